From an optimization exercise on the open Yosys and OpenROAD flow, aimed at small area, a short achievable clock period and few clock cycles per item; shortcuts taken in it are not production practice.
Where RTL was checked, it was by simulation tests only, not by an equivalence proof against the original.
Runs are listed by start time; runs that overlapped did not see each other's results, and the first one shown may already differ from the original design.
Not every run is shown, and edits may drop behaviour that the tests do not exercise.
Function not checked in runs 3, 5 to 12 and 15 to 21: the RTL went through the layout flow alone.
No activity file was given, so power comes from the tool's default toggle rates.

**flow/run.sh**
```bash
#!/bin/bash
# synth_recipe.tcl (not shown) runs the flow's synth.tcl, then flattens the netlist and writes it again
# the make line also repeats each setting of config.mk as NAME=value (left out here)
make -C /OpenROAD-flow-scripts/flow DESIGN_CONFIG=/design/flow/config.mk WORK_HOME=/design/flow/orfs CLKGATE_MAP_FILE= SYNTH_SCRIPT=/design/flow/synth_recipe.tcl finish
```
**flow/config.mk**
```make
export PLATFORM = sky130hd
export DESIGN_NAME = date_text_to_day_number
export DESIGN_NICKNAME = date_text_to_day_number
export VERILOG_FILES = /design/flow/design.v
export SDC_FILE = /design/flow/constraint.sdc
export NUM_CORES = 4
export LEC_CHECK = 0
export CAP_MARGIN = 20
export CORE_MARGIN = 2
export CORE_UTILIZATION = 40
export SLEW_MARGIN = 20
```
**flow/constraint.sdc**
```tcl
create_clock -name core_clock -period 7.5 [get_ports {i_clk}]
set_input_delay 1.5000 -clock core_clock [delete_from_list [all_inputs] [get_ports {i_clk}]]
set_output_delay 1.5000 -clock core_clock [all_outputs]
set_load 0.01 [all_outputs]
```
**flow/design.v**
```verilog
`timescale 1ns / 1ps
`default_nettype none
package dtdn_pkg;
    localparam int QUEUE_DEPTH = 4;
    localparam int QPTR_W      = $clog2(QUEUE_DEPTH);
    localparam int QCNT_W      = $clog2(QUEUE_DEPTH + 1);
    localparam int JOB_W       = 29;   
    localparam logic [13:0] FIRST_YEAR    = 14'd1752;
    localparam logic [6:0]  MAX_MONTH     = 7'd12;
    localparam logic [8:0]  DAYS_PER_YEAR = 9'd365;
    localparam logic [21:0] LEAPS_BEFORE  = 22'd424;
    localparam logic [11:0] RECIP_25      = 12'd2622;
    typedef struct packed {
        logic        ok;
        logic [6:0]  month;
        logic [6:0]  day;
        logic [13:0] year;
    } t_job;
    function automatic logic [8:0] cum_days(input logic [3:0] month);
        logic [8:0] d;
        case (month)
            4'd2:    d = 9'd31;
            4'd3:    d = 9'd59;
            4'd4:    d = 9'd90;
            4'd5:    d = 9'd120;
            4'd6:    d = 9'd151;
            4'd7:    d = 9'd181;
            4'd8:    d = 9'd212;
            4'd9:    d = 9'd243;
            4'd10:   d = 9'd273;
            4'd11:   d = 9'd304;
            4'd12:   d = 9'd334;
            default: d = 9'd0;
        endcase
        cum_days = d;
    endfunction
endpackage
`default_nettype wire
`timescale 1ns / 1ps
`default_nettype none
module dtdn_queue (
    input  wire logic           i_clk,
    input  wire logic           i_rst_n,
    input  wire logic           i_push,
    input  dtdn_pkg::t_job      i_job,
    output logic                o_full,
    input  wire logic           i_pop,
    output logic                o_valid,
    output dtdn_pkg::t_job      o_job
);
    logic [dtdn_pkg::JOB_W-1:0] r_mem [dtdn_pkg::QUEUE_DEPTH];
    logic [dtdn_pkg::QPTR_W-1:0]   r_wptr;
    logic [dtdn_pkg::QPTR_W-1:0]   r_rptr;
    logic [dtdn_pkg::QCNT_W-1:0]   r_count;
    logic                          do_push;
    logic                          do_pop;
    assign o_full  = (r_count == dtdn_pkg::QCNT_W'(dtdn_pkg::QUEUE_DEPTH));
    assign o_valid = (r_count != '0);
    assign o_job   = r_mem[r_rptr];
    assign do_push = i_push && !o_full;
    assign do_pop  = i_pop && o_valid;
    always_ff @(posedge i_clk) begin
        if (do_push) begin
            r_mem[r_wptr] <= i_job;
        end
    end
    always_ff @(posedge i_clk) begin
        if (!i_rst_n) begin
            r_wptr  <= '0;
            r_rptr  <= '0;
            r_count <= '0;
        end else begin
            if (do_push) begin
                r_wptr <= r_wptr + 1'b1;
            end
            if (do_pop) begin
                r_rptr <= r_rptr + 1'b1;
            end
            if (do_push && !do_pop) begin
                r_count <= r_count + 1'b1;
            end else if (do_pop && !do_push) begin
                r_count <= r_count - 1'b1;
            end
        end
    end
endmodule
`default_nettype wire
`timescale 1ns / 1ps
`default_nettype none
module dtdn_front (
    input  wire logic           i_clk,
    input  wire logic           i_rst_n,
    input  wire logic           i_char_valid,
    output logic                o_char_ready,
    input  wire logic [7:0]     i_char_code,
    input  wire logic           i_char_last,
    input  wire logic           i_full,
    output logic                o_push,
    output dtdn_pkg::t_job      o_job
);
    typedef enum logic [1:0] {
        PH_MONTH = 2'd0,
        PH_DAY   = 2'd1,
        PH_YEAR  = 2'd2,
        PH_DONE  = 2'd3
    } t_phase;
    localparam logic [7:0] CHAR_ZERO  = 8'h30;
    localparam logic [7:0] CHAR_NINE  = 8'h39;
    localparam logic [7:0] CHAR_SLASH = 8'h2F;
    t_phase      r_phase, n_phase;
    logic [2:0]  r_count, n_count;
    logic [6:0]  r_month, n_month;
    logic [6:0]  r_day, n_day;
    logic [13:0] r_year, n_year;
    logic       is_digit;
    logic       is_slash;
    logic [3:0] dig;
    logic       accept;
    assign o_char_ready = !i_full;
    assign accept       = i_char_valid && o_char_ready;
    always_comb begin
        is_digit = (i_char_code >= CHAR_ZERO) && (i_char_code <= CHAR_NINE);
        is_slash = (i_char_code == CHAR_SLASH);
        dig      = is_digit ? 4'(i_char_code - CHAR_ZERO) : 4'd0;
        n_phase = r_phase;
        n_count = r_count;
        n_month = r_month;
        n_day   = r_day;
        n_year  = r_year;
        unique case (r_phase)
            PH_MONTH: begin
                if (is_digit && r_count < 3'd2) begin
                    n_month = 7'(r_month * 7'd10 + {3'b0, dig});
                    n_count = r_count + 3'd1;
                end else if (is_slash) begin
                    n_phase = PH_DAY;
                    n_count = 3'd0;
                end else if (is_digit) begin
                    n_phase = PH_DAY;
                    n_day   = {3'b0, dig};
                    n_count = 3'd1;
                end else begin
                    n_phase = PH_DONE;
                    n_count = 3'd0;
                end
            end
            PH_DAY: begin
                if (is_digit && r_count < 3'd2) begin
                    n_day   = 7'(r_day * 7'd10 + {3'b0, dig});
                    n_count = r_count + 3'd1;
                end else if (is_slash) begin
                    n_phase = PH_YEAR;
                    n_count = 3'd0;
                end else if (is_digit) begin
                    n_phase = PH_YEAR;
                    n_year  = {10'b0, dig};
                    n_count = 3'd1;
                end else begin
                    n_phase = PH_DONE;
                    n_count = 3'd0;
                end
            end
            PH_YEAR: begin
                if (is_digit) begin
                    n_year  = 14'(r_year * 14'd10 + {10'b0, dig});
                    n_count = r_count + 3'd1;
                    if (r_count == 3'd3) begin
                        n_phase = PH_DONE;
                    end
                end else begin
                    n_phase = PH_DONE;
                    n_count = 3'd0;
                end
            end
            PH_DONE: begin
            end
            default: begin
                n_phase = PH_DONE;
            end
        endcase
    end
    always_comb begin
        o_push      = accept && i_char_last;
        o_job.ok    = (n_phase == PH_DONE) && (n_count == 3'd4) &&
                      (n_year >= dtdn_pkg::FIRST_YEAR) && (n_month <= dtdn_pkg::MAX_MONTH);
        o_job.month = n_month;
        o_job.day   = n_day;
        o_job.year  = n_year;
    end
    always_ff @(posedge i_clk) begin
        if (!i_rst_n) begin
            r_phase <= PH_MONTH;
            r_count <= 3'd0;
            r_month <= 7'd0;
            r_day   <= 7'd0;
            r_year  <= 14'd0;
        end else if (accept) begin
            if (i_char_last) begin
                r_phase <= PH_MONTH;
                r_count <= 3'd0;
                r_month <= 7'd0;
                r_day   <= 7'd0;
                r_year  <= 14'd0;
            end else begin
                r_phase <= n_phase;
                r_count <= n_count;
                r_month <= n_month;
                r_day   <= n_day;
                r_year  <= n_year;
            end
        end
    end
endmodule
`default_nettype wire
`timescale 1ns / 1ps
`default_nettype none
module dtdn_back (
    input  wire logic           i_clk,
    input  wire logic           i_rst_n,
    input  wire logic           i_valid,
    input  dtdn_pkg::t_job      i_job,
    output logic                o_pop,
    output logic                o_day_valid,
    input  wire logic           i_day_ready,
    output logic [21:0]         o_day_number,
    output logic                o_day_status
);
    logic en;
    logic [13:0] ym1;
    logic [11:0] q0, q1;
    logic [23:0] p0, p1;
    logic [13:0] yoff;
    logic [21:0] yd;
    logic [8:0]  base;
    logic        r_v1, r1_ok, r1_gt2;
    logic [8:0]  r1_base;
    logic [21:0] r1_yd;
    logic [11:0] r1_q0, r1_q1;
    logic [7:0]  r1_c0, r1_c1;
    logic [11:0] l0, l1;
    logic        leap;
    logic        r_v2, r2_ok;
    logic [21:0] r2_sum;
    logic [11:0] r2_l1;
    logic        r_v3, r_status;
    logic [21:0] r_day;
    assign en    = !r_v3 || i_day_ready;
    assign o_pop = en && i_valid;
    always_comb begin
        ym1  = i_job.year - 14'd1;
        q0   = i_job.year[13:2];
        q1   = ym1[13:2];
        p0   = 24'(q0) * 24'(dtdn_pkg::RECIP_25);
        p1   = 24'(q1) * 24'(dtdn_pkg::RECIP_25);
        yoff = i_job.year - dtdn_pkg::FIRST_YEAR;
        yd   = 22'(yoff) * 22'(dtdn_pkg::DAYS_PER_YEAR);
        base = 9'({2'b0, i_job.day} + dtdn_pkg::cum_days(i_job.month[3:0]));
    end
    always_comb begin
        l0   = r1_q0 - 12'(r1_c0) + 12'(r1_c0[7:2]);
        l1   = r1_q1 - 12'(r1_c1) + 12'(r1_c1[7:2]);
        leap = (l0 != l1);
    end
    always_ff @(posedge i_clk) begin
        if (en) begin
            r1_ok   <= i_job.ok;
            r1_gt2  <= (i_job.month > 7'd2);
            r1_base <= base;
            r1_yd   <= yd;
            r1_q0   <= q0;
            r1_q1   <= q1;
            r1_c0   <= p0[23:16];
            r1_c1   <= p1[23:16];
            r2_ok   <= r1_ok;
            r2_sum  <= r1_yd + 22'(r1_base) + 22'(r1_gt2 && leap);
            r2_l1   <= l1;
            r_status <= !r2_ok;
            r_day    <= r2_ok ? 22'(r2_sum + 22'(r2_l1) - dtdn_pkg::LEAPS_BEFORE) : 22'd0;
        end
    end
    always_ff @(posedge i_clk) begin
        if (!i_rst_n) begin
            r_v1 <= 1'b0;
            r_v2 <= 1'b0;
            r_v3 <= 1'b0;
        end else if (en) begin
            r_v1 <= i_valid;
            r_v2 <= r_v1;
            r_v3 <= r_v2;
        end
    end
    assign o_day_valid      = r_v3;
    assign o_day_number = r_day;
    assign o_day_status     = r_status;
endmodule
`default_nettype wire
`timescale 1ns / 1ps
`default_nettype none
module date_text_to_day_number (
    input  wire logic   i_clk,
    input  wire logic   i_rst_n,
    input  wire logic          i_char_valid,
    output logic               o_char_ready,
    input  wire logic [7:0]    i_char_code,
    input  wire logic          i_char_last,
    output logic               o_day_valid,
    input  wire logic          i_day_ready,
    output logic [21:0]        o_day_number,
    output logic               o_day_status
);
    logic            push;
    logic            full;
    logic            pop;
    logic            q_valid;
    dtdn_pkg::t_job  push_job;
    dtdn_pkg::t_job  head_job;
    dtdn_front u_front (
        .i_clk   (i_clk),
        .i_rst_n (i_rst_n),
        .i_char_valid (i_char_valid),
        .o_char_ready (o_char_ready),
        .i_char_code  (i_char_code),
        .i_char_last  (i_char_last),
        .i_full  (full),
        .o_push  (push),
        .o_job   (push_job)
    );
    dtdn_queue u_queue (
        .i_clk   (i_clk),
        .i_rst_n (i_rst_n),
        .i_push  (push),
        .i_job   (push_job),
        .o_full  (full),
        .i_pop   (pop),
        .o_valid (q_valid),
        .o_job   (head_job)
    );
    dtdn_back u_back (
        .i_clk   (i_clk),
        .i_rst_n (i_rst_n),
        .i_valid (q_valid),
        .i_job   (head_job),
        .o_pop   (pop),
        .o_day_valid  (o_day_valid),
        .i_day_ready  (i_day_ready),
        .o_day_number (o_day_number),
        .o_day_status (o_day_status)
    );
endmodule
`default_nettype wire
```
==> results of run 1 <==
synthesized netlist by cell type, types with 6 or more instances:
| library cell | instances |
|---|---|
| mux2_2 | 8 |
| dfxtp_1 | 45 |
| and3_1 | 14 |
| nand2b_1 | 11 |
| o31a_1 | 6 |
| xor2_1 | 44 |
| and2_1 | 10 |
| o21ai_0 | 70 |
| mux2i_1 | 8 |
| clkbuf_1 | 23 |
| o211ai_1 | 15 |
| ha_1 | 377 |
| o21a_1 | 20 |
| nand2_1 | 87 |
| a211oi_1 | 13 |
| or3_1 | 13 |
| a221oi_1 | 9 |
| a21o_1 | 36 |
| o21bai_1 | 9 |
| nand4_1 | 10 |
| fa_1 | 146 |
| nor2_1 | 113 |
| edfxtp_1 | 247 |
| inv_1 | 362 |
| nor3_1 | 24 |
| nand3_1 | 31 |
| nor3b_1 | 6 |
| or2_2 | 7 |
| mux4_2 | 26 |
| o22ai_1 | 6 |
| a21oi_1 | 81 |
| a22oi_1 | 33 |
| xnor2_1 | 110 |
| nor2b_1 | 16 |
logic make-up (layout without fill, tap and decap cells):
family                   count (synthesis)  count (layout)  synth area share (%)
adder cells (fa/ha/maj)                523             523                  32.0
buffers and inverters                  396             502                  6.28
AND/OR/NAND/NOR                        367             367                  7.60
AO/OA/AOI/OAI                          363             363                  10.2
flip-flops                             292             292                  34.9
XOR/XNOR                               157             157                  5.88
multiplexers                            43              43                  3.21
worst reg2reg max path, stage by stage, from the launching register on:
cell and delay, ns:
dfxtp_2 0.43, mux4_2 0.70, inv_1 0.23, ha_1 0.18, nand2_1 0.08, a21bo_1 0.22, a21bo_2 0.26, a21boi_1 0.25
nand2_1 0.15, xnor2_1 0.18, fa_1 0.49, inv_1 0.04, ha_1 0.32, fa_1 0.47, fa_1 0.55, inv_1 0.06
fa_1 0.54, inv_1 0.05, ha_1 0.30, a211oi_1 0.22, a31oi_1 0.16, o21ai_2 0.32, a2111oi_4 0.14, or2_2 0.34
o211ai_1 0.17
flip-flops by register name, summed over array words and instances (netlist names), 12 cells and up, named ones only:
name,cells
u_back.r1_q1,12
u_queue.r_mem,116
u_back.r2_l1,12
u_back.r1_q0,12
u_back.r1_yd,22
u_back.r_day,22
u_front.r_year,14
u_back.r2_sum,22
cell type report:
class                           instances  share of cell area (%)
Clock buffer                           40                    3.38
Clock inverter                         23                   0.746
Inverter                              366                    5.22
Multi-Input combinational cell       1453                    53.2
Sequential cell                       292                    31.4
Tap cell                              773                    3.65
Timing Repair Buffer                   73                    2.42
layer usage:
layer  wire length [um]  GRT usage (%)
met4               1270           5.08
met2              23700           28.6
met5                  0              0
met1              21600           20.6
met3               1480           1.98
worst paths after layout:
kind / from / to
hold reg to reg: u_back.r1_ok / u_back.r2_ok
hold / removal: u_back.r1_ok / u_back.r2_ok
setup / recovery: register / u_back.r1_c1[7]
setup reg to reg: register / u_back.r1_c1[7]
per-stage QoR:
step / setup WS (ns) / setup TNS, ns / cells
2_1_floorplan: 0.170 / 0 / 2141
3_3_place_gp: 0.120 / 0 / 2957
3_5_place_dp: -0.0937 / -0.174 / 2957
4_1_cts: 0.00451 / 0 / 3020
5_1_grt: 0.0810 / 0 / 3020
6_report: 0.492 / 0 / 3020
==> results.py, run 1 <==
metrics = {
    "setup_path": {
        "cpMaxStageDelayCell": "mux4_2",
        "slowest_delay_ns": 0.70,
        "r2r_cells": 24,
        "path_delay_family": "adder cells",
        "crit_path_start_kind": "register",
        "crit_chain": "mux4_2 > inv_1 > ha_1 > nand2_1 > a21bo_1 > a21bo_2 > a21boi_1 > nand2_1 > xnor2_1 > fa_1 > inv_1 > ha_1 > fa_1 > fa_1 > inv_1 > fa_1 > inv_1 > ha_1 > a211oi_1 > a31oi_1 > o21ai_2 > a2111oi_4 > or2_2 > o211ai_1",
        "path_buf_inv": 4,
        "critical_path_class": "reg2reg",
        "crit_path_end_kind": "register",
        "crit_fanout": 8,
        "r2r_setup_slack_ns": 0.49,
        "crit_arrival_ns": 7.38,
        "required_ns": 7.87,
        "cp_num_cells": 24,
    },
    "sta": {
        "skew_ns": 0.0245,
        "hold_violations": 0,
        "slew_viol_final": 0,
        "slew-limit-headroom_pct": 36.9,
        "fmax_mhz": 143,
        "whs_ns": 0.422,
        "min_period_over_period_pct": 93.4,
        "setup_viol": 0,
        "period_needed_ns": 7.01,
        "rsz0062_at_grt": "false",
        "worstMarginPinSlew_ns": 0.937,
    },
    "global_route": {
        "grt_max_degree": 73,
        "grt-ovfl-total": 0,
        "grt_pass1_vias": 15900,
        "antenna_found_initial": 0,
        "grt_pass1_wl_um": 79800,
        "globalRouteTotalUtil_pct": 16.2,
    },
    "logic_synthesis": {
        "synth_area_per_cell_sq_um": 11.1,
        "ys.warnings.count": 3,
        "synth_edf_count": 247,
        "syn_inst": 2141,
        "ys_seq_elements": 292,
        "ys_seq_area_share_pct": 34.9,
        "syn_area_sq_um": 23900,
        "async_reset_ff_share_pct": 0,
        "synth_nets": 2677,
        "ys_types": 88,
        "synth.largest_area_cell": "edfxtp_1",
        "synth_top_cell_area_share_pct": 31.1,
        "synth_ff_type": "edfxtp_1",
        "synth.area.top_cells": "edfxtp_1 (31%), ha_1 (20%), fa_1 (12%), inv_1 (5.7%), xnor2_1 (4.0%)",
    },
    "clock_tree": {
        "cts_setup_buffers": 0,
        "cts_tree": "done",
        "path_clk_slew_ns": 0.06,
        "cts-root-buf": "clkbuf_16",
        "clockBufferDepth": 3,
        "htreeDepth": 2,
        "ctsResizeCount": 1,
        "clk_latency_ns": 0.55,
        "numCtsBuffers": 35,
        "cts.sink_count": 292,
        "hold_buffers": 0,
    },
    "min_path": {
        "hold_class": "reg2reg",
        "worstHoldPathCells": 0,
    },
    "cells_and_area": {
        "final_core_util_pct": 44.9,
        "area_growth_pct": 11.0,
        "final_layout_size_suffix_gt1_share_pct": 7.21,
        "mostFrequentLayoutCells": "ha_1 (377), inv_1 (360), edfxtp_1 (247)",
        "fillCellCount": 5426,
        "stdcell_area_sq_um": 26500,
        "finalNetCount": 2757,
        "multiInputGateArea_sq_um": 14100,
        "ff_latch_area_sq_um": 8320,
        "final_common_cell": "ha_1",
        "n_antenna_cell": 0,
    },
    "routing": {
        "drt-total-wl_um": 48000,
        "dr.pass1.iters": 5,
        "viasPerCell": 5.07,
        "first_iter_violations": 674,
        "vias": 15300,
        "ant_nets": 0,
        "routedWlPerCell_um": 15.9,
        "drc": 0,
    },
    "die": {
        "fp.dieW_um": 248,
        "initial_core_util_pct": 40.4,
        "num_rows": 89,
        "die_height_um": 248,
        "ioPinCount": 38,
        "core_sq_um": 59000,
        "die_area_sq_um": 61600,
    },
    "placed_design": {
        "dpl_cell_area_sq_um": 25400,
        "io_buffers": 37,
        "gp_congestion": 0.860,
        "dp_hpwl_um": 37600,
    },
    "outcome": {
        "status": "no timing/DRC/antenna violations",
    },
    "run": {
        "max_cap_viol_count": 0,
    },
}
Testbench counts, summed over its fixed seeds: cycles 28,553, items 3,200.
Power of run 1 is left out: the tool's default activity adds up to more than one toggle a clock period on the data nets, which glitch-free logic cannot reach.
==> run 2: changes to the inputs <==
==> flow/design.v (replaced) <==
`timescale 1ns / 1ps
`default_nettype none
package dtdn_pkg;
    function automatic logic [8:0] cum_days(input logic [3:0] k);
        cum_days = ({9{k == 4'd2}} & 9'd31)
            | ({9{k == 4'd3}} & 9'd59)
            | ({9{k == 4'd4}} & 9'd90)
            | ({9{k == 4'd5}} & 9'd120)
            | ({9{k == 4'd6}} & 9'd151)
            | ({9{k == 4'd7}} & 9'd181)
            | ({9{k == 4'd8}} & 9'd212)
            | ({9{k == 4'd9}} & 9'd243)
            | ({9{k == 4'd10}} & 9'd273)
            | ({9{k == 4'd11}} & 9'd304)
            | ({9{k == 4'd12}} & 9'd334);
    endfunction
    function automatic logic [21:0] tab0(input logic [3:0] k);
        tab0 = ({22{k == 4'd0}} & 22'd3554400)
            | ({22{k == 4'd1}} & 22'd3919642)
            | ({22{k == 4'd2}} & 22'd90581)
            | ({22{k == 4'd3}} & 22'd455823)
            | ({22{k == 4'd4}} & 22'd821066)
            | ({22{k == 4'd5}} & 22'd1186308)
            | ({22{k == 4'd6}} & 22'd1551551)
            | ({22{k == 4'd7}} & 22'd1916793)
            | ({22{k == 4'd8}} & 22'd2282036)
            | ({22{k == 4'd9}} & 22'd2647278);
    endfunction
    function automatic logic [21:0] tab1(input logic [4:0] k);
        tab1 = ({22{k == 5'd1}} & 22'd36524)
            | ({22{k == 5'd2}} & 22'd73048)
            | ({22{k == 5'd3}} & 22'd109572)
            | ({22{k == 5'd4}} & 22'd146097)
            | ({22{k == 5'd5}} & 22'd182621)
            | ({22{k == 5'd6}} & 22'd219145)
            | ({22{k == 5'd7}} & 22'd255669)
            | ({22{k == 5'd8}} & 22'd292194)
            | ({22{k == 5'd9}} & 22'd328718)
            | ({22{k == 5'd17}} & 22'd36524)
            | ({22{k == 5'd18}} & 22'd73049)
            | ({22{k == 5'd19}} & 22'd109573)
            | ({22{k == 5'd20}} & 22'd146097)
            | ({22{k == 5'd21}} & 22'd182621)
            | ({22{k == 5'd22}} & 22'd219146)
            | ({22{k == 5'd23}} & 22'd255670)
            | ({22{k == 5'd24}} & 22'd292194)
            | ({22{k == 5'd25}} & 22'd328718);
    endfunction
    function automatic logic [21:0] tab2(input logic [3:0] k);
        tab2 = ({22{k == 4'd1}} & 22'd3652)
            | ({22{k == 4'd2}} & 22'd7305)
            | ({22{k == 4'd3}} & 22'd10957)
            | ({22{k == 4'd4}} & 22'd14610)
            | ({22{k == 4'd5}} & 22'd18262)
            | ({22{k == 4'd6}} & 22'd21915)
            | ({22{k == 4'd7}} & 22'd25567)
            | ({22{k == 4'd8}} & 22'd29220)
            | ({22{k == 4'd9}} & 22'd32872);
    endfunction
    function automatic logic [21:0] tab3(input logic [7:0] k);
        tab3 = ({22{k == 8'd0}} & 22'd4194303)
            | ({22{k == 8'd1}} & 22'd365)
            | ({22{k == 8'd2}} & 22'd730)
            | ({22{k == 8'd3}} & 22'd1095)
            | ({22{k == 8'd4}} & 22'd1460)
            | ({22{k == 8'd5}} & 22'd1826)
            | ({22{k == 8'd6}} & 22'd2191)
            | ({22{k == 8'd7}} & 22'd2556)
            | ({22{k == 8'd8}} & 22'd2921)
            | ({22{k == 8'd9}} & 22'd3287)
            | ({22{k == 8'd17}} & 22'd365)
            | ({22{k == 8'd18}} & 22'd730)
            | ({22{k == 8'd19}} & 22'd1095)
            | ({22{k == 8'd20}} & 22'd1461)
            | ({22{k == 8'd21}} & 22'd1826)
            | ({22{k == 8'd22}} & 22'd2191)
            | ({22{k == 8'd23}} & 22'd2556)
            | ({22{k == 8'd24}} & 22'd2922)
            | ({22{k == 8'd25}} & 22'd3287)
            | ({22{k == 8'd32}} & 22'd4194303)
            | ({22{k == 8'd33}} & 22'd365)
            | ({22{k == 8'd34}} & 22'd730)
            | ({22{k == 8'd35}} & 22'd1095)
            | ({22{k == 8'd36}} & 22'd1460)
            | ({22{k == 8'd37}} & 22'd1826)
            | ({22{k == 8'd38}} & 22'd2191)
            | ({22{k == 8'd39}} & 22'd2556)
            | ({22{k == 8'd40}} & 22'd2921)
            | ({22{k == 8'd41}} & 22'd3287)
            | ({22{k == 8'd49}} & 22'd365)
            | ({22{k == 8'd50}} & 22'd730)
            | ({22{k == 8'd51}} & 22'd1095)
            | ({22{k == 8'd52}} & 22'd1461)
            | ({22{k == 8'd53}} & 22'd1826)
            | ({22{k == 8'd54}} & 22'd2191)
            | ({22{k == 8'd55}} & 22'd2556)
            | ({22{k == 8'd56}} & 22'd2922)
            | ({22{k == 8'd57}} & 22'd3287)
            | ({22{k == 8'd65}} & 22'd365)
            | ({22{k == 8'd66}} & 22'd730)
            | ({22{k == 8'd67}} & 22'd1095)
            | ({22{k == 8'd68}} & 22'd1460)
            | ({22{k == 8'd69}} & 22'd1826)
            | ({22{k == 8'd70}} & 22'd2191)
            | ({22{k == 8'd71}} & 22'd2556)
            | ({22{k == 8'd72}} & 22'd2921)
            | ({22{k == 8'd73}} & 22'd3287)
            | ({22{k == 8'd81}} & 22'd365)
            | ({22{k == 8'd82}} & 22'd730)
            | ({22{k == 8'd83}} & 22'd1095)
            | ({22{k == 8'd84}} & 22'd1461)
            | ({22{k == 8'd85}} & 22'd1826)
            | ({22{k == 8'd86}} & 22'd2191)
            | ({22{k == 8'd87}} & 22'd2556)
            | ({22{k == 8'd88}} & 22'd2922)
            | ({22{k == 8'd89}} & 22'd3287)
            | ({22{k == 8'd96}} & 22'd4194303)
            | ({22{k == 8'd97}} & 22'd365)
            | ({22{k == 8'd98}} & 22'd730)
            | ({22{k == 8'd99}} & 22'd1095)
            | ({22{k == 8'd100}} & 22'd1460)
            | ({22{k == 8'd101}} & 22'd1826)
            | ({22{k == 8'd102}} & 22'd2191)
            | ({22{k == 8'd103}} & 22'd2556)
            | ({22{k == 8'd104}} & 22'd2921)
            | ({22{k == 8'd105}} & 22'd3287)
            | ({22{k == 8'd113}} & 22'd365)
            | ({22{k == 8'd114}} & 22'd730)
            | ({22{k == 8'd115}} & 22'd1095)
            | ({22{k == 8'd116}} & 22'd1461)
            | ({22{k == 8'd117}} & 22'd1826)
            | ({22{k == 8'd118}} & 22'd2191)
            | ({22{k == 8'd119}} & 22'd2556)
            | ({22{k == 8'd120}} & 22'd2922)
            | ({22{k == 8'd121}} & 22'd3287)
            | ({22{k == 8'd129}} & 22'd365)
            | ({22{k == 8'd130}} & 22'd730)
            | ({22{k == 8'd131}} & 22'd1096)
            | ({22{k == 8'd132}} & 22'd1461)
            | ({22{k == 8'd133}} & 22'd1826)
            | ({22{k == 8'd134}} & 22'd2191)
            | ({22{k == 8'd135}} & 22'd2557)
            | ({22{k == 8'd136}} & 22'd2922)
            | ({22{k == 8'd137}} & 22'd3287)
            | ({22{k == 8'd145}} & 22'd365)
            | ({22{k == 8'd146}} & 22'd731)
            | ({22{k == 8'd147}} & 22'd1096)
            | ({22{k == 8'd148}} & 22'd1461)
            | ({22{k == 8'd149}} & 22'd1826)
            | ({22{k == 8'd150}} & 22'd2192)
            | ({22{k == 8'd151}} & 22'd2557)
            | ({22{k == 8'd152}} & 22'd2922)
            | ({22{k == 8'd153}} & 22'd3287)
            | ({22{k == 8'd161}} & 22'd365)
            | ({22{k == 8'd162}} & 22'd730)
            | ({22{k == 8'd163}} & 22'd1096)
            | ({22{k == 8'd164}} & 22'd1461)
            | ({22{k == 8'd165}} & 22'd1826)
            | ({22{k == 8'd166}} & 22'd2191)
            | ({22{k == 8'd167}} & 22'd2557)
            | ({22{k == 8'd168}} & 22'd2922)
            | ({22{k == 8'd169}} & 22'd3287)
            | ({22{k == 8'd177}} & 22'd365)
            | ({22{k == 8'd178}} & 22'd731)
            | ({22{k == 8'd179}} & 22'd1096)
            | ({22{k == 8'd180}} & 22'd1461)
            | ({22{k == 8'd181}} & 22'd1826)
            | ({22{k == 8'd182}} & 22'd2192)
            | ({22{k == 8'd183}} & 22'd2557)
            | ({22{k == 8'd184}} & 22'd2922)
            | ({22{k == 8'd185}} & 22'd3287)
            | ({22{k == 8'd193}} & 22'd365)
            | ({22{k == 8'd194}} & 22'd730)
            | ({22{k == 8'd195}} & 22'd1096)
            | ({22{k == 8'd196}} & 22'd1461)
            | ({22{k == 8'd197}} & 22'd1826)
            | ({22{k == 8'd198}} & 22'd2191)
            | ({22{k == 8'd199}} & 22'd2557)
            | ({22{k == 8'd200}} & 22'd2922)
            | ({22{k == 8'd201}} & 22'd3287)
            | ({22{k == 8'd209}} & 22'd365)
            | ({22{k == 8'd210}} & 22'd731)
            | ({22{k == 8'd211}} & 22'd1096)
            | ({22{k == 8'd212}} & 22'd1461)
            | ({22{k == 8'd213}} & 22'd1826)
            | ({22{k == 8'd214}} & 22'd2192)
            | ({22{k == 8'd215}} & 22'd2557)
            | ({22{k == 8'd216}} & 22'd2922)
            | ({22{k == 8'd217}} & 22'd3287)
            | ({22{k == 8'd224}} & 22'd4194303)
            | ({22{k == 8'd225}} & 22'd365)
            | ({22{k == 8'd226}} & 22'd730)
            | ({22{k == 8'd227}} & 22'd1096)
            | ({22{k == 8'd228}} & 22'd1461)
            | ({22{k == 8'd229}} & 22'd1826)
            | ({22{k == 8'd230}} & 22'd2191)
            | ({22{k == 8'd231}} & 22'd2557)
            | ({22{k == 8'd232}} & 22'd2922)
            | ({22{k == 8'd233}} & 22'd3287)
            | ({22{k == 8'd241}} & 22'd365)
            | ({22{k == 8'd242}} & 22'd731)
            | ({22{k == 8'd243}} & 22'd1096)
            | ({22{k == 8'd244}} & 22'd1461)
            | ({22{k == 8'd245}} & 22'd1826)
            | ({22{k == 8'd246}} & 22'd2192)
            | ({22{k == 8'd247}} & 22'd2557)
            | ({22{k == 8'd248}} & 22'd2922)
            | ({22{k == 8'd249}} & 22'd3287);
    endfunction
endpackage
`default_nettype wire
`timescale 1ns / 1ps
`timescale 1ns / 1ps
`timescale 1ns / 1ps
`timescale 1ns / 1ps
`default_nettype none
module date_text_to_day_number (
    input  wire logic   i_clk,
    input  wire logic   i_rst_n,
    input  wire logic          i_char_valid,
    output logic               o_char_ready,
    input  wire logic [7:0]    i_char_code,
    input  wire logic          i_char_last,
    output logic               o_day_valid,
    input  wire logic          i_day_ready,
    output logic [21:0]        o_day_number,
    output logic               o_day_status
);
    localparam logic [3:0] S_M0 = 4'd0, S_M1 = 4'd1, S_M2 = 4'd2,
                           S_D0 = 4'd4, S_D1 = 4'd5, S_D2 = 4'd6,
                           S_Y0 = 4'd8, S_Y1 = 4'd9, S_Y2 = 4'd10, S_Y3 = 4'd11,
                           S_OK = 4'd12, S_BAD = 4'd13;
    logic       r_rdy;
    logic       e_v, e_dig, e_sl, e_last;
    logic [3:0] e_d;
    logic [3:0]  r_st;
    logic [3:0]  r_mon;
    logic        r_mbad;
    logic [6:0]  r_day;
    logic [8:0]  r_base;
    logic        r_f1;       
    logic        r_codd;     
    logic        r_cz;       
    logic        r_gt, r_eq;  
    logic [21:0] r_acc;
    logic        r_status;
    logic        r_ov;
    logic        yd;         
    logic [1:0]  pos;        
    logic        acc_evt, consume, fin;
    logic [3:0]  n_st;
    logic [3:0]  n_mon;
    logic        n_mbad;
    logic [6:0]  n_day;
    logic [21:0] op1, op2, sum;
    logic        ok;
    logic        n_gt, n_eq;
    logic [3:0]  ref_d;
    logic        ov_next;
    logic        ev_next_v, ev_next_dig, ev_next_last, first_next;
    logic        in_dig, in_sl;
    always_comb begin
        yd  = e_dig && ((r_st[3:2] == 2'b10) || (r_st == S_D2));
        pos = (r_st == S_D2) ? 2'd0 : r_st[1:0];
        acc_evt = e_last || yd;
        consume = e_v && !(acc_evt && r_ov);
        fin     = consume && e_last;
        n_st   = r_st;
        n_mon  = r_mon;
        n_mbad = r_mbad;
        n_day  = r_day;
        case (r_st)
            S_M0: begin
                if (e_dig)     begin n_st = S_M1; n_mon = e_d; end
                else if (e_sl) n_st = S_D0;
                else           n_st = S_BAD;
            end
            S_M1: begin
                if (e_dig) begin
                    n_st = S_M2;
                    if (r_mon == 4'd0)                        n_mon = e_d;
                    else if (r_mon == 4'd1 && e_d <= 4'd2)     n_mon = 4'd10 + e_d;
                    else                                       n_mbad = 1'b1;
                end
                else if (e_sl) n_st = S_D0;
                else           n_st = S_BAD;
            end
            S_M2: begin
                if (e_dig)     begin n_st = S_D1; n_day = {3'd0, e_d}; end
                else if (e_sl) n_st = S_D0;
                else           n_st = S_BAD;
            end
            S_D0: begin
                if (e_dig)     begin n_st = S_D1; n_day = {3'd0, e_d}; end
                else if (e_sl) n_st = S_Y0;
                else           n_st = S_BAD;
            end
            S_D1: begin
                if (e_dig)     begin n_st = S_D2; n_day = 7'(r_day * 7'd10 + {3'd0, e_d}); end
                else if (e_sl) n_st = S_Y0;
                else           n_st = S_BAD;
            end
            S_D2: begin
                if (e_dig)     n_st = S_Y1;
                else if (e_sl) n_st = S_Y0;
                else           n_st = S_BAD;
            end
            S_Y0, S_Y1, S_Y2: begin
                if (e_dig)     n_st = r_st + 4'd1;
                else           n_st = S_BAD;
            end
            S_Y3: begin
                if (e_dig)     n_st = S_OK;
                else           n_st = S_BAD;
            end
            S_OK:    ;
            default: n_st = S_BAD;
        endcase
        case (pos)
            2'd0:    ref_d = 4'd1;
            2'd1:    ref_d = 4'd7;
            2'd2:    ref_d = 4'd5;
            default: ref_d = 4'd2;
        endcase
        n_gt = r_gt;
        n_eq = r_eq;
        if (yd) begin
            if (pos == 2'd0 || r_eq) begin
                n_gt = (e_d > ref_d);
                n_eq = (e_d == ref_d);
            end
        end
        op1 = (pos == 2'd0) ? {13'd0, r_base} : r_acc;
        case (pos)
            2'd0:    op2 = dtdn_pkg::tab0(e_d);
            2'd1:    op2 = dtdn_pkg::tab1({r_f1, e_d});
            2'd2:    op2 = dtdn_pkg::tab2(e_d);
            default: op2 = dtdn_pkg::tab3({r_codd, r_cz, r_f1, (r_mon > 4'd2), e_d});
        endcase
        sum = yd ? 22'(op1 + op2) : r_acc;
        ok  = (n_st == S_OK) && (n_gt || n_eq) && !r_mbad;
    end
    assign in_dig = (i_char_code[7:4] == 4'h3) && (i_char_code[3:0] <= 4'd9);
    assign in_sl  = (i_char_code == 8'h2F);
    always_comb begin
        ov_next = (r_ov && !i_day_ready) || fin;
        if (r_rdy) begin
            ev_next_v    = i_char_valid;
            ev_next_dig  = in_dig;
            ev_next_last = i_char_last;
        end else begin
            ev_next_v    = e_v && !consume;
            ev_next_dig  = e_dig;
            ev_next_last = e_last;
        end
        first_next = consume ? e_last : (r_st == S_M0);
    end
    always_ff @(posedge i_clk) begin
        if (!i_rst_n) begin
            e_v   <= 1'b0;
            r_rdy <= 1'b1;
        end else begin
            e_v   <= ev_next_v;
            r_rdy <= !(ov_next && ev_next_v &&
                       (ev_next_last || (ev_next_dig && !first_next)));
        end
    end
    always_ff @(posedge i_clk) begin
        if (r_rdy) begin
            e_dig  <= in_dig;
            e_sl   <= in_sl;
            e_last <= i_char_last;
            e_d    <= i_char_code[3:0];
        end
    end
    always_ff @(posedge i_clk) begin
        if (!i_rst_n) begin
            r_st   <= S_M0;
            r_mon  <= 4'd0;
            r_mbad <= 1'b0;
            r_day  <= 7'd0;
            r_ov   <= 1'b0;
        end else begin
            r_ov <= ov_next;
            if (consume) begin
                if (e_last) begin
                    r_st   <= S_M0;
                    r_mon  <= 4'd0;
                    r_mbad <= 1'b0;
                    r_day  <= 7'd0;
                end else begin
                    r_st   <= n_st;
                    r_mon  <= n_mon;
                    r_mbad <= n_mbad;
                    r_day  <= n_day;
                end
            end
        end
    end
    always_ff @(posedge i_clk) begin
        r_base <= 9'(dtdn_pkg::cum_days(r_mon) + {2'd0, (consume ? n_day : r_day)});
        if (consume && yd) begin
            r_gt <= n_gt;
            r_eq <= n_eq;
            case (pos)
                2'd0: r_f1 <= e_d[0];
                2'd1: r_f1 <= !e_d[0] && (e_d[1] == r_f1);
                2'd2: begin
                    r_codd <= e_d[0];
                    r_cz   <= (e_d == 4'd0);
                end
                default: ;
            endcase
        end
        if (consume && (yd || e_last)) begin
            r_acc <= (e_last && !ok) ? 22'd0 : sum;
        end
        if (fin) begin
            r_status <= !ok;
        end
    end
    assign o_char_ready = r_rdy;
    assign o_day_valid  = r_ov;
    assign o_day_number = r_acc;
    assign o_day_status = r_status;
endmodule
`default_nettype wire
==> run 2 against run 1 <==
Sequential share of layout area decreased by 12 points; die area shrank 68%; final area down 69%; clock-buffer cell count is 30 lower; critical endpoint is now r_acc[17].
==> results.py, run 2 <==
metrics = {
    "sta": {
        "setup_viol": 0,
        "hold_violations": 0,
        "fmax_mhz": 188,
        "rsz0062_at_grt": "false",
        "period_needed_ns": 5.32,
        "final.setup.tns_ns": 0,
        "min_period_over_period_pct": 70.9,
        "slew-limit-headroom_pct": 20.6,
        "worstMarginPinSlew_ns": 1.19,
        "skew_ns": 0.0140,
        "slew_viol_final": 0,
    },
    "power": {
        "irDropWorstVdd_v": 0.000112,
        "power.leakage_nw": 3.01,
        "p_per_area_nw_per_um2": 137,
    },
    "cells_and_area": {
        "finalNetCount": 1034,
        "final_common_cell": "nor2_1",
        "multiInputGateArea_sq_um": 5390,
        "fillCellCount": 1779,
        "ff_latch_area_sq_um": 1590,
        "largest_register": "r_acc",
        "top_regs": "r_acc (22), r_base (9), r_day (7)",
        "final_core_util_pct": 45.6,
        "largest_reg_flops": 22,
        "area_growth_pct": 10.9,
        "n_antenna_cell": 0,
        "mostFrequentLayoutCells": "nor2_1 (93), a21oi_1 (82), nand2_1 (72)",
        "final_layout_size_suffix_gt1_share_pct": 7.68,
    },
    "routing": {
        "highest_layer": "met4",
        "viasPerCell": 6.57,
        "first_iter_violations": 1083,
        "route.met2.wl_um": 10000,
        "wl_met1_um": 11400,
        "met3_length_um": 2540,
        "ant_nets": 0,
        "drt-total-wl_um": 24800,
        "vias": 7922,
        "dr.pass1.iters": 9,
        "drc": 0,
        "routedWlPerCell_um": 20.6,
    },
    "logic_synthesis": {
        "synth_top_cell_area_share_pct": 13.3,
        "synth_common_cells": "nor2_1 (93), a21oi_1 (82), nand2_1 (72)",
        "syn_area_sq_um": 7440,
        "synth.area.top_cells": "edfxtp_1 (13%), dfxtp_1 (8.1%), ha_1 (7.7%), a21oi_1 (5.5%), o21ai_0 (4.7%)",
        "ys_seq_area_share_pct": 21.4,
        "synthAdderAreaFrac_pct": 9.22,
        "ys_types": 94,
        "synth.area.mux_share_pct": 2.41,
        "ys_seq_elements": 63,
        "synth_comb_area_leader": "compound AO/OA/AOI/OAI gates",
        "synth_area_per_cell_sq_um": 7.62,
        "ys.warnings.count": 1,
        "synth.largest_area_cell": "edfxtp_1",
        "synth_ff_type": "edfxtp_1",
        "synth_xor_area_share_pct": 3.18,
        "syn_inst": 976,
        "synth_edf_count": 33,
        "synth_most_common_cell": "nor2_1",
        "async_reset_ff_share_pct": 0,
        "synthSimpleGateAreaFrac_pct": 26.6,
        "synth_nets": 1039,
        "synth_compound_gate_area_share_pct": 31.1,
    },
    "die": {
        "ioPinCount": 38,
        "die_height_um": 140,
        "num_rows": 49,
        "initial_core_util_pct": 41.1,
        "core_sq_um": 18100,
        "fp.dieW_um": 140,
        "die_area_sq_um": 19700,
    },
    "setup_path": {
        "crit_arrival_ns": 5.45,
        "critical_path_class": "reg2reg",
        "crit_path_end_kind": "register",
        "path_buf_inv": 1,
        "crit_fanout": 19,
        "path_delay_family": "compound AO/OA/AOI/OAI gates",
        "crit_path_start_kind": "register",
        "cpMaxStageDelayCell": "a211oi_2",
        "required_ns": 7.63,
        "crit_chain": "a211oi_2 > buf_4 > nor2_1 > o211ai_1 > nand3_1 > nor4b_1 > a41oi_1 > ha_1 > and2_1 > a2111oi_0 > or2_2 > a211oi_1 > nor2_1 > a2111oi_0",
        "slowest_delay_ns": 0.88,
        "worstSetupStartpoint": "r_mon[2]",
        "r2r-start": "r_mon[2]",
    },
    "outcome": {
        "status": "no timing/DRC/antenna violations",
    },
    "clock_tree": {
        "htreeDepth": 3,
        "cts_setup_buffers": 0,
        "hold_buffers": 0,
        "ctsResizeCount": 0,
        "clockBufferDepth": 2,
        "cts-root-buf": "clkbuf_16",
        "clk_latency_ns": 0.34,
        "cts_tree": "done",
        "numCtsBuffers": 9,
        "path_clk_slew_ns": 0.07,
        "cts.sink_count": 63,
    },
    "global_route": {
        "grt_pass1_wl_um": 39500,
        "globalRouteTotalUtil_pct": 25.0,
        "grt_pass1_vias": 7098,
        "antenna_found_initial": 0,
        "grt_max_degree": 39,
        "grt-ovfl-total": 0,
    },
    "run": {
        "max_cap_viol_count": 0,
    },
    "min_path": {
        "hold_class": "reg2reg",
        "min_from": "r_day[6]",
    },
    "placed_design": {
        "dp_hpwl_um": 17900,
        "gp_congestion": 1.01,
        "io_buffers": 37,
    },
}
## run 2: worst paths after layout
kind                            slack, ns  depth (start not counted)   endpoint
worst max-delay path                 2.18                         14  r_acc[17]
worst min register to register       0.48                          2   r_day[6]
worst max register to register       2.18                         14  r_acc[17]
worst min-delay path                 0.48                          2   r_day[6]
## run 2: where the power goes
group,internal (W),switching (W)
sequential,0.000374,0.0000123
clock,0.000312,0.000169
combinational,0.000101,0.000159
total,0.000788,0.000341
## run 2: final cells by class
type | instances | area share (%)
Inverter | 39 | 1.77
Sequential cell | 63 | 19.3
Multi-Input combinational cell | 805 | 65.4
Timing Repair Buffer | 53 | 5.95
Clock inverter | 6 | 1.09
Tap cell | 229 | 3.47
Clock buffer | 10 | 3.03
## run 2: kinds of logic (layout without fill, tap and decap cells)
family          after synthesis  after routing
simple gates                366            366
compound gates              343            343
buf+inv                     108            108
flops                        63             63
fa+ha+maj                    53             53
xor+xnor                     27             27
mux                          16             16
## run 2: worst reg2reg max path, cell delays in order, from the launching register on
cell and delay [ns]:
dfxtp_1 0.49, a211oi_2 0.88, buf_4 0.38, nor2_1 0.11
o211ai_1 0.29, nand3_1 0.12, nor4b_1 0.43, a41oi_1 0.27
ha_1 0.39, and2_1 0.19, a2111oi_0 0.14, or2_2 0.33
a211oi_1 0.62, nor2_1 0.11, a2111oi_0 0.37
## run 2: through the flow
step | power [W] | hold WS (ns) | instances | cell area (sq um) | setup slack (ns)
global route | 0.00118 | 0.505 | 1205 | 8250 | 1.85
detailed placement | 0.000645 | 0.474 | 1189 | 7910 | 2.38
floorplan | 0.000572 | 0.432 | 976 | 7440 | 3.19
global placement | 0.000648 | 0.458 | 1189 | 7910 | 2.31
finish | 0.00113 | 0.479 | 1205 | 8250 | 2.18
CTS | 0.00113 | 0.483 | 1205 | 8250 | 2.36
## run 2: per-layer routing
layer / vias to the layer above / global-route usage [%]
met4: 0 / 8.83
met3: 97 / 4.96
li1: 3692 / -
met2: 503 / 35.9
met1: 3630 / 36.9
met5: - / 0
Testbench counts for the RTL of run 2, summed over its fixed seeds: cycles 28,540, items 3,200.
==> run 3: changes to the inputs <==
==> flow/design.v (replaced) <==
`timescale 1ns / 1ps
`default_nettype none
package dtdn_pkg;
    function automatic logic [9:0] cum_days_b(input logic [3:0] k);
        cum_days_b = ({10{k == 4'd0}} & 10'd95)
            | ({10{k == 4'd1}} & 10'd95)
            | ({10{k == 4'd2}} & 10'd126)
            | ({10{k == 4'd3}} & 10'd154)
            | ({10{k == 4'd4}} & 10'd185)
            | ({10{k == 4'd5}} & 10'd215)
            | ({10{k == 4'd6}} & 10'd246)
            | ({10{k == 4'd7}} & 10'd276)
            | ({10{k == 4'd8}} & 10'd307)
            | ({10{k == 4'd9}} & 10'd338)
            | ({10{k == 4'd10}} & 10'd368)
            | ({10{k == 4'd11}} & 10'd399)
            | ({10{k == 4'd12}} & 10'd429)
            | ({10{k == 4'd13}} & 10'd95)
            | ({10{k == 4'd14}} & 10'd95)
            | ({10{k == 4'd15}} & 10'd95);
    endfunction
    function automatic logic [11:0] tab_y(input logic [5:0] k);
        tab_y = ({12{k == 6'd1}} & 12'd365)
            | ({12{k == 6'd2}} & 12'd730)
            | ({12{k == 6'd3}} & 12'd1095)
            | ({12{k == 6'd4}} & 12'd1461)
            | ({12{k == 6'd5}} & 12'd1826)
            | ({12{k == 6'd6}} & 12'd2191)
            | ({12{k == 6'd7}} & 12'd2556)
            | ({12{k == 6'd8}} & 12'd2922)
            | ({12{k == 6'd9}} & 12'd3287)
            | ({12{k == 6'd16}} & 12'd2)
            | ({12{k == 6'd17}} & 12'd367)
            | ({12{k == 6'd18}} & 12'd733)
            | ({12{k == 6'd19}} & 12'd1098)
            | ({12{k == 6'd20}} & 12'd1463)
            | ({12{k == 6'd21}} & 12'd1828)
            | ({12{k == 6'd22}} & 12'd2194)
            | ({12{k == 6'd23}} & 12'd2559)
            | ({12{k == 6'd24}} & 12'd2924)
            | ({12{k == 6'd25}} & 12'd3289)
            | ({12{k == 6'd32}} & 12'd5)
            | ({12{k == 6'd33}} & 12'd370)
            | ({12{k == 6'd34}} & 12'd735)
            | ({12{k == 6'd35}} & 12'd1100)
            | ({12{k == 6'd36}} & 12'd1466)
            | ({12{k == 6'd37}} & 12'd1831)
            | ({12{k == 6'd38}} & 12'd2196)
            | ({12{k == 6'd39}} & 12'd2561)
            | ({12{k == 6'd40}} & 12'd2927)
            | ({12{k == 6'd41}} & 12'd3292)
            | ({12{k == 6'd48}} & 12'd7)
            | ({12{k == 6'd49}} & 12'd372)
            | ({12{k == 6'd50}} & 12'd738)
            | ({12{k == 6'd51}} & 12'd1103)
            | ({12{k == 6'd52}} & 12'd1468)
            | ({12{k == 6'd53}} & 12'd1833)
            | ({12{k == 6'd54}} & 12'd2199)
            | ({12{k == 6'd55}} & 12'd2564)
            | ({12{k == 6'd56}} & 12'd2929)
            | ({12{k == 6'd57}} & 12'd3294);
    endfunction
    function automatic logic [9:0] tab_nca(input logic [3:0] k);
        tab_nca = ({10{k == 4'd1}} & 10'd1017)
            | ({10{k == 4'd2}} & 10'd1009)
            | ({10{k == 4'd3}} & 10'd1002)
            | ({10{k == 4'd4}} & 10'd994)
            | ({10{k == 4'd5}} & 10'd987)
            | ({10{k == 4'd6}} & 10'd979)
            | ({10{k == 4'd7}} & 10'd972)
            | ({10{k == 4'd8}} & 10'd964)
            | ({10{k == 4'd9}} & 10'd957);
    endfunction
    function automatic logic [9:0] tab_ncb(input logic [4:0] k);
        tab_ncb = ({10{k == 5'd1}} & 10'd1023)
            | ({10{k == 5'd2}} & 10'd1022)
            | ({10{k == 5'd3}} & 10'd1021)
            | ({10{k == 5'd4}} & 10'd1021)
            | ({10{k == 5'd5}} & 10'd1020)
            | ({10{k == 5'd6}} & 10'd1019)
            | ({10{k == 5'd7}} & 10'd1018)
            | ({10{k == 5'd8}} & 10'd1018)
            | ({10{k == 5'd9}} & 10'd1017)
            | ({10{k == 5'd16}} & 10'd1023)
            | ({10{k == 5'd17}} & 10'd1022)
            | ({10{k == 5'd18}} & 10'd1022)
            | ({10{k == 5'd19}} & 10'd1021)
            | ({10{k == 5'd20}} & 10'd1020)
            | ({10{k == 5'd21}} & 10'd1019)
            | ({10{k == 5'd22}} & 10'd1019)
            | ({10{k == 5'd23}} & 10'd1018)
            | ({10{k == 5'd24}} & 10'd1017)
            | ({10{k == 5'd25}} & 10'd1016);
    endfunction
endpackage
`default_nettype wire
`timescale 1ns / 1ps
`timescale 1ns / 1ps
`timescale 1ns / 1ps
`timescale 1ns / 1ps
`default_nettype none
module date_text_to_day_number (
    input  wire logic   i_clk,
    input  wire logic   i_rst_n,
    input  wire logic          i_char_valid,
    output logic               o_char_ready,
    input  wire logic [7:0]    i_char_code,
    input  wire logic          i_char_last,
    output logic               o_day_valid,
    input  wire logic          i_day_ready,
    output logic [21:0]        o_day_number,
    output logic               o_day_status
);
    localparam logic [3:0] S_M0 = 4'd0, S_M1 = 4'd1, S_M2 = 4'd2,
                           S_D0 = 4'd4, S_D1 = 4'd5, S_D2 = 4'd6,
                           S_Y0 = 4'd8, S_Y1 = 4'd9, S_Y2 = 4'd10, S_Y3 = 4'd11,
                           S_OK = 4'd12, S_BAD = 4'd13;
    logic       r_rdy;
    logic       e_v, e_dig, e_sl, e_last;
    logic [3:0] e_d;
    logic [3:0]  r_st;
    logic [3:0]  r_mon;
    logic        r_mbad;
    logic [6:0]  r_day;
    logic [9:0]  r_b;        
    logic [1:0]  r_r;        
    logic        r_h0;       
    logic        r_cz;       
    logic        r_gt, r_eq;  
    logic [21:0] r_acc;
    logic        r_status;
    logic        r_ov;
    logic        yd;         
    logic [1:0]  pos;        
    logic        acc_evt, consume, fin;
    logic [3:0]  n_st;
    logic [3:0]  n_mon;
    logic        n_mbad;
    logic [6:0]  n_day;
    logic [21:0] op1, sum;
    logic [11:0] op2;
    logic [9:0]  op3;
    logic [1:0]  r_in;
    logic        leap_y, cin, b_free;
    logic [9:0]  n_b, b_x, b_y;
    logic        ok;
    logic        n_gt, n_eq;
    logic [3:0]  ref_d;
    logic        ov_next;
    logic        ev_next_v, ev_next_dig, ev_next_last, first_next;
    logic        in_dig, in_sl;
    always_comb begin
        yd  = e_dig && ((r_st[3:2] == 2'b10) || (r_st == S_D2));
        pos = (r_st == S_D2) ? 2'd0 : r_st[1:0];
        acc_evt = e_last || yd;
        consume = e_v && !(acc_evt && r_ov);
        fin     = consume && e_last;
        n_st   = r_st;
        n_mon  = r_mon;
        n_mbad = r_mbad;
        n_day  = r_day;
        case (r_st)
            S_M0: begin
                if (e_dig)     begin n_st = S_M1; n_mon = e_d; end
                else if (e_sl) n_st = S_D0;
                else           n_st = S_BAD;
            end
            S_M1: begin
                if (e_dig) begin
                    n_st = S_M2;
                    if (r_mon == 4'd0)                        n_mon = e_d;
                    else if (r_mon == 4'd1 && e_d <= 4'd2)     n_mon = 4'd10 + e_d;
                    else                                       n_mbad = 1'b1;
                end
                else if (e_sl) n_st = S_D0;
                else           n_st = S_BAD;
            end
            S_M2: begin
                if (e_dig)     begin n_st = S_D1; n_day = {3'd0, e_d}; end
                else if (e_sl) n_st = S_D0;
                else           n_st = S_BAD;
            end
            S_D0: begin
                if (e_dig)     begin n_st = S_D1; n_day = {3'd0, e_d}; end
                else if (e_sl) n_st = S_Y0;
                else           n_st = S_BAD;
            end
            S_D1: begin
                if (e_dig)     begin n_st = S_D2; n_day = 7'(r_day * 7'd10 + {3'd0, e_d}); end
                else if (e_sl) n_st = S_Y0;
                else           n_st = S_BAD;
            end
            S_D2: begin
                if (e_dig)     n_st = S_Y1;
                else if (e_sl) n_st = S_Y0;
                else           n_st = S_BAD;
            end
            S_Y0, S_Y1, S_Y2: begin
                if (e_dig)     n_st = r_st + 4'd1;
                else           n_st = S_BAD;
            end
            S_Y3: begin
                if (e_dig)     n_st = S_OK;
                else           n_st = S_BAD;
            end
            S_OK:    ;
            default: n_st = S_BAD;
        endcase
        case (pos)
            2'd0:    ref_d = 4'd1;
            2'd1:    ref_d = 4'd7;
            2'd2:    ref_d = 4'd5;
            default: ref_d = 4'd2;
        endcase
        n_gt = r_gt;
        n_eq = r_eq;
        if (yd) begin
            if (pos == 2'd0 || r_eq) begin
                n_gt = (e_d > ref_d);
                n_eq = (e_d == ref_d);
            end
        end
        r_in   = (pos == 2'd0) ? 2'd0 : r_r;
        op1    = (pos == 2'd0) ? -22'd64 : r_acc;
        leap_y = ({r_r[0], 1'b0} + e_d[1:0] == 2'd0) && (!(r_cz && e_d == 4'd0) || r_h0);
        op2    = dtdn_pkg::tab_y({r_in, e_d});
        op3    = (pos == 2'd3) ? r_b : 10'd0;
        cin    = (pos == 2'd3) && !(leap_y && !(r_mon > 4'd2));
        sum    = yd ? 22'({op1[18:0], 3'd0} + {op1[20:0], 1'd0} + {10'd0, op2} + {12'd0, op3} + {21'd0, cin})
                    : r_acc;
        b_free = !(consume && yd && pos[1] == 1'b0) && (r_st[3:2] != 2'b10);
        if (b_free) begin
            b_x = dtdn_pkg::cum_days_b(r_mon);
            b_y = {3'd0, (consume ? n_day : r_day)};
        end else begin
            b_x = r_b;
            b_y = 10'd0;
            if (consume && yd && pos == 2'd0)      b_y = dtdn_pkg::tab_nca(e_d);
            else if (consume && yd && pos == 2'd1) b_y = dtdn_pkg::tab_ncb({r_r[0], e_d});
        end
        n_b = b_x + b_y;
        ok  = (n_st == S_OK) && (n_gt || n_eq) && !r_mbad;
    end
    assign in_dig = (i_char_code[7:4] == 4'h3) && (i_char_code[3:0] <= 4'd9);
    assign in_sl  = (i_char_code == 8'h2F);
    always_comb begin
        ov_next = (r_ov && !i_day_ready) || fin;
        if (r_rdy) begin
            ev_next_v    = i_char_valid;
            ev_next_dig  = in_dig;
            ev_next_last = i_char_last;
        end else begin
            ev_next_v    = e_v && !consume;
            ev_next_dig  = e_dig;
            ev_next_last = e_last;
        end
        first_next = consume ? e_last : (r_st == S_M0);
    end
    always_ff @(posedge i_clk) begin
        if (!i_rst_n) begin
            e_v   <= 1'b0;
            r_rdy <= 1'b1;
        end else begin
            e_v   <= ev_next_v;
            r_rdy <= !(ov_next && ev_next_v &&
                       (ev_next_last || (ev_next_dig && !first_next)));
        end
    end
    always_ff @(posedge i_clk) begin
        if (r_rdy) begin
            e_dig  <= in_dig;
            e_sl   <= in_sl;
            e_last <= i_char_last;
            e_d    <= i_char_code[3:0];
        end
    end
    always_ff @(posedge i_clk) begin
        if (!i_rst_n) begin
            r_st   <= S_M0;
            r_mon  <= 4'd0;
            r_mbad <= 1'b0;
            r_day  <= 7'd0;
            r_ov   <= 1'b0;
        end else begin
            r_ov <= ov_next;
            if (consume) begin
                if (e_last) begin
                    r_st   <= S_M0;
                    r_mon  <= 4'd0;
                    r_mbad <= 1'b0;
                    r_day  <= 7'd0;
                end else begin
                    r_st   <= n_st;
                    r_mon  <= n_mon;
                    r_mbad <= n_mbad;
                    r_day  <= n_day;
                end
            end
        end
    end
    always_ff @(posedge i_clk) begin
        r_b <= n_b;
        if (consume && yd) begin
            r_gt <= n_gt;
            r_eq <= n_eq;
            r_r  <= {r_in[0], 1'b0} + e_d[1:0];
            if (pos == 2'd2) begin
                r_h0 <= (r_r == 2'd0);
                r_cz <= (e_d == 4'd0);
            end
        end
        if (consume && (yd || e_last)) begin
            r_acc <= (e_last && !ok) ? 22'd0 : sum;
        end
        if (fin) begin
            r_status <= !ok;
        end
    end
    assign o_char_ready = r_rdy;
    assign o_day_valid  = r_ov;
    assign o_day_number = r_acc;
    assign o_day_status = r_status;
endmodule
`default_nettype wire
==> run 3 against run 2 <==
Still clean; first-iteration DRC count shrank 57%; final area decreased by 6.4%; sequential share of layout area rose by 2.0 points; clock power is 4% lower; critical path type unchanged; largest cell class unchanged.
==> results.py, run 3 <==
metrics = {
    "outcome": {
        "status": "no timing/DRC/antenna violations",
    },
    "setup_path": {
        "critical_path_class": "reg2reg",
        "crit_fanout": 15,
        "r2r-start": "r_st[0]",
        "required_ns": 7.59,
        "crit_arrival_ns": 6.54,
        "worstSetupStartpoint": "r_st[0]",
        "crit_path_end_kind": "register",
        "crit_path_start_kind": "register",
    },
    "sta": {
        "skew_ns": 0.00649,
        "rsz0062_at_grt": "false",
        "min_period_over_period_pct": 85.9,
        "fmax_mhz": 155,
        "setup_viol": 0,
        "slew_viol_final": 0,
        "slew-limit-headroom_pct": 26.0,
        "worstMarginPinSlew_ns": 1.11,
        "final.setup.tns_ns": 0,
        "period_needed_ns": 6.45,
        "hold_violations": 0,
    },
    "logic_synthesis": {
        "synth.area.top_cells": "edfxtp_1 (15%), ha_1 (12%), dfxtp_1 (9.0%), fa_1 (6.7%), a21oi_1 (5.0%)",
        "synth_xor_area_share_pct": 4.46,
        "synth_compound_gate_area_share_pct": 24.3,
        "synthAdderAreaFrac_pct": 19.2,
        "ys.warnings.count": 1,
        "synth_comb_area_leader": "compound AO/OA/AOI/OAI gates",
        "synth_area_per_cell_sq_um": 8.15,
        "synth_most_common_cell": "nor2_1",
        "synthSimpleGateAreaFrac_pct": 21.5,
        "ys_seq_area_share_pct": 23.9,
        "async_reset_ff_share_pct": 0,
        "synth.largest_area_cell": "edfxtp_1",
        "synth_ff_type": "edfxtp_1",
        "synth_top_cell_area_share_pct": 14.8,
        "synth_common_cells": "nor2_1 (73), nand2_1 (71), a21oi_1 (69)",
        "syn_inst": 844,
        "ys_types": 78,
        "synth_nets": 948,
        "synth_edf_count": 34,
        "ys_seq_elements": 65,
        "syn_area_sq_um": 6880,
        "synth.area.mux_share_pct": 0.928,
    },
    "min_path": {
        "min_from": "r_day[6]",
        "hold_class": "reg2reg",
    },
    "routing": {
        "vias": 6246,
        "ant_nets": 0,
        "dr.pass1.iters": 5,
        "drc": 0,
        "viasPerCell": 5.80,
        "routedWlPerCell_um": 16.9,
        "first_iter_violations": 469,
        "drt-total-wl_um": 18200,
    },
    "cells_and_area": {
        "top_regs": "r_acc (22), r_b (10), r_day (7)",
        "area_growth_pct": 12.3,
        "layout.cells.non_filler": 1077,
        "largest_reg_flops": 22,
        "final_common_cell": "nor2_1",
        "fillCellCount": 1682,
        "finalNetCount": 956,
        "mostFrequentLayoutCells": "nor2_1 (73), nand2_1 (71), a21oi_1 (69)",
        "final_layout_size_suffix_gt1_share_pct": 7.23,
        "n_antenna_cell": 0,
        "largest_register": "r_acc",
    },
    "placed_design": {
        "dp_hpwl_um": 13600,
        "io_buffers": 37,
        "gp_congestion": 0.948,
        "dp_cells": 1061,
    },
    "global_route": {
        "globalRouteTotalUtil_pct": 20.6,
        "grt_max_degree": 32,
        "grt_pass1_vias": 5755,
        "grt_pass1_wl_um": 30100,
        "antenna_found_initial": 0,
        "grt-ovfl-total": 0,
    },
    "power": {
        "p_per_area_nw_per_um2": 164,
        "power.leakage_nw": 3.14,
        "irDropWorstVdd_v": 0.000107,
    },
    "clock_tree": {
        "cts.sink_count": 65,
        "ctsResizeCount": 0,
        "numCtsBuffers": 9,
        "clockBufferDepth": 2,
        "htreeDepth": 3,
        "hold_buffers": 0,
        "cts-root-buf": "clkbuf_16",
        "clk_latency_ns": 0.35,
        "cts_tree": "done",
        "path_clk_slew_ns": 0.06,
        "cts_setup_buffers": 0,
    },
    "die": {
        "ioPinCount": 38,
        "fp.dieW_um": 135,
        "die_area_sq_um": 18300,
        "num_rows": 47,
        "initial_core_util_pct": 41.2,
        "core_sq_um": 16700,
        "die_height_um": 135,
    },
    "run": {
        "max_cap_viol_count": 0,
    },
}
run 3: changes by cell type after synthesis, sizes merged, moves of 14 or more:
cell,delta
nand3,-15
buf,-22
nor2,-21
a21oi,-14
fa,+19
ha,+22
o21ai,-17
run 3: where the power goes:
group / leakage [nW] / internal (W) / switching [W]
Sequential: 0.573 / 0.000398 / 0.0000161
Clock: 0.160 / 0.000291 / 0.000174
Combinational: 2.41 / 0.000164 / 0.000221
run 3: cells by family (layout without fill, tap and decap cells):
group	count (synthesis)	count (layout)
AOI/OAI and AO/OA	253	253
buffers and inverters	101	114
adders and majority gates	92	92
muxes	6	6
DFF	65	65
xor gates and xnor gates	35	35
and+or+nand+nor	292	292
run 3: layout make-up:
type	count	area (sq um)	area share [%]
clock buffers	9	225	2.92
clock inverters	7	93.8	1.21
inverters	50	188	2.43
multi-input cells	678	4850	62.8
flip-flops and latches	65	1640	21.3
well taps	220	275	3.56
repair buffers	48	453	5.86
run 3: worst paths after layout:
| check | end | slack (ns) | cells after the start |
|---|---|---|---|
| hold / removal | r_day[6] | 0.48 | 2 |
| hold reg to reg | r_day[6] | 0.48 | 2 |
| setup reg to reg | r_acc[15] | 1.05 | 23 |
| setup / recovery | r_acc[15] | 1.05 | 23 |
run 3: routing by layer:
metal / vias up / part of all wire, % / track usage (%)
met1: 2951 / 50 / 31.3
met4: 0 / 1.1 / 5.96
met5: - / 0 / 0
li1: 3076 / - / -
met3: 15 / 5.6 / 3.19
met2: 204 / 44 / 29.9
run 3: critical path, stage by stage (launching register included):
cell       delay, ns
dfxtp_1         0.46
inv_1           0.12
ha_1            0.37
nand3b_1        0.24
nand2_1         0.12
ha_1            0.39
buf_4           0.28
or2_2           0.38
nand2_1         0.09
o21ai_0         0.08
a22oi_1         0.14
o22a_1          0.16
nand2_1         0.06
fa_1            0.49
inv_1           0.06
fa_1            0.53
inv_1           0.07
ha_1            0.31
a211oi_1        0.36
o211ai_1        0.16
a31oi_1         0.38
o21ai_0         0.30
a2111oi_0       0.56
nor4_2          0.09
run 3: per-stage QoR:
stage                     setup slack [ns]  power [W]  instance area [sq um]  utilization, %  hold WS (ns)
after floorplan                       1.89   0.000707                   6880               -         0.440
after detailed placement              1.10   0.000802                   7400            44.3         0.469
final                                 1.05    0.00126                   7720            46.2         0.477
after global placement                1.28   0.000805                   7400            44.3         0.453
after CTS                             1.06    0.00127                   7720            46.2         0.477
after global routing                 0.522    0.00134                   7720            46.2         0.487
==> run 4: changes to the inputs <==
==> flow/design.v: back to that of run 2 <==
--- a/flow/config.mk
+++ b/flow/config.mk
@@ -7,2 +7,3 @@
 export LEC_CHECK = 0
+export ABC_CLOCK_PERIOD_IN_PS = 4000
 export CAP_MARGIN = 20
@@ -10,2 +11,3 @@
 export CORE_UTILIZATION = 40
+export SETUP_SLACK_MARGIN = 3.0
 export SLEW_MARGIN = 20
==> run 4 against run 3 <==
Area after synthesis up 8.2%; still clean on timing, DRC and antenna; critical path type unchanged; final area up 12%; clock skew up 0.0098 ns; routed wire length up 40%; die area up 7.9%; synthesized cell count up 16%; utilization up 1.6 points.
==> results.py, run 4 <==
metrics = {
    "setup_path": {
        "cpMaxStageDelayCell": "fa_1",
        "crit_chain": "buf_4 > and4b_2 > a32oi_1 > o22ai_1 > a211oi_1 > a31oi_1 > ha_1 > fa_1 > a211oi_2 > o21ai_0 > nand4b_1 > nand3_1 > a2111oi_2 > nor4_2",
        "crit_arrival_ns": 4.53,
        "slowest_delay_ns": 0.50,
        "critical_path_class": "reg2reg",
        "crit_path_end_kind": "register",
        "crit_path_start_kind": "register",
        "required_ns": 7.58,
        "crit_fanout": 16,
    },
    "die": {
        "die_height_um": 140,
        "initial_core_util_pct": 41.1,
        "ioPinCount": 38,
        "fp.dieW_um": 140,
        "core_sq_um": 18100,
        "die_area_sq_um": 19700,
        "num_rows": 49,
    },
    "sta": {
        "min_period_over_period_pct": 59.3,
        "period_needed_ns": 4.45,
        "slew_viol_final": 0,
        "rsz0062_at_grt": "false",
        "hold_violations": 0,
        "final.setup.tns_ns": 0,
        "fmax_mhz": 225,
        "worstMarginPinSlew_ns": 0.846,
        "slew-limit-headroom_pct": 43.6,
        "skew_ns": 0.0163,
        "setup_viol": 0,
        "layout_setup_ws_ns": 3.05,
    },
    "routing": {
        "viasPerCell": 6.58,
        "drc": 0,
        "ant_nets": 0,
        "drt-total-wl_um": 25400,
        "vias": 8076,
        "first_iter_violations": 1227,
        "dr.pass1.iters": 9,
        "routedWlPerCell_um": 20.7,
    },
    "cells_and_area": {
        "top_regs": "r_acc (22), r_base (9), r_day (7)",
        "area_growth_pct": 16.5,
        "fillCellCount": 1743,
        "final_core_util_pct": 47.9,
        "final_common_cell": "nor2_1",
        "largest_reg_flops": 22,
        "largest_register": "r_acc",
        "finalNetCount": 1056,
        "mostFrequentLayoutCells": "nor2_1 (91), a21oi_1 (81), nand2_1 (72)",
        "n_antenna_cell": 0,
        "final_layout_size_suffix_gt1_share_pct": 13.6,
        "layout.cells.non_filler": 1227,
    },
    "logic_synthesis": {
        "synth_most_common_cell": "nor2_1",
        "synth.area.mux_share_pct": 2.41,
        "synthSimpleGateAreaFrac_pct": 26.6,
        "synth_comb_area_leader": "compound AO/OA/AOI/OAI gates",
        "synth_ff_type": "edfxtp_1",
        "async_reset_ff_share_pct": 0,
        "ys_seq_elements": 63,
        "ys_types": 94,
        "synth_compound_gate_area_share_pct": 31.1,
        "synth_top_cell_area_share_pct": 13.3,
        "synth_nets": 1039,
        "synth_area_per_cell_sq_um": 7.62,
        "ys_seq_area_share_pct": 21.4,
        "synth_xor_area_share_pct": 3.18,
        "synth.area.top_cells": "edfxtp_1 (13%), dfxtp_1 (8.1%), ha_1 (7.7%), a21oi_1 (5.5%), o21ai_0 (4.7%)",
        "synthAdderAreaFrac_pct": 9.22,
        "syn_inst": 976,
        "synth_common_cells": "nor2_1 (93), a21oi_1 (82), nand2_1 (72)",
        "ys.warnings.count": 1,
        "synth_edf_count": 33,
        "synth.largest_area_cell": "edfxtp_1",
        "syn_area_sq_um": 7440,
    },
    "clock_tree": {
        "htreeDepth": 3,
        "clockBufferDepth": 2,
        "hold_buffers": 0,
        "cts_tree": "done",
        "cts-root-buf": "clkbuf_16",
        "clk_latency_ns": 0.35,
        "numCtsBuffers": 9,
        "path_clk_slew_ns": 0.06,
        "cts.sink_count": 63,
    },
    "placed_design": {
        "dp_cells": 1189,
        "dp_hpwl_um": 17900,
        "io_buffers": 37,
        "dp_slack_ns": 2.38,
        "gp_congestion": 1.01,
    },
    "global_route": {
        "grt_pass1_wl_um": 40400,
        "antenna_found_initial": 0,
        "grt_max_degree": 39,
        "grt-ovfl-total": 0,
        "globalRouteTotalUtil_pct": 25.5,
        "grt_pass1_vias": 7287,
    },
    "power": {
        "power.leakage_nw": 3.17,
        "p_per_area_nw_per_um2": 132,
        "irDropWorstVdd_v": 0.000113,
    },
    "min_path": {
        "hold_class": "reg2reg",
    },
    "run": {
        "max_cap_viol_count": 0,
    },
    "outcome": {
        "status": "no timing/DRC/antenna violations",
    },
}
[run 4: through the flow]
step	area, sq um	total power [W]	hold WS, ns
2_1_floorplan	7440	0.000572	0.432
6_report	8660	0.00114	0.478
5_1_grt	8660	0.00120	0.505
4_1_cts	8490	0.00114	0.483
3_5_place_dp	7910	0.000645	0.474
3_3_place_gp	7910	0.000648	0.458
[run 4: worst paths after layout]
| kind | from | end | slack, ns | cells after the start |
|---|---|---|---|---|
| max | e_d[1] | r_acc[14] | 3.05 | 14 |
| min | r_day[6] | r_day[6] | 0.48 | 2 |
| max reg2reg | e_d[1] | r_acc[14] | 3.05 | 14 |
| min reg2reg | r_day[6] | r_day[6] | 0.48 | 2 |
[run 4: kinds of logic (layout without fill, tap and decap cells)]
group | count (synthesis) | in the layout
buf+inv | 108 | 130
fa+ha+maj | 53 | 53
mux | 16 | 16
simple gates | 366 | 366
xor+xnor | 27 | 27
flops | 63 | 63
compound gates | 343 | 343
[run 4: where the power goes]
group          total (W)  leakage [nW]  switching (W)  internal (W)
registers       0.000385         0.559      0.0000109      0.000374
logic           0.000277          2.44       0.000166      0.000111
clock network   0.000483         0.166       0.000170      0.000312
total            0.00114          3.17       0.000347      0.000797
[run 4: area by class of cell]
type                       count  area (sq um)  area share (%)
clock buffer                  10           250            2.89
clock inverter                 6          90.1            1.04
inverter                      39           158            1.82
multi-input combinational    805          5600            64.6
sequential                    63          1600            18.5
tap                          229           287            3.31
timing repair buffer          75           682            7.87
[run 4: critical path: cells and delay by family, from the launching register on]
family	cells	cell delay (ns)
and+or+nand+nor	4	0.85
adders and majority gates	2	0.80
buffers and inverters	1	0.24
DFF	1	0.48
AOI/OAI and AO/OA	7	1.80
[run 4: metal layers]
layer	part of all wire, %	vias up	track usage [%]	wire length (um)
li1	-	3741	-	-
met1	45	3720	37.7	11500
met2	41	507	36.6	10400
met3	10	108	4.65	2590
met4	4.0	0	10.1	1020
met5	0	-	0	0
[run 4: repair_timing]
item / CTS / global route
gates resized for setup: 28 / 35
setup buffers: 18 / 4
hold endpoints to repair: 0 / 0
setup endpoints to repair: 15 / 14
pin swaps: 3 / 1
Testbench counts for the RTL of run 4, summed over its fixed seeds: cycles 28,540, items 3,200.
==> run 5: changes to the inputs <==
==> flow/design.v: back to that of run 3 <==
==> run 5 against run 4 <==
Final cell count down 9.6%; clock skew down 0.0083 ns; fmax down 7.9%; still clean on timing, DRC and antenna; critical endpoint is now r_acc[20].
==> results.py, run 5 <==
metrics = {
    "global_route": {
        "grt-ovfl-total": 0,
        "globalRouteTotalUtil_pct": 21.3,
        "grt_pass1_vias": 5886,
        "grt_pass1_wl_um": 31100,
        "antenna_found_initial": 0,
        "grt_max_degree": 33,
    },
    "routing": {
        "drt-total-wl_um": 19300,
        "drc": 0,
        "routedWlPerCell_um": 17.4,
        "vias": 6430,
        "first_iter_violations": 514,
        "ant_nets": 0,
        "dr.pass1.iters": 5,
        "viasPerCell": 5.80,
    },
    "cells_and_area": {
        "largest_reg_flops": 22,
        "final_common_cell": "nor2_1",
        "layout.cells.non_filler": 1109,
        "stdcell_area_sq_um": 8340,
        "n_antenna_cell": 0,
        "area_growth_pct": 21.3,
        "final_layout_size_suffix_gt1_share_pct": 16.6,
        "finalNetCount": 988,
        "top_regs": "r_acc (22), r_b (10), r_day (7)",
        "largest_register": "r_acc",
        "mostFrequentLayoutCells": "nor2_1 (70), nand2_1 (67), a21oi_1 (62)",
    },
    "die": {
        "initial_core_util_pct": 41.2,
        "num_rows": 47,
        "ioPinCount": 38,
        "die_height_um": 135,
        "fp.dieW_um": 135,
        "core_sq_um": 16700,
        "die_area_sq_um": 18300,
    },
    "outcome": {
        "status": "no timing/DRC/antenna violations",
    },
    "logic_synthesis": {
        "synth_edf_count": 34,
        "synth_area_per_cell_sq_um": 8.15,
        "synth.area.top_cells": "edfxtp_1 (15%), ha_1 (12%), dfxtp_1 (9.0%), fa_1 (6.7%), a21oi_1 (5.0%)",
        "synth_nets": 948,
        "synth_common_cells": "nor2_1 (73), nand2_1 (71), a21oi_1 (69)",
        "synth_most_common_cell": "nor2_1",
        "ys.warnings.count": 1,
        "ys_seq_elements": 65,
        "syn_area_sq_um": 6880,
        "synth_top_cell_area_share_pct": 14.8,
        "synth_ff_type": "edfxtp_1",
        "syn_inst": 844,
        "synth.largest_area_cell": "edfxtp_1",
        "async_reset_ff_share_pct": 0,
        "ys_seq_area_share_pct": 23.9,
        "ys_types": 78,
    },
    "sta": {
        "whs_ns": 0.471,
        "skew_ns": 0.00799,
        "slew-limit-headroom_pct": 43.7,
        "min_period_over_period_pct": 64.4,
        "hold_violations": 0,
        "worstMarginPinSlew_ns": 0.842,
        "final.setup.tns_ns": 0,
        "period_needed_ns": 4.83,
        "fmax_mhz": 207,
        "setup_viol": 0,
        "rsz0062_at_grt": "true",
        "slew_viol_final": 0,
    },
    "setup_path": {
        "crit_path_end_kind": "register",
        "crit_fanout": 8,
        "crit_arrival_ns": 4.91,
        "critical_path_class": "reg2reg",
        "crit_path_start_kind": "register",
        "r2r_setup_slack_ns": 2.67,
        "slowest_delay_ns": 0.50,
        "required_ns": 7.58,
        "cpMaxStageDelayCell": "fa_1",
        "crit_chain": "inv_4 > ha_4 > nand3b_1 > nand2_2 > ha_4 > nand2b_2 > o32a_1 > nor2_1 > a31oi_1 > nand2_2 > fa_1 > inv_1 > fa_1 > inv_2 > fa_2 > a211oi_2 > o21ai_2 > a21oi_2 > o211ai_1 > or2_4 > a21oi_4 > nor4_2",
    },
    "placed_design": {
        "dp_cells": 1059,
        "gp_congestion": 0.893,
        "io_buffers": 37,
        "dpl_cell_area_sq_um": 7470,
        "dp_hpwl_um": 13300,
    },
    "clock_tree": {
        "clockBufferDepth": 2,
        "cts_tree": "done",
        "cts.sink_count": 65,
        "htreeDepth": 3,
        "cts-root-buf": "clkbuf_16",
        "clk_latency_ns": 0.35,
        "hold_buffers": 0,
        "numCtsBuffers": 9,
        "path_clk_slew_ns": 0.06,
    },
    "power": {
        "irDropWorstVdd_v": 0.000107,
        "p_per_area_nw_per_um2": 161,
        "power.leakage_nw": 3.35,
        "total_power_w": 0.00135,
    },
    "run": {
        "max_cap_viol_count": 0,
    },
    "min_path": {
        "hold_class": "reg2reg",
    },
}
==> run 5: cell types whose count changed after synthesis, moves of 10 or more <==
cell,previous run,this run
buf_2,21,4
mux2_2,15,3
nand3_1,29,15
nor2b_1,33,23
nor2_1,93,73
inv_1,34,47
fa_1,4,23
ha_1,46,68
or2_2,7,18
nor3_1,28,17
a21oi_1,82,69
o21ai_0,70,52
==> run 5: metal layers <==
metal	wire length, um	vias up	share of wire, %	track usage [%]
li1	-	3140	-	-
met1	9200	3036	48	31.5
met2	8650	223	45	32.1
met3	1140	31	5.9	3.27
met4	332	0	1.7	5.90
met5	0	-	0	0
==> run 5: cell families (layout without fill, tap and decap cells) <==
| family | after synthesis | count (layout) | synth area share (%) |
|---|---|---|---|
| AOI/OAI and AO/OA | 253 | 253 | 24.3 |
| xor gates and xnor gates | 35 | 35 | 4.46 |
| adders and majority gates | 92 | 92 | 19.2 |
| buffers and inverters | 101 | 146 | 5.75 |
| DFF | 65 | 65 | 23.9 |
| muxes | 6 | 6 | 0.928 |
| and+or+nand+nor | 292 | 292 | 21.5 |
==> run 5: area by class of cell <==
cell class	count	area (sq um)
clock buffer	12	289
multi-input combinational	678	5150
tap	220	275
clock inverter	4	53.8
fill	1619	8360
inverter	50	195
timing repair buffer	80	716
sequential	65	1660
==> run 5: critical path: cells and delay by family (launching register included) <==
family                   cells  cell delay [ns]
AND/OR/NAND/NOR              7             0.99
adder cells (fa/ha/maj)      5             1.70
flip-flops                   1             0.36
buffers and inverters        3             0.16
AO/OA/AOI/OAI                7             1.33
==> run 5: repair_timing <==
item,4_1_cts,5_1_grt
setup buffers,24,10
pin swaps,23,20
endpoints found under the setup margin,20,17
hold endpoints to repair,0,0
resized for setup,36,19
==> run 5: where the power goes <==
group          internal [W]  total, W  switching [W]  leakage [nW]
clock              0.000308  0.000479       0.000171         0.170
sequential         0.000397  0.000412      0.0000147         0.576
combinational      0.000195  0.000455       0.000259          2.60
total              0.000900   0.00135       0.000445          3.35
==> run 5: worst paths after layout <==
kind                               from  depth (start not counted)         to
worst max-delay path            r_st[0]                         22  r_acc[20]
worst min-delay path             r_mbad                          2     r_mbad
worst max register to register  r_st[0]                         22  r_acc[20]
worst min register to register   r_mbad                          2     r_mbad
==> run 5: metrics by stage <==
step                      setup slack [ns]  util [%]
final                                 2.67      49.9
after global routing                  2.46      49.9
after floorplan                       2.59         -
after detailed placement              1.63      44.7
after CTS                             2.76      48.8
after global placement                1.65      44.7
==> run 6: changes to the inputs <==
==> flow/design.v (replaced) <==
`timescale 1ns / 1ps
`default_nettype none
package dtdn_pkg;
    function automatic logic [9:0] cum_days_b(input logic [3:0] k);
        cum_days_b = ({10{k == 4'd0}} & 10'd95)
            | ({10{k == 4'd1}} & 10'd95)
            | ({10{k == 4'd2}} & 10'd126)
            | ({10{k == 4'd3}} & 10'd154)
            | ({10{k == 4'd4}} & 10'd185)
            | ({10{k == 4'd5}} & 10'd215)
            | ({10{k == 4'd6}} & 10'd246)
            | ({10{k == 4'd7}} & 10'd276)
            | ({10{k == 4'd8}} & 10'd307)
            | ({10{k == 4'd9}} & 10'd338)
            | ({10{k == 4'd10}} & 10'd368)
            | ({10{k == 4'd11}} & 10'd399)
            | ({10{k == 4'd12}} & 10'd429)
            | ({10{k == 4'd13}} & 10'd95)
            | ({10{k == 4'd14}} & 10'd95)
            | ({10{k == 4'd15}} & 10'd95);
    endfunction
    function automatic logic [21:0] tab0(input logic [3:0] k);
        tab0 = ({22{k == 4'd1}} & 22'd365242)
            | ({22{k == 4'd2}} & 22'd730485)
            | ({22{k == 4'd3}} & 22'd1095727)
            | ({22{k == 4'd4}} & 22'd1460970)
            | ({22{k == 4'd5}} & 22'd1826212)
            | ({22{k == 4'd6}} & 22'd2191455)
            | ({22{k == 4'd7}} & 22'd2556697)
            | ({22{k == 4'd8}} & 22'd2921940)
            | ({22{k == 4'd9}} & 22'd3287182);
    endfunction
    function automatic logic [21:0] tab1(input logic [3:0] k);
        tab1 = ({22{k == 4'd1}} & 22'd36524)
            | ({22{k == 4'd2}} & 22'd73048)
            | ({22{k == 4'd3}} & 22'd109572)
            | ({22{k == 4'd4}} & 22'd146096)
            | ({22{k == 4'd5}} & 22'd182620)
            | ({22{k == 4'd6}} & 22'd219144)
            | ({22{k == 4'd7}} & 22'd255668)
            | ({22{k == 4'd8}} & 22'd292192)
            | ({22{k == 4'd9}} & 22'd328716);
    endfunction
    function automatic logic [21:0] tab2(input logic [3:0] k);
        tab2 = ({22{k == 4'd1}} & 22'd3652)
            | ({22{k == 4'd2}} & 22'd7305)
            | ({22{k == 4'd3}} & 22'd10957)
            | ({22{k == 4'd4}} & 22'd14610)
            | ({22{k == 4'd5}} & 22'd18262)
            | ({22{k == 4'd6}} & 22'd21915)
            | ({22{k == 4'd7}} & 22'd25567)
            | ({22{k == 4'd8}} & 22'd29220)
            | ({22{k == 4'd9}} & 22'd32872);
    endfunction
    function automatic logic [11:0] tab3(input logic [6:0] k);
        logic [11:0] v;
        case (k)
            7'd0: v = 12'd0;
            7'd1: v = 12'd365;
            7'd2: v = 12'd730;
            7'd3: v = 12'd1095;
            7'd4: v = 12'd1460;
            7'd5: v = 12'd1825;
            7'd6: v = 12'd2190;
            7'd7: v = 12'd2555;
            7'd8: v = 12'd2920;
            7'd9: v = 12'd3285;
            7'd16: v = 12'd1;
            7'd17: v = 12'd366;
            7'd18: v = 12'd731;
            7'd19: v = 12'd1096;
            7'd20: v = 12'd1461;
            7'd21: v = 12'd1826;
            7'd22: v = 12'd2191;
            7'd23: v = 12'd2556;
            7'd24: v = 12'd2921;
            7'd25: v = 12'd3286;
            7'd32: v = 12'd2;
            7'd33: v = 12'd367;
            7'd34: v = 12'd732;
            7'd35: v = 12'd1097;
            7'd36: v = 12'd1462;
            7'd37: v = 12'd1827;
            7'd38: v = 12'd2192;
            7'd39: v = 12'd2557;
            7'd40: v = 12'd2922;
            7'd41: v = 12'd3287;
            7'd48: v = 12'd3;
            7'd49: v = 12'd368;
            7'd50: v = 12'd733;
            7'd51: v = 12'd1098;
            7'd52: v = 12'd1463;
            7'd53: v = 12'd1828;
            7'd54: v = 12'd2193;
            7'd55: v = 12'd2558;
            7'd56: v = 12'd2923;
            7'd57: v = 12'd3288;
            7'd64: v = 12'd4;
            7'd65: v = 12'd369;
            7'd66: v = 12'd734;
            7'd67: v = 12'd1099;
            7'd68: v = 12'd1464;
            7'd69: v = 12'd1829;
            7'd70: v = 12'd2194;
            7'd71: v = 12'd2559;
            7'd72: v = 12'd2924;
            7'd73: v = 12'd3289;
            default: v = 12'd0;
        endcase
        tab3 = v;
    endfunction
endpackage
`default_nettype wire
`timescale 1ns / 1ps
`timescale 1ns / 1ps
`timescale 1ns / 1ps
`timescale 1ns / 1ps
`default_nettype none
module date_text_to_day_number (
    input  wire logic   i_clk,
    input  wire logic   i_rst_n,
    input  wire logic          i_char_valid,
    output logic               o_char_ready,
    input  wire logic [7:0]    i_char_code,
    input  wire logic          i_char_last,
    output logic               o_day_valid,
    input  wire logic          i_day_ready,
    output logic [21:0]        o_day_number,
    output logic               o_day_status
);
    localparam logic [3:0] S_M0 = 4'd0, S_M1 = 4'd1, S_M2 = 4'd2,
                           S_D0 = 4'd4, S_D1 = 4'd5, S_OK = 4'd6, S_BAD = 4'd7,
                           S_Y0 = 4'd8, S_Y1 = 4'd9, S_Y2 = 4'd10, S_Y3 = 4'd11,
                           S_D2 = 4'd12;
    logic       r_rdy;
    logic       e_v, e_dig, e_sl, e_last;
    logic [3:0] e_d;
    logic [3:0]  r_st;
    logic [3:0]  r_mon;
    logic        r_mbad;
    logic        r_gt2;      
    logic [6:0]  r_day;
    logic [9:0]  r_base;     
    logic        r_aodd;     
    logic        r_codd;     
    logic        r_cz;       
    logic        r_gt, r_eq;  
    logic [10:0] r_lo;       
    logic [10:0] r_hi;       
    logic        r_c;        
    logic        r_status;
    logic        r_wait;     
    logic        r_ov;
    logic        yd;         
    logic [1:0]  pos;        
    logic        acc_evt, busy, consume, fin;
    logic [3:0]  n_st, st_next;
    logic [3:0]  n_mon;
    logic        n_mbad;
    logic [6:0]  n_day;
    logic [21:0] op1, op2;
    logic [11:0] lo_sum;
    logic [10:0] hi_sum;
    logic [1:0]  c1;
    logic [3:0]  l4;
    logic [2:0]  x3;
    logic        ok;
    logic        n_gt, n_eq;
    logic [3:0]  ref_d;
    logic        ov_next, wait_next;
    logic        ev_next_v, ev_next_dig, ev_next_last;
    logic        in_dig, in_sl;
    always_comb begin
        yd      = e_dig && r_st[3];
        pos     = r_st[1:0];
        acc_evt = e_last || yd;
        busy    = r_ov || r_wait;
        consume = e_v && !(acc_evt && busy);
        fin     = consume && e_last;
        n_st   = r_st;
        n_mon  = r_mon;
        n_mbad = r_mbad;
        n_day  = r_day;
        case (r_st)
            S_M0: begin
                if (e_dig)     begin n_st = S_M1; n_mon = e_d; end
                else if (e_sl) n_st = S_D0;
                else           n_st = S_BAD;
            end
            S_M1: begin
                if (e_dig) begin
                    n_st = S_M2;
                    if (r_mon == 4'd0)                         n_mon = e_d;
                    else if (r_mon == 4'd1 && e_d <= 4'd2)     n_mon = 4'd10 + e_d;
                    else                                       n_mbad = 1'b1;
                end
                else if (e_sl) n_st = S_D0;
                else           n_st = S_BAD;
            end
            S_M2: begin
                if (e_dig)     begin n_st = S_D1; n_day = {3'd0, e_d}; end
                else if (e_sl) n_st = S_D0;
                else           n_st = S_BAD;
            end
            S_D0: begin
                if (e_dig)     begin n_st = S_D1; n_day = {3'd0, e_d}; end
                else if (e_sl) n_st = S_Y0;
                else           n_st = S_BAD;
            end
            S_D1: begin
                if (e_dig)     begin n_st = S_D2; n_day = 7'(r_day * 7'd10 + {3'd0, e_d}); end
                else if (e_sl) n_st = S_Y0;
                else           n_st = S_BAD;
            end
            S_D2: begin
                if (e_dig)     n_st = S_Y1;
                else if (e_sl) n_st = S_Y0;
                else           n_st = S_BAD;
            end
            S_Y0: begin
                if (e_dig)     n_st = S_Y1;
                else           n_st = S_BAD;
            end
            S_Y1: begin
                if (e_dig)     n_st = S_Y2;
                else           n_st = S_BAD;
            end
            S_Y2: begin
                if (e_dig)     n_st = S_Y3;
                else           n_st = S_BAD;
            end
            S_Y3: begin
                if (e_dig)     n_st = S_OK;
                else           n_st = S_BAD;
            end
            S_OK:    ;
            default: n_st = S_BAD;
        endcase
        case (pos)
            2'd0:    ref_d = 4'd1;
            2'd1:    ref_d = 4'd7;
            2'd2:    ref_d = 4'd5;
            default: ref_d = 4'd2;
        endcase
        n_gt = r_gt;
        n_eq = r_eq;
        if (yd) begin
            if (pos == 2'd0 || r_eq) begin
                n_gt = (e_d > ref_d);
                n_eq = (e_d == ref_d);
            end
        end
        ok = (n_st == S_OK) && (n_gt || n_eq) && !r_mbad;
        c1 = 2'(({2'd0, r_aodd, 1'b0} + {1'b0, e_d}) >> 2);
        l4 = {2'd0, r_codd, 1'b0} + e_d;
        if (r_cz && e_d == 4'd0) x3 = (r_aodd && !r_gt2) ? 3'd0 : 3'd1;
        else                     x3 = 3'(({1'b0, l4} + 5'd3) >> 2) + 3'(r_gt2 && l4[1:0] == 2'd0);
        case (pos)
            2'd0:    op2 = dtdn_pkg::tab0(e_d);
            2'd1:    op2 = dtdn_pkg::tab1(e_d) | {20'd0, c1};
            2'd2:    op2 = dtdn_pkg::tab2(e_d);
            default: op2 = {10'd0, dtdn_pkg::tab3({x3, e_d})};
        endcase
        op1 = (r_st[3] && pos == 2'd0) ? {12'd3471, r_base} : {r_hi, r_lo};
        lo_sum = {1'b0, op1[10:0]} + {1'b0, op2[10:0]};
        hi_sum = op1[21:11] + ((consume && yd) ? op2[21:11] : 11'd0) + {10'd0, r_c};
    end
    assign in_dig = (i_char_code[7:4] == 4'h3) && (i_char_code[3:0] <= 4'd9);
    assign in_sl  = (i_char_code == 8'h2F);
    always_comb begin
        ov_next   = (r_ov && !i_day_ready) || r_wait;
        wait_next = fin;
        if (r_rdy) begin
            ev_next_v    = i_char_valid;
            ev_next_dig  = in_dig;
            ev_next_last = i_char_last;
        end else begin
            ev_next_v    = e_v && !consume;
            ev_next_dig  = e_dig;
            ev_next_last = e_last;
        end
        st_next = !consume ? r_st : (e_last ? S_M0 : n_st);
    end
    always_ff @(posedge i_clk) begin
        if (!i_rst_n) begin
            e_v   <= 1'b0;
            r_rdy <= 1'b1;
        end else begin
            e_v   <= ev_next_v;
            r_rdy <= !((ov_next || wait_next) && ev_next_v &&
                       (ev_next_last || (ev_next_dig && st_next[3])));
        end
    end
    always_ff @(posedge i_clk) begin
        if (r_rdy) begin
            e_dig  <= in_dig;
            e_sl   <= in_sl;
            e_last <= i_char_last;
            e_d    <= i_char_code[3:0];
        end
    end
    always_ff @(posedge i_clk) begin
        if (!i_rst_n) begin
            r_st   <= S_M0;
            r_mon  <= 4'd0;
            r_mbad <= 1'b0;
            r_gt2  <= 1'b0;
            r_day  <= 7'd0;
            r_ov   <= 1'b0;
            r_wait <= 1'b0;
            r_c    <= 1'b0;
        end else begin
            r_ov   <= ov_next;
            r_wait <= wait_next;
            r_c    <= consume && yd && !(fin && !ok) && lo_sum[11];
            if (consume) begin
                if (e_last) begin
                    r_st   <= S_M0;
                    r_mon  <= 4'd0;
                    r_mbad <= 1'b0;
                    r_gt2  <= 1'b0;
                    r_day  <= 7'd0;
                end else begin
                    r_st   <= n_st;
                    r_mon  <= n_mon;
                    r_mbad <= n_mbad;
                    r_gt2  <= (n_mon > 4'd2);
                    r_day  <= n_day;
                end
            end
        end
    end
    always_ff @(posedge i_clk) begin
        r_base <= dtdn_pkg::cum_days_b(r_mon) + {3'd0, (consume ? n_day : r_day)};
        if (consume && yd) begin
            r_gt <= n_gt;
            r_eq <= n_eq;
            case (pos)
                2'd0: r_aodd <= e_d[0];
                2'd1: r_aodd <= (2'({r_aodd, 1'b0} + e_d[1:0]) == 2'd0);
                2'd2: begin
                    r_codd <= e_d[0];
                    r_cz   <= (e_d == 4'd0);
                end
                default: ;
            endcase
        end
        if (fin && !ok) begin
            r_lo <= 11'd0;
            r_hi <= 11'd0;
        end else if (consume && yd) begin
            r_lo <= lo_sum[10:0];
            r_hi <= hi_sum;
        end else if (r_c) begin
            r_hi <= hi_sum;
        end
        if (fin) begin
            r_status <= !ok;
        end
    end
    assign o_char_ready = r_rdy;
    assign o_day_valid  = r_ov;
    assign o_day_number = {r_hi, r_lo};
    assign o_day_status = r_status;
endmodule
`default_nettype wire
--- a/flow/config.mk
+++ b/flow/config.mk
@@ -7,3 +7,2 @@
 export LEC_CHECK = 0
-export ABC_CLOCK_PERIOD_IN_PS = 4000
 export CAP_MARGIN = 20
@@ -11,3 +10,2 @@
 export CORE_UTILIZATION = 40
-export SETUP_SLACK_MARGIN = 3.0
 export SLEW_MARGIN = 20
==> run 6 against run 5 <==
Worst hold slack worse by 0.012 ns; area after synthesis is 6.3% lower; setup slack worse by 0.56 ns; non-clock buffer count is 36 lower; highest routed layer unchanged.
==> results.py, run 6 <==
metrics = {
    "placed_design": {
        "gp_congestion": 0.915,
        "dp_hpwl_um": 13300,
        "dp_cells": 1053,
        "io_buffers": 37,
        "dp_slack_ns": 2.18,
    },
    "logic_synthesis": {
        "synth_most_common_cell": "nand2_1",
        "ys_seq_elements": 67,
        "synth.largest_area_cell": "dfxtp_1",
        "synth_top_cell_area_share_pct": 17.4,
        "synth_ff_type": "dfxtp_1",
        "synth.area.top_cells": "dfxtp_1 (17%), ha_1 (11%), a21oi_1 (5.5%), o21ai_0 (5.3%), edfxtp_1 (5.1%)",
        "synth_edf_count": 11,
        "synth_nets": 924,
        "synth_common_cells": "nand2_1 (81), nor2_1 (80), a21oi_1 (71)",
        "ys_types": 72,
        "async_reset_ff_share_pct": 0,
        "syn_area_sq_um": 6440,
        "syn_inst": 849,
        "synth_area_per_cell_sq_um": 7.59,
        "ys.warnings.count": 1,
        "ys_seq_area_share_pct": 22.5,
    },
    "cells_and_area": {
        "top_regs": "r_hi (11), r_lo (11), r_base (10)",
        "finalNetCount": 923,
        "area_growth_pct": 11.8,
        "n_antenna_cell": 0,
        "layout.cells.non_filler": 1069,
        "final_common_cell": "nand2_1",
        "final_layout_size_suffix_gt1_share_pct": 7.03,
        "mostFrequentLayoutCells": "nand2_1 (81), nor2_1 (80), a21oi_1 (71)",
    },
    "power": {
        "irDropWorstVdd_v": 0.000114,
        "p_sw_w": 0.000319,
        "p_per_area_nw_per_um2": 143,
        "clock_power_share_pct": 43.1,
        "combPwrFrac_pct": 20.2,
        "swShare_pct": 31.0,
        "seq_power_share_pct": 36.8,
        "p_int_w": 0.000709,
        "power.leakage_nw": 2.85,
    },
    "sta": {
        "fmax_mhz": 186,
        "min_period_over_period_pct": 71.8,
        "setup_viol": 0,
        "period_needed_ns": 5.39,
        "rsz0062_at_grt": "false",
        "worstMarginPinSlew_ns": 0.981,
        "skew_ns": 0.0130,
        "final.setup.tns_ns": 0,
        "hold_violations": 0,
        "layout_setup_ws_ns": 2.11,
        "slew_viol_final": 0,
        "slew-limit-headroom_pct": 34.4,
    },
    "setup_path": {
        "crit_chain": "ha_1 > ha_1 > o21ai_0 > xor2_1 > ha_1 > or3_1 > a21oi_1 > o21ai_1 > a21oi_1 > nor3_1 > fa_1 > inv_1 > fa_1 > nor2b_1 > o31a_1 > o221ai_1 > o21ai_0 > and3_1 > nor4_2",
        "cpMaxStageDelayCell": "edfxtp_1",
        "crit_path_end_kind": "register",
        "path_buf_inv": 1,
        "required_ns": 7.76,
        "critical_path_class": "reg2reg",
        "crit_top_cell": "ha_1",
        "crit_fanout": 17,
        "slowest_delay_ns": 0.70,
        "path_delay_family": "compound AO/OA/AOI/OAI gates",
        "crit_arrival_ns": 5.65,
        "crit_path_start_kind": "register",
    },
    "routing": {
        "dr.pass1.iters": 6,
        "ant_nets": 0,
        "drc": 0,
        "drt-total-wl_um": 18700,
        "first_iter_violations": 576,
        "viasPerCell": 5.87,
        "vias": 6270,
        "routedWlPerCell_um": 17.4,
    },
    "clock_tree": {
        "hold_buffers": 0,
        "htreeDepth": 3,
        "cts_setup_buffers": 0,
        "clockBufferDepth": 2,
        "cts-root-buf": "clkbuf_16",
        "path_clk_slew_ns": 0.06,
        "ctsResizeCount": 0,
        "cts_tree": "done",
        "cts.sink_count": 67,
        "numCtsBuffers": 9,
        "clk_latency_ns": 0.34,
    },
    "die": {
        "die_height_um": 131,
        "fp.dieW_um": 131,
        "initial_core_util_pct": 40.7,
        "num_rows": 46,
        "ioPinCount": 38,
        "die_area_sq_um": 17100,
        "core_sq_um": 15800,
    },
    "global_route": {
        "grt_max_degree": 50,
        "grt-ovfl-total": 0,
        "grt_pass1_vias": 5823,
        "antenna_found_initial": 0,
        "globalRouteTotalUtil_pct": 22.6,
        "grt_pass1_wl_um": 30600,
    },
    "run": {
        "max_cap_viol_count": 0,
    },
    "min_path": {
        "hold_class": "reg2reg",
    },
    "outcome": {
        "status": "no timing/DRC/antenna violations",
    },
}
[run 6: cell types whose count changed after synthesis, sizes merged, moves of 12 or more]
cell    previous run  this run
o21ai             53        71
ha                68        56
inv               47        31
edfxtp            34        11
or2               18         6
dfxtp             31        56
fa                23         6
[run 6: routing by layer]
layer  global-route usage [%]  part of all wire, %
met1                     30.5                   46
met2                     36.2                   46
met3                     3.66                  5.4
met4                     8.64                  3.0
met5                        0                    0
[run 6: layout make-up]
| class | instances | area, sq um |
|---|---|---|
| timing repair buffer | 44 | 423 |
| fill | 1600 | 8620 |
| sequential | 67 | 1450 |
| clock inverter | 7 | 81.3 |
| clock buffer | 9 | 225 |
| tap | 216 | 270 |
| inverter | 33 | 124 |
| multi-input combinational | 693 | 4630 |
[run 6: tightest hold or removal path: cells and delay by family (launching register included)]
family	cells	cell delay, ns
DFF	1	0.31
AOI/OAI and AO/OA	1	0.05
and+or+nand+nor	1	0.05
[run 6: cell families after synthesis]
logic type,count (synthesis),share of synthesized area [%]
xor+xnor,25,3.40
buf+inv,89,5.63
fa+ha+maj,62,12.7
mux,23,3.88
simple gates,297,22.6
compound gates,286,29.2
flops,67,22.5
[run 6: through the flow]
stage | hold WS, ns | cell area, sq um | utilization (%) | total power, W
6_report | 0.459 | 7200 | 45.5 | 0.00103
5_1_grt | 0.487 | 7200 | 45.5 | 0.00107
3_3_place_gp | 0.451 | 6900 | 43.6 | 0.000589
3_5_place_dp | 0.453 | 6900 | 43.6 | 0.000589
2_1_floorplan | 0.431 | 6440 | - | 0.000535
4_1_cts | 0.460 | 7200 | 45.5 | 0.00103
[run 6: power by group through the flow]
stage / combinational, W / clock [W] / sequential [W]
after global placement: 0.000203 / 0 / 0.000386
final: 0.000207 / 0.000443 / 0.000378
after global routing: 0.000230 / 0.000461 / 0.000379
after floorplan: 0.000153 / 0 / 0.000382
after CTS: 0.000204 / 0.000450 / 0.000378
after detailed placement: 0.000203 / 0 / 0.000386
[run 6: path summary, 6_finish.rpt]
kind | start | depth (start not counted) | to | slack, ns
worst max register to register | e_d[1] | 19 | r_hi[10] | 2.11
worst min register to register | r_hi[7] | 2 | r_hi[7] | 0.46
worst max-delay path | e_d[1] | 19 | r_hi[10] | 2.11
worst min-delay path | r_hi[7] | 2 | r_hi[7] | 0.46
==> run 7: changes to the inputs <==
--- a/flow/design.v
+++ b/flow/design.v
@@ -164,3 +164,4 @@
     logic [1:0]  c1;
-    logic [3:0]  l4;
+    logic [1:0]  x_b;
+    logic        x_l;
     logic [2:0]  x3;
@@ -253,6 +254,25 @@
         ok = (n_st == S_OK) && (n_gt || n_eq) && !r_mbad;
-        c1 = 2'(({2'd0, r_aodd, 1'b0} + {1'b0, e_d}) >> 2);
-        l4 = {2'd0, r_codd, 1'b0} + e_d;
-        if (r_cz && e_d == 4'd0) x3 = (r_aodd && !r_gt2) ? 3'd0 : 3'd1;
-        else                     x3 = 3'(({1'b0, l4} + 5'd3) >> 2) + 3'(r_gt2 && l4[1:0] == 2'd0);
+        c1[1] = r_aodd ? (e_d >= 4'd6) : (e_d >= 4'd8);
+        c1[0] = r_aodd ? (e_d >= 4'd2 && e_d <= 4'd5) : (e_d >= 4'd4 && e_d <= 4'd7);
+        if (!r_codd) begin
+            case (e_d)
+                4'd0:                   begin x_b = 2'd0; x_l = 1'b1; end
+                4'd1, 4'd2, 4'd3:       begin x_b = 2'd1; x_l = 1'b0; end
+                4'd4:                   begin x_b = 2'd1; x_l = 1'b1; end
+                4'd5, 4'd6, 4'd7:       begin x_b = 2'd2; x_l = 1'b0; end
+                4'd8:                   begin x_b = 2'd2; x_l = 1'b1; end
+                default:                begin x_b = 2'd3; x_l = 1'b0; end
+            endcase
+        end else begin
+            case (e_d)
+                4'd0, 4'd1:             begin x_b = 2'd1; x_l = 1'b0; end
+                4'd2:                   begin x_b = 2'd1; x_l = 1'b1; end
+                4'd3, 4'd4, 4'd5:       begin x_b = 2'd2; x_l = 1'b0; end
+                4'd6:                   begin x_b = 2'd2; x_l = 1'b1; end
+                default:                begin x_b = 2'd3; x_l = 1'b0; end
+            endcase
+        end
+        if (r_cz && e_d == 4'd0) x3 = {2'd0, !(r_aodd && !r_gt2)};
+        else if (r_gt2 && x_l)   x3 = {1'b0, x_b} + 3'd1;
+        else                     x3 = {1'b0, x_b};
         case (pos)
--- a/flow/config.mk
+++ b/flow/config.mk
@@ -7,2 +7,3 @@
 export LEC_CHECK = 0
+export ABC_CLOCK_PERIOD_IN_PS = 3500
 export CAP_MARGIN = 20
@@ -10,2 +11,3 @@
 export CORE_UTILIZATION = 40
+export SETUP_SLACK_MARGIN = 3.0
 export SLEW_MARGIN = 20
==> run 7 against run 6 <==
Non-clock buffer count is 39 higher; area after synthesis is 1.8% higher; largest power group unchanged; first-iteration DRC count is 15% higher; die area is 1.8% higher; sequential power is 4% higher; final cell count is 6.9% higher; final area is 11% higher; setup slack better by 0.84 ns; clock skew is 0.0058 ns lower.
==> results.py, run 7 <==
metrics = {
    "outcome": {
        "status": "no timing/DRC/antenna violations",
    },
    "setup_path": {
        "crit_path_start_kind": "register",
        "cpMaxStageDelayCell": "edfxtp_1",
        "path_delay_family": "compound AO/OA/AOI/OAI gates",
        "crit_chain": "clkinvlp_4 > ha_4 > o31ai_4 > a21oi_2 > o31a_1 > buf_6 > ha_4 > nand2b_4 > o21ai_0 > o311ai_0 > a41oi_2 > ha_1 > o21a_1 > a2111oi_4 > or3_4 > o21a_1 > xnor2_1 > nand2_1 > a21oi_1",
        "required_ns": 7.77,
        "r2r-start": "e_d[0]",
        "critical_path_class": "reg2reg",
        "crit_fanout": 7,
        "crit_arrival_ns": 4.82,
        "worstSetupStartpoint": "e_d[0]",
        "path_buf_inv": 2,
        "crit_path_end_kind": "register",
        "slowest_delay_ns": 0.41,
    },
    "sta": {
        "layout_setup_ws_ns": 2.96,
        "hold_violations": 0,
        "fmax_mhz": 220,
        "skew_ns": 0.00722,
        "slew_viol_final": 0,
        "min_period_over_period_pct": 60.6,
        "rsz0062_at_grt": "true",
        "setup_viol": 0,
        "period_needed_ns": 4.54,
        "final.setup.tns_ns": 0,
        "whs_ns": 0.471,
        "worstMarginPinSlew_ns": 0.996,
        "slew-limit-headroom_pct": 33.3,
    },
    "cells_and_area": {
        "final_common_cell": "nor2_1",
        "multiInputGateArea_sq_um": 4990,
        "n_antenna_cell": 0,
        "stdcell_area_sq_um": 8020,
        "fillCellCount": 1570,
        "top_regs": "r_hi (11), r_lo (11), r_base (10)",
        "final_core_util_pct": 50.3,
        "ff_latch_area_sq_um": 1510,
        "mostFrequentLayoutCells": "nor2_1 (102), nand2_1 (91), a21oi_1 (87)",
        "finalNetCount": 994,
        "area_growth_pct": 22.3,
        "final_layout_size_suffix_gt1_share_pct": 16.3,
    },
    "global_route": {
        "globalRouteTotalUtil_pct": 23.2,
        "antenna_found_initial": 1,
        "grt-ovfl-total": 0,
        "grt_max_degree": 40,
        "grt_pass1_wl_um": 32900,
        "grt_pass1_vias": 6349,
    },
    "clock_tree": {
        "cts_tree": "done",
        "cts.sink_count": 70,
        "clk_latency_ns": 0.35,
        "numCtsBuffers": 9,
        "clockBufferDepth": 2,
        "cts-root-buf": "clkbuf_16",
        "htreeDepth": 3,
        "hold_buffers": 0,
        "path_clk_slew_ns": 0.06,
    },
    "die": {
        "fp.dieW_um": 132,
        "ioPinCount": 38,
        "die_height_um": 132,
        "die_area_sq_um": 17400,
        "core_sq_um": 15900,
        "initial_core_util_pct": 41.2,
        "num_rows": 46,
    },
    "routing": {
        "vias": 6654,
        "drt-total-wl_um": 20300,
        "ant_nets": 0,
        "dr.pass1.iters": 6,
        "viasPerCell": 5.82,
        "drc": 0,
        "routedWlPerCell_um": 17.8,
        "first_iter_violations": 664,
    },
    "logic_synthesis": {
        "syn_area_sq_um": 6560,
        "synth_common_cells": "nor2_1 (104), a21oi_1 (93), nand2_1 (93)",
        "ys_seq_elements": 70,
        "synth_nets": 955,
        "synth_area_per_cell_sq_um": 7.43,
        "synth_top_cell_area_share_pct": 18.0,
        "ys.warnings.count": 1,
        "synth.area.top_cells": "dfxtp_1 (18%), ha_1 (10%), a21oi_1 (7.1%), nor2_1 (5.9%), o21ai_0 (5.3%)",
        "ys_types": 82,
        "ys_seq_area_share_pct": 23.0,
        "synth_most_common_cell": "nor2_1",
        "synth.largest_area_cell": "dfxtp_1",
        "synth_edf_count": 11,
        "syn_inst": 883,
        "synth_ff_type": "dfxtp_1",
        "async_reset_ff_share_pct": 0,
    },
    "placed_design": {
        "dp_slack_ns": 2.07,
        "dp_hpwl_um": 14200,
        "dpl_cell_area_sq_um": 7090,
        "io_buffers": 37,
        "gp_congestion": 0.975,
    },
    "min_path": {
        "min_from": "r_hi[1]",
        "hold_class": "reg2reg",
    },
    "power": {
        "p_per_area_nw_per_um2": 141,
        "power.leakage_nw": 3.14,
        "irDropWorstVdd_v": 0.000110,
    },
    "run": {
        "max_cap_viol_count": 0,
    },
}
## run 7: layout make-up
class / instances / area share, %
Multi-Input combinational cell: 721 / 62.3
Sequential cell: 70 / 18.9
Timing Repair Buffer: 83 / 9.47
Tap cell: 216 / 3.37
Clock buffer: 10 / 2.98
Inverter: 37 / 1.89
Clock inverter: 6 / 1.15
## run 7: power by group
part / leakage, nW / switching [W] / internal (W) / total, W
clock: 0.164 / 0.000180 / 0.000303 / 0.000483
combinational: 2.39 / 0.000150 / 0.000105 / 0.000255
sequential: 0.585 / 0.00000687 / 0.000387 / 0.000393
## run 7: worst min-delay path, delay by kind of cell, from the launching register on
family | cells | cell delay, ns
AO/OA/AOI/OAI | 1 | 0.05
AND/OR/NAND/NOR | 1 | 0.06
flip-flops | 1 | 0.32
## run 7: repair_timing
action	4_1_cts	5_1_grt
pin swaps	20	24
gates cloned	0	0
resized for setup	31	35
setup buffers	29	8
endpoints found under the setup margin	21	12
## run 7: cells by family (layout without fill, tap and decap cells)
kind of cell	Yosys count	after routing	synth area share, %
AOI/OAI and AO/OA	288	288	27.9
xor gates and xnor gates	31	31	4.14
adders and majority gates	60	60	12.1
buffers and inverters	92	136	6.10
DFF	70	70	23.0
muxes	18	18	3.17
and+or+nand+nor	324	324	23.6
## run 7: per-stage QoR
| stage | instances | total power, W |
|---|---|---|
| global route | 1143 | 0.00118 |
| global placement | 1090 | 0.000612 |
| floorplan | 883 | 0.000557 |
| detailed placement | 1090 | 0.000609 |
| CTS | 1135 | 0.00112 |
| finish | 1143 | 0.00113 |
## run 7: final timing paths
kind | slack [ns] | depth (start not counted) | end
worst max-delay path | 2.96 | 19 | r_lo[9]
worst min-delay path | 0.47 | 2 | r_hi[1]
worst max register to register | 2.96 | 19 | r_lo[9]
worst min register to register | 0.47 | 2 | r_hi[1]
## run 7: routing by layer
| layer | GRT usage (%) | part of all wire, % |
|---|---|---|
| met5 | 0 | 0 |
| met4 | 11.4 | 3.9 |
| met3 | 3.88 | 6.3 |
| met2 | 37.6 | 47 |
| met1 | 29.9 | 43 |
==> run 8: changes to the inputs <==
--- a/flow/config.mk
+++ b/flow/config.mk
@@ -7,3 +7,3 @@
 export LEC_CHECK = 0
-export ABC_CLOCK_PERIOD_IN_PS = 3500
+export ABC_CLOCK_PERIOD_IN_PS = 3000
 export CAP_MARGIN = 20
@@ -11,3 +11,3 @@
 export CORE_UTILIZATION = 40
-export SETUP_SLACK_MARGIN = 3.0
+export SETUP_SLACK_MARGIN = 4.0
 export SLEW_MARGIN = 20
==> run 8 against run 7 <==
Fmax shrank 0.75%; total power shrank 1.5%; die area is the same; first-iteration DRC count grew 17%; setup slack lost 0.034 ns; sequential power is essentially flat; register-to-register slack lost 0.03 ns; flip-flop and latch count is the same; highest routed layer unchanged; clock skew grew 0.0040 ns.
==> results.py, run 8 <==
metrics = {
    "outcome": {
        "status": "no timing/DRC/antenna violations",
    },
    "setup_path": {
        "crit_path_start_kind": "register",
        "critical_path_class": "reg2reg",
        "required_ns": 7.78,
        "cpMaxStageDelayCell": "edfxtp_1",
        "crit_arrival_ns": 4.86,
        "slowest_delay_ns": 0.44,
        "crit_fanout": 4,
        "crit_path_end_kind": "register",
        "crit_chain": "clkinvlp_4 > ha_4 > o31ai_4 > a21oi_2 > o31a_1 > ha_4 > buf_4 > nor3_1 > a311o_1 > nand4_1 > nand3_1 > a32oi_2 > ha_1 > a21oi_1 > o21ai_1 > a2111oi_2 > or3_1 > o21a_1 > xnor2_1 > nand2_1 > a21oi_1",
    },
    "routing": {
        "routedWlPerCell_um": 18.3,
        "ant_nets": 0,
        "dr.pass1.iters": 5,
        "drc": 0,
        "viasPerCell": 5.81,
        "first_iter_violations": 777,
        "vias": 6827,
        "drt-total-wl_um": 21500,
    },
    "min_path": {
        "hold_class": "reg2reg",
    },
    "logic_synthesis": {
        "synth_top_cell_area_share_pct": 18.0,
        "async_reset_ff_share_pct": 0,
        "synth_most_common_cell": "nor2_1",
        "ys.warnings.count": 1,
        "synth_area_per_cell_sq_um": 7.43,
        "ys_seq_area_share_pct": 23.0,
        "synth_common_cells": "nor2_1 (104), a21oi_1 (93), nand2_1 (93)",
        "synth.area.top_cells": "dfxtp_1 (18%), ha_1 (10%), a21oi_1 (7.1%), nor2_1 (5.9%), o21ai_0 (5.3%)",
        "synth_nets": 955,
        "synth_ff_type": "dfxtp_1",
        "syn_inst": 883,
        "ys_types": 82,
        "synth_edf_count": 11,
        "ys_seq_elements": 70,
        "syn_area_sq_um": 6560,
        "synth.largest_area_cell": "dfxtp_1",
    },
    "placed_design": {
        "gp_congestion": 0.968,
        "io_buffers": 37,
        "dp_cells": 1088,
        "dpl_cell_area_sq_um": 7100,
        "dp_hpwl_um": 14200,
    },
    "clock_tree": {
        "clockBufferDepth": 2,
        "hold_buffers": 0,
        "cts-root-buf": "clkbuf_16",
        "htreeDepth": 3,
        "clk_latency_ns": 0.35,
        "cts.sink_count": 70,
        "numCtsBuffers": 9,
        "cts_tree": "done",
        "path_clk_slew_ns": 0.06,
    },
    "run": {
        "max_cap_viol_count": 0,
    },
    "die": {
        "core_sq_um": 15900,
        "die_area_sq_um": 17400,
        "num_rows": 46,
        "fp.dieW_um": 132,
        "initial_core_util_pct": 41.2,
        "die_height_um": 132,
        "ioPinCount": 38,
    },
    "sta": {
        "final.setup.tns_ns": 0,
        "skew_ns": 0.0113,
        "setup_viol": 0,
        "whs_ns": 0.470,
        "slew_viol_final": 0,
        "worstMarginPinSlew_ns": 0.975,
        "rsz0062_at_grt": "true",
        "period_needed_ns": 4.58,
        "slew-limit-headroom_pct": 34.8,
        "hold_violations": 0,
        "fmax_mhz": 218,
        "min_period_over_period_pct": 61.0,
    },
    "cells_and_area": {
        "n_antenna_cell": 0,
        "area_growth_pct": 30.4,
        "final_layout_size_suffix_gt1_share_pct": 21.8,
        "mostFrequentLayoutCells": "nor2_1 (102), nand2_1 (92), a21oi_1 (80)",
        "finalNetCount": 1026,
        "stdcell_area_sq_um": 8550,
        "top_regs": "r_hi (11), r_lo (11), r_base (10)",
        "final_common_cell": "nor2_1",
        "layout.cells.non_filler": 1175,
        "final_core_util_pct": 53.7,
    },
    "power": {
        "power.leakage_nw": 3.38,
        "p_per_area_nw_per_um2": 130,
        "irDropWorstVdd_v": 0.000119,
    },
    "global_route": {
        "grt_max_degree": 47,
        "grt_pass1_vias": 6648,
        "grt-ovfl-total": 0,
        "globalRouteTotalUtil_pct": 24.7,
        "grt_pass1_wl_um": 34700,
        "antenna_found_initial": 0,
    },
}
-- run 8: cell types whose count changed in the layout (fill, tap and decap cells not counted), sizes merged --
cell	change
bufbuf	+3
buf	+29
clkbuf	+1
bufinv	-2
inv	-1
clkinvlp	+1
clkinv	+1
-- run 8: layer usage --
layer / track usage [%] / vias to the layer above / wire (um)
met4: 12.2 / 0 / 904
met3: 4.27 / 83 / 1200
met5: 0 / - / 0
met1: 31.1 / 3165 / 9210
li1: - / 3295 / -
met2: 40.6 / 284 / 10200
-- run 8: worst paths after layout --
check,slack [ns],startpoint,endpoint,depth (start not counted)
worst max register to register,2.92,e_d[1],r_lo[9],21
worst max-delay path,2.92,e_d[1],r_lo[9],21
worst min-delay path,0.47,r_hi[0],r_hi[0],2
worst min register to register,0.47,r_hi[0],r_hi[0],2
-- run 8: critical path, delay by kind of cell, from the launching register on --
family | cells | cell delay (ns)
compound gates | 10 | 2.16
xor+xnor | 1 | 0.12
fa+ha+maj | 3 | 0.83
buf+inv | 2 | 0.35
flops | 1 | 0.44
simple gates | 5 | 0.59
-- run 8: cells by family (layout without fill, tap and decap cells) --
kind of cell,after synthesis,after routing,synth area share [%]
buffers and inverters,92,168,6.10
AOI/OAI and AO/OA,288,288,27.9
xor gates and xnor gates,31,31,4.14
adders and majority gates,60,60,12.1
muxes,18,18,3.17
and+or+nand+nor,324,324,23.6
DFF,70,70,23.0
-- run 8: timing repair --
item,in CTS,in global routing
resized for setup,78,43
endpoints found under the hold margin,0,0
gates cloned,3,0
pin swaps,43,48
setup buffers,50,18
setup endpoints to repair,28,27
-- run 8: area by class of cell --
type,count,area [sq um]
clock buffers,11,264
well taps,216,270
repair buffers,115,1120
fillers,1490,7390
multi-input cells,721,5190
flip-flops and latches,70,1520
clock inverters,5,40.0
inverters,37,159
-- run 8: stage by stage --
| step | setup slack (ns) | total power [W] |
|---|---|---|
| final | 2.92 | 0.00111 |
| after global placement | 2.08 | 0.000613 |
| after floorplan | 2.84 | 0.000559 |
| after global routing | 2.70 | 0.00116 |
| after CTS | 2.99 | 0.00110 |
| after detailed placement | 1.94 | 0.000612 |
-- run 8: report_power, final --
part,leakage [nW],switching (W),internal [W]
Clock,0.147,0.000183,0.000255
Combinational,2.64,0.000157,0.000126
Sequential,0.586,0.00000785,0.000386
==> run 9: changes to the inputs <==
--- a/flow/design.v
+++ b/flow/design.v
@@ -54,58 +54,42 @@
     endfunction
-    function automatic logic [11:0] tab3(input logic [6:0] k);
-        logic [11:0] v;
-        case (k)
-            7'd0: v = 12'd0;
-            7'd1: v = 12'd365;
-            7'd2: v = 12'd730;
-            7'd3: v = 12'd1095;
-            7'd4: v = 12'd1460;
-            7'd5: v = 12'd1825;
-            7'd6: v = 12'd2190;
-            7'd7: v = 12'd2555;
-            7'd8: v = 12'd2920;
-            7'd9: v = 12'd3285;
-            7'd16: v = 12'd1;
-            7'd17: v = 12'd366;
-            7'd18: v = 12'd731;
-            7'd19: v = 12'd1096;
-            7'd20: v = 12'd1461;
-            7'd21: v = 12'd1826;
-            7'd22: v = 12'd2191;
-            7'd23: v = 12'd2556;
-            7'd24: v = 12'd2921;
-            7'd25: v = 12'd3286;
-            7'd32: v = 12'd2;
-            7'd33: v = 12'd367;
-            7'd34: v = 12'd732;
-            7'd35: v = 12'd1097;
-            7'd36: v = 12'd1462;
-            7'd37: v = 12'd1827;
-            7'd38: v = 12'd2192;
-            7'd39: v = 12'd2557;
-            7'd40: v = 12'd2922;
-            7'd41: v = 12'd3287;
-            7'd48: v = 12'd3;
-            7'd49: v = 12'd368;
-            7'd50: v = 12'd733;
-            7'd51: v = 12'd1098;
-            7'd52: v = 12'd1463;
-            7'd53: v = 12'd1828;
-            7'd54: v = 12'd2193;
-            7'd55: v = 12'd2558;
-            7'd56: v = 12'd2923;
-            7'd57: v = 12'd3288;
-            7'd64: v = 12'd4;
-            7'd65: v = 12'd369;
-            7'd66: v = 12'd734;
-            7'd67: v = 12'd1099;
-            7'd68: v = 12'd1464;
-            7'd69: v = 12'd1829;
-            7'd70: v = 12'd2194;
-            7'd71: v = 12'd2559;
-            7'd72: v = 12'd2924;
-            7'd73: v = 12'd3289;
-            default: v = 12'd0;
-        endcase
-        tab3 = v;
+    function automatic logic [11:0] tab3(input logic [5:0] k);
+        tab3 = ({12{k == 6'd1}} & 12'd366)
+            | ({12{k == 6'd2}} & 12'd731)
+            | ({12{k == 6'd3}} & 12'd1096)
+            | ({12{k == 6'd4}} & 12'd1461)
+            | ({12{k == 6'd5}} & 12'd1827)
+            | ({12{k == 6'd6}} & 12'd2192)
+            | ({12{k == 6'd7}} & 12'd2557)
+            | ({12{k == 6'd8}} & 12'd2922)
+            | ({12{k == 6'd9}} & 12'd3288)
+            | ({12{k == 6'd16}} & 12'd1)
+            | ({12{k == 6'd17}} & 12'd366)
+            | ({12{k == 6'd18}} & 12'd731)
+            | ({12{k == 6'd19}} & 12'd1096)
+            | ({12{k == 6'd20}} & 12'd1461)
+            | ({12{k == 6'd21}} & 12'd1827)
+            | ({12{k == 6'd22}} & 12'd2192)
+            | ({12{k == 6'd23}} & 12'd2557)
+            | ({12{k == 6'd24}} & 12'd2922)
+            | ({12{k == 6'd25}} & 12'd3288)
+            | ({12{k == 6'd32}} & 12'd1)
+            | ({12{k == 6'd33}} & 12'd366)
+            | ({12{k == 6'd34}} & 12'd731)
+            | ({12{k == 6'd35}} & 12'd1097)
+            | ({12{k == 6'd36}} & 12'd1462)
+            | ({12{k == 6'd37}} & 12'd1827)
+            | ({12{k == 6'd38}} & 12'd2192)
+            | ({12{k == 6'd39}} & 12'd2558)
+            | ({12{k == 6'd40}} & 12'd2923)
+            | ({12{k == 6'd41}} & 12'd3288)
+            | ({12{k == 6'd48}} & 12'd1)
+            | ({12{k == 6'd49}} & 12'd366)
+            | ({12{k == 6'd50}} & 12'd731)
+            | ({12{k == 6'd51}} & 12'd1097)
+            | ({12{k == 6'd52}} & 12'd1462)
+            | ({12{k == 6'd53}} & 12'd1827)
+            | ({12{k == 6'd54}} & 12'd2192)
+            | ({12{k == 6'd55}} & 12'd2558)
+            | ({12{k == 6'd56}} & 12'd2923)
+            | ({12{k == 6'd57}} & 12'd3288);
     endfunction
@@ -145,3 +129,3 @@
     logic        r_codd;     
-    logic        r_cz;       
+    logic        r_z;        
     logic        r_gt, r_eq;  
@@ -163,6 +147,6 @@
     logic [10:0] hi_sum;
+    logic [11:0] hi_sum_c;
     logic [1:0]  c1;
-    logic [1:0]  x_b;
-    logic        x_l;
-    logic [2:0]  x3;
+    logic        leap_c;
+    logic [12:0] lo_sum_c;
     logic        ok;
@@ -211,3 +195,3 @@
             S_D1: begin
-                if (e_dig)     begin n_st = S_D2; n_day = 7'(r_day * 7'd10 + {3'd0, e_d}); end
+                if (e_dig)     begin n_st = S_D2; n_day = 7'({3'd0, r_day[3:0]} * 7'd10 + {3'd0, e_d}); end
                 else if (e_sl) n_st = S_Y0;
@@ -256,23 +240,4 @@
         c1[0] = r_aodd ? (e_d >= 4'd2 && e_d <= 4'd5) : (e_d >= 4'd4 && e_d <= 4'd7);
-        if (!r_codd) begin
-            case (e_d)
-                4'd0:                   begin x_b = 2'd0; x_l = 1'b1; end
-                4'd1, 4'd2, 4'd3:       begin x_b = 2'd1; x_l = 1'b0; end
-                4'd4:                   begin x_b = 2'd1; x_l = 1'b1; end
-                4'd5, 4'd6, 4'd7:       begin x_b = 2'd2; x_l = 1'b0; end
-                4'd8:                   begin x_b = 2'd2; x_l = 1'b1; end
-                default:                begin x_b = 2'd3; x_l = 1'b0; end
-            endcase
-        end else begin
-            case (e_d)
-                4'd0, 4'd1:             begin x_b = 2'd1; x_l = 1'b0; end
-                4'd2:                   begin x_b = 2'd1; x_l = 1'b1; end
-                4'd3, 4'd4, 4'd5:       begin x_b = 2'd2; x_l = 1'b0; end
-                4'd6:                   begin x_b = 2'd2; x_l = 1'b1; end
-                default:                begin x_b = 2'd3; x_l = 1'b0; end
-            endcase
-        end
-        if (r_cz && e_d == 4'd0) x3 = {2'd0, !(r_aodd && !r_gt2)};
-        else if (r_gt2 && x_l)   x3 = {1'b0, x_b} + 3'd1;
-        else                     x3 = {1'b0, x_b};
+        if (e_d == 4'd0) leap_c = r_gt2 && !r_codd && !r_z;
+        else             leap_c = r_gt2 && (2'({r_codd, 1'b0} + e_d[1:0]) == 2'd0);
         case (pos)
@@ -281,7 +246,9 @@
             2'd2:    op2 = dtdn_pkg::tab2(e_d);
-            default: op2 = {10'd0, dtdn_pkg::tab3({x3, e_d})};
+            default: op2 = {10'd0, dtdn_pkg::tab3({r_codd, r_z, e_d})};
         endcase
         op1 = (r_st[3] && pos == 2'd0) ? {12'd3471, r_base} : {r_hi, r_lo};
-        lo_sum = {1'b0, op1[10:0]} + {1'b0, op2[10:0]};
-        hi_sum = op1[21:11] + ((consume && yd) ? op2[21:11] : 11'd0) + {10'd0, r_c};
+        lo_sum_c = {1'b0, op1[10:0], 1'b1} + {1'b0, op2[10:0], (pos == 2'd3) && leap_c};
+        lo_sum   = lo_sum_c[12:1];
+        hi_sum_c = {op1[21:11], 1'b1} + {((consume && yd) ? op2[21:11] : 11'd0), r_c};
+        hi_sum   = hi_sum_c[11:1];
     end
@@ -362,3 +329,3 @@
                     r_codd <= e_d[0];
-                    r_cz   <= (e_d == 4'd0);
+                    r_z    <= (e_d == 4'd0) && !r_aodd;
                 end
--- a/flow/config.mk
+++ b/flow/config.mk
@@ -11,3 +11,4 @@
 export CORE_UTILIZATION = 40
-export SETUP_SLACK_MARGIN = 4.0
+export PLACE_DENSITY = 0.45
+export SETUP_SLACK_MARGIN = 3.5
 export SLEW_MARGIN = 20
==> run 9 against run 8 <==
Still clean on timing, DRC and antenna; first-iteration DRC count is 25% lower; die area is 8.6% lower; combinational power down 39%; sequential share of layout area grew 3.3 points; critical path depth fell by 6; final cell count decreased by 14%; register-to-register slack gained 0.73 ns.
==> results.py, run 9 <==
metrics = {
    "die": {
        "die_area_sq_um": 15900,
        "die_height_um": 126,
        "core_sq_um": 14600,
        "num_rows": 44,
        "fp.dieW_um": 126,
        "ioPinCount": 38,
        "initial_core_util_pct": 41.0,
    },
    "clock_tree": {
        "path_clk_slew_ns": 0.06,
        "cts-root-buf": "clkbuf_16",
        "cts.sink_count": 67,
        "hold_buffers": 0,
        "htreeDepth": 3,
        "clockBufferDepth": 2,
        "clk_latency_ns": 0.35,
        "cts_tree": "done",
        "numCtsBuffers": 9,
    },
    "setup_path": {
        "crit_fanout": 26,
        "r2r_end": "r_c",
        "crit_path_start_kind": "register",
        "crit_arrival_ns": 4.06,
        "r2r_cells": 15,
        "critical_path_class": "reg2reg",
        "r2r-start": "e_d[1]",
        "crit_path_end_kind": "register",
        "r2r_setup_slack_ns": 3.66,
        "required_ns": 7.72,
    },
    "placed_design": {
        "dpl_cell_area_sq_um": 6410,
        "dp_cells": 980,
        "dp_hpwl_um": 14200,
        "gp_congestion": 0.877,
        "io_buffers": 37,
    },
    "routing": {
        "first_iter_violations": 586,
        "vias": 6095,
        "drt-total-wl_um": 19700,
        "viasPerCell": 6.02,
        "drc": 0,
        "routedWlPerCell_um": 19.4,
        "dr.pass1.iters": 5,
        "ant_nets": 0,
    },
    "logic_synthesis": {
        "ys_seq_elements": 67,
        "synth.area.top_cells": "dfxtp_1 (19%), ha_1 (9.2%), a21oi_1 (8.0%), o21ai_0 (5.6%), edfxtp_1 (5.5%)",
        "synth_nets": 866,
        "syn_inst": 804,
        "synth_area_per_cell_sq_um": 7.44,
        "ys_types": 75,
        "ys.warnings.count": 1,
        "synth_common_cells": "a21oi_1 (96), nand2_1 (83), nor2_1 (83)",
        "synth_most_common_cell": "a21oi_1",
        "synth.largest_area_cell": "dfxtp_1",
        "syn_area_sq_um": 5980,
        "synth_ff_type": "dfxtp_1",
        "synth_edf_count": 11,
        "ys_seq_area_share_pct": 24.3,
        "async_reset_ff_share_pct": 0,
        "synth_top_cell_area_share_pct": 18.7,
    },
    "cells_and_area": {
        "final_layout_size_suffix_gt1_share_pct": 9.90,
        "stdcell_area_sq_um": 6920,
        "layout.cells.non_filler": 1012,
        "n_antenna_cell": 0,
        "final_common_cell": "a21oi_1",
        "mostFrequentLayoutCells": "a21oi_1 (96), nand2_1 (82), nor2_1 (80)",
        "area_growth_pct": 15.7,
        "top_regs": "r_hi (11), r_lo (11), r_base (10)",
        "finalNetCount": 885,
    },
    "power": {
        "p_per_area_nw_per_um2": 138,
        "power.leakage_nw": 2.71,
        "irDropWorstVdd_v": 0.000102,
    },
    "sta": {
        "hold_violations": 0,
        "rsz0062_at_grt": "true",
        "min_period_over_period_pct": 51.3,
        "period_needed_ns": 3.84,
        "fmax_mhz": 260,
        "whs_ns": 0.465,
        "setup_viol": 0,
        "slew_viol_final": 0,
        "slew-limit-headroom_pct": 45.0,
        "worstMarginPinSlew_ns": 0.816,
        "final.setup.tns_ns": 0,
        "skew_ns": 0.00680,
    },
    "global_route": {
        "grt_max_degree": 39,
        "grt-ovfl-total": 0,
        "grt_pass1_vias": 5907,
        "grt_pass1_wl_um": 31800,
        "antenna_found_initial": 0,
        "globalRouteTotalUtil_pct": 25.2,
    },
    "min_path": {
        "worstHoldPathCells": 2,
        "min_from": "r_hi[9]",
        "hold_class": "reg2reg",
        "whs_endpoint": "r_hi[9]",
    },
    "run": {
        "max_cap_viol_count": 0,
    },
    "outcome": {
        "status": "no timing/DRC/antenna violations",
    },
}
==> run 9: cell types whose count changed after synthesis, moves of 8 or more <==
cell / before / now
buf_1: 2 / 10
ha_1: 53 / 44
inv_1: 34 / 23
nand2_1: 93 / 83
nor2_1: 104 / 83
==> run 9: worst max-delay path, stage by stage (launching register included) <==
cell and delay, ns:
edfxtp_1 0.41, buf_8 0.24, clkinvlp_4 0.15, ha_1 0.25
nand2_1 0.19, a21oi_1 0.15, o21ai_0 0.34, a31oi_1 0.18
ha_1 0.37, and3_1 0.24, a221oi_2 0.30, o21ai_0 0.17
and2_1 0.22, o21ai_0 0.15, nor4b_1 0.26, nor4_1 0.08
==> run 9: cells by family after synthesis <==
logic type / after synthesis / share of synthesized area (%)
AOI/OAI and AO/OA: 278 / 29.1
xor gates and xnor gates: 27 / 3.95
adders and majority gates: 51 / 11.2
buffers and inverters: 76 / 5.29
DFF: 67 / 24.3
muxes: 13 / 2.43
and+or+nand+nor: 292 / 23.7
==> run 9: layout make-up <==
cell class / count / area [sq um]
clock inverter: 7 / 52.6
tap: 184 / 230
clock buffer: 9 / 225
timing repair buffer: 60 / 569
sequential: 67 / 1450
multi-input combinational: 661 / 4270
fill: 1527 / 7670
inverter: 24 / 113
==> run 9: how the worst max path moves through the flow <==
stage	start	endpoint	slack [ns]	cells after the start
5_1_grt	r_st[0]	r_c	3.43	13
3_3_place_gp	e_d[1]	r_c	2.96	15
4_1_cts	e_d[0]	r_c	3.50	15
2_1_floorplan	e_d[2]	r_hi[10]	3.93	16
6_report	e_d[1]	r_c	3.66	15
3_5_place_dp	e_dig	r_hi[9]	2.78	13
==> run 9: timing repair <==
action                     4_1_cts  5_1_grt
pin swaps                        0        3
setup buffers                    8        8
resized for setup               10       24
setup endpoints to repair       14       10
==> run 9: metal layers <==
layer	routed length [um]	up-vias	GRT usage [%]
met4	559	0	9.76
li1	-	2955	-
met1	8440	2892	32.2
met2	9660	209	42.3
met5	0	-	0
met3	1020	39	4.46
==> run 9: stage by stage <==
step / setup WS (ns) / utilization, % / total power, W
6_report: 3.66 / 47.4 / 0.000956
5_1_grt: 3.43 / 47.4 / 0.00100
4_1_cts: 3.50 / 46.5 / 0.000955
3_5_place_dp: 2.78 / 43.9 / 0.000540
3_3_place_gp: 2.96 / 43.9 / 0.000540
2_1_floorplan: 3.93 / - / 0.000492
==> run 9: report_power, final <==
group          leakage (nW)  total, W  switching, W  internal, W
combinational          2.01  0.000172      0.000109    0.0000632
sequential            0.554  0.000376    0.00000683     0.000369
clock                 0.141  0.000408      0.000181     0.000227
==> run 10: changes to the inputs <==
--- a/flow/config.mk
+++ b/flow/config.mk
@@ -7,3 +7,3 @@
 export LEC_CHECK = 0
-export ABC_CLOCK_PERIOD_IN_PS = 3000
+export ABC_CLOCK_PERIOD_IN_PS = 3500
 export CAP_MARGIN = 20
@@ -11,4 +11,3 @@
 export CORE_UTILIZATION = 40
-export PLACE_DENSITY = 0.45
-export SETUP_SLACK_MARGIN = 3.5
+export SETUP_SLACK_MARGIN = 3.0
 export SLEW_MARGIN = 20
==> run 10 against run 9 <==
Clock-buffer cell count did not move; worst hold slack improved by 0.0066 ns; sequential share of layout area rose by 0.52 points; critical endpoint unchanged; highest routed layer unchanged.
==> results.py, run 10 <==
metrics = {
    "placed_design": {
        "dp_slack_ns": 2.77,
        "dpl_cell_area_sq_um": 6410,
        "io_buffers": 37,
        "dp_hpwl_um": 13600,
        "dp_cells": 980,
        "gp_congestion": 0.931,
    },
    "clock_tree": {
        "hold_buffers": 0,
        "cts-root-buf": "clkbuf_16",
        "path_clk_slew_ns": 0.06,
        "cts.sink_count": 67,
        "numCtsBuffers": 9,
        "cts_tree": "done",
        "clockBufferDepth": 2,
        "htreeDepth": 3,
        "clk_latency_ns": 0.35,
    },
    "logic_synthesis": {
        "syn_inst": 804,
        "synth_nets": 866,
        "ys_seq_area_share_pct": 24.3,
        "synth_most_common_cell": "a21oi_1",
        "synth_top_cell_area_share_pct": 18.7,
        "ys_seq_elements": 67,
        "synth_ff_type": "dfxtp_1",
        "synth_xor_area_share_pct": 3.95,
        "synth_area_per_cell_sq_um": 7.44,
        "syn_area_sq_um": 5980,
        "ys_types": 75,
        "synth.largest_area_cell": "dfxtp_1",
        "synth.area.top_cells": "dfxtp_1 (19%), ha_1 (9.2%), a21oi_1 (8.0%), o21ai_0 (5.6%), edfxtp_1 (5.5%)",
        "synthSimpleGateAreaFrac_pct": 23.7,
        "synth_comb_area_leader": "compound AO/OA/AOI/OAI gates",
        "ys.warnings.count": 1,
        "synth_edf_count": 11,
        "async_reset_ff_share_pct": 0,
        "synth.area.mux_share_pct": 2.43,
        "synthAdderAreaFrac_pct": 11.2,
        "synth_common_cells": "a21oi_1 (96), nand2_1 (83), nor2_1 (83)",
        "synth_compound_gate_area_share_pct": 29.1,
    },
    "global_route": {
        "globalRouteTotalUtil_pct": 23.6,
        "grt_pass1_vias": 5782,
        "grt_max_degree": 39,
        "grt-ovfl-total": 0,
        "antenna_found_initial": 0,
        "grt_pass1_wl_um": 30000,
    },
    "power": {
        "power.leakage_nw": 2.64,
        "irDropWorstVdd_v": 0.000128,
        "p_per_area_nw_per_um2": 143,
    },
    "run": {
        "max_cap_viol_count": 0,
    },
    "routing": {
        "drc": 0,
        "wl_met1_um": 8090,
        "route.met2.wl_um": 9010,
        "drt-total-wl_um": 18800,
        "ant_nets": 0,
        "vias": 6125,
        "viasPerCell": 6.13,
        "dr.pass1.iters": 8,
        "first_iter_violations": 540,
        "met3_length_um": 958,
        "routedWlPerCell_um": 18.8,
        "highest_layer": "met4",
    },
    "cells_and_area": {
        "area_growth_pct": 12.9,
        "final_core_util_pct": 46.3,
        "finalNetCount": 872,
        "final_layout_size_suffix_gt1_share_pct": 6.99,
        "final_common_cell": "a21oi_1",
        "mostFrequentLayoutCells": "a21oi_1 (96), nor2_1 (83), nand2_1 (82)",
        "stdcell_area_sq_um": 6750,
        "n_antenna_cell": 0,
        "layout.cells.non_filler": 999,
        "top_regs": "r_hi (11), r_lo (11), r_base (10)",
    },
    "die": {
        "die_area_sq_um": 15900,
        "num_rows": 44,
        "ioPinCount": 38,
        "fp.dieW_um": 126,
        "core_sq_um": 14600,
        "initial_core_util_pct": 41.0,
        "die_height_um": 126,
    },
    "sta": {
        "rsz0062_at_grt": "true",
        "period_needed_ns": 4.29,
        "skew_ns": 0.00652,
        "min_period_over_period_pct": 57.2,
        "slew_viol_final": 0,
        "hold_violations": 0,
        "slew-limit-headroom_pct": 32.0,
        "fmax_mhz": 233,
        "final.setup.tns_ns": 0,
        "setup_viol": 0,
        "worstMarginPinSlew_ns": 1.02,
        "layout_setup_ws_ns": 3.21,
    },
    "outcome": {
        "status": "no timing/DRC/antenna violations",
    },
    "setup_path": {
        "crit_path_end_kind": "register",
        "crit_path_start_kind": "register",
        "critical_path_class": "reg2reg",
        "crit_fanout": 30,
        "required_ns": 7.71,
        "crit_arrival_ns": 4.50,
    },
    "min_path": {
        "hold_class": "reg2reg",
    },
}
## run 10: changes by cell type in the layout (fill, tap and decap cells not counted), moves of 3 or more
cell,before,now
inv_1,17,20
o21ai_1,7,3
buf_4,18,9
o21ai_0,63,67
nor2_1,80,83
nor2_2,3,0
## run 10: power breakdown
part | leakage [nW] | total [W] | internal [W] | switching (W)
sequential | 0.554 | 0.000375 | 0.000369 | 0.00000606
clock | 0.143 | 0.000431 | 0.000256 | 0.000175
combinational | 1.95 | 0.000162 | 0.0000566 | 0.000105
## run 10: critical path, cell delays in order (launching register included)
cell and delay (ns):
edfxtp_1 0.32, buf_4 0.35, nand2b_1 0.40, nor2_1 0.10
a21oi_1 0.14, nor4b_1 0.06, nor4_1 0.43, o311a_1 0.29
a41oi_1 0.11, ha_1 0.41, a21o_1 0.23, a221oi_1 0.39
o21ai_0 0.18, and2_1 0.23, o21ai_0 0.17, nor4b_1 0.26
nor4_1 0.08
## run 10: cells by family after synthesis
group / Yosys count
AOI/OAI and AO/OA: 278
xor gates and xnor gates: 27
adders and majority gates: 51
buffers and inverters: 76
DFF: 67
muxes: 13
and+or+nand+nor: 292
## run 10: repair_timing
item	4_1_cts	5_1_grt
gates resized for setup	2	7
endpoints found under the setup margin	2	3
setup buffers	0	3
## run 10: through the flow
| stage | hold slack (ns) | power (W) |
|---|---|---|
| 2_1_floorplan | 0.421 | 0.000492 |
| 3_3_place_gp | 0.454 | 0.000537 |
| 3_5_place_dp | 0.469 | 0.000538 |
| 4_1_cts | 0.476 | 0.000974 |
| 5_1_grt | 0.496 | 0.00100 |
| 6_report | 0.472 | 0.000968 |
## run 10: final cells by class
cell class,instances,area (sq um)
sequential,67,1450
timing repair buffer,47,449
inverter,24,101
clock buffer,9,225
clock inverter,7,68.8
multi-input combinational,661,4220
fill,1470,7840
tap,184,230
## run 10: final timing paths
kind / startpoint / end / slack (ns) / cells past startpoint
setup / recovery: e_d[3] / r_c / 3.21 / 16
hold / removal: r_hi[9] / r_hi[9] / 0.47 / 2
setup reg to reg: e_d[3] / r_c / 3.21 / 16
hold reg to reg: r_hi[9] / r_hi[9] / 0.47 / 2
## run 10: routing by layer
metal  vias up  track usage (%)
li1       2924                -
met1      2923             29.2
met2       231             40.0
met3        47             3.65
met4         0             11.6
met5         -                0
==> run 11: changes to the inputs <==
==> flow/design.v (replaced) <==
`timescale 1ns / 1ps
`default_nettype none
package dtdn_pkg;
    function automatic logic [9:0] cum_days_b(input logic [3:0] k);
        cum_days_b = ({10{k == 4'd0}} & 10'd95)
            | ({10{k == 4'd1}} & 10'd95)
            | ({10{k == 4'd2}} & 10'd126)
            | ({10{k == 4'd3}} & 10'd154)
            | ({10{k == 4'd4}} & 10'd185)
            | ({10{k == 4'd5}} & 10'd215)
            | ({10{k == 4'd6}} & 10'd246)
            | ({10{k == 4'd7}} & 10'd276)
            | ({10{k == 4'd8}} & 10'd307)
            | ({10{k == 4'd9}} & 10'd338)
            | ({10{k == 4'd10}} & 10'd368)
            | ({10{k == 4'd11}} & 10'd399)
            | ({10{k == 4'd12}} & 10'd429)
            | ({10{k == 4'd13}} & 10'd95)
            | ({10{k == 4'd14}} & 10'd95)
            | ({10{k == 4'd15}} & 10'd95);
    endfunction
    function automatic logic [21:0] tab0(input logic [9:0] k);
        tab0 = ({22{k[1]}} & 22'd365242)
            | ({22{k[2]}} & 22'd730485)
            | ({22{k[3]}} & 22'd1095727)
            | ({22{k[4]}} & 22'd1460970)
            | ({22{k[5]}} & 22'd1826212)
            | ({22{k[6]}} & 22'd2191455)
            | ({22{k[7]}} & 22'd2556697)
            | ({22{k[8]}} & 22'd2921940)
            | ({22{k[9]}} & 22'd3287182);
    endfunction
    function automatic logic [21:0] tab1(input logic [9:0] k);
        tab1 = ({22{k[1]}} & 22'd36524)
            | ({22{k[2]}} & 22'd73048)
            | ({22{k[3]}} & 22'd109572)
            | ({22{k[4]}} & 22'd146096)
            | ({22{k[5]}} & 22'd182620)
            | ({22{k[6]}} & 22'd219144)
            | ({22{k[7]}} & 22'd255668)
            | ({22{k[8]}} & 22'd292192)
            | ({22{k[9]}} & 22'd328716);
    endfunction
    function automatic logic [21:0] tab2(input logic [9:0] k);
        tab2 = ({22{k[1]}} & 22'd3652)
            | ({22{k[2]}} & 22'd7305)
            | ({22{k[3]}} & 22'd10957)
            | ({22{k[4]}} & 22'd14610)
            | ({22{k[5]}} & 22'd18262)
            | ({22{k[6]}} & 22'd21915)
            | ({22{k[7]}} & 22'd25567)
            | ({22{k[8]}} & 22'd29220)
            | ({22{k[9]}} & 22'd32872);
    endfunction
    function automatic logic [11:0] tab3(input logic [9:0] k, input logic codd, input logic z);
        tab3 = ({12{k[1] && !codd && !z}} & 12'd366)
            | ({12{k[2] && !codd && !z}} & 12'd731)
            | ({12{k[3] && !codd && !z}} & 12'd1096)
            | ({12{k[4] && !codd && !z}} & 12'd1461)
            | ({12{k[5] && !codd && !z}} & 12'd1827)
            | ({12{k[6] && !codd && !z}} & 12'd2192)
            | ({12{k[7] && !codd && !z}} & 12'd2557)
            | ({12{k[8] && !codd && !z}} & 12'd2922)
            | ({12{k[9] && !codd && !z}} & 12'd3288)
            | ({12{k[0] && !codd && z}} & 12'd1)
            | ({12{k[1] && !codd && z}} & 12'd366)
            | ({12{k[2] && !codd && z}} & 12'd731)
            | ({12{k[3] && !codd && z}} & 12'd1096)
            | ({12{k[4] && !codd && z}} & 12'd1461)
            | ({12{k[5] && !codd && z}} & 12'd1827)
            | ({12{k[6] && !codd && z}} & 12'd2192)
            | ({12{k[7] && !codd && z}} & 12'd2557)
            | ({12{k[8] && !codd && z}} & 12'd2922)
            | ({12{k[9] && !codd && z}} & 12'd3288)
            | ({12{k[0] && codd && !z}} & 12'd1)
            | ({12{k[1] && codd && !z}} & 12'd366)
            | ({12{k[2] && codd && !z}} & 12'd731)
            | ({12{k[3] && codd && !z}} & 12'd1097)
            | ({12{k[4] && codd && !z}} & 12'd1462)
            | ({12{k[5] && codd && !z}} & 12'd1827)
            | ({12{k[6] && codd && !z}} & 12'd2192)
            | ({12{k[7] && codd && !z}} & 12'd2558)
            | ({12{k[8] && codd && !z}} & 12'd2923)
            | ({12{k[9] && codd && !z}} & 12'd3288)
            | ({12{k[0] && codd && z}} & 12'd1)
            | ({12{k[1] && codd && z}} & 12'd366)
            | ({12{k[2] && codd && z}} & 12'd731)
            | ({12{k[3] && codd && z}} & 12'd1097)
            | ({12{k[4] && codd && z}} & 12'd1462)
            | ({12{k[5] && codd && z}} & 12'd1827)
            | ({12{k[6] && codd && z}} & 12'd2192)
            | ({12{k[7] && codd && z}} & 12'd2558)
            | ({12{k[8] && codd && z}} & 12'd2923)
            | ({12{k[9] && codd && z}} & 12'd3288);
    endfunction
endpackage
`default_nettype wire
`timescale 1ns / 1ps
`timescale 1ns / 1ps
`timescale 1ns / 1ps
`timescale 1ns / 1ps
`default_nettype none
module date_text_to_day_number (
    input  wire logic   i_clk,
    input  wire logic   i_rst_n,
    input  wire logic          i_char_valid,
    output logic               o_char_ready,
    input  wire logic [7:0]    i_char_code,
    input  wire logic          i_char_last,
    output logic               o_day_valid,
    input  wire logic          i_day_ready,
    output logic [21:0]        o_day_number,
    output logic               o_day_status
);
    localparam logic [3:0] S_M0 = 4'd0, S_M1 = 4'd1, S_M2 = 4'd2,
                           S_D0 = 4'd4, S_D1 = 4'd5, S_OK = 4'd6, S_BAD = 4'd7,
                           S_Y0 = 4'd8, S_Y1 = 4'd9, S_Y2 = 4'd10, S_Y3 = 4'd11,
                           S_D2 = 4'd12;
    logic       r_rdy;
    logic       e_v, e_sl, e_last;
    logic [9:0] e_oh;       
    logic       e_dig;
    logic [3:0] e_d;
    logic [3:0]  r_st;
    logic [3:0]  r_mon;
    logic        r_mbad;
    logic        r_gt2;      
    logic [6:0]  r_day;
    logic [9:0]  r_base;     
    logic        r_aodd;     
    logic        r_codd;     
    logic        r_z;        
    logic        r_gt, r_eq;  
    logic [21:0] r_acc;      
    logic        r_c1;       
    logic        r_c2;       
    logic        r_status;
    logic        r_pend;     
    logic        r_ov;
    logic        yd;         
    logic [1:0]  pos;        
    logic        acc_evt, busy, consume, fin;
    logic [3:0]  n_st, st_next;
    logic [3:0]  n_mon;
    logic        n_mbad;
    logic [6:0]  n_day;
    logic [21:0] op1, op2, op2m;
    logic        add, zero;
    logic [9:0]  s0;
    logic [8:0]  s1;
    logic [7:0]  s2;
    logic [1:0]  c1;
    logic        leap_c;
    logic        ok;
    logic        n_gt, n_eq;
    logic [3:0]  ref_d;
    logic        ov_next, pend_next;
    logic        ev_next_v, ev_next_dig, ev_next_last;
    logic        in_dig, in_sl;
    logic [9:0]  in_oh;
    always_comb begin
        e_dig   = |e_oh;
        e_d[0]  = e_oh[1] | e_oh[3] | e_oh[5] | e_oh[7] | e_oh[9];
        e_d[1]  = e_oh[2] | e_oh[3] | e_oh[6] | e_oh[7];
        e_d[2]  = e_oh[4] | e_oh[5] | e_oh[6] | e_oh[7];
        e_d[3]  = e_oh[8] | e_oh[9];
        yd      = e_dig && r_st[3];
        pos     = r_st[1:0];
        acc_evt = e_last || yd;
        busy    = r_ov || r_pend;
        consume = e_v && !(acc_evt && busy);
        fin     = consume && e_last;
        n_st   = r_st;
        n_mon  = r_mon;
        n_mbad = r_mbad;
        n_day  = r_day;
        case (r_st)
            S_M0: begin
                n_mbad = 1'b0;
                if (e_dig)     begin n_st = S_M1; n_mon = e_d; end
                else if (e_sl) begin n_st = S_D0; n_mon = 4'd0; n_day = 7'd0; end
                else           n_st = S_BAD;
            end
            S_M1: begin
                if (e_dig) begin
                    n_st = S_M2;
                    if (r_mon == 4'd0)                         n_mon = e_d;
                    else if (r_mon == 4'd1 && e_d <= 4'd2)     n_mon = 4'd10 + e_d;
                    else                                       n_mbad = 1'b1;
                end
                else if (e_sl) begin n_st = S_D0; n_day = 7'd0; end
                else           n_st = S_BAD;
            end
            S_M2: begin
                if (e_dig)     begin n_st = S_D1; n_day = {3'd0, e_d}; end
                else if (e_sl) begin n_st = S_D0; n_day = 7'd0; end
                else           n_st = S_BAD;
            end
            S_D0: begin
                if (e_dig)     begin n_st = S_D1; n_day = {3'd0, e_d}; end
                else if (e_sl) n_st = S_Y0;
                else           n_st = S_BAD;
            end
            S_D1: begin
                if (e_dig)     begin n_st = S_D2; n_day = 7'({3'd0, r_day[3:0]} * 7'd10 + {3'd0, e_d}); end
                else if (e_sl) n_st = S_Y0;
                else           n_st = S_BAD;
            end
            S_D2: begin
                if (e_dig)     n_st = S_Y1;
                else if (e_sl) n_st = S_Y0;
                else           n_st = S_BAD;
            end
            S_Y0: begin
                if (e_dig)     n_st = S_Y1;
                else           n_st = S_BAD;
            end
            S_Y1: begin
                if (e_dig)     n_st = S_Y2;
                else           n_st = S_BAD;
            end
            S_Y2: begin
                if (e_dig)     n_st = S_Y3;
                else           n_st = S_BAD;
            end
            S_Y3: begin
                if (e_dig)     n_st = S_OK;
                else           n_st = S_BAD;
            end
            S_OK:    ;
            default: n_st = S_BAD;
        endcase
        case (pos)
            2'd0:    ref_d = 4'd1;
            2'd1:    ref_d = 4'd7;
            2'd2:    ref_d = 4'd5;
            default: ref_d = 4'd2;
        endcase
        n_gt = r_gt;
        n_eq = r_eq;
        if (yd) begin
            if (pos == 2'd0 || r_eq) begin
                n_gt = (e_d > ref_d);
                n_eq = (e_d == ref_d);
            end
        end
        ok = (n_st == S_OK) && (n_gt || n_eq) && !r_mbad;
        c1[1] = r_aodd ? (|e_oh[9:6]) : (|e_oh[9:8]);
        c1[0] = r_aodd ? (|e_oh[5:2]) : (|e_oh[7:4]);
        if (e_oh[0]) leap_c = r_gt2 && !r_codd && !r_z;
        else         leap_c = r_gt2 && (r_codd ? (e_oh[2] | e_oh[6]) : (e_oh[4] | e_oh[8]));
        case (pos)
            2'd0:    op2 = dtdn_pkg::tab0(e_oh);
            2'd1:    op2 = dtdn_pkg::tab1(e_oh) | {20'd0, c1};
            2'd2:    op2 = dtdn_pkg::tab2(e_oh);
            default: op2 = {10'd0, dtdn_pkg::tab3(e_oh, r_codd, r_z)};
        endcase
        add  = consume && yd;
        zero = fin && !ok;
        op1  = (r_st[3] && pos == 2'd0) ? {12'd3471, r_base} : r_acc;
        op2m = add ? op2 : 22'd0;
        s0 = {1'b0, op1[7:0], 1'b1}   + {1'b0, op2m[7:0], add && pos == 2'd3 && leap_c};
        s1 = {1'b0, op1[14:8], 1'b1}  + {1'b0, op2m[14:8], r_c1};
        s2 = {op1[21:15], 1'b1}       + {op2m[21:15], r_c2};
    end
    assign in_dig = (i_char_code[7:4] == 4'h3) && (i_char_code[3:0] <= 4'd9);
    always_comb begin
        for (int k = 0; k < 10; k++) in_oh[k] = (i_char_code == 8'(8'h30 + k));
    end
    assign in_sl  = (i_char_code == 8'h2F);
    always_comb begin
        ov_next   = (r_ov && !i_day_ready) || (r_pend && !r_c1 && !r_c2);
        pend_next = fin || (r_pend && (r_c1 || r_c2));
        if (r_rdy) begin
            ev_next_v    = i_char_valid;
            ev_next_dig  = in_dig;
            ev_next_last = i_char_last;
        end else begin
            ev_next_v    = e_v && !consume;
            ev_next_dig  = e_dig;
            ev_next_last = e_last;
        end
        st_next = !consume ? r_st : (e_last ? S_M0 : n_st);
    end
    always_ff @(posedge i_clk) begin
        if (!i_rst_n) begin
            e_v   <= 1'b0;
            r_rdy <= 1'b1;
        end else begin
            e_v   <= ev_next_v;
            r_rdy <= !((ov_next || pend_next) && ev_next_v &&
                       (ev_next_last || (ev_next_dig && st_next[3])));
        end
    end
    always_ff @(posedge i_clk) begin
        if (!e_v || consume) begin
            e_oh   <= in_oh;
            e_sl   <= in_sl;
            e_last <= i_char_last;
        end
    end
    always_ff @(posedge i_clk) begin
        if (!i_rst_n) begin
            r_st   <= S_M0;
            r_ov   <= 1'b0;
            r_pend <= 1'b0;
            r_c1   <= 1'b0;
            r_c2   <= 1'b0;
        end else begin
            r_ov   <= ov_next;
            r_pend <= pend_next;
            r_c1   <= add && !zero && s0[9];
            r_c2   <= (add || r_c1) && !zero && s1[8];
            if (consume) begin
                r_st <= e_last ? S_M0 : n_st;
            end
        end
    end
    always_ff @(posedge i_clk) begin
        if (consume) begin
            r_mon  <= n_mon;
            r_mbad <= n_mbad;
            r_gt2  <= (n_mon > 4'd2);
            r_day  <= n_day;
        end
        r_base <= dtdn_pkg::cum_days_b(r_mon) + {3'd0, (consume ? n_day : r_day)};
        if (consume && yd) begin
            r_gt <= n_gt;
            r_eq <= n_eq;
            case (pos)
                2'd0: r_aodd <= e_d[0];
                2'd1: r_aodd <= (2'({r_aodd, 1'b0} + e_d[1:0]) == 2'd0);
                2'd2: begin
                    r_codd <= e_d[0];
                    r_z    <= (e_d == 4'd0) && !r_aodd;
                end
                default: ;
            endcase
        end
        if (zero) begin
            r_acc <= 22'd0;
        end else begin
            if (add)          r_acc[7:0]   <= s0[8:1];
            if (add || r_c1)  r_acc[14:8]  <= s1[7:1];
            if (add || r_c2)  r_acc[21:15] <= s2[7:1];
        end
        if (fin) begin
            r_status <= !ok;
        end
    end
    assign o_char_ready = r_rdy;
    assign o_day_valid  = r_ov;
    assign o_day_number = r_acc;
    assign o_day_status = r_status;
endmodule
`default_nettype wire
--- a/flow/config.mk
+++ b/flow/config.mk
@@ -7,3 +7,3 @@
 export LEC_CHECK = 0
-export ABC_CLOCK_PERIOD_IN_PS = 3500
+export ABC_CLOCK_PERIOD_IN_PS = 3000
 export CAP_MARGIN = 20
@@ -11,3 +11,3 @@
 export CORE_UTILIZATION = 40
-export SETUP_SLACK_MARGIN = 3.0
+export SETUP_SLACK_MARGIN = 4.2
 export SLEW_MARGIN = 20
==> run 11 against run 10 <==
Still clean; combinational power increased by 130%; sequential power is 27% higher; register-to-register slack better by 0.78 ns; global-route usage grew 1.7 points; area after synthesis rose by 1.7%; critical endpoint is now r_acc[4]; highest routed layer unchanged.
==> results.py, run 11 <==
metrics = {
    "power": {
        "clock_power_share_pct": 34.0,
        "swShare_pct": 33.2,
        "seq_power_share_pct": 36.7,
        "combPwrFrac_pct": 29.2,
        "p_sw_w": 0.000431,
        "irDropWorstVdd_v": 0.000118,
        "power.leakage_nw": 3.21,
        "p_int_w": 0.000867,
        "p_per_area_nw_per_um2": 162,
    },
    "cells_and_area": {
        "largest_register": "r_acc",
        "final_layout_size_suffix_gt1_share_pct": 25.2,
        "largest_reg_flops": 22,
        "stdcell_area_sq_um": 8030,
        "area_growth_pct": 32.1,
        "n_antenna_cell": 0,
        "layout.cells.non_filler": 1048,
        "mostFrequentLayoutCells": "nor2_1 (73), buf_4 (67), nand2_1 (66)",
        "finalNetCount": 917,
        "final_common_cell": "nor2_1",
        "fillCellCount": 1402,
        "top_regs": "r_acc (22), e_oh (10), r_base (10)",
    },
    "sta": {
        "final.setup.tns_ns": 0,
        "worstMarginPinSlew_ns": 0.815,
        "min_period_over_period_pct": 46.7,
        "layout_setup_ws_ns": 4.00,
        "slew-limit-headroom_pct": 45.5,
        "fmax_mhz": 285,
        "slew_viol_final": 0,
        "rsz0062_at_grt": "true",
        "skew_ns": 0.0105,
        "period_needed_ns": 3.50,
        "hold_violations": 0,
        "setup_viol": 0,
    },
    "logic_synthesis": {
        "synth_edf_count": 24,
        "ys_seq_elements": 73,
        "synth_nets": 831,
        "async_reset_ff_share_pct": 0,
        "synth_common_cells": "nor2_1 (82), a21oi_1 (76), nand2_1 (71)",
        "ys.warnings.count": 1,
        "synth.largest_area_cell": "dfxtp_1",
        "syn_area_sq_um": 6080,
        "synth_area_per_cell_sq_um": 7.90,
        "syn_inst": 769,
        "synth_ff_type": "dfxtp_1",
        "ys_types": 77,
        "synth_most_common_cell": "nor2_1",
        "synth_top_cell_area_share_pct": 16.1,
        "ys_seq_area_share_pct": 28.0,
        "synth.area.top_cells": "dfxtp_1 (16%), edfxtp_1 (12%), ha_1 (8.9%), a21oi_1 (6.3%), nor2_1 (5.1%)",
    },
    "routing": {
        "viasPerCell": 6.16,
        "vias": 6455,
        "dr.pass1.iters": 6,
        "routedWlPerCell_um": 20.4,
        "drc": 0,
        "drt-total-wl_um": 21400,
        "ant_nets": 0,
        "first_iter_violations": 987,
    },
    "setup_path": {
        "crit_path_end_kind": "register",
        "critical_path_class": "reg2reg",
        "crit_arrival_ns": 3.79,
        "crit_fanout": 9,
        "crit_path_start_kind": "register",
        "required_ns": 7.78,
    },
    "run": {
        "max_cap_viol_count": 0,
    },
    "placed_design": {
        "dp_slack_ns": 2.72,
        "io_buffers": 37,
        "dpl_cell_area_sq_um": 6560,
        "dp_hpwl_um": 13800,
        "dp_cells": 951,
        "gp_congestion": 0.969,
    },
    "min_path": {
        "hold_class": "reg2reg",
    },
    "clock_tree": {
        "cts-root-buf": "clkbuf_16",
        "htreeDepth": 3,
        "clk_latency_ns": 0.35,
        "clockBufferDepth": 2,
        "cts.sink_count": 73,
        "cts_tree": "done",
        "path_clk_slew_ns": 0.06,
        "numCtsBuffers": 9,
    },
    "die": {
        "num_rows": 45,
        "core_sq_um": 15000,
        "fp.dieW_um": 127,
        "initial_core_util_pct": 40.4,
        "die_height_um": 127,
        "die_area_sq_um": 16200,
        "ioPinCount": 38,
    },
    "global_route": {
        "grt-ovfl-total": 0,
        "antenna_found_initial": 0,
        "grt_pass1_wl_um": 32200,
        "globalRouteTotalUtil_pct": 25.3,
        "grt_max_degree": 26,
        "grt_pass1_vias": 5935,
    },
    "outcome": {
        "status": "no timing/DRC/antenna violations",
    },
}
run 11: cell count changes after synthesis, moves of 7 or more:
| cell | before | now |
|---|---|---|
| a21oi_1 | 96 | 76 |
| edfxtp_1 | 11 | 24 |
| nand2_1 | 83 | 71 |
| o21ai_0 | 67 | 56 |
| buf_1 | 10 | 1 |
| nor3_1 | 19 | 28 |
| a21oi_2 | 0 | 8 |
| a31oi_1 | 13 | 6 |
| dfxtp_1 | 56 | 49 |
| o41ai_1 | 0 | 7 |
run 11: metal layers:
layer  up-vias  share of wire [%]  track usage [%]  wire, um
met5         -                  0                0         0
met4         0                4.2             11.3       899
met3        74                8.5             4.77      1820
met2       358                 46             39.4      9760
met1      3031                 42             34.0      8900
li1       2992                  -                -         -
run 11: power groups by stage:
stage	logic (W)	registers [W]	clock network [W]
2_1_floorplan	0.000208	0.000467	0
3_3_place_gp	0.000255	0.000484	0
3_5_place_dp	0.000258	0.000486	0
4_1_cts	0.000320	0.000477	0.000449
5_1_grt	0.000411	0.000480	0.000465
6_report	0.000379	0.000477	0.000442
run 11: cells by family after synthesis:
group           Yosys count  share of synthesized area, %
compound gates          247                          26.6
xor+xnor                 29                          4.18
fa+ha+maj                49                          10.8
buf+inv                  76                          5.31
flops                    73                          28.0
mux                      12                          2.16
simple gates            283                          22.9
run 11: worst paths after layout:
kind | slack (ns) | endpoint | startpoint | cells past startpoint
worst max-delay path | 4.00 | r_acc[4] | e_oh[5] | 13
worst min-delay path | 0.48 | r_acc[15] | r_acc[15] | 2
worst max register to register | 4.00 | r_acc[4] | e_oh[5] | 13
worst min register to register | 0.48 | r_acc[15] | r_acc[15] | 2
run 11: layout make-up:
| class | instances | area, sq um | share of cell area, % |
|---|---|---|---|
| Inverter | 30 | 125 | 1.56 |
| Clock buffer | 10 | 250 | 3.12 |
| Sequential cell | 73 | 1710 | 21.3 |
| Tap cell | 188 | 235 | 2.93 |
| Multi-Input combinational cell | 622 | 4610 | 57.4 |
| Timing Repair Buffer | 119 | 1060 | 13.2 |
| Clock inverter | 6 | 43.8 | 0.545 |
run 11: worst max-delay path, cell delays in order (launching register included):
cell	delay (ns)
edfxtp_1	0.49
buf_6	0.19
nor2_2	0.28
nand2_4	0.18
a21oi_1	0.31
a311oi_2	0.17
ha_1	0.39
nand4_1	0.14
or4b_4	0.60
a31oi_4	0.20
buf_4	0.16
xor2_1	0.13
nand2_1	0.08
a21oi_2	0.13
run 11: stage by stage:
stage	util [%]	total power (W)	hold slack (ns)
4_1_cts	50.2	0.00125	0.474
3_5_place_dp	43.6	0.000744	0.466
6_report	53.4	0.00130	0.476
2_1_floorplan	-	0.000674	0.449
5_1_grt	53.4	0.00136	0.491
3_3_place_gp	43.6	0.000739	0.456
run 11: repair_timing:
action | in CTS | in global routing
resized for setup | 73 | 64
pin swaps | 19 | 44
setup endpoints to repair | 32 | 19
gates cloned | 2 | 1
setup buffers | 47 | 31
hold buffers | 0 | 0
==> run 12: changes to the inputs <==
--- a/flow/config.mk
+++ b/flow/config.mk
@@ -7,3 +7,3 @@
 export LEC_CHECK = 0
-export ABC_CLOCK_PERIOD_IN_PS = 3000
+export ABC_CLOCK_PERIOD_IN_PS = 3500
 export CAP_MARGIN = 20
@@ -11,3 +11,3 @@
 export CORE_UTILIZATION = 40
-export SETUP_SLACK_MARGIN = 4.2
+export SETUP_SLACK_MARGIN = 3.0
 export SLEW_MARGIN = 20
==> run 12 against run 11 <==
Via count is 8.1% lower; clock power rose by 4%; sequential power about the same.
==> results.py, run 12 <==
metrics = {
    "routing": {
        "drt-total-wl_um": 17800,
        "routedWlPerCell_um": 18.4,
        "viasPerCell": 6.12,
        "ant_nets": 0,
        "dr.pass1.iters": 6,
        "first_iter_violations": 633,
        "drc": 0,
        "vias": 5929,
    },
    "cells_and_area": {
        "largest_reg_flops": 22,
        "final_layout_size_suffix_gt1_share_pct": 8.07,
        "n_antenna_cell": 0,
        "top_regs": "r_acc (22), e_oh (10), r_base (10)",
        "finalNetCount": 838,
        "mostFrequentLayoutCells": "nor2_1 (82), a21oi_1 (76), nand2_1 (71)",
        "layout.cells.non_filler": 969,
        "area_growth_pct": 12.9,
        "largest_register": "r_acc",
        "stdcell_area_sq_um": 6860,
        "fillCellCount": 1492,
        "final_common_cell": "nor2_1",
    },
    "die": {
        "fp.dieW_um": 127,
        "die_height_um": 127,
        "num_rows": 45,
        "die_area_sq_um": 16200,
        "ioPinCount": 38,
        "initial_core_util_pct": 40.4,
        "core_sq_um": 15000,
    },
    "global_route": {
        "met2_usage_pct": 34.3,
        "globalRouteTotalUtil_pct": 22.4,
        "grt_pass1_vias": 5421,
        "grt.met1_usage_pct": 31.8,
        "busiest_layer": "met2",
        "antenna_found_initial": 0,
        "grt-ovfl-total": 0,
        "grt_pass1_wl_um": 28900,
        "met3_usage_pct": 3.18,
        "grt_max_degree": 35,
    },
    "power": {
        "total_power_w": 0.00120,
        "power.leakage_nw": 2.70,
        "p_per_area_nw_per_um2": 175,
        "swShare_pct": 31.5,
        "seq_power_share_pct": 39.7,
        "irDropWorstVdd_v": 0.000108,
        "p_sw_w": 0.000379,
        "p_int_w": 0.000824,
        "combPwrFrac_pct": 22.1,
        "clock_power_share_pct": 38.2,
    },
    "sta": {
        "setup_viol": 0,
        "period_needed_ns": 4.26,
        "slew-limit-headroom_pct": 26.5,
        "slew_viol_final": 0,
        "min_period_over_period_pct": 56.8,
        "rsz0062_at_grt": "true",
        "skew_ns": 0.0140,
        "final.setup.tns_ns": 0,
        "worstMarginPinSlew_ns": 1.10,
        "fmax_mhz": 235,
        "hold_violations": 0,
    },
    "logic_synthesis": {
        "synth.area.top_cells": "dfxtp_1 (16%), edfxtp_1 (12%), ha_1 (8.9%), a21oi_1 (6.3%), nor2_1 (5.1%)",
        "ys_seq_area_share_pct": 28.0,
        "syn_area_sq_um": 6080,
        "synth_area_per_cell_sq_um": 7.90,
        "synth.largest_area_cell": "dfxtp_1",
        "syn_inst": 769,
        "async_reset_ff_share_pct": 0,
        "synth_top_cell_area_share_pct": 16.1,
        "ys_types": 77,
        "synth_nets": 831,
        "ys_seq_elements": 73,
        "ys.warnings.count": 1,
        "synth_common_cells": "nor2_1 (82), a21oi_1 (76), nand2_1 (71)",
        "synth_edf_count": 24,
        "synth_ff_type": "dfxtp_1",
        "synth_most_common_cell": "nor2_1",
    },
    "setup_path": {
        "crit_fanout": 25,
        "cpMaxStageDelayCell": "edfxtp_1",
        "crit_arrival_ns": 4.52,
        "slowest_delay_ns": 0.74,
        "crit_chain": "nor3_2 > a31oi_2 > nand3_4 > clkinv_1 > buf_4 > o41ai_1 > a31oi_1 > ha_1 > a21o_1 > a21oi_1 > o21ai_0 > o41ai_1 > xnor2_1 > o21ai_0 > a21oi_1",
        "crit_path_end_kind": "register",
        "crit_path_start_kind": "register",
        "critical_path_class": "reg2reg",
        "required_ns": 7.76,
    },
    "clock_tree": {
        "numCtsBuffers": 9,
        "cts_tree": "done",
        "cts-root-buf": "clkbuf_16",
        "htreeDepth": 3,
        "path_clk_slew_ns": 0.06,
        "hold_buffers": 0,
        "clk_latency_ns": 0.35,
        "cts.sink_count": 73,
        "cts_setup_buffers": 0,
        "clockBufferDepth": 2,
    },
    "placed_design": {
        "dp_cells": 953,
        "gp_congestion": 0.976,
        "dp_hpwl_um": 13200,
        "io_buffers": 37,
        "dpl_cell_area_sq_um": 6510,
    },
    "outcome": {
        "status": "no timing/DRC/antenna violations",
    },
    "run": {
        "max_cap_viol_count": 0,
    },
    "min_path": {
        "hold_class": "reg2reg",
    },
}
run 12: cell counts after synthesis:
Identical to the previous run, type by type.
run 12: layout make-up:
type                       count  area, sq um  share of cell area [%]
multi-input combinational    620         4090                    59.5
tap                          188          235                    3.43
clock buffer                  11          275                    4.01
timing repair buffer          42          408                    5.95
clock inverter                 5         41.3                   0.602
sequential                    73         1700                    24.8
inverter                      30          113                    1.64
run 12: cells by family after synthesis:
| family | after synthesis | share of synthesized area [%] |
|---|---|---|
| buf+inv | 76 | 5.31 |
| xor+xnor | 29 | 4.18 |
| flops | 73 | 28.0 |
| simple gates | 283 | 22.9 |
| compound gates | 247 | 26.6 |
| mux | 12 | 2.16 |
| fa+ha+maj | 49 | 10.8 |
run 12: final timing paths:
path	end	start	slack (ns)	cells past startpoint
max	r_acc[14]	e_oh[7]	3.24	15
min	r_acc[20]	r_acc[20]	0.48	2
max reg2reg	r_acc[14]	e_oh[7]	3.24	15
min reg2reg	r_acc[20]	r_acc[20]	0.48	2
run 12: per-stage QoR:
stage                     utilization [%]  setup slack (ns)  hold slack [ns]
after floorplan                         -              3.75            0.449
after global placement               43.3              2.97            0.462
final                                45.6              3.24            0.478
after CTS                            45.5              3.09            0.483
after global routing                 45.6              2.95            0.501
after detailed placement             43.3              2.86            0.468
run 12: timing repair:
action	4_1_cts	5_1_grt
resized for setup	1	6
setup endpoints to repair	2	8
cloned	0	0
run 12: power by group through the flow:
| stage | registers (W) | clock network, W | logic [W] |
|---|---|---|---|
| after floorplan | 0.000467 | 0 | 0.000205 |
| after global routing | 0.000481 | 0.000483 | 0.000299 |
| after CTS | 0.000476 | 0.000466 | 0.000263 |
| after detailed placement | 0.000484 | 0 | 0.000261 |
| final | 0.000477 | 0.000460 | 0.000266 |
| after global placement | 0.000483 | 0 | 0.000254 |
run 12: critical path, delay by kind of cell, from the launching register on:
| family | cells | cell delay (ns) |
|---|---|---|
| adder cells (fa/ha/maj) | 1 | 0.30 |
| XOR/XNOR | 1 | 0.16 |
| buffers and inverters | 2 | 0.43 |
| flip-flops | 1 | 0.74 |
| AO/OA/AOI/OAI | 9 | 2.03 |
| AND/OR/NAND/NOR | 2 | 0.49 |
run 12: per-layer routing:
metal,vias to the layer above,wire length [um]
met5,-,0
met4,0,472
met3,39,1120
met2,283,7800
met1,2789,8450
li1,2818,-
==> run 13: changes to the inputs <==
--- a/flow/design.v
+++ b/flow/design.v
@@ -128,3 +128,3 @@
     logic [6:0]  r_day;
-    logic [9:0]  r_base;     
+    logic        r_dadd;     
     logic        r_aodd;     
@@ -148,2 +148,3 @@
     logic        add, zero;
+    logic [9:0]  cum_b;
     logic [9:0]  s0;
@@ -259,4 +260,5 @@
         zero = fin && !ok;
-        op1  = (r_st[3] && pos == 2'd0) ? {12'd3471, r_base} : r_acc;
-        op2m = add ? op2 : 22'd0;
+        cum_b = dtdn_pkg::cum_days_b(r_mon);
+        op1  = (add && r_st[3] && pos == 2'd0) ? {13'd6942, cum_b[8:0]} : r_acc;
+        op2m = add ? op2 : (r_dadd ? {15'd0, r_day} : 22'd0);
         s0 = {1'b0, op1[7:0], 1'b1}   + {1'b0, op2m[7:0], add && pos == 2'd3 && leap_c};
@@ -271,4 +273,4 @@
     always_comb begin
-        ov_next   = (r_ov && !i_day_ready) || (r_pend && !r_c1 && !r_c2);
-        pend_next = fin || (r_pend && (r_c1 || r_c2));
+        ov_next   = (r_ov && !i_day_ready) || (r_pend && !r_c1 && !r_c2 && !r_dadd);
+        pend_next = fin || (r_pend && (r_c1 || r_c2 || r_dadd));
         if (r_rdy) begin
@@ -308,2 +310,3 @@
             r_c2   <= 1'b0;
+            r_dadd <= 1'b0;
         end else begin
@@ -311,4 +314,5 @@
             r_pend <= pend_next;
-            r_c1   <= add && !zero && s0[9];
-            r_c2   <= (add || r_c1) && !zero && s1[8];
+            r_c1   <= !zero && s0[9];
+            r_dadd <= add && pos == 2'd3 && !zero;
+            r_c2   <= !zero && s1[8];
             if (consume) begin
@@ -325,3 +329,2 @@
         end
-        r_base <= dtdn_pkg::cum_days_b(r_mon) + {3'd0, (consume ? n_day : r_day)};
         if (consume && yd) begin
@@ -342,5 +345,3 @@
         end else begin
-            if (add)          r_acc[7:0]   <= s0[8:1];
-            if (add || r_c1)  r_acc[14:8]  <= s1[7:1];
-            if (add || r_c2)  r_acc[21:15] <= s2[7:1];
+            r_acc <= {s2[7:1], s1[7:1], s0[8:1]};
         end
--- a/flow/config.mk
+++ b/flow/config.mk
@@ -7,3 +7,3 @@
 export LEC_CHECK = 0
-export ABC_CLOCK_PERIOD_IN_PS = 3500
+export ABC_CLOCK_PERIOD_IN_PS = 3000
 export CAP_MARGIN = 20
@@ -11,3 +11,4 @@
 export CORE_UTILIZATION = 40
-export SETUP_SLACK_MARGIN = 3.0
+export PLACE_DENSITY = 0.45
+export SETUP_SLACK_MARGIN = 3.5
 export SLEW_MARGIN = 20
==> run 13 against run 12 <==
Still clean; setup slack better by 0.49 ns; area after synthesis fell by 10%; first-iteration DRC count shrank 4.9%.
==> results.py, run 13 <==
metrics = {
    "outcome": {
        "status": "no timing/DRC/antenna violations",
    },
    "placed_design": {
        "dp_cells": 863,
        "dpl_cell_area_sq_um": 5890,
        "dp_hpwl_um": 12500,
        "gp_congestion": 0.938,
        "io_buffers": 37,
    },
    "power": {
        "irDropWorstVdd_v": 0.0000938,
        "p_per_area_nw_per_um2": 154,
        "power.leakage_nw": 2.56,
        "total_power_w": 0.000969,
    },
    "die": {
        "initial_core_util_pct": 41.1,
        "ioPinCount": 38,
        "die_height_um": 121,
        "core_sq_um": 13200,
        "fp.dieW_um": 121,
        "die_area_sq_um": 14500,
        "num_rows": 42,
    },
    "setup_path": {
        "slowest_delay_ns": 0.44,
        "crit_top_cell": "a21oi_1",
        "critical_path_class": "reg2reg",
        "r2r_cells": 16,
        "crit_fanout": 27,
        "r2r_end": "r_acc[7]",
        "path_buf_inv": 3,
        "cp_num_cells": 16,
        "r2r_setup_slack_ns": 3.73,
        "crit_chain": "inv_1 > ha_1 > buf_4 > clkinvlp_4 > nand2_1 > a21oi_1 > a211oi_2 > a31oi_1 > fa_1 > nor2b_1 > o21ai_0 > a21oi_1 > o21ai_0 > a21oi_1 > xnor2_1 > nor2_1",
        "crit_path_start_kind": "register",
        "path_delay_family": "compound AO/OA/AOI/OAI gates",
        "crit_arrival_ns": 4.00,
        "crit_path_end_kind": "register",
        "cpMaxStageDelayCell": "fa_1",
        "r2r-start": "r_st[1]",
        "required_ns": 7.73,
    },
    "sta": {
        "worstMarginPinSlew_ns": 0.710,
        "setup_viol": 0,
        "slew-limit-headroom_pct": 52.5,
        "period_needed_ns": 3.77,
        "min_period_over_period_pct": 50.2,
        "rsz0062_at_grt": "true",
        "fmax_mhz": 265,
        "skew_ns": 0.0110,
        "hold_violations": 0,
        "slew_viol_final": 0,
        "final.setup.tns_ns": 0,
    },
    "logic_synthesis": {
        "syn_area_sq_um": 5440,
        "synth_top_cell_area_share_pct": 17.1,
        "synth_nets": 743,
        "synth_most_common_cell": "nor2_1",
        "synth_common_cells": "nor2_1 (84), nand2_1 (58), a21oi_1 (53)",
        "synth.largest_area_cell": "edfxtp_1",
        "ys_seq_elements": 64,
        "synth_edf_count": 31,
        "syn_inst": 689,
        "async_reset_ff_share_pct": 0,
        "synth.area.top_cells": "edfxtp_1 (17%), dfxtp_1 (12%), ha_1 (8.3%), nor2_1 (5.8%), a21oi_1 (4.9%)",
        "ys_types": 75,
        "synth_ff_type": "dfxtp_1",
        "synth_area_per_cell_sq_um": 7.90,
        "ys.warnings.count": 1,
        "ys_seq_area_share_pct": 29.3,
    },
    "cells_and_area": {
        "fillCellCount": 1355,
        "finalNetCount": 759,
        "final_layout_size_suffix_gt1_share_pct": 8.31,
        "mostFrequentLayoutCells": "nor2_1 (83), nand2_1 (57), a21oi_1 (53)",
        "ff_latch_area_sq_um": 1590,
        "multiInputGateArea_sq_um": 3600,
        "layout.cells.non_filler": 886,
        "top_regs": "r_acc (22), e_oh (10), r_day (7)",
        "final_common_cell": "nor2_1",
        "area_growth_pct": 15.5,
        "largest_reg_flops": 22,
        "largest_register": "r_acc",
        "n_antenna_cell": 0,
        "stdcell_area_sq_um": 6280,
    },
    "global_route": {
        "grt_pass1_wl_um": 27000,
        "grt-ovfl-total": 0,
        "globalRouteTotalUtil_pct": 24.4,
        "grt_pass1_vias": 4919,
        "busiest_layer": "met2",
        "antenna_found_initial": 0,
        "met2_usage_pct": 37.7,
        "grt_max_degree": 33,
        "met3_usage_pct": 4.58,
        "grt.met1_usage_pct": 33.5,
    },
    "clock_tree": {
        "clk_latency_ns": 0.35,
        "numCtsBuffers": 9,
        "cts-root-buf": "clkbuf_16",
        "htreeDepth": 3,
        "hold_buffers": 0,
        "clockBufferDepth": 2,
        "cts.sink_count": 64,
        "path_clk_slew_ns": 0.06,
        "cts_tree": "done",
    },
    "routing": {
        "drt-total-wl_um": 17300,
        "dr.pass1.iters": 8,
        "viasPerCell": 5.93,
        "first_iter_violations": 602,
        "vias": 5258,
        "routedWlPerCell_um": 19.5,
        "drc": 0,
        "ant_nets": 0,
    },
    "min_path": {
        "worstHoldPathCells": 2,
        "whs_endpoint": "r_pend",
        "min_from": "r_pend",
        "hold_class": "reg2reg",
    },
    "run": {
        "max_cap_viol_count": 0,
    },
}
-- run 13: cell types whose count changed in the layout (fill, tap and decap cells not counted), sizes merged, moves of 8 or more --
cell,change
dfxtp,-16
a21oi,-31
o21ai,-8
nand2,-13
-- run 13: metal layers --
layer | vias to the layer above | share of wire (%)
met3 | 45 | 6.3
met1 | 2455 | 45
met2 | 214 | 45
li1 | 2544 | -
met4 | 0 | 3.0
met5 | - | 0
-- run 13: worst register-to-register path, cell delays in order, from the launching register on --
cell	delay, ns
dfxtp_1	0.37
inv_1	0.11
ha_1	0.14
buf_4	0.31
clkinvlp_4	0.35
nand2_1	0.26
a21oi_1	0.11
a211oi_2	0.34
a31oi_1	0.12
fa_1	0.44
nor2b_1	0.19
o21ai_0	0.13
a21oi_1	0.24
o21ai_0	0.16
a21oi_1	0.19
xnor2_1	0.14
nor2_1	0.05
-- run 13: cell type report --
cell class / count / area share (%)
sequential: 64 / 25.4
multi-input combinational: 548 / 57.4
clock inverter: 7 / 0.876
inverter: 34 / 2.09
timing repair buffer: 48 / 7.21
tap: 176 / 3.51
clock buffer: 9 / 3.59
-- run 13: how the worst max path moves through the flow --
stage | slack, ns | end | start
6_report | 3.73 | r_acc[7] | r_st[1]
3_3_place_gp | 3.25 | r_acc[20] | e_oh[7]
5_1_grt | 3.47 | r_acc[7] | r_st[1]
3_5_place_dp | 3.11 | r_acc[20] | e_oh[7]
2_1_floorplan | 3.75 | r_acc[14] | e_oh[7]
4_1_cts | 3.53 | r_acc[7] | r_st[0]
-- run 13: cell families (layout without fill, tap and decap cells) --
kind of cell,Yosys count,in the layout,synth area share [%]
buf+inv,78,98,5.73
flops,64,64,29.3
simple gates,273,274,25.3
fa+ha+maj,42,42,10.3
mux,5,5,0.966
xor+xnor,24,24,3.86
compound gates,203,203,24.6
-- run 13: timing repair --
item,CTS,global route
endpoints found under the setup margin,24,25
pin swaps,1,2
setup buffers,1,5
cloned,0,1
gates resized for setup,6,9
-- run 13: report_power, final --
part / internal [W] / switching [W] / leakage, nW / total, W
logic: 0.0000637 / 0.000103 / 1.84 / 0.000167
registers: 0.000378 / 0.0000210 / 0.587 / 0.000399
clock network: 0.000227 / 0.000177 / 0.133 / 0.000404
total: 0.000668 / 0.000301 / 2.56 / 0.000969
-- run 13: stage by stage --
step | util [%] | hold WS (ns) | setup slack, ns
after floorplan | - | 0.512 | 3.75
after detailed placement | 44.4 | 0.565 | 3.11
final | 47.4 | 0.578 | 3.73
after global routing | 47.4 | 0.624 | 3.47
after CTS | 46.8 | 0.575 | 3.53
after global placement | 44.4 | 0.558 | 3.25
Testbench counts for the RTL of run 13, summed over its fixed seeds: cycles 28,566, items 3,200.
==> run 14: changes to the inputs <==
--- a/flow/config.mk
+++ b/flow/config.mk
@@ -11,4 +11,3 @@
 export CORE_UTILIZATION = 40
-export PLACE_DENSITY = 0.45
-export SETUP_SLACK_MARGIN = 3.5
+export SETUP_SLACK_MARGIN = 4.2
 export SLEW_MARGIN = 20
==> run 14 against run 13 <==
Non-clock buffer count increased by 53; still clean on timing, DRC and antenna; clock-buffer cell count increased by 4; synthesized cell count unchanged; setup slack better by 0.50 ns; worst hold slack improved by 0.0068 ns; sequential power is essentially flat; largest cell class unchanged; utilization is 5.4 points higher; sequential share of layout area down 2.4 points; combinational power rose by 13%; routed wire length grew 7.3%; critical endpoint is now r_acc[6].
==> results.py, run 14 <==
metrics = {
    "logic_synthesis": {
        "synth_comb_area_leader": "simple AND/OR/NAND/NOR gates",
        "synthSimpleGateAreaFrac_pct": 25.3,
        "syn_inst": 689,
        "synth.area.mux_share_pct": 0.966,
        "synth_most_common_cell": "nor2_1",
        "synth_common_cells": "nor2_1 (84), nand2_1 (58), a21oi_1 (53)",
        "ys_seq_area_share_pct": 29.3,
        "ys_seq_elements": 64,
        "syn_area_sq_um": 5440,
        "synth_compound_gate_area_share_pct": 24.6,
        "synth.area.top_cells": "edfxtp_1 (17%), dfxtp_1 (12%), ha_1 (8.3%), nor2_1 (5.8%), a21oi_1 (4.9%)",
        "synth_edf_count": 31,
        "synthAdderAreaFrac_pct": 10.3,
        "synth_nets": 743,
        "ys.warnings.count": 1,
        "ys_types": 75,
        "synth_area_per_cell_sq_um": 7.90,
        "synth_xor_area_share_pct": 3.86,
        "async_reset_ff_share_pct": 0,
        "synth.largest_area_cell": "edfxtp_1",
        "synth_top_cell_area_share_pct": 17.1,
        "synth_ff_type": "dfxtp_1",
    },
    "cells_and_area": {
        "largest_register": "r_acc",
        "area_growth_pct": 28.5,
        "final_common_cell": "nor2_1",
        "mostFrequentLayoutCells": "nor2_1 (81), nand2_1 (53), buf_4 (53)",
        "finalNetCount": 814,
        "n_antenna_cell": 0,
        "largest_reg_flops": 22,
        "top_regs": "r_acc (22), e_oh (10), r_day (7)",
        "final_layout_size_suffix_gt1_share_pct": 19.5,
    },
    "clock_tree": {
        "clk_latency_ns": 0.34,
        "numCtsBuffers": 9,
        "cts.sink_count": 64,
        "cts_tree": "done",
        "htreeDepth": 3,
        "clockBufferDepth": 2,
        "cts-root-buf": "clkbuf_16",
        "path_clk_slew_ns": 0.05,
    },
    "die": {
        "ioPinCount": 38,
        "core_sq_um": 13200,
        "initial_core_util_pct": 41.1,
        "die_area_sq_um": 14500,
        "fp.dieW_um": 121,
        "num_rows": 42,
        "die_height_um": 121,
    },
    "sta": {
        "setup_viol": 0,
        "slew_viol_final": 0,
        "whs_ns": 0.585,
        "worstMarginPinSlew_ns": 0.666,
        "fmax_mhz": 306,
        "hold_violations": 0,
        "final.setup.tns_ns": 0,
        "period_needed_ns": 3.27,
        "slew-limit-headroom_pct": 55.5,
        "min_period_over_period_pct": 43.6,
        "skew_ns": 0.00404,
        "rsz0062_at_grt": "false",
        "layout_setup_ws_ns": 4.23,
    },
    "routing": {
        "viasPerCell": 5.98,
        "ant_nets": 0,
        "vias": 5623,
        "dr.pass1.iters": 6,
        "first_iter_violations": 472,
        "routedWlPerCell_um": 19.7,
        "drt-total-wl_um": 18500,
        "drc": 0,
    },
    "run": {
        "max_cap_viol_count": 0,
    },
    "setup_path": {
        "r2r_cells": 15,
        "crit_arrival_ns": 3.51,
        "r2r-start": "e_oh[2]",
        "r2r_end": "r_acc[6]",
        "crit_chain": "buf_4 > or3_4 > mux2i_1 > nand3_1 > o21ai_1 > nand3_1 > nand2_1 > o21ai_0 > ha_1 > a21oi_2 > o21ai_0 > a21o_1 > a211oi_2 > xor2_1 > nor2_1",
        "slowest_delay_ns": 0.47,
        "crit_path_start_kind": "register",
        "endpoint": "r_acc[6]",
        "critical_path_class": "reg2reg",
        "crit_path_end_kind": "register",
        "crit_fanout": 6,
        "worstSetupStartpoint": "e_oh[2]",
        "required_ns": 7.74,
        "cpMaxStageDelayCell": "edfxtp_1",
        "r2r_setup_slack_ns": 4.23,
    },
    "placed_design": {
        "dp_hpwl_um": 12500,
        "io_buffers": 37,
        "dp_slack_ns": 3.07,
        "gp_congestion": 0.943,
    },
    "outcome": {
        "status": "no timing/DRC/antenna violations",
    },
    "power": {
        "total_power_w": 0.000979,
        "power.leakage_nw": 2.92,
        "p_per_area_nw_per_um2": 140,
        "irDropWorstVdd_v": 0.0000970,
    },
    "global_route": {
        "grt-ovfl-total": 0,
        "grt_pass1_wl_um": 28700,
        "globalRouteTotalUtil_pct": 25.6,
        "met3_usage_pct": 4.72,
        "grt.met1_usage_pct": 32.0,
        "met2_usage_pct": 42.5,
        "antenna_found_initial": 0,
        "grt_pass1_vias": 5387,
        "busiest_layer": "met2",
        "grt_max_degree": 33,
    },
    "min_path": {
        "hold_class": "reg2reg",
    },
}
## run 14: cell counts after synthesis
No cell type changed its count.
## run 14: metrics by stage
step                cells  cell area, sq um  utilization, %
floorplan             689              5470               -
global placement      862              5900            44.5
detailed placement    862              5900            44.5
CTS                   907              6570            49.6
global route          941              6990            52.8
finish                941              6990            52.8
## run 14: metal layers
layer	part of all wire, %	vias to the layer above	routed length, um
met2	48	211	8960
met1	42	2702	7790
li1	-	2658	-
met4	4.1	0	751
met3	5.5	52	1030
met5	0	-	0
## run 14: worst max-delay path, delay by kind of cell, from the launching register on
| kind | cells | cell delay, ns |
|---|---|---|
| AO/OA/AOI/OAI | 6 | 1.00 |
| AND/OR/NAND/NOR | 5 | 0.80 |
| flip-flops | 1 | 0.47 |
| adder cells (fa/ha/maj) | 1 | 0.38 |
| buffers and inverters | 1 | 0.18 |
| XOR/XNOR | 1 | 0.18 |
| multiplexers | 1 | 0.16 |
## run 14: area by class of cell
class / count / area (sq um)
clock buffers: 13 / 262
inverters: 34 / 139
well taps: 176 / 220
flip-flops and latches: 64 / 1600
repair buffers: 101 / 912
fillers: 1277 / 6250
clock inverters: 3 / 15.0
multi-input cells: 550 / 3840
## run 14: repair_timing
item | 4_1_cts | 5_1_grt
hold buffers | 0 | 0
setup buffers | 27 | 33
endpoints found under the setup margin | 27 | 26
gates resized for setup | 38 | 43
pin swaps | 8 | 21
gates cloned | 2 | 1
endpoints found under the hold margin | 0 | 0
## run 14: worst min path at each step
| stage | start | endpoint | slack (ns) | depth (start not counted) |
|---|---|---|---|---|
| finish | r_st[0] | r_st[0] | 0.59 | 2 |
| global route | r_st[1] | r_st[1] | 0.61 | 2 |
| CTS | r_st[0] | r_st[0] | 0.58 | 2 |
| detailed placement | r_pend | r_pend | 0.56 | 2 |
| global placement | r_pend | r_pend | 0.56 | 2 |
| floorplan | r_pend | r_pend | 0.51 | 2 |
## run 14: kinds of logic (layout without fill, tap and decap cells)
logic type	count (synthesis)	after routing
multiplexers	5	5
AND/OR/NAND/NOR	273	276
XOR/XNOR	24	24
buffers and inverters	78	151
adder cells (fa/ha/maj)	42	42
AO/OA/AOI/OAI	203	203
flip-flops	64	64
## run 14: power by group
group | switching [W] | internal [W] | total [W]
clock | 0.000152 | 0.000242 | 0.000394
combinational | 0.000112 | 0.0000760 | 0.000188
sequential | 0.0000194 | 0.000378 | 0.000397
total | 0.000283 | 0.000696 | 0.000979
==> run 15: changes to the inputs <==
--- a/flow/design.v
+++ b/flow/design.v
@@ -148,2 +148,3 @@
     logic        add, zero;
+    logic [3:0]  p;
     logic [9:0]  cum_b;
@@ -252,8 +253,7 @@
         else         leap_c = r_gt2 && (r_codd ? (e_oh[2] | e_oh[6]) : (e_oh[4] | e_oh[8]));
-        case (pos)
-            2'd0:    op2 = dtdn_pkg::tab0(e_oh);
-            2'd1:    op2 = dtdn_pkg::tab1(e_oh) | {20'd0, c1};
-            2'd2:    op2 = dtdn_pkg::tab2(e_oh);
-            default: op2 = {10'd0, dtdn_pkg::tab3(e_oh, r_codd, r_z)};
-        endcase
+        for (int k = 0; k < 4; k++) p[k] = r_st[3] && !busy && (pos == 2'(k));
+        op2 = ({22{p[0]}} & dtdn_pkg::tab0(e_oh))
+            | ({22{p[1]}} & (dtdn_pkg::tab1(e_oh) | {20'd0, c1}))
+            | ({22{p[2]}} & dtdn_pkg::tab2(e_oh))
+            | ({22{p[3]}} & {10'd0, dtdn_pkg::tab3(e_oh, r_codd, r_z)});
         add  = consume && yd;
@@ -261,5 +261,5 @@
         cum_b = dtdn_pkg::cum_days_b(r_mon);
-        op1  = (add && r_st[3] && pos == 2'd0) ? {13'd6942, cum_b[8:0]} : r_acc;
-        op2m = add ? op2 : (r_dadd ? {15'd0, r_day} : 22'd0);
-        s0 = {1'b0, op1[7:0], 1'b1}   + {1'b0, op2m[7:0], add && pos == 2'd3 && leap_c};
+        op1  = p[0] ? {13'd6942, cum_b[8:0]} : r_acc;
+        op2m = op2 | {15'd0, {7{r_dadd}} & r_day};
+        s0 = {1'b0, op1[7:0], 1'b1}   + {1'b0, op2m[7:0], p[3] && leap_c};
         s1 = {1'b0, op1[14:8], 1'b1}  + {1'b0, op2m[14:8], r_c1};
@@ -298,3 +298,3 @@
         if (!e_v || consume) begin
-            e_oh   <= in_oh;
+            e_oh   <= (r_rdy && i_char_valid) ? in_oh : 10'd0;
             e_sl   <= in_sl;
==> run 15 against run 14 <==
Routed wire length down 9.2%; largest cell class unchanged; fmax up 0.31%; critical path depth down 8; combinational power up 2%; clock-buffer cell count down 4; synthesized cell count down 0.29%; first-iteration DRC count up 24%; highest routed layer unchanged; critical endpoint is now r_c1; die area up 0.76%.
==> results.py, run 15 <==
metrics = {
    "outcome": {
        "status": "no timing/DRC/antenna violations",
    },
    "power": {
        "irDropWorstVdd_v": 0.0000997,
        "total_power_w": 0.00107,
        "power.leakage_nw": 2.67,
        "p_per_area_nw_per_um2": 162,
    },
    "placed_design": {
        "io_buffers": 37,
        "dp_slack_ns": 3.42,
        "gp_congestion": 0.947,
        "dp_hpwl_um": 11400,
        "dpl_cell_area_sq_um": 5910,
    },
    "cells_and_area": {
        "largest_register": "r_acc",
        "final_common_cell": "nor2_1",
        "final_layout_size_suffix_gt1_share_pct": 13.1,
        "area_growth_pct": 20.7,
        "final_core_util_pct": 49.8,
        "largest_reg_flops": 22,
        "mostFrequentLayoutCells": "nor2_1 (71), nand2_1 (65), a21oi_1 (46)",
        "top_regs": "r_acc (22), e_oh (10), r_day (7)",
        "stdcell_area_sq_um": 6620,
        "finalNetCount": 772,
        "n_antenna_cell": 0,
    },
    "die": {
        "initial_core_util_pct": 41.2,
        "ioPinCount": 38,
        "die_height_um": 121,
        "core_sq_um": 13300,
        "fp.dieW_um": 121,
        "num_rows": 42,
        "die_area_sq_um": 14700,
    },
    "logic_synthesis": {
        "synth_top_cell_area_share_pct": 17.0,
        "synth.area.top_cells": "edfxtp_1 (17%), dfxtp_1 (12%), ha_1 (7.8%), nor2_1 (5.1%), nand2_1 (4.5%)",
        "syn_area_sq_um": 5480,
        "ys_types": 76,
        "synth.largest_area_cell": "edfxtp_1",
        "ys.warnings.count": 1,
        "ys_seq_area_share_pct": 29.0,
        "syn_inst": 687,
        "synth_nets": 739,
        "synth_most_common_cell": "nor2_1",
        "synth_ff_type": "dfxtp_1",
        "synth_area_per_cell_sq_um": 7.98,
        "synth_common_cells": "nor2_1 (74), nand2_1 (65), a21oi_1 (47)",
        "async_reset_ff_share_pct": 0,
        "ys_seq_elements": 64,
        "synth_edf_count": 31,
    },
    "setup_path": {
        "required_ns": 7.75,
        "critical_path_class": "reg2reg",
        "crit_fanout": 13,
        "r2r_setup_slack_ns": 4.24,
        "r2r_cells": 7,
        "r2r-start": "e_oh[3]",
        "crit_path_start_kind": "register",
        "crit_arrival_ns": 3.51,
        "r2r_end": "r_c1",
        "crit_path_end_kind": "register",
    },
    "sta": {
        "rsz0062_at_grt": "true",
        "period_needed_ns": 3.26,
        "slew_viol_final": 0,
        "slew-limit-headroom_pct": 45.2,
        "hold_violations": 0,
        "worstMarginPinSlew_ns": 0.820,
        "min_period_over_period_pct": 43.5,
        "setup_viol": 0,
        "layout_setup_ws_ns": 4.24,
        "skew_ns": 0.00790,
        "final.setup.tns_ns": 0,
        "fmax_mhz": 307,
    },
    "clock_tree": {
        "numCtsBuffers": 9,
        "cts.sink_count": 64,
        "cts-root-buf": "clkbuf_16",
        "htreeDepth": 3,
        "clockBufferDepth": 2,
        "cts_tree": "done",
        "clk_latency_ns": 0.34,
        "hold_buffers": 0,
        "path_clk_slew_ns": 0.06,
    },
    "routing": {
        "first_iter_violations": 586,
        "drc": 0,
        "routedWlPerCell_um": 18.7,
        "viasPerCell": 6.08,
        "vias": 5481,
        "ant_nets": 0,
        "drt-total-wl_um": 16800,
        "dr.pass1.iters": 8,
    },
    "global_route": {
        "grt_pass1_wl_um": 26400,
        "globalRouteTotalUtil_pct": 23.1,
        "antenna_found_initial": 0,
        "grt_max_degree": 39,
        "grt-ovfl-total": 0,
        "grt_pass1_vias": 4932,
    },
    "min_path": {
        "whs_endpoint": "r_st[1]",
        "worstHoldPathCells": 2,
        "hold_class": "reg2reg",
        "min_from": "r_st[1]",
    },
    "run": {
        "max_cap_viol_count": 0,
    },
}
run 15: cell types whose count changed after synthesis, sizes merged, moves of 7 or more:
cell / change
nor2b: -9
nor4: +10
o21ai: -10
o2bb2ai: +7
nand2: +7
inv: +7
nor2: -11
run 15: logic make-up (layout without fill, tap and decap cells):
group / after synthesis / count (layout) / synth area share (%)
compound gates: 197 / 198 / 24.7
xor+xnor: 19 / 19 / 3.04
fa+ha+maj: 39 / 39 / 9.58
buf+inv: 79 / 116 / 6.02
flops: 64 / 64 / 29.0
mux: 4 / 4 / 0.799
simple gates: 285 / 285 / 26.8
run 15: routing by layer:
| layer | routed length [um] | vias up | GRT usage [%] |
|---|---|---|---|
| li1 | - | 2608 | - |
| met1 | 7670 | 2534 | 33.3 |
| met2 | 7180 | 284 | 33.9 |
| met3 | 1310 | 55 | 3.29 |
| met4 | 663 | 0 | 10.6 |
| met5 | 0 | - | 0 |
run 15: final cells by class:
type                            instances  area (sq um)
Clock buffer                            9           225
Clock inverter                          7           103
Fill cell                            1265          6680
Inverter                               38           143
Multi-Input combinational cell        545          3720
Sequential cell                        64          1600
Tap cell                              176           220
Timing Repair Buffer                   62           604
run 15: through the flow:
stage	hold slack, ns	std cells
finish	0.513	901
global route	0.548	901
CTS	0.530	886
detailed placement	0.517	861
global placement	0.514	861
floorplan	0.501	687
run 15: what timing repair did:
item,CTS,global route
endpoints found under the setup margin,25,25
setup buffers,8,14
gates cloned,1,1
pin swaps,2,2
resized for setup,17,20
run 15: power breakdown:
part	internal, W	total [W]	leakage, nW	switching [W]
sequential	0.000383	0.000407	0.591	0.0000244
clock	0.000294	0.000472	0.157	0.000177
combinational	0.0000778	0.000192	1.92	0.000114
total	0.000755	0.00107	2.67	0.000316
run 15: critical path, stage by stage (launching register included):
cell and delay, ns:
edfxtp_1 0.60, or4_1 0.71, nor3_4 0.22, mux2_2 0.41, nor4_4 0.53, a41oi_4 0.22, buf_12 0.20, nor4b_2 0.27
run 15: worst max path at each step:
stage               slack [ns]  depth (start not counted)    start    to
global route              4.09                         11  e_oh[7]  r_c1
detailed placement        3.42                         10  r_st[3]  r_c1
finish                    4.24                          7  e_oh[3]  r_c1
CTS                       4.14                         12  e_oh[7]  r_c1
floorplan                 4.22                         16  r_st[0]  r_c1
global placement          3.59                         10  r_st[3]  r_c1
==> run 16: changes to the inputs <==
--- a/flow/config.mk
+++ b/flow/config.mk
@@ -11,2 +11,3 @@
 export CORE_UTILIZATION = 40
+export CTS_BUF_LIST = sky130_fd_sc_hd__clkbuf_4 sky130_fd_sc_hd__clkbuf_8
 export SETUP_SLACK_MARGIN = 4.2
==> run 16 against run 15 <==
Sequential power about the same; clock skew rose by 0.0031 ns; highest routed layer unchanged; critical path depth grew 6; still clean on timing, DRC and antenna; critical endpoint unchanged.
==> results.py, run 16 <==
metrics = {
    "power": {
        "p_sw_w": 0.000304,
        "power.leakage_nw": 2.65,
        "combPwrFrac_pct": 20.7,
        "clock_power_share_pct": 37.0,
        "irDropWorstVdd_v": 0.0000652,
        "p_int_w": 0.000656,
        "swShare_pct": 31.7,
        "p_per_area_nw_per_um2": 146,
        "seq_power_share_pct": 42.3,
    },
    "placed_design": {
        "dpl_cell_area_sq_um": 5910,
        "dp_hpwl_um": 11400,
        "dp_slack_ns": 3.42,
        "dp_cells": 861,
        "io_buffers": 37,
        "gp_congestion": 0.947,
    },
    "sta": {
        "setup_viol": 0,
        "whs_ns": 0.512,
        "final.setup.tns_ns": 0,
        "skew_ns": 0.0110,
        "layout_setup_ws_ns": 4.33,
        "rsz0062_at_grt": "true",
        "period_needed_ns": 3.17,
        "min_period_over_period_pct": 42.3,
        "slew-limit-headroom_pct": 47.6,
        "fmax_mhz": 315,
        "hold_violations": 0,
        "slew_viol_final": 0,
        "worstMarginPinSlew_ns": 0.784,
    },
    "clock_tree": {
        "cts.sink_count": 64,
        "cts-root-buf": "clkbuf_8",
        "htreeDepth": 3,
        "hold_buffers": 0,
        "path_clk_slew_ns": 0.08,
        "cts_tree": "done",
        "numCtsBuffers": 9,
        "clk_latency_ns": 0.37,
        "clockBufferDepth": 2,
    },
    "logic_synthesis": {
        "synth_nets": 739,
        "synth_common_cells": "nor2_1 (74), nand2_1 (65), a21oi_1 (47)",
        "synth.largest_area_cell": "edfxtp_1",
        "ys_seq_elements": 64,
        "synth_most_common_cell": "nor2_1",
        "syn_inst": 687,
        "ys.warnings.count": 1,
        "ys_seq_area_share_pct": 29.0,
        "syn_area_sq_um": 5480,
        "synth_top_cell_area_share_pct": 17.0,
        "synth_ff_type": "dfxtp_1",
        "synth_edf_count": 31,
        "synth.area.top_cells": "edfxtp_1 (17%), dfxtp_1 (12%), ha_1 (7.8%), nor2_1 (5.1%), nand2_1 (4.5%)",
        "async_reset_ff_share_pct": 0,
        "ys_types": 76,
        "synth_area_per_cell_sq_um": 7.98,
    },
    "cells_and_area": {
        "finalNetCount": 777,
        "mostFrequentLayoutCells": "nor2_1 (72), nand2_1 (65), a21oi_1 (47)",
        "final_layout_size_suffix_gt1_share_pct": 13.3,
        "final_common_cell": "nor2_1",
        "top_regs": "r_acc (22), e_oh (10), r_day (7)",
        "largest_register": "r_acc",
        "n_antenna_cell": 0,
        "stdcell_area_sq_um": 6570,
        "fillCellCount": 1280,
        "area_growth_pct": 19.8,
        "layout.cells.non_filler": 906,
        "largest_reg_flops": 22,
    },
    "setup_path": {
        "path_buf_inv": 6,
        "crit_path_start_kind": "register",
        "slowest_delay_ns": 0.44,
        "crit_arrival_ns": 3.45,
        "crit_fanout": 13,
        "critical_path_class": "reg2reg",
        "crit_path_end_kind": "register",
        "required_ns": 7.78,
        "path_delay_family": "simple AND/OR/NAND/NOR gates",
        "crit_chain": "buf_4 > buf_4 > buf_4 > nor4_4 > inv_2 > ha_1 > o221ai_1 > and3_1 > nor4_4 > buf_4 > a41oi_4 > buf_12 > nor4b_2",
        "crit_top_cell": "buf_4",
        "cpMaxStageDelayCell": "edfxtp_1",
    },
    "min_path": {
        "hold_class": "reg2reg",
    },
    "routing": {
        "vias": 5447,
        "drc": 0,
        "drt-total-wl_um": 16500,
        "routedWlPerCell_um": 18.2,
        "viasPerCell": 6.01,
        "dr.pass1.iters": 6,
        "ant_nets": 0,
        "first_iter_violations": 636,
    },
    "global_route": {
        "grt_pass1_vias": 4962,
        "antenna_found_initial": 0,
        "grt-ovfl-total": 0,
        "grt_max_degree": 39,
        "grt_pass1_wl_um": 26300,
        "globalRouteTotalUtil_pct": 23.0,
    },
    "outcome": {
        "status": "no timing/DRC/antenna violations",
    },
    "die": {
        "initial_core_util_pct": 41.2,
        "die_height_um": 121,
        "ioPinCount": 38,
        "num_rows": 42,
        "die_area_sq_um": 14700,
        "core_sq_um": 13300,
        "fp.dieW_um": 121,
    },
    "run": {
        "max_cap_viol_count": 0,
    },
}
==> run 16: cell type report <==
type	count	area (sq um)	share of cell area, %
clock buffers	9	124	1.89
clock inverters	7	103	1.56
inverters	38	143	2.17
multi-input cells	545	3720	56.6
flip-flops and latches	64	1600	24.3
well taps	176	220	3.35
repair buffers	67	662	10.1
==> run 16: kinds of logic (layout without fill, tap and decap cells) <==
family | count (synthesis) | after routing | synth area share, %
AO/OA/AOI/OAI | 197 | 198 | 24.7
XOR/XNOR | 19 | 19 | 3.04
adder cells (fa/ha/maj) | 39 | 39 | 9.58
buffers and inverters | 79 | 121 | 6.02
flip-flops | 64 | 64 | 29.0
multiplexers | 4 | 4 | 0.799
AND/OR/NAND/NOR | 285 | 285 | 26.8
==> run 16: power by group through the flow <==
stage	clock [W]	combinational [W]	sequential, W
3_5_place_dp	0	0.000168	0.000415
4_1_cts	0.000361	0.000180	0.000407
6_report	0.000355	0.000199	0.000406
2_1_floorplan	0	0.000139	0.000398
3_3_place_gp	0	0.000166	0.000415
5_1_grt	0.000377	0.000217	0.000408
==> run 16: per-stage QoR <==
stage	total power [W]	util [%]
final	0.000959	49.4
after detailed placement	0.000583	44.4
after CTS	0.000948	47.3
after global placement	0.000581	44.4
after global routing	0.00100	49.4
after floorplan	0.000537	-
==> run 16: worst paths after layout <==
path / start / endpoint / slack (ns) / depth (start not counted)
max: e_oh[7] / r_c1 / 4.33 / 13
min: r_st[1] / r_st[1] / 0.51 / 2
max reg2reg: e_oh[7] / r_c1 / 4.33 / 13
min reg2reg: r_st[1] / r_st[1] / 0.51 / 2
==> run 16: worst min-delay path: stages (launching register included) <==
cell and delay, ns:
dfxtp_2 0.35, nand2_1 0.06, a21boi_0 0.06
==> run 16: layer usage <==
layer | wire (um) | part of all wire (%) | GRT usage (%) | up-vias
met1 | 7530 | 46 | 32.9 | 2509
met5 | 0 | 0 | 0 | -
met4 | 593 | 3.6 | 11.4 | 0
li1 | - | - | - | 2613
met2 | 7040 | 43 | 33.2 | 270
met3 | 1350 | 8.2 | 4.28 | 55
==> run 16: what timing repair did <==
| action | 4_1_cts | 5_1_grt |
|---|---|---|
| endpoints found under the setup margin | 25 | 25 |
| setup buffers | 11 | 17 |
| cloned | 1 | 0 |
| gates resized for setup | 17 | 18 |
| pin swaps | 2 | 4 |
==> run 17: changes to the inputs <==
==> flow/flow/run.sh (new file) <==
#!/bin/bash
# The standard layout (standard.sh: ORFS synthesis through finish),
# with one change: the buffers that placement puts on the input and output
# ports are buf_2 cells instead of ORFS's default choice for sky130hd, a slow
# delay cell (clkdlybuf4s50_1). Every port still gets its own buffer.
# The make output goes to flow_make.log; ORFS keeps each step's log under
# orfs/logs/.
set -euo pipefail
export BUFFER_PORTS_ARGS="-buffer_cell sky130_fd_sc_hd__buf_2"
bash standard.sh finish > flow_make.log 2>&1
==> flow/standard.sh (new file) <==
#!/bin/bash
# synth_recipe.tcl (not shown) runs the flow's synth.tcl, then flattens the netlist and writes it again
# the make line also repeats each setting of config.mk as NAME=value (left out here)
make -C /OpenROAD-flow-scripts/flow DESIGN_CONFIG=/design/flow/config.mk WORK_HOME=/design/flow/orfs CLKGATE_MAP_FILE= SYNTH_SCRIPT=/design/flow/synth_recipe.tcl "${@:-finish}"
--- a/flow/config.mk
+++ b/flow/config.mk
@@ -11,3 +11,2 @@
 export CORE_UTILIZATION = 40
-export CTS_BUF_LIST = sky130_fd_sc_hd__clkbuf_4 sky130_fd_sc_hd__clkbuf_8
 export SETUP_SLACK_MARGIN = 4.2
removed: flow/run.sh
==> run 17 against run 16 <==
Global-route usage barely moved; clock skew fell by 0.0024 ns; sequential power barely moved; first-iteration DRC count fell by 3.6%; setup slack got worse by 0.038 ns; flip-flop and latch count did not move; final area fell by 0.84%; critical endpoint is now r_acc[7]; largest cell class unchanged; highest routed layer unchanged.
==> results.py, run 17 <==
metrics = {
    "power": {
        "clock_power_share_pct": 38.9,
        "power.leakage_nw": 2.75,
        "swShare_pct": 30.7,
        "combPwrFrac_pct": 20.1,
        "irDropWorstVdd_v": 0.000125,
        "p_sw_w": 0.000304,
        "p_per_area_nw_per_um2": 152,
        "seq_power_share_pct": 41.0,
        "p_int_w": 0.000687,
    },
    "cells_and_area": {
        "n_antenna_cell": 0,
        "area_growth_pct": 18.8,
        "mostFrequentLayoutCells": "nor2_1 (70), nand2_1 (65), a21oi_1 (46)",
        "final_layout_size_suffix_gt1_share_pct": 20.4,
        "layout.cells.non_filler": 915,
        "final_common_cell": "nor2_1",
        "largest_reg_flops": 22,
        "finalNetCount": 786,
        "final_core_util_pct": 49.0,
        "top_regs": "r_acc (22), e_oh (10), r_day (7)",
        "fillCellCount": 1305,
        "largest_register": "r_acc",
    },
    "logic_synthesis": {
        "synth.largest_area_cell": "edfxtp_1",
        "ys_seq_elements": 64,
        "synth_top_cell_area_share_pct": 17.0,
        "synth_edf_count": 31,
        "synth_common_cells": "nor2_1 (74), nand2_1 (65), a21oi_1 (47)",
        "synth_area_per_cell_sq_um": 7.98,
        "async_reset_ff_share_pct": 0,
        "ys_seq_area_share_pct": 29.0,
        "synth_nets": 739,
        "syn_area_sq_um": 5480,
        "ys_types": 76,
        "synth_most_common_cell": "nor2_1",
        "ys.warnings.count": 1,
        "synth_ff_type": "dfxtp_1",
        "syn_inst": 687,
        "synth.area.top_cells": "edfxtp_1 (17%), dfxtp_1 (12%), ha_1 (7.8%), nor2_1 (5.1%), nand2_1 (4.5%)",
    },
    "sta": {
        "fmax_mhz": 312,
        "skew_ns": 0.00865,
        "worstMarginPinSlew_ns": 0.726,
        "hold_violations": 0,
        "slew_viol_final": 0,
        "rsz0062_at_grt": "true",
        "setup_viol": 0,
        "layout_setup_ws_ns": 4.29,
        "final.setup.tns_ns": 0,
        "period_needed_ns": 3.21,
        "slew-limit-headroom_pct": 51.5,
        "min_period_over_period_pct": 42.8,
    },
    "run": {
        "max_cap_viol_count": 0,
    },
    "die": {
        "fp.dieW_um": 121,
        "die_area_sq_um": 14700,
        "core_sq_um": 13300,
        "die_height_um": 121,
        "initial_core_util_pct": 41.2,
        "num_rows": 42,
        "ioPinCount": 38,
    },
    "routing": {
        "first_iter_violations": 613,
        "ant_nets": 0,
        "dr.pass1.iters": 7,
        "vias": 5462,
        "routedWlPerCell_um": 18.4,
        "viasPerCell": 5.97,
        "drc": 0,
        "drt-total-wl_um": 16800,
    },
    "placed_design": {
        "dp_cells": 860,
        "dp_slack_ns": 3.43,
        "dp_hpwl_um": 11400,
        "gp_congestion": 0.977,
        "io_buffers": 37,
    },
    "setup_path": {
        "crit_path_end_kind": "register",
        "crit_path_start_kind": "register",
        "cpMaxStageDelayCell": "edfxtp_1",
        "crit_fanout": 9,
        "critical_path_class": "reg2reg",
        "r2r_end": "r_acc[7]",
        "crit_chain": "buf_4 > buf_4 > nor4_4 > inv_2 > ha_1 > o221ai_1 > and3_1 > nor4_4 > a41oi_4 > buf_12 > nor3_1",
        "r2r_setup_slack_ns": 4.29,
        "r2r-start": "e_oh[2]",
        "slowest_delay_ns": 0.46,
        "crit_arrival_ns": 3.47,
        "required_ns": 7.77,
        "r2r_cells": 11,
    },
    "clock_tree": {
        "clockBufferDepth": 2,
        "numCtsBuffers": 9,
        "htreeDepth": 3,
        "clk_latency_ns": 0.35,
        "hold_buffers": 0,
        "cts-root-buf": "clkbuf_16",
        "cts.sink_count": 64,
        "path_clk_slew_ns": 0.06,
        "cts_tree": "done",
    },
    "global_route": {
        "grt_max_degree": 39,
        "globalRouteTotalUtil_pct": 23.0,
        "grt_pass1_wl_um": 26300,
        "grt-ovfl-total": 0,
        "antenna_found_initial": 0,
        "grt_pass1_vias": 4981,
    },
    "outcome": {
        "status": "no timing/DRC/antenna violations",
    },
    "min_path": {
        "min_from": "r_st[1]",
        "whs_endpoint": "r_st[1]",
        "worstHoldPathCells": 2,
        "hold_class": "reg2reg",
    },
}
==> run 17: cell counts after synthesis <==
Identical to the previous run, type by type.
==> run 17: cells by family after synthesis <==
kind of cell / after synthesis / synth area share, %
fa+ha+maj: 39 / 9.58
xor+xnor: 19 / 3.04
flops: 64 / 29.0
buf+inv: 79 / 6.02
simple gates: 285 / 26.8
mux: 4 / 0.799
compound gates: 197 / 24.7
==> run 17: power by group through the flow <==
| stage | clock network (W) | registers [W] | logic, W |
|---|---|---|---|
| floorplan | 0 | 0.000398 | 0.000139 |
| global placement | 0 | 0.000415 | 0.000160 |
| detailed placement | 0 | 0.000415 | 0.000164 |
| CTS | 0.000394 | 0.000408 | 0.000181 |
| global route | 0.000407 | 0.000408 | 0.000217 |
| finish | 0.000385 | 0.000406 | 0.000199 |
==> run 17: what timing repair did <==
action,CTS,global route
pin swaps,5,4
gates cloned,1,0
hold endpoints to repair,0,0
resized for setup,24,26
setup endpoints to repair,25,24
setup buffers,12,26
==> run 17: worst max-delay path: cells and delay by family (launching register included) <==
kind | cells | cell delay, ns
buffers and inverters | 4 | 0.80
and+or+nand+nor | 4 | 1.05
AOI/OAI and AO/OA | 2 | 0.46
adders and majority gates | 1 | 0.34
DFF | 1 | 0.46
==> run 17: worst max-delay path by stage <==
stage,startpoint,to,slack [ns],depth (start not counted)
2_1_floorplan,r_st[0],r_c1,4.22,16
3_3_place_gp,r_st[3],r_acc[7],3.38,11
3_5_place_dp,r_st[0],r_acc[20],3.43,13
4_1_cts,e_oh[6],r_acc[7],4.20,11
5_1_grt,e_oh[7],r_acc[7],4.15,13
6_report,e_oh[2],r_acc[7],4.29,11
==> run 17: layout make-up <==
type                       instances  area [sq um]  share of cell area (%)
clock buffer                      11           233                    3.57
multi-input combinational        545          3770                    57.9
sequential                        64          1600                    24.5
timing repair buffer              76           515                    7.91
inverter                          38           145                    2.23
tap                              176           220                    3.38
clock inverter                     5          33.8                   0.519
==> run 17: stage by stage <==
| step | power (W) | hold slack, ns | instance area [sq um] |
|---|---|---|---|
| floorplan | 0.000537 | 0.501 | 5490 |
| global placement | 0.000574 | 0.517 | 5710 |
| detailed placement | 0.000579 | 0.530 | 5720 |
| CTS | 0.000984 | 0.545 | 6220 |
| global route | 0.00103 | 0.537 | 6510 |
| finish | 0.000990 | 0.501 | 6510 |
==> run 17: layer usage <==
layer  vias up  GRT usage, %  part of all wire (%)
met4         0          11.1                   3.5
met3        46          5.69                   9.0
met1      2502          31.8                    44
li1       2630             -                     -
met5         -             0                     0
met2       284          33.3                    43
==> run 18: changes to the inputs <==
==> flow/run.sh (new file) <==
#!/bin/bash
# synth_recipe.tcl (not shown) runs the flow's synth.tcl, then flattens the netlist and writes it again
# the make line also repeats each setting of config.mk as NAME=value (left out here)
make -C /OpenROAD-flow-scripts/flow DESIGN_CONFIG=/design/flow/config.mk WORK_HOME=/design/flow/orfs CLKGATE_MAP_FILE= SYNTH_SCRIPT=/design/flow/synth_recipe.tcl finish
--- a/flow/config.mk
+++ b/flow/config.mk
@@ -11,2 +11,4 @@
 export CORE_UTILIZATION = 40
+export CTS_BUF_LIST = sky130_fd_sc_hd__clkbuf_4 sky130_fd_sc_hd__clkbuf_8
+export CTS_CLUSTER_SIZE = 24
 export SETUP_SLACK_MARGIN = 4.2
removed: flow/flow/run.sh
removed: flow/standard.sh
==> run 18 against run 17 <==
Global-route usage barely moved; largest cell class unchanged; first-iteration DRC count rose by 3.8%; setup slack improved by 0.038 ns; area after synthesis did not move; critical endpoint is now r_c1; combinational power barely moved; register-to-register slack improved by 0.04 ns; die area did not move; non-clock buffer count fell by 9; critical path depth rose by 2.
==> results.py, run 18 <==
metrics = {
    "clock_tree": {
        "cts-root-buf": "clkbuf_8",
        "numCtsBuffers": 9,
        "cts_tree": "done",
        "path_clk_slew_ns": 0.08,
        "htreeDepth": 3,
        "cts.sink_count": 64,
        "clockBufferDepth": 2,
        "clk_latency_ns": 0.37,
    },
    "logic_synthesis": {
        "synth_ff_type": "dfxtp_1",
        "synth_most_common_cell": "nor2_1",
        "synth_top_cell_area_share_pct": 17.0,
        "synth.largest_area_cell": "edfxtp_1",
        "synth.area.top_cells": "edfxtp_1 (17%), dfxtp_1 (12%), ha_1 (7.8%), nor2_1 (5.1%), nand2_1 (4.5%)",
        "synth_nets": 739,
        "synth_common_cells": "nor2_1 (74), nand2_1 (65), a21oi_1 (47)",
        "ys.warnings.count": 1,
        "synth_area_per_cell_sq_um": 7.98,
        "ys_seq_elements": 64,
        "ys_seq_area_share_pct": 29.0,
        "ys_types": 76,
        "async_reset_ff_share_pct": 0,
        "syn_area_sq_um": 5480,
        "syn_inst": 687,
        "synth_edf_count": 31,
    },
    "global_route": {
        "antenna_found_initial": 0,
        "grt-ovfl-total": 0,
        "globalRouteTotalUtil_pct": 23.0,
        "grt_max_degree": 39,
        "grt_pass1_vias": 4962,
        "grt_pass1_wl_um": 26300,
    },
    "setup_path": {
        "cpMaxStageDelayCell": "edfxtp_1",
        "crit_path_start_kind": "register",
        "path_delay_family": "simple AND/OR/NAND/NOR gates",
        "crit_arrival_ns": 3.45,
        "crit_chain": "buf_4 > buf_4 > buf_4 > nor4_4 > inv_2 > ha_1 > o221ai_1 > and3_1 > nor4_4 > buf_4 > a41oi_4 > buf_12 > nor4b_2",
        "path_buf_inv": 6,
        "crit_fanout": 13,
        "slowest_delay_ns": 0.44,
        "crit_path_end_kind": "register",
        "critical_path_class": "reg2reg",
        "crit_top_cell": "buf_4",
        "required_ns": 7.78,
    },
    "cells_and_area": {
        "final_common_cell": "nor2_1",
        "fillCellCount": 1280,
        "stdcell_area_sq_um": 6570,
        "largest_register": "r_acc",
        "area_growth_pct": 19.8,
        "finalNetCount": 777,
        "mostFrequentLayoutCells": "nor2_1 (72), nand2_1 (65), a21oi_1 (47)",
        "top_regs": "r_acc (22), e_oh (10), r_day (7)",
        "final_layout_size_suffix_gt1_share_pct": 13.3,
        "n_antenna_cell": 0,
        "largest_reg_flops": 22,
    },
    "die": {
        "num_rows": 42,
        "initial_core_util_pct": 41.2,
        "die_area_sq_um": 14700,
        "ioPinCount": 38,
        "core_sq_um": 13300,
        "die_height_um": 121,
        "fp.dieW_um": 121,
    },
    "outcome": {
        "status": "no timing/DRC/antenna violations",
    },
    "routing": {
        "drc": 0,
        "vias": 5447,
        "routedWlPerCell_um": 18.2,
        "dr.pass1.iters": 6,
        "drt-total-wl_um": 16500,
        "ant_nets": 0,
        "first_iter_violations": 636,
        "viasPerCell": 6.01,
    },
    "power": {
        "power.leakage_nw": 2.65,
        "p_per_area_nw_per_um2": 146,
        "irDropWorstVdd_v": 0.0000652,
    },
    "placed_design": {
        "dpl_cell_area_sq_um": 5910,
        "gp_congestion": 0.947,
        "dp_hpwl_um": 11400,
        "io_buffers": 37,
    },
    "sta": {
        "period_needed_ns": 3.17,
        "final.setup.tns_ns": 0,
        "worstMarginPinSlew_ns": 0.784,
        "slew-limit-headroom_pct": 47.6,
        "min_period_over_period_pct": 42.3,
        "skew_ns": 0.0110,
        "setup_viol": 0,
        "slew_viol_final": 0,
        "rsz0062_at_grt": "true",
        "fmax_mhz": 315,
        "hold_violations": 0,
    },
    "min_path": {
        "hold_class": "reg2reg",
    },
    "run": {
        "max_cap_viol_count": 0,
    },
}
## run 18: changes by cell type in the layout (fill, tap and decap cells not counted), sizes merged
cell and change:
bufinv +2, clkdlybuf4s50 +37, buf -46, inv +2, clkbuf -2, clkinv -1, clkinvlp -1
## run 18: worst paths after layout
kind	start	end	slack (ns)	depth (start not counted)
worst max-delay path	e_oh[7]	r_c1	4.33	13
worst min-delay path	r_st[1]	r_st[1]	0.51	2
worst max register to register	e_oh[7]	r_c1	4.33	13
worst min register to register	r_st[1]	r_st[1]	0.51	2
## run 18: cell families (layout without fill, tap and decap cells)
| family | Yosys count | in the layout | share of synthesized area (%) |
|---|---|---|---|
| multiplexers | 4 | 4 | 0.799 |
| XOR/XNOR | 19 | 19 | 3.04 |
| buffers and inverters | 79 | 121 | 6.02 |
| adder cells (fa/ha/maj) | 39 | 39 | 9.58 |
| AO/OA/AOI/OAI | 197 | 198 | 24.7 |
| flip-flops | 64 | 64 | 29.0 |
| AND/OR/NAND/NOR | 285 | 285 | 26.8 |
## run 18: per-stage QoR
step / hold slack (ns) / utilization [%] / worst slack [ns] / total power [W] / std cells
6_report: 0.512 / 49.4 / 4.33 / 0.000959 / 906
5_1_grt: 0.551 / 49.4 / 4.14 / 0.00100 / 906
4_1_cts: 0.534 / 47.3 / 4.17 / 0.000948 / 889
3_5_place_dp: 0.517 / 44.4 / 3.42 / 0.000583 / 861
3_3_place_gp: 0.514 / 44.4 / 3.59 / 0.000581 / 861
2_1_floorplan: 0.501 / - / 4.22 / 0.000537 / 687
## run 18: routing by layer
metal	global-route usage, %	share of wire (%)
met1	32.9	46
met2	33.2	43
met3	4.28	8.2
met4	11.4	3.6
met5	0	0
## run 18: area by class of cell
cell class	instances	area [sq um]	area share, %
clock buffer	9	124	1.89
clock inverter	7	103	1.56
inverter	38	143	2.17
multi-input combinational	545	3720	56.6
sequential	64	1600	24.3
tap	176	220	3.35
timing repair buffer	67	662	10.1
## run 18: worst register-to-register path, stage by stage, from the launching register on
cell      delay, ns
edfxtp_1       0.44
buf_4          0.16
buf_4          0.14
buf_4          0.15
nor4_4         0.38
inv_2          0.17
ha_1           0.34
o221ai_1       0.12
and3_1         0.20
nor4_4         0.20
buf_4          0.19
a41oi_4        0.13
buf_12         0.19
nor4b_2        0.28
## run 18: where the power goes
| part | internal, W | leakage [nW] | switching, W |
|---|---|---|---|
| registers | 0.000382 | 0.591 | 0.0000234 |
| clock network | 0.000191 | 0.110 | 0.000164 |
| logic | 0.0000827 | 1.95 | 0.000116 |
## run 18: repair_timing
item / in CTS / in global routing
hold buffers: 0 / 0
endpoints found under the hold margin: 0 / 0
endpoints found under the setup margin: 25 / 25
setup buffers: 11 / 17
gates resized for setup: 17 / 18
cloned: 1 / 0
pin swaps: 2 / 4
==> run 19: changes to the inputs <==
--- a/flow/design.v
+++ b/flow/design.v
@@ -136,2 +136,3 @@
     logic        r_c2;       
+    logic        r_c3;       
     logic        r_status;
@@ -150,5 +151,6 @@
     logic [9:0]  cum_b;
-    logic [9:0]  s0;
-    logic [8:0]  s1;
-    logic [7:0]  s2;
+    logic [7:0]  s0;
+    logic [7:0]  s1;
+    logic [6:0]  s2;
+    logic [5:0]  s3;
     logic [1:0]  c1;
@@ -263,5 +265,6 @@
         op2m = op2 | {15'd0, {7{r_dadd}} & r_day};
-        s0 = {1'b0, op1[7:0], 1'b1}   + {1'b0, op2m[7:0], p[3] && leap_c};
-        s1 = {1'b0, op1[14:8], 1'b1}  + {1'b0, op2m[14:8], r_c1};
-        s2 = {op1[21:15], 1'b1}       + {op2m[21:15], r_c2};
+        s0 = {1'b0, op1[5:0], 1'b1}   + {1'b0, op2m[5:0], p[3] && leap_c};
+        s1 = {1'b0, op1[11:6], 1'b1}  + {1'b0, op2m[11:6], r_c1};
+        s2 = {1'b0, op1[16:12], 1'b1} + {1'b0, op2m[16:12], r_c2};
+        s3 = {op1[21:17], 1'b1}       + {op2m[21:17], r_c3};
     end
@@ -273,4 +276,4 @@
     always_comb begin
-        ov_next   = (r_ov && !i_day_ready) || (r_pend && !r_c1 && !r_c2 && !r_dadd);
-        pend_next = fin || (r_pend && (r_c1 || r_c2 || r_dadd));
+        ov_next   = (r_ov && !i_day_ready) || (r_pend && !r_c1 && !r_c2 && !r_c3 && !r_dadd);
+        pend_next = fin || (r_pend && (r_c1 || r_c2 || r_c3 || r_dadd));
         if (r_rdy) begin
@@ -310,2 +313,3 @@
             r_c2   <= 1'b0;
+            r_c3   <= 1'b0;
             r_dadd <= 1'b0;
@@ -314,5 +318,6 @@
             r_pend <= pend_next;
-            r_c1   <= !zero && s0[9];
+            r_c1   <= !zero && s0[7];
             r_dadd <= add && pos == 2'd3 && !zero;
-            r_c2   <= !zero && s1[8];
+            r_c2   <= !zero && s1[7];
+            r_c3   <= !zero && s2[6];
             if (consume) begin
@@ -345,3 +350,3 @@
         end else begin
-            r_acc <= {s2[7:1], s1[7:1], s0[8:1]};
+            r_acc <= {s3[5:1], s2[5:1], s1[6:1], s0[6:1]};
         end
--- a/flow/config.mk
+++ b/flow/config.mk
@@ -12,3 +12,2 @@
 export CTS_BUF_LIST = sky130_fd_sc_hd__clkbuf_4 sky130_fd_sc_hd__clkbuf_8
-export CTS_CLUSTER_SIZE = 24
 export SETUP_SLACK_MARGIN = 4.2
==> run 19 against run 18 <==
Final cell count down 0.44%; non-clock buffer count grew 21; sequential power is 2% higher; critical endpoint is now r_c2.
==> results.py, run 19 <==
metrics = {
    "routing": {
        "drt-total-wl_um": 18000,
        "vias": 5475,
        "drc": 0,
        "viasPerCell": 6.07,
        "dr.pass1.iters": 5,
        "routedWlPerCell_um": 20.0,
        "first_iter_violations": 509,
        "ant_nets": 0,
    },
    "run": {
        "max_cap_viol_count": 0,
    },
    "cells_and_area": {
        "final_common_cell": "nor2_1",
        "layout.cells.non_filler": 902,
        "n_antenna_cell": 0,
        "final_layout_size_suffix_gt1_share_pct": 16.9,
        "final_core_util_pct": 50.5,
        "stdcell_area_sq_um": 6630,
        "largest_register": "r_acc",
        "fillCellCount": 1340,
        "area_growth_pct": 24.3,
        "finalNetCount": 775,
        "top_regs": "r_acc (22), e_oh (10), r_day (7)",
        "largest_reg_flops": 22,
        "mostFrequentLayoutCells": "nor2_1 (62), nand2_1 (51), buf_4 (46)",
    },
    "min_path": {
        "min_from": "r_day[5]",
        "hold_class": "reg2reg",
    },
    "sta": {
        "period_needed_ns": 3.20,
        "worstMarginPinSlew_ns": 1.03,
        "final.setup.tns_ns": 0,
        "min_period_over_period_pct": 42.7,
        "skew_ns": 0.00725,
        "fmax_mhz": 312,
        "hold_violations": 0,
        "setup_viol": 0,
        "rsz0062_at_grt": "true",
        "slew_viol_final": 0,
        "slew-limit-headroom_pct": 31.0,
    },
    "setup_path": {
        "crit_arrival_ns": 3.45,
        "crit_path_start_kind": "register",
        "worstSetupStartpoint": "e_oh[1]",
        "required_ns": 7.75,
        "critical_path_class": "reg2reg",
        "r2r-start": "e_oh[1]",
        "crit_fanout": 5,
        "crit_path_end_kind": "register",
    },
    "clock_tree": {
        "numCtsBuffers": 9,
        "cts.sink_count": 65,
        "clk_latency_ns": 0.37,
        "htreeDepth": 3,
        "path_clk_slew_ns": 0.08,
        "clockBufferDepth": 2,
        "cts-root-buf": "clkbuf_8",
        "cts_tree": "done",
    },
    "logic_synthesis": {
        "synth_common_cells": "nor2_1 (66), nand2_1 (51), o21ai_0 (45)",
        "synth_edf_count": 31,
        "syn_inst": 666,
        "ys.warnings.count": 1,
        "syn_area_sq_um": 5340,
        "ys_types": 69,
        "ys_seq_area_share_pct": 30.2,
        "synth_area_per_cell_sq_um": 8.01,
        "synth_ff_type": "dfxtp_1",
        "ys_seq_elements": 65,
        "synth_most_common_cell": "nor2_1",
        "synth.largest_area_cell": "edfxtp_1",
        "synth_top_cell_area_share_pct": 17.4,
        "synth_nets": 720,
        "synth.area.top_cells": "edfxtp_1 (17%), dfxtp_1 (13%), ha_1 (8.2%), nor2_1 (4.6%), o21ai_0 (4.2%)",
        "async_reset_ff_share_pct": 0,
    },
    "power": {
        "seq_power_share_pct": 41.8,
        "total_power_w": 0.000988,
        "combPwrFrac_pct": 20.2,
        "p_per_area_nw_per_um2": 149,
        "p_int_w": 0.000691,
        "p_sw_w": 0.000297,
        "swShare_pct": 30.0,
        "irDropWorstVdd_v": 0.0000920,
        "power.leakage_nw": 2.71,
        "clock_power_share_pct": 38.1,
    },
    "die": {
        "die_height_um": 120,
        "die_area_sq_um": 14300,
        "initial_core_util_pct": 40.6,
        "fp.dieW_um": 120,
        "ioPinCount": 38,
        "num_rows": 42,
        "core_sq_um": 13100,
    },
    "placed_design": {
        "dpl_cell_area_sq_um": 5770,
        "gp_congestion": 0.969,
        "dp_hpwl_um": 12000,
        "io_buffers": 37,
        "dp_cells": 837,
    },
    "outcome": {
        "status": "no timing/DRC/antenna violations",
    },
    "global_route": {
        "grt-ovfl-total": 0,
        "globalRouteTotalUtil_pct": 25.7,
        "met2_usage_pct": 42.6,
        "busiest_layer": "met2",
        "met3_usage_pct": 4.75,
        "grt_max_degree": 34,
        "grt_pass1_wl_um": 28500,
        "grt_pass1_vias": 5320,
        "antenna_found_initial": 0,
        "grt.met1_usage_pct": 33.1,
    },
}
==> run 19: cell types whose count changed in the layout (fill, tap and decap cells not counted), moves of 5 or more <==
cell       change
and3_1         -5
buf_4         +22
nand3b_1       -5
nor2_1        -10
o2bb2ai_1      -6
nor2b_1        +7
a21oi_1        -7
nand2_1       -14
a22oi_1        +5
==> run 19: layer usage <==
layer / part of all wire, % / vias up / wire [um]
met1: 44 / 2620 / 7850
met4: 3.4 / 0 / 607
li1: - / 2557 / -
met3: 6.8 / 38 / 1220
met2: 46 / 260 / 8340
met5: 0 / - / 0
==> run 19: through the flow <==
step,setup slack [ns],hold WS (ns)
5_1_grt,4.15,0.629
3_3_place_gp,3.24,0.574
3_5_place_dp,3.06,0.559
4_1_cts,4.14,0.602
6_report,4.30,0.620
2_1_floorplan,4.22,0.501
==> run 19: power by group through the flow <==
stage / combinational (W) / sequential [W] / clock, W
CTS: 0.000188 / 0.000411 / 0.000384
global route: 0.000218 / 0.000415 / 0.000396
detailed placement: 0.000167 / 0.000421 / 0
floorplan: 0.000134 / 0.000405 / 0
finish: 0.000199 / 0.000413 / 0.000376
global placement: 0.000163 / 0.000420 / 0
==> run 19: path summary, 6_finish.rpt <==
kind	endpoint	slack, ns	depth (start not counted)
setup / recovery	r_c2	4.30	11
hold / removal	r_day[5]	0.62	2
setup reg to reg	r_c2	4.30	11
hold reg to reg	r_day[5]	0.62	2
==> run 19: critical path: stages (launching register included) <==
cell and delay [ns]:
edfxtp_1 0.44, buf_6 0.16, or3_4 0.34, or3_4 0.34
and2_4 0.17, or4_4 0.50, ha_1 0.28, a21o_1 0.19
a21oi_2 0.16, o21ai_2 0.09, a2111oi_2 0.30, nor4b_1 0.09
==> run 19: cells by family after synthesis <==
kind of cell | Yosys count | share of synthesized area, %
AND/OR/NAND/NOR | 268 | 26.5
XOR/XNOR | 16 | 2.63
buffers and inverters | 87 | 6.40
flip-flops | 65 | 30.2
multiplexers | 4 | 0.750
AO/OA/AOI/OAI | 185 | 23.0
adder cells (fa/ha/maj) | 41 | 10.5
==> run 19: area by class of cell <==
type / instances / area [sq um] / share of cell area [%]
multi-input combinational: 516 / 3610 / 54.5
sequential: 65 / 1610 / 24.3
timing repair buffer: 88 / 774 / 11.7
tap: 176 / 220 / 3.32
inverter: 41 / 171 / 2.58
clock buffer: 9 / 124 / 1.87
clock inverter: 7 / 119 / 1.79
==> run 19: repair_timing <==
item,CTS,global route
pin swaps,6,10
setup endpoints to repair,54,26
endpoints found under the hold margin,0,0
cloned,2,0
setup buffers,27,20
gates resized for setup,21,36
hold buffers,0,0
==> run 20: changes to the inputs <==
==> flow/flow/run.sh (new file) <==
#!/bin/bash
# The standard layout (standard.sh: ORFS synthesis through finish),
# with one change: the buffers that placement puts on the input and output
# ports are buf_2 cells instead of ORFS's default choice for sky130hd, a slow
# delay cell (clkdlybuf4s50_1). Every port still gets its own buffer.
# The make output goes to flow_make.log; ORFS keeps each step's log under
# orfs/logs/.
set -euo pipefail
export BUFFER_PORTS_ARGS="-buffer_cell sky130_fd_sc_hd__buf_2"
bash standard.sh finish > flow_make.log 2>&1
==> flow/standard.sh (new file) <==
#!/bin/bash
# synth_recipe.tcl (not shown) runs the flow's synth.tcl, then flattens the netlist and writes it again
# the make line also repeats each setting of config.mk as NAME=value (left out here)
make -C /OpenROAD-flow-scripts/flow DESIGN_CONFIG=/design/flow/config.mk WORK_HOME=/design/flow/orfs CLKGATE_MAP_FILE= SYNTH_SCRIPT=/design/flow/synth_recipe.tcl "${@:-finish}"
removed: flow/run.sh
==> run 20 against run 19 <==
Sequential power is essentially flat; final area shrank 4.6%; synthesized cell count is the same; sequential share of layout area rose by 1.3 points; routed wire length decreased by 1.2%; critical endpoint unchanged.
==> results.py, run 20 <==
metrics = {
    "cells_and_area": {
        "final_core_util_pct": 48.2,
        "top_regs": "r_acc (22), e_oh (10), r_day (7)",
        "mostFrequentLayoutCells": "nor2_1 (63), nand2_1 (51), o21ai_0 (39)",
        "final_common_cell": "nor2_1",
        "layout.cells.non_filler": 884,
        "area_growth_pct": 18.6,
        "finalNetCount": 756,
        "final_layout_size_suffix_gt1_share_pct": 20.1,
        "largest_register": "r_acc",
        "largest_reg_flops": 22,
    },
    "setup_path": {
        "crit_path_end_kind": "register",
        "crit_fanout": 2,
        "r2r_cells": 12,
        "r2r-start": "e_oh[9]",
        "worstSetupStartpoint": "e_oh[9]",
        "required_ns": 7.75,
        "crit_path_start_kind": "register",
        "crit_arrival_ns": 3.56,
        "critical_path_class": "reg2reg",
    },
    "routing": {
        "dr.pass1.iters": 5,
        "ant_nets": 0,
        "viasPerCell": 6.10,
        "vias": 5390,
        "drt-total-wl_um": 17800,
        "first_iter_violations": 598,
        "drc": 0,
        "routedWlPerCell_um": 20.1,
    },
    "sta": {
        "fmax_mhz": 302,
        "slew-limit-headroom_pct": 39.0,
        "layout_setup_ws_ns": 4.19,
        "period_needed_ns": 3.31,
        "whs_ns": 0.590,
        "min_period_over_period_pct": 44.1,
        "worstMarginPinSlew_ns": 0.906,
        "skew_ns": 0.00970,
        "slew_viol_final": 0,
        "final.setup.tns_ns": 0,
        "rsz0062_at_grt": "true",
        "setup_viol": 0,
        "hold_violations": 0,
    },
    "power": {
        "combPwrFrac_pct": 19.7,
        "clock_power_share_pct": 38.3,
        "p_sw_w": 0.000294,
        "p_per_area_nw_per_um2": 155,
        "swShare_pct": 30.0,
        "seq_power_share_pct": 42.1,
        "power.leakage_nw": 2.68,
        "irDropWorstVdd_v": 0.000120,
        "p_int_w": 0.000685,
    },
    "global_route": {
        "globalRouteTotalUtil_pct": 25.2,
        "grt_pass1_vias": 5131,
        "grt-ovfl-total": 0,
        "antenna_found_initial": 1,
        "grt_pass1_wl_um": 28100,
        "grt_max_degree": 36,
    },
    "clock_tree": {
        "cts.sink_count": 65,
        "cts_tree": "done",
        "numCtsBuffers": 9,
        "clockBufferDepth": 2,
        "cts-root-buf": "clkbuf_8",
        "clk_latency_ns": 0.37,
        "hold_buffers": 0,
        "path_clk_slew_ns": 0.08,
        "htreeDepth": 3,
    },
    "logic_synthesis": {
        "async_reset_ff_share_pct": 0,
        "ys_seq_area_share_pct": 30.2,
        "synth_nets": 720,
        "synth_common_cells": "nor2_1 (66), nand2_1 (51), o21ai_0 (45)",
        "ys_seq_elements": 65,
        "synth_area_per_cell_sq_um": 8.01,
        "synth.area.top_cells": "edfxtp_1 (17%), dfxtp_1 (13%), ha_1 (8.2%), nor2_1 (4.6%), o21ai_0 (4.2%)",
        "synth.largest_area_cell": "edfxtp_1",
        "synth_most_common_cell": "nor2_1",
        "ys.warnings.count": 1,
        "syn_area_sq_um": 5340,
        "syn_inst": 666,
        "synth_edf_count": 31,
        "synth_ff_type": "dfxtp_1",
        "synth_top_cell_area_share_pct": 17.4,
        "ys_types": 69,
    },
    "placed_design": {
        "dp_slack_ns": 3.51,
        "io_buffers": 37,
        "dp_hpwl_um": 12000,
        "dp_cells": 836,
        "gp_congestion": 0.932,
    },
    "outcome": {
        "status": "no timing/DRC/antenna violations",
    },
    "die": {
        "die_area_sq_um": 14300,
        "initial_core_util_pct": 40.6,
        "num_rows": 42,
        "die_height_um": 120,
        "ioPinCount": 38,
        "fp.dieW_um": 120,
        "core_sq_um": 13100,
    },
    "min_path": {
        "hold_class": "reg2reg",
        "worstHoldPathCells": 2,
        "min_from": "r_day[6]",
    },
    "run": {
        "max_cap_viol_count": 0,
    },
}
## run 20: cell counts after synthesis
No cell type changed its count.
## run 20: power by group through the flow
| stage | sequential (W) | combinational, W | clock [W] |
|---|---|---|---|
| 6_report | 0.000412 | 0.000192 | 0.000374 |
| 5_1_grt | 0.000414 | 0.000211 | 0.000395 |
| 4_1_cts | 0.000411 | 0.000184 | 0.000383 |
| 3_5_place_dp | 0.000420 | 0.000163 | 0 |
| 3_3_place_gp | 0.000420 | 0.000160 | 0 |
| 2_1_floorplan | 0.000405 | 0.000134 | 0 |
## run 20: critical path, cell delays in order (launching register included)
cell and delay (ns):
edfxtp_1 0.43, buf_4 0.18, nor2_4 0.16, clkinvlp_4 0.16, or3_4 0.38, and2_1 0.21, or4_4 0.50, ha_1 0.29
a21o_1 0.19, a21oi_2 0.17, o21ai_2 0.12, a2111oi_4 0.31, nor4b_1 0.10
## run 20: cells by family after synthesis
group	count (synthesis)	synth area share, %
compound gates	185	23.0
xor+xnor	16	2.63
fa+ha+maj	41	10.5
buf+inv	87	6.40
flops	65	30.2
mux	4	0.750
simple gates	268	26.5
## run 20: worst paths after layout
| check | to | slack [ns] |
|---|---|---|
| worst max-delay path | r_c2 | 4.19 |
| worst min-delay path | r_day[6] | 0.59 |
| worst max register to register | r_c2 | 4.19 |
| worst min register to register | r_day[6] | 0.59 |
## run 20: cell type report
cell class | count | area (sq um)
Antenna cell | 1 | 2.50
Clock inverter | 7 | 119
Timing Repair Buffer | 70 | 474
Multi-Input combinational cell | 515 | 3600
Clock buffer | 9 | 124
Fill cell | 1318 | 6810
Inverter | 41 | 176
Sequential cell | 65 | 1620
Tap cell | 176 | 220
## run 20: repair_timing
action / 4_1_cts / 5_1_grt
cloned: 1 / 0
setup buffers: 25 / 5
setup endpoints to repair: 45 / 26
pin swaps: 7 / 7
resized for setup: 28 / 35
## run 20: routing by layer
| layer | part of all wire [%] | track usage [%] | wire length (um) | vias up |
|---|---|---|---|---|
| li1 | - | - | - | 2507 |
| met1 | 43 | 34.3 | 7620 | 2558 |
| met2 | 46 | 40.0 | 8210 | 280 |
| met3 | 7.8 | 4.18 | 1380 | 45 |
| met4 | 3.3 | 10.1 | 588 | 0 |
| met5 | 0 | 0 | 0 | - |
## run 20: stage by stage
| stage | cell area (sq um) | power [W] |
|---|---|---|
| after floorplan | 5340 | 0.000539 |
| after global placement | 5580 | 0.000579 |
| after detailed placement | 5580 | 0.000583 |
| after CTS | 6160 | 0.000978 |
| after global routing | 6330 | 0.00102 |
| final | 6330 | 0.000978 |
==> run 21: changes to the inputs <==
--- a/flow/design.v
+++ b/flow/design.v
@@ -136,3 +136,2 @@
     logic        r_c2;       
-    logic        r_c3;       
     logic        r_status;
@@ -151,6 +150,5 @@
     logic [9:0]  cum_b;
-    logic [7:0]  s0;
-    logic [7:0]  s1;
-    logic [6:0]  s2;
-    logic [5:0]  s3;
+    logic [9:0]  s0;
+    logic [8:0]  s1;
+    logic [7:0]  s2;
     logic [1:0]  c1;
@@ -265,6 +263,5 @@
         op2m = op2 | {15'd0, {7{r_dadd}} & r_day};
-        s0 = {1'b0, op1[5:0], 1'b1}   + {1'b0, op2m[5:0], p[3] && leap_c};
-        s1 = {1'b0, op1[11:6], 1'b1}  + {1'b0, op2m[11:6], r_c1};
-        s2 = {1'b0, op1[16:12], 1'b1} + {1'b0, op2m[16:12], r_c2};
-        s3 = {op1[21:17], 1'b1}       + {op2m[21:17], r_c3};
+        s0 = {1'b0, op1[7:0], 1'b1}   + {1'b0, op2m[7:0], p[3] && leap_c};
+        s1 = {1'b0, op1[14:8], 1'b1}  + {1'b0, op2m[14:8], r_c1};
+        s2 = {op1[21:15], 1'b1}       + {op2m[21:15], r_c2};
     end
@@ -276,4 +273,4 @@
     always_comb begin
-        ov_next   = (r_ov && !i_day_ready) || (r_pend && !r_c1 && !r_c2 && !r_c3 && !r_dadd);
-        pend_next = fin || (r_pend && (r_c1 || r_c2 || r_c3 || r_dadd));
+        ov_next   = (r_ov && !i_day_ready) || (r_pend && !r_c1 && !r_c2 && !r_dadd);
+        pend_next = fin || (r_pend && (r_c1 || r_c2 || r_dadd));
         if (r_rdy) begin
@@ -313,3 +310,2 @@
             r_c2   <= 1'b0;
-            r_c3   <= 1'b0;
             r_dadd <= 1'b0;
@@ -318,6 +314,5 @@
             r_pend <= pend_next;
-            r_c1   <= !zero && s0[7];
+            r_c1   <= !zero && s0[9];
             r_dadd <= add && pos == 2'd3 && !zero;
-            r_c2   <= !zero && s1[7];
-            r_c3   <= !zero && s2[6];
+            r_c2   <= !zero && s1[8];
             if (consume) begin
@@ -350,3 +345,3 @@
         end else begin
-            r_acc <= {s3[5:1], s2[5:1], s1[6:1], s0[6:1]};
+            r_acc <= {s2[7:1], s1[7:1], s0[8:1]};
         end
==> flow/run.sh (new file) <==
#!/bin/bash
# synth_recipe.tcl (not shown) runs the flow's synth.tcl, then flattens the netlist and writes it again
# the make line also repeats each setting of config.mk as NAME=value (left out here)
make -C /OpenROAD-flow-scripts/flow DESIGN_CONFIG=/design/flow/config.mk WORK_HOME=/design/flow/orfs CLKGATE_MAP_FILE= SYNTH_SCRIPT=/design/flow/synth_recipe.tcl finish
--- a/flow/config.mk
+++ b/flow/config.mk
@@ -7,3 +7,3 @@
 export LEC_CHECK = 0
-export ABC_CLOCK_PERIOD_IN_PS = 3000
+export ABC_CLOCK_PERIOD_IN_PS = 2800
 export CAP_MARGIN = 20
@@ -12,3 +12,3 @@
 export CTS_BUF_LIST = sky130_fd_sc_hd__clkbuf_4 sky130_fd_sc_hd__clkbuf_8
-export SETUP_SLACK_MARGIN = 4.2
+export SETUP_SLACK_MARGIN = 4.5
 export SLEW_MARGIN = 20
removed: flow/flow/run.sh
removed: flow/standard.sh
==> run 21 against run 20 <==
Still clean on timing, DRC and antenna; final cell count increased by 9.4%; final area grew 18%; register-to-register slack better by 0.27 ns; routed wire length grew 5.7%; utilization is 7.8 points higher; non-clock buffer count rose by 58; sequential share of layout area decreased by 4.0 points; fmax is 8.9% higher; global-route usage shrank 1.1 points; sequential power is 2% lower; clock power about the same; combinational power grew 26%; critical endpoint is now r_c1.
==> results.py, run 21 <==
metrics = {
    "outcome": {
        "status": "no timing/DRC/antenna violations",
    },
    "setup_path": {
        "crit_path_end_kind": "register",
        "crit_top_cell": "nor2_1",
        "crit_chain": "buf_4 > nor2_1 > nand3b_1 > a22oi_2 > nand4_1 > ha_4 > a21o_1 > a2111oi_4 > a21boi_2 > nor2_1 > nor4_2 > nor4b_2",
        "cpMaxStageDelayCell": "edfxtp_1",
        "crit_path_start_kind": "register",
        "crit_arrival_ns": 3.30,
        "critical_path_class": "reg2reg",
        "worstSetupStartpoint": "e_oh[8]",
        "slowest_delay_ns": 0.53,
        "required_ns": 7.76,
        "r2r-start": "e_oh[8]",
        "crit_fanout": 9,
        "path_buf_inv": 1,
        "path_delay_family": "simple AND/OR/NAND/NOR gates",
    },
    "logic_synthesis": {
        "ys_types": 76,
        "syn_inst": 687,
        "synth_nets": 739,
        "synth.area.top_cells": "edfxtp_1 (17%), dfxtp_1 (12%), ha_1 (7.8%), nor2_1 (5.1%), nand2_1 (4.5%)",
        "ys_seq_elements": 64,
        "ys.warnings.count": 1,
        "ys_seq_area_share_pct": 29.0,
        "async_reset_ff_share_pct": 0,
        "syn_area_sq_um": 5480,
        "synth.largest_area_cell": "edfxtp_1",
        "synth_common_cells": "nor2_1 (74), nand2_1 (65), a21oi_1 (47)",
        "synth_most_common_cell": "nor2_1",
        "synth_ff_type": "dfxtp_1",
        "synth_edf_count": 31,
        "synth_top_cell_area_share_pct": 17.0,
        "synth_area_per_cell_sq_um": 7.98,
    },
    "sta": {
        "setup_viol": 0,
        "rsz0062_at_grt": "true",
        "min_period_over_period_pct": 40.5,
        "period_needed_ns": 3.04,
        "whs_ns": 0.540,
        "slew-limit-headroom_pct": 54.1,
        "hold_violations": 0,
        "final.setup.tns_ns": 0,
        "fmax_mhz": 329,
        "worstMarginPinSlew_ns": 0.686,
        "slew_viol_final": 0,
        "skew_ns": 0.00915,
    },
    "clock_tree": {
        "path_clk_slew_ns": 0.07,
        "clockBufferDepth": 2,
        "clk_latency_ns": 0.38,
        "cts.sink_count": 64,
        "cts-root-buf": "clkbuf_8",
        "numCtsBuffers": 9,
        "cts_tree": "done",
        "htreeDepth": 3,
    },
    "cells_and_area": {
        "area_growth_pct": 35.7,
        "largest_reg_flops": 22,
        "final_layout_size_suffix_gt1_share_pct": 26.7,
        "mostFrequentLayoutCells": "buf_4 (81), nor2_1 (67), nand2_1 (63)",
        "layout.cells.non_filler": 967,
        "fillCellCount": 1188,
        "finalNetCount": 838,
        "top_regs": "r_acc (22), e_oh (10), r_day (7)",
        "final_common_cell": "buf_4",
        "n_antenna_cell": 0,
        "largest_register": "r_acc",
        "stdcell_area_sq_um": 7440,
    },
    "min_path": {
        "min_from": "r_st[1]",
        "hold_class": "reg2reg",
    },
    "die": {
        "core_sq_um": 13300,
        "initial_core_util_pct": 41.2,
        "ioPinCount": 38,
        "num_rows": 42,
        "die_height_um": 121,
        "die_area_sq_um": 14700,
        "fp.dieW_um": 121,
    },
    "routing": {
        "first_iter_violations": 804,
        "viasPerCell": 6.19,
        "vias": 5983,
        "ant_nets": 0,
        "drt-total-wl_um": 18800,
        "dr.pass1.iters": 7,
        "drc": 0,
        "routedWlPerCell_um": 19.5,
    },
    "global_route": {
        "antenna_found_initial": 0,
        "globalRouteTotalUtil_pct": 24.2,
        "grt_pass1_wl_um": 27500,
        "grt_max_degree": 39,
        "grt-ovfl-total": 0,
        "grt_pass1_vias": 5252,
    },
    "placed_design": {
        "io_buffers": 37,
        "dp_hpwl_um": 11300,
        "dpl_cell_area_sq_um": 5950,
        "gp_congestion": 0.961,
        "dp_cells": 860,
    },
    "power": {
        "total_power_w": 0.00102,
        "p_per_area_nw_per_um2": 137,
        "irDropWorstVdd_v": 0.000128,
        "power.leakage_nw": 3.03,
    },
    "run": {
        "max_cap_viol_count": 0,
    },
}
[run 21: changes by cell type in the layout (fill, tap and decap cells not counted), moves of 6 or more]
cell	delta
nor3_1	-6
clkdlybuf4s50_1	+37
o2bb2ai_1	+6
inv_1	-8
nand2_1	+12
ha_1	-9
a22oi_1	-6
buf_4	+52
ha_4	+8
nor2b_1	-7
buf_2	-37
inv_2	+7
[run 21: tightest hold or removal path, cell delays in order, from the launching register on]
cell and delay, ns:
dfxtp_4 0.38, nand2_1 0.06, a21boi_0 0.06
[run 21: area by class of cell]
| cell class | count | area [sq um] | share of cell area [%] |
|---|---|---|---|
| Clock inverter | 7 | 119 | 1.60 |
| Timing Repair Buffer | 128 | 1150 | 15.5 |
| Inverter | 38 | 148 | 1.98 |
| Multi-Input combinational cell | 545 | 4070 | 54.7 |
| Clock buffer | 9 | 124 | 1.66 |
| Sequential cell | 64 | 1610 | 21.6 |
| Tap cell | 176 | 220 | 2.96 |
[run 21: cells by family after synthesis]
group                    Yosys count  synth area share [%]
AND/OR/NAND/NOR                  285                  26.8
buffers and inverters             79                  6.02
multiplexers                       4                 0.799
XOR/XNOR                          19                  3.04
AO/OA/AOI/OAI                    197                  24.7
adder cells (fa/ha/maj)           39                  9.58
flip-flops                        64                  29.0
[run 21: what timing repair did]
| action | CTS | global route |
|---|---|---|
| gates cloned | 1 | 2 |
| resized for setup | 48 | 57 |
| hold buffers | 0 | 0 |
| pin swaps | 15 | 29 |
| hold endpoints to repair | 0 | 0 |
| setup endpoints to repair | 35 | 33 |
| setup buffers | 42 | 46 |
[run 21: worst paths after layout]
check,endpoint,slack [ns],cells past startpoint
setup / recovery,r_c1,4.46,12
setup reg to reg,r_c1,4.46,12
hold reg to reg,r_st[1],0.54,2
hold / removal,r_st[1],0.54,2
[run 21: metal layers]
layer	track usage [%]	vias to the layer above	routed length (um)
met2	36.6	353	8320
met3	6.39	105	1830
li1	-	2748	-
met4	8.50	0	892
met5	0	-	0
met1	33.2	2777	7770
[run 21: power breakdown]
group | internal [W] | leakage [nW] | switching, W
clock network | 0.000221 | 0.117 | 0.000155
registers | 0.000382 | 0.593 | 0.0000194
logic | 0.000106 | 2.32 | 0.000135
[run 21: stage by stage]
stage	util (%)	setup WS, ns
2_1_floorplan	-	4.41
3_3_place_gp	44.7	3.32
3_5_place_dp	44.8	3.45
4_1_cts	50.9	4.50
5_1_grt	56.0	4.25
6_report	56.0	4.46
==> run 22: changes to the inputs <==
--- a/flow/design.v
+++ b/flow/design.v
@@ -121,3 +121,3 @@
     logic [9:0] e_oh;       
-    logic       e_dig;
+    logic       e_dig;      
     logic [3:0] e_d;
@@ -136,2 +136,3 @@
     logic        r_c2;       
+    logic        r_c3;       
     logic        r_status;
@@ -150,5 +151,6 @@
     logic [9:0]  cum_b;
-    logic [9:0]  s0;
-    logic [8:0]  s1;
-    logic [7:0]  s2;
+    logic [7:0]  s0;
+    logic [7:0]  s1;
+    logic [6:0]  s2;
+    logic [5:0]  s3;
     logic [1:0]  c1;
@@ -163,3 +165,2 @@
     always_comb begin
-        e_dig   = |e_oh;
         e_d[0]  = e_oh[1] | e_oh[3] | e_oh[5] | e_oh[7] | e_oh[9];
@@ -263,5 +264,6 @@
         op2m = op2 | {15'd0, {7{r_dadd}} & r_day};
-        s0 = {1'b0, op1[7:0], 1'b1}   + {1'b0, op2m[7:0], p[3] && leap_c};
-        s1 = {1'b0, op1[14:8], 1'b1}  + {1'b0, op2m[14:8], r_c1};
-        s2 = {op1[21:15], 1'b1}       + {op2m[21:15], r_c2};
+        s0 = {1'b0, op1[5:0], 1'b1}   + {1'b0, op2m[5:0], p[3] && leap_c};
+        s1 = {1'b0, op1[11:6], 1'b1}  + {1'b0, op2m[11:6], r_c1};
+        s2 = {1'b0, op1[16:12], 1'b1} + {1'b0, op2m[16:12], r_c2};
+        s3 = {op1[21:17], 1'b1}       + {op2m[21:17], r_c3};
     end
@@ -273,4 +275,4 @@
     always_comb begin
-        ov_next   = (r_ov && !i_day_ready) || (r_pend && !r_c1 && !r_c2 && !r_dadd);
-        pend_next = fin || (r_pend && (r_c1 || r_c2 || r_dadd));
+        ov_next   = (r_ov && !i_day_ready) || (r_pend && !r_c1 && !r_c2 && !r_c3 && !r_dadd);
+        pend_next = fin || (r_pend && (r_c1 || r_c2 || r_c3 || r_dadd));
         if (r_rdy) begin
@@ -299,2 +301,3 @@
             e_oh   <= (r_rdy && i_char_valid) ? in_oh : 10'd0;
+            e_dig  <= r_rdy && i_char_valid && in_dig;
             e_sl   <= in_sl;
@@ -310,2 +313,3 @@
             r_c2   <= 1'b0;
+            r_c3   <= 1'b0;
             r_dadd <= 1'b0;
@@ -314,5 +318,6 @@
             r_pend <= pend_next;
-            r_c1   <= !zero && s0[9];
+            r_c1   <= !zero && s0[7];
             r_dadd <= add && pos == 2'd3 && !zero;
-            r_c2   <= !zero && s1[8];
+            r_c2   <= !zero && s1[7];
+            r_c3   <= !zero && s2[6];
             if (consume) begin
@@ -345,3 +350,3 @@
         end else begin
-            r_acc <= {s2[7:1], s1[7:1], s0[8:1]};
+            r_acc <= {s3[5:1], s2[5:1], s1[6:1], s0[6:1]};
         end
==> flow/flow/run.sh (new file) <==
#!/bin/bash
# The standard layout (standard.sh: ORFS synthesis through finish),
# with one change: the buffers that placement puts on the input and output
# ports are buf_2 cells instead of ORFS's default choice for sky130hd, a slow
# delay cell (clkdlybuf4s50_1). Every port still gets its own buffer.
# The make output goes to flow_make.log; ORFS keeps each step's log under
# orfs/logs/.
set -euo pipefail
export BUFFER_PORTS_ARGS="-buffer_cell sky130_fd_sc_hd__buf_2"
bash standard.sh finish > flow_make.log 2>&1
==> flow/standard.sh (new file) <==
#!/bin/bash
# synth_recipe.tcl (not shown) runs the flow's synth.tcl, then flattens the netlist and writes it again
# the make line also repeats each setting of config.mk as NAME=value (left out here)
make -C /OpenROAD-flow-scripts/flow DESIGN_CONFIG=/design/flow/config.mk WORK_HOME=/design/flow/orfs CLKGATE_MAP_FILE= SYNTH_SCRIPT=/design/flow/synth_recipe.tcl "${@:-finish}"
--- a/flow/config.mk
+++ b/flow/config.mk
@@ -7,3 +7,3 @@
 export LEC_CHECK = 0
-export ABC_CLOCK_PERIOD_IN_PS = 2800
+export ABC_CLOCK_PERIOD_IN_PS = 2600
 export CAP_MARGIN = 20
@@ -12,3 +12,3 @@
 export CTS_BUF_LIST = sky130_fd_sc_hd__clkbuf_4 sky130_fd_sc_hd__clkbuf_8
-export SETUP_SLACK_MARGIN = 4.5
+export SETUP_SLACK_MARGIN = 4.7
 export SLEW_MARGIN = 20
removed: flow/run.sh
==> run 22 against run 21 <==
Sequential power hardly changed; setup slack got worse by 0.059 ns; combinational power down 41%; critical path type unchanged; synthesized cell count decreased by 2.3%; area after synthesis fell by 2.5%; die area is 2.4% lower; sequential share of layout area grew 3.0 points; still clean; clock-buffer cell count up 1; final area shrank 10%; clock power fell by 13%; utilization shrank 5.0 points; first-iteration DRC count is 40% lower.
==> results.py, run 22 <==
metrics = {
    "sta": {
        "slew-limit-headroom_pct": 34.0,
        "slew_viol_final": 0,
        "fmax_mhz": 323,
        "final.setup.tns_ns": 0,
        "skew_ns": 0.0123,
        "hold_violations": 0,
        "setup_viol": 0,
        "rsz0062_at_grt": "true",
        "worstMarginPinSlew_ns": 0.982,
        "period_needed_ns": 3.10,
        "min_period_over_period_pct": 41.3,
    },
    "placed_design": {
        "gp_congestion": 0.921,
        "dp_hpwl_um": 10900,
        "dp_cells": 841,
        "io_buffers": 37,
        "dpl_cell_area_sq_um": 5600,
    },
    "cells_and_area": {
        "largest_register": "r_acc",
        "area_growth_pct": 25.1,
        "final_layout_size_suffix_gt1_share_pct": 26.4,
        "top_regs": "r_acc (22), e_oh (10), r_day (7)",
        "final_common_cell": "nand2_1",
        "largest_reg_flops": 22,
        "finalNetCount": 776,
        "mostFrequentLayoutCells": "nand2_1 (61), o21ai_0 (50), nor2_1 (47)",
        "n_antenna_cell": 0,
        "final_core_util_pct": 50.9,
        "stdcell_area_sq_um": 6690,
        "layout.cells.non_filler": 903,
        "fillCellCount": 1242,
    },
    "routing": {
        "ant_nets": 0,
        "dr.pass1.iters": 5,
        "vias": 5309,
        "drc": 0,
        "routedWlPerCell_um": 18.0,
        "drt-total-wl_um": 16300,
        "viasPerCell": 5.88,
        "first_iter_violations": 482,
    },
    "global_route": {
        "grt_max_degree": 30,
        "grt_pass1_vias": 4883,
        "antenna_found_initial": 0,
        "grt_pass1_wl_um": 25600,
        "grt-ovfl-total": 0,
        "globalRouteTotalUtil_pct": 22.6,
    },
    "power": {
        "swShare_pct": 29.0,
        "seq_power_share_pct": 46.3,
        "p_per_area_nw_per_um2": 130,
        "combPwrFrac_pct": 16.3,
        "total_power_w": 0.000871,
        "clock_power_share_pct": 37.4,
        "p_int_w": 0.000618,
        "p_sw_w": 0.000253,
        "power.leakage_nw": 2.73,
        "irDropWorstVdd_v": 0.0000753,
    },
    "setup_path": {
        "required_ns": 7.77,
        "r2r_end": "r_acc[10]",
        "crit_path_end_kind": "register",
        "r2r_setup_slack_ns": 4.40,
        "critical_path_class": "reg2reg",
        "crit_fanout": 5,
        "crit_arrival_ns": 3.37,
        "r2r-start": "e_oh[5]",
        "crit_path_start_kind": "register",
        "r2r_cells": 12,
    },
    "die": {
        "die_height_um": 120,
        "ioPinCount": 38,
        "core_sq_um": 13100,
        "num_rows": 42,
        "initial_core_util_pct": 40.7,
        "die_area_sq_um": 14300,
        "fp.dieW_um": 120,
    },
    "logic_synthesis": {
        "ys.warnings.count": 1,
        "synth_ff_type": "dfxtp_1",
        "ys_seq_area_share_pct": 30.7,
        "synth_edf_count": 32,
        "ys_seq_elements": 66,
        "ys_types": 75,
        "synth_common_cells": "nor2_1 (66), nand2_1 (61), o21ai_0 (55)",
        "synth_nets": 725,
        "synth_top_cell_area_share_pct": 18.0,
        "syn_area_sq_um": 5350,
        "synth_area_per_cell_sq_um": 7.97,
        "synth_most_common_cell": "nor2_1",
        "async_reset_ff_share_pct": 0,
        "synth.area.top_cells": "edfxtp_1 (18%), dfxtp_1 (13%), ha_1 (8.2%), o21ai_0 (5.1%), nor2_1 (4.6%)",
        "syn_inst": 671,
        "synth.largest_area_cell": "edfxtp_1",
    },
    "clock_tree": {
        "cts_tree": "done",
        "numCtsBuffers": 9,
        "path_clk_slew_ns": 0.08,
        "clockBufferDepth": 2,
        "clk_latency_ns": 0.37,
        "cts.sink_count": 66,
        "htreeDepth": 3,
        "cts-root-buf": "clkbuf_8",
    },
    "run": {
        "max_cap_viol_count": 0,
    },
    "min_path": {
        "worstHoldPathCells": 2,
        "min_from": "r_rdy",
        "hold_class": "reg2reg",
        "whs_endpoint": "r_rdy",
    },
    "outcome": {
        "status": "no timing/DRC/antenna violations",
    },
}
[run 22: cell count changes in the layout (fill, tap and decap cells not counted), sizes merged, moves of 6 or more]
cell	previous run	this run
clkdlybuf4s50	37	0
nor2	74	66
nor2b	14	20
nor4	17	10
o21ai	39	56
o221ai	7	1
o2bb2ai	7	0
[run 22: worst max path at each step]
stage	start	to	slack, ns	cells past startpoint
final	e_oh[5]	r_acc[10]	4.40	12
after CTS	e_oh[5]	r_c2	4.38	12
after floorplan	e_oh[5]	r_acc[10]	4.57	13
after global placement	r_st[3]	r_acc[11]	3.80	11
after global routing	e_oh[7]	r_acc[11]	4.21	11
after detailed placement	r_st[3]	r_acc[11]	3.70	11
[run 22: layout make-up]
class	count	area (sq um)	area share (%)
tap	176	220	3.29
sequential	66	1640	24.6
clock buffer	10	138	2.06
inverter	38	149	2.23
multi-input combinational	521	3790	56.6
clock inverter	6	72.6	1.08
timing repair buffer	86	677	10.1
[run 22: cell families (layout without fill, tap and decap cells)]
family	Yosys count	count (layout)	synth area share (%)
AO/OA/AOI/OAI	193	193	23.8
XOR/XNOR	18	18	2.95
flip-flops	66	66	30.7
AND/OR/NAND/NOR	266	266	25.2
buffers and inverters	84	140	6.34
adder cells (fa/ha/maj)	41	41	10.4
multiplexers	3	3	0.608
[run 22: layer usage]
| layer | routed length (um) | track usage [%] | part of all wire [%] | up-vias |
|---|---|---|---|---|
| met5 | 0 | 0 | 0 | - |
| met4 | 474 | 9.19 | 2.9 | 0 |
| met3 | 1100 | 3.75 | 6.8 | 46 |
| met2 | 7510 | 35.9 | 46 | 222 |
| met1 | 7190 | 30.6 | 44 | 2494 |
| li1 | - | - | - | 2547 |
[run 22: through the flow]
step | setup WS (ns) | hold WS (ns)
final | 4.40 | 0.524
after global routing | 4.21 | 0.572
after floorplan | 4.57 | 0.467
after global placement | 3.80 | 0.485
after detailed placement | 3.70 | 0.498
after CTS | 4.38 | 0.527
[run 22: what timing repair did]
item,CTS,global route
hold buffers,0,0
resized for setup,65,38
setup endpoints to repair,32,30
setup buffers,29,14
pin swaps,28,20
gates cloned,3,0
[run 22: critical path, cell delays in order (launching register included)]
cell and delay, ns:
edfxtp_1 0.46, or4_4 0.58, or2_4 0.27, inv_4 0.07
o211ai_1 0.13, or3_1 0.39, ha_1 0.29, a21oi_2 0.17
nor2_2 0.06, a211o_1 0.24, a21oi_2 0.13, xor2_1 0.15
nor2_1 0.05
[run 22: power by group through the flow]
stage	Clock (W)	Combinational, W	Sequential [W]
finish	0.000326	0.000142	0.000403
global route	0.000349	0.000155	0.000405
CTS	0.000336	0.000132	0.000403
detailed placement	0	0.000104	0.000412
global placement	0	0.000101	0.000412
floorplan	0	0.0000857	0.000400
Testbench counts for the RTL of run 22, summed over its fixed seeds: cycles 28,567, items 3,200.
==> run 23: changes to the inputs <==
--- a/flow/config.mk
+++ b/flow/config.mk
@@ -7,3 +7,3 @@
 export LEC_CHECK = 0
-export ABC_CLOCK_PERIOD_IN_PS = 2600
+export ABC_CLOCK_PERIOD_IN_PS = 2800
 export CAP_MARGIN = 20
@@ -12,3 +12,3 @@
 export CTS_BUF_LIST = sky130_fd_sc_hd__clkbuf_4 sky130_fd_sc_hd__clkbuf_8
-export SETUP_SLACK_MARGIN = 4.7
+export SETUP_SLACK_MARGIN = 4.5
 export SLEW_MARGIN = 20
==> run 23 against run 22 <==
Still clean; combinational power fell by 6%; final cell count rose by 0.44%; utilization fell by 0.54 points; register-to-register slack got worse by 0.06 ns; routed wire length rose by 2.2%; non-clock buffer count rose by 4; synthesized cell count did not move; setup slack got worse by 0.058 ns; sequential share of layout area rose by 0.28 points; flip-flop and latch count did not move; clock skew rose by 0.0027 ns; die area did not move; largest cell class unchanged; largest power group unchanged; highest routed layer unchanged.
==> results.py, run 23 <==
metrics = {
    "logic_synthesis": {
        "syn_area_sq_um": 5350,
        "async_reset_ff_share_pct": 0,
        "synth_edf_count": 32,
        "syn_inst": 671,
        "synth_ff_type": "dfxtp_1",
        "synth.area.mux_share_pct": 0.608,
        "synth_comb_area_leader": "simple AND/OR/NAND/NOR gates",
        "synth_area_per_cell_sq_um": 7.97,
        "synthSimpleGateAreaFrac_pct": 25.2,
        "synth.area.top_cells": "edfxtp_1 (18%), dfxtp_1 (13%), ha_1 (8.2%), o21ai_0 (5.1%), nor2_1 (4.6%)",
        "synth_nets": 725,
        "synthAdderAreaFrac_pct": 10.4,
        "ys_seq_area_share_pct": 30.7,
        "synth.largest_area_cell": "edfxtp_1",
        "synth_top_cell_area_share_pct": 18.0,
        "synth_common_cells": "nor2_1 (66), nand2_1 (61), o21ai_0 (55)",
        "synth_most_common_cell": "nor2_1",
        "ys_seq_elements": 66,
        "ys_types": 75,
        "synth_xor_area_share_pct": 2.95,
        "ys.warnings.count": 1,
        "synth_compound_gate_area_share_pct": 23.8,
    },
    "setup_path": {
        "r2r_end": "r_acc[10]",
        "r2r-start": "e_oh[5]",
        "crit_arrival_ns": 3.43,
        "path_buf_inv": 1,
        "r2r_setup_slack_ns": 4.34,
        "required_ns": 7.78,
        "crit_path_start_kind": "register",
        "r2r_cells": 12,
        "slowest_delay_ns": 0.58,
        "crit_path_end_kind": "register",
        "crit_fanout": 5,
        "path_delay_family": "simple AND/OR/NAND/NOR gates",
        "cpMaxStageDelayCell": "or4_4",
        "crit_top_cell": "a21oi_2",
        "critical_path_class": "reg2reg",
        "crit_chain": "or4_4 > or2_4 > inv_4 > o211ai_1 > or3_1 > ha_1 > a21oi_2 > nor2_2 > a211o_1 > a21oi_2 > xor2_1 > nor2_1",
    },
    "cells_and_area": {
        "final_layout_size_suffix_gt1_share_pct": 25.6,
        "largest_register": "r_acc",
        "stdcell_area_sq_um": 6620,
        "final_common_cell": "nand2_1",
        "area_growth_pct": 23.7,
        "top_regs": "r_acc (22), e_oh (10), r_day (7)",
        "mostFrequentLayoutCells": "nand2_1 (61), nor2_1 (53), o21ai_0 (49)",
        "largest_reg_flops": 22,
        "finalNetCount": 780,
        "n_antenna_cell": 0,
    },
    "placed_design": {
        "io_buffers": 37,
        "gp_congestion": 0.904,
        "dp_hpwl_um": 10900,
        "dpl_cell_area_sq_um": 5590,
    },
    "die": {
        "ioPinCount": 38,
        "die_area_sq_um": 14300,
        "num_rows": 42,
        "core_sq_um": 13100,
        "initial_core_util_pct": 40.7,
        "die_height_um": 120,
        "fp.dieW_um": 120,
    },
    "sta": {
        "rsz0062_at_grt": "true",
        "slew_viol_final": 0,
        "setup_viol": 0,
        "worstMarginPinSlew_ns": 1.00,
        "min_period_over_period_pct": 42.1,
        "skew_ns": 0.0151,
        "final.setup.tns_ns": 0,
        "fmax_mhz": 317,
        "hold_violations": 0,
        "slew-limit-headroom_pct": 32.8,
        "period_needed_ns": 3.16,
    },
    "power": {
        "power.leakage_nw": 2.76,
        "irDropWorstVdd_v": 0.0000826,
        "p_per_area_nw_per_um2": 130,
    },
    "routing": {
        "first_iter_violations": 511,
        "ant_nets": 0,
        "drt-total-wl_um": 16600,
        "dr.pass1.iters": 5,
        "drc": 0,
        "viasPerCell": 5.89,
        "vias": 5342,
        "routedWlPerCell_um": 18.3,
    },
    "clock_tree": {
        "clockBufferDepth": 2,
        "cts_tree": "done",
        "clk_latency_ns": 0.38,
        "cts-root-buf": "clkbuf_8",
        "path_clk_slew_ns": 0.08,
        "cts.sink_count": 66,
        "htreeDepth": 3,
        "numCtsBuffers": 9,
    },
    "min_path": {
        "hold_class": "reg2reg",
        "min_from": "r_st[1]",
        "whs_endpoint": "r_st[1]",
        "worstHoldPathCells": 2,
    },
    "outcome": {
        "status": "no timing/DRC/antenna violations",
    },
    "global_route": {
        "globalRouteTotalUtil_pct": 22.3,
        "antenna_found_initial": 0,
        "grt_max_degree": 40,
        "grt_pass1_vias": 4972,
        "grt-ovfl-total": 0,
        "grt_pass1_wl_um": 25500,
    },
    "run": {
        "max_cap_viol_count": 0,
    },
}
run 23: cell counts after synthesis:
Identical to the previous run, type by type.
run 23: repair_timing:
action,4_1_cts,5_1_grt
setup buffers,21,26
resized for setup,29,67
hold buffers,0,0
pin swaps,5,25
cloned,0,3
setup endpoints to repair,27,26
run 23: cells by family after synthesis:
| group | after synthesis |
|---|---|
| compound gates | 193 |
| xor+xnor | 18 |
| fa+ha+maj | 41 |
| buf+inv | 84 |
| flops | 66 |
| mux | 3 |
| simple gates | 266 |
run 23: worst max-delay path by stage:
stage                  from   endpoint  slack, ns  cells after the start
floorplan           r_st[0]   r_acc[5]       4.50                     15
global placement    e_oh[7]   r_acc[1]       3.91                      9
detailed placement  e_oh[7]   r_acc[1]       3.88                      9
CTS                 e_oh[5]  r_acc[10]       4.38                     12
global route        e_oh[5]   r_acc[5]       4.23                     13
finish              e_oh[5]  r_acc[10]       4.34                     12
run 23: tightest hold or removal path, delay by kind of cell (launching register included):
| kind | cells | cell delay [ns] |
|---|---|---|
| and+or+nand+nor | 1 | 0.07 |
| DFF | 1 | 0.36 |
| AOI/OAI and AO/OA | 1 | 0.05 |
run 23: through the flow:
| stage | total power (W) | setup slack, ns | hold WS (ns) | cells | utilization, % |
|---|---|---|---|---|---|
| 2_1_floorplan | 0.000485 | 4.50 | 0.492 | 671 | - |
| 3_3_place_gp | 0.000512 | 3.91 | 0.515 | 841 | 42.6 |
| 3_5_place_dp | 0.000514 | 3.88 | 0.515 | 841 | 42.6 |
| 4_1_cts | 0.000847 | 4.38 | 0.535 | 878 | 46.2 |
| 5_1_grt | 0.000892 | 4.23 | 0.549 | 907 | 50.4 |
| 6_report | 0.000858 | 4.34 | 0.515 | 907 | 50.4 |
run 23: layout make-up:
class | count | area [sq um]
Clock inverter | 4 | 51.3
Timing Repair Buffer | 90 | 667
Tap cell | 176 | 220
Multi-Input combinational cell | 521 | 3730
Fill cell | 1326 | 6520
Inverter | 38 | 149
Clock buffer | 12 | 153
Sequential cell | 66 | 1650
run 23: report_power, final:
group	leakage, nW	switching [W]	internal, W
Clock	0.103	0.000152	0.000170
Sequential	0.609	0.0000160	0.000387
Combinational	2.05	0.0000738	0.0000597
run 23: routing by layer:
layer / part of all wire (%) / GRT usage, %
met1: 45 / 29.7
met5: 0 / 0
met2: 45 / 35.6
met3: 6.3 / 4.18
met4: 3.6 / 9.26
==> run 24: changes to the inputs <==
==> flow/flow/run.sh (replaced) <==
#!/bin/bash
# The standard layout (standard.sh: ORFS synthesis through finish),
# with two changes:
# - the buffers that placement puts on the input and output ports are buf_2
#   cells instead of ORFS's default choice for sky130hd, a slow delay cell
#   (clkdlybuf4s50_1); every port still gets its own buffer;
# - clock tree synthesis uses clkbuf_4/clkbuf_8 and adds no dummy loads
#   (ORFS's own arguments otherwise).
# The make output goes to flow_make.log; ORFS keeps each step's log under
# orfs/logs/.
set -euo pipefail
export BUFFER_PORTS_ARGS="-buffer_cell sky130_fd_sc_hd__buf_2"
export CTS_ARGS="-sink_clustering_enable -repair_clock_nets -buf_list {sky130_fd_sc_hd__clkbuf_4 sky130_fd_sc_hd__clkbuf_8} -dont_use_dummy_load"
bash standard.sh finish > flow_make.log 2>&1
==> run 24 against run 23 <==
Fmax rose by 1.6%; via count fell by 3.0%; largest cell class unchanged; combinational power is 8% lower; total power decreased by 11%.
==> results.py, run 24 <==
metrics = {
    "logic_synthesis": {
        "synth.largest_area_cell": "edfxtp_1",
        "synth_area_per_cell_sq_um": 7.97,
        "synthAdderAreaFrac_pct": 10.4,
        "synth_xor_area_share_pct": 2.95,
        "syn_area_sq_um": 5350,
        "synth_comb_area_leader": "simple AND/OR/NAND/NOR gates",
        "ys_seq_area_share_pct": 30.7,
        "syn_inst": 671,
        "synth_edf_count": 32,
        "synth_most_common_cell": "nor2_1",
        "synth.area.mux_share_pct": 0.608,
        "synth_nets": 725,
        "async_reset_ff_share_pct": 0,
        "synth_top_cell_area_share_pct": 18.0,
        "synth_compound_gate_area_share_pct": 23.8,
        "ys.warnings.count": 1,
        "synth_common_cells": "nor2_1 (66), nand2_1 (61), o21ai_0 (55)",
        "ys_seq_elements": 66,
        "ys_types": 75,
        "synth.area.top_cells": "edfxtp_1 (18%), dfxtp_1 (13%), ha_1 (8.2%), o21ai_0 (5.1%), nor2_1 (4.6%)",
        "synthSimpleGateAreaFrac_pct": 25.2,
        "synth_ff_type": "dfxtp_1",
    },
    "setup_path": {
        "path_buf_inv": 1,
        "crit_fanout": 3,
        "crit_arrival_ns": 3.37,
        "r2r_setup_slack_ns": 4.39,
        "crit_path_start_kind": "register",
        "cpMaxStageDelayCell": "or4_4",
        "r2r-start": "e_oh[5]",
        "crit_path_end_kind": "register",
        "critical_path_class": "reg2reg",
        "crit_chain": "or4_4 > or2_4 > inv_4 > o211ai_1 > or3_1 > ha_1 > a21oi_2 > nor2_2 > a211o_1 > a21oi_2 > xor2_1 > nor2_1",
        "r2r_end": "r_acc[10]",
        "path_delay_family": "simple AND/OR/NAND/NOR gates",
        "slowest_delay_ns": 0.58,
        "r2r_cells": 12,
        "required_ns": 7.76,
        "worstSetupStartpoint": "e_oh[5]",
        "crit_top_cell": "a21oi_2",
    },
    "sta": {
        "skew_ns": 0.0221,
        "setup_viol": 0,
        "fmax_mhz": 322,
        "slew-limit-headroom_pct": 34.1,
        "period_needed_ns": 3.11,
        "hold_violations": 0,
        "final.setup.tns_ns": 0,
        "rsz0062_at_grt": "true",
        "whs_ns": 0.515,
        "slew_viol_final": 0,
        "worstMarginPinSlew_ns": 0.982,
        "min_period_over_period_pct": 41.4,
    },
    "cells_and_area": {
        "largest_reg_flops": 22,
        "mostFrequentLayoutCells": "nand2_1 (61), nor2_1 (60), o21ai_0 (48)",
        "top_regs": "r_acc (22), e_oh (10), r_day (7)",
        "fillCellCount": 1343,
        "area_growth_pct": 16.3,
        "final_core_util_pct": 47.3,
        "final_layout_size_suffix_gt1_share_pct": 20.1,
        "ff_latch_area_sq_um": 1650,
        "finalNetCount": 762,
        "largest_register": "r_acc",
        "final_common_cell": "nand2_1",
        "n_antenna_cell": 0,
        "multiInputGateArea_sq_um": 3610,
    },
    "run": {
        "max_cap_viol_count": 0,
    },
    "power": {
        "seq_power_share_pct": 53.0,
        "clock_power_share_pct": 31.0,
        "irDropWorstVdd_v": 0.0000991,
        "p_int_w": 0.000547,
        "combPwrFrac_pct": 16.0,
        "swShare_pct": 28.2,
        "p_sw_w": 0.000214,
        "p_per_area_nw_per_um2": 122,
        "power.leakage_nw": 2.61,
    },
    "global_route": {
        "grt_pass1_vias": 4896,
        "globalRouteTotalUtil_pct": 22.2,
        "grt_pass1_wl_um": 25300,
        "grt-ovfl-total": 0,
        "antenna_found_initial": 0,
        "grt_max_degree": 40,
    },
    "die": {
        "num_rows": 42,
        "die_height_um": 120,
        "initial_core_util_pct": 40.7,
        "ioPinCount": 38,
        "die_area_sq_um": 14300,
        "core_sq_um": 13100,
        "fp.dieW_um": 120,
    },
    "placed_design": {
        "gp_congestion": 0.904,
        "io_buffers": 37,
        "dp_hpwl_um": 10900,
    },
    "routing": {
        "met3_length_um": 988,
        "highest_layer": "met4",
        "dr.pass1.iters": 5,
        "route.met2.wl_um": 7100,
        "first_iter_violations": 512,
        "vias": 5182,
        "ant_nets": 0,
        "drc": 0,
        "drt-total-wl_um": 15800,
        "viasPerCell": 5.88,
        "routedWlPerCell_um": 17.9,
        "wl_met1_um": 7210,
    },
    "clock_tree": {
        "cts-root-buf": "clkbuf_8",
        "clockBufferDepth": 2,
        "hold_buffers": 0,
        "htreeDepth": 3,
        "cts.sink_count": 66,
        "numCtsBuffers": 9,
        "path_clk_slew_ns": 0.08,
        "cts_tree": "done",
        "clk_latency_ns": 0.36,
    },
    "min_path": {
        "hold_class": "reg2reg",
        "whs_endpoint": "r_st[1]",
        "worstHoldPathCells": 2,
        "min_from": "r_st[1]",
    },
    "outcome": {
        "status": "no timing/DRC/antenna violations",
    },
}
[run 24: cell counts after synthesis]
No cell type changed its count.
[run 24: cell type report]
cell class              count  share of cell area, %
clock buffers               9                   1.99
inverters                  38                   2.39
multi-input cells         521                   58.0
flip-flops and latches     66                   26.5
well taps                 176                   3.54
repair buffers             72                   7.61
[run 24: cells by family (layout without fill, tap and decap cells)]
group                      Yosys count  after routing
adders and majority gates           41             41
xor gates and xnor gates            18             18
buffers and inverters               84            119
muxes                                3              3
and+or+nand+nor                    266            266
AOI/OAI and AO/OA                  193            193
DFF                                 66             66
[run 24: per-stage QoR]
stage / area, sq um / std cells / power, W / setup slack (ns)
floorplan: 5370 / 671 / 0.000485 / 4.50
global placement: 5590 / 841 / 0.000512 / 3.91
detailed placement: 5590 / 841 / 0.000514 / 3.88
CTS: 6020 / 873 / 0.000763 / 4.44
global route: 6220 / 882 / 0.000796 / 4.26
finish: 6220 / 882 / 0.000761 / 4.39
[run 24: worst max-delay path by stage]
stage	slack [ns]	endpoint	cells after the start
2_1_floorplan	4.50	r_acc[5]	15
3_3_place_gp	3.91	r_acc[1]	9
3_5_place_dp	3.88	r_acc[1]	9
4_1_cts	4.44	r_acc[10]	12
5_1_grt	4.26	r_acc[10]	12
6_report	4.39	r_acc[10]	12
[run 24: what timing repair did]
action | 4_1_cts | 5_1_grt
setup buffers | 23 | 9
endpoints found under the setup margin | 27 | 25
resized for setup | 34 | 34
pin swaps | 7 | 19
[run 24: power groups by stage]
stage	Combinational, W	Clock [W]	Sequential [W]
floorplan	0.0000846	0	0.000400
global placement	0.000100	0	0.000412
detailed placement	0.000103	0	0.000412
CTS	0.000114	0.000246	0.000402
global route	0.000134	0.000257	0.000405
finish	0.000122	0.000236	0.000403
[run 24: metal layers]
layer | up-vias | track usage (%)
met5 | - | 0
met4 | 0 | 9.26
met3 | 40 | 3.61
met2 | 203 | 34.6
met1 | 2430 | 30.5
li1 | 2509 | -
[run 24: worst min-delay path: stages, from the launching register on]
cell	delay (ns)
dfxtp_2	0.36
nand2_1	0.07
a21oi_1	0.05
==> run 25: changes to the inputs <==
==> flow/run.sh (new file) <==
#!/bin/bash
# synth_recipe.tcl (not shown) runs the flow's synth.tcl, then flattens the netlist and writes it again
# the make line also repeats each setting of config.mk as NAME=value (left out here)
make -C /OpenROAD-flow-scripts/flow DESIGN_CONFIG=/design/flow/config.mk WORK_HOME=/design/flow/orfs CLKGATE_MAP_FILE= SYNTH_SCRIPT=/design/flow/synth_recipe.tcl finish
removed: flow/flow/run.sh
removed: flow/standard.sh
==> run 25 against run 24 <==
Area after synthesis stayed put; clock skew fell by 0.0023 ns; via count is 1.6% higher; global-route usage is 0.61 points higher; final cell count grew 2.8%; sequential power about the same; clock-buffer cell count did not move; non-clock buffer count up 18; final area up 7.7%; largest cell class unchanged.
==> results.py, run 25 <==
metrics = {
    "clock_tree": {
        "cts.sink_count": 66,
        "cts_tree": "done",
        "cts-root-buf": "clkbuf_8",
        "path_clk_slew_ns": 0.08,
        "htreeDepth": 3,
        "hold_buffers": 0,
        "clockBufferDepth": 2,
        "numCtsBuffers": 9,
        "clk_latency_ns": 0.38,
    },
    "setup_path": {
        "r2r_cells": 13,
        "r2r_setup_slack_ns": 4.45,
        "crit_path_start_kind": "register",
        "slowest_delay_ns": 0.48,
        "crit_top_cell": "o21ai_0",
        "crit_path_end_kind": "register",
        "required_ns": 7.80,
        "crit_chain": "buf_4 > or4_4 > clkinvlp_4 > nor2_1 > a221oi_1 > o211ai_1 > ha_1 > nor2b_1 > o21ai_0 > a21oi_1 > o21ai_0 > a21boi_0 > nor3_1",
        "r2r-start": "e_oh[7]",
        "crit_fanout": 4,
        "cpMaxStageDelayCell": "or4_4",
        "crit_arrival_ns": 3.34,
        "critical_path_class": "reg2reg",
        "r2r_end": "r_acc[5]",
    },
    "sta": {
        "slew-limit-headroom_pct": 29.9,
        "worstMarginPinSlew_ns": 1.04,
        "slew_viol_final": 0,
        "rsz0062_at_grt": "true",
        "final.setup.tns_ns": 0,
        "fmax_mhz": 328,
        "hold_violations": 0,
        "skew_ns": 0.0198,
        "period_needed_ns": 3.05,
        "setup_viol": 0,
        "min_period_over_period_pct": 40.6,
    },
    "global_route": {
        "grt_pass1_wl_um": 25800,
        "globalRouteTotalUtil_pct": 22.8,
        "antenna_found_initial": 0,
        "grt_pass1_vias": 4903,
        "grt_max_degree": 40,
        "grt-ovfl-total": 0,
    },
    "logic_synthesis": {
        "syn_inst": 671,
        "syn_area_sq_um": 5350,
        "synth_ff_type": "dfxtp_1",
        "synth.area.top_cells": "edfxtp_1 (18%), dfxtp_1 (13%), ha_1 (8.2%), o21ai_0 (5.1%), nor2_1 (4.6%)",
        "synth.largest_area_cell": "edfxtp_1",
        "synth_nets": 725,
        "synth_area_per_cell_sq_um": 7.97,
        "synth_common_cells": "nor2_1 (66), nand2_1 (61), o21ai_0 (55)",
        "ys_seq_elements": 66,
        "synth_top_cell_area_share_pct": 18.0,
        "synth_edf_count": 32,
        "ys_seq_area_share_pct": 30.7,
        "ys_types": 75,
        "ys.warnings.count": 1,
        "async_reset_ff_share_pct": 0,
        "synth_most_common_cell": "nor2_1",
    },
    "power": {
        "combPwrFrac_pct": 14.8,
        "p_per_area_nw_per_um2": 131,
        "swShare_pct": 27.9,
        "power.leakage_nw": 2.69,
        "clock_power_share_pct": 39.4,
        "p_int_w": 0.000632,
        "seq_power_share_pct": 45.9,
        "p_sw_w": 0.000245,
        "irDropWorstVdd_v": 0.0000839,
        "total_power_w": 0.000877,
    },
    "routing": {
        "first_iter_violations": 376,
        "drt-total-wl_um": 16500,
        "vias": 5267,
        "viasPerCell": 5.81,
        "drc": 0,
        "ant_nets": 0,
        "routedWlPerCell_um": 18.2,
        "dr.pass1.iters": 5,
    },
    "placed_design": {
        "io_buffers": 37,
        "dp_hpwl_um": 11100,
        "gp_congestion": 0.910,
        "dpl_cell_area_sq_um": 5780,
    },
    "die": {
        "ioPinCount": 38,
        "core_sq_um": 13100,
        "die_area_sq_um": 14300,
        "die_height_um": 120,
        "fp.dieW_um": 120,
        "initial_core_util_pct": 40.7,
        "num_rows": 42,
    },
    "cells_and_area": {
        "area_growth_pct": 25.2,
        "final_common_cell": "nand2_1",
        "largest_register": "r_acc",
        "finalNetCount": 780,
        "mostFrequentLayoutCells": "nand2_1 (61), nor2_1 (60), o21ai_0 (49)",
        "stdcell_area_sq_um": 6700,
        "final_layout_size_suffix_gt1_share_pct": 17.8,
        "fillCellCount": 1260,
        "n_antenna_cell": 0,
        "largest_reg_flops": 22,
        "top_regs": "r_acc (22), e_oh (10), r_day (7)",
    },
    "min_path": {
        "worstHoldPathCells": 2,
        "whs_endpoint": "r_st[0]",
        "min_from": "r_st[0]",
        "hold_class": "reg2reg",
    },
    "outcome": {
        "status": "no timing/DRC/antenna violations",
    },
    "run": {
        "max_cap_viol_count": 0,
    },
}
==> run 25: cell counts after synthesis <==
No cell type changed its count.
==> run 25: what timing repair did <==
action	4_1_cts	5_1_grt
resized for setup	26	44
setup buffers	27	22
setup endpoints to repair	27	26
gates cloned	0	1
pin swaps	16	17
==> run 25: layout make-up <==
cell class | instances | area [sq um] | share of cell area (%)
clock inverters | 7 | 92.6 | 1.38
inverters | 38 | 149 | 2.22
clock buffers | 9 | 124 | 1.85
repair buffers | 90 | 828 | 12.4
well taps | 176 | 220 | 3.29
flip-flops and latches | 66 | 1650 | 24.6
multi-input cells | 521 | 3630 | 54.3
==> run 25: logic make-up (layout without fill, tap and decap cells) <==
logic type               after synthesis  after routing  synth area share (%)
AND/OR/NAND/NOR                      266            266                  25.2
AO/OA/AOI/OAI                        193            193                  23.8
buffers and inverters                 84            144                  6.34
flip-flops                            66             66                  30.7
adder cells (fa/ha/maj)               41             41                  10.4
XOR/XNOR                              18             18                  2.95
multiplexers                           3              3                 0.608
==> run 25: worst max path at each step <==
stage	startpoint	end	slack (ns)	cells past startpoint
6_report	e_oh[7]	r_acc[5]	4.45	13
5_1_grt	e_oh[3]	r_c2	4.32	13
4_1_cts	e_oh[5]	r_acc[10]	4.40	12
3_5_place_dp	e_oh[7]	r_acc[1]	3.90	9
3_3_place_gp	e_oh[7]	r_acc[1]	3.92	9
2_1_floorplan	r_st[0]	r_acc[5]	4.50	15
==> run 25: per-layer routing <==
layer / vias up / GRT usage (%) / wire length [um]
met5: - / 0 / 0
met4: 0 / 9.19 / 462
met3: 32 / 3.14 / 929
met2: 210 / 35.6 / 7510
met1: 2482 / 31.8 / 7570
li1: 2543 / - / -
==> run 25: critical path, delay by kind of cell (launching register included) <==
kind	cells	cell delay [ns]
AOI/OAI and AO/OA	6	1.05
adders and majority gates	1	0.35
buffers and inverters	2	0.30
DFF	1	0.41
and+or+nand+nor	4	0.87
==> run 25: power groups by stage <==
stage	combinational, W	sequential [W]	clock (W)
4_1_cts	0.000118	0.000402	0.000351
6_report	0.000130	0.000402	0.000345
3_5_place_dp	0.000108	0.000412	0
2_1_floorplan	0.0000846	0.000400	0
3_3_place_gp	0.000106	0.000411	0
5_1_grt	0.000143	0.000404	0.000365
==> run 25: through the flow <==
step | setup slack, ns | std cells | util, % | hold slack, ns
final | 4.45 | 907 | 51.0 | 0.525
after global routing | 4.32 | 907 | 51.0 | 0.559
after CTS | 4.40 | 884 | 47.9 | 0.537
after detailed placement | 3.90 | 841 | 44.0 | 0.524
after global placement | 3.92 | 841 | 44.0 | 0.520
after floorplan | 4.50 | 671 | - | 0.492
==> run 26: changes to the inputs <==
--- a/flow/design.v
+++ b/flow/design.v
@@ -120,3 +120,4 @@
     logic       e_v, e_sl, e_last;
-    logic [9:0] e_oh;       
+    logic [9:0] e_ohn;      
+    logic [9:0] e_oh;
     logic       e_dig;      
@@ -164,2 +165,3 @@
     logic [9:0]  in_oh;
+    assign e_oh = ~e_ohn;
     always_comb begin
@@ -300,3 +302,3 @@
         if (!e_v || consume) begin
-            e_oh   <= (r_rdy && i_char_valid) ? in_oh : 10'd0;
+            e_ohn  <= (r_rdy && i_char_valid) ? ~in_oh : 10'h3ff;
             e_dig  <= r_rdy && i_char_valid && in_dig;
==> flow/flow/run.sh (new file) <==
#!/bin/bash
# The standard layout (standard.sh: ORFS synthesis through finish),
# with two changes:
# - the buffers that placement puts on the input and output ports are buf_2
#   cells instead of ORFS's default choice for sky130hd, a slow delay cell
#   (clkdlybuf4s50_1); every port still gets its own buffer;
# - clock tree synthesis uses clkbuf_4/clkbuf_8 and adds no dummy loads
#   (ORFS's own arguments otherwise).
# The make output goes to flow_make.log; ORFS keeps each step's log under
# orfs/logs/.
set -euo pipefail
export BUFFER_PORTS_ARGS="-buffer_cell sky130_fd_sc_hd__buf_2"
export CTS_ARGS="-sink_clustering_enable -repair_clock_nets -buf_list {sky130_fd_sc_hd__clkbuf_4 sky130_fd_sc_hd__clkbuf_8} -dont_use_dummy_load"
bash standard.sh finish > flow_make.log 2>&1
==> flow/standard.sh (new file) <==
#!/bin/bash
# synth_recipe.tcl (not shown) runs the flow's synth.tcl, then flattens the netlist and writes it again
# the make line also repeats each setting of config.mk as NAME=value (left out here)
make -C /OpenROAD-flow-scripts/flow DESIGN_CONFIG=/design/flow/config.mk WORK_HOME=/design/flow/orfs CLKGATE_MAP_FILE= SYNTH_SCRIPT=/design/flow/synth_recipe.tcl "${@:-finish}"
removed: flow/run.sh
==> run 26 against run 25 <==
Still clean on timing, DRC and antenna; critical path depth is the same; critical path type unchanged; clock power is 32% lower; total power decreased by 16%; fmax up 4.3%; non-clock buffer count is 14 lower; combinational power fell by 19%; final area down 5.9%; via count decreased by 1.3%; routed wire length hardly changed; largest cell class unchanged; worst hold slack improved by 0.079 ns; die area rose by 1.0%.
==> results.py, run 26 <==
metrics = {
    "clock_tree": {
        "hold_buffers": 0,
        "cts.sink_count": 66,
        "cts-root-buf": "clkbuf_8",
        "path_clk_slew_ns": 0.07,
        "clk_latency_ns": 0.37,
        "numCtsBuffers": 9,
        "cts_tree": "done",
        "htreeDepth": 3,
        "clockBufferDepth": 2,
    },
    "logic_synthesis": {
        "syn_inst": 653,
        "syn_area_sq_um": 5410,
        "synth_ff_type": "dfxtp_1",
        "synth.area.top_cells": "edfxtp_1 (18%), dfxtp_1 (13%), ha_1 (8.1%), o21ai_0 (5.0%), nand2_1 (4.6%)",
        "synth_edf_count": 32,
        "synth_area_per_cell_sq_um": 8.28,
        "synth_top_cell_area_share_pct": 17.8,
        "async_reset_ff_share_pct": 0,
        "ys_types": 72,
        "synth_most_common_cell": "nand2_1",
        "synth_common_cells": "nand2_1 (66), o21ai_0 (54), a21oi_1 (40)",
        "ys.warnings.count": 1,
        "ys_seq_elements": 66,
        "synth_nets": 707,
        "ys_seq_area_share_pct": 30.4,
        "synth.largest_area_cell": "edfxtp_1",
    },
    "cells_and_area": {
        "largest_register": "r_acc",
        "stdcell_area_sq_um": 6300,
        "final_layout_size_suffix_gt1_share_pct": 21.8,
        "finalNetCount": 750,
        "top_regs": "r_acc (22), e_ohn (10), r_day (7)",
        "mostFrequentLayoutCells": "nand2_1 (65), o21ai_0 (54), a21oi_1 (39)",
        "area_growth_pct": 16.6,
        "final_common_cell": "nand2_1",
        "n_antenna_cell": 0,
        "largest_reg_flops": 22,
        "final_core_util_pct": 47.6,
    },
    "sta": {
        "fmax_mhz": 342,
        "slew-limit-headroom_pct": 32.9,
        "skew_ns": 0.0212,
        "min_period_over_period_pct": 38.9,
        "setup_viol": 0,
        "final.setup.tns_ns": 0,
        "rsz0062_at_grt": "true",
        "worstMarginPinSlew_ns": 0.998,
        "period_needed_ns": 2.92,
        "slew_viol_final": 0,
        "hold_violations": 0,
    },
    "die": {
        "core_sq_um": 13200,
        "num_rows": 42,
        "ioPinCount": 38,
        "die_height_um": 120,
        "initial_core_util_pct": 40.8,
        "fp.dieW_um": 120,
        "die_area_sq_um": 14500,
    },
    "routing": {
        "dr.pass1.iters": 7,
        "viasPerCell": 5.97,
        "routedWlPerCell_um": 18.9,
        "first_iter_violations": 517,
        "vias": 5198,
        "drc": 0,
        "drt-total-wl_um": 16500,
        "ant_nets": 0,
    },
    "outcome": {
        "status": "no timing/DRC/antenna violations",
    },
    "setup_path": {
        "crit_fanout": 19,
        "required_ns": 7.72,
        "crit_path_start_kind": "register",
        "critical_path_class": "reg2reg",
        "crit_arrival_ns": 3.14,
        "crit_path_end_kind": "register",
    },
    "global_route": {
        "grt_max_degree": 28,
        "grt-ovfl-total": 0,
        "globalRouteTotalUtil_pct": 23.1,
        "grt_pass1_wl_um": 25900,
        "antenna_found_initial": 0,
        "grt_pass1_vias": 4866,
    },
    "power": {
        "swShare_pct": 27.9,
        "p_sw_w": 0.000207,
        "clock_power_share_pct": 31.8,
        "p_per_area_nw_per_um2": 117,
        "combPwrFrac_pct": 14.3,
        "p_int_w": 0.000533,
        "seq_power_share_pct": 54.0,
        "power.leakage_nw": 2.63,
        "irDropWorstVdd_v": 0.0000962,
    },
    "placed_design": {
        "dpl_cell_area_sq_um": 5630,
        "io_buffers": 37,
        "dp_hpwl_um": 10900,
        "gp_congestion": 0.892,
    },
    "min_path": {
        "hold_class": "reg2reg",
    },
    "run": {
        "max_cap_viol_count": 0,
    },
}
[run 26: metrics by stage]
| stage | hold WS (ns) | worst slack (ns) | instances | power [W] |
|---|---|---|---|---|
| 2_1_floorplan | 0.501 | 4.51 | 653 | 0.000469 |
| 3_3_place_gp | 0.535 | 4.07 | 825 | 0.000490 |
| 3_5_place_dp | 0.544 | 3.97 | 825 | 0.000491 |
| 4_1_cts | 0.589 | 4.50 | 851 | 0.000736 |
| 5_1_grt | 0.634 | 4.34 | 870 | 0.000771 |
| 6_report | 0.603 | 4.58 | 870 | 0.000740 |
[run 26: logic make-up (layout without fill, tap and decap cells)]
| group | Yosys count | in the layout | synth area share [%] |
|---|---|---|---|
| adder cells (fa/ha/maj) | 41 | 41 | 10.3 |
| flip-flops | 66 | 66 | 30.4 |
| AND/OR/NAND/NOR | 256 | 256 | 26.5 |
| XOR/XNOR | 20 | 20 | 3.24 |
| AO/OA/AOI/OAI | 184 | 185 | 22.3 |
| multiplexers | 4 | 4 | 0.764 |
| buffers and inverters | 82 | 122 | 6.43 |
[run 26: worst paths after layout]
check                               to  cells after the start  startpoint  slack (ns)
worst min register to register  r_pend                      2      r_pend        0.60
worst max register to register    r_c1                     13     r_st[0]        4.58
worst max-delay path              r_c1                     13     r_st[0]        4.58
worst min-delay path            r_pend                      2      r_pend        0.60
[run 26: routing by layer]
| layer | up-vias | part of all wire (%) | GRT usage [%] | wire length, um |
|---|---|---|---|---|
| met5 | - | 0 | 0 | 0 |
| met3 | 47 | 7.9 | 5.42 | 1290 |
| li1 | 2480 | - | - | - |
| met2 | 253 | 43 | 34.6 | 7140 |
| met1 | 2418 | 45 | 31.9 | 7370 |
| met4 | 0 | 4.0 | 9.52 | 660 |
[run 26: repair_timing]
action	CTS	global route
setup buffers	15	18
gates resized for setup	26	23
endpoints found under the hold margin	0	0
gates cloned	2	1
setup endpoints to repair	26	26
pin swaps	3	7
[run 26: power by group through the flow]
stage	registers (W)	clock network, W	logic (W)
3_5_place_dp	0.000407	0	0.0000840
6_report	0.000399	0.000235	0.000105
5_1_grt	0.000400	0.000256	0.000115
4_1_cts	0.000399	0.000242	0.0000952
2_1_floorplan	0.000398	0	0.0000710
3_3_place_gp	0.000407	0	0.0000827
[run 26: critical path, cell delays in order (launching register included)]
cell and delay [ns]:
dfxtp_4 0.40, inv_2 0.07, ha_4 0.20, nand3_4 0.12
buf_12 0.17, a31oi_1 0.07, or4_4 0.57, ha_4 0.24
o21a_1 0.16, o21ai_0 0.15, nand2b_1 0.09, and3_1 0.18
a221oi_1 0.25, nor4b_1 0.08
[run 26: area by class of cell]
| cell class | count | area [sq um] |
|---|---|---|
| clock buffers | 9 | 124 |
| fillers | 1312 | 6940 |
| inverters | 37 | 140 |
| multi-input cells | 506 | 3620 |
| flip-flops and latches | 66 | 1650 |
| well taps | 176 | 220 |
| repair buffers | 76 | 544 |
Testbench counts for the RTL of run 26, summed over its fixed seeds: cycles 28,567, items 3,200.
==> run 27: changes to the inputs <==
--- a/flow/config.mk
+++ b/flow/config.mk
@@ -7,3 +7,3 @@
 export LEC_CHECK = 0
-export ABC_CLOCK_PERIOD_IN_PS = 2800
+export ABC_CLOCK_PERIOD_IN_PS = 2600
 export CAP_MARGIN = 20
@@ -12,3 +12,3 @@
 export CTS_BUF_LIST = sky130_fd_sc_hd__clkbuf_4 sky130_fd_sc_hd__clkbuf_8
-export SETUP_SLACK_MARGIN = 4.5
+export SETUP_SLACK_MARGIN = 4.8
 export SLEW_MARGIN = 20
==> run 27 against run 26 <==
Clock-buffer cell count is the same; flip-flop and latch count is the same; still clean; die area is the same; first-iteration DRC count grew 11%.
==> results.py, run 27 <==
metrics = {
    "logic_synthesis": {
        "ys_seq_elements": 66,
        "syn_area_sq_um": 5410,
        "ys_types": 72,
        "synth_top_cell_area_share_pct": 17.8,
        "synth_edf_count": 32,
        "synth.area.top_cells": "edfxtp_1 (18%), dfxtp_1 (13%), ha_1 (8.1%), o21ai_0 (5.0%), nand2_1 (4.6%)",
        "async_reset_ff_share_pct": 0,
        "synth.largest_area_cell": "edfxtp_1",
        "syn_inst": 653,
        "ys.warnings.count": 1,
        "synth_most_common_cell": "nand2_1",
        "ys_seq_area_share_pct": 30.4,
        "synth_common_cells": "nand2_1 (66), o21ai_0 (54), a21oi_1 (40)",
        "synth_nets": 707,
        "synth_area_per_cell_sq_um": 8.28,
        "synth_ff_type": "dfxtp_1",
    },
    "min_path": {
        "hold_class": "reg2reg",
        "min_from": "r_pend",
        "whs_endpoint": "r_pend",
        "worstHoldPathCells": 2,
    },
    "power": {
        "seq_power_share_pct": 51.8,
        "clock_power_share_pct": 31.1,
        "irDropWorstVdd_v": 0.000101,
        "power.leakage_nw": 2.94,
        "swShare_pct": 28.4,
        "p_per_area_nw_per_um2": 109,
        "total_power_w": 0.000765,
        "combPwrFrac_pct": 17.1,
        "p_int_w": 0.000548,
        "p_sw_w": 0.000217,
    },
    "clock_tree": {
        "path_clk_slew_ns": 0.07,
        "cts.sink_count": 66,
        "clockBufferDepth": 2,
        "cts-root-buf": "clkbuf_8",
        "cts_tree": "done",
        "htreeDepth": 3,
        "hold_buffers": 0,
        "numCtsBuffers": 9,
        "clk_latency_ns": 0.37,
    },
    "cells_and_area": {
        "area_growth_pct": 30.2,
        "largest_register": "r_acc",
        "final_layout_size_suffix_gt1_share_pct": 31.6,
        "fillCellCount": 1242,
        "stdcell_area_sq_um": 7040,
        "n_antenna_cell": 0,
        "largest_reg_flops": 22,
        "mostFrequentLayoutCells": "buf_4 (69), nand2_1 (64), o21ai_0 (47)",
        "finalNetCount": 800,
        "top_regs": "r_acc (22), e_ohn (10), r_day (7)",
        "final_common_cell": "buf_4",
    },
    "setup_path": {
        "r2r_setup_slack_ns": 4.71,
        "required_ns": 7.75,
        "crit_fanout": 6,
        "crit_arrival_ns": 3.04,
        "r2r_end": "r_c1",
        "r2r_cells": 12,
        "crit_path_end_kind": "register",
        "crit_path_start_kind": "register",
        "critical_path_class": "reg2reg",
        "r2r-start": "e_ohn[5]",
    },
    "placed_design": {
        "io_buffers": 37,
        "dpl_cell_area_sq_um": 5680,
        "gp_congestion": 0.986,
        "dp_hpwl_um": 11000,
    },
    "sta": {
        "setup_viol": 0,
        "hold_violations": 0,
        "fmax_mhz": 359,
        "min_period_over_period_pct": 37.2,
        "final.setup.tns_ns": 0,
        "slew-limit-headroom_pct": 35.3,
        "skew_ns": 0.0124,
        "worstMarginPinSlew_ns": 0.963,
        "slew_viol_final": 0,
        "whs_ns": 0.550,
        "rsz0062_at_grt": "true",
        "period_needed_ns": 2.79,
    },
    "routing": {
        "drc": 0,
        "first_iter_violations": 572,
        "ant_nets": 0,
        "vias": 5562,
        "viasPerCell": 6.05,
        "dr.pass1.iters": 6,
        "drt-total-wl_um": 18100,
        "routedWlPerCell_um": 19.6,
    },
    "global_route": {
        "grt_pass1_wl_um": 27100,
        "antenna_found_initial": 0,
        "grt-ovfl-total": 0,
        "globalRouteTotalUtil_pct": 24.2,
        "grt_max_degree": 29,
        "grt_pass1_vias": 5167,
    },
    "die": {
        "die_area_sq_um": 14500,
        "num_rows": 42,
        "fp.dieW_um": 120,
        "die_height_um": 120,
        "core_sq_um": 13200,
        "ioPinCount": 38,
        "initial_core_util_pct": 40.8,
    },
    "run": {
        "max_cap_viol_count": 0,
    },
    "outcome": {
        "status": "no timing/DRC/antenna violations",
    },
}
run 27: changes by cell type in the layout (fill, tap and decap cells not counted), sizes merged:
cell,change
bufbuf,-1
nand3,+1
buf,+48
clkbuf,+3
clkdlybuf4s15,-1
run 27: worst max-delay path, stage by stage, from the launching register on:
cell      delay, ns
edfxtp_1       0.46
buf_4          0.17
nand3_4        0.12
a21oi_2        0.14
a21oi_1        0.12
or4_4          0.56
ha_4           0.24
o21a_1         0.17
o21ai_1        0.11
nand2b_1       0.08
and3_1         0.19
a221oi_2       0.24
nor4b_1        0.07
run 27: how the worst max path moves through the flow:
stage,depth (start not counted),start,endpoint
floorplan,14,r_st[3],r_acc[5]
CTS,12,e_ohn[8],r_c1
global placement,9,r_st[3],r_c1
finish,12,e_ohn[5],r_c1
detailed placement,9,r_st[3],r_c1
global route,14,r_st[1],r_c2
run 27: per-stage QoR:
step | instances | setup slack [ns] | utilization, %
floorplan | 653 | 4.80 | -
global placement | 824 | 4.15 | 42.9
detailed placement | 824 | 3.97 | 42.9
CTS | 892 | 4.77 | 49.2
global route | 920 | 4.62 | 53.1
finish | 920 | 4.71 | 53.1
run 27: power by group through the flow:
stage / clock network [W] / logic, W / registers, W
final: 0.000238 / 0.000131 / 0.000396
after global routing: 0.000254 / 0.000142 / 0.000397
after CTS: 0.000245 / 0.000117 / 0.000397
after detailed placement: 0 / 0.0000851 / 0.000407
after global placement: 0 / 0.0000836 / 0.000407
after floorplan: 0 / 0.0000720 / 0.000398
run 27: timing repair:
item,in CTS,in global routing
gates resized for setup,44,56
endpoints found under the setup margin,43,34
pin swaps,13,19
setup buffers,57,26
gates cloned,2,2
run 27: logic make-up (layout without fill, tap and decap cells):
kind of cell               after synthesis  in the layout  share of synthesized area, %
muxes                                    4              4                         0.764
AOI/OAI and AO/OA                      184            185                          22.3
buffers and inverters                   82            171                          6.43
and+or+nand+nor                        256            257                          26.5
DFF                                     66             66                          30.4
adders and majority gates               41             41                          10.3
xor gates and xnor gates                20             20                          3.24
run 27: final cells by class:
| class | instances | area [sq um] | share of cell area (%) |
|---|---|---|---|
| Timing Repair Buffer | 125 | 1020 | 14.5 |
| Sequential cell | 66 | 1660 | 23.5 |
| Tap cell | 176 | 220 | 3.13 |
| Inverter | 37 | 140 | 1.99 |
| Multi-Input combinational cell | 507 | 3880 | 55.1 |
| Clock buffer | 9 | 124 | 1.76 |
run 27: routing by layer:
layer / share of wire, % / vias up / routed length, um / global-route usage [%]
met1: 42 / 2627 / 7530 / 32.2
li1: - / 2577 / - / -
met5: 0 / - / 0 / 0
met3: 7.9 / 71 / 1420 / 5.09
met4: 3.8 / 0 / 695 / 10.2
met2: 47 / 287 / 8410 / 38.2
==> run 28: changes to the inputs <==
--- a/flow/design.v
+++ b/flow/design.v
@@ -151,2 +151,5 @@
     logic [3:0]  p;
+    logic [3:0]  r_p;        
+    logic [3:0]  p_next;
+    logic        busy_next;
     logic [9:0]  cum_b;
@@ -256,3 +259,3 @@
         else         leap_c = r_gt2 && (r_codd ? (e_oh[2] | e_oh[6]) : (e_oh[4] | e_oh[8]));
-        for (int k = 0; k < 4; k++) p[k] = r_st[3] && !busy && (pos == 2'(k));
+        p = r_p;
         op2 = ({22{p[0]}} & dtdn_pkg::tab0(e_oh))
@@ -289,2 +292,7 @@
         st_next = !consume ? r_st : (e_last ? S_M0 : n_st);
+        busy_next = ov_next || pend_next;
+        p_next[0] = st_next[3] && !st_next[1] && !st_next[0] && !busy_next;
+        p_next[1] = st_next[3] && !st_next[1] &&  st_next[0] && !busy_next;
+        p_next[2] = st_next[3] &&  st_next[1] && !st_next[0] && !busy_next;
+        p_next[3] = st_next[3] &&  st_next[1] &&  st_next[0] && !busy_next;
     end
@@ -296,3 +304,3 @@
             e_v   <= ev_next_v;
-            r_rdy <= !((ov_next || pend_next) && ev_next_v &&
+            r_rdy <= !(busy_next && ev_next_v &&
                        (ev_next_last || (ev_next_dig && st_next[3])));
@@ -311,2 +319,3 @@
             r_st   <= S_M0;
+            r_p    <= 4'd0;
             r_ov   <= 1'b0;
@@ -320,2 +329,3 @@
             r_pend <= pend_next;
+            r_p    <= p_next;
             r_c1   <= !zero && s0[7];
--- a/flow/config.mk
+++ b/flow/config.mk
@@ -7,3 +7,3 @@
 export LEC_CHECK = 0
-export ABC_CLOCK_PERIOD_IN_PS = 2600
+export ABC_CLOCK_PERIOD_IN_PS = 2800
 export CAP_MARGIN = 20
@@ -12,3 +12,3 @@
 export CTS_BUF_LIST = sky130_fd_sc_hd__clkbuf_4 sky130_fd_sc_hd__clkbuf_8
-export SETUP_SLACK_MARGIN = 4.8
+export SETUP_SLACK_MARGIN = 4.5
 export SLEW_MARGIN = 20
==> run 28 against run 27 <==
Total power shrank 1.2%; worst hold slack worse by 0.036 ns; via count is 7.4% lower; highest routed layer unchanged; fmax is 3.3% lower; utilization is 6.5 points lower; clock-buffer cell count did not move; largest power group unchanged; area after synthesis decreased by 0.60%; routed wire length down 14%.
==> results.py, run 28 <==
metrics = {
    "outcome": {
        "status": "no timing/DRC/antenna violations",
    },
    "global_route": {
        "grt-ovfl-total": 0,
        "grt_max_degree": 48,
        "globalRouteTotalUtil_pct": 21.2,
        "grt_pass1_vias": 4660,
        "grt_pass1_wl_um": 24100,
        "antenna_found_initial": 0,
    },
    "setup_path": {
        "crit_arrival_ns": 3.11,
        "worstSetupStartpoint": "e_ohn[5]",
        "crit_fanout": 7,
        "endpoint": "r_acc[5]",
        "r2r_cells": 12,
        "r2r-start": "e_ohn[5]",
        "crit_path_end_kind": "register",
        "critical_path_class": "reg2reg",
        "r2r_end": "r_acc[5]",
        "required_ns": 7.73,
        "crit_path_start_kind": "register",
        "r2r_setup_slack_ns": 4.62,
    },
    "cells_and_area": {
        "area_growth_pct": 14.6,
        "n_antenna_cell": 0,
        "final_layout_size_suffix_gt1_share_pct": 17.6,
        "largest_register": "r_acc",
        "layout.cells.non_filler": 896,
        "largest_reg_flops": 22,
        "final_common_cell": "nand2_1",
        "top_regs": "r_acc (22), e_ohn (10), r_day (7)",
        "stdcell_area_sq_um": 6160,
        "mostFrequentLayoutCells": "nand2_1 (66), nor2_1 (64), buf_4 (46)",
        "finalNetCount": 776,
    },
    "clock_tree": {
        "path_clk_slew_ns": 0.08,
        "numCtsBuffers": 9,
        "cts.sink_count": 70,
        "clk_latency_ns": 0.36,
        "clockBufferDepth": 2,
        "htreeDepth": 3,
        "cts-root-buf": "clkbuf_8",
        "cts_tree": "done",
    },
    "logic_synthesis": {
        "syn_inst": 662,
        "ys.warnings.count": 1,
        "synth_area_per_cell_sq_um": 8.12,
        "ys_seq_area_share_pct": 32.0,
        "synth_top_cell_area_share_pct": 17.9,
        "async_reset_ff_share_pct": 0,
        "ys_types": 70,
        "synth.area.top_cells": "edfxtp_1 (18%), dfxtp_1 (14%), ha_1 (8.2%), nand2_1 (4.7%), nor2_1 (4.5%)",
        "synth_most_common_cell": "nand2_1",
        "syn_area_sq_um": 5370,
        "synth_nets": 716,
        "synth.largest_area_cell": "edfxtp_1",
        "ys_seq_elements": 70,
        "synth_edf_count": 32,
        "synth_ff_type": "dfxtp_1",
        "synth_common_cells": "nand2_1 (67), nor2_1 (64), inv_1 (46)",
    },
    "placed_design": {
        "dp_hpwl_um": 10600,
        "dp_cells": 836,
        "gp_congestion": 0.905,
        "io_buffers": 37,
        "dpl_cell_area_sq_um": 5610,
    },
    "sta": {
        "hold_violations": 0,
        "final.setup.tns_ns": 0,
        "worstMarginPinSlew_ns": 0.978,
        "rsz0062_at_grt": "true",
        "fmax_mhz": 347,
        "slew-limit-headroom_pct": 34.2,
        "period_needed_ns": 2.88,
        "min_period_over_period_pct": 38.5,
        "slew_viol_final": 0,
        "skew_ns": 0.0254,
        "setup_viol": 0,
    },
    "routing": {
        "drt-total-wl_um": 15500,
        "viasPerCell": 5.75,
        "vias": 5150,
        "ant_nets": 0,
        "routedWlPerCell_um": 17.3,
        "drc": 0,
        "dr.pass1.iters": 5,
        "first_iter_violations": 514,
    },
    "die": {
        "die_area_sq_um": 14400,
        "core_sq_um": 13200,
        "ioPinCount": 38,
        "fp.dieW_um": 120,
        "initial_core_util_pct": 40.7,
        "die_height_um": 120,
        "num_rows": 42,
    },
    "power": {
        "p_per_area_nw_per_um2": 123,
        "power.leakage_nw": 2.80,
        "irDropWorstVdd_v": 0.000111,
    },
    "run": {
        "max_cap_viol_count": 0,
    },
    "min_path": {
        "min_from": "r_pend",
        "hold_class": "reg2reg",
    },
}
## run 28: cell count changes in the layout (fill, tap and decap cells not counted), moves of 8 or more
cell | before | now
ha_1 | 26 | 34
nor2_1 | 35 | 64
dfxtp_1 | 29 | 37
buf_4 | 69 | 46
inv_1 | 33 | 45
nor3_2 | 22 | 2
nor2b_1 | 18 | 27
## run 28: worst min-delay path by stage
stage,to,slack [ns],depth (start not counted)
2_1_floorplan,r_pend,0.48,2
3_5_place_dp,r_pend,0.50,2
4_1_cts,r_pend,0.51,2
3_3_place_gp,r_pend,0.50,2
5_1_grt,r_pend,0.57,2
6_report,r_pend,0.51,2
## run 28: layout make-up
cell class | instances | area (sq um)
clock buffers | 9 | 124
fillers | 1306 | 7030
inverters | 47 | 180
multi-input cells | 506 | 3330
flip-flops and latches | 70 | 1720
well taps | 176 | 220
repair buffers | 88 | 577
## run 28: worst max-delay path: stages (launching register included)
cell,delay [ns]
edfxtp_1,0.40
buf_4,0.17
nand4_1,0.18
o311a_1,0.38
or3_1,0.43
inv_1,0.10
fa_1,0.20
nor2b_1,0.06
o21ai_0,0.21
a21boi_1,0.14
o21ai_0,0.20
nor3b_1,0.21
nor3_1,0.07
## run 28: where the power goes
group	switching, W	total [W]	internal [W]
registers	0.0000122	0.000420	0.000407
clock network	0.000126	0.000233	0.000107
logic	0.0000613	0.000103	0.0000422
total	0.000199	0.000756	0.000556
## run 28: cell families (layout without fill, tap and decap cells)
logic type	after synthesis	after routing	synth area share [%]
AND/OR/NAND/NOR	266	266	24.8
XOR/XNOR	20	20	3.26
flip-flops	70	70	32.0
buffers and inverters	87	144	6.64
multiplexers	3	3	0.559
adder cells (fa/ha/maj)	41	41	10.4
AO/OA/AOI/OAI	175	176	22.3
## run 28: timing repair
| item | in CTS | in global routing |
|---|---|---|
| setup buffers | 18 | 31 |
| gates resized for setup | 2 | 9 |
| pin swaps | 4 | 0 |
| setup endpoints to repair | 26 | 26 |
| gates cloned | 1 | 0 |
| hold buffers | 0 | 0 |
## run 28: per-stage QoR
step                      utilization (%)  power [W]  hold slack [ns]  setup slack [ns]
after detailed placement             42.5   0.000519            0.501              4.01
after CTS                            44.7   0.000757            0.513              4.52
after global placement               42.5   0.000516            0.496              4.14
final                                46.7   0.000756            0.514              4.62
after global routing                 46.7   0.000790            0.572              4.46
after floorplan                         -   0.000493            0.478              4.85
## run 28: routing by layer
layer	global-route usage, %	share of wire (%)	wire length [um]
met5	0	0	0
met4	7.72	2.8	439
met3	4.56	7.0	1080
met2	33.3	46	7090
met1	28.8	44	6890
Testbench counts for the RTL of run 28, summed over its fixed seeds: cycles 28,567, items 3,200.
==> run 29: changes to the inputs <==
--- a/flow/config.mk
+++ b/flow/config.mk
@@ -12,3 +12,3 @@
 export CTS_BUF_LIST = sky130_fd_sc_hd__clkbuf_4 sky130_fd_sc_hd__clkbuf_8
-export SETUP_SLACK_MARGIN = 4.5
+export SETUP_SLACK_MARGIN = 4.6
 export SLEW_MARGIN = 20
==> run 29 against run 28 <==
Still clean on timing, DRC and antenna; total power up 0.15%; sequential share of layout area up 0.26 points; worst hold slack about the same; die area unchanged; utilization down 0.43 points; critical path type unchanged; largest cell class unchanged.
==> results.py, run 29 <==
metrics = {
    "outcome": {
        "status": "no timing/DRC/antenna violations",
    },
    "logic_synthesis": {
        "ys_seq_elements": 70,
        "synth_nets": 716,
        "ys_types": 70,
        "ys_seq_area_share_pct": 32.0,
        "synth_most_common_cell": "nand2_1",
        "synth_top_cell_area_share_pct": 17.9,
        "synth_edf_count": 32,
        "synth.area.top_cells": "edfxtp_1 (18%), dfxtp_1 (14%), ha_1 (8.2%), nand2_1 (4.7%), nor2_1 (4.5%)",
        "synth_common_cells": "nand2_1 (67), nor2_1 (64), inv_1 (46)",
        "syn_inst": 662,
        "syn_area_sq_um": 5370,
        "synth_ff_type": "dfxtp_1",
        "synth.largest_area_cell": "edfxtp_1",
        "ys.warnings.count": 1,
        "synth_area_per_cell_sq_um": 8.12,
        "async_reset_ff_share_pct": 0,
    },
    "sta": {
        "setup_viol": 0,
        "period_needed_ns": 2.80,
        "layout_setup_ws_ns": 4.70,
        "final.setup.tns_ns": 0,
        "worstMarginPinSlew_ns": 0.973,
        "slew-limit-headroom_pct": 34.6,
        "skew_ns": 0.0266,
        "min_period_over_period_pct": 37.4,
        "rsz0062_at_grt": "true",
        "slew_viol_final": 0,
        "fmax_mhz": 357,
        "hold_violations": 0,
    },
    "routing": {
        "viasPerCell": 5.82,
        "dr.pass1.iters": 5,
        "routedWlPerCell_um": 17.3,
        "drt-total-wl_um": 15300,
        "vias": 5157,
        "ant_nets": 0,
        "drc": 0,
        "first_iter_violations": 513,
    },
    "clock_tree": {
        "htreeDepth": 3,
        "cts-root-buf": "clkbuf_8",
        "hold_buffers": 0,
        "numCtsBuffers": 9,
        "path_clk_slew_ns": 0.09,
        "clk_latency_ns": 0.37,
        "cts_tree": "done",
        "cts.sink_count": 70,
        "clockBufferDepth": 2,
    },
    "die": {
        "die_area_sq_um": 14400,
        "ioPinCount": 38,
        "fp.dieW_um": 120,
        "initial_core_util_pct": 40.7,
        "core_sq_um": 13200,
        "die_height_um": 120,
        "num_rows": 42,
    },
    "setup_path": {
        "path_delay_family": "simple AND/OR/NAND/NOR gates",
        "path_buf_inv": 2,
        "slowest_delay_ns": 0.43,
        "required_ns": 7.73,
        "crit_fanout": 12,
        "crit_path_end_kind": "register",
        "critical_path_class": "reg2reg",
        "crit_path_start_kind": "register",
        "cpMaxStageDelayCell": "or3_1",
        "crit_chain": "buf_4 > and3_1 > nand4_1 > o311a_1 > or3_1 > inv_1 > fa_1 > nor2b_1 > o21ai_0 > a21boi_1 > o21ai_1 > nor3b_1 > nor3_1",
        "crit_arrival_ns": 3.03,
    },
    "power": {
        "p_per_area_nw_per_um2": 124,
        "power.leakage_nw": 2.76,
        "p_int_w": 0.000556,
        "irDropWorstVdd_v": 0.000112,
        "combPwrFrac_pct": 13.7,
        "swShare_pct": 26.5,
        "seq_power_share_pct": 55.4,
        "total_power_w": 0.000757,
        "clock_power_share_pct": 30.9,
        "p_sw_w": 0.000201,
    },
    "run": {
        "max_cap_viol_count": 0,
    },
    "cells_and_area": {
        "area_growth_pct": 13.5,
        "final_common_cell": "nand2_1",
        "stdcell_area_sq_um": 6100,
        "multiInputGateArea_sq_um": 3350,
        "largest_register": "r_acc",
        "largest_reg_flops": 22,
        "top_regs": "r_acc (22), e_ohn (10), r_day (7)",
        "mostFrequentLayoutCells": "nand2_1 (66), nor2_1 (64), inv_1 (44), o21ai_0 (44), buf_4 (38)",
        "ff_latch_area_sq_um": 1720,
        "n_antenna_cell": 0,
        "layout.cells.non_filler": 886,
        "final_layout_size_suffix_gt1_share_pct": 17.2,
        "finalNetCount": 766,
        "fillCellCount": 1296,
    },
    "global_route": {
        "globalRouteTotalUtil_pct": 21.7,
        "antenna_found_initial": 0,
        "grt_max_degree": 48,
        "grt_pass1_vias": 4767,
        "grt-ovfl-total": 0,
        "grt_pass1_wl_um": 24600,
    },
    "placed_design": {
        "dp_slack_ns": 4.01,
        "dpl_cell_area_sq_um": 5610,
        "dp_hpwl_um": 10600,
        "dp_cells": 836,
        "gp_congestion": 0.905,
        "io_buffers": 37,
    },
    "min_path": {
        "hold_class": "reg2reg",
    },
}
[run 29: cell types whose count changed in the layout (fill, tap and decap cells not counted), sizes merged]
cell,before,now
clkbuf,12,10
buf,85,77
[run 29: path summary, 6_finish.rpt]
check,startpoint,endpoint,slack [ns],cells after the start
setup / recovery,e_ohn[8],r_acc[5],4.70,13
hold / removal,r_pend,r_pend,0.51,2
setup reg to reg,e_ohn[8],r_acc[5],4.70,13
hold reg to reg,r_pend,r_pend,0.51,2
[run 29: per-layer routing]
metal	GRT usage [%]	vias to the layer above	share of wire, %
li1	-	2477	-
met1	29.5	2457	45
met2	34.2	191	46
met3	4.42	32	6.4
met4	7.94	0	2.9
met5	0	-	0
[run 29: cells by family (layout without fill, tap and decap cells)]
kind of cell / Yosys count / count (layout) / share of synthesized area (%)
DFF: 70 / 70 / 32.0
and+or+nand+nor: 266 / 266 / 24.8
buffers and inverters: 87 / 134 / 6.64
AOI/OAI and AO/OA: 175 / 176 / 22.3
xor gates and xnor gates: 20 / 20 / 3.26
adders and majority gates: 41 / 41 / 10.4
muxes: 3 / 3 / 0.559
[run 29: layout make-up]
| cell class | instances | area share [%] |
|---|---|---|
| Sequential cell | 70 | 28.2 |
| Tap cell | 176 | 3.61 |
| Timing Repair Buffer | 78 | 8.31 |
| Clock buffer | 9 | 2.03 |
| Inverter | 47 | 2.95 |
| Multi-Input combinational cell | 506 | 54.9 |
[run 29: worst min-delay path: stages, from the launching register on]
cell and delay (ns):
dfxtp_1 0.34, nand2b_1 0.07, a21oi_1 0.06
[run 29: repair_timing]
item / CTS / global route
gates cloned: 1 / 0
endpoints found under the setup margin: 26 / 31
hold endpoints to repair: 0 / 0
pin swaps: 4 / 2
gates resized for setup: 5 / 11
setup buffers: 29 / 10
[run 29: power groups by stage]
stage                     sequential [W]  combinational, W  clock [W]
after global placement          0.000430         0.0000860          0
after global routing            0.000421          0.000114   0.000255
final                           0.000419          0.000103   0.000234
after detailed placement        0.000431         0.0000880          0
after floorplan                 0.000421         0.0000717          0
after CTS                       0.000421         0.0000981   0.000240
[run 29: through the flow]
stage / util (%) / hold slack, ns
3_5_place_dp: 42.5 / 0.501
3_3_place_gp: 42.5 / 0.496
4_1_cts: 45.4 / 0.513
2_1_floorplan: - / 0.478
5_1_grt: 46.2 / 0.572
6_report: 46.2 / 0.514
==> run 30: changes to the inputs <==
--- a/flow/config.mk
+++ b/flow/config.mk
@@ -7,3 +7,3 @@
 export LEC_CHECK = 0
-export ABC_CLOCK_PERIOD_IN_PS = 2800
+export ABC_CLOCK_PERIOD_IN_PS = 3200
 export CAP_MARGIN = 20
@@ -12,3 +12,3 @@
 export CTS_BUF_LIST = sky130_fd_sc_hd__clkbuf_4 sky130_fd_sc_hd__clkbuf_8
-export SETUP_SLACK_MARGIN = 4.6
+export SETUP_SLACK_MARGIN = 4.5
 export SLEW_MARGIN = 20
==> run 30 against run 29 <==
Sequential power barely moved; critical endpoint unchanged; clock-buffer cell count unchanged; critical path depth down 1; clock skew fell by 0.0012 ns; via count fell by 0.14%; flip-flop and latch count unchanged; non-clock buffer count grew 10; synthesized cell count is the same; worst hold slack barely moved; utilization up 0.43 points; global-route usage is 0.48 points lower; combinational power barely moved; largest power group unchanged.
==> results.py, run 30 <==
metrics = {
    "clock_tree": {
        "cts.sink_count": 70,
        "numCtsBuffers": 9,
        "cts-root-buf": "clkbuf_8",
        "path_clk_slew_ns": 0.08,
        "clockBufferDepth": 2,
        "hold_buffers": 0,
        "clk_latency_ns": 0.36,
        "cts_tree": "done",
        "htreeDepth": 3,
    },
    "sta": {
        "setup_viol": 0,
        "slew-limit-headroom_pct": 34.2,
        "layout_setup_ws_ns": 4.62,
        "period_needed_ns": 2.88,
        "slew_viol_final": 0,
        "min_period_over_period_pct": 38.5,
        "worstMarginPinSlew_ns": 0.978,
        "skew_ns": 0.0254,
        "hold_violations": 0,
        "final.setup.tns_ns": 0,
        "fmax_mhz": 347,
        "rsz0062_at_grt": "true",
    },
    "global_route": {
        "grt_pass1_wl_um": 24100,
        "grt_pass1_vias": 4660,
        "globalRouteTotalUtil_pct": 21.2,
        "grt-ovfl-total": 0,
        "grt_max_degree": 48,
        "antenna_found_initial": 0,
    },
    "logic_synthesis": {
        "synth_area_per_cell_sq_um": 8.12,
        "ys_seq_elements": 70,
        "ys_types": 70,
        "ys_seq_area_share_pct": 32.0,
        "synth_ff_type": "dfxtp_1",
        "syn_inst": 662,
        "synth.area.top_cells": "edfxtp_1 (18%), dfxtp_1 (14%), ha_1 (8.2%), nand2_1 (4.7%), nor2_1 (4.5%)",
        "synth.largest_area_cell": "edfxtp_1",
        "async_reset_ff_share_pct": 0,
        "synth_common_cells": "nand2_1 (67), nor2_1 (64), inv_1 (46)",
        "synth_top_cell_area_share_pct": 17.9,
        "synth_nets": 716,
        "synth_most_common_cell": "nand2_1",
        "syn_area_sq_um": 5370,
        "synth_edf_count": 32,
        "ys.warnings.count": 1,
    },
    "die": {
        "die_height_um": 120,
        "ioPinCount": 38,
        "die_area_sq_um": 14400,
        "core_sq_um": 13200,
        "initial_core_util_pct": 40.7,
        "fp.dieW_um": 120,
        "num_rows": 42,
    },
    "cells_and_area": {
        "largest_reg_flops": 22,
        "area_growth_pct": 14.6,
        "final_common_cell": "nand2_1",
        "mostFrequentLayoutCells": "nand2_1 (66), nor2_1 (64), buf_4 (46)",
        "final_layout_size_suffix_gt1_share_pct": 17.6,
        "largest_register": "r_acc",
        "finalNetCount": 776,
        "n_antenna_cell": 0,
        "top_regs": "r_acc (22), e_ohn (10), r_day (7)",
    },
    "min_path": {
        "hold_class": "reg2reg",
    },
    "routing": {
        "routedWlPerCell_um": 17.3,
        "drt-total-wl_um": 15500,
        "ant_nets": 0,
        "first_iter_violations": 514,
        "dr.pass1.iters": 5,
        "viasPerCell": 5.75,
        "vias": 5150,
        "drc": 0,
    },
    "power": {
        "irDropWorstVdd_v": 0.000111,
        "combPwrFrac_pct": 13.7,
        "clock_power_share_pct": 30.8,
        "p_int_w": 0.000556,
        "swShare_pct": 26.4,
        "p_per_area_nw_per_um2": 123,
        "p_sw_w": 0.000199,
        "power.leakage_nw": 2.80,
        "seq_power_share_pct": 55.5,
    },
    "placed_design": {
        "dp_hpwl_um": 10600,
        "dp_slack_ns": 4.01,
        "gp_congestion": 0.905,
        "io_buffers": 37,
    },
    "setup_path": {
        "crit_path_start_kind": "register",
        "crit_chain": "buf_4 > nand4_1 > o311a_1 > or3_1 > inv_1 > fa_1 > nor2b_1 > o21ai_0 > a21boi_1 > o21ai_0 > nor3b_1 > nor3_1",
        "cpMaxStageDelayCell": "or3_1",
        "path_delay_family": "simple AND/OR/NAND/NOR gates",
        "required_ns": 7.73,
        "crit_path_end_kind": "register",
        "slowest_delay_ns": 0.43,
        "critical_path_class": "reg2reg",
        "crit_top_cell": "o21ai_0",
        "crit_arrival_ns": 3.11,
        "crit_fanout": 7,
        "path_buf_inv": 2,
    },
    "outcome": {
        "status": "no timing/DRC/antenna violations",
    },
    "run": {
        "max_cap_viol_count": 0,
    },
}
## run 30: cell counts after synthesis
Identical to the previous run, type by type.
## run 30: repair_timing
action,in CTS,in global routing
endpoints found under the setup margin,26,26
setup buffers,18,31
pin swaps,4,0
resized for setup,2,9
gates cloned,1,0
## run 30: logic make-up after synthesis
| kind of cell | synth area share (%) |
|---|---|
| compound gates | 22.3 |
| xor+xnor | 3.26 |
| fa+ha+maj | 10.4 |
| buf+inv | 6.64 |
| flops | 32.0 |
| mux | 0.559 |
| simple gates | 24.8 |
## run 30: power by group through the flow
stage / logic (W) / clock network, W / registers (W)
floorplan: 0.0000717 / 0 / 0.000421
global placement: 0.0000860 / 0 / 0.000430
detailed placement: 0.0000880 / 0 / 0.000431
CTS: 0.0000948 / 0.000240 / 0.000422
global route: 0.000114 / 0.000255 / 0.000421
finish: 0.000103 / 0.000233 / 0.000420
## run 30: final cells by class
| cell class | instances | area [sq um] |
|---|---|---|
| timing repair buffer | 88 | 577 |
| fill | 1306 | 7030 |
| clock buffer | 9 | 124 |
| inverter | 47 | 180 |
| tap | 176 | 220 |
| sequential | 70 | 1720 |
| multi-input combinational | 506 | 3330 |
## run 30: stage by stage
step	area, sq um	total power, W	util, %	hold WS [ns]	instances
finish	6160	0.000756	46.7	0.514	896
global placement	5610	0.000516	42.5	0.496	836
CTS	5900	0.000757	44.7	0.513	864
global route	6160	0.000790	46.7	0.572	896
floorplan	5370	0.000493	-	0.478	662
detailed placement	5610	0.000519	42.5	0.501	836
## run 30: worst paths after layout
path / slack, ns / end / startpoint / cells after the start
worst max-delay path: 4.62 / r_acc[5] / e_ohn[5] / 12
worst max register to register: 4.62 / r_acc[5] / e_ohn[5] / 12
worst min register to register: 0.51 / r_pend / r_pend / 2
worst min-delay path: 0.51 / r_pend / r_pend / 2
## run 30: metal layers
layer  track usage (%)  vias up  wire (um)
li1                  -     2500          -
met1              28.8     2424       6890
met2              33.3      191       7090
met3              4.56       35       1080
met4              7.72        0        439
met5                 0        -          0
## run 30: worst min-delay path: cells and delay by family, from the launching register on
family             cells  cell delay (ns)
and+or+nand+nor        1             0.07
AOI/OAI and AO/OA      1             0.06
DFF                    1             0.34
==> run 31: changes to the inputs <==
--- a/flow/config.mk
+++ b/flow/config.mk
@@ -7,3 +7,3 @@
 export LEC_CHECK = 0
-export ABC_CLOCK_PERIOD_IN_PS = 3200
+export ABC_CLOCK_PERIOD_IN_PS = 2800
 export CAP_MARGIN = 20
@@ -12,3 +12,3 @@
 export CTS_BUF_LIST = sky130_fd_sc_hd__clkbuf_4 sky130_fd_sc_hd__clkbuf_8
-export SETUP_SLACK_MARGIN = 4.5
+export SETUP_SLACK_MARGIN = 4.7
 export SLEW_MARGIN = 20
==> run 31 against run 30 <==
Die area did not move; final area fell by 0.33%; setup slack improved by 0.086 ns; critical path depth fell by 1; highest routed layer unchanged; synthesized cell count did not move.
==> results.py, run 31 <==
metrics = {
    "logic_synthesis": {
        "synth_ff_type": "dfxtp_1",
        "ys_types": 70,
        "synth_most_common_cell": "nand2_1",
        "synth_nets": 716,
        "synth.area.top_cells": "edfxtp_1 (18%), dfxtp_1 (14%), ha_1 (8.2%), nand2_1 (4.7%), nor2_1 (4.5%)",
        "syn_inst": 662,
        "synth_edf_count": 32,
        "ys.warnings.count": 1,
        "syn_area_sq_um": 5370,
        "ys_seq_area_share_pct": 32.0,
        "synth_area_per_cell_sq_um": 8.12,
        "synth_top_cell_area_share_pct": 17.9,
        "async_reset_ff_share_pct": 0,
        "synth_common_cells": "nand2_1 (67), nor2_1 (64), inv_1 (46)",
        "synth.largest_area_cell": "edfxtp_1",
        "ys_seq_elements": 70,
    },
    "die": {
        "core_sq_um": 13200,
        "initial_core_util_pct": 40.7,
        "num_rows": 42,
        "ioPinCount": 38,
        "die_height_um": 120,
        "die_area_sq_um": 14400,
        "fp.dieW_um": 120,
    },
    "clock_tree": {
        "htreeDepth": 3,
        "numCtsBuffers": 9,
        "hold_buffers": 0,
        "path_clk_slew_ns": 0.09,
        "clk_latency_ns": 0.37,
        "cts.sink_count": 70,
        "clockBufferDepth": 2,
        "cts-root-buf": "clkbuf_8",
        "cts_tree": "done",
    },
    "cells_and_area": {
        "ff_latch_area_sq_um": 1730,
        "final_common_cell": "nand2_1",
        "largest_register": "r_acc",
        "largest_reg_flops": 22,
        "n_antenna_cell": 0,
        "multiInputGateArea_sq_um": 3370,
        "final_layout_size_suffix_gt1_share_pct": 17.6,
        "finalNetCount": 767,
        "area_growth_pct": 14.2,
        "top_regs": "r_acc (22), e_ohn (10), r_day (7)",
        "fillCellCount": 1303,
        "mostFrequentLayoutCells": "nand2_1 (65), nor2_1 (64), inv_1 (44), o21ai_0 (44), buf_4 (40)",
        "layout.cells.non_filler": 887,
    },
    "power": {
        "irDropWorstVdd_v": 0.000112,
        "power.leakage_nw": 2.77,
        "swShare_pct": 26.6,
        "seq_power_share_pct": 54.9,
        "p_int_w": 0.000558,
        "p_per_area_nw_per_um2": 124,
        "p_sw_w": 0.000202,
        "clock_power_share_pct": 30.8,
        "combPwrFrac_pct": 14.3,
        "total_power_w": 0.000760,
    },
    "routing": {
        "dr.pass1.iters": 6,
        "viasPerCell": 5.82,
        "drc": 0,
        "vias": 5166,
        "drt-total-wl_um": 15300,
        "routedWlPerCell_um": 17.3,
        "first_iter_violations": 438,
        "ant_nets": 0,
    },
    "global_route": {
        "grt_max_degree": 48,
        "grt_pass1_wl_um": 24700,
        "grt-ovfl-total": 0,
        "grt_pass1_vias": 4792,
        "globalRouteTotalUtil_pct": 21.7,
        "antenna_found_initial": 0,
    },
    "placed_design": {
        "io_buffers": 37,
        "dp_cells": 836,
        "gp_congestion": 0.905,
        "dp_hpwl_um": 10600,
    },
    "sta": {
        "period_needed_ns": 2.80,
        "fmax_mhz": 357,
        "min_period_over_period_pct": 37.3,
        "slew_viol_final": 0,
        "hold_violations": 0,
        "slew-limit-headroom_pct": 44.6,
        "setup_viol": 0,
        "worstMarginPinSlew_ns": 0.824,
        "final.setup.tns_ns": 0,
        "rsz0062_at_grt": "true",
        "skew_ns": 0.0252,
    },
    "min_path": {
        "hold_class": "reg2reg",
        "worstHoldPathCells": 2,
    },
    "setup_path": {
        "critical_path_class": "reg2reg",
        "crit_path_end_kind": "register",
        "crit_fanout": 9,
        "crit_path_start_kind": "register",
        "required_ns": 7.75,
        "crit_arrival_ns": 3.05,
        "r2r_cells": 11,
    },
    "outcome": {
        "status": "no timing/DRC/antenna violations",
    },
    "run": {
        "max_cap_viol_count": 0,
    },
}
run 31: path summary, 6_finish.rpt:
path	start	to	slack (ns)
hold / removal	r_pend	r_pend	0.51
setup reg to reg	e_ohn[7]	r_acc[11]	4.70
hold reg to reg	r_pend	r_pend	0.51
setup / recovery	e_ohn[7]	r_acc[11]	4.70
run 31: cell families after synthesis:
group	Yosys count	synth area share, %
compound gates	175	22.3
xor+xnor	20	3.26
fa+ha+maj	41	10.4
buf+inv	87	6.64
flops	70	32.0
mux	3	0.559
simple gates	266	24.8
run 31: worst max-delay path, stage by stage, from the launching register on:
cell and delay [ns]:
edfxtp_1 0.49, buf_4 0.22, nand3_1 0.17, a222oi_1 0.40
nand2_1 0.14, ha_1 0.35, a21o_1 0.19, a21oi_1 0.25
o21bai_1 0.10, a21oi_1 0.18, xor2_1 0.15, nor2_1 0.05
run 31: layout make-up:
type,instances,area share (%)
clock buffers,9,2.02
inverters,47,2.94
multi-input cells,506,54.9
flip-flops and latches,70,28.1
well taps,176,3.59
repair buffers,79,8.46
run 31: what timing repair did:
| action | CTS | global route |
|---|---|---|
| setup buffers | 31 | 10 |
| setup endpoints to repair | 33 | 27 |
| pin swaps | 4 | 1 |
| gates cloned | 1 | 0 |
| resized for setup | 8 | 14 |
run 31: routing by layer:
metal	up-vias	global-route usage (%)	routed length, um	share of wire [%]
li1	2491	-	-	-
met1	2455	29.3	6810	44
met2	193	34.1	6950	45
met3	27	4.75	1110	7.2
met4	0	8.46	442	2.9
met5	-	0	0	0
run 31: per-stage QoR:
step	area (sq um)	util, %	worst slack [ns]	hold slack, ns
finish	6140	46.5	4.70	0.515
global route	6140	46.5	4.52	0.572
CTS	6020	45.6	4.71	0.513
detailed placement	5610	42.5	4.01	0.501
floorplan	5370	-	4.85	0.478
global placement	5610	42.5	4.14	0.496
run 31: power by group through the flow:
stage / Combinational [W] / Sequential [W] / Clock (W)
floorplan: 0.0000717 / 0.000421 / 0
global placement: 0.0000860 / 0.000430 / 0
detailed placement: 0.0000880 / 0.000431 / 0
CTS: 0.000100 / 0.000420 / 0.000240
global route: 0.000119 / 0.000419 / 0.000255
finish: 0.000109 / 0.000418 / 0.000234
==> run 32: changes to the inputs <==
--- a/flow/design.v
+++ b/flow/design.v
@@ -125,5 +125,4 @@
     logic [3:0]  r_st;
-    logic [3:0]  r_mon;
-    logic        r_mbad;
-    logic        r_gt2;      
+    logic [3:0]  r_mon;      
+    logic        gt2;        
     logic [6:0]  r_day;
@@ -146,3 +145,2 @@
     logic [3:0]  n_mon;
-    logic        n_mbad;
     logic [6:0]  n_day;
@@ -182,3 +180,2 @@
         n_mon  = r_mon;
-        n_mbad = r_mbad;
         n_day  = r_day;
@@ -186,3 +183,2 @@
             S_M0: begin
-                n_mbad = 1'b0;
                 if (e_dig)     begin n_st = S_M1; n_mon = e_d; end
@@ -196,3 +192,3 @@
                     else if (r_mon == 4'd1 && e_d <= 4'd2)     n_mon = 4'd10 + e_d;
-                    else                                       n_mbad = 1'b1;
+                    else                                       n_mon = 4'd15;
                 end
@@ -254,7 +250,8 @@
         end
-        ok = (n_st == S_OK) && (n_gt || n_eq) && !r_mbad;
+        ok = (n_st == S_OK) && (n_gt || n_eq) && (r_mon != 4'd15);
         c1[1] = r_aodd ? (|e_oh[9:6]) : (|e_oh[9:8]);
         c1[0] = r_aodd ? (|e_oh[5:2]) : (|e_oh[7:4]);
-        if (e_oh[0]) leap_c = r_gt2 && !r_codd && !r_z;
-        else         leap_c = r_gt2 && (r_codd ? (e_oh[2] | e_oh[6]) : (e_oh[4] | e_oh[8]));
+        gt2 = (r_mon > 4'd2);
+        if (e_oh[0]) leap_c = gt2 && !r_codd && !r_z;
+        else         leap_c = gt2 && (r_codd ? (e_oh[2] | e_oh[6]) : (e_oh[4] | e_oh[8]));
         p = r_p;
@@ -342,4 +339,2 @@
             r_mon  <= n_mon;
-            r_mbad <= n_mbad;
-            r_gt2  <= (n_mon > 4'd2);
             r_day  <= n_day;
--- a/flow/config.mk
+++ b/flow/config.mk
@@ -12,3 +12,3 @@
 export CTS_BUF_LIST = sky130_fd_sc_hd__clkbuf_4 sky130_fd_sc_hd__clkbuf_8
-export SETUP_SLACK_MARGIN = 4.7
+export SETUP_SLACK_MARGIN = 4.6
 export SLEW_MARGIN = 20
==> run 32 against run 31 <==
Critical endpoint is now r_acc[5]; final area fell by 2.7%; flip-flop and latch count fell by 2; still clean on timing, DRC and antenna; largest power group unchanged; combinational power fell by 27%; synthesized cell count fell by 0.60%; worst hold slack improved by 0.030 ns.
==> results.py, run 32 <==
metrics = {
    "outcome": {
        "status": "no timing/DRC/antenna violations",
    },
    "routing": {
        "dr.pass1.iters": 5,
        "first_iter_violations": 442,
        "drt-total-wl_um": 14700,
        "drc": 0,
        "viasPerCell": 5.74,
        "ant_nets": 0,
        "vias": 5055,
        "routedWlPerCell_um": 16.7,
    },
    "power": {
        "p_sw_w": 0.000187,
        "p_int_w": 0.000532,
        "combPwrFrac_pct": 11.1,
        "clock_power_share_pct": 33.0,
        "irDropWorstVdd_v": 0.000112,
        "seq_power_share_pct": 55.9,
        "p_per_area_nw_per_um2": 120,
        "power.leakage_nw": 2.75,
        "total_power_w": 0.000719,
        "swShare_pct": 26.0,
    },
    "sta": {
        "final.setup.tns_ns": 0,
        "skew_ns": 0.0205,
        "fmax_mhz": 347,
        "rsz0062_at_grt": "true",
        "period_needed_ns": 2.89,
        "slew-limit-headroom_pct": 45.2,
        "hold_violations": 0,
        "slew_viol_final": 0,
        "min_period_over_period_pct": 38.5,
        "setup_viol": 0,
        "worstMarginPinSlew_ns": 0.822,
    },
    "cells_and_area": {
        "top_regs": "r_acc (22), e_ohn (10), r_day (7)",
        "mostFrequentLayoutCells": "nand2_1 (65), nor2_1 (60), inv_1 (55)",
        "area_growth_pct": 13.5,
        "layout.cells.non_filler": 880,
        "fillCellCount": 1315,
        "final_common_cell": "nand2_1",
        "largest_reg_flops": 22,
        "largest_register": "r_acc",
        "n_antenna_cell": 0,
        "stdcell_area_sq_um": 5970,
        "finalNetCount": 764,
        "final_layout_size_suffix_gt1_share_pct": 16.8,
    },
    "clock_tree": {
        "hold_buffers": 0,
        "cts.sink_count": 68,
        "cts-root-buf": "clkbuf_8",
        "clockBufferDepth": 2,
        "numCtsBuffers": 9,
        "htreeDepth": 3,
        "cts_tree": "done",
        "path_clk_slew_ns": 0.08,
        "clk_latency_ns": 0.36,
    },
    "global_route": {
        "globalRouteTotalUtil_pct": 20.9,
        "grt_pass1_wl_um": 23600,
        "grt-ovfl-total": 0,
        "antenna_found_initial": 0,
        "grt_pass1_vias": 4649,
        "grt_max_degree": 53,
    },
    "die": {
        "initial_core_util_pct": 41.3,
        "num_rows": 41,
        "fp.dieW_um": 119,
        "ioPinCount": 38,
        "die_area_sq_um": 14100,
        "die_height_um": 119,
        "core_sq_um": 12700,
    },
    "logic_synthesis": {
        "synth_top_cell_area_share_pct": 17.1,
        "ys_seq_area_share_pct": 31.6,
        "synth_most_common_cell": "nand2_1",
        "syn_area_sq_um": 5260,
        "synth_common_cells": "nand2_1 (67), nor2_1 (60), o21ai_0 (57)",
        "synth_area_per_cell_sq_um": 7.99,
        "synth.area.top_cells": "edfxtp_1 (17%), dfxtp_1 (14%), ha_1 (8.3%), o21ai_0 (5.4%), nand2_1 (4.8%)",
        "synth_ff_type": "dfxtp_1",
        "ys_types": 64,
        "synth_nets": 712,
        "ys.warnings.count": 1,
        "synth.largest_area_cell": "edfxtp_1",
        "ys_seq_elements": 68,
        "syn_inst": 658,
        "async_reset_ff_share_pct": 0,
        "synth_edf_count": 30,
    },
    "placed_design": {
        "dp_hpwl_um": 10400,
        "dpl_cell_area_sq_um": 5500,
        "gp_congestion": 0.908,
        "dp_cells": 830,
        "io_buffers": 37,
    },
    "setup_path": {
        "r2r-start": "e_ohn[4]",
        "crit_path_start_kind": "register",
        "crit_arrival_ns": 3.12,
        "critical_path_class": "reg2reg",
        "r2r_end": "r_acc[5]",
        "crit_fanout": 7,
        "endpoint": "r_acc[5]",
        "r2r_setup_slack_ns": 4.61,
        "required_ns": 7.74,
        "worstSetupStartpoint": "e_ohn[4]",
        "crit_path_end_kind": "register",
        "r2r_cells": 12,
    },
    "run": {
        "max_cap_viol_count": 0,
    },
    "min_path": {
        "hold_class": "reg2reg",
    },
}
-- run 32: cell types whose count changed in the layout (fill, tap and decap cells not counted), sizes merged, moves of 5 or more --
cell	previous run	this run
o21bai	7	2
inv	46	55
o221ai	3	8
a21oi	35	30
o21ai	46	58
-- run 32: cell type report --
type | count | area, sq um | share of cell area (%)
tap | 172 | 215 | 3.60
sequential | 68 | 1660 | 27.8
multi-input combinational | 496 | 3250 | 54.4
inverter | 55 | 206 | 3.46
clock buffer | 9 | 124 | 2.07
timing repair buffer | 80 | 513 | 8.59
-- run 32: layer usage --
layer  share of wire (%)  track usage, %  wire length [um]
met5                   0               0                 0
met4                 2.1            7.37               302
met3                 6.6            4.58               966
met2                  46            33.0              6800
met1                  45            28.0              6620
-- run 32: worst min-delay path by stage --
stage                       from      to  slack [ns]  cells past startpoint
after CTS                  r_rdy   r_rdy        0.55                      1
after global routing       r_rdy   r_rdy        0.60                      1
after global placement     r_rdy   r_rdy        0.52                      1
after detailed placement   r_rdy   r_rdy        0.53                      1
final                      r_rdy   r_rdy        0.55                      1
after floorplan           r_pend  r_pend        0.50                      2
-- run 32: worst max-delay path, stage by stage (launching register included) --
cell and delay, ns:
edfxtp_1 0.52, buf_2 0.24, mux2_2 0.27, nand4_1 0.09, a221o_1 0.20, inv_1 0.07, fa_1 0.41, nor2b_1 0.16
o21ai_0 0.11, a21boi_0 0.28, o21ai_0 0.15, a21boi_0 0.19, nor3_1 0.07
-- run 32: power by group through the flow --
stage | clock network, W | registers, W | logic [W]
final | 0.000237 | 0.000402 | 0.0000799
after global routing | 0.000259 | 0.000403 | 0.0000898
after CTS | 0.000247 | 0.000402 | 0.0000772
after detailed placement | 0 | 0.000410 | 0.0000760
after global placement | 0 | 0.000410 | 0.0000746
after floorplan | 0 | 0.000405 | 0.0000601
-- run 32: repair_timing --
item	CTS	global route
pin swaps	2	1
setup buffers	17	24
endpoints found under the setup margin	27	34
gates resized for setup	2	14
-- run 32: metrics by stage --
stage / setup slack [ns] / util, % / hold slack [ns]
floorplan: 4.77 / - / 0.503
global placement: 4.23 / 43.2 / 0.515
detailed placement: 4.22 / 43.2 / 0.528
CTS: 4.60 / 45.2 / 0.549
global route: 4.48 / 46.9 / 0.600
finish: 4.61 / 46.9 / 0.545
-- run 32: kinds of logic after synthesis --
logic type      Yosys count  synth area share (%)
fa+ha+maj                41                  10.6
xor+xnor                 18                  3.00
flops                    68                  31.6
compound gates          176                  22.1
buf+inv                  94                  7.33
mux                       5                 0.999
simple gates            256                  24.4
Testbench counts for the RTL of run 32, summed over its fixed seeds: cycles 28,567, items 3,200.
==> run 33: changes to the inputs <==
--- a/flow/config.mk
+++ b/flow/config.mk
@@ -12,3 +12,3 @@
 export CTS_BUF_LIST = sky130_fd_sc_hd__clkbuf_4 sky130_fd_sc_hd__clkbuf_8
-export SETUP_SLACK_MARGIN = 4.6
+export SETUP_SLACK_MARGIN = 4.7
 export SLEW_MARGIN = 20
==> run 33 against run 32 <==
Register-to-register slack better by 0.07 ns; worst hold slack hardly changed; non-clock buffer count is 5 higher; fmax is 2.3% higher; final cell count is 0.57% higher; synthesized cell count stayed put; setup slack better by 0.066 ns; critical path depth stayed put; critical endpoint unchanged; largest power group unchanged.
==> results.py, run 33 <==
metrics = {
    "logic_synthesis": {
        "synth_top_cell_area_share_pct": 17.1,
        "synth_compound_gate_area_share_pct": 22.1,
        "synth_nets": 712,
        "async_reset_ff_share_pct": 0,
        "synth_edf_count": 30,
        "ys_seq_elements": 68,
        "synth_ff_type": "dfxtp_1",
        "synth_common_cells": "nand2_1 (67), nor2_1 (60), o21ai_0 (57)",
        "synthAdderAreaFrac_pct": 10.6,
        "syn_inst": 658,
        "synth.area.top_cells": "edfxtp_1 (17%), dfxtp_1 (14%), ha_1 (8.3%), o21ai_0 (5.4%), nand2_1 (4.8%)",
        "ys_types": 64,
        "synth_xor_area_share_pct": 3.00,
        "syn_area_sq_um": 5260,
        "synth_comb_area_leader": "simple AND/OR/NAND/NOR gates",
        "synthSimpleGateAreaFrac_pct": 24.4,
        "synth_most_common_cell": "nand2_1",
        "synth.area.mux_share_pct": 0.999,
        "synth.largest_area_cell": "edfxtp_1",
        "ys.warnings.count": 1,
        "ys_seq_area_share_pct": 31.6,
        "synth_area_per_cell_sq_um": 7.99,
    },
    "setup_path": {
        "critical_path_class": "reg2reg",
        "r2r_end": "r_acc[5]",
        "r2r-start": "r_codd",
        "required_ns": 7.75,
        "crit_path_start_kind": "register",
        "r2r_setup_slack_ns": 4.68,
        "r2r_cells": 12,
        "crit_arrival_ns": 3.07,
        "crit_fanout": 6,
        "slowest_delay_ns": 0.51,
        "crit_path_end_kind": "register",
        "crit_chain": "nor2_1 > mux2_2 > nand4_1 > a221o_1 > inv_1 > fa_1 > nor2b_1 > o21ai_0 > a21boi_0 > o21ai_0 > a21boi_0 > nor3_1",
        "cpMaxStageDelayCell": "edfxtp_1",
    },
    "sta": {
        "min_period_over_period_pct": 37.6,
        "setup_viol": 0,
        "final.setup.tns_ns": 0,
        "fmax_mhz": 355,
        "slew_viol_final": 0,
        "skew_ns": 0.0198,
        "worstMarginPinSlew_ns": 0.847,
        "slew-limit-headroom_pct": 43.6,
        "period_needed_ns": 2.82,
        "layout_setup_ws_ns": 4.68,
        "hold_violations": 0,
        "rsz0062_at_grt": "true",
    },
    "die": {
        "fp.dieW_um": 119,
        "ioPinCount": 38,
        "die_area_sq_um": 14100,
        "die_height_um": 119,
        "num_rows": 41,
        "initial_core_util_pct": 41.3,
        "core_sq_um": 12700,
    },
    "clock_tree": {
        "cts.sink_count": 68,
        "cts-root-buf": "clkbuf_8",
        "clk_latency_ns": 0.37,
        "htreeDepth": 3,
        "hold_buffers": 0,
        "path_clk_slew_ns": 0.08,
        "cts_tree": "done",
        "clockBufferDepth": 2,
        "numCtsBuffers": 9,
    },
    "min_path": {
        "worstHoldPathCells": 1,
        "hold_class": "reg2reg",
        "whs_endpoint": "r_rdy",
        "min_from": "r_rdy",
    },
    "cells_and_area": {
        "stdcell_area_sq_um": 6040,
        "fillCellCount": 1314,
        "mostFrequentLayoutCells": "nand2_1 (65), nor2_1 (60), inv_1 (55)",
        "area_growth_pct": 14.8,
        "final_common_cell": "nand2_1",
        "ff_latch_area_sq_um": 1670,
        "largest_register": "r_acc",
        "n_antenna_cell": 0,
        "final_core_util_pct": 47.5,
        "finalNetCount": 769,
        "multiInputGateArea_sq_um": 3260,
        "final_layout_size_suffix_gt1_share_pct": 18.0,
        "largest_reg_flops": 22,
        "top_regs": "r_acc (22), e_ohn (10), r_day (7)",
    },
    "routing": {
        "dr.pass1.iters": 5,
        "viasPerCell": 5.76,
        "routedWlPerCell_um": 16.8,
        "ant_nets": 0,
        "drt-total-wl_um": 14900,
        "first_iter_violations": 395,
        "drc": 0,
        "vias": 5097,
    },
    "global_route": {
        "grt_max_degree": 53,
        "grt_pass1_wl_um": 24000,
        "grt-ovfl-total": 0,
        "globalRouteTotalUtil_pct": 21.2,
        "grt_pass1_vias": 4791,
        "antenna_found_initial": 0,
    },
    "placed_design": {
        "dp_slack_ns": 4.22,
        "dp_hpwl_um": 10400,
        "io_buffers": 37,
        "gp_congestion": 0.908,
        "dpl_cell_area_sq_um": 5500,
    },
    "run": {
        "max_cap_viol_count": 0,
    },
    "outcome": {
        "status": "no timing/DRC/antenna violations",
    },
    "power": {
        "power.leakage_nw": 2.78,
        "p_per_area_nw_per_um2": 119,
        "irDropWorstVdd_v": 0.000113,
    },
}
## run 33: cell types whose count changed in the layout (fill, tap and decap cells not counted)
cell,change
buf_4,+4
dfxtp_1,-3
dfxtp_2,+3
a211oi_1,-1
a211oi_2,+1
buf_12,+1
ha_2,-1
ha_4,+1
## run 33: worst max-delay path, delay by kind of cell (launching register included)
| kind | cells | cell delay [ns] |
|---|---|---|
| compound gates | 5 | 0.92 |
| flops | 1 | 0.51 |
| simple gates | 4 | 0.46 |
| fa+ha+maj | 1 | 0.41 |
| mux | 1 | 0.34 |
| buf+inv | 1 | 0.07 |
## run 33: power breakdown
group          switching, W  internal, W   total, W
combinational     0.0000477    0.0000336  0.0000814
sequential       0.00000923     0.000393   0.000402
clock              0.000131     0.000107   0.000238
total              0.000188     0.000533   0.000721
## run 33: layout make-up
| type | instances | share of cell area (%) |
|---|---|---|
| Sequential cell | 68 | 27.6 |
| Multi-Input combinational cell | 496 | 54.1 |
| Tap cell | 172 | 3.56 |
| Timing Repair Buffer | 85 | 9.32 |
| Inverter | 55 | 3.42 |
| Clock buffer | 9 | 2.05 |
## run 33: cells by family after synthesis
group,Yosys count
AO/OA/AOI/OAI,176
XOR/XNOR,18
flip-flops,68
buffers and inverters,94
adder cells (fa/ha/maj),41
AND/OR/NAND/NOR,256
multiplexers,5
## run 33: worst max path at each step
stage | startpoint | endpoint | slack [ns] | depth (start not counted)
after detailed placement | e_ohn[6] | r_c2 | 4.22 | 9
final | r_codd | r_acc[5] | 4.68 | 12
after CTS | r_st[0] | r_acc[1] | 4.71 | 9
after floorplan | r_mon[1] | r_c2 | 4.77 | 12
after global routing | e_ohn[8] | r_acc[5] | 4.50 | 12
after global placement | e_ohn[6] | r_c2 | 4.23 | 9
## run 33: routing by layer
layer  GRT usage (%)  vias up  part of all wire, %
met3            4.87       36                  6.6
met1            28.1     2396                   44
met2            33.8      208                   47
met5               0        -                    0
met4            7.66        0                  2.4
li1                -     2457                    -
## run 33: timing repair
action | 4_1_cts | 5_1_grt
hold endpoints to repair | 0 | 0
endpoints found under the setup margin | 34 | 37
gates cloned | 0 | 1
pin swaps | 2 | 4
setup buffers | 29 | 16
resized for setup | 5 | 19
## run 33: through the flow
step	hold slack, ns	total power, W	std cells
after floorplan	0.503	0.000465	658
after global placement	0.515	0.000484	830
final	0.545	0.000721	885
after global routing	0.600	0.000753	885
after detailed placement	0.528	0.000486	830
after CTS	0.549	0.000727	868
==> run 34: changes to the inputs <==
--- a/flow/config.mk
+++ b/flow/config.mk
@@ -10,3 +10,3 @@
 export CORE_MARGIN = 2
-export CORE_UTILIZATION = 40
+export CORE_UTILIZATION = 55
 export CTS_BUF_LIST = sky130_fd_sc_hd__clkbuf_4 sky130_fd_sc_hd__clkbuf_8
==> run 34 against run 33 <==
Non-clock buffer count is 7 higher; critical path type unchanged; clock skew up 0.0061 ns; flip-flop and latch count unchanged; final area up 0.64%; final cell count shrank 4.1%; clock-buffer cell count stayed put; synthesized cell count stayed put; utilization increased by 18 points; die area fell by 26%.
==> results.py, run 34 <==
metrics = {
    "min_path": {
        "hold_class": "reg2reg",
    },
    "logic_synthesis": {
        "synth.largest_area_cell": "edfxtp_1",
        "synth_most_common_cell": "nand2_1",
        "ys_seq_area_share_pct": 31.6,
        "synth_nets": 712,
        "synth.area.top_cells": "edfxtp_1 (17%), dfxtp_1 (14%), ha_1 (8.3%), o21ai_0 (5.4%), nand2_1 (4.8%)",
        "synth_comb_area_leader": "simple AND/OR/NAND/NOR gates",
        "synth_ff_type": "dfxtp_1",
        "synth_area_per_cell_sq_um": 7.99,
        "ys_types": 64,
        "ys.warnings.count": 1,
        "async_reset_ff_share_pct": 0,
        "syn_area_sq_um": 5260,
        "synth_xor_area_share_pct": 3.00,
        "syn_inst": 658,
        "ys_seq_elements": 68,
        "synth_compound_gate_area_share_pct": 22.1,
        "synth_top_cell_area_share_pct": 17.1,
        "synth_edf_count": 30,
        "synthSimpleGateAreaFrac_pct": 24.4,
        "synth_common_cells": "nand2_1 (67), nor2_1 (60), o21ai_0 (57)",
        "synthAdderAreaFrac_pct": 10.6,
        "synth.area.mux_share_pct": 0.999,
    },
    "clock_tree": {
        "numCtsBuffers": 9,
        "cts-root-buf": "clkbuf_8",
        "cts_tree": "done",
        "clk_latency_ns": 0.35,
        "clockBufferDepth": 2,
        "hold_buffers": 0,
        "htreeDepth": 3,
        "path_clk_slew_ns": 0.08,
        "cts.sink_count": 68,
    },
    "sta": {
        "worstMarginPinSlew_ns": 0.911,
        "setup_viol": 0,
        "hold_violations": 0,
        "skew_ns": 0.0259,
        "fmax_mhz": 353,
        "slew_viol_final": 0,
        "whs_ns": 0.558,
        "slew-limit-headroom_pct": 39.3,
        "final.setup.tns_ns": 0,
        "rsz0062_at_grt": "true",
        "period_needed_ns": 2.84,
        "min_period_over_period_pct": 37.8,
    },
    "setup_path": {
        "crit_chain": "buf_4 > buf_6 > inv_1 > a22oi_1 > o21ai_0 > a221oi_1 > nand3_1 > ha_1 > or4_1 > a21oi_1 > nor4_2",
        "path_delay_family": "compound AO/OA/AOI/OAI gates",
        "crit_path_end_kind": "register",
        "cpMaxStageDelayCell": "or4_1",
        "required_ns": 7.71,
        "crit_arrival_ns": 3.05,
        "slowest_delay_ns": 0.53,
        "crit_fanout": 8,
        "path_buf_inv": 3,
        "critical_path_class": "reg2reg",
        "crit_path_start_kind": "register",
    },
    "global_route": {
        "grt_max_degree": 53,
        "grt_pass1_vias": 4850,
        "grt-ovfl-total": 0,
        "globalRouteTotalUtil_pct": 29.5,
        "grt_pass1_wl_um": 23800,
        "antenna_found_initial": 0,
    },
    "cells_and_area": {
        "layout.cells.non_filler": 849,
        "n_antenna_cell": 0,
        "final_common_cell": "nand2_1",
        "area_growth_pct": 15.6,
        "top_regs": "r_acc (22), e_ohn (10), r_day (7)",
        "mostFrequentLayoutCells": "nand2_1 (65), nor2_1 (60), inv_1 (55)",
        "finalNetCount": 776,
        "largest_register": "r_acc",
        "largest_reg_flops": 22,
        "final_layout_size_suffix_gt1_share_pct": 19.6,
        "final_core_util_pct": 65.8,
    },
    "die": {
        "fp.dieW_um": 102,
        "num_rows": 35,
        "die_area_sq_um": 10400,
        "ioPinCount": 38,
        "core_sq_um": 9240,
        "initial_core_util_pct": 56.9,
        "die_height_um": 102,
    },
    "placed_design": {
        "gp_congestion": 0.909,
        "dp_hpwl_um": 10200,
        "io_buffers": 37,
        "dp_cells": 788,
    },
    "power": {
        "total_power_w": 0.000715,
        "irDropWorstVdd_v": 0.0000978,
        "power.leakage_nw": 2.83,
        "p_per_area_nw_per_um2": 118,
    },
    "routing": {
        "ant_nets": 0,
        "vias": 5081,
        "dr.pass1.iters": 8,
        "viasPerCell": 5.98,
        "first_iter_violations": 359,
        "drc": 0,
        "drt-total-wl_um": 14800,
        "routedWlPerCell_um": 17.4,
    },
    "outcome": {
        "status": "no timing/DRC/antenna violations",
    },
    "run": {
        "max_cap_viol_count": 0,
    },
}
run 34: what timing repair did:
| action | 4_1_cts | 5_1_grt |
|---|---|---|
| setup endpoints to repair | 27 | 33 |
| resized for setup | 7 | 31 |
| setup buffers | 39 | 13 |
| pin swaps | 2 | 14 |
run 34: final timing paths:
check                           cells past startpoint  endpoint      from  slack [ns]
worst max-delay path                               11      r_c1  e_ohn[7]        4.66
worst min-delay path                                1     r_rdy     r_rdy        0.56
worst max register to register                     11      r_c1  e_ohn[7]        4.66
worst min register to register                      1     r_rdy     r_rdy        0.56
run 34: area by class of cell:
cell class	count	area, sq um
repair buffers	92	622
fillers	787	3160
inverters	55	206
clock buffers	9	124
well taps	129	161
flip-flops and latches	68	1670
multi-input cells	496	3300
run 34: logic make-up (layout without fill, tap and decap cells):
logic type	count (synthesis)	after routing
fa+ha+maj	41	41
xor+xnor	18	18
simple gates	256	256
flops	68	68
buf+inv	94	156
mux	5	5
compound gates	176	176
run 34: worst reg2reg max path, stage by stage (launching register included):
cell,delay (ns)
edfxtp_1,0.50
buf_4,0.17
buf_6,0.10
inv_1,0.07
a22oi_1,0.17
o21ai_0,0.12
a221oi_1,0.37
nand3_1,0.15
ha_1,0.25
or4_1,0.53
a21oi_1,0.21
nor4_2,0.07
run 34: layer usage:
| layer | global-route usage [%] | routed length [um] |
|---|---|---|
| met1 | 35.6 | 6060 |
| met2 | 52.3 | 7440 |
| met3 | 5.04 | 809 |
| met4 | 11.2 | 440 |
| met5 | 0 | 0 |
run 34: power breakdown:
part	internal (W)	switching (W)	total (W)	leakage, nW
logic	0.0000341	0.0000478	0.0000819	2.19
registers	0.000393	0.00000896	0.000402	0.579
clock network	0.000107	0.000124	0.000231	0.0647
run 34: stage by stage:
step	instance area (sq um)	setup slack, ns
2_1_floorplan	5260	4.77
5_1_grt	6080	4.55
3_5_place_dp	5450	4.16
6_report	6080	4.66
4_1_cts	5880	4.71
3_3_place_gp	5450	4.15
==> run 35: changes to the inputs <==
--- a/flow/config.mk
+++ b/flow/config.mk
@@ -10,4 +10,5 @@
 export CORE_MARGIN = 2
-export CORE_UTILIZATION = 55
+export CORE_UTILIZATION = 40
 export CTS_BUF_LIST = sky130_fd_sc_hd__clkbuf_4 sky130_fd_sc_hd__clkbuf_8
+export PLACE_DENSITY = 0.5
 export SETUP_SLACK_MARGIN = 4.7
==> run 35 against run 34 <==
Critical endpoint unchanged; synthesized cell count did not move; still clean; clock power rose by 2%; largest cell class unchanged; flip-flop and latch count unchanged; area after synthesis unchanged; total power grew 1.2%; final cell count rose by 4.4%; via count shrank 0.77%; clock-buffer cell count unchanged; combinational power increased by 5.9%; worst hold slack worse by 0.016 ns; critical path depth shrank 2; routed wire length up 8.0%.
==> results.py, run 35 <==
metrics = {
    "cells_and_area": {
        "n_antenna_cell": 0,
        "top_regs": "r_acc (22), e_ohn (10), r_day (7)",
        "mostFrequentLayoutCells": "nand2_1 (64), nor2_1 (60), inv_1 (54)",
        "layout.cells.non_filler": 886,
        "largest_register": "r_acc",
        "final_common_cell": "nand2_1",
        "finalNetCount": 770,
        "largest_reg_flops": 22,
        "final_layout_size_suffix_gt1_share_pct": 20.3,
        "area_growth_pct": 17.0,
    },
    "power": {
        "p_sw_w": 0.000188,
        "p_per_area_nw_per_um2": 118,
        "swShare_pct": 26.0,
        "irDropWorstVdd_v": 0.000133,
        "power.leakage_nw": 2.82,
        "clock_power_share_pct": 32.5,
        "p_int_w": 0.000535,
        "combPwrFrac_pct": 12.0,
        "seq_power_share_pct": 55.6,
    },
    "clock_tree": {
        "cts-root-buf": "clkbuf_8",
        "clk_latency_ns": 0.37,
        "cts_tree": "done",
        "htreeDepth": 3,
        "cts.sink_count": 68,
        "clockBufferDepth": 2,
        "hold_buffers": 0,
        "path_clk_slew_ns": 0.08,
        "numCtsBuffers": 9,
    },
    "placed_design": {
        "dp_cells": 831,
        "dp_hpwl_um": 11100,
        "gp_congestion": 0.865,
        "dp_slack_ns": 4.00,
        "io_buffers": 37,
    },
    "setup_path": {
        "crit_top_cell": "buf_4",
        "required_ns": 7.73,
        "crit_path_start_kind": "register",
        "path_delay_family": "simple AND/OR/NAND/NOR gates",
        "crit_fanout": 7,
        "crit_arrival_ns": 2.97,
        "cpMaxStageDelayCell": "edfxtp_1",
        "crit_path_end_kind": "register",
        "path_buf_inv": 2,
        "critical_path_class": "reg2reg",
        "crit_chain": "nand4_1 > buf_4 > buf_4 > a222oi_1 > nand3_1 > ha_1 > or4_1 > a21oi_1 > nor4_2",
        "slowest_delay_ns": 0.53,
    },
    "global_route": {
        "grt_pass1_vias": 4738,
        "grt-ovfl-total": 0,
        "grt_pass1_wl_um": 25000,
        "grt_max_degree": 53,
        "globalRouteTotalUtil_pct": 22.6,
        "antenna_found_initial": 0,
    },
    "logic_synthesis": {
        "synth_top_cell_area_share_pct": 17.1,
        "synth_ff_type": "dfxtp_1",
        "synth_common_cells": "nand2_1 (67), nor2_1 (60), o21ai_0 (57)",
        "synth_area_per_cell_sq_um": 7.99,
        "syn_inst": 658,
        "async_reset_ff_share_pct": 0,
        "ys_seq_area_share_pct": 31.6,
        "ys.warnings.count": 1,
        "ys_types": 64,
        "synth.largest_area_cell": "edfxtp_1",
        "ys_seq_elements": 68,
        "synth_edf_count": 30,
        "synth_most_common_cell": "nand2_1",
        "synth.area.top_cells": "edfxtp_1 (17%), dfxtp_1 (14%), ha_1 (8.3%), o21ai_0 (5.4%), nand2_1 (4.8%)",
        "syn_area_sq_um": 5260,
        "synth_nets": 712,
    },
    "sta": {
        "worstMarginPinSlew_ns": 0.917,
        "layout_setup_ws_ns": 4.76,
        "final.setup.tns_ns": 0,
        "setup_viol": 0,
        "slew_viol_final": 0,
        "min_period_over_period_pct": 36.5,
        "slew-limit-headroom_pct": 38.9,
        "hold_violations": 0,
        "skew_ns": 0.0300,
        "fmax_mhz": 365,
        "period_needed_ns": 2.74,
        "rsz0062_at_grt": "true",
    },
    "outcome": {
        "status": "no timing/DRC/antenna violations",
    },
    "run": {
        "max_cap_viol_count": 0,
    },
    "routing": {
        "dr.pass1.iters": 5,
        "vias": 5042,
        "viasPerCell": 5.69,
        "drc": 0,
        "ant_nets": 0,
        "first_iter_violations": 332,
        "routedWlPerCell_um": 18.0,
        "drt-total-wl_um": 15900,
    },
    "min_path": {
        "hold_class": "reg2reg",
    },
    "die": {
        "ioPinCount": 38,
        "num_rows": 41,
        "initial_core_util_pct": 41.3,
        "die_height_um": 119,
        "core_sq_um": 12700,
        "die_area_sq_um": 14100,
        "fp.dieW_um": 119,
    },
}
## run 35: cell counts after synthesis
No cell type changed its count.
## run 35: routing by layer
layer / track usage, % / up-vias / wire length [um]
met5: 0 / - / 0
met4: 7.44 / 0 / 300
met1: 28.9 / 2410 / 7080
li1: - / 2462 / -
met3: 4.73 / 23 / 632
met2: 37.7 / 147 / 7920
## run 35: layout make-up
class,instances,area [sq um]
fillers,1317,6570
multi-input cells,496,3350
flip-flops and latches,68,1670
repair buffers,86,588
well taps,172,215
inverters,55,210
clock buffers,9,124
## run 35: worst reg2reg max path: cells and delay by family (launching register included)
family,cells,cell delay [ns]
AOI/OAI and AO/OA,2,0.53
adders and majority gates,1,0.26
buffers and inverters,2,0.37
DFF,1,0.53
and+or+nand+nor,4,0.92
## run 35: final timing paths
kind / from / endpoint / slack (ns) / cells after the start
worst max-delay path: e_ohn[7] / r_c1 / 4.76 / 9
worst min-delay path: r_rdy / r_rdy / 0.54 / 1
worst max register to register: e_ohn[7] / r_c1 / 4.76 / 9
worst min register to register: r_rdy / r_rdy / 0.54 / 1
## run 35: through the flow
| step | hold slack [ns] | utilization, % | power [W] | cell area (sq um) |
|---|---|---|---|---|
| 2_1_floorplan | 0.503 | - | 0.000465 | 5260 |
| 3_3_place_gp | 0.529 | 43.3 | 0.000487 | 5500 |
| 3_5_place_dp | 0.527 | 43.3 | 0.000488 | 5500 |
| 4_1_cts | 0.547 | 46.6 | 0.000728 | 5930 |
| 5_1_grt | 0.579 | 48.4 | 0.000756 | 6150 |
| 6_report | 0.542 | 48.4 | 0.000723 | 6150 |
## run 35: cell families after synthesis
kind of cell	after synthesis	share of synthesized area, %
mux	5	0.999
fa+ha+maj	41	10.6
flops	68	31.6
simple gates	256	24.4
compound gates	176	22.1
xor+xnor	18	3.00
buf+inv	94	7.33
## run 35: power by group through the flow
stage | Clock (W) | Sequential [W] | Combinational (W)
final | 0.000235 | 0.000402 | 0.0000867
after CTS | 0.000245 | 0.000402 | 0.0000812
after detailed placement | 0 | 0.000410 | 0.0000781
after global placement | 0 | 0.000410 | 0.0000768
after global routing | 0.000257 | 0.000402 | 0.0000960
after floorplan | 0 | 0.000405 | 0.0000601
## run 35: timing repair
| action | 4_1_cts | 5_1_grt |
|---|---|---|
| pin swaps | 2 | 8 |
| endpoints found under the setup margin | 36 | 25 |
| resized for setup | 9 | 40 |
| setup buffers | 35 | 11 |
| gates cloned | 0 | 0 |
==> run 36: changes to the inputs <==
--- a/flow/config.mk
+++ b/flow/config.mk
@@ -12,3 +12,3 @@
 export CTS_BUF_LIST = sky130_fd_sc_hd__clkbuf_4 sky130_fd_sc_hd__clkbuf_8
-export PLACE_DENSITY = 0.5
+export PLACE_DENSITY = 0.75
 export SETUP_SLACK_MARGIN = 4.7
==> run 36 against run 35 <==
Clock-buffer cell count is the same; sequential share of layout area is essentially flat; final area is essentially flat; critical endpoint is now r_acc[5]; highest routed layer unchanged; flip-flop and latch count is the same; synthesized cell count is the same; still clean; largest cell class unchanged; largest power group unchanged.
==> results.py, run 36 <==
metrics = {
    "outcome": {
        "status": "no timing/DRC/antenna violations",
    },
    "routing": {
        "highest_layer": "met4",
        "dr.pass1.iters": 6,
        "ant_nets": 0,
        "wl_met1_um": 6230,
        "routedWlPerCell_um": 16.6,
        "met3_length_um": 1230,
        "viasPerCell": 5.82,
        "drt-total-wl_um": 14700,
        "route.met2.wl_um": 6680,
        "vias": 5157,
        "first_iter_violations": 495,
        "drc": 0,
    },
    "power": {
        "p_per_area_nw_per_um2": 117,
        "irDropWorstVdd_v": 0.000131,
        "power.leakage_nw": 2.82,
    },
    "cells_and_area": {
        "finalNetCount": 770,
        "final_layout_size_suffix_gt1_share_pct": 19.5,
        "largest_register": "r_acc",
        "layout.cells.non_filler": 886,
        "top_regs": "r_acc (22), e_ohn (10), r_day (7)",
        "largest_reg_flops": 22,
        "final_common_cell": "nand2_1",
        "mostFrequentLayoutCells": "nand2_1 (64), nor2_1 (60), inv_1 (55)",
        "n_antenna_cell": 0,
        "area_growth_pct": 16.9,
    },
    "die": {
        "die_height_um": 119,
        "num_rows": 41,
        "die_area_sq_um": 14100,
        "core_sq_um": 12700,
        "ioPinCount": 38,
        "initial_core_util_pct": 41.3,
        "fp.dieW_um": 119,
    },
    "placed_design": {
        "io_buffers": 37,
        "gp_congestion": 0.945,
        "dp_cells": 830,
        "dp_hpwl_um": 9730,
    },
    "clock_tree": {
        "hold_buffers": 0,
        "path_clk_slew_ns": 0.08,
        "cts.sink_count": 68,
        "htreeDepth": 3,
        "cts-root-buf": "clkbuf_8",
        "cts_tree": "done",
        "numCtsBuffers": 9,
        "clk_latency_ns": 0.37,
        "clockBufferDepth": 2,
    },
    "setup_path": {
        "r2r-start": "e_ohn[7]",
        "crit_path_start_kind": "register",
        "crit_arrival_ns": 3.13,
        "crit_fanout": 8,
        "r2r_cells": 11,
        "critical_path_class": "reg2reg",
        "r2r_end": "r_acc[5]",
        "required_ns": 7.78,
        "r2r_setup_slack_ns": 4.65,
        "crit_path_end_kind": "register",
        "worstSetupStartpoint": "e_ohn[7]",
    },
    "logic_synthesis": {
        "synth_top_cell_area_share_pct": 17.1,
        "ys_seq_area_share_pct": 31.6,
        "synth_ff_type": "dfxtp_1",
        "async_reset_ff_share_pct": 0,
        "synth_nets": 712,
        "synth.largest_area_cell": "edfxtp_1",
        "ys_seq_elements": 68,
        "synth_most_common_cell": "nand2_1",
        "syn_inst": 658,
        "syn_area_sq_um": 5260,
        "synth_edf_count": 30,
        "ys_types": 64,
        "ys.warnings.count": 1,
        "synth.area.top_cells": "edfxtp_1 (17%), dfxtp_1 (14%), ha_1 (8.3%), o21ai_0 (5.4%), nand2_1 (4.8%)",
        "synth_area_per_cell_sq_um": 7.99,
        "synth_common_cells": "nand2_1 (67), nor2_1 (60), o21ai_0 (57)",
    },
    "global_route": {
        "grt_max_degree": 53,
        "globalRouteTotalUtil_pct": 20.2,
        "antenna_found_initial": 0,
        "grt_pass1_wl_um": 23200,
        "grt_pass1_vias": 4823,
        "grt-ovfl-total": 0,
    },
    "min_path": {
        "hold_class": "reg2reg",
        "worstHoldPathCells": 1,
        "min_from": "r_rdy",
        "whs_endpoint": "r_rdy",
    },
    "sta": {
        "skew_ns": 0.0193,
        "worstMarginPinSlew_ns": 0.835,
        "final.setup.tns_ns": 0,
        "fmax_mhz": 351,
        "rsz0062_at_grt": "true",
        "min_period_over_period_pct": 38.0,
        "hold_violations": 0,
        "slew-limit-headroom_pct": 44.3,
        "setup_viol": 0,
        "period_needed_ns": 2.85,
        "slew_viol_final": 0,
    },
    "run": {
        "max_cap_viol_count": 0,
    },
}
## run 36: cell count changes in the layout (fill, tap and decap cells not counted), moves of 2 or more
cell / delta
nor3b_2: -2
a21boi_1: +2
nor3b_1: +2
o21ai_2: -2
o21ai_1: +3
a21boi_2: -2
ha_4: +2
ha_1: -3
clkbuf_16: +2
## run 36: kinds of logic (layout without fill, tap and decap cells)
| group | Yosys count | after routing | share of synthesized area (%) |
|---|---|---|---|
| AOI/OAI and AO/OA | 176 | 176 | 22.1 |
| xor gates and xnor gates | 18 | 18 | 3.00 |
| adders and majority gates | 41 | 41 | 10.6 |
| buffers and inverters | 94 | 150 | 7.33 |
| DFF | 68 | 68 | 31.6 |
| muxes | 5 | 5 | 0.999 |
| and+or+nand+nor | 256 | 256 | 24.4 |
## run 36: worst max-delay path by stage
stage                     slack (ns)  depth (start not counted)        end
after floorplan                 4.77                         12       r_c2
after global placement          4.21                          9       r_c2
after detailed placement        4.21                          9       r_c1
after CTS                       4.71                         14   r_acc[5]
after global routing            4.54                         13  r_acc[21]
final                           4.65                         11   r_acc[5]
## run 36: cell type report
class,instances,area (sq um)
flip-flops and latches,68,1670
well taps,172,215
multi-input cells,496,3330
inverters,55,206
clock buffers,9,124
repair buffers,86,608
fillers,1250,6570
## run 36: per-layer routing
metal  GRT usage, %  vias up
met5              0        -
met4           10.0        0
met3           4.15       62
met2           31.4      278
met1           26.6     2358
li1               -     2459
## run 36: critical path, stage by stage, from the launching register on
cell and delay (ns):
edfxtp_1 0.53, nand4_1 0.22, buf_4 0.21, ha_4 0.27
nand4_1 0.14, o2111ai_2 0.26, o22a_1 0.16, o22ai_1 0.08
o31a_1 0.37, buf_4 0.18, clkbuf_16 0.16, nor3_1 0.17
## run 36: timing repair
item | CTS | global route
endpoints found under the setup margin | 34 | 34
setup buffers | 33 | 12
resized for setup | 7 | 35
gates cloned | 0 | 2
pin swaps | 2 | 11
## run 36: through the flow
step | util [%] | power [W] | hold slack (ns) | instance area, sq um | setup slack [ns]
2_1_floorplan | - | 0.000465 | 0.503 | 5260 | 4.77
3_3_place_gp | 43.2 | 0.000483 | 0.524 | 5500 | 4.21
3_5_place_dp | 43.2 | 0.000485 | 0.550 | 5500 | 4.21
4_1_cts | 46.3 | 0.000721 | 0.570 | 5890 | 4.71
5_1_grt | 48.3 | 0.000754 | 0.605 | 6150 | 4.54
6_report | 48.3 | 0.000722 | 0.563 | 6150 | 4.65
## run 36: report_power, final
part           internal, W  switching, W
logic            0.0000371     0.0000500
clock network     0.000107      0.000127
registers         0.000393    0.00000892
total             0.000537      0.000186
==> run 37: changes to the inputs <==
--- a/flow/config.mk
+++ b/flow/config.mk
@@ -12,3 +12,3 @@
 export CTS_BUF_LIST = sky130_fd_sc_hd__clkbuf_4 sky130_fd_sc_hd__clkbuf_8
-export PLACE_DENSITY = 0.75
+export PLACE_DENSITY = 0.4
 export SETUP_SLACK_MARGIN = 4.7
==> run 37 against run 36 <==
Routed wire length rose by 8.4%; synthesized cell count did not move; area after synthesis did not move; die area did not move.
==> results.py, run 37 <==
metrics = {
    "logic_synthesis": {
        "ys.warnings.count": 1,
        "ys_types": 64,
        "ys_seq_elements": 68,
        "syn_area_sq_um": 5260,
        "synth_common_cells": "nand2_1 (67), nor2_1 (60), o21ai_0 (57)",
        "synth_edf_count": 30,
        "synth.largest_area_cell": "edfxtp_1",
        "synth_area_per_cell_sq_um": 7.99,
        "synth_most_common_cell": "nand2_1",
        "synth_nets": 712,
        "synth_ff_type": "dfxtp_1",
        "syn_inst": 658,
        "async_reset_ff_share_pct": 0,
        "synth_top_cell_area_share_pct": 17.1,
        "synth.area.top_cells": "edfxtp_1 (17%), dfxtp_1 (14%), ha_1 (8.3%), o21ai_0 (5.4%), nand2_1 (4.8%)",
        "ys_seq_area_share_pct": 31.6,
    },
    "global_route": {
        "grt_pass1_vias": 4772,
        "globalRouteTotalUtil_pct": 22.9,
        "grt_max_degree": 53,
        "antenna_found_initial": 0,
        "grt_pass1_wl_um": 25100,
        "grt-ovfl-total": 0,
    },
    "die": {
        "fp.dieW_um": 119,
        "core_sq_um": 12700,
        "die_height_um": 119,
        "ioPinCount": 38,
        "initial_core_util_pct": 41.3,
        "num_rows": 41,
        "die_area_sq_um": 14100,
    },
    "cells_and_area": {
        "area_growth_pct": 17.2,
        "n_antenna_cell": 0,
        "mostFrequentLayoutCells": "nand2_1 (65), nor2_1 (60), inv_1 (53)",
        "largest_reg_flops": 22,
        "top_regs": "r_acc (22), e_ohn (10), r_day (7)",
        "final_layout_size_suffix_gt1_share_pct": 20.2,
        "multiInputGateArea_sq_um": 3350,
        "largest_register": "r_acc",
        "fillCellCount": 1334,
        "finalNetCount": 770,
        "final_common_cell": "nand2_1",
        "ff_latch_area_sq_um": 1670,
    },
    "routing": {
        "drc": 0,
        "routedWlPerCell_um": 18.0,
        "viasPerCell": 5.65,
        "first_iter_violations": 304,
        "drt-total-wl_um": 16000,
        "ant_nets": 0,
        "dr.pass1.iters": 5,
        "vias": 5007,
    },
    "outcome": {
        "status": "no timing/DRC/antenna violations",
    },
    "run": {
        "max_cap_viol_count": 0,
    },
    "setup_path": {
        "path_buf_inv": 3,
        "crit_path_start_kind": "register",
        "crit_top_cell": "inv_1",
        "critical_path_class": "reg2reg",
        "path_delay_family": "compound AO/OA/AOI/OAI gates",
        "crit_path_end_kind": "register",
        "crit_fanout": 11,
        "crit_chain": "inv_1 > ha_1 > inv_1 > o21ai_1 > o2111ai_1 > nand3b_1 > o31a_4 > buf_12 > nor4_2",
        "crit_arrival_ns": 2.98,
        "required_ns": 7.77,
        "slowest_delay_ns": 0.44,
        "cpMaxStageDelayCell": "ha_1",
    },
    "sta": {
        "hold_violations": 0,
        "slew_viol_final": 0,
        "slew-limit-headroom_pct": 43.9,
        "worstMarginPinSlew_ns": 0.842,
        "period_needed_ns": 2.71,
        "final.setup.tns_ns": 0,
        "skew_ns": 0.0172,
        "fmax_mhz": 369,
        "min_period_over_period_pct": 36.1,
        "rsz0062_at_grt": "true",
        "setup_viol": 0,
    },
    "clock_tree": {
        "clockBufferDepth": 2,
        "cts.sink_count": 68,
        "cts-root-buf": "clkbuf_8",
        "numCtsBuffers": 9,
        "path_clk_slew_ns": 0.07,
        "hold_buffers": 0,
        "cts_tree": "done",
        "clk_latency_ns": 0.37,
        "htreeDepth": 3,
    },
    "min_path": {
        "hold_class": "reg2reg",
    },
    "power": {
        "p_per_area_nw_per_um2": 118,
        "irDropWorstVdd_v": 0.0000911,
        "total_power_w": 0.000730,
        "power.leakage_nw": 2.82,
    },
    "placed_design": {
        "gp_congestion": 0.884,
        "dp_hpwl_um": 11100,
        "io_buffers": 37,
    },
}
==> run 37: layer usage <==
layer | routed length (um) | track usage [%] | vias up
met3 | 665 | 4.73 | 21
met4 | 329 | 7.59 | 0
met1 | 7050 | 28.3 | 2399
met5 | 0 | 0 | -
met2 | 7920 | 39.6 | 128
li1 | - | - | 2459
==> run 37: final cells by class <==
cell class | count | area share (%)
well taps | 172 | 3.49
repair buffers | 86 | 9.70
clock buffers | 9 | 2.01
multi-input cells | 496 | 54.4
inverters | 55 | 3.41
flip-flops and latches | 68 | 27.0
==> run 37: report_power, final <==
part / switching (W) / internal [W] / leakage, nW
logic: 0.0000517 / 0.0000378 / 2.18
registers: 0.00000910 / 0.000393 / 0.578
clock network: 0.000132 / 0.000107 / 0.0647
total: 0.000192 / 0.000537 / 2.82
==> run 37: stage by stage <==
step,cells,setup WS (ns),utilization [%],area [sq um],hold slack [ns]
CTS,878,4.70,46.7,5940,0.551
global route,886,4.59,48.5,6160,0.588
floorplan,658,4.77,-,5260,0.503
detailed placement,831,3.97,43.3,5500,0.529
finish,886,4.79,48.5,6160,0.546
global placement,831,3.94,43.3,5500,0.527
==> run 37: logic make-up (layout without fill, tap and decap cells) <==
logic type / Yosys count / count (layout) / synth area share (%)
compound gates: 176 / 176 / 22.1
xor+xnor: 18 / 18 / 3.00
fa+ha+maj: 41 / 41 / 10.6
buf+inv: 94 / 150 / 7.33
flops: 68 / 68 / 31.6
mux: 5 / 5 / 0.999
simple gates: 256 / 256 / 24.4
==> run 37: worst reg2reg max path: stages, from the launching register on <==
cell	delay, ns
dfxtp_2	0.36
inv_1	0.11
ha_1	0.44
inv_1	0.14
o21ai_1	0.23
o2111ai_1	0.24
nand3b_1	0.27
o31a_4	0.43
buf_12	0.17
nor4_2	0.23
==> run 37: worst paths after layout <==
path           start     to  slack [ns]  cells after the start
min            r_rdy  r_rdy        0.55                      1
max reg2reg  r_st[1]   r_c2        4.79                      9
min reg2reg    r_rdy  r_rdy        0.55                      1
max          r_st[1]   r_c2        4.79                      9
==> run 37: what timing repair did <==
action                     in CTS  in global routing
setup buffers                  38                  6
gates resized for setup        13                 37
gates cloned                    0                  2
pin swaps                       4                 10
setup endpoints to repair      38                 34
==> run 38: changes to the inputs <==
--- a/flow/config.mk
+++ b/flow/config.mk
@@ -13,3 +13,3 @@
 export PLACE_DENSITY = 0.4
-export SETUP_SLACK_MARGIN = 4.7
+export SETUP_SLACK_MARGIN = 4.85
 export SLEW_MARGIN = 20
==> run 38 against run 37 <==
Still clean on timing, DRC and antenna; critical path depth is 2 higher; setup slack worse by 0.019 ns; fmax is 0.71% lower; sequential share of layout area is 1.6 points lower; sequential power hardly changed; register-to-register slack worse by 0.02 ns; non-clock buffer count is 24 higher; global-route usage is 0.092 points lower; total power is 0.75% higher; highest routed layer unchanged.
==> results.py, run 38 <==
metrics = {
    "setup_path": {
        "crit_path_start_kind": "register",
        "crit_path_end_kind": "register",
        "crit_fanout": 5,
        "crit_arrival_ns": 3.02,
        "r2r-start": "e_ohn[2]",
        "required_ns": 7.80,
        "r2r_cells": 11,
        "r2r_setup_slack_ns": 4.77,
        "critical_path_class": "reg2reg",
        "r2r_end": "r_acc[5]",
    },
    "die": {
        "die_area_sq_um": 14100,
        "ioPinCount": 38,
        "initial_core_util_pct": 41.3,
        "fp.dieW_um": 119,
        "core_sq_um": 12700,
        "num_rows": 41,
        "die_height_um": 119,
    },
    "logic_synthesis": {
        "ys_types": 64,
        "synth_nets": 712,
        "ys.warnings.count": 1,
        "ys_seq_elements": 68,
        "synth.area.top_cells": "edfxtp_1 (17%), dfxtp_1 (14%), ha_1 (8.3%), o21ai_0 (5.4%), nand2_1 (4.8%)",
        "synth_edf_count": 30,
        "ys_seq_area_share_pct": 31.6,
        "synth.largest_area_cell": "edfxtp_1",
        "synth_ff_type": "dfxtp_1",
        "synth_area_per_cell_sq_um": 7.99,
        "synth_top_cell_area_share_pct": 17.1,
        "syn_area_sq_um": 5260,
        "syn_inst": 658,
        "synth_most_common_cell": "nand2_1",
        "synth_common_cells": "nand2_1 (67), nor2_1 (60), o21ai_0 (57)",
        "async_reset_ff_share_pct": 0,
    },
    "power": {
        "p_per_area_nw_per_um2": 112,
        "combPwrFrac_pct": 13.3,
        "power.leakage_nw": 2.95,
        "irDropWorstVdd_v": 0.0000917,
        "seq_power_share_pct": 54.5,
        "swShare_pct": 26.4,
        "clock_power_share_pct": 32.2,
        "p_int_w": 0.000541,
        "p_sw_w": 0.000194,
    },
    "clock_tree": {
        "path_clk_slew_ns": 0.08,
        "htreeDepth": 3,
        "cts_tree": "done",
        "clockBufferDepth": 2,
        "cts-root-buf": "clkbuf_8",
        "cts.sink_count": 68,
        "clk_latency_ns": 0.36,
        "numCtsBuffers": 9,
    },
    "min_path": {
        "hold_class": "reg2reg",
        "worstHoldPathCells": 1,
        "min_from": "r_rdy",
        "whs_endpoint": "r_rdy",
    },
    "routing": {
        "drt-total-wl_um": 16700,
        "met3_length_um": 858,
        "dr.pass1.iters": 5,
        "route.met2.wl_um": 8060,
        "vias": 5118,
        "first_iter_violations": 439,
        "ant_nets": 0,
        "wl_met1_um": 7270,
        "drc": 0,
        "highest_layer": "met4",
        "viasPerCell": 5.62,
        "routedWlPerCell_um": 18.4,
    },
    "global_route": {
        "grt-ovfl-total": 0,
        "antenna_found_initial": 0,
        "globalRouteTotalUtil_pct": 22.8,
        "grt_pass1_wl_um": 25200,
        "grt_pass1_vias": 4793,
        "grt_max_degree": 53,
    },
    "sta": {
        "setup_viol": 0,
        "period_needed_ns": 2.73,
        "final.setup.tns_ns": 0,
        "slew-limit-headroom_pct": 52.2,
        "min_period_over_period_pct": 36.4,
        "hold_violations": 0,
        "fmax_mhz": 367,
        "skew_ns": 0.0237,
        "worstMarginPinSlew_ns": 0.711,
        "rsz0062_at_grt": "true",
        "slew_viol_final": 0,
    },
    "cells_and_area": {
        "final_layout_size_suffix_gt1_share_pct": 26.6,
        "ff_latch_area_sq_um": 1670,
        "top_regs": "r_acc (22), e_ohn (10), r_day (7)",
        "layout.cells.non_filler": 910,
        "largest_register": "r_acc",
        "multiInputGateArea_sq_um": 3530,
        "finalNetCount": 794,
        "largest_reg_flops": 22,
        "n_antenna_cell": 0,
        "mostFrequentLayoutCells": "nand2_1 (64), buf_4 (60), inv_1 (54)",
        "area_growth_pct": 25.0,
        "final_common_cell": "nand2_1",
        "fillCellCount": 1274,
    },
    "outcome": {
        "status": "no timing/DRC/antenna violations",
    },
    "placed_design": {
        "gp_congestion": 0.858,
        "io_buffers": 37,
        "dp_cells": 831,
        "dp_hpwl_um": 11100,
    },
    "run": {
        "max_cap_viol_count": 0,
    },
}
## run 38: cell counts after synthesis
Identical to the previous run, type by type.
## run 38: final cells by class
type,count,area share [%]
inverter,55,3.14
timing repair buffer,110,12.6
sequential,68,25.4
tap,172,3.27
clock buffer,9,1.88
multi-input combinational,496,53.7
## run 38: through the flow
stage / utilization, % / setup WS [ns] / power, W / cell area, sq um / hold WS (ns)
after floorplan: - / 4.80 / 0.000465 / 5260 / 0.503
after global placement: 43.3 / 4.11 / 0.000487 / 5510 / 0.519
after detailed placement: 43.3 / 4.07 / 0.000488 / 5510 / 0.534
after CTS: 47.7 / 4.79 / 0.000728 / 6070 / 0.551
after global routing: 51.7 / 4.60 / 0.000769 / 6580 / 0.592
final: 51.7 / 4.77 / 0.000735 / 6580 / 0.543
## run 38: per-layer routing
layer	vias to the layer above	global-route usage, %
met2	162	37.8
met4	0	9.90
met5	-	0
met3	45	4.63
met1	2404	28.6
li1	2507	-
## run 38: critical path: stages, from the launching register on
cell      delay (ns)
edfxtp_1        0.47
buf_4           0.20
a21bo_2         0.20
a221oi_1        0.37
nand2_1         0.17
fa_1            0.45
nor2b_4         0.15
o21ai_2         0.09
a21boi_2        0.17
o21ai_1         0.10
nor3b_2         0.16
nor3_2          0.13
## run 38: cells by family (layout without fill, tap and decap cells)
kind of cell / count (synthesis) / count (layout) / synth area share [%]
AOI/OAI and AO/OA: 176 / 176 / 22.1
xor gates and xnor gates: 18 / 18 / 3.00
adders and majority gates: 41 / 41 / 10.6
buffers and inverters: 94 / 174 / 7.33
DFF: 68 / 68 / 31.6
muxes: 5 / 5 / 0.999
and+or+nand+nor: 256 / 256 / 24.4
## run 38: power by group through the flow
stage | clock [W] | combinational [W] | sequential [W]
floorplan | 0 | 0.0000601 | 0.000405
global placement | 0 | 0.0000771 | 0.000410
detailed placement | 0 | 0.0000779 | 0.000410
CTS | 0.000245 | 0.0000815 | 0.000402
global route | 0.000259 | 0.000108 | 0.000402
finish | 0.000237 | 0.0000974 | 0.000401
## run 38: worst max path at each step
stage	start	end	slack [ns]
2_1_floorplan	r_mon[1]	r_c2	4.80
6_report	e_ohn[2]	r_acc[5]	4.77
3_5_place_dp	e_ohn[2]	r_c2	4.07
3_3_place_gp	e_ohn[7]	r_c1	4.11
5_1_grt	e_ohn[5]	r_acc[5]	4.60
4_1_cts	r_mon[0]	r_c2	4.79
## run 38: repair_timing
action | in CTS | in global routing
setup buffers | 47 | 20
setup endpoints to repair | 44 | 33
resized for setup | 33 | 74
pin swaps | 8 | 42
gates cloned | 0 | 3
hold buffers | 0 | 0
==> run 39: changes to the inputs <==
--- a/flow/config.mk
+++ b/flow/config.mk
@@ -12,4 +12,4 @@
 export CTS_BUF_LIST = sky130_fd_sc_hd__clkbuf_4 sky130_fd_sc_hd__clkbuf_8
-export PLACE_DENSITY = 0.4
-export SETUP_SLACK_MARGIN = 4.85
+export PLACE_DENSITY = 0.3
+export SETUP_SLACK_MARGIN = 4.7
 export SLEW_MARGIN = 20
==> run 39 against run 38 <==
Still clean; clock skew down 0.0065 ns; total power down 0.75%; combinational power down 8.1%; worst hold slack better by 0.0036 ns; non-clock buffer count down 24.
==> results.py, run 39 <==
metrics = {
    "logic_synthesis": {
        "ys_seq_area_share_pct": 31.6,
        "synth.area.top_cells": "edfxtp_1 (17%), dfxtp_1 (14%), ha_1 (8.3%), o21ai_0 (5.4%), nand2_1 (4.8%)",
        "synth_nets": 712,
        "async_reset_ff_share_pct": 0,
        "synth_most_common_cell": "nand2_1",
        "synth.largest_area_cell": "edfxtp_1",
        "ys_types": 64,
        "synthAdderAreaFrac_pct": 10.6,
        "synthSimpleGateAreaFrac_pct": 24.4,
        "ys_seq_elements": 68,
        "ys.warnings.count": 1,
        "synth_common_cells": "nand2_1 (67), nor2_1 (60), o21ai_0 (57)",
        "synth_compound_gate_area_share_pct": 22.1,
        "syn_inst": 658,
        "synth_comb_area_leader": "simple AND/OR/NAND/NOR gates",
        "synth_ff_type": "dfxtp_1",
        "synth_edf_count": 30,
        "synth_area_per_cell_sq_um": 7.99,
        "synth_top_cell_area_share_pct": 17.1,
        "syn_area_sq_um": 5260,
        "synth.area.mux_share_pct": 0.999,
        "synth_xor_area_share_pct": 3.00,
    },
    "setup_path": {
        "path_delay_family": "compound AO/OA/AOI/OAI gates",
        "crit_chain": "inv_1 > ha_1 > inv_1 > o21ai_1 > o2111ai_1 > nand3b_1 > o31a_4 > buf_12 > nor4_2",
        "required_ns": 7.77,
        "crit_path_start_kind": "register",
        "r2r_cells": 9,
        "path_buf_inv": 3,
        "crit_arrival_ns": 2.98,
        "crit_fanout": 11,
        "r2r-start": "r_st[1]",
        "slowest_delay_ns": 0.44,
        "crit_top_cell": "inv_1",
        "r2r_end": "r_c2",
        "cpMaxStageDelayCell": "ha_1",
        "r2r_setup_slack_ns": 4.79,
        "critical_path_class": "reg2reg",
        "crit_path_end_kind": "register",
    },
    "clock_tree": {
        "cts_tree": "done",
        "path_clk_slew_ns": 0.07,
        "cts.sink_count": 68,
        "clockBufferDepth": 2,
        "numCtsBuffers": 9,
        "clk_latency_ns": 0.37,
        "hold_buffers": 0,
        "htreeDepth": 3,
        "cts-root-buf": "clkbuf_8",
    },
    "routing": {
        "viasPerCell": 5.65,
        "vias": 5007,
        "first_iter_violations": 304,
        "drt-total-wl_um": 16000,
        "routedWlPerCell_um": 18.0,
        "ant_nets": 0,
        "drc": 0,
        "dr.pass1.iters": 5,
    },
    "cells_and_area": {
        "largest_register": "r_acc",
        "multiInputGateArea_sq_um": 3350,
        "finalNetCount": 770,
        "final_layout_size_suffix_gt1_share_pct": 20.2,
        "ff_latch_area_sq_um": 1670,
        "layout.cells.non_filler": 886,
        "n_antenna_cell": 0,
        "area_growth_pct": 17.2,
        "final_common_cell": "nand2_1",
        "top_regs": "r_acc (22), e_ohn (10), r_day (7)",
        "largest_reg_flops": 22,
        "mostFrequentLayoutCells": "nand2_1 (65), nor2_1 (60), inv_1 (53)",
        "fillCellCount": 1334,
    },
    "die": {
        "die_area_sq_um": 14100,
        "initial_core_util_pct": 41.3,
        "die_height_um": 119,
        "fp.dieW_um": 119,
        "num_rows": 41,
        "ioPinCount": 38,
        "core_sq_um": 12700,
    },
    "power": {
        "seq_power_share_pct": 55.0,
        "combPwrFrac_pct": 12.3,
        "power.leakage_nw": 2.82,
        "p_sw_w": 0.000192,
        "p_per_area_nw_per_um2": 118,
        "clock_power_share_pct": 32.7,
        "swShare_pct": 26.4,
        "p_int_w": 0.000537,
        "irDropWorstVdd_v": 0.0000911,
    },
    "global_route": {
        "grt-ovfl-total": 0,
        "grt_pass1_vias": 4772,
        "grt_max_degree": 53,
        "antenna_found_initial": 0,
        "globalRouteTotalUtil_pct": 22.9,
        "grt_pass1_wl_um": 25100,
    },
    "sta": {
        "slew_viol_final": 0,
        "period_needed_ns": 2.71,
        "final.setup.tns_ns": 0,
        "fmax_mhz": 369,
        "rsz0062_at_grt": "true",
        "min_period_over_period_pct": 36.1,
        "worstMarginPinSlew_ns": 0.842,
        "skew_ns": 0.0172,
        "setup_viol": 0,
        "slew-limit-headroom_pct": 43.9,
        "hold_violations": 0,
    },
    "min_path": {
        "whs_endpoint": "r_rdy",
        "worstHoldPathCells": 1,
        "min_from": "r_rdy",
        "hold_class": "reg2reg",
    },
    "placed_design": {
        "io_buffers": 37,
        "dp_hpwl_um": 11100,
        "gp_congestion": 0.884,
        "dp_cells": 831,
    },
    "outcome": {
        "status": "no timing/DRC/antenna violations",
    },
    "run": {
        "max_cap_viol_count": 0,
    },
}
==> run 39: repair_timing <==
item | CTS | global route
setup endpoints to repair | 38 | 34
gates resized for setup | 13 | 37
endpoints found under the hold margin | 0 | 0
setup buffers | 38 | 6
gates cloned | 0 | 2
pin swaps | 4 | 10
==> run 39: area by class of cell <==
type / instances / share of cell area, %
clock buffers: 9 / 2.01
inverters: 55 / 3.41
multi-input cells: 496 / 54.4
flip-flops and latches: 68 / 27.0
well taps: 172 / 3.49
repair buffers: 86 / 9.70
==> run 39: per-layer routing <==
metal / part of all wire (%) / vias up / wire length [um] / global-route usage [%]
li1: - / 2459 / - / -
met1: 44 / 2399 / 7050 / 28.3
met2: 50 / 128 / 7920 / 39.6
met3: 4.2 / 21 / 665 / 4.73
met4: 2.1 / 0 / 329 / 7.59
met5: 0 / - / 0 / 0
==> run 39: worst max-delay path by stage <==
| stage | depth (start not counted) | slack (ns) | endpoint | start |
|---|---|---|---|---|
| final | 9 | 4.79 | r_c2 | r_st[1] |
| after CTS | 11 | 4.70 | r_c1 | r_st[0] |
| after global placement | 9 | 3.94 | r_c1 | e_ohn[6] |
| after global routing | 11 | 4.59 | r_acc[5] | e_ohn[7] |
| after floorplan | 12 | 4.77 | r_c2 | r_mon[1] |
| after detailed placement | 9 | 3.97 | r_c1 | e_ohn[6] |
==> run 39: power groups by stage <==
stage / registers (W) / logic, W / clock network, W
2_1_floorplan: 0.000405 / 0.0000601 / 0
3_3_place_gp: 0.000410 / 0.0000774 / 0
3_5_place_dp: 0.000410 / 0.0000783 / 0
4_1_cts: 0.000401 / 0.0000808 / 0.000246
5_1_grt: 0.000403 / 0.0000994 / 0.000258
6_report: 0.000402 / 0.0000895 / 0.000238
==> run 39: logic make-up (layout without fill, tap and decap cells) <==
kind of cell | count (synthesis) | after routing
flops | 68 | 68
compound gates | 176 | 176
mux | 5 | 5
simple gates | 256 | 256
buf+inv | 94 | 150
fa+ha+maj | 41 | 41
xor+xnor | 18 | 18
==> run 39: through the flow <==
step	total power (W)	instance area, sq um	setup slack, ns	hold slack [ns]	utilization (%)
after global placement	0.000488	5500	3.94	0.527	43.3
after CTS	0.000728	5940	4.70	0.551	46.7
after global routing	0.000760	6160	4.59	0.588	48.5
after detailed placement	0.000488	5500	3.97	0.529	43.3
after floorplan	0.000465	5260	4.77	0.503	-
final	0.000730	6160	4.79	0.546	48.5
==> run 40: changes to the inputs <==
--- a/flow/config.mk
+++ b/flow/config.mk
@@ -8,3 +8,3 @@
 export ABC_CLOCK_PERIOD_IN_PS = 2800
-export CAP_MARGIN = 20
+export CAP_MARGIN = 5
 export CORE_MARGIN = 2
@@ -12,4 +12,4 @@
 export CTS_BUF_LIST = sky130_fd_sc_hd__clkbuf_4 sky130_fd_sc_hd__clkbuf_8
-export PLACE_DENSITY = 0.3
+export PLACE_DENSITY = 0.4
 export SETUP_SLACK_MARGIN = 4.7
-export SLEW_MARGIN = 20
+export SLEW_MARGIN = 5
==> run 40 against run 39 <==
Routed wire length did not move; flip-flop and latch count did not move; clock-buffer cell count did not move; fmax did not move; critical endpoint unchanged; highest routed layer unchanged.
==> results.py, run 40 <==
metrics = {
    "setup_path": {
        "crit_path_end_kind": "register",
        "required_ns": 7.77,
        "path_buf_inv": 3,
        "crit_fanout": 11,
        "crit_top_cell": "inv_1",
        "crit_arrival_ns": 2.98,
        "path_delay_family": "compound AO/OA/AOI/OAI gates",
        "crit_path_start_kind": "register",
        "crit_chain": "inv_1 > ha_1 > inv_1 > o21ai_1 > o2111ai_1 > nand3b_1 > o31a_4 > buf_12 > nor4_2",
        "cpMaxStageDelayCell": "ha_1",
        "slowest_delay_ns": 0.44,
        "critical_path_class": "reg2reg",
    },
    "die": {
        "fp.dieW_um": 119,
        "num_rows": 41,
        "core_sq_um": 12700,
        "die_height_um": 119,
        "initial_core_util_pct": 41.3,
        "die_area_sq_um": 14100,
        "ioPinCount": 38,
    },
    "cells_and_area": {
        "n_antenna_cell": 0,
        "largest_register": "r_acc",
        "finalNetCount": 770,
        "ff_latch_area_sq_um": 1670,
        "final_common_cell": "nand2_1",
        "mostFrequentLayoutCells": "nand2_1 (65), nor2_1 (60), inv_1 (53)",
        "final_layout_size_suffix_gt1_share_pct": 20.2,
        "largest_reg_flops": 22,
        "multiInputGateArea_sq_um": 3350,
        "top_regs": "r_acc (22), e_ohn (10), r_day (7)",
        "fillCellCount": 1334,
        "area_growth_pct": 17.2,
    },
    "logic_synthesis": {
        "synth_nets": 712,
        "synth_top_cell_area_share_pct": 17.1,
        "syn_area_sq_um": 5260,
        "synth_edf_count": 30,
        "ys_types": 64,
        "synth.largest_area_cell": "edfxtp_1",
        "synth_common_cells": "nand2_1 (67), nor2_1 (60), o21ai_0 (57)",
        "synth_area_per_cell_sq_um": 7.99,
        "synth_xor_area_share_pct": 3.00,
        "synth.area.mux_share_pct": 0.999,
        "ys_seq_area_share_pct": 31.6,
        "synth_compound_gate_area_share_pct": 22.1,
        "synth_comb_area_leader": "simple AND/OR/NAND/NOR gates",
        "synth_most_common_cell": "nand2_1",
        "synthAdderAreaFrac_pct": 10.6,
        "ys.warnings.count": 1,
        "ys_seq_elements": 68,
        "async_reset_ff_share_pct": 0,
        "synthSimpleGateAreaFrac_pct": 24.4,
        "synth.area.top_cells": "edfxtp_1 (17%), dfxtp_1 (14%), ha_1 (8.3%), o21ai_0 (5.4%), nand2_1 (4.8%)",
        "synth_ff_type": "dfxtp_1",
        "syn_inst": 658,
    },
    "clock_tree": {
        "htreeDepth": 3,
        "path_clk_slew_ns": 0.07,
        "hold_buffers": 0,
        "cts_tree": "done",
        "clockBufferDepth": 2,
        "numCtsBuffers": 9,
        "cts.sink_count": 68,
        "clk_latency_ns": 0.37,
        "cts-root-buf": "clkbuf_8",
    },
    "outcome": {
        "status": "no timing/DRC/antenna violations",
    },
    "global_route": {
        "grt_pass1_vias": 4772,
        "grt-ovfl-total": 0,
        "globalRouteTotalUtil_pct": 22.9,
        "grt_max_degree": 53,
        "antenna_found_initial": 0,
        "grt_pass1_wl_um": 25100,
    },
    "routing": {
        "routedWlPerCell_um": 18.0,
        "viasPerCell": 5.65,
        "drt-total-wl_um": 16000,
        "ant_nets": 0,
        "drc": 0,
        "dr.pass1.iters": 5,
        "vias": 5007,
        "first_iter_violations": 304,
    },
    "sta": {
        "setup_viol": 0,
        "fmax_mhz": 369,
        "slew-limit-headroom_pct": 43.9,
        "min_period_over_period_pct": 36.1,
        "rsz0062_at_grt": "true",
        "slew_viol_final": 0,
        "worstMarginPinSlew_ns": 0.842,
        "period_needed_ns": 2.71,
        "hold_violations": 0,
        "skew_ns": 0.0172,
        "final.setup.tns_ns": 0,
    },
    "power": {
        "total_power_w": 0.000730,
        "power.leakage_nw": 2.82,
        "p_per_area_nw_per_um2": 118,
        "irDropWorstVdd_v": 0.0000911,
    },
    "run": {
        "max_cap_viol_count": 0,
    },
    "placed_design": {
        "gp_congestion": 0.884,
        "io_buffers": 37,
        "dp_hpwl_um": 11100,
    },
    "min_path": {
        "hold_class": "reg2reg",
    },
}
[run 40: cell counts after synthesis]
Identical to the previous run, type by type.
[run 40: through the flow]
stage / setup slack, ns / instances / hold WS (ns) / util, % / instance area (sq um)
floorplan: 4.77 / 658 / 0.503 / - / 5260
global placement: 3.94 / 831 / 0.527 / 43.3 / 5500
detailed placement: 3.97 / 831 / 0.529 / 43.3 / 5500
CTS: 4.70 / 878 / 0.551 / 46.7 / 5940
global route: 4.59 / 886 / 0.588 / 48.5 / 6160
finish: 4.79 / 886 / 0.546 / 48.5 / 6160
[run 40: cell families after synthesis]
kind of cell	Yosys count
AOI/OAI and AO/OA	176
and+or+nand+nor	256
DFF	68
muxes	5
adders and majority gates	41
xor gates and xnor gates	18
buffers and inverters	94
[run 40: timing repair]
action,4_1_cts,5_1_grt
setup buffers,38,6
endpoints found under the hold margin,0,0
pin swaps,4,10
endpoints found under the setup margin,38,34
cloned,0,2
resized for setup,13,37
[run 40: final timing paths]
check | end | slack (ns) | startpoint | depth (start not counted)
max | r_c2 | 4.79 | r_st[1] | 9
min | r_rdy | 0.55 | r_rdy | 1
max reg2reg | r_c2 | 4.79 | r_st[1] | 9
min reg2reg | r_rdy | 0.55 | r_rdy | 1
[run 40: report_power, final]
| part | internal (W) | switching, W |
|---|---|---|
| sequential | 0.000393 | 0.00000910 |
| clock | 0.000107 | 0.000132 |
| combinational | 0.0000378 | 0.0000517 |
[run 40: cell type report]
cell class / instances / area share, %
Clock buffer: 9 / 2.01
Multi-Input combinational cell: 496 / 54.4
Inverter: 55 / 3.41
Timing Repair Buffer: 86 / 9.70
Tap cell: 172 / 3.49
Sequential cell: 68 / 27.0
[run 40: per-layer routing]
| metal | share of wire, % | vias to the layer above | track usage, % | routed length (um) |
|---|---|---|---|---|
| li1 | - | 2459 | - | - |
| met1 | 44 | 2399 | 28.3 | 7050 |
| met2 | 50 | 128 | 39.6 | 7920 |
| met3 | 4.2 | 21 | 4.73 | 665 |
| met4 | 2.1 | 0 | 7.59 | 329 |
| met5 | 0 | - | 0 | 0 |
==> run 41: changes to the inputs <==
--- a/flow/config.mk
+++ b/flow/config.mk
@@ -8,3 +8,3 @@
 export ABC_CLOCK_PERIOD_IN_PS = 2800
-export CAP_MARGIN = 5
+export CAP_MARGIN = 20
 export CORE_MARGIN = 2
@@ -14,2 +14,3 @@
 export SETUP_SLACK_MARGIN = 4.7
-export SLEW_MARGIN = 5
+export SLEW_MARGIN = 20
+export TNS_END_PERCENT = 20
==> run 41 against run 40 <==
Utilization fell by 0.069 points; critical path depth up 2; global-route usage unchanged; non-clock buffer count unchanged; routed wire length up 0.24%; fmax down 0.70%; combinational power about the same; final cell count stayed put; area after synthesis unchanged; setup slack got worse by 0.019 ns; die area is the same; clock skew about the same.
==> results.py, run 41 <==
metrics = {
    "outcome": {
        "status": "no timing/DRC/antenna violations",
    },
    "logic_synthesis": {
        "syn_inst": 658,
        "syn_area_sq_um": 5260,
        "synthAdderAreaFrac_pct": 10.6,
        "synth_top_cell_area_share_pct": 17.1,
        "synth_area_per_cell_sq_um": 7.99,
        "synth_comb_area_leader": "simple AND/OR/NAND/NOR gates",
        "synth_xor_area_share_pct": 3.00,
        "synth_most_common_cell": "nand2_1",
        "synth_edf_count": 30,
        "synth_compound_gate_area_share_pct": 22.1,
        "synth.largest_area_cell": "edfxtp_1",
        "ys.warnings.count": 1,
        "synth_nets": 712,
        "ys_seq_area_share_pct": 31.6,
        "ys_seq_elements": 68,
        "synthSimpleGateAreaFrac_pct": 24.4,
        "synth_ff_type": "dfxtp_1",
        "synth_common_cells": "nand2_1 (67), nor2_1 (60), o21ai_0 (57)",
        "ys_types": 64,
        "synth.area.top_cells": "edfxtp_1 (17%), dfxtp_1 (14%), ha_1 (8.3%), o21ai_0 (5.4%), nand2_1 (4.8%)",
        "async_reset_ff_share_pct": 0,
        "synth.area.mux_share_pct": 0.999,
    },
    "cells_and_area": {
        "mostFrequentLayoutCells": "nand2_1 (65), nor2_1 (60), inv_1 (54)",
        "n_antenna_cell": 0,
        "largest_reg_flops": 22,
        "stdcell_area_sq_um": 6160,
        "largest_register": "r_acc",
        "top_regs": "r_acc (22), e_ohn (10), r_day (7)",
        "finalNetCount": 770,
        "area_growth_pct": 17.0,
        "layout.cells.non_filler": 886,
        "final_common_cell": "nand2_1",
        "final_layout_size_suffix_gt1_share_pct": 19.9,
    },
    "placed_design": {
        "dp_cells": 831,
        "io_buffers": 37,
        "dp_hpwl_um": 11100,
        "dpl_cell_area_sq_um": 5500,
        "gp_congestion": 0.884,
    },
    "die": {
        "initial_core_util_pct": 41.3,
        "die_area_sq_um": 14100,
        "ioPinCount": 38,
        "fp.dieW_um": 119,
        "die_height_um": 119,
        "num_rows": 41,
        "core_sq_um": 12700,
    },
    "min_path": {
        "min_from": "r_rdy",
        "hold_class": "reg2reg",
        "whs_endpoint": "r_rdy",
        "worstHoldPathCells": 1,
    },
    "global_route": {
        "antenna_found_initial": 0,
        "globalRouteTotalUtil_pct": 22.9,
        "grt_pass1_vias": 4772,
        "grt-ovfl-total": 0,
        "grt_pass1_wl_um": 25100,
        "grt_max_degree": 53,
    },
    "routing": {
        "vias": 5020,
        "dr.pass1.iters": 7,
        "first_iter_violations": 338,
        "ant_nets": 0,
        "routedWlPerCell_um": 18.1,
        "drt-total-wl_um": 16000,
        "viasPerCell": 5.67,
        "drc": 0,
    },
    "sta": {
        "worstMarginPinSlew_ns": 0.867,
        "skew_ns": 0.0173,
        "fmax_mhz": 367,
        "final.setup.tns_ns": 0,
        "hold_violations": 0,
        "setup_viol": 0,
        "slew-limit-headroom_pct": 42.2,
        "whs_ns": 0.546,
        "period_needed_ns": 2.73,
        "slew_viol_final": 0,
        "min_period_over_period_pct": 36.3,
        "rsz0062_at_grt": "true",
    },
    "clock_tree": {
        "clockBufferDepth": 2,
        "cts_tree": "done",
        "numCtsBuffers": 9,
        "clk_latency_ns": 0.37,
        "cts.sink_count": 68,
        "hold_buffers": 0,
        "cts-root-buf": "clkbuf_8",
        "path_clk_slew_ns": 0.07,
        "htreeDepth": 3,
    },
    "setup_path": {
        "r2r-start": "e_ohn[4]",
        "slowest_delay_ns": 0.49,
        "r2r_cells": 11,
        "critical_path_class": "reg2reg",
        "r2r_end": "r_acc[4]",
        "crit_chain": "nand4_1 > buf_4 > a222oi_1 > o211ai_1 > ha_1 > a21oi_1 > inv_1 > a311oi_2 > o21bai_1 > xnor2_1 > nor2_1",
        "crit_path_end_kind": "register",
        "crit_arrival_ns": 2.97,
        "r2r_setup_slack_ns": 4.77,
        "required_ns": 7.75,
        "crit_path_start_kind": "register",
        "cpMaxStageDelayCell": "edfxtp_1",
        "crit_fanout": 6,
    },
    "run": {
        "max_cap_viol_count": 0,
    },
    "power": {
        "power.leakage_nw": 2.82,
        "irDropWorstVdd_v": 0.0000913,
        "p_per_area_nw_per_um2": 118,
    },
}
-- run 41: cell counts after synthesis --
Identical to the previous run, type by type.
-- run 41: layout make-up --
class | count | area (sq um)
Inverter | 55 | 206
Sequential cell | 68 | 1670
Tap cell | 172 | 215
Multi-Input combinational cell | 496 | 3350
Clock buffer | 9 | 124
Timing Repair Buffer | 86 | 598
Fill cell | 1332 | 6570
-- run 41: layer usage --
layer	share of wire, %	GRT usage, %	vias up
li1	-	-	2464
met1	44	28.3	2393
met2	49	39.6	133
met3	4.8	4.73	30
met4	2.7	7.59	0
met5	0	0	-
-- run 41: worst max-delay path by stage --
stage / start / to / slack (ns) / depth (start not counted)
6_report: e_ohn[4] / r_acc[4] / 4.77 / 11
5_1_grt: e_ohn[7] / r_acc[5] / 4.61 / 11
4_1_cts: e_ohn[5] / r_acc[21] / 4.69 / 11
3_5_place_dp: e_ohn[6] / r_c1 / 3.97 / 9
3_3_place_gp: e_ohn[6] / r_c1 / 3.94 / 9
2_1_floorplan: r_mon[1] / r_c2 / 4.77 / 12
-- run 41: what timing repair did --
item | 4_1_cts | 5_1_grt
pin swaps | 4 | 10
gates resized for setup | 12 | 37
setup endpoints to repair | 38 | 34
endpoints found under the hold margin | 0 | 0
cloned | 0 | 2
setup buffers | 38 | 6
-- run 41: metrics by stage --
step | power (W) | setup WS, ns | utilization (%)
6_report | 0.000729 | 4.77 | 48.4
5_1_grt | 0.000760 | 4.61 | 48.4
4_1_cts | 0.000728 | 4.69 | 46.7
3_5_place_dp | 0.000488 | 3.97 | 43.3
3_3_place_gp | 0.000488 | 3.94 | 43.3
2_1_floorplan | 0.000465 | 4.77 | -
-- run 41: logic make-up after synthesis --
kind of cell | Yosys count
AND/OR/NAND/NOR | 256
AO/OA/AOI/OAI | 176
buffers and inverters | 94
flip-flops | 68
adder cells (fa/ha/maj) | 41
XOR/XNOR | 18
multiplexers | 5
-- run 41: critical path, delay by kind of cell, from the launching register on --
family,cells,cell delay [ns]
AO/OA/AOI/OAI,5,1.01
flip-flops,1,0.49
adder cells (fa/ha/maj),1,0.38
AND/OR/NAND/NOR,2,0.30
buffers and inverters,2,0.28
XOR/XNOR,1,0.13
-- run 41: where the power goes --
group	switching, W	internal [W]	leakage (nW)	total [W]
Clock	0.000131	0.000107	0.0647	0.000238
Sequential	0.00000909	0.000393	0.578	0.000402
Combinational	0.0000515	0.0000377	2.18	0.0000892
Total	0.000191	0.000537	2.82	0.000728

[port drivers added, routing unchanged]
In the flow no input, the clock included, has a driving cell. The finished layouts below were timed again as built, in two steps.
Step 1 assumes that a clkbuf_16 drives the clock port and a buf_2 every other input.
Step 2 adds t to the input delays and takes it off the output delays; t is the mean of the earliest and latest rising clock arrival at the registers after step 1. Input paths then give back, and output paths get back, about the clock's delay inside the block.
Three values: no drivers, after step 1, after step 2; two values: the first two.
| run | t, ns | setup slack, ns | worst hold slack (ns) | latest minus earliest clock arrival (ns) |
|---|---|---|---|---|
| run 1 | 0.597 | 0.492 / 0.492 / 0.492 | 0.422 / 0.422 / 0.422 | 0.031 / 0.031 |
| run 2 | 0.378 | 2.180 / 2.180 / 2.180 | 0.479 / 0.479 / 0.479 | 0.015 / 0.014 |
| run 3 | 0.388 | 1.054 / 1.054 / 1.054 | 0.477 / 0.477 / 0.477 | 0.006 / 0.006 |
| run 4 | 0.380 | 3.053 / 3.053 / 3.053 | 0.478 / 0.478 / 0.478 | 0.016 / 0.017 |
| run 5 | 0.387 | 2.670 / 2.670 / 2.670 | 0.471 / 0.471 / 0.471 | 0.008 / 0.008 |
| run 6 | 0.376 | 2.113 / 2.113 / 2.113 | 0.459 / 0.459 / 0.459 | 0.013 / 0.014 |
| run 7 | 0.390 | 2.956 / 2.956 / 2.956 | 0.471 / 0.471 / 0.471 | 0.007 / 0.007 |
| run 8 | 0.392 | 2.921 / 2.921 / 2.921 | 0.470 / 0.470 / 0.470 | 0.011 / 0.012 |
| run 9 | 0.388 | 3.656 / 3.656 / 3.656 | 0.465 / 0.465 / 0.465 | 0.007 / 0.007 |
| run 10 | 0.385 | 3.213 / 3.213 / 3.213 | 0.472 / 0.472 / 0.472 | 0.006 / 0.007 |
| run 11 | 0.388 | 3.997 / 3.997 / 3.997 | 0.476 / 0.476 / 0.476 | 0.011 / 0.011 |
| run 12 | 0.390 | 3.243 / 3.243 / 3.243 | 0.478 / 0.478 / 0.478 | 0.014 / 0.014 |
| run 13 | 0.391 | 3.732 / 3.732 / 3.732 | 0.578 / 0.578 / 0.578 | 0.011 / 0.011 |
| run 14 | 0.381 | 4.230 / 4.230 / 4.230 | 0.585 / 0.585 / 0.585 | 0.004 / 0.004 |
| run 15 | 0.380 | 4.240 / 4.240 / 4.240 | 0.513 / 0.513 / 0.513 | 0.008 / 0.009 |
| run 16 | 0.397 | 4.329 / 4.329 / 4.329 | 0.512 / 0.512 / 0.512 | 0.011 / 0.012 |
| run 17 | 0.380 | 4.291 / 4.291 / 4.291 | 0.501 / 0.501 / 0.501 | 0.009 / 0.008 |
| run 18 | 0.397 | 4.329 / 4.329 / 4.329 | 0.512 / 0.512 / 0.512 | 0.011 / 0.012 |
| run 19 | 0.407 | 4.298 / 4.298 / 4.298 | 0.620 / 0.620 / 0.620 | 0.007 / 0.007 |
| run 20 | 0.402 | 4.189 / 4.189 / 4.189 | 0.590 / 0.590 / 0.590 | 0.010 / 0.009 |
| run 21 | 0.414 | 4.460 / 4.460 / 4.298 | 0.540 / 0.540 / 0.540 | 0.009 / 0.009 |
| run 22 | 0.396 | 4.402 / 4.402 / 4.402 | 0.524 / 0.524 / 0.524 | 0.013 / 0.012 |
| run 23 | 0.406 | 4.343 / 4.343 / 4.343 | 0.515 / 0.515 / 0.515 | 0.015 / 0.015 |
| run 24 | 0.388 | 4.392 / 4.392 / 4.392 | 0.515 / 0.515 / 0.515 | 0.022 / 0.022 |
| run 25 | 0.404 | 4.454 / 4.454 / 4.454 | 0.525 / 0.525 / 0.525 | 0.020 / 0.020 |
| run 26 | 0.394 | 4.580 / 4.580 / 4.580 | 0.603 / 0.603 / 0.603 | 0.021 / 0.021 |
| run 27 | 0.401 | 4.712 / 4.712 / 4.642 | 0.550 / 0.550 / 0.550 | 0.012 / 0.012 |
| run 28 | 0.386 | 4.615 / 4.615 / 4.502 | 0.514 / 0.514 / 0.514 | 0.025 / 0.026 |
| run 29 | 0.388 | 4.696 / 4.696 / 4.501 | 0.514 / 0.514 / 0.514 | 0.027 / 0.026 |
| run 30 | 0.386 | 4.615 / 4.615 / 4.502 | 0.514 / 0.514 / 0.514 | 0.025 / 0.026 |
| run 31 | 0.390 | 4.701 / 4.701 / 4.498 | 0.515 / 0.515 / 0.515 | 0.025 / 0.026 |
| run 32 | 0.389 | 4.615 / 4.615 / 4.588 | 0.545 / 0.545 / 0.545 | 0.021 / 0.020 |
| run 33 | 0.392 | 4.681 / 4.681 / 4.555 | 0.545 / 0.545 / 0.545 | 0.019 / 0.020 |
| run 34 | 0.374 | 4.663 / 4.663 / 4.498 | 0.558 / 0.558 / 0.558 | 0.026 / 0.026 |
| run 35 | 0.390 | 4.760 / 4.760 / 4.650 | 0.542 / 0.542 / 0.542 | 0.030 / 0.030 |
| run 36 | 0.389 | 4.649 / 4.649 / 4.537 | 0.563 / 0.563 / 0.563 | 0.019 / 0.019 |
| run 37 | 0.400 | 4.793 / 4.793 / 4.608 | 0.546 / 0.546 / 0.546 | 0.017 / 0.017 |
| run 38 | 0.388 | 4.774 / 4.774 / 4.655 | 0.543 / 0.543 / 0.543 | 0.024 / 0.023 |
| run 39 | 0.400 | 4.793 / 4.793 / 4.608 | 0.546 / 0.546 / 0.546 | 0.017 / 0.017 |
| run 40 | 0.400 | 4.793 / 4.793 / 4.608 | 0.546 / 0.546 / 0.546 | 0.017 / 0.017 |
| run 41 | 0.397 | 4.774 / 4.774 / 4.456 | 0.546 / 0.546 / 0.546 | 0.018 / 0.018 |
After both steps setup and hold are still met in every run listed. For run 41, which loses most, drivers alone change the setup slack by 0.000 ns; drivers and shift together by -0.318 ns.
